What follows belongs to an exercise in optimizing a design on an open flow for small area, a short achievable clock period and few clock cycles per item; a production flow would make more cautious choices. At most, simulation tests tie the RTL to the original design; equivalence was not proved. Order is by start time. A run may have started before the one above it ended, and the first run may already hold edits. Some runs may be left out. An edit can pass the tests and still lose a function that they never use. Function not checked in runs 2 to 6, 12 to 19, 31, 32, 34, 37, 39 and 40: the RTL went through the layout flow alone. No activity file was given, so power comes from the tool's default toggle rates.

==> design/flow/design.v <==
module qubit_measure #(
    parameter int          WIDTH     = 16,
    parameter int          FRAC_BITS = 14,
    parameter int          RAND_W    = 16,
    parameter logic [15:0] SEED      = 16'hACE1
) (
    input  logic                    clk,
    input  logic                    rst,
    input  logic                    in_valid,
    output logic                    in_ready,
    input  logic signed [WIDTH-1:0] in_alpha,
    input  logic signed [WIDTH-1:0] in_beta,
    output logic                    out_valid,
    input  logic                    out_ready,
    output logic                    out_bit,
    output logic [WIDTH-1:0]        out_alpha,
    output logic [WIDTH-1:0]        out_beta,
    output logic                    out_err
);
    typedef enum logic [2:0] {
        IDLE = 3'd0,
        SQA  = 3'd1,
        SQB  = 3'd2,
        CMP  = 3'd3,
        OUT  = 3'd4
    } state_t;
    localparam int PW = 2 * WIDTH;           
    localparam int TW = PW + 1;              
    localparam int MW = TW + RAND_W;         
    localparam logic [WIDTH-1:0] ONE = WIDTH'(1) << FRAC_BITS;
    state_t state;
    state_t state_nx;
    logic signed [WIDTH-1:0] alpha_q;
    logic signed [WIDTH-1:0] beta_q;
    logic [PW-1:0]           p0_q;
    logic [PW-1:0]           p1_q;
    logic [15:0]             lfsr_q;
    logic [15:0]             lfsr_nx;
    logic signed [WIDTH-1:0] mult_a;
    logic signed [PW-1:0]    mult_ext;
    logic signed [PW-1:0]    sq_s;
    logic [PW-1:0]           sq;
    logic [TW-1:0]           total;
    logic [RAND_W-1:0]       r_lfsr;
    logic [RAND_W-1:0]       r_sel;
    logic [MW-1:0]           prod;
    logic [TW-1:0]           thr;
    logic                    total_zero;
    logic                    cmp_bit;
    always_ff @(posedge clk) begin
        if (rst) begin
            state <= IDLE;
        end else begin
            state <= state_nx;
        end
    end
    always_comb begin
        state_nx  = state;
        mult_a    = alpha_q;
        in_ready  = 1'b0;
        out_valid = 1'b0;
        case (state)
            IDLE: begin
                in_ready = 1'b1;
                if (in_valid) begin
                    state_nx = SQA;
                end
            end
            SQA: begin
                state_nx = SQB;
            end
            SQB: begin
                mult_a   = beta_q;
                state_nx = CMP;
            end
            CMP: begin
                state_nx = OUT;
            end
            OUT: begin
                out_valid = 1'b1;
                if (out_ready) begin
                    state_nx = IDLE;
                end
            end
            default: begin
                state_nx = IDLE;
            end
        endcase
    end
    assign mult_ext = PW'(mult_a);
    assign sq_s     = mult_ext * mult_ext;
    assign sq       = sq_s;
    assign lfsr_nx = lfsr_q[0] ? ((lfsr_q >> 1) ^ 16'hB400) : (lfsr_q >> 1);
    generate
        if (RAND_W <= 16) begin : g_rand_narrow
            assign r_lfsr = lfsr_q[RAND_W-1:0];
        end else begin : g_rand_wide
            assign r_lfsr = {{(RAND_W - 16){1'b0}}, lfsr_q};
        end
    endgenerate
    assign r_sel = r_lfsr;
    assign total      = {1'b0, p0_q} + {1'b0, p1_q};
    assign prod       = {{RAND_W{1'b0}}, total} * {{TW{1'b0}}, r_sel};
    assign thr        = prod[MW-1:RAND_W];
    assign total_zero = (total == '0);
    assign cmp_bit    = !total_zero && (thr >= {1'b0, p0_q});
    always_ff @(posedge clk) begin
        if (rst) begin
            alpha_q   <= '0;
            beta_q    <= '0;
            p0_q      <= '0;
            p1_q      <= '0;
            lfsr_q    <= SEED;
            out_bit   <= 1'b0;
            out_alpha <= '0;
            out_beta  <= '0;
            out_err   <= 1'b0;
        end else begin
            lfsr_q <= lfsr_nx;
            case (state)
                IDLE: begin
                    if (in_valid) begin
                        alpha_q <= in_alpha;
                        beta_q  <= in_beta;
                    end
                end
                SQA: begin
                    p0_q <= sq;
                end
                SQB: begin
                    p1_q <= sq;
                end
                CMP: begin
                    out_bit   <= cmp_bit;
                    out_err   <= total_zero;
                    out_alpha <= cmp_bit ? '0 : ONE;
                    out_beta  <= cmp_bit ? ONE : '0;
                end
                default: begin
                end
            endcase
        end
    end
endmodule
==> design/flow/run.sh <==
#!/bin/bash
# synth_recipe.tcl (not shown) runs the flow's synth.tcl, then flattens the netlist and writes it again
# the make line also repeats each setting of config.mk as NAME=value (left out here)
make -C /OpenROAD-flow-scripts/flow DESIGN_CONFIG=/design/flow/config.mk WORK_HOME=/design/flow/orfs CLKGATE_MAP_FILE= SYNTH_SCRIPT=/design/flow/synth_recipe.tcl finish
==> design/flow/config.mk <==
export PLATFORM = sky130hd
export DESIGN_NAME = qubit_measure
export DESIGN_NICKNAME = qubit_measure
export VERILOG_FILES = /design/flow/design.v
export SDC_FILE = /design/flow/constraint.sdc
export NUM_CORES = 4
export LEC_CHECK = 0
export CAP_MARGIN = 20
export CORE_MARGIN = 2
export CORE_UTILIZATION = 40
export SLEW_MARGIN = 20
==> design/flow/constraint.sdc <==
create_clock -name core_clock -period 11.0 [get_ports {clk}]
set_input_delay 2.2000 -clock core_clock [delete_from_list [all_inputs] [get_ports {clk}]]
set_output_delay 2.2000 -clock core_clock [all_outputs]
set_load 0.01 [all_outputs]
==> impl_metrics.json, run 1 <==
{
  "status": "finished clean",
  "endpoint_kind": "register",
  "cts_tree": "done",
  "ir_drop_mv": 0.261,
  "clkLatencyLatePin_ns": 0.47,
  "max_slew_margin": 0.362,
  "multi_input_area_sq_um": 25600,
  "ys_async_sr_fraction": 0,
  "worstPathRequired_ns": 11.34,
  "tightest_slew_ns": 0.957,
  "yosysWarnings": 1,
  "ys.flop_type": "dfxtp_1",
  "start_util": 0.405,
  "max_cap_viol_count": 0,
  "rows": 102,
  "netlist_area_sq_um": 31500,
  "intPower_mw": 3.19,
  "drive_gt1_frac": 0.0490,
  "drt-vias-per-instance": 5.03,
  "drtAntennaViolNets": 0,
  "final_cell_count_no_fill": 4731,
  "cts_max_level": 4,
  "crit_fanout": 17,
  "swShare": 0.541,
  "final_area_sq_um": 34000,
  "post_dp_cell_area_sq_um": 33200,
  "via_count": 23777,
  "gp_congestion": 0.869,
  "timing.final.crit_period_ns": 10.45,
  "wire_per_inst_microns": 16.6,
  "power_switching_mw": 3.76,
  "slew_viol_final": 0,
  "place_inst": 4690,
  "avgSynthCellArea_sq_um": 8.56,
  "fp.dieH_microns": 285,
  "synth_edf_count": 0,
  "pwr-share-clk": 0.086,
  "final_common_cell": "inv_1",
  "synth.distinct_cells": 74,
  "nets": 4648,
  "grt_pass1_wl_microns": 132000,
  "area_delta_synth_final_pct": 8.05,
  "regArea_sq_um": 2330,
  "port_buffers": 41,
  "cts_hold_buf": 0,
  "dr.first_iter.drc_count": 1370,
  "seq_power_share": 0.072,
  "power_per_cell_area_nw_per_um2": 204,
  "cts_sinks": 116,
  "drc_errors": 0,
  "setup_tns_ns": 0,
  "cts_buffer_depth": 2,
  "combPwrFrac": 0.842,
  "boundaryPins": 72,
  "drtPass1Iterations": 5,
  "overflow": 0,
  "leakage_nw": 16.4,
  "wl_microns": 78500,
  "worst_path_most_repeated_cell": "fa_1",
  "slowest_stage": "or4_4",
  "grt_usage": 0.204,
  "dp_hpwl_microns": 63400,
  "min_path_cells": 2,
  "final_cell_mix": "inv_1 (827), fa_1 (669), nand2_1 (606)",
  "timing.final.crit_share": 0.950,
  "setup_viol": 0,
  "n_antenna_cell": 0,
  "final_util": 0.438,
  "grt_pass1_vias": 25313,
  "root_buffer": "clkbuf_16",
  "synthCells": 3679,
  "path_class": "register to register",
  "reg2reg_depth": 39,
  "synth-seq-cells": 116,
  "hold_class": "register to register",
  "synth-seq-area-share": 0.0737,
  "finalPower_mw": 6.95,
  "cts_made_buffers": 17,
  "hold_violations": 0,
  "max_freq_mhz": 95.7,
  "path_clk_slew_ns": 0.06,
  "die_x_microns": 285,
  "die_area_sq_um": 81000,
  "antenna_found_initial": 2,
  "grt_max_degree": 89,
  "startpoint_type": "register",
  "fin_skew_ns": 0.0231,
  "cpPeakStageDelay_ns": 0.57,
  "nFillCells": 7846,
  "core_sq_um": 77700,
  "cp.arrival_ns": 10.79
}
==> power groups by stage <==
stage / registers (mW) / clock network [mW] / logic, mW
finish: 0.499 / 0.598 / 5.85
global route: 0.504 / 0.624 / 6.71
global placement: 0.508 / 0 / 5.72
CTS: 0.499 / 0.606 / 5.82
floorplan: 0.486 / 0 / 4.19
detailed placement: 0.508 / 0 / 5.78
==> per-layer routing <==
metal  global-route usage  wire length [microns]
met4               0.0484                   1650
met1                0.264                  33100
met5                    0                     17
met2                0.357                  39300
met3               0.0294                   4360
==> what timing repair did <==
action,in CTS,in global routing
hold endpoints to repair,0,0
setup buffers,0,8
gates resized for setup,1,35
endpoints found under the setup margin,1,2
pin swaps,0,4
==> state kept, by name, indices dropped and copies added (netlist names) <==
register / flops
lfsr_q: 16
beta_q: 16
out_alpha: 1
out_beta: 1
out_err: 1
p1_q: 31
state: 3
alpha_q: 16
p0_q: 31
==> layout make-up <==
cell class                 instances  area share
clock buffer                      22      0.0145
clock inverter                    10     0.00349
inverter                         834      0.0920
multi-input combinational       2583       0.752
sequential                       116      0.0683
tap                             1040      0.0382
timing repair buffer             126      0.0315
==> critical path: cells and delay by family (launching register included) <==
family          cells  cell delay (ns)
xor+xnor            1             0.18
buf+inv             5             0.59
simple gates       10             1.97
flops               1             0.33
compound gates     14             3.22
fa+ha+maj           9             4.05
==> cell families (layout without fill, tap and decap cells) <==
family                   count (synthesis)  after routing  synth area share
AND/OR/NAND/NOR                       1124           1124             0.164
buffers and inverters                 1009            992             0.124
adder cells (fa/ha/maj)                934            934             0.530
flip-flops                             116            116            0.0737
XOR/XNOR                                91             91            0.0253
other                                    1             30          0.000119
AO/OA/AOI/OAI                          391            391            0.0785
multiplexers                            13             13           0.00421
==> synthesized netlist by cell type (all sizes together), types with 5 or more instances <==
master	n	area (sq um)
nand3	25	125
o21a	12	90.1
nand3b	7	52.6
o21bai	11	82.6
and4	5	43.8
a2111oi	7	61.3
or3	9	56.3
o21ai	49	245
a21oi	171	856
a31oi	6	37.5
clkinv	5	18.8
nand2	608	2280
nor2	140	526
a221oi	5	43.8
fa	669	13400
and2	205	1280
ha	265	3320
mux2i	11	110
nor4	6	43.8
inv	829	3110
nor3b	5	37.5
o211ai	6	45.0
a211oi	20	150
o31ai	6	45.0
nand4	21	131
xor2	27	236
a211o	5	43.8
dfxtp	116	2320
or2	9	56.3
buf	37	264
nor2b	20	125
clkbuf	138	518
o31a	5	43.8
nor3	31	155
nand2b	10	62.6
a21o	50	375
or4	5	41.3
xnor2	64	561
and3	13	81.3
==> worst paths after layout <==
check | from | end | slack [ns]
hold / removal | alpha_q[6] | alpha_q[6] | 0.45
setup / recovery | p0_q[6] | out_beta[14] | 0.55
setup reg to reg | p0_q[6] | out_beta[14] | 0.55
hold reg to reg | alpha_q[6] | alpha_q[6] | 0.45
==> stage by stage <==
stage               hold slack, ns  worst slack [ns]
floorplan                    0.434              1.12
global placement             0.443             0.150
detailed placement           0.449           -0.0143
CTS                          0.457            0.0196
global route                 0.468           -0.0747
finish                       0.455             0.549
Testbench counts, summed over its fixed seeds: cycles 10,240, items 2,048.
--- run 2: outline of the changes from run 1 ---
design/flow/design.v: 144 -> 2982 lines; modules unchanged: 0
  qubit_measure: edited, 144 -> 2963 lines, shown in part
  qm_fa: new, 10 lines
  qm_ha: new, 9 lines
==> module qubit_measure, changes in run 2, first 43 of 3096 lines <==
@@ -1,144 +1,2963 @@
-module qubit_measure #(
-    parameter int          WIDTH     = 16,
-    parameter int          FRAC_BITS = 14,
-    parameter int          RAND_W    = 16,
-    parameter logic [15:0] SEED      = 16'hACE1
-) (
-    input  logic                    clk,
-    input  logic                    rst,
-    input  logic                    in_valid,
-    output logic                    in_ready,
-    input  logic signed [WIDTH-1:0] in_alpha,
-    input  logic signed [WIDTH-1:0] in_beta,
-    output logic                    out_valid,
-    input  logic                    out_ready,
-    output logic                    out_bit,
-    output logic [WIDTH-1:0]        out_alpha,
-    output logic [WIDTH-1:0]        out_beta,
-    output logic                    out_err
+module qubit_measure (
+    input  logic               clk,
+    input  logic               rst,
+    input  logic               in_valid,
+    output logic               in_ready,
+    input  logic signed [15:0] in_alpha,
+    input  logic signed [15:0] in_beta,
+    output logic               out_valid,
+    input  logic               out_ready,
+    output logic               out_bit,
+    output logic [15:0]        out_alpha,
+    output logic [15:0]        out_beta,
+    output logic               out_err
 );
-    typedef enum logic [2:0] {
-        IDLE = 3'd0,
-        SQA  = 3'd1,
-        SQB  = 3'd2,
-        CMP  = 3'd3,
-        OUT  = 3'd4
-    } state_t;
-    localparam int PW = 2 * WIDTH;           
-    localparam int TW = PW + 1;              
-    localparam int MW = TW + RAND_W;         
==> module qm_fa as of run 2 <==
module qm_fa (
    input  logic a,
    input  logic b,
    input  logic c,
    output logic s,
    output logic co
);
    assign s  = a ^ b ^ c;
    assign co = (a & b) | (a & c) | (b & c);
endmodule
==> module qm_ha as of run 2 <==
module qm_ha (
    input  logic a,
    input  logic b,
    output logic s,
    output logic co
);
    assign s  = a ^ b;
    assign co = a & b;
endmodule
--- a/design/flow/config.mk
+++ b/design/flow/config.mk
@@ -9,3 +9,5 @@
 export CORE_MARGIN = 2
 export CORE_UTILIZATION = 40
 export SLEW_MARGIN = 20
+export SYNTH_HIERARCHICAL = 1
+export SYNTH_MINIMUM_KEEP_SIZE = 0
==> impl_metrics.json, run 2 <==
{
  "status": "finished clean",
  "overflow": 0,
  "start_util": 0.403,
  "dr.first_iter.drc_count": 2214,
  "boundaryPins": 72,
  "post_dp_cell_area_sq_um": 30800,
  "drive_gt1_frac": 0.0514,
  "path_class": "register to register",
  "cts_sinks": 129,
  "synth-seq-area-share": 0.0886,
  "crit_fanout": 34,
  "via_count": 25374,
  "ys_async_sr_fraction": 0,
  "worstPathRequired_ns": 11.24,
  "core_sq_um": 74400,
  "grt_pass1_wl_microns": 145000,
  "area_delta_synth_final_pct": 4.58,
  "synthCells": 3511,
  "synth_top_area_frac": 0.303,
  "port_buffers": 41,
  "antenna_found_initial": 1,
  "hold_violations": 0,
  "drc_errors": 0,
  "cts.repair.resized": 0,
  "ys.flop_type": "dfxtp_1",
  "grt_usage": 0.236,
  "startpoint_type": "register",
  "largest_register_ffs": 32,
  "timing.final.crit_share": 0.659,
  "ys_top_cells_by_area": "fa_1 (30%), dfxtp_1 (8.1%), ha_1 (7.9%), maj3_1 (6.0%), a21oi_1 (6.0%)",
  "synth.distinct_cells": 67,
  "top_regs": "t_q: 32 flops, p0_q: 30 flops",
  "final_area_sq_um": 31400,
  "fin_skew_ns": 0.0138,
  "path_cells": "buf_4 > xor2_2 > buf_4 > inv_1 > nor2_2 > buf_4 > a22oi_1 > o22ai_1 > a21oi_1 > fa_1 > fa_1 > fa_1 > fa_1 > ha_1 > a21o_1 > a21o_1 > a21oi_1 > nand3_1 > o21ai_1 > o41ai_2 > xnor2_1 > o31ai_2 > mux2_2",
  "synth-seq-cells": 129,
  "avgSynthCellArea_sq_um": 8.55,
  "wl_microns": 90200,
  "yosys.area.top_type": "fa_1",
  "slew_viol_final": 0,
  "cts_max_level": 4,
  "grt_pass1_vias": 25118,
  "slowest_stage": "dfxtp_2",
  "dp_hpwl_microns": 63600,
  "synth_edf_count": 8,
  "cpPeakStageDelay_ns": 0.64,
  "setup_tns_ns": 0,
  "drtPass1Iterations": 6,
  "top_register": "t_q",
  "hold_class": "register to register",
  "dp_slack_ns": 3.85,
  "timing.final.crit_period_ns": 7.25,
  "setup_viol": 0,
  "root_buffer": "clkbuf_16",
  "cts_hold_buf": 0,
  "fin_ws_ns": 3.75,
  "post_cts_buffers": 0,
  "yosysWarnings": 8,
  "max_cap_viol_count": 0,
  "rows": 100,
  "cts_made_buffers": 17,
  "final_common_cell": "fa_1",
  "rsz0062_at_grt": "false",
  "fp.dieH_microns": 278,
  "drt-vias-per-instance": 5.96,
  "gp_congestion": 0.880,
  "final_util": 0.422,
  "die_x_microns": 278,
  "path_clk_slew_ns": 0.07,
  "max_freq_mhz": 138,
  "yosysMostFrequentCell": "fa_1",
  "cts_tree": "done",
  "clkLatencyLatePin_ns": 0.49,
  "tightest_slew_ns": 1.13,
  "drtAntennaViolNets": 0,
  "nets": 3955,
  "cp.arrival_ns": 7.49,
  "netlist_area_sq_um": 30000,
  "wire_per_inst_microns": 21.2,
  "max_slew_margin": 0.247,
  "synth_commonest_cells": "fa_1 (454), a21oi_1 (358), clkbuf_1 (312), nand2_1 (298), and2_1 (241)",
  "worst_path_most_repeated_cell": "fa_1",
  "grt_max_degree": 82,
  "final_cell_mix": "fa_1 (454), a21oi_1 (358), nand2_1 (298)",
  "cts_buffer_depth": 2,
  "endpoint_kind": "register",
  "die_area_sq_um": 77300
}
==> run 2: cell types whose count changed after synthesis, moves of 75 or more <==
cell / previous run / this run
clkbuf_1: 138 / 312
a21oi_1: 171 / 358
inv_1: 827 / 84
maj3_1: 0 / 180
o31ai_1: 6 / 142
fa_1: 669 / 454
ha_1: 265 / 190
nor2b_1: 20 / 181
o22ai_1: 4 / 181
nand2_1: 607 / 298
==> run 2: Yosys stat by module (local to each module, per instance) <==
module,cell area [sq um],cells inside,flops+latches
qubit_measure,20000,2981,129
qm_fa,20.0,1,0
qm_ha,12.5,1,0
==> run 2: final timing paths <==
path	start	to	slack [ns]	cells past startpoint
setup reg to reg	lfsr_q[0]	qb_q[2]	3.75	23
hold reg to reg	v1_q	v2_q	0.44	1
hold / removal	v1_q	v2_q	0.44	1
setup / recovery	lfsr_q[0]	qb_q[2]	3.75	23
==> run 2: logic make-up after synthesis <==
family	after synthesis	synth area share
flip-flops	129	0.0886
AO/OA/AOI/OAI	983	0.205
AND/OR/NAND/NOR	1007	0.175
other	2	0.000250
multiplexers	12	0.00429
XOR/XNOR	69	0.0201
adder cells (fa/ha/maj)	824	0.442
buffers and inverters	485	0.0647
==> run 2: per-stage QoR <==
stage	std cells	hold slack, ns
6_report	4258	0.437
5_1_grt	4257	0.471
4_1_cts	4257	0.445
3_5_place_dp	4225	0.430
3_3_place_gp	4225	0.418
2_1_floorplan	3540	0.414
==> run 2: per-layer routing <==
layer  part of all wire  GRT usage  wire length (microns)
met4              0.028     0.0819                   2530
met2               0.48      0.394                  43500
met3              0.059     0.0269                   5360
met1               0.43      0.316                  38800
met5                  0          0                      0
==> run 2: worst max-delay path, delay by kind of cell (launching register included) <==
kind            cells  cell delay, ns
simple gates        2            0.24
mux                 1            0.27
xor+xnor            2            0.42
compound gates      9            1.69
flops               1            0.64
fa+ha+maj           5            2.18
buf+inv             4            1.50
==> run 2: area by class of cell <==
type                            count  area (sq um)
Clock inverter                      9           106
Multi-Input combinational cell   2926         25600
Fill cell                        7388         43000
Tap cell                          969          1210
Inverter                           84           315
Timing Repair Buffer              117           981
Clock buffer                       23           478
Sequential cell                   129          2690
Antenna cell                        1          2.50
Power of run 2 is not shown: default switching activity piles up to over one toggle a cycle in this logic, so the estimate is an artifact.
## Run 3: large edit since run 2, in outline
design/flow/design.v: 2982 -> 2995 lines; modules unchanged: 2
  qubit_measure: edited, 2963 -> 2966 lines, shown in part
  qm_bsel: new, 10 lines
==> module qubit_measure, changes in run 3, first 61 of 3001 lines <==
@@ -12,30 +12,34 @@
     output logic [15:0]        out_beta,
     output logic               out_err
 );
-    logic        push, res_bit, res_err;
-    logic [15:0] lfsr_q, lfsr_nx, r;
+    localparam int LAT = 4;           
+    localparam int D   = 6;           
+    logic        acc, take, push, res_bit, res_err;
+    logic [15:0] lfsr_q, lfsr_nx;
     logic [15:0] a_q, b_q;
-    logic        v1_q, v2_q, z2_q;
+    logic [LAT:1] v_q;
+    logic [31:0] p0_d, t_d;
     logic [47:0] xa, xb;
     assign lfsr_nx = lfsr_q[0] ? ((lfsr_q >> 1) ^ 16'hB400) : (lfsr_q >> 1);
     always_ff @(posedge clk) begin
         if (rst) lfsr_q <= 16'hACE1;
         else     lfsr_q <= lfsr_nx;
     end
-    assign r = lfsr_nx;
+    logic [15:0] rs0;
+    assign rs0 = lfsr_q[0] ? ((lfsr_q >> 1) ^ 16'hB400) : (lfsr_q >> 1);
+    logic [17:0] rx;
+    logic [7:0]  e1_q, e2_q, en_q;
+    logic        er15_q;
+    assign rx = {1'b0, rs0, 1'b0};
     always_ff @(posedge clk) begin
-        a_q  <= in_alpha;
-        b_q  <= in_beta;
-        v1_q <= acc;
-        v2_q <= v1_q & ~rst;
+        for (int k = 0; k < 8; k++) begin
+            e1_q[k] <= rx[2*k+1] ^ rx[2*k];
+            e2_q[k] <= (rx[2*k+2] & ~rx[2*k+1] & ~rx[2*k]) | (~rx[2*k+2] & rx[2*k+1] & rx[2*k]);
+            en_q[k] <= rx[2*k+2];
+        end
+        er15_q <= rs0[15];
     end
-    logic [31:0] p0_d, t_d, p0_q, t_q;
-    always_ff @(posedge clk) begin
-        p0_q <= p0_d;
-        t_q  <= t_d;
-        z2_q <= (a_q == 16'd0) && (b_q == 16'd0);
-    end
-    logic pd1;
+    logic pp1;
     logic pp2;
     logic pp3;
     logic pp4;
@@ -50,7 +54,7 @@
     logic pp13;
     logic pp14;
     logic pp15;
-    logic pd16;
+    logic pp16;
     logic pp17;
     logic pp18;
     logic pp19;
@@ -64,8 +68,8 @@
     logic pp27;
==> module qm_bsel as of run 3 <==
module qm_bsel (
    input  logic one,
    input  logic two,
    input  logic neg,
    input  logic x1,
    input  logic x0,
    output logic p
);
    assign p = ((one & x1) | (two & x0)) ^ neg;
endmodule
==> impl_metrics.json, run 3 <==
{
  "drc_errors": 0,
  "hold_violations": 0,
  "slew_viol_final": 0,
  "critPathTopFamily": "adder cells",
  "cts_hold_buf": 0,
  "grt_usage": 0.195,
  "reg2reg_depth": 16,
  "core_sq_um": 71200,
  "status": "finished clean",
  "hold_class": "register to register",
  "antenna_found_initial": 0,
  "nets": 3176,
  "ys_top_cells_by_area": "fa_1 (32%), dfxtp_1 (20%), a22oi_2 (11%), xnor2_1 (9.1%), ha_1 (7.9%)",
  "max_cap_viol_count": 0,
  "synth-seq-cells": 297,
  "startpoint_type": "register",
  "path_cells": "buf_4 > and2_1 > fa_1 > fa_1 > fa_1 > fa_1 > fa_1 > ha_1 > a21o_1 > a21o_1 > a21o_1 > a21o_1 > a21oi_1 > nor2b_1 > o21ai_0 > nand2b_1",
  "synth-seq-area-share": 0.211,
  "yosysWarnings": 8,
  "yosys.area.top_type": "fa_1",
  "path_class": "register to register",
  "grt_pass1_wl_microns": 115000,
  "port_buffers": 41,
  "crit_fanout": 66,
  "die_x_microns": 272,
  "setup_tns_ns": 0,
  "ys_async_sr_fraction": 0,
  "netlist_area_sq_um": 28700,
  "drtAntennaViolNets": 0,
  "slowest_stage": "buf_4",
  "grt_pass1_vias": 20613,
  "grt.met3_usage": 0.0288,
  "rsz0062_at_grt": "false",
  "cts_max_level": 2,
  "boundaryPins": 72,
  "grt_max_degree": 67,
  "max_freq_mhz": 189,
  "r2r_end": "g_q[2]",
  "fp.dieH_microns": 272,
  "path_clk_slew_ns": 0.06,
  "clkLatencyLatePin_ns": 0.56,
  "cp.arrival_ns": 5.73,
  "nFillCells": 6498,
  "dp_hpwl_microns": 50800,
  "start_util": 0.403,
  "cts.repair.resized": 0,
  "max_slew_margin": 0.262,
  "min_to": "zt_q",
  "setup_viol": 0,
  "n_antenna_cell": 0,
  "worstPathRequired_ns": 11.44,
  "synthCells": 2400,
  "drtPass1Iterations": 5,
  "die_area_sq_um": 74000,
  "drt-vias-per-instance": 5.28,
  "critPathBufInv": 1,
  "top_register": "t_q",
  "wl_microns": 69400,
  "avgSynthCellArea_sq_um": 12.0,
  "overflow": 0,
  "dp_slack_ns": 5.70,
  "post_dp_cell_area_sq_um": 30500,
  "regToRegSetupSlack_ns": 5.71,
  "synth_edf_count": 12,
  "top_regs": "t_q: 32 flops, sa0_q: 31 flops, sa1_q: 31 flops",
  "synth_top_area_frac": 0.322,
  "final_area_sq_um": 31700,
  "grt-busiest-layer": "met2",
  "rows": 98,
  "final_common_cell": "fa_1",
  "drive_gt1_frac": 0.164,
  "via_count": 18333,
  "root_buffer": "clkbuf_16",
  "synth.distinct_cells": 65,
  "cts_sinks": 297,
  "final_cell_mix": "fa_1 (462), xnor2_1 (300), dfxtp_1 (261)",
  "cts_tree": "done",
  "synth_commonest_cells": "fa_1 (462), xnor2_1 (300), dfxtp_1 (285), a22oi_2 (256), and2_1 (241)",
  "met2_usage": 0.326,
  "timing.final.crit_period_ns": 5.29,
  "fin_skew_ns": 0.0239,
  "dr.first_iter.drc_count": 970,
  "area_delta_synth_final_pct": 10.5,
  "worst_path_most_repeated_cell": "fa_1",
  "post_cts_buffers": 0,
  "largest_register_ffs": 32,
  "hp-start": "zs_q",
  "cts_made_buffers": 37,
  "gp_congestion": 0.871,
  "min_path_cells": 0,
  "fin_ws_ns": 5.71,
  "ys.flop_type": "dfxtp_1",
  "yosysMostFrequentCell": "fa_1",
  "cpPeakStageDelay_ns": 0.64,
  "cts_buffer_depth": 3,
  "reg2reg_from": "en_q[7]",
  "timing.final.crit_share": 0.481,
  "tightest_slew_ns": 1.11,
  "wire_per_inst_microns": 20.0,
  "groute.layer.met1.usage": 0.259,
  "endpoint_kind": "register"
}
==> run 3: changes by cell type after synthesis, sizes merged, moves of 126 or more <==
cell,before,now
maj3,180,0
nor2b,181,55
clkbuf,312,45
nand2,298,45
xnor2,45,300
a22oi,60,258
a21oi,360,67
o22ai,181,0
dfxtp,121,285
o31ai,144,2
==> run 3: worst max path at each step <==
| stage | start | to | slack, ns | cells after the start |
|---|---|---|---|---|
| final | en_q[7] | g_q[2] | 5.71 | 16 |
| after global routing | en_q[7] | g_q[2] | 5.44 | 16 |
| after CTS | en_q[7] | g_q[2] | 5.67 | 16 |
| after detailed placement | t_q[0] | g_q[2] | 5.70 | 15 |
| after global placement | en_q[7] | g_q[4] | 5.83 | 16 |
| after floorplan | en_q[7] | g_q[4] | 5.48 | 16 |
==> run 3: per-stage QoR <==
step,instances,utilization,hold slack (ns)
floorplan,2451,-,0.310
global placement,3408,0.428,0.319
detailed placement,3408,0.428,0.315
CTS,3473,0.446,0.340
global route,3473,0.446,0.355
finish,3473,0.446,0.335
==> run 3: worst reg2reg max path, cell delays in order (launching register included) <==
cell      delay (ns)
dfxtp_2         0.31
buf_4           0.64
and2_1          0.38
fa_1            0.43
fa_1            0.53
fa_1            0.48
fa_1            0.55
fa_1            0.43
ha_1            0.30
a21o_1          0.16
a21o_1          0.17
a21o_1          0.18
a21o_1          0.17
a21oi_1         0.15
nor2b_1         0.06
o21ai_0         0.16
nand2b_1        0.08
==> run 3: cell type report <==
type	instances	area, sq um	share of cell area
multi-input cells	2001	22200	0.698
well taps	950	1190	0.0375
inverters	77	289	0.00911
repair buffers	83	726	0.0229
clock inverters	16	218	0.00686
flip-flops and latches	297	6100	0.192
clock buffers	49	1050	0.0332
==> run 3: cells by family after synthesis <==
group                    after synthesis  synth area share
AND/OR/NAND/NOR                      494            0.0996
other                                  2          0.000261
flip-flops                           297             0.211
buffers and inverters                153            0.0240
multiplexers                          10           0.00392
adder cells (fa/ha/maj)              643             0.401
XOR/XNOR                             319            0.0972
AO/OA/AOI/OAI                        482             0.163
==> run 3: layer usage <==
layer / vias to the layer above / part of all wire
met3: 129 / 0.048
met2: 450 / 0.48
li1: 8359 / -
met4: 0 / 0.030
met5: - / 0
met1: 9395 / 0.44
==> run 3: Yosys stat by module (local to each module, per instance) <==
module	times used	cells	cell area (sq um)	flip-flops and latches
qm_bsel	256	2	21.3	0
qm_fa	460	1	20.0	0
qm_ha	76	1	12.5	0
qubit_measure	1	1352	13100	297
Power of run 3 is left out for the same reason.
==> inputs of run 4 (changes only) <==
--- a/design/flow/design.v
+++ b/design/flow/design.v
@@ -1724,9 +1724,8 @@
     logic xc1675;
     logic xs1676;
     logic xc1677;
-    logic [5:0] g_q;
-    logic [5:0] p_q;
-    logic top_q;
+    logic [47:0] xa_q;
+    logic [47:0] xb_q;
     logic zr_q;
     logic bg_q;
     logic r15_q;
@@ -2886,9 +2885,8 @@
         p0_q <= p0_d[30:0];
         t_q <= t_d;
         zt_q <= zs_q;
-        g_q <= g_d;
-        p_q <= p_d;
-        top_q <= xp[47];
+        xa_q <= xa;
+        xb_q <= xb;
         zr_q <= zt_q;
         bg_q <= t_q[31];
         r15_q <= er15_q;
@@ -2899,30 +2897,9 @@
         v_q[3] <= v_q[2] & ~rst;
         v_q[4] <= v_q[3] & ~rst;
     end
-    localparam int NB = 6;
-    localparam int BK = 8;
-    logic [NB-1:0] g_d, p_d;
-    logic [47:0]   xg, xp;
-    logic          cy;
-    assign xg = xa & xb;
-    assign xp = xa ^ xb;
-    always_comb begin
-        for (int i = 0; i < NB; i++) begin
-            g_d[i] = 1'b0;
-            p_d[i] = 1'b1;
-            for (int j = 0; j < BK; j++) begin
-                if (i * BK + j < 47) begin
-                    g_d[i] = xg[i*BK+j] | (xp[i*BK+j] & g_d[i]);
-                    p_d[i] = p_d[i] & xp[i*BK+j];
-                end
-            end
-        end
-    end
-    always_comb begin
-        cy = 1'b0;
-        for (int i = 0; i < NB; i++) cy = g_q[i] | (p_q[i] & cy);
-    end
-    assign res_bit = bg_q ? r15_q : (~zr_q & ~(top_q ^ cy));
+    logic [47:0] xs;
+    assign xs = xa_q + xb_q;
+    assign res_bit = bg_q ? r15_q : (~zr_q & ~xs[47]);
     assign res_err = zr_q;
     assign push = v_q[LAT];
     logic [D-1:0] qv_q, qb_q, qe_q;
==> impl_metrics.json, run 4 <==
{
  "status": "finished clean",
  "grt_pass1_wl_microns": 119000,
  "synth.distinct_cells": 68,
  "max_cap_viol_count": 0,
  "fin_skew_ns": 0.0203,
  "ys_top_cells_by_area": "fa_1 (31%), dfxtp_1 (24%), a22oi_2 (11%), xnor2_1 (8.6%), ha_1 (7.5%)",
  "port_buffers": 41,
  "yosysWarnings": 8,
  "hold_violations": 0,
  "endpoint_kind": "register",
  "cts_made_buffers": 47,
  "area_delta_synth_final_pct": 11.2,
  "synth-seq-area-share": 0.255,
  "grt_pass1_vias": 21143,
  "root_buffer": "clkbuf_16",
  "ys.flop_type": "dfxtp_1",
  "cp.arrival_ns": 4.99,
  "wire_per_inst_microns": 20.5,
  "synthCells": 2454,
  "fp.dieH_microns": 279,
  "synth-seq-cells": 380,
  "n_antenna_cell": 0,
  "top_regs": "xa_q: 48 flops, xb_q: 47 flops, t_q: 32 flops",
  "final_area_sq_um": 33700,
  "via_count": 18919,
  "regToRegSetupSlack_ns": 6.93,
  "cts_buffer_depth": 3,
  "die_area_sq_um": 77900,
  "ys_async_sr_fraction": 0,
  "drtAntennaViolNets": 0,
  "slowest_stage": "clkdlybuf4s50_1",
  "drive_gt1_frac": 0.165,
  "start_util": 0.406,
  "met2_usage": 0.325,
  "final_common_cell": "fa_1",
  "cts_tree": "done",
  "grt_usage": 0.192,
  "boundaryPins": 72,
  "dr.first_iter.drc_count": 1110,
  "groute.layer.met1.usage": 0.255,
  "path_clk_slew_ns": 0.06,
  "tightest_slew_ns": 1.20,
  "grt.met3_usage": 0.0237,
  "avgSynthCellArea_sq_um": 12.3,
  "crit_fanout": 30,
  "post_cts_buffers": 0,
  "startpoint_type": "input pin",
  "startpoint": "rst",
  "slew_viol_final": 0,
  "synth_top_area_frac": 0.305,
  "hold_class": "register to register",
  "cts_hold_buf": 0,
  "final_util": 0.451,
  "dp_hpwl_microns": 52100,
  "rows": 100,
  "timing.final.crit_share": 0.412,
  "grt-busiest-layer": "met2",
  "gp_congestion": 0.904,
  "max_freq_mhz": 221,
  "timing.final.crit_period_ns": 4.53,
  "reg2reg_depth": 7,
  "post_dp_cell_area_sq_um": 32000,
  "final_cell_mix": "fa_1 (462), dfxtp_1 (339), xnor2_1 (299)",
  "worstPathRequired_ns": 11.46,
  "drtPass1Iterations": 5,
  "cts.repair.resized": 0,
  "drt-vias-per-instance": 5.31,
  "core_sq_um": 74700,
  "largest_register_ffs": 48,
  "netlist_area_sq_um": 30300,
  "cpPeakStageDelay_ns": 0.45,
  "yosys.area.top_type": "fa_1",
  "drc_errors": 0,
  "die_x_microns": 279,
  "r2r_end": "xb_q[33]",
  "cp-endpoint": "rdy_q",
  "antenna_found_initial": 1,
  "yosysMostFrequentCell": "fa_1",
  "path_cells": "clkdlybuf4s50_1 > buf_4 > nand2b_1 > or2_2 > inv_2 > ha_1 > inv_1 > ha_1 > fa_1 > xnor2_1 > xnor2_1 > nor2_1 > nand2_1",
  "cts_max_level": 2,
  "setup_viol": 0,
  "nets": 3237,
  "top_register": "xa_q",
  "synth_edf_count": 12,
  "setup_tns_ns": 0,
  "synth_commonest_cells": "fa_1 (462), dfxtp_1 (368), xnor2_1 (299), a22oi_2 (256), and2_1 (248)",
  "cts_sinks": 380,
  "wl_microns": 73100,
  "path_class": "input pin to register",
  "clkLatencyLatePin_ns": 0.59,
  "grt_max_degree": 55,
  "reg2reg_from": "en_q[7]",
  "overflow": 0,
  "max_slew_margin": 0.201,
  "rsz0062_at_grt": "false"
}
[run 4: changes by cell type after synthesis, sizes merged, moves of 8 or more]
cell,change
and2,+8
dfxtp,+83
inv,-10
o21ai,-20
o31ai,+9
[run 4: how the worst min path moves through the flow]
stage                        from    to  slack (ns)  cells past startpoint
final                     t_q[31]  bg_q        0.33                      0
after global routing      t_q[31]  bg_q        0.35                      0
after CTS                 t_q[31]  bg_q        0.33                      0
after detailed placement  t_q[31]  bg_q        0.31                      0
after global placement       zs_q  zt_q        0.32                      0
after floorplan           t_q[31]  bg_q        0.31                      0
[run 4: critical path, delay by kind of cell]
| kind | cells | cell delay [ns] |
|---|---|---|
| AND/OR/NAND/NOR | 4 | 0.74 |
| XOR/XNOR | 2 | 0.30 |
| adder cells (fa/ha/maj) | 3 | 0.86 |
| buffers and inverters | 4 | 0.90 |
[run 4: metal layers]
layer	wire, microns	vias to the layer above
met5	12	-
met4	2020	2
met3	3400	118
met2	35500	502
met1	32200	9742
li1	-	8555
[run 4: area by class of cell]
class	instances	area, sq um
multi-input cells	1981	22100
flip-flops and latches	380	7760
inverters	67	251
fillers	6723	41000
clock buffers	68	1330
repair buffers	81	711
clock inverters	19	325
well taps	969	1210
[run 4: through the flow]
| step | setup WS, ns | hold WS, ns | instances |
|---|---|---|---|
| after floorplan | 6.74 | 0.310 | 2505 |
| after global placement | 5.98 | 0.318 | 3478 |
| after detailed placement | 5.93 | 0.315 | 3478 |
| after CTS | 6.52 | 0.328 | 3565 |
| after global routing | 6.25 | 0.345 | 3565 |
| final | 6.47 | 0.328 | 3565 |
[run 4: cells by family after synthesis]
family,synth area share
simple gates,0.0906
xor+xnor,0.0937
flops,0.255
compound gates,0.155
other cells,0.000248
fa+ha+maj,0.380
buf+inv,0.0217
mux,0.00351
[run 4: Yosys stat by module, one instance, submodules excluded]
module / cells inside / times used / area, sq um
qm_fa: 1 / 460 / 20.0
qm_bsel: 2 / 256 / 21.3
qm_ha: 1 / 76 / 12.5
qubit_measure: 1406 / 1 / 14700
Power of run 4 is not shown: the default activity estimate is doubtful for this run.
==> inputs of run 5 (changes only) <==
--- a/design/flow/design.v
+++ b/design/flow/design.v
@@ -2892,7 +2892,7 @@
         r15_q <= er15_q;
     end
     always_ff @(posedge clk) begin
-        v_q[1] <= acc;
+        v_q[1] <= acc & ~rst;
         v_q[2] <= v_q[1] & ~rst;
         v_q[3] <= v_q[2] & ~rst;
         v_q[4] <= v_q[3] & ~rst;
@@ -2904,11 +2904,18 @@
     assign push = v_q[LAT];
     logic [D-1:0] qv_q, qb_q, qe_q;
     logic [D-1:0] sv, sb, se;
-    logic [2:0] cnt_q, cnt_nx;
-    logic rdy_q;
-    assign acc    = in_valid & rdy_q & ~rst;
-    assign take   = qv_q[0] & out_ready & ~rst;
-    assign cnt_nx = cnt_q + {{(2){1'b0}}, acc} - {{(2){1'b0}}, take};
+    logic [D+1:0] oc;              
+    logic [D:1]   oc_q, oc_nx;
+    logic         rdy_q, inc, dec;
+    assign acc = in_valid & rdy_q;
+    assign take = qv_q[0] & out_ready;
+    assign inc = acc & ~take;
+    assign dec = take & ~acc;
+    assign oc  = {1'b0, oc_q, 1'b1};
+    always_comb begin
+        for (int i = 1; i <= D; i++)
+            oc_nx[i] = inc ? oc[i-1] : (dec ? oc[i+1] : oc[i]);
+    end
     always_comb begin
         sv = take ? {1'b0, qv_q[D-1:1]} : qv_q;
         sb = take ? {1'b0, qb_q[D-1:1]} : qb_q;
@@ -2924,12 +2931,12 @@
     always_ff @(posedge clk) begin
         if (rst) begin
             qv_q  <= '0;
-            cnt_q <= '0;
+            oc_q  <= '0;
             rdy_q <= 1'b1;
         end else begin
             qv_q  <= sv;
-            cnt_q <= cnt_nx;
-            rdy_q <= (cnt_nx < D);
+            oc_q  <= oc_nx;
+            rdy_q <= ~oc_nx[D];
         end
         qb_q <= sb;
         qe_q <= se;
==> impl_metrics.json, run 5 <==
{
  "antenna_found_initial": 0,
  "synth_top_area_frac": 0.304,
  "crit_fanout": 15,
  "multi_input_area_sq_um": 22100,
  "rows": 101,
  "cts_max_level": 2,
  "area_delta_synth_final_pct": 10.9,
  "top_register": "xa_q",
  "synth_commonest_cells": "fa_1 (461), dfxtp_1 (371), xnor2_1 (297), a22oi_2 (256), and2_1 (246)",
  "timing.final.crit_period_ns": 4.14,
  "cts_tree": "done",
  "cts_made_buffers": 44,
  "die_area_sq_um": 78100,
  "grt-busiest-layer": "met2",
  "core_sq_um": 75600,
  "drtPass1Iterations": 5,
  "fin_skew_ns": 0.0219,
  "post_dp_cell_area_sq_um": 32100,
  "max_freq_mhz": 241,
  "synth_comb_area_leader": "adder cells",
  "endpoint_kind": "register",
  "ys_top_cells_by_area": "fa_1 (30%), dfxtp_1 (24%), a22oi_2 (11%), xnor2_1 (8.6%), ha_1 (7.5%)",
  "via_count": 19142,
  "setup_tns_ns": 0,
  "dr.first_iter.drc_count": 1331,
  "fp.dieH_microns": 280,
  "boundaryPins": 72,
  "ys.flop_type": "dfxtp_1",
  "ys_async_sr_fraction": 0,
  "grt_pass1_wl_microns": 118000,
  "avgSynthCellArea_sq_um": 12.3,
  "max_cap_viol_count": 0,
  "cts_hold_buf": 0,
  "synth_mux_area_frac": 0.00482,
  "synthCells": 2466,
  "max_slew_margin": 0.213,
  "grt_max_degree": 67,
  "final_area_sq_um": 33700,
  "groute.layer.met1.usage": 0.260,
  "root_buffer": "clkbuf_16",
  "reg2reg_depth": 11,
  "wl_microns": 72700,
  "gp_congestion": 0.824,
  "netlist_area_sq_um": 30400,
  "setup_viol": 0,
  "drtAntennaViolNets": 0,
  "regToRegSetupSlack_ns": 6.97,
  "tightest_slew_ns": 1.18,
  "grt.met3_usage": 0.0218,
  "hold_class": "register to register",
  "cts_buffer_depth": 3,
  "yosysWarnings": 8,
  "dp_hpwl_microns": 51300,
  "met2_usage": 0.319,
  "grt_pass1_vias": 21026,
  "cts.repair.resized": 0,
  "nets": 3246,
  "final_common_cell": "fa_1",
  "synth-simple-area-share": 0.0906,
  "cp.arrival_ns": 4.46,
  "cts_sinks": 383,
  "start_util": 0.402,
  "synth_edf_count": 12,
  "n_antenna_cell": 0,
  "status": "finished clean",
  "post_cts_buffers": 0,
  "synth_xor_xnor_area_share": 0.0920,
  "min_path_cells": 0,
  "synth.distinct_cells": 63,
  "clkLatencyLatePin_ns": 0.58,
  "hold_violations": 0,
  "drive_gt1_frac": 0.159,
  "top_regs": "xa_q: 48 flops, xb_q: 47 flops, t_q: 32 flops",
  "worstPathRequired_ns": 11.32,
  "final_cell_mix": "fa_1 (461), dfxtp_1 (345), xnor2_1 (297)",
  "path_clk_slew_ns": 0.06,
  "slew_viol_final": 0,
  "yosysMostFrequentCell": "fa_1",
  "grt_usage": 0.190,
  "synth_compound_area_frac": 0.155,
  "overflow": 0,
  "synth_adder_area_share": 0.379,
  "wire_per_inst_microns": 20.3,
  "regArea_sq_um": 7820,
  "timing.final.crit_share": 0.377,
  "hold_ws_ns": 0.335,
  "final_util": 0.446,
  "nFillCells": 6932,
  "synth-seq-area-share": 0.256,
  "die_x_microns": 280,
  "drt-vias-per-instance": 5.35,
  "path_class": "input pin to register",
  "synth-seq-cells": 383,
  "largest_register_ffs": 48,
  "rsz0062_at_grt": "false",
  "drc_errors": 0,
  "startpoint_type": "input pin",
  "yosys.area.top_type": "fa_1",
  "port_buffers": 41
}
## run 5: cell types whose count changed in the layout (fill, tap and decap cells not counted), moves of 5 or more
| cell | change |
|---|---|
| a21boi_1 | -5 |
| and3_1 | +5 |
| dfxtp_1 | +6 |
| nor2_1 | +13 |
| o21a_1 | -8 |
| o21ai_0 | +9 |
## run 5: modules after synthesis (local to each module, per instance)
module,cell area (sq um),times used,cells
qm_fa,20.0,460,1
qubit_measure,14800,1,1418
qm_bsel,21.3,256,2
qm_ha,12.5,76,1
## run 5: final timing paths
kind                            startpoint      end
worst min-delay path               t_q[31]     bg_q
worst max register to register    sa0_q[9]  t_q[30]
worst min register to register     t_q[31]     bg_q
worst max-delay path             out_ready  qe_q[4]
## run 5: cell families after synthesis
family          count (synthesis)
fa+ha+maj                     642
xor+xnor                      319
other cells                     2
compound gates                487
buf+inv                       145
simple gates                  474
flops                         383
mux                            14
## run 5: area by class of cell
| cell class | count | area share |
|---|---|---|
| Sequential cell | 383 | 0.232 |
| Clock inverter | 22 | 0.0103 |
| Clock buffer | 59 | 0.0360 |
| Multi-Input combinational cell | 1989 | 0.656 |
| Tap cell | 978 | 0.0363 |
| Inverter | 69 | 0.00769 |
| Timing Repair Buffer | 81 | 0.0211 |
## run 5: stage by stage
stage	instances	setup slack, ns
floorplan	2517	6.74
global placement	3500	6.36
detailed placement	3500	6.29
CTS	3581	6.90
global route	3581	6.67
finish	3581	6.86
## run 5: routing by layer
layer | vias to the layer above | share of wire
li1 | 8581 | -
met1 | 9956 | 0.45
met2 | 488 | 0.48
met3 | 117 | 0.042
met4 | 0 | 0.023
met5 | - | 0
## run 5: worst max-delay path, cell delays in order
cell and delay (ns):
clkdlybuf4s50_1 0.46, nand2_1 0.39, clkinv_1 0.36, and2_0 0.22, o21ai_0 0.44, mux2_2 0.39
Power of run 5 is not shown: the default activity estimate is doubtful for this run.
## Run 6: large edit since run 5, in outline
design/flow/design.v: 2979 -> 3188 lines; modules unchanged: 3
  qubit_measure: edited, 2950 -> 3159 lines, shown in part
==> module qubit_measure, changes in run 6, first 76 of 2968 lines <==
@@ -12,8 +12,8 @@
     output logic [15:0]        out_beta,
     output logic               out_err
 );
-    localparam int LAT = 4;           
-    localparam int D   = 6;           
+    localparam int LAT = 5;           
+    localparam int D   = 7;           
     logic        acc, take, push, res_bit, res_err;
     logic [15:0] lfsr_q, lfsr_nx;
     logic [15:0] a_q, b_q;
@@ -39,6 +39,18 @@
         end
         er15_q <= rs0[15];
     end
+    logic [17:0] rxb;
+    logic [7:0]  e1b_q, e2b_q, enb_q;
+    logic        er15b_q;
+    assign rxb = {1'b0, lfsr_q, 1'b0};
+    always_ff @(posedge clk) begin
+        for (int k = 0; k < 8; k++) begin
+            e1b_q[k] <= rxb[2*k+1] ^ rxb[2*k];
+            e2b_q[k] <= (rxb[2*k+2] & ~rxb[2*k+1] & ~rxb[2*k]) | (~rxb[2*k+2] & rxb[2*k+1] & rxb[2*k]);
+            enb_q[k] <= rxb[2*k+2];
+        end
+        er15b_q <= lfsr_q[15];
+    end
     logic pp1;
     logic pp2;
     logic pp3;
@@ -861,40 +873,40 @@
     logic [30:0] p0_q;
     logic [31:0] t_q;
     logic zt_q;
-    logic bnn815;
-    logic bp816;
-    logic bp817;
-    logic bp818;
-    logic bp819;
-    logic bp820;
-    logic bp821;
-    logic bp822;
-    logic bp823;
-    logic bp824;
-    logic bp825;
-    logic bp826;
-    logic bp827;
-    logic bp828;
-    logic bp829;
-    logic bp830;
-    logic bp831;
-    logic bp832;
-    logic bp833;
-    logic bp834;
-    logic bp835;
-    logic bp836;
-    logic bp837;
-    logic bp838;
-    logic bp839;
-    logic bp840;
-    logic bp841;
-    logic bp842;
-    logic bp843;
-    logic bp844;
-    logic bp845;
-    logic bp846;
+    logic np815;
+    logic np816;
+    logic np817;
+    logic np818;
+    logic np819;
+    logic np820;
+    logic np821;
+    logic np822;
+    logic np823;
+    logic np824;
==> impl_metrics.json, run 6 <==
{
  "startpoint": "out_ready",
  "setup_tns_ns": 0,
  "drtAntennaViolNets": 0,
  "place_inst": 3776,
  "endpoint_kind": "register",
  "worstPathRequired_ns": 11.39,
  "status": "finished clean",
  "drtPass1Iterations": 5,
  "cts_made_buffers": 54,
  "fin_skew_ns": 0.0444,
  "die_x_microns": 293,
  "grt_pass1_wl_microns": 123000,
  "path_clk_slew_ns": 0.07,
  "rsz0062_at_grt": "false",
  "root_buffer": "clkbuf_16",
  "via_count": 19988,
  "cts_buffer_depth": 3,
  "synth_top_area_frac": 0.284,
  "slew_viol_final": 0,
  "boundaryPins": 72,
  "timing.final.crit_period_ns": 3.87,
  "synth_commonest_cells": "dfxtp_1 (474), fa_1 (469), xnor2_1 (297), a22oi_2 (256), and2_1 (249)",
  "nets": 3485,
  "fp.dieH_microns": 293,
  "port_buffers": 41,
  "synth_edf_count": 14,
  "max_cap_viol_count": 0,
  "netlist_area_sq_um": 33500,
  "reg2reg_from": "sa0_q[10]",
  "yosysWarnings": 8,
  "max_slew_margin": 0.239,
  "ys_top_cells_by_area": "dfxtp_1 (28%), fa_1 (28%), a22oi_2 (9.6%), ha_1 (8.5%), xnor2_1 (7.8%)",
  "drt-vias-per-instance": 5.15,
  "multi_input_area_sq_um": 23100,
  "core_sq_um": 83300,
  "final_area_sq_um": 37100,
  "fin_ws_ns": 7.13,
  "hold_violations": 0,
  "avgSynthCellArea_sq_um": 12.5,
  "crit_fanout": 19,
  "cts_tree": "done",
  "overflow": 0,
  "n_antenna_cell": 0,
  "gp_congestion": 0.834,
  "start_util": 0.402,
  "setup_viol": 0,
  "antenna_found_initial": 0,
  "drive_gt1_frac": 0.151,
  "dr.first_iter.drc_count": 851,
  "cts.repair.resized": 0,
  "wl_microns": 74500,
  "cts_max_level": 2,
  "post_dp_cell_area_sq_um": 35100,
  "path_class": "input pin to register",
  "drc_errors": 0,
  "regArea_sq_um": 9940,
  "final_cell_count_no_fill": 3878,
  "cts_sinks": 488,
  "die_area_sq_um": 86000,
  "final_cell_mix": "fa_1 (469), dfxtp_1 (450), xnor2_1 (297)",
  "post_cts_buffers": 0,
  "timing.final.crit_share": 0.352,
  "nFillCells": 7560,
  "ys.flop_type": "dfxtp_1",
  "cp.arrival_ns": 4.26,
  "yosysMostFrequentCell": "dfxtp_1",
  "startpoint_type": "input pin",
  "grt_pass1_vias": 22420,
  "hold_class": "register to register",
  "wire_per_inst_microns": 19.2,
  "ys_async_sr_fraction": 0,
  "yosys.area.top_type": "dfxtp_1",
  "max_freq_mhz": 258,
  "dp_slack_ns": 6.54,
  "area_delta_synth_final_pct": 11.0,
  "final_common_cell": "fa_1",
  "synthCells": 2669,
  "grt_max_degree": 36,
  "clkLatencyLatePin_ns": 0.64,
  "grt_usage": 0.177,
  "synth-seq-area-share": 0.296,
  "hp-start": "z2_q",
  "synth.distinct_cells": 69,
  "tightest_slew_ns": 1.14,
  "cts_hold_buf": 0,
  "synth-seq-cells": 488,
  "rows": 106,
  "dp_hpwl_microns": 56200
}
[run 6: Yosys stat by module (local to each module, per instance)]
module | copies in the design | cell area (sq um) | cells inside
qubit_measure | 1 | 17100 | 1567
qm_bsel | 256 | 21.3 | 2
qm_fa | 468 | 20.0 | 1
qm_ha | 122 | 12.5 | 1
[run 6: kinds of logic (layout without fill, tap and decap cells)]
group	count (synthesis)	count (layout)	synth area share
compound gates	501	501	0.144
xor+xnor	316	316	0.0827
buf+inv	146	226	0.0199
other cells	2	51	0.000225
flops	488	488	0.296
simple gates	500	500	0.0850
mux	19	19	0.00595
fa+ha+maj	697	697	0.366
[run 6: path summary, 6_finish.rpt]
check / endpoint / slack (ns) / cells past startpoint
worst max-delay path: qe_q[5] / 7.13 / 6
worst min-delay path: zr_q / 0.32 / 0
worst max register to register: t_q[31] / 7.13 / 11
worst min register to register: zr_q / 0.32 / 0
[run 6: worst max-delay path, stage by stage]
cell and delay (ns):
clkdlybuf4s50_1 0.47, nand2_1 0.50, inv_2 0.22, and2_1 0.20, o21ai_1 0.28, mux2_2 0.38
[run 6: through the flow]
stage,hold slack [ns],util
6_report,0.324,0.446
5_1_grt,0.332,0.446
4_1_cts,0.328,0.446
3_5_place_dp,0.313,0.422
3_3_place_gp,0.317,0.422
2_1_floorplan,0.310,-
[run 6: metal layers]
metal,global-route usage,vias up,part of all wire
li1,-,9237,-
met2,0.296,402,0.47
met5,0,-,0
met4,0.0482,0,0.021
met1,0.243,10230,0.47
met3,0.0221,119,0.039
[run 6: cell type report]
type                    instances  area share
inverters                      67     0.00677
clock inverters                34      0.0130
multi-input cells            2084       0.621
flip-flops and latches        488       0.268
repair buffers                 57      0.0143
well taps                    1080      0.0364
clock buffers                  68      0.0409
Power of run 6 is not shown: the default activity estimate is doubtful for this run.
--- run 7: outline of the changes from run 6 ---
design/flow/design.v: 3188 -> 2992 lines; modules unchanged: 3
  qubit_measure: edited, 3159 -> 2963 lines, shown in part
==> module qubit_measure as of run 7, first 61 of 2963 lines <==
module qubit_measure (
    input  logic               clk,
    input  logic               rst,
    input  logic               in_valid,
    output logic               in_ready,
    input  logic signed [15:0] in_alpha,
    input  logic signed [15:0] in_beta,
    output logic               out_valid,
    input  logic               out_ready,
    output logic               out_bit,
    output logic [15:0]        out_alpha,
    output logic [15:0]        out_beta,
    output logic               out_err
);
    localparam int LAT = 5;           
    localparam int D   = 7;           
    logic        acc, take, push, res_bit, res_err;
    logic [15:0] lfsr_q, lfsr_nx;
    logic [15:0] a_q, b_q;
    logic [4:1] v_q;
    logic [31:0] p0_d, t_d;
    logic [47:0] xa, xb;
    assign lfsr_nx = lfsr_q[0] ? ((lfsr_q >> 1) ^ 16'hB400) : (lfsr_q >> 1);
    always_ff @(posedge clk) begin
        if (rst) lfsr_q <= 16'hACE1;
        else     lfsr_q <= lfsr_nx;
    end
    logic [15:0] rs0;
    assign rs0 = lfsr_q[0] ? ((lfsr_q >> 1) ^ 16'hB400) : (lfsr_q >> 1);
    logic [17:0] rx;
    logic [7:0]  e1_q, e2_q, en_q;
    logic        er15_q;
    assign rx = {1'b0, rs0, 1'b0};
    always_ff @(posedge clk) begin
        for (int k = 0; k < 8; k++) begin
            e1_q[k] <= rx[2*k+1] ^ rx[2*k];
            e2_q[k] <= (rx[2*k+2] & ~rx[2*k+1] & ~rx[2*k]) | (~rx[2*k+2] & rx[2*k+1] & rx[2*k]);
            en_q[k] <= rx[2*k+2];
        end
        er15_q <= rs0[15];
    end
    logic pp1;
    logic pp2;
    logic pp3;
    logic pp4;
    logic pp5;
    logic pp6;
    logic pp7;
    logic pp8;
    logic pp9;
    logic pp10;
    logic pp11;
    logic pp12;
    logic pp13;
    logic pp14;
    logic pp15;
    logic pp16;
    logic pp17;
    logic pp18;
    logic pp19;
    logic pp20;
==> impl_metrics.json, run 7 <==
{
  "dp_slack_ns": 6.06,
  "tightest_slew_ns": 1.23,
  "rsz0062_at_grt": "false",
  "drc_errors": 0,
  "cts.repair.resized": 0,
  "dr.first_iter.drc_count": 874,
  "grt_pass1_vias": 21315,
  "endpoint_kind": "register",
  "max_freq_mhz": 229,
  "max_cap_viol_count": 0,
  "synth_commonest_cells": "fa_1 (461), dfxtp_1 (386), xnor2_1 (296), a22oi_2 (256), and2_1 (247)",
  "via_count": 18941,
  "fin_ws_ns": 6.64,
  "cp.arrival_ns": 4.84,
  "place_inst": 3503,
  "cts_sinks": 390,
  "area_delta_synth_final_pct": 10.8,
  "ys_async_sr_fraction": 0,
  "wl_microns": 72500,
  "yosysMostFrequentCell": "fa_1",
  "min_to": "zt_q",
  "worstPathRequired_ns": 11.48,
  "synth-seq-cells": 390,
  "startpoint_type": "input pin",
  "crit_fanout": 23,
  "n_antenna_cell": 0,
  "overflow": 0,
  "drtPass1Iterations": 4,
  "boundaryPins": 72,
  "fp.dieH_microns": 280,
  "slowest_stage": "nand2_1",
  "regToRegSetupSlack_ns": 6.87,
  "timing.final.crit_share": 0.396,
  "grt_usage": 0.190,
  "yosys.area.top_type": "fa_1",
  "r2r_end": "xb_q[17]",
  "synth_top_area_frac": 0.303,
  "synth-seq-area-share": 0.258,
  "fin_skew_ns": 0.0229,
  "reg2reg_from": "en_q[7]",
  "timing.final.crit_period_ns": 4.36,
  "root_buffer": "clkbuf_16",
  "die_x_microns": 280,
  "core_sq_um": 75700,
  "top_regs": "xa_q: 48 flops, xb_q: 47 flops, t_q: 32 flops",
  "antenna_found_initial": 2,
  "gp_congestion": 0.819,
  "nFillCells": 6851,
  "start_util": 0.402,
  "wire_per_inst_microns": 20.2,
  "rows": 101,
  "synth.distinct_cells": 63,
  "die_area_sq_um": 78300,
  "cts_max_level": 2,
  "ys_top_cells_by_area": "fa_1 (30%), dfxtp_1 (25%), a22oi_2 (11%), xnor2_1 (8.5%), ha_1 (7.4%)",
  "cts_tree": "done",
  "path_depth": 7,
  "drtAntennaViolNets": 0,
  "hold_ws_ns": 0.338,
  "final_cell_count_no_fill": 3584,
  "cpPeakStageDelay_ns": 0.63,
  "path_cells": "clkdlybuf4s50_1 > nand2_1 > clkinv_1 > ha_1 > or3b_2 > a21oi_1 > inv_1",
  "setup_tns_ns": 0,
  "critPathBufInv": 3,
  "max_slew_margin": 0.178,
  "final_common_cell": "fa_1",
  "cts_buffer_depth": 3,
  "reg2reg_depth": 7,
  "drive_gt1_frac": 0.161,
  "ys.flop_type": "dfxtp_1",
  "cts_hold_buf": 0,
  "path_class": "input pin to register",
  "hold_class": "register to register",
  "slew_viol_final": 0,
  "hp-start": "zs_q",
  "grt_max_degree": 39,
  "path_clk_slew_ns": 0.06,
  "min_path_cells": 0,
  "status": "finished clean",
  "dp_hpwl_microns": 51300,
  "setup_viol": 0,
  "grt_pass1_wl_microns": 118000,
  "avgSynthCellArea_sq_um": 12.3,
  "synth_edf_count": 4,
  "critPathTopFamily": "simple AND/OR/NAND/NOR gates",
  "drt-vias-per-instance": 5.28,
  "netlist_area_sq_um": 30400,
  "port_buffers": 41,
  "clkLatencyLatePin_ns": 0.59,
  "yosysWarnings": 9,
  "final_cell_mix": "fa_1 (461), dfxtp_1 (358), xnor2_1 (296)",
  "cts_made_buffers": 47,
  "top_register": "xa_q",
  "hold_violations": 0,
  "largest_register_ffs": 48,
  "nets": 3252,
  "post_cts_buffers": 0,
  "synthCells": 2470
}
## run 7: modules after synthesis (local to each module, per instance)
module	flops+latches	cells inside
qm_bsel	0	2
qm_ha	0	1
qubit_measure	390	1422
qm_fa	0	1
## run 7: worst max-delay path by stage
stage               from  endpoint  slack [ns]
6_report       out_ready     rdy_q        6.64
5_1_grt        out_ready     rdy_q        6.47
4_1_cts        out_ready     rdy_q        6.68
3_5_place_dp   out_ready     rdy_q        6.06
3_3_place_gp   out_ready     rdy_q        6.07
2_1_floorplan    en_q[7]  xb_q[33]        6.77
## run 7: routing by layer
metal	wire length, microns	GRT usage
met1	32200	0.248
met2	35700	0.328
met3	2810	0.0248
met4	1800	0.0584
met5	0	0
## run 7: per-stage QoR
stage               instance area (sq um)  utilization
CTS                                 33700        0.446
finish                              33700        0.446
global route                        33700        0.446
detailed placement                  32200        0.425
global placement                    32200        0.425
floorplan                           30600            -
## run 7: cells by family (layout without fill, tap and decap cells)
family                   count (synthesis)  count (layout)  synth area share
adder cells (fa/ha/maj)                642             642             0.378
AND/OR/NAND/NOR                        476             476            0.0902
AO/OA/AOI/OAI                          475             475             0.152
flip-flops                             390             390             0.258
XOR/XNOR                               322             322            0.0927
buffers and inverters                  138             223            0.0208
multiplexers                            25              25           0.00847
other                                    2              53          0.000247
## run 7: area by class of cell
| class | instances | area (sq um) | area share |
|---|---|---|---|
| multi-input combinational | 1993 | 22100 | 0.657 |
| clock inverter | 15 | 200 | 0.00593 |
| clock buffer | 66 | 1340 | 0.0397 |
| inverter | 61 | 229 | 0.00679 |
| timing repair buffer | 81 | 711 | 0.0211 |
| sequential | 390 | 7890 | 0.234 |
| tap | 978 | 1220 | 0.0363 |
Testbench counts for the RTL of run 7, summed over its fixed seeds: cycles 2,096, items 2,048.
Power of run 7 is not shown: the default activity estimate is doubtful for this run.
==> inputs of run 8 (changes only) <==
--- a/design/flow/config.mk
+++ b/design/flow/config.mk
@@ -8,6 +8,7 @@
 export CAP_MARGIN = 20
 export CORE_MARGIN = 2
 export CORE_UTILIZATION = 40
+export CTS_BUF_LIST = sky130_fd_sc_hd__clkbuf_4 sky130_fd_sc_hd__clkbuf_8
 export SLEW_MARGIN = 20
 export SYNTH_HIERARCHICAL = 1
 export SYNTH_MINIMUM_KEEP_SIZE = 0
==> impl_metrics.json, run 8 <==
{
  "rows": 101,
  "avgSynthCellArea_sq_um": 12.3,
  "synth_mux_area_frac": 0.00847,
  "synth-seq-cells": 390,
  "setup_viol": 0,
  "root_buffer": "clkbuf_8",
  "cts_made_buffers": 72,
  "yosys.area.top_type": "fa_1",
  "max_slew_margin": 0.188,
  "synth_xor_xnor_area_share": 0.0927,
  "start_util": 0.402,
  "fin_skew_ns": 0.0313,
  "synth.distinct_cells": 63,
  "startpoint_type": "input pin",
  "cts_tree": "done",
  "synthCells": 2470,
  "slew_viol_final": 0,
  "die_area_sq_um": 78300,
  "netlist_area_sq_um": 30400,
  "drive_gt1_frac": 0.181,
  "cts.repair.resized": 0,
  "nFillCells": 6864,
  "dp_hpwl_microns": 51300,
  "synth_commonest_cells": "fa_1 (461), dfxtp_1 (386), xnor2_1 (296), a22oi_2 (256), and2_1 (247)",
  "wire_per_inst_microns": 20.2,
  "rsz0062_at_grt": "false",
  "fp.dieH_microns": 280,
  "port_buffers": 41,
  "synth_top_area_frac": 0.303,
  "synth_edf_count": 4,
  "path_class": "input pin to register",
  "final_common_cell": "fa_1",
  "cts_max_level": 3,
  "grt_pass1_vias": 21621,
  "hold_violations": 0,
  "top_regs": "xa_q: 48 flops, xb_q: 47 flops, t_q: 32 flops",
  "ys_top_cells_by_area": "fa_1 (30%), dfxtp_1 (25%), a22oi_2 (11%), xnor2_1 (8.5%), ha_1 (7.4%)",
  "area_delta_synth_final_pct": 11.5,
  "synth-simple-area-share": 0.0902,
  "synth_comb_area_leader": "adder cells",
  "tightest_slew_ns": 1.22,
  "timing.final.crit_period_ns": 4.29,
  "worstPathRequired_ns": 11.55,
  "cts_hold_buf": 0,
  "cp.arrival_ns": 4.84,
  "cts_sinks": 390,
  "largest_register_ffs": 48,
  "clkLatencyLatePin_ns": 0.67,
  "drtPass1Iterations": 5,
  "cts_buffer_depth": 3,
  "timing.final.crit_share": 0.390,
  "synth-seq-area-share": 0.258,
  "setup_tns_ns": 0,
  "nets": 3277,
  "core_sq_um": 75700,
  "hold_class": "register to register",
  "synth_adder_area_share": 0.378,
  "wl_microns": 73300,
  "die_x_microns": 280,
  "synth_compound_area_frac": 0.152,
  "gp_congestion": 0.819,
  "drt-vias-per-instance": 5.29,
  "grt_max_degree": 39,
  "ys.flop_type": "dfxtp_1",
  "ys_async_sr_fraction": 0,
  "path_clk_slew_ns": 0.06,
  "max_cap_viol_count": 0,
  "top_register": "xa_q",
  "drtAntennaViolNets": 0,
  "final_util": 0.448,
  "drc_errors": 0,
  "crit_fanout": 23,
  "overflow": 0,
  "grt_pass1_wl_microns": 119000,
  "max_freq_mhz": 233,
  "dr.first_iter.drc_count": 926,
  "yosysMostFrequentCell": "fa_1",
  "boundaryPins": 72,
  "antenna_found_initial": 3,
  "grt_usage": 0.192,
  "via_count": 19250,
  "yosysWarnings": 9,
  "status": "finished clean",
  "endpoint_kind": "register",
  "final_cell_mix": "fa_1 (461), dfxtp_1 (358), xnor2_1 (296)",
  "post_cts_buffers": 0
}
run 8: cell counts after synthesis:
No cell type changed its count.
run 8: kinds of logic (layout without fill, tap and decap cells):
group,after synthesis,count (layout)
other,2,55
multiplexers,25,25
XOR/XNOR,322,322
AND/OR/NAND/NOR,476,476
buffers and inverters,138,274
adder cells (fa/ha/maj),642,642
flip-flops,390,390
AO/OA/AOI/OAI,475,475
run 8: worst max-delay path, cell delays in order:
cell and delay (ns):
clkdlybuf4s50_1 0.46, nand2_1 0.63, clkinv_1 0.49, ha_1 0.34
or3b_2 0.46, a21oi_1 0.19, inv_1 0.06
run 8: stage by stage:
| stage | worst slack, ns | cells | hold slack [ns] | area (sq um) |
|---|---|---|---|---|
| 2_1_floorplan | 6.77 | 2521 | 0.310 | 30600 |
| 3_3_place_gp | 6.07 | 3503 | 0.316 | 32200 |
| 3_5_place_dp | 6.06 | 3503 | 0.329 | 32200 |
| 4_1_cts | 6.78 | 3635 | 0.341 | 33900 |
| 5_1_grt | 6.56 | 3637 | 0.350 | 33900 |
| 6_report | 6.71 | 3637 | 0.333 | 33900 |
run 8: Yosys stat by module (local to each module, per instance):
| module | area [sq um] | copies in the design | flops+latches | cells inside |
|---|---|---|---|---|
| qubit_measure | 14800 | 1 | 390 | 1422 |
| qm_bsel | 21.3 | 256 | 0 | 2 |
| qm_fa | 20.0 | 460 | 0 | 1 |
| qm_ha | 12.5 | 76 | 0 | 1 |
run 8: cell type report:
type | count | area (sq um) | area share
diodes | 2 | 5.00 | 0.000148
clock buffers | 107 | 1370 | 0.0405
clock inverters | 25 | 352 | 0.0104
inverters | 61 | 229 | 0.00675
multi-input cells | 1993 | 22100 | 0.653
flip-flops and latches | 390 | 7890 | 0.232
well taps | 978 | 1220 | 0.0361
repair buffers | 81 | 711 | 0.0209
run 8: routing by layer:
layer | GRT usage | vias up | wire, microns
met5 | 0 | - | 0
met4 | 0.0757 | 0 | 2250
met3 | 0.0268 | 165 | 3510
met2 | 0.329 | 536 | 35800
met1 | 0.245 | 9885 | 31800
li1 | - | 8664 | -
run 8: final timing paths:
path                   from       end  slack [ns]  depth (start not counted)
hold reg to reg        zs_q      zt_q        0.33                          0
setup / recovery  out_ready     rdy_q        6.71                          7
setup reg to reg    en_q[7]  xb_q[17]        6.85                          7
hold / removal         zs_q      zt_q        0.33                          0
Power of run 8 is not shown: the default activity estimate is doubtful for this run.
==> inputs of run 9 (changes only) <==
==> design/flow/flow/run.sh (new file) <==
#!/bin/bash
# Standard layout, with timing repair aiming for extra setup slack.
cp standard.sh standard_sh_copy.txt
cp synth_recipe.tcl synth_recipe_copy.txt
export SETUP_SLACK_MARGIN=7.2
bash standard.sh > standard.log 2>&1
==> design/flow/standard.sh (new file) <==
#!/bin/bash
# synth_recipe.tcl (not shown) runs the flow's synth.tcl, then flattens the netlist and writes it again
# the make line also repeats each setting of config.mk as NAME=value (left out here)
make -C /OpenROAD-flow-scripts/flow DESIGN_CONFIG=/design/flow/config.mk WORK_HOME=/design/flow/orfs CLKGATE_MAP_FILE= SYNTH_SCRIPT=/design/flow/synth_recipe.tcl "${@:-finish}"
--- a/design/flow/config.mk
+++ b/design/flow/config.mk
@@ -8,7 +8,6 @@
 export CAP_MARGIN = 20
 export CORE_MARGIN = 2
 export CORE_UTILIZATION = 40
-export CTS_BUF_LIST = sky130_fd_sc_hd__clkbuf_4 sky130_fd_sc_hd__clkbuf_8
 export SLEW_MARGIN = 20
 export SYNTH_HIERARCHICAL = 1
 export SYNTH_MINIMUM_KEEP_SIZE = 0
removed: design/flow/run.sh
==> impl_metrics.json, run 9 <==
{
  "status": "finished clean",
  "cts_max_level": 2,
  "synth.distinct_cells": 63,
  "port_buffers": 41,
  "drc_errors": 0,
  "drive_gt1_frac": 0.169,
  "max_cap_viol_count": 0,
  "max_slew_margin": 0.199,
  "setup_tns_ns": 0,
  "reg2reg_depth": 6,
  "hold_violations": 0,
  "synth-seq-cells": 390,
  "drtPass1Iterations": 5,
  "yosys.area.top_type": "fa_1",
  "clkLatencyLatePin_ns": 0.59,
  "ys.flop_type": "dfxtp_1",
  "endpoint_kind": "register",
  "timing.final.crit_period_ns": 3.77,
  "nFillCells": 6878,
  "slew_viol_final": 0,
  "dp_hpwl_microns": 51400,
  "gp_congestion": 0.823,
  "synth-seq-area-share": 0.258,
  "ys_top_cells_by_area": "fa_1 (30%), dfxtp_1 (25%), a22oi_2 (11%), xnor2_1 (8.5%), ha_1 (7.4%)",
  "synth_comb_area_leader": "adder cells",
  "hold_class": "register to register",
  "critPathBufInv": 0,
  "overflow": 0,
  "synth_compound_area_frac": 0.152,
  "netlist_area_sq_um": 30400,
  "synth-simple-area-share": 0.0902,
  "min_path_cells": 0,
  "synth_mux_area_frac": 0.00847,
  "rows": 101,
  "wl_microns": 72500,
  "startpoint_type": "register",
  "fin_skew_ns": 0.0174,
  "via_count": 19033,
  "cts_tree": "done",
  "path_depth": 6,
  "synth_edf_count": 4,
  "root_buffer": "clkbuf_16",
  "boundaryPins": 72,
  "final_common_cell": "fa_1",
  "top_regs": "xa_q: 48 flops, xb_q: 47 flops, t_q: 32 flops",
  "cpPeakStageDelay_ns": 1.11,
  "cts_sinks": 390,
  "critPathTopFamily": "adder cells",
  "path_class": "register to register",
  "start_util": 0.402,
  "yosysWarnings": 9,
  "synthCells": 2470,
  "die_x_microns": 280,
  "avgSynthCellArea_sq_um": 12.3,
  "core_sq_um": 75700,
  "cts_buffer_depth": 3,
  "die_area_sq_um": 78300,
  "worst_path_most_repeated_cell": "fa_1",
  "slowest_stage": "dfxtp_1",
  "final_cell_mix": "fa_1 (461), dfxtp_1 (353), xnor2_1 (296)",
  "crit_fanout": 17,
  "top_register": "xa_q",
  "largest_register_ffs": 48,
  "fp.dieH_microns": 280,
  "grt_pass1_wl_microns": 117000,
  "max_freq_mhz": 265,
  "wire_per_inst_microns": 20.2,
  "nets": 3254,
  "setup_viol": 0,
  "grt_pass1_vias": 21434,
  "yosysMostFrequentCell": "fa_1",
  "path_cells": "and2_1 > fa_1 > fa_1 > fa_1 > fa_1 > fa_1",
  "cp.arrival_ns": 4.24,
  "drtAntennaViolNets": 0,
  "synth_adder_area_share": 0.378,
  "antenna_found_initial": 1,
  "synth_xor_xnor_area_share": 0.0927,
  "dr.first_iter.drc_count": 902,
  "n_antenna_cell": 0,
  "worstPathRequired_ns": 11.47,
  "synth_top_area_frac": 0.303,
  "area_delta_synth_final_pct": 11.2,
  "ys_async_sr_fraction": 0,
  "path_clk_slew_ns": 0.06,
  "timing.final.crit_share": 0.343,
  "drt-vias-per-instance": 5.30,
  "tightest_slew_ns": 1.20,
  "grt_max_degree": 67,
  "synth_commonest_cells": "fa_1 (461), dfxtp_1 (386), xnor2_1 (296), a22oi_2 (256), and2_1 (247)",
  "grt_usage": 0.189,
  "cts_made_buffers": 47,
  "rsz0062_at_grt": "true"
}
run 9: per-module statistics from Yosys (local to each module, per instance):
module | flip-flops and latches | area [sq um]
qubit_measure | 390 | 14800
qm_ha | 0 | 12.5
qm_fa | 0 | 20.0
qm_bsel | 0 | 21.3
run 9: area by class of cell:
| type | instances | area, sq um | share of cell area |
|---|---|---|---|
| sequential | 390 | 7890 | 0.233 |
| inverter | 61 | 230 | 0.00680 |
| tap | 978 | 1220 | 0.0361 |
| timing repair buffer | 83 | 738 | 0.0218 |
| clock buffer | 60 | 1320 | 0.0388 |
| multi-input combinational | 1993 | 22200 | 0.655 |
| clock inverter | 24 | 280 | 0.00828 |
run 9: what timing repair did:
action / CTS / global route
hold buffers: 0 / 0
endpoints found under the setup margin: 14 / 16
resized for setup: 5 / 14
pin swaps: 0 / 1
setup buffers: 0 / 1
run 9: logic make-up after synthesis:
family                     Yosys count
xor gates and xnor gates           322
muxes                               25
DFF                                390
adders and majority gates          642
other                                2
AOI/OAI and AO/OA                  475
buffers and inverters              138
and+or+nand+nor                    476
run 9: worst reg2reg max path, stage by stage (launching register included):
cell	delay (ns)
dfxtp_1	1.11
and2_1	0.27
fa_1	0.45
fa_1	0.49
fa_1	0.42
fa_1	0.51
fa_1	0.41
run 9: metal layers:
metal	routed length, microns	part of all wire	track usage
met1	31900	0.44	0.244
met2	35300	0.49	0.324
met4	1960	0.027	0.0651
met3	3260	0.045	0.0290
met5	0	0	0
run 9: final timing paths:
kind / from / endpoint / slack (ns)
hold reg to reg: zt_q / zr_q / 0.33
hold / removal: zt_q / zr_q / 0.33
setup reg to reg: t_q[6] / xb_q[23] / 7.23
setup / recovery: t_q[6] / xb_q[23] / 7.23
run 9: stage by stage:
stage                      util  area (sq um)  setup WS, ns  cells  hold WS [ns]
after floorplan               -         30600          7.21   2521         0.310
after global placement    0.425         32200          6.08   3503         0.318
after detailed placement  0.425         32200          6.08   3503         0.321
after CTS                 0.446         33800          7.21   3587         0.336
after global routing      0.447         33900          7.14   3589         0.345
final                     0.447         33900          7.23   3589         0.333
Power of run 9 is not shown: the default activity estimate is doubtful for this run.
==> inputs of run 10 (changes only) <==
==> design/flow/flow/run.sh (replaced) <==
#!/bin/bash
# Standard layout (standard.sh), with timing repair aiming for extra
# setup slack so that the achieved period is short. The clock period and
# constraints are the design's.
set -euo pipefail
export SETUP_SLACK_MARGIN=8.0
bash standard.sh > standard.log 2>&1
==> impl_metrics.json, run 10 <==
{
  "die_x_microns": 280,
  "synth.distinct_cells": 63,
  "status": "finished clean",
  "grt_max_degree": 36,
  "hold_ws_ns": 0.327,
  "core_sq_um": 75700,
  "final_common_cell": "fa_1",
  "synth_top_area_frac": 0.303,
  "worstPathRequired_ns": 8.80,
  "gp_congestion": 0.808,
  "timing.final.crit_period_ns": 3.37,
  "final_cell_count_no_fill": 3759,
  "grt_pass1_vias": 22390,
  "wire_per_inst_microns": 22.4,
  "fin_skew_ns": 0.0207,
  "grt_usage": 0.215,
  "cp.arrival_ns": 1.17,
  "drtPass1Iterations": 5,
  "nets": 3424,
  "avgSynthCellArea_sq_um": 12.3,
  "drt-vias-per-instance": 5.40,
  "cts_made_buffers": 46,
  "post_dp_cell_area_sq_um": 32300,
  "ys.flop_type": "dfxtp_1",
  "root_buffer": "clkbuf_16",
  "max_freq_mhz": 297,
  "rows": 101,
  "path_class": "register to output port",
  "hold_violations": 0,
  "critPathTopFamily": "flip-flops",
  "ys_top_cells_by_area": "fa_1 (30%), dfxtp_1 (25%), a22oi_2 (11%), xnor2_1 (8.5%), ha_1 (7.4%)",
  "fp.dieH_microns": 280,
  "top_regs": "xa_q: 48 flops, xb_q: 47 flops, t_q: 32 flops",
  "clkLatencyLatePin_ns": 0.61,
  "largest_register_ffs": 48,
  "via_count": 20317,
  "place_inst": 3465,
  "synthCells": 2470,
  "synth_edf_count": 4,
  "die_area_sq_um": 78300,
  "cts_max_level": 2,
  "tightest_slew_ns": 0.624,
  "antenna_found_initial": 2,
  "cts_tree": "done",
  "cts_sinks": 390,
  "cpPeakStageDelay_ns": 0.39,
  "endpoint_kind": "output port",
  "top_register": "xa_q",
  "start_util": 0.402,
  "ys_async_sr_fraction": 0,
  "yosysMostFrequentCell": "fa_1",
  "boundaryPins": 72,
  "critPathBufInv": 2,
  "synth_commonest_cells": "fa_1 (461), dfxtp_1 (386), xnor2_1 (296), a22oi_2 (256), and2_1 (247)",
  "drive_gt1_frac": 0.308,
  "area_delta_synth_final_pct": 22.3,
  "synth-seq-cells": 390,
  "crit_fanout": 3,
  "cts_hold_buf": 0,
  "startpoint_type": "register",
  "cts_buffer_depth": 3,
  "timing.final.crit_share": 0.306,
  "yosysWarnings": 9,
  "hold_class": "register to register",
  "final_cell_mix": "fa_1 (364), dfxtp_1 (293), xnor2_1 (277)",
  "final_area_sq_um": 37200,
  "drtAntennaViolNets": 0,
  "dr.first_iter.drc_count": 1199,
  "overflow": 0,
  "port_buffers": 41,
  "dp_hpwl_microns": 52100,
  "yosys.area.top_type": "fa_1",
  "drc_errors": 0,
  "path_cells": "inv_1 > buf_2",
  "rsz0062_at_grt": "true",
  "setup_tns_ns": 0,
  "synth-seq-area-share": 0.258,
  "slowest_stage": "edfxtp_1",
  "slew_viol_final": 0,
  "max_slew_margin": 0.583,
  "setup_viol": 0,
  "grt_pass1_wl_microns": 130000,
  "wl_microns": 84200,
  "path_clk_slew_ns": 0.06,
  "max_cap_viol_count": 0,
  "netlist_area_sq_um": 30400
}
[run 10: what timing repair did]
action	4_1_cts	5_1_grt
gates resized for setup	177	97
setup buffers	125	82
setup endpoints to repair	133	100
gates cloned	4	0
pin swaps	54	80
[run 10: logic make-up (layout without fill, tap and decap cells)]
family,after synthesis,after routing,synth area share
xor gates and xnor gates,322,322,0.0927
adders and majority gates,642,642,0.378
muxes,25,25,0.00847
buffers and inverters,138,396,0.0208
DFF,390,390,0.258
and+or+nand+nor,476,477,0.0902
AOI/OAI and AO/OA,475,475,0.152
other,2,54,0.000247
[run 10: layout make-up]
cell class                 count  area, sq um
fill                        6547        38500
tap                          978         1220
multi-input combinational   1994        23000
clock inverter                17          294
clock buffer                  65         1390
sequential                   390         8100
timing repair buffer         253         2970
antenna                        1         2.50
inverter                      61          234
[run 10: layer usage]
layer | GRT usage | vias up | wire (microns)
li1 | - | 8943 | -
met1 | 0.267 | 10462 | 34400
met2 | 0.364 | 674 | 40900
met3 | 0.0374 | 238 | 4700
met4 | 0.103 | 0 | 4120
met5 | 0 | - | 0
[run 10: final timing paths]
check / slack (ns) / endpoint / cells past startpoint / from
min reg2reg: 0.33 / bg_q / 0 / t_q[31]
min: 0.33 / bg_q / 0 / t_q[31]
max: 7.63 / out_alpha[14] / 2 / qb_q[0]
max reg2reg: 7.65 / t_q[31] / 11 / sa1_q[11]
[run 10: modules after synthesis (local to each module, per instance)]
module / cells / flops+latches / area, sq um
qm_fa: 1 / 0 / 20.0
qubit_measure: 1422 / 390 / 14800
qm_ha: 1 / 0 / 12.5
qm_bsel: 2 / 0 / 21.3
[run 10: through the flow]
step | utilization | setup WS [ns]
final | 0.492 | 7.63
after floorplan | - | 7.52
after CTS | 0.477 | 7.60
after detailed placement | 0.427 | 6.72
after global routing | 0.492 | 7.52
after global placement | 0.427 | 6.71
Power of run 10 is not shown: the default activity estimate is doubtful for this run.
==> inputs of run 11 (changes only) <==
==> design/flow/flow/run.sh (replaced) <==
#!/bin/bash
# Standard layout (standard.sh), with timing repair aiming for extra
# setup slack so that the achieved period is short. The clock period and
# constraints are the design's.
set -euo pipefail
export SETUP_SLACK_MARGIN=7.6
bash standard.sh > standard.log 2>&1
==> impl_metrics.json, run 11 <==
{
  "cp.arrival_ns": 3.95,
  "tightest_slew_ns": 0.761,
  "cts_made_buffers": 47,
  "grt_pass1_vias": 21363,
  "yosysMostFrequentCell": "fa_1",
  "setup_tns_ns": 0,
  "path_class": "register to register",
  "cpPeakStageDelay_ns": 0.55,
  "start_util": 0.402,
  "max_slew_margin": 0.493,
  "rsz0062_at_grt": "true",
  "top_layer_used": "met4",
  "ys_async_sr_fraction": 0,
  "timing.final.crit_period_ns": 3.44,
  "synth_commonest_cells": "fa_1 (461), dfxtp_1 (386), xnor2_1 (296), a22oi_2 (256), and2_1 (247)",
  "fin_ws_ns": 7.56,
  "drt-vias-per-instance": 5.30,
  "wire_per_inst_microns": 20.4,
  "synth_edf_count": 4,
  "antenna_found_initial": 0,
  "startpoint": "sa0_q[12]",
  "area_delta_synth_final_pct": 14.2,
  "fp.dieH_microns": 280,
  "hp-start": "t_q[31]",
  "synth.distinct_cells": 63,
  "core_sq_um": 75700,
  "drtPass1Iterations": 5,
  "wl_met3_microns": 3400,
  "dp_hpwl_microns": 51100,
  "final_cell_count_no_fill": 3645,
  "die_x_microns": 280,
  "cts_max_level": 2,
  "crit_fanout": 4,
  "path_clk_slew_ns": 0.06,
  "die_area_sq_um": 78300,
  "dr.first_iter.drc_count": 911,
  "synthCells": 2470,
  "boundaryPins": 72,
  "routed-wl-met2_microns": 36300,
  "hold_class": "register to register",
  "port_buffers": 41,
  "drive_gt1_frac": 0.206,
  "max_cap_viol_count": 0,
  "status": "finished clean",
  "n_antenna_cell": 0,
  "met1_length_microns": 32400,
  "cts_sinks": 390,
  "startpoint_type": "register",
  "dp_slack_ns": 6.72,
  "wl_microns": 74200,
  "netlist_area_sq_um": 30400,
  "setup_viol": 0,
  "rows": 101,
  "ys.flop_type": "dfxtp_1",
  "cts_buffer_depth": 3,
  "synth-seq-area-share": 0.258,
  "gp_congestion": 0.830,
  "overflow": 0,
  "yosysWarnings": 9,
  "worstPathRequired_ns": 11.51,
  "largest_register_ffs": 48,
  "slew_viol_final": 0,
  "reg2reg_from": "sa0_q[12]",
  "fin_skew_ns": 0.0272,
  "final_common_cell": "fa_1",
  "top_regs": "xa_q: 48 flops, xb_q: 47 flops, t_q: 32 flops",
  "worst_path_most_repeated_cell": "a21o_1",
  "synth-seq-cells": 390,
  "synth_top_area_frac": 0.303,
  "path_cells": "fa_1 > fa_1 > ha_4 > nor3_1 > o21ai_1 > o211ai_1 > a31oi_4 > buf_4 > buf_6 > a21o_1 > a21o_1 > a21o_1 > a21oi_2 > xnor2_1",
  "drc_errors": 0,
  "yosys.area.top_type": "fa_1",
  "grt_pass1_wl_microns": 119000,
  "hold_violations": 0,
  "ys_top_cells_by_area": "fa_1 (30%), dfxtp_1 (25%), a22oi_2 (11%), xnor2_1 (8.5%), ha_1 (7.4%)",
  "avgSynthCellArea_sq_um": 12.3,
  "final_cell_mix": "fa_1 (459), dfxtp_1 (335), xnor2_1 (295)",
  "drtAntennaViolNets": 0,
  "nets": 3312,
  "endpoint_kind": "register",
  "place_inst": 3493,
  "timing.final.crit_share": 0.313,
  "grt_usage": 0.192,
  "slowest_stage": "fa_1",
  "top_register": "xa_q",
  "root_buffer": "clkbuf_16",
  "clkLatencyLatePin_ns": 0.60,
  "cts_tree": "done",
  "max_freq_mhz": 290,
  "via_count": 19310,
  "grt_max_degree": 36,
  "cts_hold_buf": 0
}
## run 11: cell counts after synthesis
Identical to the previous run, type by type.
## run 11: cells by family after synthesis
| family | share of synthesized area |
|---|---|
| AND/OR/NAND/NOR | 0.0902 |
| other | 0.000247 |
| buffers and inverters | 0.0208 |
| multiplexers | 0.00847 |
| XOR/XNOR | 0.0927 |
| flip-flops | 0.258 |
| adder cells (fa/ha/maj) | 0.378 |
| AO/OA/AOI/OAI | 0.152 |
## run 11: final cells by class
type                       count  area [sq um]
fill                        6798         40900
tap                          978          1220
clock buffer                  59          1290
timing repair buffer         140          1370
inverter                      61           230
multi-input combinational   1994         22500
sequential                   390          7960
clock inverter                23           233
## run 11: per-stage QoR
step | utilization | hold WS, ns | instance area, sq um
6_report | 0.459 | 0.326 | 34800
5_1_grt | 0.459 | 0.332 | 34800
4_1_cts | 0.451 | 0.330 | 34200
3_5_place_dp | 0.425 | 0.315 | 32200
3_3_place_gp | 0.425 | 0.315 | 32200
2_1_floorplan | - | 0.310 | 30800
## run 11: per-layer routing
layer	up-vias	track usage
met3	144	0.0280
met5	-	0
met2	513	0.329
li1	8714	-
met4	0	0.0603
met1	9939	0.249
## run 11: worst max-delay path: cells and delay by family, from the launching register on
kind                       cells  cell delay (ns)
adders and majority gates      3             1.22
AOI/OAI and AO/OA              7             1.17
DFF                            1             0.33
buffers and inverters          2             0.27
and+or+nand+nor                1             0.26
xor gates and xnor gates       1             0.13
## run 11: worst paths after layout
kind / endpoint / slack (ns) / cells past startpoint
setup / recovery: t_q[19] / 7.56 / 14
hold / removal: bg_q / 0.33 / 0
setup reg to reg: t_q[19] / 7.56 / 14
hold reg to reg: bg_q / 0.33 / 0
## run 11: per-module statistics from Yosys (local to each module, per instance)
| module | cells | area [sq um] |
|---|---|---|
| qm_bsel | 2 | 21.3 |
| qm_ha | 1 | 12.5 |
| qm_fa | 1 | 20.0 |
| qubit_measure | 1422 | 14800 |
## run 11: timing repair
item	CTS	global route
hold endpoints to repair	0	0
setup buffers	14	53
gates resized for setup	83	44
pin swaps	18	12
cloned	2	1
setup endpoints to repair	72	43
Power of run 11 is not shown: the default activity estimate is doubtful for this run.
==> inputs of run 12 (changes only) <==
--- a/design/flow/design.v
+++ b/design/flow/design.v
@@ -12,8 +12,8 @@
     output logic [15:0]        out_beta,
     output logic               out_err
 );
-    localparam int LAT = 5;           
-    localparam int D   = 7;           
+    localparam int LAT = 4;           
+    localparam int D   = 6;           
     logic        acc, take, push, res_bit, res_err;
     logic [15:0] lfsr_q, lfsr_nx;
     logic [15:0] a_q, b_q;
@@ -35,10 +35,12 @@
         for (int k = 0; k < 8; k++) begin
             e1_q[k] <= rx[2*k+1] ^ rx[2*k];
             e2_q[k] <= (rx[2*k+2] & ~rx[2*k+1] & ~rx[2*k]) | (~rx[2*k+2] & rx[2*k+1] & rx[2*k]);
-            en_q[k] <= rx[2*k+2];
         end
-        er15_q <= rs0[15];
     end
+    always_comb begin
+        for (int k = 0; k < 8; k++) en_q[k] = lfsr_q[2*k+1];
+    end
+    assign er15_q = lfsr_q[15];
     logic pp1;
     logic pp2;
     logic pp3;
@@ -1724,11 +1726,13 @@
     logic xc1675;
     logic xs1676;
     logic xc1677;
-    logic [47:0] xa_q;
-    logic [47:0] xb_q;
     logic zr_q;
     logic bg_q;
     logic r15_q;
+    logic [11:0] xlo;
+    logic xc_q;
+    logic [36:0] xa_q;
+    logic [36:0] xb_q;
     assign pp1 = a_q[0];
     assign pp2 = a_q[0] & a_q[1];
     assign pp3 = a_q[0] & a_q[2];
@@ -2874,6 +2878,7 @@
     qm_fa u_xs1676 (.a(xs1586), .b(np844), .c(xc1585), .s(xs1676), .co(xc1677));
     assign xa = {xc1677, xc1675, xc1673, xc1671, xc1669, xc1667, xc1665, xc1663, xc1661, xc1659, xc1657, xc1655, xc1653, xc1651, xc1649, xc1647, xc1645, xc1643, xc1641, xc1639, xc1637, xc1635, xc1633, xc1631, xc1629, xc1627, xc1625, xc1623, xc1621, xc1619, xc1617, xc1615, xc1613, xc1611, xc1609, xc1607, xc1605, xc1603, xc1601, xc1599, xc1597, xc1595, xc1593, xc1591, xc1589, xs1588, bp848, en_q[0]};
     assign xb = {xc1587, xs1676, xs1674, xs1672, xs1670, xs1668, xs1666, xs1664, xs1662, xs1660, xs1658, xs1656, xs1654, xs1652, xs1650, xs1648, xs1646, xs1644, xs1642, xs1640, xs1638, xs1636, xs1634, xs1632, xs1630, xs1628, xs1626, xs1624, xs1622, xs1620, xs1618, xs1616, xs1614, xs1612, xs1610, xs1608, xs1606, xs1604, xs1602, xs1600, xs1598, xs1596, xs1594, xs1592, xs1590, bp880, 1'b0, bp847};
+    assign xlo = {1'b0, xa[10:0]} + {1'b0, xb[10:0]};
     always_ff @(posedge clk) begin
         a_q <= in_alpha;
         b_q <= in_beta;
@@ -2885,11 +2890,12 @@
         p0_q <= p0_d[30:0];
         t_q <= t_d;
         zt_q <= zs_q;
-        xa_q <= xa;
-        xb_q <= xb;
         zr_q <= zt_q;
         bg_q <= t_q[31];
         r15_q <= er15_q;
+        xc_q <= xlo[11];
+        xa_q <= xa[47:11];
+        xb_q <= xb[47:11];
     end
     always_ff @(posedge clk) begin
         v_q[1] <= acc & ~rst;
@@ -2897,17 +2903,14 @@
         v_q[3] <= v_q[2] & ~rst;
         v_q[4] <= v_q[3] & ~rst;
     end
-    logic [47:0] xs;
-    assign xs = xa_q + xb_q;
-    assign res_bit = bg_q ? r15_q : (~zr_q & ~xs[47]);
+    logic [36:0] xs;
+    assign xs = xa_q + xb_q + {{(36){1'b0}}, xc_q};
+    assign res_bit = bg_q ? r15_q : (~zr_q & ~xs[36]);
     assign res_err = zr_q;
-    logic rv_q, rb_q, re_q;
-    always_ff @(posedge clk) begin
-        rv_q <= v_q[LAT-1] & ~rst;
-        rb_q <= res_bit;
-        re_q <= res_err;
-    end
-    assign push = rv_q;
+    logic rb_q, re_q;
+    assign rb_q = res_bit;
+    assign re_q = res_err;
+    assign push = v_q[LAT];
     logic [D-1:0] qv_q, qb_q, qe_q;
     logic [D-1:0] sv, sb, se;
     logic [D+1:0] oc;              
==> design/flow/flow/run.sh (replaced) <==
#!/bin/bash
# The standard layout (standard.sh) with timing repair aiming for extra
# setup slack, so that the achieved period is short. The clock period and
# constraints stay the design's.
set -euo pipefail
export SETUP_SLACK_MARGIN=7.6
export POST_SYNTH_TCL="$(pwd)/flow/downsize.tcl"
bash standard.sh > standard.log 2>&1
==> design/flow/flow/downsize.tcl (new file) <==
# Run after synthesis (POST_SYNTH_TCL): set every combinational cell that
# synthesis gave a drive strength above 1 to its drive-1 variant. The timing
# repair later sizes up what the critical paths need. Registers keep their
# cell type and size.
set n 0
foreach inst [get_cells *] {
  set m [get_property $inst ref_name]
  if {[regexp {^(sky130_fd_sc_hd__[a-z0-9]+)_([0-9]+)$} $m -> base sz] && $sz > 1} {
    if {[regexp {df|dl|sdf|edf|conb|clkbuf|clkinv|clkdly|tap|fill|decap} $base]} { continue }
    set cand "${base}_1"
    if {[llength [get_lib_cells -quiet */$cand]] > 0} {
      replace_cell $inst $cand
      incr n
    }
  }
}
puts "downsize: $n cells set to drive strength 1"
==> impl_metrics.json, run 12 <==
{
  "synthCells": 2473,
  "crit_fanout": 4,
  "n_antenna_cell": 0,
  "min_path_cells": 0,
  "clkLatencyLatePin_ns": 0.58,
  "tightest_slew_ns": 0.837,
  "drc_errors": 0,
  "timing.final.crit_period_ns": 3.57,
  "die_x_microns": 270,
  "rsz0062_at_grt": "true",
  "final_cell_count_no_fill": 3562,
  "drive_gt1_frac": 0.0858,
  "nets": 3271,
  "top_regs": "xa_q: 37 flops, xb_q: 37 flops, t_q: 32 flops",
  "timing.final.crit_share": 0.325,
  "worstPathRequired_ns": 11.48,
  "avgSynthCellArea_sq_um": 11.5,
  "startpoint_type": "register",
  "r2r_end": "t_q[31]",
  "reg2reg_depth": 11,
  "die_area_sq_um": 73000,
  "via_count": 19783,
  "dr.first_iter.drc_count": 1547,
  "cts_buffer_depth": 3,
  "regToRegSetupSlack_ns": 7.43,
  "slew_viol_final": 0,
  "wl_microns": 77600,
  "boundaryPins": 72,
  "final_cell_mix": "fa_1 (457), dfxtp_1 (304), xnor2_1 (288)",
  "setup_tns_ns": 0,
  "cts_tree": "done",
  "cp.arrival_ns": 4.05,
  "final_area_sq_um": 32400,
  "dp_hpwl_microns": 50200,
  "grt_pass1_wl_microns": 121000,
  "wire_per_inst_microns": 21.8,
  "grt_max_degree": 39,
  "grt_usage": 0.211,
  "endpoint_kind": "register",
  "nFillCells": 6322,
  "final_common_cell": "fa_1",
  "fp.dieH_microns": 270,
  "core_sq_um": 70000,
  "drt-vias-per-instance": 5.55,
  "port_buffers": 41,
  "drtPass1Iterations": 6,
  "max_freq_mhz": 280,
  "min_to": "bg_q",
  "hold_class": "register to register",
  "post_dp_cell_area_sq_um": 30100,
  "overflow": 0,
  "cts_max_level": 2,
  "cts_sinks": 355,
  "drtAntennaViolNets": 0,
  "hp-start": "t_q[31]",
  "path_class": "register to register",
  "place_inst": 3454,
  "max_cap_viol_count": 0,
  "reg2reg_from": "sa1_q[12]",
  "yosysWarnings": 9,
  "max_slew_margin": 0.441,
  "root_buffer": "clkbuf_16",
  "gp_congestion": 0.840,
  "hold_violations": 0,
  "setup_viol": 0,
  "rows": 97,
  "fin_skew_ns": 0.0301,
  "status": "finished clean",
  "area_delta_synth_final_pct": 14.3,
  "start_util": 0.405,
  "grt_pass1_vias": 21651,
  "path_clk_slew_ns": 0.06,
  "cts_made_buffers": 42,
  "antenna_found_initial": 1,
  "netlist_area_sq_um": 28300
}
-- run 12: cell type report --
cell class                 count  area, sq um  share of cell area
clock buffer                  57         1210              0.0374
clock inverter                16          225             0.00695
inverter                      66          251             0.00776
multi-input combinational   2028        21200               0.654
sequential                   355         7270               0.224
tap                          940         1180              0.0363
timing repair buffer         100         1070              0.0331
-- run 12: metal layers --
| layer | part of all wire | wire [microns] | GRT usage | up-vias |
|---|---|---|---|---|
| met5 | 0 | 0 | 0 | - |
| met4 | 0.031 | 2400 | 0.0820 | 0 |
| met3 | 0.077 | 5940 | 0.0393 | 192 |
| met2 | 0.47 | 36100 | 0.339 | 827 |
| met1 | 0.43 | 33100 | 0.282 | 10092 |
| li1 | - | - | - | 8672 |
-- run 12: how the worst max path moves through the flow --
stage / from / end / slack (ns) / cells after the start
floorplan: sa0_q[14] / t_q[31] / 7.51 / 11
global placement: out_ready / rdy_q / 6.86 / 7
detailed placement: out_ready / rdy_q / 6.86 / 7
CTS: sa1_q[12] / t_q[31] / 7.37 / 11
global route: sa1_q[14] / t_q[26] / 7.27 / 15
finish: sa1_q[12] / t_q[31] / 7.43 / 11
-- run 12: worst max-delay path, cell delays in order, from the launching register on --
cell	delay, ns
dfxtp_2	0.32
fa_1	0.55
fa_1	0.46
ha_4	0.32
nand4_1	0.11
or3_4	0.39
or4_4	0.44
a31o_4	0.25
a21oi_4	0.16
a31oi_4	0.12
o211a_1	0.23
a211oi_2	0.15
-- run 12: what timing repair did --
item | CTS | global route
hold buffers | 0 | 0
pin swaps | 31 | 21
cloned | 2 | 0
setup buffers | 22 | 11
resized for setup | 95 | 54
setup endpoints to repair | 74 | 52
-- run 12: through the flow --
stage	util	hold WS [ns]	setup WS (ns)
6_report	0.463	0.341	7.43
5_1_grt	0.463	0.348	7.27
4_1_cts	0.457	0.343	7.37
3_5_place_dp	0.430	0.338	6.86
3_3_place_gp	0.430	0.316	6.86
2_1_floorplan	-	0.310	7.51
Power of run 12 is not shown: the default activity estimate is doubtful for this run.
==> inputs of run 13 (changes only) <==
--- a/design/flow/config.mk
+++ b/design/flow/config.mk
@@ -8,6 +8,7 @@
 export CAP_MARGIN = 20
 export CORE_MARGIN = 2
 export CORE_UTILIZATION = 40
+export CTS_CLUSTER_SIZE = 30
 export SLEW_MARGIN = 20
 export SYNTH_HIERARCHICAL = 1
 export SYNTH_MINIMUM_KEEP_SIZE = 0
==> impl_metrics.json, run 13 <==
{
  "netlist_area_sq_um": 28300,
  "gp_congestion": 0.840,
  "wire_per_inst_microns": 21.8,
  "status": "finished clean",
  "drt-vias-per-instance": 5.55,
  "dp_hpwl_microns": 50200,
  "rsz0062_at_grt": "true",
  "wl_microns": 77600,
  "timing.final.crit_share": 0.325,
  "start_util": 0.405,
  "setup_viol": 0,
  "overflow": 0,
  "root_buffer": "clkbuf_16",
  "cts_max_level": 2,
  "cp.arrival_ns": 4.05,
  "clkLatencyLatePin_ns": 0.58,
  "drc_errors": 0,
  "path_cells": "fa_1 > fa_1 > ha_4 > nand4_1 > or3_4 > or4_4 > a31o_4 > a21oi_4 > a31oi_4 > o211a_1 > a211oi_2",
  "top_regs": "xa_q: 37 flops, xb_q: 37 flops, t_q: 32 flops",
  "tightest_slew_ns": 0.837,
  "hp-start": "t_q[31]",
  "drive_gt1_frac": 0.0858,
  "grt_usage": 0.211,
  "hold_ws_ns": 0.341,
  "nets": 3271,
  "drtAntennaViolNets": 0,
  "port_buffers": 41,
  "slew_viol_final": 0,
  "via_count": 19783,
  "die_x_microns": 270,
  "hold_class": "register to register",
  "antenna_found_initial": 1,
  "rows": 97,
  "final_area_sq_um": 32400,
  "core_sq_um": 70000,
  "yosysWarnings": 9,
  "die_area_sq_um": 73000,
  "max_slew_margin": 0.441,
  "startpoint_type": "register",
  "synthCells": 2473,
  "cts_hold_buf": 0,
  "grt_pass1_vias": 21651,
  "timing.final.crit_period_ns": 3.57,
  "crit_fanout": 4,
  "fin_skew_ns": 0.0301,
  "worstPathRequired_ns": 11.48,
  "post_dp_cell_area_sq_um": 30100,
  "n_antenna_cell": 0,
  "fp.dieH_microns": 270,
  "startpoint": "sa1_q[12]",
  "area_delta_synth_final_pct": 14.3,
  "path_class": "register to register",
  "avgSynthCellArea_sq_um": 11.5,
  "grt_max_degree": 39,
  "slowest_stage": "fa_1",
  "cpPeakStageDelay_ns": 0.55,
  "path_clk_slew_ns": 0.06,
  "cts_buffer_depth": 3,
  "regToRegSetupSlack_ns": 7.43,
  "setup_tns_ns": 0,
  "max_cap_viol_count": 0,
  "cts_made_buffers": 42,
  "hold_violations": 0,
  "final_common_cell": "fa_1",
  "cts_sinks": 355,
  "endpoint_kind": "register",
  "drtPass1Iterations": 6,
  "dr.first_iter.drc_count": 1547,
  "max_freq_mhz": 280,
  "reg2reg_from": "sa1_q[12]",
  "boundaryPins": 72,
  "cts_tree": "done",
  "final_cell_mix": "fa_1 (457), dfxtp_1 (304), xnor2_1 (288)",
  "grt_pass1_wl_microns": 121000,
  "worst_path_most_repeated_cell": "fa_1"
}
run 13: what timing repair did:
action,in CTS,in global routing
resized for setup,95,54
cloned,2,0
setup endpoints to repair,74,52
pin swaps,31,21
setup buffers,22,11
run 13: worst paths after layout:
kind | endpoint | cells past startpoint
hold / removal | bg_q | 0
setup / recovery | t_q[31] | 11
setup reg to reg | t_q[31] | 11
hold reg to reg | bg_q | 0
run 13: area by class of cell:
| type | count | area, sq um |
|---|---|---|
| Clock buffer | 57 | 1210 |
| Timing Repair Buffer | 100 | 1070 |
| Fill cell | 6322 | 37600 |
| Inverter | 66 | 251 |
| Multi-Input combinational cell | 2028 | 21200 |
| Sequential cell | 355 | 7270 |
| Tap cell | 940 | 1180 |
| Clock inverter | 16 | 225 |
run 13: stage by stage:
stage                     instances   util  worst slack [ns]
after floorplan                2524      -              7.51
after global placement         3454  0.430              6.86
after detailed placement       3454  0.430              6.86
after CTS                      3551  0.457              7.37
after global routing           3562  0.463              7.27
final                          3562  0.463              7.43
run 13: worst max-delay path: cells and delay by family, from the launching register on:
family	cells	cell delay, ns
adder cells (fa/ha/maj)	3	1.33
AND/OR/NAND/NOR	3	0.94
AO/OA/AOI/OAI	5	0.91
flip-flops	1	0.32
run 13: metal layers:
metal	wire (microns)	track usage	part of all wire	vias up
met5	0	0	0	-
met4	2400	0.0820	0.031	0
met3	5940	0.0393	0.077	192
met2	36100	0.339	0.47	827
met1	33100	0.282	0.43	10092
li1	-	-	-	8672
Power of run 13 is not shown: the default activity estimate is doubtful for this run.
==> inputs of run 14 (changes only) <==
--- a/design/flow/config.mk
+++ b/design/flow/config.mk
@@ -8,7 +8,7 @@
 export CAP_MARGIN = 20
 export CORE_MARGIN = 2
 export CORE_UTILIZATION = 40
-export CTS_CLUSTER_SIZE = 30
+export CTS_CLUSTER_SIZE = 60
 export SLEW_MARGIN = 20
 export SYNTH_HIERARCHICAL = 1
 export SYNTH_MINIMUM_KEEP_SIZE = 0
==> impl_metrics.json, run 14 <==
{
  "fin_skew_ns": 0.0307,
  "n_antenna_cell": 0,
  "cts_max_level": 2,
  "nets": 3271,
  "grt_pass1_vias": 21648,
  "overflow": 0,
  "cts_buffer_depth": 3,
  "drt-vias-per-instance": 5.55,
  "timing.final.crit_share": 0.325,
  "die_x_microns": 270,
  "dr.first_iter.drc_count": 1508,
  "critPathBufInv": 0,
  "drc_errors": 0,
  "cts_sinks": 355,
  "setup_tns_ns": 0,
  "cts_tree": "done",
  "max_slew_margin": 0.445,
  "endpoint_kind": "register",
  "start_util": 0.405,
  "cpPeakStageDelay_ns": 0.55,
  "drive_gt1_frac": 0.0858,
  "drtPass1Iterations": 6,
  "netlist_area_sq_um": 28300,
  "cp.arrival_ns": 4.05,
  "nFillCells": 6322,
  "boundaryPins": 72,
  "slowest_stage": "fa_1",
  "area_delta_synth_final_pct": 14.3,
  "crit_fanout": 7,
  "max_freq_mhz": 280,
  "drtAntennaViolNets": 0,
  "status": "finished clean",
  "final_cell_mix": "fa_1 (457), dfxtp_1 (304), xnor2_1 (288)",
  "min_path_cells": 0,
  "wl_microns": 77800,
  "cts_made_buffers": 42,
  "min_to": "bg_q",
  "setup_viol": 0,
  "die_area_sq_um": 73000,
  "path_cells": "fa_1 > fa_1 > ha_2 > nand2_1 > or3_4 > or4_4 > a31o_4 > a21oi_4 > a31oi_4 > o211a_1 > a211oi_2",
  "rows": 97,
  "fp.dieH_microns": 270,
  "path_class": "register to register",
  "reg2reg_depth": 11,
  "port_buffers": 41,
  "final_common_cell": "fa_1",
  "via_count": 19771,
  "hold_class": "register to register",
  "grt_max_degree": 39,
  "hp-start": "t_q[31]",
  "max_cap_viol_count": 0,
  "regToRegSetupSlack_ns": 7.43,
  "timing.final.crit_period_ns": 3.57,
  "avgSynthCellArea_sq_um": 11.5,
  "yosysWarnings": 9,
  "grt_pass1_wl_microns": 121000,
  "gp_congestion": 0.840,
  "grt_usage": 0.211,
  "startpoint_type": "register",
  "tightest_slew_ns": 0.832,
  "slew_viol_final": 0,
  "wire_per_inst_microns": 21.8,
  "worst_path_most_repeated_cell": "fa_1",
  "rsz0062_at_grt": "true",
  "hold_violations": 0,
  "r2r_end": "t_q[31]",
  "root_buffer": "clkbuf_16",
  "core_sq_um": 70000,
  "clkLatencyLatePin_ns": 0.59,
  "path_clk_slew_ns": 0.06,
  "synthCells": 2473,
  "worstPathRequired_ns": 11.48,
  "reg2reg_from": "sa0_q[16]",
  "dp_hpwl_microns": 50200,
  "critPathTopFamily": "adder cells",
  "antenna_found_initial": 1,
  "top_regs": "xa_q: 37 flops, xb_q: 37 flops, t_q: 32 flops"
}
## run 14: final cells by class
| class | count | area (sq um) | area share |
|---|---|---|---|
| clock buffers | 57 | 1210 | 0.0374 |
| clock inverters | 16 | 225 | 0.00695 |
| inverters | 66 | 251 | 0.00776 |
| repair buffers | 100 | 1070 | 0.0331 |
| flip-flops and latches | 355 | 7270 | 0.224 |
| multi-input cells | 2028 | 21200 | 0.654 |
| well taps | 940 | 1180 | 0.0363 |
## run 14: worst max path at each step
stage	startpoint	to	depth (start not counted)
after floorplan	sa0_q[14]	t_q[31]	11
after global placement	out_ready	rdy_q	7
after detailed placement	out_ready	rdy_q	7
after CTS	sa1_q[12]	t_q[31]	11
after global routing	sa1_q[14]	t_q[26]	15
final	sa0_q[16]	t_q[31]	11
## run 14: what timing repair did
action                                  CTS  global route
endpoints found under the setup margin   74            52
pin swaps                                31            21
hold buffers                              0             0
gates resized for setup                  95            54
cloned                                    2             0
setup buffers                            22            11
## run 14: routing by layer
layer / GRT usage / vias up / part of all wire / wire length [microns]
met5: 0 / - / 0 / 0
met4: 0.0820 / 0 / 0.033 / 2540
met3: 0.0393 / 208 / 0.078 / 6090
met2: 0.339 / 847 / 0.46 / 35900
met1: 0.282 / 10046 / 0.43 / 33200
li1: - / 8670 / - / -
## run 14: per-stage QoR
stage / util / instances / hold WS, ns / area, sq um / setup slack, ns
finish: 0.463 / 3562 / 0.341 / 32400 / 7.43
global route: 0.463 / 3562 / 0.348 / 32400 / 7.27
detailed placement: 0.430 / 3454 / 0.338 / 30100 / 6.86
floorplan: - / 2524 / 0.310 / 28700 / 7.51
global placement: 0.430 / 3454 / 0.316 / 30100 / 6.86
CTS: 0.457 / 3551 / 0.343 / 32000 / 7.37
Power of run 14 is not shown: the default activity estimate is doubtful for this run.
==> inputs of run 15 (changes only) <==
--- a/design/flow/config.mk
+++ b/design/flow/config.mk
@@ -8,7 +8,8 @@
 export CAP_MARGIN = 20
 export CORE_MARGIN = 2
 export CORE_UTILIZATION = 40
-export CTS_CLUSTER_SIZE = 60
+export CTS_CLUSTER_DIAMETER = 150
+export CTS_CLUSTER_SIZE = 30
 export SLEW_MARGIN = 20
 export SYNTH_HIERARCHICAL = 1
 export SYNTH_MINIMUM_KEEP_SIZE = 0
==> impl_metrics.json, run 15 <==
{
  "status": "finished clean",
  "path_class": "register to register",
  "tightest_slew_ns": 0.825,
  "setup_viol": 0,
  "nets": 3252,
  "cts_tree": "done",
  "drtAntennaViolNets": 0,
  "die_x_microns": 270,
  "cts_hold_buf": 0,
  "hold_violations": 0,
  "cpPeakStageDelay_ns": 0.54,
  "path_clk_slew_ns": 0.12,
  "overflow": 0,
  "timing.final.crit_share": 0.328,
  "cts_max_level": 1,
  "drive_gt1_frac": 0.0795,
  "slowest_stage": "fa_1",
  "rsz0062_at_grt": "true",
  "via_count": 19511,
  "grt_usage": 0.206,
  "path_cells": "fa_1 > fa_1 > ha_4 > nand4_1 > or3_4 > or4_4 > a31o_4 > a21oi_4 > a31oi_4 > o211a_1 > a211oi_2",
  "timing.final.crit_period_ns": 3.61,
  "startpoint_type": "register",
  "port_buffers": 41,
  "wl_microns": 76300,
  "antenna_found_initial": 1,
  "drt-vias-per-instance": 5.54,
  "grt_max_degree": 39,
  "final_cell_mix": "fa_1 (448), dfxtp_1 (301), xnor2_1 (288)",
  "setup_tns_ns": 0,
  "start_util": 0.405,
  "final_common_cell": "fa_1",
  "boundaryPins": 72,
  "hold_class": "register to register",
  "worstPathRequired_ns": 11.46,
  "worst_path_most_repeated_cell": "fa_1",
  "root_buffer": "clkbuf_16",
  "synthCells": 2473,
  "grt_pass1_wl_microns": 119000,
  "cts_sinks": 355,
  "crit_fanout": 5,
  "startpoint": "sa0_q[13]",
  "endpoint_kind": "register",
  "drtPass1Iterations": 7,
  "grt_pass1_vias": 21306,
  "max_freq_mhz": 277,
  "hold_ws_ns": 0.331,
  "core_sq_um": 70000,
  "fin_skew_ns": 0.0237,
  "avgSynthCellArea_sq_um": 11.5,
  "gp_congestion": 0.840,
  "cts_buffer_depth": 3,
  "reg2reg_from": "sa0_q[13]",
  "rows": 97,
  "drc_errors": 0,
  "cp.arrival_ns": 4.07,
  "dp_hpwl_microns": 50200,
  "area_delta_synth_final_pct": 11.3,
  "max_slew_margin": 0.449,
  "netlist_area_sq_um": 28300,
  "n_antenna_cell": 0,
  "top_regs": "xa_q: 37 flops, xb_q: 37 flops, t_q: 32 flops",
  "yosysWarnings": 9,
  "dr.first_iter.drc_count": 1361,
  "wire_per_inst_microns": 21.7,
  "final_cell_count_no_fill": 3520,
  "place_inst": 3454,
  "die_area_sq_um": 73000,
  "cts_made_buffers": 16,
  "slew_viol_final": 0,
  "hp-start": "t_q[31]",
  "fp.dieH_microns": 270,
  "max_cap_viol_count": 0,
  "clkLatencyLatePin_ns": 0.56
}
[run 15: cell count changes in the layout (fill, tap and decap cells not counted), sizes merged]
| cell | before | now |
|---|---|---|
| clkinv | 7 | 0 |
| clkinvlp | 3 | 2 |
| buf | 63 | 69 |
| clkdlybuf4s15 | 1 | 2 |
| inv | 67 | 68 |
| clkbuf | 57 | 20 |
| bufinv | 5 | 0 |
[run 15: cell type report]
| type | count | area [sq um] |
|---|---|---|
| inverters | 66 | 251 |
| clock inverters | 4 | 41.3 |
| flip-flops and latches | 355 | 7270 |
| repair buffers | 107 | 1140 |
| clock buffers | 20 | 437 |
| well taps | 940 | 1180 |
| multi-input cells | 2028 | 21200 |
| fillers | 6409 | 38500 |
[run 15: critical path: cells and delay by family (launching register included)]
family	cells	cell delay [ns]
AOI/OAI and AO/OA	5	0.91
adders and majority gates	3	1.31
DFF	1	0.35
and+or+nand+nor	3	0.96
[run 15: per-layer routing]
layer,up-vias,track usage,part of all wire
met5,-,0,0
met4,0,0.0606,0.031
met3,167,0.0336,0.077
met2,783,0.336,0.46
met1,9960,0.281,0.43
li1,8601,-,-
[run 15: repair_timing]
action | 4_1_cts | 5_1_grt
gates resized for setup | 92 | 74
cloned | 2 | 0
pin swaps | 20 | 17
hold endpoints to repair | 0 | 0
endpoints found under the setup margin | 76 | 51
setup buffers | 20 | 20
[run 15: through the flow]
step / setup WS (ns) / area (sq um) / utilization
6_report: 7.39 / 31500 / 0.450
5_1_grt: 7.27 / 31500 / 0.450
4_1_cts: 7.35 / 31100 / 0.443
3_5_place_dp: 6.86 / 30100 / 0.430
3_3_place_gp: 6.86 / 30100 / 0.430
2_1_floorplan: 7.51 / 28700 / -
[run 15: final timing paths]
check | cells past startpoint | to | slack (ns)
worst max register to register | 11 | t_q[31] | 7.39
worst min register to register | 0 | bg_q | 0.33
worst min-delay path | 0 | bg_q | 0.33
worst max-delay path | 11 | t_q[31] | 7.39
Power of run 15 is not shown: the default activity estimate is doubtful for this run.
==> inputs of run 16 (changes only) <==
--- a/design/flow/config.mk
+++ b/design/flow/config.mk
@@ -7,9 +7,7 @@
 export LEC_CHECK = 0
 export CAP_MARGIN = 20
 export CORE_MARGIN = 2
-export CORE_UTILIZATION = 40
-export CTS_CLUSTER_DIAMETER = 150
-export CTS_CLUSTER_SIZE = 30
+export CORE_UTILIZATION = 60
 export SLEW_MARGIN = 20
 export SYNTH_HIERARCHICAL = 1
 export SYNTH_MINIMUM_KEEP_SIZE = 0
==> impl_metrics.json, run 16 <==
{
  "status": "finished clean",
  "setup_viol": 0,
  "cts_sinks": 355,
  "start_util": 0.609,
  "startpoint_type": "register",
  "nFillCells": 3520,
  "grt_pass1_vias": 21051,
  "core_sq_um": 46600,
  "timing.final.crit_period_ns": 3.69,
  "worst_path_most_repeated_cell": "fa_1",
  "hold_ws_ns": 0.329,
  "hold_violations": 0,
  "cts_tree": "done",
  "netlist_area_sq_um": 28300,
  "cts_hold_buf": 0,
  "nets": 3269,
  "drc_errors": 0,
  "grt_max_degree": 39,
  "fp.dieH_microns": 221,
  "multi_input_area_sq_um": 21200,
  "place_inst": 3112,
  "crit_fanout": 4,
  "reg2reg_depth": 11,
  "synthCells": 2473,
  "cts_max_level": 2,
  "drive_gt1_frac": 0.0920,
  "path_class": "register to register",
  "antenna_found_initial": 0,
  "tightest_slew_ns": 0.979,
  "path_depth": 11,
  "die_x_microns": 221,
  "slowest_stage": "fa_1",
  "drtPass1Iterations": 7,
  "top_regs": "xa_q: 37 flops, xb_q: 37 flops, t_q: 32 flops",
  "drtAntennaViolNets": 0,
  "clkLatencyLatePin_ns": 0.58,
  "root_buffer": "clkbuf_16",
  "via_count": 19858,
  "overflow": 0,
  "wire_per_inst_microns": 23.0,
  "max_slew_margin": 0.347,
  "path_clk_slew_ns": 0.06,
  "setup_tns_ns": 0,
  "max_freq_mhz": 271,
  "endpoint_kind": "register",
  "cts_made_buffers": 40,
  "timing.final.crit_share": 0.335,
  "area_delta_synth_final_pct": 12.8,
  "path_cells": "fa_1 > fa_1 > ha_1 > nand2_1 > or3_4 > or4_4 > a31o_1 > a21oi_2 > a31oi_4 > o211a_1 > a211oi_2",
  "boundaryPins": 72,
  "n_antenna_cell": 0,
  "yosysWarnings": 9,
  "startpoint": "sa0_q[17]",
  "regArea_sq_um": 7290,
  "rows": 79,
  "grt_pass1_wl_microns": 116000,
  "cp.arrival_ns": 4.18,
  "fin_skew_ns": 0.0194,
  "die_area_sq_um": 49000,
  "dp_slack_ns": 6.82,
  "hp-start": "t_q[31]",
  "port_buffers": 41,
  "min_path_cells": 0,
  "final_cell_mix": "fa_1 (447), dfxtp_1 (298), xnor2_1 (287)",
  "final_cell_count_no_fill": 3226,
  "cpPeakStageDelay_ns": 0.56,
  "critPathBufInv": 0,
  "drt-vias-per-instance": 6.16,
  "slew_viol_final": 0,
  "gp_congestion": 0.852,
  "reg2reg_from": "sa0_q[17]",
  "worstPathRequired_ns": 11.49,
  "avgSynthCellArea_sq_um": 11.5,
  "dp_hpwl_microns": 49200,
  "critPathTopFamily": "adder cells",
  "hold_class": "register to register",
  "dr.first_iter.drc_count": 1719,
  "final_common_cell": "fa_1",
  "fin_ws_ns": 7.31,
  "cts_buffer_depth": 3,
  "grt_usage": 0.303,
  "max_cap_viol_count": 0,
  "wl_microns": 74200,
  "rsz0062_at_grt": "true"
}
## run 16: what timing repair did
action | in CTS | in global routing
resized for setup | 94 | 82
pin swaps | 26 | 22
setup buffers | 28 | 15
cloned | 1 | 0
endpoints found under the setup margin | 71 | 42
## run 16: stage by stage
stage | instance area (sq um) | utilization
after global routing | 32000 | 0.686
after detailed placement | 29600 | 0.637
after global placement | 29600 | 0.637
final | 32000 | 0.686
after floorplan | 28700 | -
after CTS | 31500 | 0.677
## run 16: worst paths after layout
path / endpoint / slack, ns
setup / recovery: t_q[31] / 7.31
hold / removal: bg_q / 0.33
setup reg to reg: t_q[31] / 7.31
hold reg to reg: bg_q / 0.33
## run 16: cell type report
type | count | area share
tap | 607 | 0.0238
sequential | 355 | 0.228
inverter | 66 | 0.00787
multi-input combinational | 2028 | 0.664
timing repair buffer | 100 | 0.0336
clock buffer | 55 | 0.0357
clock inverter | 15 | 0.00717
## run 16: per-layer routing
layer	global-route usage	vias to the layer above	share of wire
li1	-	8665	-
met1	0.407	10086	0.41
met2	0.501	925	0.47
met3	0.0532	182	0.082
met4	0.0940	0	0.034
met5	0	-	0
Power of run 16 is not shown: the default activity estimate is doubtful for this run.
==> inputs of run 17 (changes only) <==
--- a/design/flow/config.mk
+++ b/design/flow/config.mk
@@ -7,7 +7,9 @@
 export LEC_CHECK = 0
 export CAP_MARGIN = 20
 export CORE_MARGIN = 2
-export CORE_UTILIZATION = 60
+export CORE_UTILIZATION = 40
+export CTS_CLUSTER_DIAMETER = 100
+export CTS_CLUSTER_SIZE = 20
 export SLEW_MARGIN = 20
 export SYNTH_HIERARCHICAL = 1
 export SYNTH_MINIMUM_KEEP_SIZE = 0
==> impl_metrics.json, run 17 <==
{
  "status": "finished clean",
  "avgSynthCellArea_sq_um": 11.5,
  "rows": 97,
  "grt_pass1_wl_microns": 120000,
  "fp.dieH_microns": 270,
  "cts_sinks": 355,
  "synthCells": 2473,
  "antenna_found_initial": 1,
  "crit_fanout": 7,
  "cts_made_buffers": 25,
  "cts_max_level": 1,
  "dp_hpwl_microns": 50200,
  "clkLatencyLatePin_ns": 0.59,
  "worstPathRequired_ns": 11.50,
  "tightest_slew_ns": 0.822,
  "start_util": 0.405,
  "top_regs": "xa_q: 37 flops, xb_q: 37 flops, t_q: 32 flops",
  "boundaryPins": 72,
  "hold_violations": 0,
  "hp-start": "t_q[31]",
  "wire_per_inst_microns": 21.8,
  "endpoint_kind": "register",
  "grt-busiest-layer": "met2",
  "grt_usage": 0.207,
  "drtAntennaViolNets": 0,
  "max_freq_mhz": 278,
  "via_count": 19714,
  "setup_tns_ns": 0,
  "overflow": 0,
  "drt-vias-per-instance": 5.57,
  "reg2reg_from": "sa0_q[16]",
  "r2r_end": "t_q[31]",
  "met2_usage": 0.338,
  "drive_gt1_frac": 0.0797,
  "timing.final.crit_period_ns": 3.59,
  "fin_ws_ns": 7.41,
  "grt_pass1_vias": 21346,
  "path_class": "register to register",
  "grt_max_degree": 39,
  "final_common_cell": "fa_1",
  "cts_buffer_depth": 3,
  "final_cell_mix": "fa_1 (457), dfxtp_1 (301), xnor2_1 (288)",
  "dr.first_iter.drc_count": 1558,
  "cts_tree": "done",
  "min_to": "bg_q",
  "path_clk_slew_ns": 0.09,
  "hold_ws_ns": 0.343,
  "min_path_cells": 0,
  "regToRegSetupSlack_ns": 7.41,
  "drc_errors": 0,
  "nFillCells": 6370,
  "dp_slack_ns": 6.86,
  "nets": 3261,
  "groute.layer.met1.usage": 0.283,
  "die_x_microns": 270,
  "startpoint_type": "register",
  "root_buffer": "clkbuf_16",
  "slew_viol_final": 0,
  "timing.final.crit_share": 0.327,
  "rsz0062_at_grt": "true",
  "netlist_area_sq_um": 28300,
  "setup_viol": 0,
  "max_slew_margin": 0.451,
  "core_sq_um": 70000,
  "yosysWarnings": 9,
  "drtPass1Iterations": 7,
  "max_cap_viol_count": 0,
  "die_area_sq_um": 73000,
  "fin_skew_ns": 0.0228,
  "regArea_sq_um": 7270,
  "hold_class": "register to register",
  "wl_microns": 77200,
  "reg2reg_depth": 11,
  "multi_input_area_sq_um": 21200,
  "port_buffers": 41,
  "grt.met3_usage": 0.0308,
  "cp.arrival_ns": 4.10,
  "area_delta_synth_final_pct": 12.2,
  "gp_congestion": 0.840
}
## run 17: cell types whose count changed in the layout (fill, tap and decap cells not counted), sizes merged
| cell | before | now |
|---|---|---|
| dlymetal6s2s | 0 | 1 |
| dlygate4sd2 | 2 | 0 |
| inv | 65 | 73 |
| diode | 0 | 1 |
| clkinv | 6 | 2 |
| clkinvlp | 5 | 1 |
| clkdlybuf4s50 | 33 | 34 |
| clkbuf | 57 | 29 |
| buf | 62 | 69 |
| bufinv | 5 | 2 |
| bufbuf | 0 | 1 |
## run 17: layout make-up
cell class,instances,area share
diodes,1,0.0000787
inverters,66,0.00791
repair buffers,107,0.0358
clock buffers,28,0.0200
flip-flops and latches,355,0.229
well taps,940,0.0370
clock inverters,12,0.00515
multi-input cells,2028,0.665
## run 17: worst max-delay path by stage
| stage | from | to | slack (ns) | cells past startpoint |
|---|---|---|---|---|
| floorplan | sa0_q[14] | t_q[31] | 7.51 | 11 |
| global placement | out_ready | rdy_q | 6.86 | 7 |
| detailed placement | out_ready | rdy_q | 6.86 | 7 |
| CTS | sa1_q[14] | t_q[31] | 7.37 | 11 |
| global route | sa0_q[11] | t_q[31] | 7.31 | 11 |
| finish | sa0_q[16] | t_q[31] | 7.41 | 11 |
## run 17: worst max-delay path, stage by stage (launching register included)
cell	delay, ns
dfxtp_1	0.34
fa_1	0.55
fa_1	0.42
ha_2	0.41
nand2_1	0.10
or3_4	0.34
or4_4	0.44
a31o_4	0.25
a21oi_4	0.16
a31oi_4	0.12
o211a_1	0.23
a211oi_2	0.15
## run 17: what timing repair did
item	CTS	global route
pin swaps	24	17
endpoints found under the hold margin	0	0
hold buffers	0	0
resized for setup	89	64
setup endpoints to repair	74	52
gates cloned	2	0
setup buffers	19	21
## run 17: routing by layer
| metal | vias up | share of wire |
|---|---|---|
| met5 | - | 0 |
| met4 | 0 | 0.029 |
| met3 | 170 | 0.078 |
| met2 | 868 | 0.46 |
| met1 | 10045 | 0.43 |
| li1 | 8631 | - |
## run 17: stage by stage
stage / util / std cells / area, sq um
5_1_grt: 0.454 / 3536 / 31800
3_3_place_gp: 0.430 / 3454 / 30100
2_1_floorplan: - / 2524 / 28700
4_1_cts: 0.447 / 3515 / 31300
6_report: 0.454 / 3537 / 31800
3_5_place_dp: 0.430 / 3454 / 30100
Power of run 17 is not shown: the default activity estimate is doubtful for this run.
==> inputs of run 18 (changes only) <==
--- a/design/flow/config.mk
+++ b/design/flow/config.mk
@@ -8,8 +8,8 @@
 export CAP_MARGIN = 20
 export CORE_MARGIN = 2
 export CORE_UTILIZATION = 40
-export CTS_CLUSTER_DIAMETER = 100
-export CTS_CLUSTER_SIZE = 20
+export CTS_CLUSTER_DIAMETER = 120
+export CTS_CLUSTER_SIZE = 25
 export SLEW_MARGIN = 20
 export SYNTH_HIERARCHICAL = 1
 export SYNTH_MINIMUM_KEEP_SIZE = 0
==> impl_metrics.json, run 18 <==
{
  "regArea_sq_um": 7270,
  "die_x_microns": 270,
  "place_inst": 3454,
  "cpPeakStageDelay_ns": 0.55,
  "max_freq_mhz": 279,
  "drt-vias-per-instance": 5.56,
  "fin_ws_ns": 7.42,
  "clkLatencyLatePin_ns": 0.57,
  "timing.final.crit_share": 0.326,
  "setup_viol": 0,
  "path_clk_slew_ns": 0.11,
  "core_sq_um": 70000,
  "grt_pass1_wl_microns": 120000,
  "cts_tree": "done",
  "cts_buffer_depth": 3,
  "worstPathRequired_ns": 11.47,
  "fin_skew_ns": 0.0429,
  "grt_pass1_vias": 21285,
  "cts_max_level": 1,
  "final_cell_count_no_fill": 3526,
  "slew_viol_final": 0,
  "nets": 3258,
  "drive_gt1_frac": 0.0746,
  "crit_fanout": 3,
  "timing.final.crit_period_ns": 3.58,
  "cp.arrival_ns": 4.05,
  "drtAntennaViolNets": 0,
  "top_regs": "xa_q: 37 flops, xb_q: 37 flops, t_q: 32 flops",
  "hold_class": "register to register",
  "multi_input_area_sq_um": 21200,
  "startpoint_type": "register",
  "hold_violations": 0,
  "dp_hpwl_microns": 50200,
  "max_slew_margin": 0.433,
  "rsz0062_at_grt": "true",
  "boundaryPins": 72,
  "dr.first_iter.drc_count": 1413,
  "die_area_sq_um": 73000,
  "start_util": 0.405,
  "grt_usage": 0.206,
  "max_cap_viol_count": 0,
  "path_class": "register to register",
  "port_buffers": 41,
  "path_cells": "fa_1 > fa_1 > ha_4 > nand4_1 > or3_4 > or4_4 > a31o_4 > a21oi_4 > a31oi_4 > o211a_1 > a211oi_2",
  "n_antenna_cell": 0,
  "tightest_slew_ns": 0.849,
  "root_buffer": "clkbuf_16",
  "cts_made_buffers": 18,
  "worst_path_most_repeated_cell": "fa_1",
  "final_util": 0.451,
  "fp.dieH_microns": 270,
  "yosysWarnings": 9,
  "antenna_found_initial": 0,
  "via_count": 19611,
  "drc_errors": 0,
  "rows": 97,
  "wire_per_inst_microns": 21.7,
  "nFillCells": 6406,
  "setup_tns_ns": 0,
  "drtPass1Iterations": 6,
  "overflow": 0,
  "grt_max_degree": 39,
  "endpoint_kind": "register",
  "avgSynthCellArea_sq_um": 11.5,
  "netlist_area_sq_um": 28300,
  "synthCells": 2473,
  "slowest_stage": "fa_1",
  "final_cell_mix": "fa_1 (458), dfxtp_1 (302), xnor2_1 (288)",
  "status": "finished clean",
  "final_common_cell": "fa_1",
  "gp_congestion": 0.840,
  "dp_slack_ns": 6.86,
  "area_delta_synth_final_pct": 11.3,
  "cts_sinks": 355,
  "wl_microns": 76500
}
-- run 18: cell types whose count changed in the layout (fill, tap and decap cells not counted), sizes merged --
| cell | before | now |
|---|---|---|
| diode | 1 | 0 |
| inv | 73 | 65 |
| clkinv | 2 | 3 |
| buf | 69 | 72 |
| bufinv | 2 | 0 |
| clkbuf | 29 | 24 |
| clkdlybuf4s15 | 1 | 2 |
-- run 18: worst paths after layout --
path,from,end,slack (ns),cells after the start
min reg2reg,t_q[31],bg_q,0.33,0
min,t_q[31],bg_q,0.33,0
max,sa0_q[14],t_q[31],7.42,11
max reg2reg,sa0_q[14],t_q[31],7.42,11
-- run 18: cell type report --
| cell class | count | share of cell area |
|---|---|---|
| multi-input combinational | 2028 | 0.671 |
| sequential | 355 | 0.230 |
| tap | 940 | 0.0373 |
| timing repair buffer | 111 | 0.0364 |
| clock buffer | 23 | 0.0159 |
| inverter | 66 | 0.00797 |
| clock inverter | 3 | 0.000833 |
-- run 18: metrics by stage --
step           area, sq um  hold slack (ns)
3_5_place_dp         30100            0.338
6_report             31500            0.326
5_1_grt              31500            0.344
2_1_floorplan        28700            0.310
4_1_cts              31200            0.340
3_3_place_gp         30100            0.316
-- run 18: timing repair --
item | in CTS | in global routing
endpoints found under the setup margin | 77 | 64
hold buffers | 0 | 0
endpoints found under the hold margin | 0 | 0
pin swaps | 26 | 14
setup buffers | 27 | 17
gates resized for setup | 97 | 52
gates cloned | 1 | 1
-- run 18: critical path, delay by kind of cell, from the launching register on --
family	cells	cell delay (ns)
adders and majority gates	3	1.30
AOI/OAI and AO/OA	5	0.92
DFF	1	0.34
and+or+nand+nor	3	0.95
-- run 18: layer usage --
layer	up-vias	wire length (microns)	global-route usage
li1	8611	-	-
met1	10012	33100	0.285
met2	828	35500	0.338
met3	160	5730	0.0282
met4	0	2250	0.0618
met5	-	0	0
Power of run 18 is not shown: the default activity estimate is doubtful for this run.
==> inputs of run 19 (changes only) <==
==> design/flow/flow/run.sh (replaced) <==
#!/bin/bash
set -euo pipefail
export SETUP_SLACK_MARGIN=7.8
export POST_SYNTH_TCL="$(pwd)/flow/downsize.tcl"
bash standard.sh > standard.log 2>&1
--- a/design/flow/config.mk
+++ b/design/flow/config.mk
@@ -8,8 +8,8 @@
 export CAP_MARGIN = 20
 export CORE_MARGIN = 2
 export CORE_UTILIZATION = 40
-export CTS_CLUSTER_DIAMETER = 120
-export CTS_CLUSTER_SIZE = 25
+export CTS_CLUSTER_DIAMETER = 100
+export CTS_CLUSTER_SIZE = 20
 export SLEW_MARGIN = 20
 export SYNTH_HIERARCHICAL = 1
 export SYNTH_MINIMUM_KEEP_SIZE = 0
==> impl_metrics.json, run 19 <==
{
  "netlist_area_sq_um": 28300,
  "critPathBufInv": 0,
  "clkLatencyLatePin_ns": 0.58,
  "port_buffers": 41,
  "drt-vias-per-instance": 5.59,
  "grt_pass1_vias": 21515,
  "endpoint_kind": "register",
  "grt_max_degree": 39,
  "setup_viol": 0,
  "dr.first_iter.drc_count": 1746,
  "avgSynthCellArea_sq_um": 11.5,
  "rsz0062_at_grt": "true",
  "yosysWarnings": 9,
  "die_x_microns": 270,
  "critPathTopFamily": "adder cells",
  "cp.arrival_ns": 4.11,
  "cts_tree": "done",
  "max_freq_mhz": 277,
  "timing.final.crit_share": 0.328,
  "overflow": 0,
  "status": "finished clean",
  "rows": 97,
  "cts_hold_buf": 0,
  "grt_pass1_wl_microns": 124000,
  "path_clk_slew_ns": 0.08,
  "dp_hpwl_microns": 50600,
  "drtAntennaViolNets": 0,
  "final_cell_count_no_fill": 3568,
  "start_util": 0.405,
  "tightest_slew_ns": 0.727,
  "grt_usage": 0.214,
  "cts_max_level": 1,
  "boundaryPins": 72,
  "drc_errors": 0,
  "area_delta_synth_final_pct": 15.4,
  "slowest_stage": "fa_1",
  "max_slew_margin": 0.515,
  "die_area_sq_um": 73000,
  "cts_made_buffers": 24,
  "hold_class": "register to register",
  "cpPeakStageDelay_ns": 0.55,
  "cts_buffer_depth": 3,
  "core_sq_um": 70000,
  "regToRegSetupSlack_ns": 7.39,
  "path_depth": 11,
  "drtPass1Iterations": 6,
  "wire_per_inst_microns": 22.4,
  "path_cells": "fa_1 > fa_1 > ha_4 > nand4_1 > or3_4 > or4_4 > a31o_4 > a21oi_4 > a31oi_4 > o211a_1 > a211oi_2",
  "nets": 3296,
  "reg2reg_depth": 11,
  "final_util": 0.467,
  "min_path_cells": 0,
  "path_class": "register to register",
  "final_cell_mix": "fa_1 (412), dfxtp_1 (290), xnor2_1 (279)",
  "worst_path_most_repeated_cell": "fa_1",
  "gp_congestion": 0.867,
  "cts_sinks": 355,
  "fp.dieH_microns": 270,
  "final_common_cell": "fa_1",
  "wl_microns": 79800,
  "antenna_found_initial": 0,
  "root_buffer": "clkbuf_16",
  "setup_tns_ns": 0,
  "hold_violations": 0,
  "timing.final.crit_period_ns": 3.61,
  "top_regs": "xa_q: 37 flops, xb_q: 37 flops, t_q: 32 flops",
  "max_cap_viol_count": 0,
  "via_count": 19948,
  "startpoint_type": "register",
  "crit_fanout": 4,
  "synthCells": 2473,
  "drive_gt1_frac": 0.130,
  "place_inst": 3446,
  "worstPathRequired_ns": 11.50,
  "slew_viol_final": 0,
  "fin_skew_ns": 0.0219
}
-- run 19: worst paths after layout --
path         startpoint      end
max reg2reg   sa1_q[11]  t_q[31]
min             t_q[31]     bg_q
max           sa1_q[11]  t_q[31]
min reg2reg     t_q[31]     bg_q
-- run 19: layer usage --
metal | GRT usage | share of wire | routed length (microns)
met5 | 0 | 0 | 0
met4 | 0.0776 | 0.034 | 2750
met2 | 0.351 | 0.46 | 37000
met1 | 0.290 | 0.42 | 33600
met3 | 0.0318 | 0.081 | 6430
-- run 19: worst register-to-register path, delay by kind of cell, from the launching register on --
kind	cells	cell delay, ns
adders and majority gates	3	1.32
and+or+nand+nor	3	0.95
AOI/OAI and AO/OA	5	0.94
DFF	1	0.33
-- run 19: area by class of cell --
| type | count | area [sq um] |
|---|---|---|
| Fill cell | 6326 | 37300 |
| Multi-Input combinational cell | 2028 | 21500 |
| Sequential cell | 355 | 7300 |
| Timing Repair Buffer | 143 | 1720 |
| Tap cell | 940 | 1180 |
| Clock buffer | 28 | 637 |
| Inverter | 66 | 251 |
| Clock inverter | 7 | 78.8 |
| Antenna cell | 1 | 2.50 |
-- run 19: stage by stage --
step	hold slack [ns]	area [sq um]	setup slack, ns
2_1_floorplan	0.310	28900	7.50
3_3_place_gp	0.318	30200	6.85
3_5_place_dp	0.316	30200	6.85
4_1_cts	0.337	32000	7.37
5_1_grt	0.345	32700	7.30
6_report	0.334	32700	7.39
-- run 19: repair_timing --
item | CTS | global route
gates cloned | 2 | 0
setup buffers | 56 | 28
resized for setup | 133 | 85
pin swaps | 42 | 50
setup endpoints to repair | 93 | 73
Power of run 19 is not shown: the default activity estimate is doubtful for this run.
## Run 20: large edit since run 19, in outline
design/flow/design.v: 2995 -> 3000 lines; modules unchanged: 3
  qubit_measure: edited, 2966 -> 2971 lines, shown in part
==> module qubit_measure, changes in run 20, first 92 of 1643 lines <==
@@ -737,71 +737,72 @@
     logic qbc694;
     logic qbs695;
     logic qbc696;
+    logic qms697;
+    logic qmc698;
+    logic qms699;
+    logic qmc700;
+    logic qms701;
+    logic qmc702;
+    logic qms703;
+    logic qmc704;
+    logic qms705;
+    logic qmc706;
+    logic qms707;
+    logic qmc708;
+    logic qms709;
+    logic qmc710;
+    logic qms711;
+    logic qmc712;
+    logic qms713;
+    logic qmc714;
+    logic qms715;
+    logic qmc716;
+    logic qms717;
+    logic qmc718;
+    logic qms719;
+    logic qmc720;
+    logic qms721;
+    logic qmc722;
+    logic qms723;
+    logic qmc724;
+    logic qms725;
+    logic qmc726;
+    logic qms727;
+    logic qmc728;
+    logic qms729;
+    logic qmc730;
+    logic qms731;
+    logic qmc732;
+    logic qms733;
+    logic qmc734;
+    logic qms735;
+    logic qmc736;
+    logic qms737;
+    logic qmc738;
+    logic qms739;
+    logic qmc740;
+    logic qms741;
+    logic qmc742;
+    logic qms743;
+    logic qmc744;
+    logic qms745;
+    logic qmc746;
+    logic qms747;
+    logic qmc748;
+    logic qms749;
+    logic qmc750;
+    logic qms751;
+    logic qmc752;
+    logic qms753;
+    logic qmc754;
+    logic qms755;
+    logic qmc756;
     logic [31:0] sa0_q;
     logic [31:0] sb0_q;
-    logic [31:0] sa1_q;
+    logic [31:0] sm_q;
+    logic [31:0] cm_q;
     logic [31:0] sb1_q;
     logic zs_q;
-    logic qts697;
-    logic qtc698;
-    logic qts699;
-    logic qtc700;
-    logic qts701;
-    logic qtc702;
-    logic qts703;
-    logic qtc704;
-    logic qts705;
-    logic qtc706;
-    logic qts707;
-    logic qtc708;
-    logic qts709;
-    logic qtc710;
-    logic qts711;
-    logic qtc712;
-    logic qts713;
-    logic qtc714;
-    logic qts715;
-    logic qtc716;
-    logic qts717;
==> design/flow/flow/run.sh (replaced) <==
#!/bin/bash
set -euo pipefail
export SETUP_SLACK_MARGIN=7.6
export POST_SYNTH_TCL="$(pwd)/flow/downsize.tcl"
bash standard.sh > standard.log 2>&1
==> impl_metrics.json, run 20 <==
{
  "fin_skew_ns": 0.0168,
  "max_freq_mhz": 297,
  "setup_viol": 0,
  "cts_sinks": 383,
  "drive_gt1_frac": 0.0681,
  "hold_class": "register to register",
  "max_cap_viol_count": 0,
  "path_clk_slew_ns": 0.09,
  "synthCells": 2496,
  "timing.final.crit_share": 0.306,
  "die_area_sq_um": 74300,
  "port_buffers": 41,
  "cts_made_buffers": 25,
  "final_area_sq_um": 31900,
  "grt_pass1_wl_microns": 118000,
  "die_x_microns": 273,
  "grt_usage": 0.197,
  "endpoint_kind": "output port",
  "top_regs": "xa_q: 37 flops, xb_q: 37 flops, t_q: 32 flops",
  "nFillCells": 6574,
  "final_cell_mix": "fa_1 (459), dfxtp_1 (307), xnor2_1 (295)",
  "via_count": 19207,
  "rows": 98,
  "rsz0062_at_grt": "true",
  "drtPass1Iterations": 9,
  "fin_ws_ns": 7.63,
  "final_cell_count_no_fill": 3535,
  "slowest_stage": "edfxtp_1",
  "clkLatencyLatePin_ns": 0.59,
  "timing.final.crit_period_ns": 3.37,
  "crit_fanout": 3,
  "fp.dieH_microns": 273,
  "overflow": 0,
  "setup_tns_ns": 0,
  "antenna_found_initial": 1,
  "root_buffer": "clkbuf_16",
  "cts_hold_buf": 0,
  "post_dp_cell_area_sq_um": 30500,
  "hold_violations": 0,
  "wl_microns": 72500,
  "cts_buffer_depth": 3,
  "path_cells": "inv_1 > buf_2",
  "start_util": 0.404,
  "dr.first_iter.drc_count": 1534,
  "cts_tree": "done",
  "startpoint_type": "register",
  "area_delta_synth_final_pct": 10.4,
  "wire_per_inst_microns": 20.5,
  "slew_viol_final": 0,
  "yosysWarnings": 9,
  "drt-vias-per-instance": 5.43,
  "place_inst": 3475,
  "max_slew_margin": 0.480,
  "avgSynthCellArea_sq_um": 11.6,
  "drc_errors": 0,
  "cp.arrival_ns": 1.17,
  "gp_congestion": 0.863,
  "dp_slack_ns": 6.77,
  "grt_pass1_vias": 21200,
  "core_sq_um": 71500,
  "nets": 3253,
  "netlist_area_sq_um": 28900,
  "grt_max_degree": 39,
  "regArea_sq_um": 7870,
  "tightest_slew_ns": 0.780,
  "worstPathRequired_ns": 8.80,
  "n_antenna_cell": 0,
  "path_class": "register to output port",
  "drtAntennaViolNets": 0,
  "final_common_cell": "fa_1",
  "cpPeakStageDelay_ns": 0.40,
  "dp_hpwl_microns": 50400,
  "boundaryPins": 72,
  "multi_input_area_sq_um": 20900,
  "status": "finished clean",
  "cts_max_level": 1
}
## run 20: final timing paths
| kind | from | to | slack [ns] | depth (start not counted) |
|---|---|---|---|---|
| worst max register to register | e2_q[0] | xb_q[21] | 7.67 | 7 |
| worst min-delay path | zs_q | zt_q | 0.34 | 0 |
| worst min register to register | zs_q | zt_q | 0.34 | 0 |
| worst max-delay path | qb_q[0] | out_alpha[14] | 7.63 | 2 |
## run 20: worst max-delay path, delay by kind of cell (launching register included)
| kind | cells | cell delay, ns |
|---|---|---|
| buf+inv | 2 | 0.18 |
| flops | 1 | 0.40 |
## run 20: layout make-up
class | count | area share
sequential | 383 | 0.247
clock buffer | 30 | 0.0209
inverter | 67 | 0.00801
timing repair buffer | 81 | 0.0252
clock inverter | 8 | 0.00424
tap | 950 | 0.0373
multi-input combinational | 2016 | 0.657
## run 20: timing repair
action                     CTS  global route
setup buffers               12             9
setup endpoints to repair   83            58
cloned                       1             0
pin swaps                    2             1
gates resized for setup     94            42
## run 20: stage by stage
step	hold WS, ns	util
after detailed placement	0.330	0.427
after CTS	0.348	0.443
after global routing	0.358	0.446
final	0.340	0.446
after floorplan	0.310	-
after global placement	0.324	0.427
## run 20: metal layers
metal  wire length [microns]  vias up  GRT usage
li1                        -     8597          -
met1                   31600     9772      0.270
met4                    1770        0     0.0479
met5                       0        -          0
met2                   34400      697      0.330
met3                    4820      141     0.0281
Testbench counts for the RTL of run 20, summed over its fixed seeds: cycles 2,088, items 2,048.
Power of run 20 is not shown: the default activity estimate is doubtful for this run.
==> inputs of run 21 (changes only) <==
==> design/flow/flow/run.sh (replaced) <==
#!/bin/bash
set -euo pipefail
export SETUP_SLACK_MARGIN=8.0
export POST_SYNTH_TCL="$(pwd)/flow/downsize.tcl"
bash standard.sh > standard.log 2>&1
==> impl_metrics.json, run 21 <==
{
  "status": "finished clean",
  "area_delta_synth_final_pct": 23.5,
  "cts_made_buffers": 26,
  "min_to": "zt_q",
  "cpPeakStageDelay_ns": 0.55,
  "nets": 3445,
  "grt_max_degree": 33,
  "critPathBufInv": 2,
  "grt.met3_usage": 0.0348,
  "max_slew_margin": 0.617,
  "wl_microns": 86100,
  "min_path_cells": 0,
  "drc_errors": 0,
  "n_antenna_cell": 0,
  "path_clk_slew_ns": 0.09,
  "reg2reg_depth": 9,
  "top_regs": "xa_q: 37 flops, xb_q: 37 flops, t_q: 32 flops",
  "drtAntennaViolNets": 0,
  "drtPass1Iterations": 6,
  "drive_gt1_frac": 0.250,
  "dr.first_iter.drc_count": 1791,
  "rows": 98,
  "hold_violations": 0,
  "via_count": 20714,
  "gp_congestion": 0.835,
  "grt_pass1_vias": 22457,
  "nFillCells": 6221,
  "tightest_slew_ns": 0.574,
  "startpoint_type": "register",
  "overflow": 0,
  "max_cap_viol_count": 0,
  "die_area_sq_um": 74300,
  "endpoint_kind": "register",
  "netlist_area_sq_um": 28900,
  "cts_sinks": 383,
  "max_freq_mhz": 294,
  "cts_tree": "done",
  "hold_class": "register to register",
  "clkLatencyLatePin_ns": 0.60,
  "rsz0062_at_grt": "true",
  "path_cells": "buf_12 > buf_12 > a22oi_2 > xnor2_1 > fa_1 > fa_2 > fa_2 > fa_2 > fa_2",
  "worst_path_most_repeated_cell": "fa_2",
  "final_common_cell": "fa_1",
  "port_buffers": 41,
  "grt_pass1_wl_microns": 132000,
  "met2_usage": 0.390,
  "wire_per_inst_microns": 23.1,
  "timing.final.crit_period_ns": 3.40,
  "final_cell_mix": "fa_1 (295), dfxtp_1 (287), xnor2_1 (280)",
  "cts_hold_buf": 0,
  "r2r_end": "xb_q[17]",
  "groute.layer.met1.usage": 0.294,
  "critPathTopFamily": "adder cells",
  "dp_hpwl_microns": 50700,
  "antenna_found_initial": 0,
  "grt-busiest-layer": "met2",
  "cts_max_level": 1,
  "drt-vias-per-instance": 5.56,
  "timing.final.crit_share": 0.310,
  "yosysWarnings": 9,
  "crit_fanout": 7,
  "cp.arrival_ns": 3.89,
  "hp-start": "zs_q",
  "path_class": "register to register",
  "setup_tns_ns": 0,
  "regToRegSetupSlack_ns": 7.60,
  "die_x_microns": 273,
  "slew_viol_final": 0,
  "fp.dieH_microns": 273,
  "regArea_sq_um": 8010,
  "multi_input_area_sq_um": 22200,
  "root_buffer": "clkbuf_16",
  "slowest_stage": "fa_2",
  "reg2reg_from": "e1_q[0]",
  "setup_viol": 0,
  "synthCells": 2496,
  "fin_skew_ns": 0.0233,
  "start_util": 0.404,
  "cts_buffer_depth": 3,
  "boundaryPins": 72,
  "grt_usage": 0.229,
  "core_sq_um": 71500,
  "worstPathRequired_ns": 11.48,
  "avgSynthCellArea_sq_um": 11.6
}
## run 21: changes by cell type in the layout (fill, tap and decap cells not counted), sizes merged
cell	previous run	this run
buf	45	231
bufbuf	0	4
bufinv	2	0
clkbuf	31	35
clkdlybuf4s15	1	0
clkdlybuf4s50	34	32
clkinv	0	5
dlygate4sd2	0	1
inv	71	69
## run 21: worst max path at each step
stage	from	end	slack, ns	cells past startpoint
final	e1_q[0]	xb_q[17]	7.60	9
after global routing	e1_q[0]	xb_q[19]	7.55	9
after CTS	qb_q[0]	out_alpha[14]	7.60	2
after detailed placement	out_ready	rdy_q	6.79	7
after global placement	out_ready	rdy_q	6.81	7
after floorplan	out_ready	rdy_q	7.51	8
## run 21: routing by layer
layer / part of all wire / vias to the layer above
met5: 0 / -
met4: 0.042 / 0
met3: 0.077 / 203
met2: 0.49 / 982
met1: 0.39 / 10537
li1: - / 8992
## run 21: repair_timing
action | in CTS | in global routing
setup buffers | 173 | 47
gates resized for setup | 314 | 150
gates cloned | 5 | 1
setup endpoints to repair | 172 | 105
pin swaps | 148 | 114
## run 21: stage by stage
stage                     area (sq um)  instances  hold slack, ns  setup slack [ns]   util
after floorplan                  29600       2547           0.310              7.51      -
after global placement           30800       3462           0.318              6.81  0.430
after detailed placement         30800       3462           0.314              6.79  0.430
after CTS                        34700       3680           0.333              7.60  0.485
after global routing             35600       3728           0.339              7.55  0.499
final                            35600       3728           0.332              7.60  0.499
## run 21: layout make-up
class / count / share of cell area
Clock inverter: 9 / 0.00348
Inverter: 67 / 0.00716
Tap cell: 950 / 0.0333
Sequential cell: 383 / 0.225
Clock buffer: 31 / 0.0193
Timing Repair Buffer: 272 / 0.0903
Multi-Input combinational cell: 2016 / 0.622
Power of run 21 is not shown: the default activity estimate is doubtful for this run.
==> inputs of run 22 (changes only) <==
--- a/design/flow/design.v
+++ b/design/flow/design.v
@@ -2920,7 +2920,7 @@
     logic [D-1:0] sv, sb, se;
     logic [D+1:0] oc;              
     logic [D:1]   oc_q, oc_nx;
-    logic         rdy_q, inc, dec;
+    logic         rdy_q, inc, dec, ob_q, oe_q;
     assign acc = in_valid & rdy_q;
     assign take = qv_q[0] & out_ready;
     assign inc = acc & ~take;
@@ -2930,25 +2930,25 @@
         for (int i = 1; i <= D; i++)
             oc_nx[i] = inc ? oc[i-1] : (dec ? oc[i+1] : oc[i]);
     end
-    logic [D-1:0] v0, b0, e0, v1, b1, e1, vs;
+    logic [D-1:0] vs, bs, es, w0, w1, v0, b0, e0, v1, b1, e1;
     assign vs = {1'b0, qv_q[D-1:1]};
+    assign bs = {1'b0, qb_q[D-1:1]};
+    assign es = {1'b0, qe_q[D-1:1]};
     always_comb begin
-        v0 = qv_q; b0 = qb_q; e0 = qe_q;
-        v1 = {1'b0, qv_q[D-1:1]};
-        b1 = {1'b0, qb_q[D-1:1]};
-        e1 = {1'b0, qe_q[D-1:1]};
         for (int i = 0; i < D; i++) begin
-            if (push && !qv_q[i] && (i == 0 || qv_q[i-1])) begin
-                v0[i] = 1'b1; b0[i] = rb_q; e0[i] = re_q;
-            end
-            if (push && !vs[i] && (i == 0 || vs[i-1])) begin
-                v1[i] = 1'b1; b1[i] = rb_q; e1[i] = re_q;
-            end
+            w0[i] = push & ~qv_q[i] & ((i == 0) | qv_q[(i == 0) ? 0 : i-1]);
+            w1[i] = push & ~vs[i] & ((i == 0) | vs[(i == 0) ? 0 : i-1]);
         end
     end
-    assign sv = take ? v1 : v0;
-    assign sb = take ? b1 : b0;
-    assign se = take ? e1 : e0;
+    assign v0 = qv_q | w0;
+    assign b0 = (qb_q & ~w0) | ({D{rb_q}} & w0);
+    assign e0 = (qe_q & ~w0) | ({D{re_q}} & w0);
+    assign v1 = vs | w1;
+    assign b1 = (bs & ~w1) | ({D{rb_q}} & w1);
+    assign e1 = (es & ~w1) | ({D{re_q}} & w1);
+    assign sv = ({D{take}} & v1) | ({D{~take}} & v0);
+    assign sb = ({D{take}} & b1) | ({D{~take}} & b0);
+    assign se = ({D{take}} & e1) | ({D{~take}} & e0);
     always_ff @(posedge clk) begin
         if (rst) begin
             qv_q  <= '0;
@@ -2961,13 +2961,15 @@
         end
         qb_q <= sb;
         qe_q <= se;
+        ob_q <= take ? b1[0] : (qv_q[0] ? qb_q[0] : rb_q);
+        oe_q <= take ? e1[0] : (qv_q[0] ? qe_q[0] : re_q);
     end
     assign in_ready  = rdy_q;
     assign out_valid = qv_q[0];
-    assign out_bit   = qb_q[0];
-    assign out_err   = qe_q[0];
-    assign out_alpha = {1'b0, ~qb_q[0], 14'd0};
-    assign out_beta  = {1'b0, qb_q[0], 14'd0};
+    assign out_bit   = ob_q;
+    assign out_err   = oe_q;
+    assign out_alpha = {1'b0, ~ob_q, 14'd0};
+    assign out_beta  = {1'b0, ob_q, 14'd0};
 endmodule
 module qm_fa (
     input  logic a,
==> design/flow/flow/run.sh (replaced) <==
#!/bin/bash
set -euo pipefail
export SETUP_SLACK_MARGIN=7.6
export POST_SYNTH_TCL="$(pwd)/flow/downsize.tcl"
bash standard.sh > standard.log 2>&1
==> impl_metrics.json, run 22 <==
{
  "drt-vias-per-instance": 5.44,
  "drive_gt1_frac": 0.0729,
  "path_class": "register to register",
  "regToRegSetupSlack_ns": 7.60,
  "grt_pass1_wl_microns": 120000,
  "cts_max_level": 1,
  "routed-wl-met2_microns": 35500,
  "drtPass1Iterations": 6,
  "status": "finished clean",
  "endpoint_kind": "register",
  "tightest_slew_ns": 0.788,
  "netlist_area_sq_um": 28900,
  "setup_tns_ns": 0,
  "wl_met3_microns": 5120,
  "dr.first_iter.drc_count": 1412,
  "path_clk_slew_ns": 0.09,
  "fp.dieH_microns": 273,
  "timing.final.crit_share": 0.309,
  "start_util": 0.404,
  "startpoint_type": "register",
  "final_util": 0.449,
  "worst_path_most_repeated_cell": "fa_1",
  "nets": 3271,
  "r2r_end": "xb_q[25]",
  "top_layer_used": "met4",
  "cpPeakStageDelay_ns": 0.55,
  "fin_skew_ns": 0.0478,
  "final_common_cell": "fa_1",
  "reg2reg_from": "lfsr_q[15]",
  "grt_pass1_vias": 21220,
  "gp_congestion": 0.833,
  "port_buffers": 41,
  "top_regs": "xa_q: 37 flops, xb_q: 37 flops, t_q: 32 flops",
  "die_x_microns": 273,
  "antenna_found_initial": 0,
  "multi_input_area_sq_um": 20900,
  "worstPathRequired_ns": 11.51,
  "min_path_cells": 0,
  "yosysWarnings": 7,
  "cts_buffer_depth": 3,
  "avgSynthCellArea_sq_um": 11.6,
  "clkLatencyLatePin_ns": 0.63,
  "dp_hpwl_microns": 51000,
  "die_area_sq_um": 74400,
  "cts_hold_buf": 0,
  "max_slew_margin": 0.475,
  "cts_tree": "done",
  "cts_sinks": 385,
  "drtAntennaViolNets": 0,
  "core_sq_um": 71500,
  "synthCells": 2489,
  "via_count": 19336,
  "rows": 98,
  "wire_per_inst_microns": 21.2,
  "cp.arrival_ns": 3.91,
  "n_antenna_cell": 0,
  "hp-start": "t_q[31]",
  "timing.final.crit_period_ns": 3.40,
  "grt_usage": 0.204,
  "drc_errors": 0,
  "rsz0062_at_grt": "true",
  "max_cap_viol_count": 0,
  "grt_max_degree": 42,
  "slew_viol_final": 0,
  "min_to": "bg_q",
  "final_cell_mix": "fa_1 (450), dfxtp_1 (317), xnor2_1 (298)",
  "root_buffer": "clkbuf_16",
  "path_cells": "buf_16 > and2_1 > fa_1 > fa_1 > fa_1 > fa_1 > fa_1",
  "slowest_stage": "fa_1",
  "max_freq_mhz": 294,
  "area_delta_synth_final_pct": 11.2,
  "cts_made_buffers": 28,
  "crit_fanout": 41,
  "met1_length_microns": 32600,
  "overflow": 0,
  "boundaryPins": 72,
  "reg2reg_depth": 7,
  "regArea_sq_um": 7870,
  "hold_class": "register to register",
  "wl_microns": 75200,
  "setup_viol": 0,
  "nFillCells": 6600,
  "hold_violations": 0
}
[run 22: cell types whose count changed in the layout (fill, tap and decap cells not counted), moves of 32 or more]
cell     change
buf_4       -82
fa_2       -155
and2_1      +47
fa_1       +155
and2_4      -46
a22oi_1     +32
dfxtp_4     -60
dfxtp_2     +32
buf_12      -38
[run 22: area by class of cell]
| cell class | count | area share |
|---|---|---|
| clock buffer | 33 | 0.0227 |
| clock inverter | 10 | 0.00491 |
| inverter | 66 | 0.00771 |
| multi-input combinational | 2009 | 0.650 |
| sequential | 385 | 0.245 |
| tap | 950 | 0.0370 |
| timing repair buffer | 102 | 0.0332 |
[run 22: critical path, delay by kind of cell (launching register included)]
kind / cells / cell delay [ns]
adder cells (fa/ha/maj): 5 / 2.46
flip-flops: 1 / 0.39
buffers and inverters: 1 / 0.21
AND/OR/NAND/NOR: 1 / 0.17
[run 22: how the worst max path moves through the flow]
stage / cells past startpoint / startpoint / endpoint / slack [ns]
6_report: 7 / lfsr_q[15] / xb_q[25] / 7.60
4_1_cts: 1 / qv_q[0] / out_valid / 7.51
2_1_floorplan: 7 / lfsr_q[15] / xb_q[23] / 7.55
3_3_place_gp: 7 / out_ready / rdy_q / 6.84
5_1_grt: 7 / lfsr_q[15] / xb_q[25] / 7.56
3_5_place_dp: 7 / out_ready / rdy_q / 6.84
[run 22: stage by stage]
step                      std cells  setup slack [ns]  area (sq um)  hold WS, ns
after global placement         3481              6.84         30700        0.316
after detailed placement       3481              6.84         30700        0.312
after floorplan                2540              7.55         29200        0.310
after global routing           3555              7.56         32100        0.336
after CTS                      3536              7.51         31800        0.320
final                          3555              7.60         32100        0.315
[run 22: timing repair]
action / 4_1_cts / 5_1_grt
gates resized for setup: 85 / 57
setup endpoints to repair: 76 / 49
endpoints found under the hold margin: 0 / 0
pin swaps: 1 / 7
setup buffers: 12 / 19
cloned: 0 / 0
[run 22: metal layers]
metal	up-vias	global-route usage
li1	8612	-
met1	9866	0.275
met2	723	0.339
met3	135	0.0317
met4	0	0.0613
met5	-	0
Testbench counts for the RTL of run 22, summed over its fixed seeds: cycles 2,088, items 2,048.
Power of run 22 is not shown: the default activity estimate is doubtful for this run.
==> inputs of run 23 (changes only) <==
==> design/flow/flow/run.sh (replaced) <==
#!/bin/bash
set -euo pipefail
export SETUP_SLACK_MARGIN=7.8
export POST_SYNTH_TCL="$(pwd)/flow/downsize.tcl"
bash standard.sh > standard.log 2>&1
==> impl_metrics.json, run 23 <==
{
  "rows": 98,
  "min_path_cells": 0,
  "r2r_end": "xb_q[10]",
  "nets": 3320,
  "regArea_sq_um": 7950,
  "drtAntennaViolNets": 0,
  "netlist_area_sq_um": 28900,
  "grt_pass1_wl_microns": 122000,
  "gp_congestion": 0.849,
  "min_to": "zt_q",
  "die_area_sq_um": 74400,
  "place_inst": 3481,
  "fin_skew_ns": 0.0234,
  "cts_tree": "done",
  "dp_hpwl_microns": 51100,
  "regToRegSetupSlack_ns": 7.68,
  "avgSynthCellArea_sq_um": 11.6,
  "fp.dieH_microns": 273,
  "grt_max_degree": 39,
  "dr.first_iter.drc_count": 1484,
  "n_antenna_cell": 0,
  "rsz0062_at_grt": "true",
  "max_freq_mhz": 300,
  "cp.arrival_ns": 1.13,
  "cts_buffer_depth": 3,
  "cts_hold_buf": 0,
  "cts_made_buffers": 26,
  "drtPass1Iterations": 8,
  "root_buffer": "clkbuf_16",
  "timing.final.crit_period_ns": 3.33,
  "grt_usage": 0.209,
  "reg2reg_depth": 8,
  "grt_pass1_vias": 21546,
  "multi_input_area_sq_um": 21300,
  "endpoint_kind": "output port",
  "path_clk_slew_ns": 0.09,
  "startpoint_type": "register",
  "hp-start": "zs_q",
  "max_cap_viol_count": 0,
  "top_regs": "xa_q: 37 flops, xb_q: 37 flops, t_q: 32 flops",
  "nFillCells": 6426,
  "slew_viol_final": 0,
  "overflow": 0,
  "wl_microns": 78300,
  "antenna_found_initial": 0,
  "port_buffers": 41,
  "start_util": 0.404,
  "drive_gt1_frac": 0.129,
  "cts_sinks": 385,
  "hold_class": "register to register",
  "status": "finished clean",
  "core_sq_um": 71500,
  "boundaryPins": 72,
  "crit_fanout": 3,
  "drc_errors": 0,
  "via_count": 19734,
  "yosysWarnings": 7,
  "synthCells": 2489,
  "final_common_cell": "fa_1",
  "area_delta_synth_final_pct": 14.8,
  "clkLatencyLatePin_ns": 0.60,
  "die_x_microns": 273,
  "tightest_slew_ns": 0.656,
  "final_cell_count_no_fill": 3602,
  "path_class": "register to output port",
  "final_cell_mix": "fa_1 (394), dfxtp_1 (316), xnor2_1 (289)",
  "drt-vias-per-instance": 5.48,
  "final_util": 0.464,
  "setup_viol": 0,
  "cts_max_level": 1,
  "timing.final.crit_share": 0.303,
  "reg2reg_from": "e2_q[0]",
  "worstPathRequired_ns": 8.80,
  "hold_violations": 0,
  "wire_per_inst_microns": 21.7,
  "max_slew_margin": 0.561,
  "setup_tns_ns": 0
}
run 23: timing repair:
item,4_1_cts,5_1_grt
endpoints found under the setup margin,113,70
gates cloned,2,0
setup buffers,43,37
pin swaps,22,45
resized for setup,196,115
run 23: per-layer routing:
| metal | vias to the layer above | track usage | routed length (microns) |
|---|---|---|---|
| li1 | 8708 | - | - |
| met1 | 10039 | 0.279 | 33000 |
| met2 | 798 | 0.345 | 36800 |
| met3 | 189 | 0.0356 | 5640 |
| met4 | 0 | 0.0664 | 2820 |
| met5 | - | 0 | 0 |
run 23: worst max-delay path by stage:
stage                     startpoint       endpoint  slack, ns
final                           ob_q  out_alpha[14]       7.67
after floorplan           lfsr_q[15]       xb_q[23]       7.55
after CTS                       ob_q  out_alpha[14]       7.63
after global placement     out_ready          rdy_q       6.83
after detailed placement   out_ready          rdy_q       6.84
after global routing         e2_q[0]       xb_q[10]       7.62
run 23: area by class of cell:
class / count / area share
repair buffers: 153 / 0.0497
clock buffers: 29 / 0.0200
flip-flops and latches: 385 / 0.240
inverters: 66 / 0.00758
clock inverters: 10 / 0.00521
well taps: 950 / 0.0358
multi-input cells: 2009 / 0.642
run 23: per-stage QoR:
| step | hold WS (ns) | setup WS (ns) | area [sq um] |
|---|---|---|---|
| floorplan | 0.310 | 7.55 | 29200 |
| global placement | 0.317 | 6.83 | 30700 |
| detailed placement | 0.314 | 6.84 | 30700 |
| CTS | 0.333 | 7.63 | 32500 |
| global route | 0.347 | 7.62 | 33200 |
| finish | 0.325 | 7.67 | 33200 |
run 23: worst max-delay path, cell delays in order, from the launching register on:
cell     delay [ns]
dfxtp_2        0.36
inv_1          0.04
buf_2          0.13
Power of run 23 is not shown: the default activity estimate is doubtful for this run.
==> inputs of run 24 (changes only) <==
==> design/flow/flow/run.sh (replaced) <==
#!/bin/bash
set -euo pipefail
export SETUP_SLACK_MARGIN=7.6
export POST_SYNTH_TCL="$(pwd)/flow/downsize.tcl"
bash standard.sh > standard.log 2>&1
--- a/design/flow/config.mk
+++ b/design/flow/config.mk
@@ -10,6 +10,7 @@
 export CORE_UTILIZATION = 40
 export CTS_CLUSTER_DIAMETER = 100
 export CTS_CLUSTER_SIZE = 20
+export PLACE_DENSITY = 0.75
 export SLEW_MARGIN = 20
 export SYNTH_HIERARCHICAL = 1
 export SYNTH_MINIMUM_KEEP_SIZE = 0
==> impl_metrics.json, run 24 <==
{
  "max_cap_viol_count": 0,
  "endpoint_kind": "register",
  "cts_max_level": 1,
  "path_class": "register to register",
  "path_clk_slew_ns": 0.09,
  "cts_tree": "done",
  "cp.arrival_ns": 3.75,
  "final_common_cell": "fa_1",
  "status": "finished clean",
  "final_cell_count_no_fill": 3537,
  "die_area_sq_um": 74400,
  "cpPeakStageDelay_ns": 0.50,
  "boundaryPins": 72,
  "reg2reg_depth": 8,
  "fp.dieH_microns": 273,
  "r2r_end": "xa_q[13]",
  "setup_tns_ns": 0,
  "hold_violations": 0,
  "slew_viol_final": 0,
  "cts_sinks": 385,
  "place_inst": 3476,
  "max_slew_margin": 0.493,
  "drt-vias-per-instance": 5.53,
  "avgSynthCellArea_sq_um": 11.6,
  "nFillCells": 6460,
  "drtPass1Iterations": 7,
  "die_x_microns": 273,
  "top_regs": "xa_q: 37 flops, xb_q: 37 flops, t_q: 32 flops",
  "via_count": 19557,
  "cp-endpoint": "xa_q[13]",
  "reg2reg_from": "t_q[21]",
  "grt_pass1_wl_microns": 113000,
  "drive_gt1_frac": 0.0630,
  "slowest_stage": "fa_1",
  "setup_viol": 0,
  "hold_class": "register to register",
  "clkLatencyLatePin_ns": 0.58,
  "wire_per_inst_microns": 20.0,
  "rows": 98,
  "root_buffer": "clkbuf_16",
  "wl_microns": 70900,
  "worst_path_most_repeated_cell": "fa_1",
  "drc_errors": 0,
  "gp_congestion": 0.852,
  "cts_buffer_depth": 3,
  "timing.final.crit_share": 0.303,
  "timing.final.crit_period_ns": 3.33,
  "grt_pass1_vias": 20818,
  "core_sq_um": 71500,
  "overflow": 0,
  "drtAntennaViolNets": 0,
  "dr.first_iter.drc_count": 1753,
  "cts_hold_buf": 0,
  "start_util": 0.404,
  "path_depth": 8,
  "startpoint_type": "register",
  "antenna_found_initial": 1,
  "path_cells": "buf_8 > a22oi_1 > xnor2_1 > fa_1 > fa_1 > fa_1 > fa_1 > fa_1",
  "crit_fanout": 17,
  "max_freq_mhz": 300,
  "grt_max_degree": 39,
  "fin_skew_ns": 0.0214,
  "critPathTopFamily": "adder cells",
  "netlist_area_sq_um": 28900,
  "area_delta_synth_final_pct": 10.4,
  "port_buffers": 41,
  "yosysWarnings": 7,
  "nets": 3255,
  "dp_hpwl_microns": 47100,
  "regToRegSetupSlack_ns": 7.67,
  "n_antenna_cell": 0,
  "startpoint": "t_q[21]",
  "rsz0062_at_grt": "true",
  "synthCells": 2489,
  "grt_usage": 0.189,
  "hold_ws_ns": 0.331,
  "tightest_slew_ns": 0.760,
  "critPathBufInv": 1,
  "cts_made_buffers": 26,
  "final_cell_mix": "fa_1 (460), dfxtp_1 (316), xnor2_1 (298)",
  "worstPathRequired_ns": 11.42
}
==> run 24: per-stage QoR <==
stage               setup slack [ns]  utilization  cell area (sq um)
floorplan                       7.55            -              29200
global placement                6.85        0.428              30600
detailed placement              6.87        0.428              30600
CTS                             7.55        0.442              31600
global route                    7.54        0.446              31900
finish                          7.67        0.446              31900
==> run 24: worst min path at each step <==
stage	from	to	slack [ns]	cells after the start
floorplan	t_q[31]	bg_q	0.31	0
global placement	zt_q	zr_q	0.31	0
detailed placement	zt_q	zr_q	0.32	0
CTS	zt_q	zr_q	0.33	0
global route	zt_q	zr_q	0.33	0
finish	zt_q	zr_q	0.33	0
==> run 24: layout make-up <==
| type | count | area, sq um | area share |
|---|---|---|---|
| multi-input cells | 2009 | 20800 | 0.654 |
| flip-flops and latches | 385 | 7890 | 0.247 |
| well taps | 950 | 1190 | 0.0373 |
| repair buffers | 88 | 940 | 0.0295 |
| clock buffers | 30 | 666 | 0.0209 |
| inverters | 66 | 248 | 0.00777 |
| clock inverters | 9 | 110 | 0.00345 |
==> run 24: routing by layer <==
metal,vias to the layer above,part of all wire,track usage
met1,9847,0.41,0.244
met5,-,0.00017,0
li1,8570,-,-
met4,2,0.035,0.0674
met3,197,0.087,0.0403
met2,941,0.47,0.314
==> run 24: timing repair <==
action,in CTS,in global routing
pin swaps,1,1
setup buffers,9,12
gates cloned,1,0
setup endpoints to repair,76,62
resized for setup,67,58
==> run 24: worst register-to-register path, stage by stage, from the launching register on <==
cell and delay [ns]:
dfxtp_1 0.33, buf_8 0.16, a22oi_1 0.24, xnor2_1 0.17, fa_1 0.45, fa_1 0.48, fa_1 0.41, fa_1 0.42
fa_1 0.50
Power of run 24 is not shown: the default activity estimate is doubtful for this run.
==> inputs of run 25 (changes only) <==
--- a/design/flow/config.mk
+++ b/design/flow/config.mk
@@ -10,7 +10,7 @@
 export CORE_UTILIZATION = 40
 export CTS_CLUSTER_DIAMETER = 100
 export CTS_CLUSTER_SIZE = 20
-export PLACE_DENSITY = 0.75
+export GPL_ROUTABILITY_DRIVEN = 0
 export SLEW_MARGIN = 20
 export SYNTH_HIERARCHICAL = 1
 export SYNTH_MINIMUM_KEEP_SIZE = 0
==> impl_metrics.json, run 25 <==
{
  "grt_usage": 0.204,
  "worstPathRequired_ns": 11.51,
  "drtPass1Iterations": 6,
  "timing.final.crit_period_ns": 3.40,
  "cts_max_level": 1,
  "status": "finished clean",
  "fin_ws_ns": 7.60,
  "yosysWarnings": 7,
  "port_buffers": 41,
  "die_area_sq_um": 74400,
  "avgSynthCellArea_sq_um": 11.6,
  "via_count": 19336,
  "start_util": 0.404,
  "max_cap_viol_count": 0,
  "dr.first_iter.drc_count": 1412,
  "setup_tns_ns": 0,
  "area_delta_synth_final_pct": 11.2,
  "fp.dieH_microns": 273,
  "rows": 98,
  "timing.final.crit_share": 0.309,
  "path_class": "register to register",
  "boundaryPins": 72,
  "drt-vias-per-instance": 5.44,
  "cts_buffer_depth": 3,
  "dp_slack_ns": 6.84,
  "cp.arrival_ns": 3.91,
  "synthCells": 2489,
  "final_util": 0.449,
  "slew_viol_final": 0,
  "cts_sinks": 385,
  "nFillCells": 6600,
  "netlist_area_sq_um": 28900,
  "cts_tree": "done",
  "setup_viol": 0,
  "die_x_microns": 273,
  "antenna_found_initial": 0,
  "multi_input_area_sq_um": 20900,
  "overflow": 0,
  "endpoint_kind": "register",
  "drc_errors": 0,
  "startpoint_type": "register",
  "cts_made_buffers": 28,
  "final_common_cell": "fa_1",
  "dp_hpwl_microns": 51000,
  "root_buffer": "clkbuf_16",
  "drtAntennaViolNets": 0,
  "drive_gt1_frac": 0.0729,
  "grt_pass1_vias": 21220,
  "top_regs": "xa_q: 37 flops, xb_q: 37 flops, t_q: 32 flops",
  "n_antenna_cell": 0,
  "max_freq_mhz": 294,
  "final_cell_mix": "fa_1 (450), dfxtp_1 (317), xnor2_1 (298)",
  "grt_pass1_wl_microns": 120000,
  "wl_microns": 75200,
  "path_clk_slew_ns": 0.09,
  "hold_class": "register to register",
  "regArea_sq_um": 7870,
  "nets": 3271,
  "max_slew_margin": 0.475,
  "hold_violations": 0,
  "crit_fanout": 41,
  "clkLatencyLatePin_ns": 0.63,
  "core_sq_um": 71500,
  "wire_per_inst_microns": 21.2,
  "tightest_slew_ns": 0.788,
  "cts_hold_buf": 0,
  "rsz0062_at_grt": "true",
  "grt_max_degree": 42,
  "fin_skew_ns": 0.0478
}
## run 25: changes by cell type in the layout (fill, tap and decap cells not counted), sizes merged
cell,change
clkdlybuf4s50,+1
bufbuf,-1
dlymetal6s2s,-1
buf,+16
inv,+3
clkinvlp,-1
clkinv,-1
clkbuf,+2
## run 25: final cells by class
type	count	area share
clock inverters	10	0.00491
multi-input cells	2009	0.650
repair buffers	102	0.0332
inverters	66	0.00771
flip-flops and latches	385	0.245
well taps	950	0.0370
clock buffers	33	0.0227
## run 25: path summary, 6_finish.rpt
| path | from | endpoint | slack (ns) | depth (start not counted) |
|---|---|---|---|---|
| min reg2reg | t_q[31] | bg_q | 0.32 | 0 |
| min | t_q[31] | bg_q | 0.32 | 0 |
| max reg2reg | lfsr_q[15] | xb_q[25] | 7.60 | 7 |
| max | lfsr_q[15] | xb_q[25] | 7.60 | 7 |
## run 25: metrics by stage
step                cells  cell area [sq um]  hold WS, ns
finish               3555              32100        0.315
global route         3555              32100        0.336
CTS                  3536              31800        0.320
detailed placement   3481              30700        0.312
global placement     3481              30700        0.316
floorplan            2540              29200        0.310
## run 25: worst max-delay path: stages, from the launching register on
cell and delay [ns]:
dfxtp_4 0.39, buf_16 0.21, and2_1 0.17, fa_1 0.44, fa_1 0.45, fa_1 0.50, fa_1 0.55, fa_1 0.52
## run 25: routing by layer
layer / global-route usage / wire length, microns
met4: 0.0613 / 1940
met3: 0.0317 / 5120
met5: 0 / 0
met2: 0.339 / 35500
met1: 0.275 / 32600
## run 25: timing repair
action / in CTS / in global routing
pin swaps: 1 / 7
resized for setup: 85 / 57
setup buffers: 12 / 19
endpoints found under the setup margin: 76 / 49
Power of run 25 is not shown: the default activity estimate is doubtful for this run.
==> inputs of run 26 (changes only) <==
--- a/design/flow/config.mk
+++ b/design/flow/config.mk
@@ -10,7 +10,7 @@
 export CORE_UTILIZATION = 40
 export CTS_CLUSTER_DIAMETER = 100
 export CTS_CLUSTER_SIZE = 20
-export GPL_ROUTABILITY_DRIVEN = 0
+export PLACE_DENSITY = 0.88
 export SLEW_MARGIN = 20
 export SYNTH_HIERARCHICAL = 1
 export SYNTH_MINIMUM_KEEP_SIZE = 0
==> impl_metrics.json, run 26 <==
{
  "hold_ws_ns": 0.347,
  "root_buffer": "clkbuf_16",
  "cts_tree": "done",
  "final_util": 0.446,
  "drc_errors": 0,
  "via_count": 20214,
  "reg2reg_from": "t_q[21]",
  "gp_congestion": 0.868,
  "slew_viol_final": 0,
  "endpoint_kind": "register",
  "wl_microns": 72200,
  "timing.final.crit_share": 0.312,
  "wire_per_inst_microns": 20.4,
  "startpoint_type": "register",
  "critPathBufInv": 1,
  "cp.arrival_ns": 3.87,
  "path_cells": "buf_6 > a22oi_1 > xnor2_1 > fa_1 > fa_1 > fa_1 > fa_1 > fa_1",
  "cts_max_level": 1,
  "top_regs": "xa_q: 37 flops, xb_q: 37 flops, t_q: 32 flops",
  "critPathTopFamily": "adder cells",
  "cpPeakStageDelay_ns": 0.54,
  "cts_sinks": 385,
  "grt_pass1_wl_microns": 115000,
  "regToRegSetupSlack_ns": 7.57,
  "tightest_slew_ns": 0.716,
  "clkLatencyLatePin_ns": 0.59,
  "yosysWarnings": 7,
  "path_class": "register to register",
  "path_clk_slew_ns": 0.08,
  "fin_skew_ns": 0.0388,
  "status": "finished clean",
  "boundaryPins": 72,
  "worstPathRequired_ns": 11.44,
  "grt_pass1_vias": 21796,
  "reg2reg_depth": 8,
  "hold_violations": 0,
  "r2r_end": "xb_q[12]",
  "port_buffers": 41,
  "synthCells": 2489,
  "drtPass1Iterations": 7,
  "overflow": 0,
  "rsz0062_at_grt": "true",
  "slowest_stage": "fa_1",
  "max_cap_viol_count": 0,
  "nets": 3255,
  "avgSynthCellArea_sq_um": 11.6,
  "max_freq_mhz": 291,
  "setup_viol": 0,
  "cp-endpoint": "xb_q[12]",
  "drtAntennaViolNets": 0,
  "die_x_microns": 273,
  "crit_fanout": 17,
  "grt_max_degree": 39,
  "antenna_found_initial": 0,
  "setup_tns_ns": 0,
  "die_area_sq_um": 74400,
  "area_delta_synth_final_pct": 10.4,
  "dp_hpwl_microns": 48400,
  "grt_usage": 0.192,
  "drive_gt1_frac": 0.0619,
  "cts_made_buffers": 26,
  "path_depth": 8,
  "cts_buffer_depth": 3,
  "fp.dieH_microns": 273,
  "worst_path_most_repeated_cell": "fa_1",
  "hold_class": "register to register",
  "netlist_area_sq_um": 28900,
  "rows": 98,
  "startpoint": "t_q[21]",
  "core_sq_um": 71500,
  "final_cell_mix": "fa_1 (456), dfxtp_1 (319), xnor2_1 (297)",
  "final_common_cell": "fa_1",
  "timing.final.crit_period_ns": 3.43,
  "n_antenna_cell": 0,
  "max_slew_margin": 0.510,
  "drt-vias-per-instance": 5.72,
  "start_util": 0.404,
  "dr.first_iter.drc_count": 2370
}
-- run 26: metal layers --
metal / up-vias / track usage / wire length [microns]
li1: 8575 / - / -
met1: 10013 / 0.230 / 26800
met2: 1268 / 0.328 / 34800
met3: 358 / 0.0418 / 7090
met4: 0 / 0.0878 / 3590
met5: - / 0.00257 / 0
-- run 26: worst min-delay path by stage --
stage,start,to,slack (ns),depth (start not counted)
final,zt_q,zr_q,0.35,0
after global placement,zt_q,zr_q,0.34,0
after global routing,zt_q,zr_q,0.35,0
after CTS,zt_q,zr_q,0.36,0
after floorplan,t_q[31],bg_q,0.31,0
after detailed placement,zt_q,zr_q,0.34,0
-- run 26: cell type report --
| type | instances | area [sq um] |
|---|---|---|
| clock buffer | 32 | 694 |
| clock inverter | 6 | 90.1 |
| fill | 6126 | 39600 |
| inverter | 66 | 248 |
| multi-input combinational | 2009 | 20900 |
| sequential | 385 | 7890 |
| tap | 950 | 1190 |
| timing repair buffer | 88 | 908 |
-- run 26: what timing repair did --
item                       CTS  global route
cloned                       0             0
setup buffers               10             7
pin swaps                    1             6
resized for setup           59            62
hold buffers                 0             0
setup endpoints to repair   77            62
-- run 26: worst register-to-register path, stage by stage (launching register included) --
cell	delay, ns
dfxtp_1	0.32
buf_6	0.17
a22oi_1	0.27
xnor2_1	0.17
fa_1	0.48
fa_1	0.45
fa_1	0.44
fa_1	0.54
fa_1	0.48
-- run 26: metrics by stage --
stage	cells	instance area (sq um)	setup WS, ns
floorplan	2540	29200	7.55
global placement	3481	30600	6.87
detailed placement	3481	30600	6.84
CTS	3529	31600	7.57
global route	3536	31900	7.53
finish	3536	31900	7.57
Power of run 26 is not shown: the default activity estimate is doubtful for this run.
==> inputs of run 27 (changes only) <==
==> design/flow/flow/run.sh (replaced) <==
#!/bin/bash
set -euo pipefail
export SETUP_SLACK_MARGIN=7.7
export POST_SYNTH_TCL="$(pwd)/flow/downsize.tcl"
bash standard.sh > standard.log 2>&1
--- a/design/flow/config.mk
+++ b/design/flow/config.mk
@@ -10,7 +10,7 @@
 export CORE_UTILIZATION = 40
 export CTS_CLUSTER_DIAMETER = 100
 export CTS_CLUSTER_SIZE = 20
-export PLACE_DENSITY = 0.88
+export PLACE_DENSITY = 0.8
 export SLEW_MARGIN = 20
 export SYNTH_HIERARCHICAL = 1
 export SYNTH_MINIMUM_KEEP_SIZE = 0
==> impl_metrics.json, run 27 <==
{
  "root_buffer": "clkbuf_16",
  "startpoint_type": "register",
  "cts_hold_buf": 0,
  "setup_tns_ns": 0,
  "setup_viol": 0,
  "drtAntennaViolNets": 0,
  "gp_congestion": 0.862,
  "clkLatencyLatePin_ns": 0.59,
  "die_area_sq_um": 74400,
  "yosysWarnings": 7,
  "status": "finished clean",
  "cp.arrival_ns": 1.17,
  "top_regs": "xa_q: 37 flops, xb_q: 37 flops, t_q: 32 flops",
  "start_util": 0.404,
  "path_class": "register to output port",
  "drc_errors": 0,
  "netlist_area_sq_um": 28900,
  "grt_pass1_vias": 21142,
  "dr.first_iter.drc_count": 2143,
  "path_clk_slew_ns": 0.08,
  "final_cell_mix": "fa_1 (432), dfxtp_1 (309), xnor2_1 (297)",
  "cts_sinks": 385,
  "cts_max_level": 1,
  "core_sq_um": 71500,
  "overflow": 0,
  "hold_class": "register to register",
  "drt-vias-per-instance": 5.60,
  "slowest_stage": "dfxtp_4",
  "port_buffers": 41,
  "cts_made_buffers": 24,
  "max_slew_margin": 0.512,
  "max_cap_viol_count": 0,
  "endpoint_kind": "output port",
  "tightest_slew_ns": 0.732,
  "die_x_microns": 273,
  "fp.dieH_microns": 273,
  "fin_skew_ns": 0.0265,
  "worstPathRequired_ns": 8.80,
  "dp_slack_ns": 6.89,
  "grt_max_degree": 39,
  "avgSynthCellArea_sq_um": 11.6,
  "final_common_cell": "fa_1",
  "crit_fanout": 2,
  "regArea_sq_um": 7940,
  "dp_hpwl_microns": 47600,
  "path_cells": "buf_6 > buf_6",
  "timing.final.crit_period_ns": 3.37,
  "max_freq_mhz": 297,
  "timing.final.crit_share": 0.306,
  "via_count": 20031,
  "n_antenna_cell": 0,
  "grt_pass1_wl_microns": 114000,
  "grt_usage": 0.191,
  "hold_ws_ns": 0.351,
  "antenna_found_initial": 0,
  "drive_gt1_frac": 0.0953,
  "worst_path_most_repeated_cell": "buf_6",
  "slew_viol_final": 0,
  "fin_ws_ns": 7.63,
  "nets": 3297,
  "hold_violations": 0,
  "rsz0062_at_grt": "true",
  "wire_per_inst_microns": 20.2,
  "cts_buffer_depth": 3,
  "rows": 98,
  "area_delta_synth_final_pct": 12.3,
  "boundaryPins": 72,
  "nFillCells": 6334,
  "wl_microns": 72300,
  "synthCells": 2489,
  "cts_tree": "done",
  "final_area_sq_um": 32400,
  "multi_input_area_sq_um": 21000,
  "cpPeakStageDelay_ns": 0.36,
  "drtPass1Iterations": 9,
  "post_dp_cell_area_sq_um": 30600
}
run 27: metal layers:
layer / routed length (microns) / global-route usage / vias to the layer above
met4: 3110 / 0.0778 / 0
met1: 28700 / 0.243 / 9994
met2: 34000 / 0.319 / 1088
met3: 6400 / 0.0366 / 288
met5: 0 / 0 / -
li1: - / - / 8661
run 27: metrics by stage:
step,std cells,utilization
after global placement,3477,0.429
after CTS,3519,0.443
after detailed placement,3477,0.429
after global routing,3574,0.454
final,3574,0.454
after floorplan,2540,-
run 27: cell type report:
class / count / area share
multi-input combinational: 2009 / 0.647
sequential: 385 / 0.245
timing repair buffer: 132 / 0.0436
tap: 950 / 0.0366
clock buffer: 26 / 0.0187
inverter: 66 / 0.00763
clock inverter: 6 / 0.00197
run 27: final timing paths:
| kind | start | end | depth (start not counted) | slack (ns) |
|---|---|---|---|---|
| worst max-delay path | ob_q | out_beta[14] | 2 | 7.63 |
| worst min-delay path | zt_q | zr_q | 0 | 0.35 |
| worst max register to register | e2_q[0] | xb_q[11] | 8 | 7.66 |
| worst min register to register | zt_q | zr_q | 0 | 0.35 |
run 27: critical path, delay by kind of cell (launching register included):
kind	cells	cell delay (ns)
flip-flops	1	0.36
buffers and inverters	2	0.23
run 27: repair_timing:
| action | 4_1_cts | 5_1_grt |
|---|---|---|
| gates cloned | 2 | 1 |
| setup buffers | 8 | 54 |
| pin swaps | 1 | 17 |
| setup endpoints to repair | 89 | 57 |
| gates resized for setup | 115 | 91 |
Power of run 27 is not shown: the default activity estimate is doubtful for this run.
==> inputs of run 28 (changes only) <==
==> design/flow/flow/run.sh (replaced) <==
#!/bin/bash
set -euo pipefail
export SETUP_SLACK_MARGIN=7.6
export POST_SYNTH_TCL="$(pwd)/flow/downsize.tcl"
bash standard.sh > standard.log 2>&1
--- a/design/flow/config.mk
+++ b/design/flow/config.mk
@@ -8,9 +8,10 @@
 export CAP_MARGIN = 20
 export CORE_MARGIN = 2
 export CORE_UTILIZATION = 40
-export CTS_CLUSTER_DIAMETER = 100
-export CTS_CLUSTER_SIZE = 20
-export PLACE_DENSITY = 0.8
+export CTS_BUF_LIST = sky130_fd_sc_hd__clkbuf_8
+export CTS_CLUSTER_DIAMETER = 80
+export CTS_CLUSTER_SIZE = 12
+export PLACE_DENSITY = 0.75
 export SLEW_MARGIN = 20
 export SYNTH_HIERARCHICAL = 1
 export SYNTH_MINIMUM_KEEP_SIZE = 0
==> impl_metrics.json, run 28 <==
{
  "status": "finished clean",
  "setup_viol": 0,
  "synthCells": 2489,
  "cp.arrival_ns": 3.85,
  "endpoint_kind": "register",
  "wire_per_inst_microns": 19.8,
  "drive_gt1_frac": 0.0640,
  "grt_usage": 0.190,
  "drtAntennaViolNets": 0,
  "area_delta_synth_final_pct": 9.62,
  "hold_violations": 0,
  "yosysWarnings": 7,
  "hold_class": "register to register",
  "cts_hold_buf": 0,
  "core_sq_um": 71500,
  "boundaryPins": 72,
  "rsz0062_at_grt": "true",
  "fin_ws_ns": 7.64,
  "rows": 98,
  "nFillCells": 6481,
  "cts_max_level": 2,
  "slew_viol_final": 0,
  "startpoint_type": "register",
  "tightest_slew_ns": 0.765,
  "crit_fanout": 17,
  "clkLatencyLatePin_ns": 0.64,
  "drtPass1Iterations": 6,
  "path_class": "register to register",
  "timing.final.crit_period_ns": 3.36,
  "cts_made_buffers": 40,
  "dp_hpwl_microns": 47100,
  "grt_max_degree": 39,
  "dp_slack_ns": 6.87,
  "timing.final.crit_share": 0.306,
  "overflow": 0,
  "fp.dieH_microns": 273,
  "netlist_area_sq_um": 28900,
  "drc_errors": 0,
  "max_slew_margin": 0.490,
  "avgSynthCellArea_sq_um": 11.6,
  "port_buffers": 41,
  "hold_ws_ns": 0.335,
  "die_x_microns": 273,
  "final_common_cell": "fa_1",
  "grt_pass1_wl_microns": 113000,
  "cts_tree": "done",
  "max_freq_mhz": 297,
  "root_buffer": "clkbuf_8",
  "dr.first_iter.drc_count": 1908,
  "worstPathRequired_ns": 11.49,
  "nets": 3261,
  "gp_congestion": 0.852,
  "wl_microns": 70100,
  "top_regs": "xa_q: 37 flops, xb_q: 37 flops, t_q: 32 flops",
  "final_cell_mix": "fa_1 (460), dfxtp_1 (316), xnor2_1 (298)",
  "die_area_sq_um": 74400,
  "path_clk_slew_ns": 0.09,
  "drt-vias-per-instance": 5.53,
  "max_cap_viol_count": 0,
  "cts_buffer_depth": 3,
  "cts_sinks": 385,
  "fin_skew_ns": 0.0358,
  "start_util": 0.404,
  "antenna_found_initial": 2,
  "grt_pass1_vias": 20857,
  "setup_tns_ns": 0,
  "via_count": 19612
}
run 28: path summary, 6_finish.rpt:
check / startpoint / endpoint / slack, ns / cells after the start
worst max-delay path: t_q[15] / xb_q[22] / 7.64 / 6
worst min-delay path: zt_q / zr_q / 0.33 / 0
worst max register to register: t_q[15] / xb_q[22] / 7.64 / 6
worst min register to register: zt_q / zr_q / 0.33 / 0
run 28: through the flow:
step	cell area, sq um	utilization	std cells
floorplan	29200	-	2540
global placement	30600	0.428	3476
detailed placement	30600	0.428	3476
CTS	31500	0.440	3541
global route	31700	0.443	3546
finish	31700	0.443	3546
run 28: repair_timing:
item                       in CTS  in global routing
setup buffers                   9                  4
resized for setup              72                 48
gates cloned                    1                  0
pin swaps                       1                  1
setup endpoints to repair      76                 58
run 28: layout make-up:
cell class                 count  area (sq um)  share of cell area
multi-input combinational   2009         20800               0.658
sequential                   385          7890               0.249
tap                          950          1190              0.0375
timing repair buffer          80           835              0.0264
clock buffer                  41           564              0.0178
inverter                      66           248             0.00782
clock inverter                14          88.8             0.00281
antenna                        1          2.50           0.0000790
run 28: metal layers:
metal | share of wire | up-vias | track usage
met5 | 0.00019 | - | 0
met4 | 0.035 | 2 | 0.0707
met1 | 0.41 | 9841 | 0.245
met2 | 0.47 | 977 | 0.311
li1 | - | 8580 | -
met3 | 0.089 | 212 | 0.0436
run 28: critical path, cell delays in order, from the launching register on:
cell and delay (ns):
dfxtp_2 0.69, and2_1 0.23, fa_1 0.45, fa_1 0.46, fa_1 0.44, fa_1 0.52, fa_1 0.43
Power of run 28 is not shown: the default activity estimate is doubtful for this run.
==> inputs of run 29 (changes only) <==
--- a/design/flow/config.mk
+++ b/design/flow/config.mk
@@ -9,8 +9,8 @@
 export CORE_MARGIN = 2
 export CORE_UTILIZATION = 40
 export CTS_BUF_LIST = sky130_fd_sc_hd__clkbuf_8
-export CTS_CLUSTER_DIAMETER = 80
-export CTS_CLUSTER_SIZE = 12
+export CTS_CLUSTER_DIAMETER = 100
+export CTS_CLUSTER_SIZE = 15
 export PLACE_DENSITY = 0.75
 export SLEW_MARGIN = 20
 export SYNTH_HIERARCHICAL = 1
==> impl_metrics.json, run 29 <==
{
  "dp_hpwl_microns": 47100,
  "overflow": 0,
  "boundaryPins": 72,
  "clkLatencyLatePin_ns": 0.68,
  "regToRegSetupSlack_ns": 7.65,
  "cp.arrival_ns": 1.16,
  "hp-start": "zt_q",
  "die_x_microns": 273,
  "avgSynthCellArea_sq_um": 11.6,
  "drtPass1Iterations": 7,
  "hold_class": "register to register",
  "drive_gt1_frac": 0.0604,
  "cts_made_buffers": 31,
  "top_regs": "xa_q: 37 flops, xb_q: 37 flops, t_q: 32 flops",
  "regArea_sq_um": 7900,
  "port_buffers": 41,
  "wire_per_inst_microns": 19.8,
  "cts_sinks": 385,
  "drc_errors": 0,
  "fp.dieH_microns": 273,
  "worstPathRequired_ns": 8.80,
  "min_to": "zr_q",
  "via_count": 19456,
  "core_sq_um": 71500,
  "fin_skew_ns": 0.0488,
  "final_area_sq_um": 31500,
  "root_buffer": "clkbuf_8",
  "min_path_cells": 0,
  "start_util": 0.404,
  "reg2reg_from": "t_q[14]",
  "cts_max_level": 1,
  "reg2reg_depth": 6,
  "nFillCells": 6498,
  "grt_pass1_wl_microns": 112000,
  "rows": 98,
  "wl_microns": 70100,
  "r2r_end": "xb_q[20]",
  "path_clk_slew_ns": 0.10,
  "nets": 3252,
  "timing.final.crit_share": 0.306,
  "drtAntennaViolNets": 0,
  "gp_congestion": 0.852,
  "max_slew_margin": 0.481,
  "tightest_slew_ns": 0.779,
  "cts_buffer_depth": 3,
  "crit_fanout": 3,
  "slew_viol_final": 0,
  "yosysWarnings": 7,
  "grt_usage": 0.189,
  "area_delta_synth_final_pct": 9.14,
  "max_cap_viol_count": 0,
  "antenna_found_initial": 2,
  "cts_tree": "done",
  "setup_tns_ns": 0,
  "rsz0062_at_grt": "true",
  "netlist_area_sq_um": 28900,
  "final_common_cell": "fa_1",
  "endpoint_kind": "output port",
  "final_cell_mix": "fa_1 (461), dfxtp_1 (316), xnor2_1 (298)",
  "timing.final.crit_period_ns": 3.36,
  "status": "finished clean",
  "startpoint_type": "register",
  "hold_violations": 0,
  "die_area_sq_um": 74400,
  "path_class": "register to output port",
  "grt_pass1_vias": 20791,
  "setup_viol": 0,
  "max_freq_mhz": 297,
  "synthCells": 2489,
  "post_dp_cell_area_sq_um": 30600,
  "multi_input_area_sq_um": 20800,
  "grt_max_degree": 39,
  "drt-vias-per-instance": 5.51,
  "dr.first_iter.drc_count": 1828
}
run 29: per-stage QoR:
stage,cells,utilization,setup slack [ns],hold slack [ns]
floorplan,2540,-,7.55,0.310
detailed placement,3476,0.428,6.87,0.316
finish,3533,0.441,7.64,0.334
global route,3533,0.441,7.57,0.341
CTS,3529,0.439,7.46,0.338
global placement,3476,0.428,6.85,0.314
run 29: per-layer routing:
layer	GRT usage	part of all wire	up-vias	routed length (microns)
met5	0	0.00017	-	12
met4	0.0681	0.036	2	2490
met3	0.0400	0.088	223	6180
met2	0.311	0.47	988	32800
met1	0.246	0.41	9686	28500
li1	-	-	8557	-
run 29: worst max path at each step:
stage                    endpoint  slack (ns)       start  depth (start not counted)
floorplan                xb_q[23]        7.55  lfsr_q[15]                          7
global placement            rdy_q        6.85   out_ready                          7
detailed placement          rdy_q        6.87   out_ready                          7
CTS                     out_valid        7.46     qv_q[0]                          1
global route             xb_q[20]        7.57     t_q[29]                          8
finish              out_alpha[14]        7.64        ob_q                          2
run 29: timing repair:
item,CTS,global route
resized for setup,69,50
cloned,1,0
pin swaps,1,0
endpoints found under the setup margin,77,62
hold buffers,0,0
hold endpoints to repair,0,0
setup buffers,10,3
run 29: layout make-up:
type / instances / area share
Tap cell: 950 / 0.0377
Antenna cell: 1 / 0.0000794
Multi-Input combinational cell: 2009 / 0.661
Sequential cell: 385 / 0.251
Clock buffer: 32 / 0.0140
Clock inverter: 10 / 0.00286
Timing Repair Buffer: 80 / 0.0259
Inverter: 66 / 0.00786
run 29: critical path: stages (launching register included):
cell and delay, ns:
dfxtp_2 0.35, inv_1 0.03, buf_2 0.13
Power of run 29 is not shown: the default activity estimate is doubtful for this run.
--- run 30: outline of the changes from run 29 ---
design/flow/design.v: 3002 -> 4392 lines; modules unchanged: 3
  qubit_measure: edited, 2973 -> 4363 lines, shown in part
==> module qubit_measure, changes in run 30, first 99 of 4365 lines <==
@@ -863,879 +863,1574 @@
     logic qtc814;
     logic qts815;
     logic qtc816;
+    logic ag817;
+    logic ag818;
+    logic ag819;
+    logic ag820;
+    logic ag821;
+    logic ag822;
+    logic ag823;
+    logic ag824;
+    logic ag825;
+    logic ag826;
+    logic ag827;
+    logic ag828;
+    logic ag829;
+    logic ag830;
+    logic ag831;
+    logic ag832;
+    logic ag833;
+    logic ag834;
+    logic ag835;
+    logic ag836;
+    logic ag837;
+    logic ag838;
+    logic ag839;
+    logic ag840;
+    logic ag841;
+    logic ag842;
+    logic ag843;
+    logic ag844;
+    logic ag845;
+    logic ag846;
+    logic ag847;
+    logic ag848;
+    logic ap849;
+    logic ap850;
+    logic ap851;
+    logic ap852;
+    logic ap853;
+    logic ap854;
+    logic ap855;
+    logic ap856;
+    logic ap857;
+    logic ap858;
+    logic ap859;
+    logic ap860;
+    logic ap861;
+    logic ap862;
+    logic ap863;
+    logic ap864;
+    logic ap865;
+    logic ap866;
+    logic ap867;
+    logic ap868;
+    logic ap869;
+    logic ap870;
+    logic ap871;
+    logic ap872;
+    logic ap873;
+    logic ap874;
+    logic ap875;
+    logic ap876;
+    logic ap877;
+    logic ap878;
+    logic ap879;
+    logic ap880;
+    logic ag881;
+    logic ap882;
+    logic ag883;
+    logic ap884;
+    logic ag885;
+    logic ap886;
+    logic ag887;
+    logic ap888;
+    logic ag889;
+    logic ap890;
+    logic ag891;
+    logic ap892;
+    logic ag893;
+    logic ap894;
+    logic ag895;
+    logic ap896;
+    logic ag897;
+    logic ap898;
+    logic ag899;
+    logic ap900;
+    logic ag901;
+    logic ap902;
+    logic ag903;
+    logic ap904;
+    logic ag905;
+    logic ap906;
+    logic ag907;
+    logic ap908;
+    logic ag909;
+    logic ap910;
+    logic ag911;
==> impl_metrics.json, run 30 <==
{
  "critPathTopFamily": "adder cells",
  "gp_congestion": 0.820,
  "slew_viol_final": 0,
  "drc_errors": 0,
  "setup_viol": 0,
  "synthCells": 2410,
  "netlist_area_sq_um": 28100,
  "dr.first_iter.drc_count": 1944,
  "cts_made_buffers": 34,
  "drive_gt1_frac": 0.0795,
  "nets": 3144,
  "final_cell_mix": "fa_1 (459), dfxtp_1 (309), xnor2_1 (293)",
  "cts_buffer_depth": 3,
  "endpoint_kind": "register",
  "core_sq_um": 69800,
  "via_count": 18952,
  "port_buffers": 41,
  "avgSynthCellArea_sq_um": 11.7,
  "timing.final.crit_period_ns": 3.37,
  "die_x_microns": 269,
  "startpoint_type": "register",
  "grt_max_degree": 39,
  "max_cap_viol_count": 0,
  "status": "finished clean",
  "yosysWarnings": 7,
  "path_class": "register to register",
  "hold_class": "register to register",
  "top_regs": "xa_q: 37 flops, xb_q: 37 flops, t_q: 32 flops",
  "final_common_cell": "fa_1",
  "area_delta_synth_final_pct": 10.7,
  "wire_per_inst_microns": 19.8,
  "clkLatencyLatePin_ns": 0.63,
  "antenna_found_initial": 1,
  "path_clk_slew_ns": 0.11,
  "slowest_stage": "fa_1",
  "cts_tree": "done",
  "cts_max_level": 2,
  "setup_tns_ns": 0,
  "crit_fanout": 17,
  "grt_usage": 0.186,
  "wl_microns": 68300,
  "drtPass1Iterations": 6,
  "start_util": 0.403,
  "dp_hpwl_microns": 45100,
  "worstPathRequired_ns": 11.48,
  "cts_hold_buf": 0,
  "overflow": 0,
  "rsz0062_at_grt": "true",
  "worst_path_most_repeated_cell": "fa_1",
  "boundaryPins": 72,
  "cts_sinks": 385,
  "drt-vias-per-instance": 5.48,
  "grt_pass1_wl_microns": 108000,
  "max_freq_mhz": 297,
  "path_cells": "and2_1 > fa_1 > fa_1 > fa_1 > fa_1 > fa_1",
  "die_area_sq_um": 72400,
  "cpPeakStageDelay_ns": 0.66,
  "fin_skew_ns": 0.0460,
  "hold_violations": 0,
  "fp.dieH_microns": 269,
  "root_buffer": "clkbuf_8",
  "rows": 97,
  "tightest_slew_ns": 0.832,
  "cp.arrival_ns": 3.86,
  "max_slew_margin": 0.441,
  "critPathBufInv": 0,
  "timing.final.crit_share": 0.306,
  "grt_pass1_vias": 19971,
  "drtAntennaViolNets": 0
}
[run 30: per-stage QoR]
| step | area, sq um | hold WS [ns] | worst slack [ns] | std cells | util |
|---|---|---|---|---|---|
| 6_report | 31100 | 0.335 | 7.63 | 3458 | 0.446 |
| 5_1_grt | 31100 | 0.344 | 7.54 | 3458 | 0.446 |
| 4_1_cts | 30700 | 0.336 | 7.51 | 3441 | 0.440 |
| 3_5_place_dp | 29800 | 0.314 | 6.66 | 3385 | 0.427 |
| 3_3_place_gp | 29800 | 0.313 | 6.69 | 3385 | 0.427 |
| 2_1_floorplan | 28400 | 0.310 | 7.51 | 2461 | - |
[run 30: routing by layer]
| layer | vias up | global-route usage | share of wire |
|---|---|---|---|
| met1 | 9559 | 0.245 | 0.42 |
| li1 | 8290 | - | - |
| met5 | - | 0.00132 | 0 |
| met3 | 180 | 0.0388 | 0.087 |
| met2 | 923 | 0.301 | 0.46 |
| met4 | 0 | 0.0710 | 0.034 |
[run 30: area by class of cell]
class / count / area, sq um
Antenna cell: 1 / 2.50
Clock buffer: 35 / 482
Clock inverter: 13 / 136
Fill cell: 6363 / 38700
Inverter: 76 / 289
Multi-Input combinational cell: 1922 / 20200
Sequential cell: 385 / 7930
Tap cell: 940 / 1180
Timing Repair Buffer: 86 / 936
[run 30: worst paths after layout]
check	startpoint	end	slack, ns	depth (start not counted)
setup / recovery	a_q[14]	cm_q[18]	7.63	6
hold / removal	zs_q	zt_q	0.34	0
setup reg to reg	a_q[14]	cm_q[18]	7.63	6
hold reg to reg	zs_q	zt_q	0.34	0
[run 30: what timing repair did]
item | 4_1_cts | 5_1_grt
setup buffers | 6 | 16
endpoints found under the setup margin | 82 | 60
pin swaps | 3 | 16
gates cloned | 2 | 0
gates resized for setup | 88 | 76
Testbench counts for the RTL of run 30, summed over its fixed seeds: cycles 2,088, items 2,048.
Power of run 30 is not shown: the default activity estimate is doubtful for this run.
==> inputs of run 31 (changes only) <==
--- a/design/flow/design.v
+++ b/design/flow/design.v
@@ -2431,144 +2431,144 @@
     logic cp2373;
     logic cg2374;
     logic cp2375;
-    assign pp1 = a_q[0];
-    assign pp2 = a_q[0] & a_q[1];
-    assign pp3 = a_q[0] & a_q[2];
-    assign pp4 = a_q[0] & a_q[3];
-    assign pp5 = a_q[0] & a_q[4];
-    assign pp6 = a_q[0] & a_q[5];
-    assign pp7 = a_q[0] & a_q[6];
-    assign pp8 = a_q[0] & a_q[7];
-    assign pp9 = a_q[0] & a_q[8];
-    assign pp10 = a_q[0] & a_q[9];
-    assign pp11 = a_q[0] & a_q[10];
-    assign pp12 = a_q[0] & a_q[11];
-    assign pp13 = a_q[0] & a_q[12];
-    assign pp14 = a_q[0] & a_q[13];
-    assign pp15 = a_q[0] & a_q[14];
-    assign pp16 = a_q[1];
-    assign pp17 = a_q[1] & a_q[2];
-    assign pp18 = a_q[1] & a_q[3];
-    assign pp19 = a_q[1] & a_q[4];
-    assign pp20 = a_q[1] & a_q[5];
-    assign pp21 = a_q[1] & a_q[6];
-    assign pp22 = a_q[1] & a_q[7];
-    assign pp23 = a_q[1] & a_q[8];
-    assign pp24 = a_q[1] & a_q[9];
-    assign pp25 = a_q[1] & a_q[10];
-    assign pp26 = a_q[1] & a_q[11];
-    assign pp27 = a_q[1] & a_q[12];
-    assign pp28 = a_q[1] & a_q[13];
-    assign pp29 = a_q[1] & a_q[14];
-    assign pp30 = a_q[15] & ~a_q[1];
-    assign pp31 = a_q[2];
-    assign pp32 = a_q[2] & a_q[3];
-    assign pp33 = a_q[2] & a_q[4];
-    assign pp34 = a_q[2] & a_q[5];
-    assign pp35 = a_q[2] & a_q[6];
-    assign pp36 = a_q[2] & a_q[7];
-    assign pp37 = a_q[2] & a_q[8];
-    assign pp38 = a_q[2] & a_q[9];
-    assign pp39 = a_q[2] & a_q[10];
-    assign pp40 = a_q[2] & a_q[11];
-    assign pp41 = a_q[2] & a_q[12];
-    assign pp42 = a_q[2] & a_q[13];
-    assign pp43 = a_q[2] & a_q[14];
-    assign pp44 = a_q[15] & ~a_q[2];
-    assign pp45 = a_q[3];
-    assign pp46 = a_q[3] & a_q[4];
-    assign pp47 = a_q[3] & a_q[5];
-    assign pp48 = a_q[3] & a_q[6];
-    assign pp49 = a_q[3] & a_q[7];
-    assign pp50 = a_q[3] & a_q[8];
-    assign pp51 = a_q[3] & a_q[9];
-    assign pp52 = a_q[3] & a_q[10];
-    assign pp53 = a_q[3] & a_q[11];
-    assign pp54 = a_q[3] & a_q[12];
-    assign pp55 = a_q[3] & a_q[13];
-    assign pp56 = a_q[3] & a_q[14];
-    assign pp57 = a_q[15] & ~a_q[3];
-    assign pp58 = a_q[4];
-    assign pp59 = a_q[4] & a_q[5];
-    assign pp60 = a_q[4] & a_q[6];
-    assign pp61 = a_q[4] & a_q[7];
-    assign pp62 = a_q[4] & a_q[8];
-    assign pp63 = a_q[4] & a_q[9];
-    assign pp64 = a_q[4] & a_q[10];
-    assign pp65 = a_q[4] & a_q[11];
-    assign pp66 = a_q[4] & a_q[12];
-    assign pp67 = a_q[4] & a_q[13];
-    assign pp68 = a_q[4] & a_q[14];
-    assign pp69 = a_q[15] & ~a_q[4];
-    assign pp70 = a_q[5];
-    assign pp71 = a_q[5] & a_q[6];
-    assign pp72 = a_q[5] & a_q[7];
-    assign pp73 = a_q[5] & a_q[8];
-    assign pp74 = a_q[5] & a_q[9];
-    assign pp75 = a_q[5] & a_q[10];
-    assign pp76 = a_q[5] & a_q[11];
-    assign pp77 = a_q[5] & a_q[12];
-    assign pp78 = a_q[5] & a_q[13];
-    assign pp79 = a_q[5] & a_q[14];
-    assign pp80 = a_q[15] & ~a_q[5];
-    assign pp81 = a_q[6];
-    assign pp82 = a_q[6] & a_q[7];
-    assign pp83 = a_q[6] & a_q[8];
-    assign pp84 = a_q[6] & a_q[9];
-    assign pp85 = a_q[6] & a_q[10];
-    assign pp86 = a_q[6] & a_q[11];
-    assign pp87 = a_q[6] & a_q[12];
-    assign pp88 = a_q[6] & a_q[13];
-    assign pp89 = a_q[6] & a_q[14];
-    assign pp90 = a_q[15] & ~a_q[6];
-    assign pp91 = a_q[7];
-    assign pp92 = a_q[7] & a_q[8];
-    assign pp93 = a_q[7] & a_q[9];
-    assign pp94 = a_q[7] & a_q[10];
-    assign pp95 = a_q[7] & a_q[11];
-    assign pp96 = a_q[7] & a_q[12];
-    assign pp97 = a_q[7] & a_q[13];
-    assign pp98 = a_q[7] & a_q[14];
-    assign pp99 = a_q[15] & ~a_q[7];
-    assign pp100 = a_q[8];
-    assign pp101 = a_q[8] & a_q[9];
-    assign pp102 = a_q[8] & a_q[10];
-    assign pp103 = a_q[8] & a_q[11];
-    assign pp104 = a_q[8] & a_q[12];
-    assign pp105 = a_q[8] & a_q[13];
-    assign pp106 = a_q[8] & a_q[14];
-    assign pp107 = a_q[15] & ~a_q[8];
-    assign pp108 = a_q[9];
-    assign pp109 = a_q[9] & a_q[10];
-    assign pp110 = a_q[9] & a_q[11];
-    assign pp111 = a_q[9] & a_q[12];
-    assign pp112 = a_q[9] & a_q[13];
-    assign pp113 = a_q[9] & a_q[14];
-    assign pp114 = a_q[15] & ~a_q[9];
-    assign pp115 = a_q[10];
-    assign pp116 = a_q[10] & a_q[11];
-    assign pp117 = a_q[10] & a_q[12];
-    assign pp118 = a_q[10] & a_q[13];
-    assign pp119 = a_q[10] & a_q[14];
-    assign pp120 = a_q[15] & ~a_q[10];
-    assign pp121 = a_q[11];
-    assign pp122 = a_q[11] & a_q[12];
-    assign pp123 = a_q[11] & a_q[13];
-    assign pp124 = a_q[11] & a_q[14];
-    assign pp125 = a_q[15] & ~a_q[11];
-    assign pp126 = a_q[12];
-    assign pp127 = a_q[12] & a_q[13];
-    assign pp128 = a_q[12] & a_q[14];
-    assign pp129 = a_q[15] & ~a_q[12];
-    assign pp130 = a_q[13];
-    assign pp131 = a_q[13] & a_q[14];
-    assign pp132 = a_q[15] & ~a_q[13];
-    assign pp133 = a_q[14];
-    assign pp134 = a_q[15] & ~a_q[14];
-    assign pp135 = a_q[15] & a_q[0];
-    assign pp136 = a_q[15] & ~a_q[0];
-    assign pp137 = a_q[15];
-    assign pp138 = a_q[15];
+    assign pp1 = ~a_q[0];
+    assign pp2 = ~(a_q[0] | a_q[1]);
+    assign pp3 = ~(a_q[0] | a_q[2]);
+    assign pp4 = ~(a_q[0] | a_q[3]);
+    assign pp5 = ~(a_q[0] | a_q[4]);
+    assign pp6 = ~(a_q[0] | a_q[5]);
+    assign pp7 = ~(a_q[0] | a_q[6]);
+    assign pp8 = ~(a_q[0] | a_q[7]);
+    assign pp9 = ~(a_q[0] | a_q[8]);
+    assign pp10 = ~(a_q[0] | a_q[9]);
+    assign pp11 = ~(a_q[0] | a_q[10]);
+    assign pp12 = ~(a_q[0] | a_q[11]);
+    assign pp13 = ~(a_q[0] | a_q[12]);
+    assign pp14 = ~(a_q[0] | a_q[13]);
+    assign pp15 = ~(a_q[0] | a_q[14]);
+    assign pp16 = ~a_q[1];
+    assign pp17 = ~(a_q[1] | a_q[2]);
+    assign pp18 = ~(a_q[1] | a_q[3]);
+    assign pp19 = ~(a_q[1] | a_q[4]);
+    assign pp20 = ~(a_q[1] | a_q[5]);
+    assign pp21 = ~(a_q[1] | a_q[6]);
+    assign pp22 = ~(a_q[1] | a_q[7]);
+    assign pp23 = ~(a_q[1] | a_q[8]);
+    assign pp24 = ~(a_q[1] | a_q[9]);
+    assign pp25 = ~(a_q[1] | a_q[10]);
+    assign pp26 = ~(a_q[1] | a_q[11]);
+    assign pp27 = ~(a_q[1] | a_q[12]);
+    assign pp28 = ~(a_q[1] | a_q[13]);
+    assign pp29 = ~(a_q[1] | a_q[14]);
+    assign pp30 = ~a_q[15] & a_q[1];
+    assign pp31 = ~a_q[2];
+    assign pp32 = ~(a_q[2] | a_q[3]);
+    assign pp33 = ~(a_q[2] | a_q[4]);
+    assign pp34 = ~(a_q[2] | a_q[5]);
+    assign pp35 = ~(a_q[2] | a_q[6]);
+    assign pp36 = ~(a_q[2] | a_q[7]);
+    assign pp37 = ~(a_q[2] | a_q[8]);
+    assign pp38 = ~(a_q[2] | a_q[9]);
+    assign pp39 = ~(a_q[2] | a_q[10]);
+    assign pp40 = ~(a_q[2] | a_q[11]);
+    assign pp41 = ~(a_q[2] | a_q[12]);
+    assign pp42 = ~(a_q[2] | a_q[13]);
+    assign pp43 = ~(a_q[2] | a_q[14]);
+    assign pp44 = ~a_q[15] & a_q[2];
+    assign pp45 = ~a_q[3];
+    assign pp46 = ~(a_q[3] | a_q[4]);
+    assign pp47 = ~(a_q[3] | a_q[5]);
+    assign pp48 = ~(a_q[3] | a_q[6]);
+    assign pp49 = ~(a_q[3] | a_q[7]);
+    assign pp50 = ~(a_q[3] | a_q[8]);
+    assign pp51 = ~(a_q[3] | a_q[9]);
+    assign pp52 = ~(a_q[3] | a_q[10]);
+    assign pp53 = ~(a_q[3] | a_q[11]);
+    assign pp54 = ~(a_q[3] | a_q[12]);
+    assign pp55 = ~(a_q[3] | a_q[13]);
+    assign pp56 = ~(a_q[3] | a_q[14]);
+    assign pp57 = ~a_q[15] & a_q[3];
+    assign pp58 = ~a_q[4];
+    assign pp59 = ~(a_q[4] | a_q[5]);
+    assign pp60 = ~(a_q[4] | a_q[6]);
+    assign pp61 = ~(a_q[4] | a_q[7]);
+    assign pp62 = ~(a_q[4] | a_q[8]);
+    assign pp63 = ~(a_q[4] | a_q[9]);
+    assign pp64 = ~(a_q[4] | a_q[10]);
+    assign pp65 = ~(a_q[4] | a_q[11]);
+    assign pp66 = ~(a_q[4] | a_q[12]);
+    assign pp67 = ~(a_q[4] | a_q[13]);
+    assign pp68 = ~(a_q[4] | a_q[14]);
+    assign pp69 = ~a_q[15] & a_q[4];
+    assign pp70 = ~a_q[5];
+    assign pp71 = ~(a_q[5] | a_q[6]);
+    assign pp72 = ~(a_q[5] | a_q[7]);
+    assign pp73 = ~(a_q[5] | a_q[8]);
+    assign pp74 = ~(a_q[5] | a_q[9]);
+    assign pp75 = ~(a_q[5] | a_q[10]);
+    assign pp76 = ~(a_q[5] | a_q[11]);
+    assign pp77 = ~(a_q[5] | a_q[12]);
+    assign pp78 = ~(a_q[5] | a_q[13]);
+    assign pp79 = ~(a_q[5] | a_q[14]);
+    assign pp80 = ~a_q[15] & a_q[5];
+    assign pp81 = ~a_q[6];
+    assign pp82 = ~(a_q[6] | a_q[7]);
+    assign pp83 = ~(a_q[6] | a_q[8]);
+    assign pp84 = ~(a_q[6] | a_q[9]);
+    assign pp85 = ~(a_q[6] | a_q[10]);
+    assign pp86 = ~(a_q[6] | a_q[11]);
+    assign pp87 = ~(a_q[6] | a_q[12]);
+    assign pp88 = ~(a_q[6] | a_q[13]);
+    assign pp89 = ~(a_q[6] | a_q[14]);
+    assign pp90 = ~a_q[15] & a_q[6];
+    assign pp91 = ~a_q[7];
+    assign pp92 = ~(a_q[7] | a_q[8]);
+    assign pp93 = ~(a_q[7] | a_q[9]);
+    assign pp94 = ~(a_q[7] | a_q[10]);
+    assign pp95 = ~(a_q[7] | a_q[11]);
+    assign pp96 = ~(a_q[7] | a_q[12]);
+    assign pp97 = ~(a_q[7] | a_q[13]);
+    assign pp98 = ~(a_q[7] | a_q[14]);
+    assign pp99 = ~a_q[15] & a_q[7];
+    assign pp100 = ~a_q[8];
+    assign pp101 = ~(a_q[8] | a_q[9]);
+    assign pp102 = ~(a_q[8] | a_q[10]);
+    assign pp103 = ~(a_q[8] | a_q[11]);
+    assign pp104 = ~(a_q[8] | a_q[12]);
+    assign pp105 = ~(a_q[8] | a_q[13]);
+    assign pp106 = ~(a_q[8] | a_q[14]);
+    assign pp107 = ~a_q[15] & a_q[8];
+    assign pp108 = ~a_q[9];
+    assign pp109 = ~(a_q[9] | a_q[10]);
+    assign pp110 = ~(a_q[9] | a_q[11]);
+    assign pp111 = ~(a_q[9] | a_q[12]);
+    assign pp112 = ~(a_q[9] | a_q[13]);
+    assign pp113 = ~(a_q[9] | a_q[14]);
+    assign pp114 = ~a_q[15] & a_q[9];
+    assign pp115 = ~a_q[10];
+    assign pp116 = ~(a_q[10] | a_q[11]);
+    assign pp117 = ~(a_q[10] | a_q[12]);
+    assign pp118 = ~(a_q[10] | a_q[13]);
+    assign pp119 = ~(a_q[10] | a_q[14]);
+    assign pp120 = ~a_q[15] & a_q[10];
+    assign pp121 = ~a_q[11];
+    assign pp122 = ~(a_q[11] | a_q[12]);
+    assign pp123 = ~(a_q[11] | a_q[13]);
+    assign pp124 = ~(a_q[11] | a_q[14]);
+    assign pp125 = ~a_q[15] & a_q[11];
+    assign pp126 = ~a_q[12];
+    assign pp127 = ~(a_q[12] | a_q[13]);
+    assign pp128 = ~(a_q[12] | a_q[14]);
+    assign pp129 = ~a_q[15] & a_q[12];
+    assign pp130 = ~a_q[13];
+    assign pp131 = ~(a_q[13] | a_q[14]);
+    assign pp132 = ~a_q[15] & a_q[13];
+    assign pp133 = ~a_q[14];
+    assign pp134 = ~a_q[15] & a_q[14];
+    assign pp135 = ~(a_q[15] | a_q[0]);
+    assign pp136 = ~a_q[15] & a_q[0];
+    assign pp137 = ~a_q[15];
+    assign pp138 = ~a_q[15];
     qm_ha u_qas139 (.a(pp12), .b(pp25), .s(qas139), .co(qac140));
     qm_ha u_qas141 (.a(pp13), .b(pp26), .s(qas141), .co(qac142));
     qm_fa u_qas143 (.a(pp14), .b(pp27), .c(pp40), .s(qas143), .co(qac144));
@@ -2674,144 +2674,144 @@
     qm_fa u_qas343 (.a(pp133), .b(qac292), .c(qas293), .s(qas343), .co(qac344));
     qm_ha u_qas345 (.a(pp132), .b(qac294), .s(qas345), .co(qac346));
     qm_ha u_qas347 (.a(pp134), .b(pp137), .s(qas347), .co(qac348));
-    assign pp349 = b_q[0];
-    assign pp350 = b_q[0] & b_q[1];
-    assign pp351 = b_q[0] & b_q[2];
-    assign pp352 = b_q[0] & b_q[3];
-    assign pp353 = b_q[0] & b_q[4];
-    assign pp354 = b_q[0] & b_q[5];
-    assign pp355 = b_q[0] & b_q[6];
-    assign pp356 = b_q[0] & b_q[7];
-    assign pp357 = b_q[0] & b_q[8];
-    assign pp358 = b_q[0] & b_q[9];
-    assign pp359 = b_q[0] & b_q[10];
-    assign pp360 = b_q[0] & b_q[11];
-    assign pp361 = b_q[0] & b_q[12];
-    assign pp362 = b_q[0] & b_q[13];
-    assign pp363 = b_q[0] & b_q[14];
-    assign pp364 = b_q[1];
-    assign pp365 = b_q[1] & b_q[2];
-    assign pp366 = b_q[1] & b_q[3];
-    assign pp367 = b_q[1] & b_q[4];
-    assign pp368 = b_q[1] & b_q[5];
-    assign pp369 = b_q[1] & b_q[6];
-    assign pp370 = b_q[1] & b_q[7];
-    assign pp371 = b_q[1] & b_q[8];
-    assign pp372 = b_q[1] & b_q[9];
-    assign pp373 = b_q[1] & b_q[10];
-    assign pp374 = b_q[1] & b_q[11];
-    assign pp375 = b_q[1] & b_q[12];
-    assign pp376 = b_q[1] & b_q[13];
-    assign pp377 = b_q[1] & b_q[14];
-    assign pp378 = b_q[15] & ~b_q[1];
-    assign pp379 = b_q[2];
-    assign pp380 = b_q[2] & b_q[3];
-    assign pp381 = b_q[2] & b_q[4];
-    assign pp382 = b_q[2] & b_q[5];
-    assign pp383 = b_q[2] & b_q[6];
-    assign pp384 = b_q[2] & b_q[7];
-    assign pp385 = b_q[2] & b_q[8];
-    assign pp386 = b_q[2] & b_q[9];
-    assign pp387 = b_q[2] & b_q[10];
-    assign pp388 = b_q[2] & b_q[11];
-    assign pp389 = b_q[2] & b_q[12];
-    assign pp390 = b_q[2] & b_q[13];
-    assign pp391 = b_q[2] & b_q[14];
-    assign pp392 = b_q[15] & ~b_q[2];
-    assign pp393 = b_q[3];
-    assign pp394 = b_q[3] & b_q[4];
-    assign pp395 = b_q[3] & b_q[5];
-    assign pp396 = b_q[3] & b_q[6];
-    assign pp397 = b_q[3] & b_q[7];
-    assign pp398 = b_q[3] & b_q[8];
-    assign pp399 = b_q[3] & b_q[9];
-    assign pp400 = b_q[3] & b_q[10];
-    assign pp401 = b_q[3] & b_q[11];
-    assign pp402 = b_q[3] & b_q[12];
-    assign pp403 = b_q[3] & b_q[13];
-    assign pp404 = b_q[3] & b_q[14];
-    assign pp405 = b_q[15] & ~b_q[3];
-    assign pp406 = b_q[4];
-    assign pp407 = b_q[4] & b_q[5];
-    assign pp408 = b_q[4] & b_q[6];
-    assign pp409 = b_q[4] & b_q[7];
-    assign pp410 = b_q[4] & b_q[8];
-    assign pp411 = b_q[4] & b_q[9];
-    assign pp412 = b_q[4] & b_q[10];
-    assign pp413 = b_q[4] & b_q[11];
-    assign pp414 = b_q[4] & b_q[12];
-    assign pp415 = b_q[4] & b_q[13];
-    assign pp416 = b_q[4] & b_q[14];
-    assign pp417 = b_q[15] & ~b_q[4];
-    assign pp418 = b_q[5];
-    assign pp419 = b_q[5] & b_q[6];
-    assign pp420 = b_q[5] & b_q[7];
-    assign pp421 = b_q[5] & b_q[8];
-    assign pp422 = b_q[5] & b_q[9];
-    assign pp423 = b_q[5] & b_q[10];
-    assign pp424 = b_q[5] & b_q[11];
-    assign pp425 = b_q[5] & b_q[12];
-    assign pp426 = b_q[5] & b_q[13];
-    assign pp427 = b_q[5] & b_q[14];
-    assign pp428 = b_q[15] & ~b_q[5];
-    assign pp429 = b_q[6];
-    assign pp430 = b_q[6] & b_q[7];
-    assign pp431 = b_q[6] & b_q[8];
-    assign pp432 = b_q[6] & b_q[9];
-    assign pp433 = b_q[6] & b_q[10];
-    assign pp434 = b_q[6] & b_q[11];
-    assign pp435 = b_q[6] & b_q[12];
-    assign pp436 = b_q[6] & b_q[13];
-    assign pp437 = b_q[6] & b_q[14];
-    assign pp438 = b_q[15] & ~b_q[6];
-    assign pp439 = b_q[7];
-    assign pp440 = b_q[7] & b_q[8];
-    assign pp441 = b_q[7] & b_q[9];
-    assign pp442 = b_q[7] & b_q[10];
-    assign pp443 = b_q[7] & b_q[11];
-    assign pp444 = b_q[7] & b_q[12];
-    assign pp445 = b_q[7] & b_q[13];
-    assign pp446 = b_q[7] & b_q[14];
-    assign pp447 = b_q[15] & ~b_q[7];
-    assign pp448 = b_q[8];
-    assign pp449 = b_q[8] & b_q[9];
-    assign pp450 = b_q[8] & b_q[10];
-    assign pp451 = b_q[8] & b_q[11];
-    assign pp452 = b_q[8] & b_q[12];
-    assign pp453 = b_q[8] & b_q[13];
-    assign pp454 = b_q[8] & b_q[14];
-    assign pp455 = b_q[15] & ~b_q[8];
-    assign pp456 = b_q[9];
-    assign pp457 = b_q[9] & b_q[10];
-    assign pp458 = b_q[9] & b_q[11];
-    assign pp459 = b_q[9] & b_q[12];
-    assign pp460 = b_q[9] & b_q[13];
-    assign pp461 = b_q[9] & b_q[14];
-    assign pp462 = b_q[15] & ~b_q[9];
-    assign pp463 = b_q[10];
-    assign pp464 = b_q[10] & b_q[11];
-    assign pp465 = b_q[10] & b_q[12];
-    assign pp466 = b_q[10] & b_q[13];
-    assign pp467 = b_q[10] & b_q[14];
-    assign pp468 = b_q[15] & ~b_q[10];
-    assign pp469 = b_q[11];
-    assign pp470 = b_q[11] & b_q[12];
-    assign pp471 = b_q[11] & b_q[13];
-    assign pp472 = b_q[11] & b_q[14];
-    assign pp473 = b_q[15] & ~b_q[11];
-    assign pp474 = b_q[12];
-    assign pp475 = b_q[12] & b_q[13];
-    assign pp476 = b_q[12] & b_q[14];
-    assign pp477 = b_q[15] & ~b_q[12];
-    assign pp478 = b_q[13];
-    assign pp479 = b_q[13] & b_q[14];
-    assign pp480 = b_q[15] & ~b_q[13];
-    assign pp481 = b_q[14];
-    assign pp482 = b_q[15] & ~b_q[14];
-    assign pp483 = b_q[15] & b_q[0];
-    assign pp484 = b_q[15] & ~b_q[0];
-    assign pp485 = b_q[15];
-    assign pp486 = b_q[15];
+    assign pp349 = ~b_q[0];
+    assign pp350 = ~(b_q[0] | b_q[1]);
+    assign pp351 = ~(b_q[0] | b_q[2]);
+    assign pp352 = ~(b_q[0] | b_q[3]);
+    assign pp353 = ~(b_q[0] | b_q[4]);
+    assign pp354 = ~(b_q[0] | b_q[5]);
+    assign pp355 = ~(b_q[0] | b_q[6]);
+    assign pp356 = ~(b_q[0] | b_q[7]);
+    assign pp357 = ~(b_q[0] | b_q[8]);
+    assign pp358 = ~(b_q[0] | b_q[9]);
+    assign pp359 = ~(b_q[0] | b_q[10]);
+    assign pp360 = ~(b_q[0] | b_q[11]);
+    assign pp361 = ~(b_q[0] | b_q[12]);
+    assign pp362 = ~(b_q[0] | b_q[13]);
+    assign pp363 = ~(b_q[0] | b_q[14]);
+    assign pp364 = ~b_q[1];
+    assign pp365 = ~(b_q[1] | b_q[2]);
+    assign pp366 = ~(b_q[1] | b_q[3]);
+    assign pp367 = ~(b_q[1] | b_q[4]);
+    assign pp368 = ~(b_q[1] | b_q[5]);
+    assign pp369 = ~(b_q[1] | b_q[6]);
+    assign pp370 = ~(b_q[1] | b_q[7]);
+    assign pp371 = ~(b_q[1] | b_q[8]);
+    assign pp372 = ~(b_q[1] | b_q[9]);
+    assign pp373 = ~(b_q[1] | b_q[10]);
+    assign pp374 = ~(b_q[1] | b_q[11]);
+    assign pp375 = ~(b_q[1] | b_q[12]);
+    assign pp376 = ~(b_q[1] | b_q[13]);
+    assign pp377 = ~(b_q[1] | b_q[14]);
+    assign pp378 = ~b_q[15] & b_q[1];
+    assign pp379 = ~b_q[2];
+    assign pp380 = ~(b_q[2] | b_q[3]);
+    assign pp381 = ~(b_q[2] | b_q[4]);
+    assign pp382 = ~(b_q[2] | b_q[5]);
+    assign pp383 = ~(b_q[2] | b_q[6]);
+    assign pp384 = ~(b_q[2] | b_q[7]);
+    assign pp385 = ~(b_q[2] | b_q[8]);
+    assign pp386 = ~(b_q[2] | b_q[9]);
+    assign pp387 = ~(b_q[2] | b_q[10]);
+    assign pp388 = ~(b_q[2] | b_q[11]);
+    assign pp389 = ~(b_q[2] | b_q[12]);
+    assign pp390 = ~(b_q[2] | b_q[13]);
+    assign pp391 = ~(b_q[2] | b_q[14]);
+    assign pp392 = ~b_q[15] & b_q[2];
+    assign pp393 = ~b_q[3];
+    assign pp394 = ~(b_q[3] | b_q[4]);
+    assign pp395 = ~(b_q[3] | b_q[5]);
+    assign pp396 = ~(b_q[3] | b_q[6]);
+    assign pp397 = ~(b_q[3] | b_q[7]);
+    assign pp398 = ~(b_q[3] | b_q[8]);
+    assign pp399 = ~(b_q[3] | b_q[9]);
+    assign pp400 = ~(b_q[3] | b_q[10]);
+    assign pp401 = ~(b_q[3] | b_q[11]);
+    assign pp402 = ~(b_q[3] | b_q[12]);
+    assign pp403 = ~(b_q[3] | b_q[13]);
+    assign pp404 = ~(b_q[3] | b_q[14]);
+    assign pp405 = ~b_q[15] & b_q[3];
+    assign pp406 = ~b_q[4];
+    assign pp407 = ~(b_q[4] | b_q[5]);
+    assign pp408 = ~(b_q[4] | b_q[6]);
+    assign pp409 = ~(b_q[4] | b_q[7]);
+    assign pp410 = ~(b_q[4] | b_q[8]);
+    assign pp411 = ~(b_q[4] | b_q[9]);
+    assign pp412 = ~(b_q[4] | b_q[10]);
+    assign pp413 = ~(b_q[4] | b_q[11]);
+    assign pp414 = ~(b_q[4] | b_q[12]);
+    assign pp415 = ~(b_q[4] | b_q[13]);
+    assign pp416 = ~(b_q[4] | b_q[14]);
+    assign pp417 = ~b_q[15] & b_q[4];
+    assign pp418 = ~b_q[5];
+    assign pp419 = ~(b_q[5] | b_q[6]);
+    assign pp420 = ~(b_q[5] | b_q[7]);
+    assign pp421 = ~(b_q[5] | b_q[8]);
+    assign pp422 = ~(b_q[5] | b_q[9]);
+    assign pp423 = ~(b_q[5] | b_q[10]);
+    assign pp424 = ~(b_q[5] | b_q[11]);
+    assign pp425 = ~(b_q[5] | b_q[12]);
+    assign pp426 = ~(b_q[5] | b_q[13]);
+    assign pp427 = ~(b_q[5] | b_q[14]);
+    assign pp428 = ~b_q[15] & b_q[5];
+    assign pp429 = ~b_q[6];
+    assign pp430 = ~(b_q[6] | b_q[7]);
+    assign pp431 = ~(b_q[6] | b_q[8]);
+    assign pp432 = ~(b_q[6] | b_q[9]);
+    assign pp433 = ~(b_q[6] | b_q[10]);
+    assign pp434 = ~(b_q[6] | b_q[11]);
+    assign pp435 = ~(b_q[6] | b_q[12]);
+    assign pp436 = ~(b_q[6] | b_q[13]);
+    assign pp437 = ~(b_q[6] | b_q[14]);
+    assign pp438 = ~b_q[15] & b_q[6];
+    assign pp439 = ~b_q[7];
+    assign pp440 = ~(b_q[7] | b_q[8]);
+    assign pp441 = ~(b_q[7] | b_q[9]);
+    assign pp442 = ~(b_q[7] | b_q[10]);
+    assign pp443 = ~(b_q[7] | b_q[11]);
+    assign pp444 = ~(b_q[7] | b_q[12]);
+    assign pp445 = ~(b_q[7] | b_q[13]);
+    assign pp446 = ~(b_q[7] | b_q[14]);
+    assign pp447 = ~b_q[15] & b_q[7];
+    assign pp448 = ~b_q[8];
+    assign pp449 = ~(b_q[8] | b_q[9]);
+    assign pp450 = ~(b_q[8] | b_q[10]);
+    assign pp451 = ~(b_q[8] | b_q[11]);
+    assign pp452 = ~(b_q[8] | b_q[12]);
+    assign pp453 = ~(b_q[8] | b_q[13]);
+    assign pp454 = ~(b_q[8] | b_q[14]);
+    assign pp455 = ~b_q[15] & b_q[8];
+    assign pp456 = ~b_q[9];
+    assign pp457 = ~(b_q[9] | b_q[10]);
+    assign pp458 = ~(b_q[9] | b_q[11]);
+    assign pp459 = ~(b_q[9] | b_q[12]);
+    assign pp460 = ~(b_q[9] | b_q[13]);
+    assign pp461 = ~(b_q[9] | b_q[14]);
+    assign pp462 = ~b_q[15] & b_q[9];
+    assign pp463 = ~b_q[10];
+    assign pp464 = ~(b_q[10] | b_q[11]);
+    assign pp465 = ~(b_q[10] | b_q[12]);
+    assign pp466 = ~(b_q[10] | b_q[13]);
+    assign pp467 = ~(b_q[10] | b_q[14]);
+    assign pp468 = ~b_q[15] & b_q[10];
+    assign pp469 = ~b_q[11];
+    assign pp470 = ~(b_q[11] | b_q[12]);
+    assign pp471 = ~(b_q[11] | b_q[13]);
+    assign pp472 = ~(b_q[11] | b_q[14]);
+    assign pp473 = ~b_q[15] & b_q[11];
+    assign pp474 = ~b_q[12];
+    assign pp475 = ~(b_q[12] | b_q[13]);
+    assign pp476 = ~(b_q[12] | b_q[14]);
+    assign pp477 = ~b_q[15] & b_q[12];
+    assign pp478 = ~b_q[13];
+    assign pp479 = ~(b_q[13] | b_q[14]);
+    assign pp480 = ~b_q[15] & b_q[13];
+    assign pp481 = ~b_q[14];
+    assign pp482 = ~b_q[15] & b_q[14];
+    assign pp483 = ~(b_q[15] | b_q[0]);
+    assign pp484 = ~b_q[15] & b_q[0];
+    assign pp485 = ~b_q[15];
+    assign pp486 = ~b_q[15];
     qm_ha u_qbs487 (.a(pp360), .b(pp373), .s(qbs487), .co(qbc488));
     qm_ha u_qbs489 (.a(pp361), .b(pp374), .s(qbs489), .co(qbc490));
     qm_fa u_qbs491 (.a(pp362), .b(pp375), .c(pp388), .s(qbs491), .co(qbc492));
@@ -3521,7 +3521,7 @@
     assign np1356 = ~p0_q[29];
     assign np1357 = ~p0_q[30];
     assign bnn1358 = ~en_q[0];
-    qm_bsel u_bp1359 (.one(e1_q[0]), .two(e2_q[0]), .neg(en_q[0]), .x1(t_q[0]), .x0(1'b0), .p(bp1359));
+    assign bp1359 = (e1_q[0] & t_q[0]) ^ en_q[0];
     qm_bsel u_bp1360 (.one(e1_q[0]), .two(e2_q[0]), .neg(en_q[0]), .x1(t_q[1]), .x0(t_q[0]), .p(bp1360));
     qm_bsel u_bp1361 (.one(e1_q[0]), .two(e2_q[0]), .neg(en_q[0]), .x1(t_q[2]), .x0(t_q[1]), .p(bp1361));
     qm_bsel u_bp1362 (.one(e1_q[0]), .two(e2_q[0]), .neg(en_q[0]), .x1(t_q[3]), .x0(t_q[2]), .p(bp1362));
@@ -3552,9 +3552,9 @@
     qm_bsel u_bp1387 (.one(e1_q[0]), .two(e2_q[0]), .neg(en_q[0]), .x1(t_q[28]), .x0(t_q[27]), .p(bp1387));
     qm_bsel u_bp1388 (.one(e1_q[0]), .two(e2_q[0]), .neg(en_q[0]), .x1(t_q[29]), .x0(t_q[28]), .p(bp1388));
     qm_bsel u_bp1389 (.one(e1_q[0]), .two(e2_q[0]), .neg(en_q[0]), .x1(t_q[30]), .x0(t_q[29]), .p(bp1389));
-    qm_bsel u_bp1390 (.one(e1_q[0]), .two(e2_q[0]), .neg(en_q[0]), .x1(1'b0), .x0(t_q[30]), .p(bp1390));
+    assign bp1390 = (e2_q[0] & t_q[30]) ^ en_q[0];
     assign bnn1391 = ~en_q[1];
-    qm_bsel u_bp1392 (.one(e1_q[1]), .two(e2_q[1]), .neg(en_q[1]), .x1(t_q[0]), .x0(1'b0), .p(bp1392));
+    assign bp1392 = (e1_q[1] & t_q[0]) ^ en_q[1];
     qm_bsel u_bp1393 (.one(e1_q[1]), .two(e2_q[1]), .neg(en_q[1]), .x1(t_q[1]), .x0(t_q[0]), .p(bp1393));
     qm_bsel u_bp1394 (.one(e1_q[1]), .two(e2_q[1]), .neg(en_q[1]), .x1(t_q[2]), .x0(t_q[1]), .p(bp1394));
     qm_bsel u_bp1395 (.one(e1_q[1]), .two(e2_q[1]), .neg(en_q[1]), .x1(t_q[3]), .x0(t_q[2]), .p(bp1395));
@@ -3585,9 +3585,9 @@
     qm_bsel u_bp1420 (.one(e1_q[1]), .two(e2_q[1]), .neg(en_q[1]), .x1(t_q[28]), .x0(t_q[27]), .p(bp1420));
     qm_bsel u_bp1421 (.one(e1_q[1]), .two(e2_q[1]), .neg(en_q[1]), .x1(t_q[29]), .x0(t_q[28]), .p(bp1421));
     qm_bsel u_bp1422 (.one(e1_q[1]), .two(e2_q[1]), .neg(en_q[1]), .x1(t_q[30]), .x0(t_q[29]), .p(bp1422));
-    qm_bsel u_bp1423 (.one(e1_q[1]), .two(e2_q[1]), .neg(en_q[1]), .x1(1'b0), .x0(t_q[30]), .p(bp1423));
+    assign bp1423 = (e2_q[1] & t_q[30]) ^ en_q[1];
     assign bnn1424 = ~en_q[2];
-    qm_bsel u_bp1425 (.one(e1_q[2]), .two(e2_q[2]), .neg(en_q[2]), .x1(t_q[0]), .x0(1'b0), .p(bp1425));
+    assign bp1425 = (e1_q[2] & t_q[0]) ^ en_q[2];
     qm_bsel u_bp1426 (.one(e1_q[2]), .two(e2_q[2]), .neg(en_q[2]), .x1(t_q[1]), .x0(t_q[0]), .p(bp1426));
     qm_bsel u_bp1427 (.one(e1_q[2]), .two(e2_q[2]), .neg(en_q[2]), .x1(t_q[2]), .x0(t_q[1]), .p(bp1427));
     qm_bsel u_bp1428 (.one(e1_q[2]), .two(e2_q[2]), .neg(en_q[2]), .x1(t_q[3]), .x0(t_q[2]), .p(bp1428));
@@ -3618,9 +3618,9 @@
     qm_bsel u_bp1453 (.one(e1_q[2]), .two(e2_q[2]), .neg(en_q[2]), .x1(t_q[28]), .x0(t_q[27]), .p(bp1453));
     qm_bsel u_bp1454 (.one(e1_q[2]), .two(e2_q[2]), .neg(en_q[2]), .x1(t_q[29]), .x0(t_q[28]), .p(bp1454));
     qm_bsel u_bp1455 (.one(e1_q[2]), .two(e2_q[2]), .neg(en_q[2]), .x1(t_q[30]), .x0(t_q[29]), .p(bp1455));
-    qm_bsel u_bp1456 (.one(e1_q[2]), .two(e2_q[2]), .neg(en_q[2]), .x1(1'b0), .x0(t_q[30]), .p(bp1456));
+    assign bp1456 = (e2_q[2] & t_q[30]) ^ en_q[2];
     assign bnn1457 = ~en_q[3];
-    qm_bsel u_bp1458 (.one(e1_q[3]), .two(e2_q[3]), .neg(en_q[3]), .x1(t_q[0]), .x0(1'b0), .p(bp1458));
+    assign bp1458 = (e1_q[3] & t_q[0]) ^ en_q[3];
     qm_bsel u_bp1459 (.one(e1_q[3]), .two(e2_q[3]), .neg(en_q[3]), .x1(t_q[1]), .x0(t_q[0]), .p(bp1459));
     qm_bsel u_bp1460 (.one(e1_q[3]), .two(e2_q[3]), .neg(en_q[3]), .x1(t_q[2]), .x0(t_q[1]), .p(bp1460));
     qm_bsel u_bp1461 (.one(e1_q[3]), .two(e2_q[3]), .neg(en_q[3]), .x1(t_q[3]), .x0(t_q[2]), .p(bp1461));
@@ -3651,9 +3651,9 @@
     qm_bsel u_bp1486 (.one(e1_q[3]), .two(e2_q[3]), .neg(en_q[3]), .x1(t_q[28]), .x0(t_q[27]), .p(bp1486));
     qm_bsel u_bp1487 (.one(e1_q[3]), .two(e2_q[3]), .neg(en_q[3]), .x1(t_q[29]), .x0(t_q[28]), .p(bp1487));
     qm_bsel u_bp1488 (.one(e1_q[3]), .two(e2_q[3]), .neg(en_q[3]), .x1(t_q[30]), .x0(t_q[29]), .p(bp1488));
-    qm_bsel u_bp1489 (.one(e1_q[3]), .two(e2_q[3]), .neg(en_q[3]), .x1(1'b0), .x0(t_q[30]), .p(bp1489));
+    assign bp1489 = (e2_q[3] & t_q[30]) ^ en_q[3];
     assign bnn1490 = ~en_q[4];
-    qm_bsel u_bp1491 (.one(e1_q[4]), .two(e2_q[4]), .neg(en_q[4]), .x1(t_q[0]), .x0(1'b0), .p(bp1491));
+    assign bp1491 = (e1_q[4] & t_q[0]) ^ en_q[4];
     qm_bsel u_bp1492 (.one(e1_q[4]), .two(e2_q[4]), .neg(en_q[4]), .x1(t_q[1]), .x0(t_q[0]), .p(bp1492));
     qm_bsel u_bp1493 (.one(e1_q[4]), .two(e2_q[4]), .neg(en_q[4]), .x1(t_q[2]), .x0(t_q[1]), .p(bp1493));
     qm_bsel u_bp1494 (.one(e1_q[4]), .two(e2_q[4]), .neg(en_q[4]), .x1(t_q[3]), .x0(t_q[2]), .p(bp1494));
@@ -3684,9 +3684,9 @@
     qm_bsel u_bp1519 (.one(e1_q[4]), .two(e2_q[4]), .neg(en_q[4]), .x1(t_q[28]), .x0(t_q[27]), .p(bp1519));
     qm_bsel u_bp1520 (.one(e1_q[4]), .two(e2_q[4]), .neg(en_q[4]), .x1(t_q[29]), .x0(t_q[28]), .p(bp1520));
     qm_bsel u_bp1521 (.one(e1_q[4]), .two(e2_q[4]), .neg(en_q[4]), .x1(t_q[30]), .x0(t_q[29]), .p(bp1521));
-    qm_bsel u_bp1522 (.one(e1_q[4]), .two(e2_q[4]), .neg(en_q[4]), .x1(1'b0), .x0(t_q[30]), .p(bp1522));
+    assign bp1522 = (e2_q[4] & t_q[30]) ^ en_q[4];
     assign bnn1523 = ~en_q[5];
-    qm_bsel u_bp1524 (.one(e1_q[5]), .two(e2_q[5]), .neg(en_q[5]), .x1(t_q[0]), .x0(1'b0), .p(bp1524));
+    assign bp1524 = (e1_q[5] & t_q[0]) ^ en_q[5];
     qm_bsel u_bp1525 (.one(e1_q[5]), .two(e2_q[5]), .neg(en_q[5]), .x1(t_q[1]), .x0(t_q[0]), .p(bp1525));
     qm_bsel u_bp1526 (.one(e1_q[5]), .two(e2_q[5]), .neg(en_q[5]), .x1(t_q[2]), .x0(t_q[1]), .p(bp1526));
     qm_bsel u_bp1527 (.one(e1_q[5]), .two(e2_q[5]), .neg(en_q[5]), .x1(t_q[3]), .x0(t_q[2]), .p(bp1527));
@@ -3717,9 +3717,9 @@
     qm_bsel u_bp1552 (.one(e1_q[5]), .two(e2_q[5]), .neg(en_q[5]), .x1(t_q[28]), .x0(t_q[27]), .p(bp1552));
     qm_bsel u_bp1553 (.one(e1_q[5]), .two(e2_q[5]), .neg(en_q[5]), .x1(t_q[29]), .x0(t_q[28]), .p(bp1553));
     qm_bsel u_bp1554 (.one(e1_q[5]), .two(e2_q[5]), .neg(en_q[5]), .x1(t_q[30]), .x0(t_q[29]), .p(bp1554));
-    qm_bsel u_bp1555 (.one(e1_q[5]), .two(e2_q[5]), .neg(en_q[5]), .x1(1'b0), .x0(t_q[30]), .p(bp1555));
+    assign bp1555 = (e2_q[5] & t_q[30]) ^ en_q[5];
     assign bnn1556 = ~en_q[6];
-    qm_bsel u_bp1557 (.one(e1_q[6]), .two(e2_q[6]), .neg(en_q[6]), .x1(t_q[0]), .x0(1'b0), .p(bp1557));
+    assign bp1557 = (e1_q[6] & t_q[0]) ^ en_q[6];
     qm_bsel u_bp1558 (.one(e1_q[6]), .two(e2_q[6]), .neg(en_q[6]), .x1(t_q[1]), .x0(t_q[0]), .p(bp1558));
     qm_bsel u_bp1559 (.one(e1_q[6]), .two(e2_q[6]), .neg(en_q[6]), .x1(t_q[2]), .x0(t_q[1]), .p(bp1559));
     qm_bsel u_bp1560 (.one(e1_q[6]), .two(e2_q[6]), .neg(en_q[6]), .x1(t_q[3]), .x0(t_q[2]), .p(bp1560));
@@ -3750,9 +3750,9 @@
     qm_bsel u_bp1585 (.one(e1_q[6]), .two(e2_q[6]), .neg(en_q[6]), .x1(t_q[28]), .x0(t_q[27]), .p(bp1585));
     qm_bsel u_bp1586 (.one(e1_q[6]), .two(e2_q[6]), .neg(en_q[6]), .x1(t_q[29]), .x0(t_q[28]), .p(bp1586));
     qm_bsel u_bp1587 (.one(e1_q[6]), .two(e2_q[6]), .neg(en_q[6]), .x1(t_q[30]), .x0(t_q[29]), .p(bp1587));
-    qm_bsel u_bp1588 (.one(e1_q[6]), .two(e2_q[6]), .neg(en_q[6]), .x1(1'b0), .x0(t_q[30]), .p(bp1588));
+    assign bp1588 = (e2_q[6] & t_q[30]) ^ en_q[6];
     assign bnn1589 = ~en_q[7];
-    qm_bsel u_bp1590 (.one(e1_q[7]), .two(e2_q[7]), .neg(en_q[7]), .x1(t_q[0]), .x0(1'b0), .p(bp1590));
+    assign bp1590 = (e1_q[7] & t_q[0]) ^ en_q[7];
     qm_bsel u_bp1591 (.one(e1_q[7]), .two(e2_q[7]), .neg(en_q[7]), .x1(t_q[1]), .x0(t_q[0]), .p(bp1591));
     qm_bsel u_bp1592 (.one(e1_q[7]), .two(e2_q[7]), .neg(en_q[7]), .x1(t_q[2]), .x0(t_q[1]), .p(bp1592));
     qm_bsel u_bp1593 (.one(e1_q[7]), .two(e2_q[7]), .neg(en_q[7]), .x1(t_q[3]), .x0(t_q[2]), .p(bp1593));
@@ -3783,7 +3783,7 @@
     qm_bsel u_bp1618 (.one(e1_q[7]), .two(e2_q[7]), .neg(en_q[7]), .x1(t_q[28]), .x0(t_q[27]), .p(bp1618));
     qm_bsel u_bp1619 (.one(e1_q[7]), .two(e2_q[7]), .neg(en_q[7]), .x1(t_q[29]), .x0(t_q[28]), .p(bp1619));
     qm_bsel u_bp1620 (.one(e1_q[7]), .two(e2_q[7]), .neg(en_q[7]), .x1(t_q[30]), .x0(t_q[29]), .p(bp1620));
-    qm_bsel u_bp1621 (.one(e1_q[7]), .two(e2_q[7]), .neg(en_q[7]), .x1(1'b0), .x0(t_q[30]), .p(bp1621));
+    assign bp1621 = (e2_q[7] & t_q[30]) ^ en_q[7];
     assign bm1622 = er15_q & t_q[0];
     assign bm1623 = er15_q & t_q[1];
     assign bm1624 = er15_q & t_q[2];
@@ -4274,14 +4274,14 @@
     assign cg2374 = cg2366 | (cp2367 & cg2372);
     assign cp2375 = cp2367 & cp2373;
     always_ff @(posedge clk) begin
-        a_q <= in_alpha;
-        b_q <= in_beta;
+        a_q <= ~in_alpha;
+        b_q <= ~in_beta;
         sa0_q <= {qac348, qac346, qac344, qac342, qac340, qac338, qac336, qac334, qac332, qac330, qac328, qac326, qac324, qac322, qac320, qac318, qac316, qac314, qac312, qac310, qac308, qac306, qac304, qac302, qac300, qac298, qac296, qas295, pp3, pp2, 1'b0, pp1};
         sb0_q <= {pp138, qas347, qas345, qas343, qas341, qas339, qas337, qas335, qas333, qas331, qas329, qas327, qas325, qas323, qas321, qas319, qas317, qas315, qas313, qas311, qas309, qas307, qas305, qas303, qas301, qas299, qas297, pp31, 1'b0, pp16, 1'b0, 1'b0};
         sm_q <= {qmc754, qmc752, qmc750, qmc748, qmc746, qmc744, qmc742, qmc740, qmc738, qmc736, qmc734, qmc732, qmc730, qmc728, qmc726, qmc724, qmc722, qmc720, qmc718, qmc716, qmc714, qmc712, qmc710, qmc708, qmc706, qmc704, qmc702, qmc700, qmc698, qms697, 1'b0, pp1};
         cm_q <= {qms755, qms753, qms751, qms749, qms747, qms745, qms743, qms741, qms739, qms737, qms735, qms733, qms731, qms729, qms727, qms725, qms723, qms721, qms719, qms717, qms715, qms713, qms711, qms709, qms707, qms705, qms703, qms701, qms699, pp350, 1'b0, pp349};
         sb1_q <= {pp486, qbs695, qbs693, qbs691, qbs689, qbs687, qbs685, qbs683, qbs681, qbs679, qbs677, qbs675, qbs673, qbs671, qbs669, qbs667, qbs665, qbs663, qbs661, qbs659, qbs657, qbs655, qbs653, qbs651, qbs649, qbs647, qbs645, pp379, 1'b0, pp364, 1'b0, 1'b0};
-        zs_q <= (a_q == 16'd0) && (b_q == 16'd0);
+        zs_q <= (a_q == 16'hffff) && (b_q == 16'hffff);
         p0_q <= p0_d[30:0];
         t_q <= t_d;
         zt_q <= zs_q;
==> impl_metrics.json, run 31 <==
{
  "reg2reg_from": "t_q[6]",
  "gp_congestion": 0.872,
  "setup_tns_ns": 0,
  "max_freq_mhz": 293,
  "hp-start": "t_q[31]",
  "die_area_sq_um": 71800,
  "grt_max_degree": 39,
  "path_clk_slew_ns": 0.10,
  "cts_buffer_depth": 3,
  "top_regs": "xa_q: 37 flops, xb_q: 37 flops, t_q: 32 flops",
  "startpoint": "t_q[6]",
  "path_cells": "a22oi_2 > xnor2_2 > fa_1 > fa_1 > fa_1 > a222oi_1 > a22oi_1 > maj3_2 > maj3_2",
  "overflow": 0,
  "drtAntennaViolNets": 0,
  "dr.first_iter.drc_count": 1767,
  "grt_pass1_wl_microns": 109000,
  "timing.final.crit_share": 0.311,
  "via_count": 19133,
  "worst_path_most_repeated_cell": "fa_1",
  "final_common_cell": "fa_1",
  "fp.dieH_microns": 268,
  "avgSynthCellArea_sq_um": 11.1,
  "max_slew_margin": 0.496,
  "rsz0062_at_grt": "true",
  "port_buffers": 41,
  "grt_pass1_vias": 19867,
  "cts_tree": "done",
  "critPathTopFamily": "adder cells",
  "hold_violations": 0,
  "crit_fanout": 2,
  "cts_made_buffers": 31,
  "drtPass1Iterations": 6,
  "endpoint_kind": "register",
  "cts_max_level": 1,
  "core_sq_um": 68800,
  "final_cell_mix": "fa_1 (446), nor2_1 (323), dfxtp_1 (312)",
  "root_buffer": "clkbuf_8",
  "tightest_slew_ns": 0.756,
  "max_cap_viol_count": 0,
  "rows": 96,
  "critPathBufInv": 0,
  "timing.final.crit_period_ns": 3.42,
  "cp.arrival_ns": 3.99,
  "synthCells": 2509,
  "hold_class": "register to register",
  "routed-wl-met2_microns": 31000,
  "cts_sinks": 385,
  "drt-vias-per-instance": 5.46,
  "wire_per_inst_microns": 19.5,
  "netlist_area_sq_um": 27900,
  "grt_usage": 0.191,
  "yosysWarnings": 7,
  "met1_length_microns": 28100,
  "path_class": "register to register",
  "fin_skew_ns": 0.0220,
  "start_util": 0.405,
  "slowest_stage": "fa_1",
  "antenna_found_initial": 1,
  "drive_gt1_frac": 0.0828,
  "status": "finished clean",
  "cpPeakStageDelay_ns": 0.55,
  "slew_viol_final": 0,
  "drc_errors": 0,
  "wl_met3_microns": 6240,
  "wl_microns": 68200,
  "startpoint_type": "register",
  "boundaryPins": 72,
  "worstPathRequired_ns": 11.57,
  "dp_hpwl_microns": 46800,
  "clkLatencyLatePin_ns": 0.67,
  "nets": 3202,
  "top_layer_used": "met4",
  "die_x_microns": 268,
  "setup_viol": 0,
  "area_delta_synth_final_pct": 9.86
}
run 31: final timing paths:
kind	end	slack (ns)	cells past startpoint
max	xc_q	7.58	9
min	bg_q	0.34	0
max reg2reg	xc_q	7.58	9
min reg2reg	bg_q	0.34	0
run 31: area by class of cell:
type	instances	area, sq um
tap	931	1160
clock inverter	12	101
multi-input combinational	1904	19400
inverter	137	518
antenna	1	2.50
timing repair buffer	104	1040
fill	6318	38200
sequential	385	7940
clock buffer	31	427
run 31: routing by layer:
| layer | vias to the layer above | GRT usage |
|---|---|---|
| met5 | - | 0 |
| met1 | 9492 | 0.257 |
| met3 | 206 | 0.0351 |
| met2 | 1044 | 0.308 |
| li1 | 8391 | - |
| met4 | 0 | 0.0735 |
run 31: worst reg2reg max path, cell delays in order (launching register included):
cell	delay, ns
dfxtp_4	0.38
a22oi_2	0.22
xnor2_2	0.14
fa_1	0.46
fa_1	0.55
fa_1	0.45
a222oi_1	0.34
a22oi_1	0.17
maj3_2	0.33
maj3_2	0.28
run 31: stage by stage:
stage                     area [sq um]  setup slack [ns]  utilization  instances  hold slack [ns]
after floorplan                  28200              7.46            -       2544            0.310
after global placement           29400              6.79        0.428       3420            0.313
after detailed placement         29400              6.77        0.428       3420            0.314
after CTS                        30400              7.45        0.442       3494            0.336
after global routing             30600              7.45        0.445       3505            0.342
final                            30600              7.58        0.445       3505            0.335
run 31: what timing repair did:
item	in CTS	in global routing
setup buffers	30	10
endpoints found under the setup margin	74	50
hold buffers	0	0
resized for setup	75	46
cloned	1	0
pin swaps	10	4
Power of run 31 is not shown: the default activity estimate is doubtful for this run.
## Run 32: large edit since run 31, in outline
design/flow/design.v: 4392 -> 4330 lines; modules unchanged: 3
  qubit_measure: edited, 4363 -> 4301 lines, shown in part
==> module qubit_measure, changes in run 32, first 82 of 2315 lines <==
@@ -30,7 +30,7 @@
     logic [17:0] rx;
     logic [7:0]  e1_q, e2_q, en_q;
     logic        er15_q;
-    assign rx = {1'b0, rs0, 1'b0};
+    assign rx = {1'b0, rs0 ^ 16'h8000, 1'b0};
     always_ff @(posedge clk) begin
         for (int k = 0; k < 8; k++) begin
             e1_q[k] <= rx[2*k+1] ^ rx[2*k];
@@ -38,7 +38,7 @@
         end
     end
     always_comb begin
-        for (int k = 0; k < 8; k++) en_q[k] = lfsr_q[2*k+1];
+        for (int k = 0; k < 8; k++) en_q[k] = lfsr_q[2*k+1] ^ (k == 7);
     end
     assign er15_q = lfsr_q[15];
     logic pp1;
@@ -1671,49 +1671,49 @@
     logic bp1619;
     logic bp1620;
     logic bp1621;
-    logic bm1622;
-    logic bm1623;
-    logic bm1624;
-    logic bm1625;
-    logic bm1626;
-    logic bm1627;
-    logic bm1628;
-    logic bm1629;
-    logic bm1630;
-    logic bm1631;
-    logic bm1632;
-    logic bm1633;
-    logic bm1634;
-    logic bm1635;
-    logic bm1636;
-    logic bm1637;
-    logic bm1638;
-    logic bm1639;
-    logic bm1640;
-    logic bm1641;
-    logic bm1642;
-    logic bm1643;
-    logic bm1644;
-    logic bm1645;
-    logic bm1646;
-    logic bm1647;
-    logic bm1648;
-    logic bm1649;
-    logic bm1650;
-    logic bm1651;
-    logic bm1652;
-    logic xs1653;
-    logic xc1654;
-    logic xs1655;
-    logic xc1656;
-    logic xs1657;
-    logic xc1658;
-    logic xs1659;
-    logic xc1660;
-    logic xs1661;
-    logic xc1662;
-    logic xs1663;
-    logic xc1664;
+    logic xs1622;
+    logic xc1623;
+    logic xs1624;
+    logic xc1625;
+    logic xs1626;
+    logic xc1627;
+    logic xs1628;
+    logic xc1629;
+    logic xs1630;
+    logic xc1631;
+    logic xs1632;
+    logic xc1633;
+    logic xs1634;
+    logic xc1635;
+    logic xs1636;
+    logic xc1637;
+    logic xs1638;
==> impl_metrics.json, run 32 <==
{
  "status": "finished clean",
  "fin_skew_ns": 0.0248,
  "dp_hpwl_microns": 46100,
  "cts_sinks": 385,
  "cts_buffer_depth": 3,
  "slew_viol_final": 0,
  "cts_max_level": 1,
  "via_count": 19114,
  "drtAntennaViolNets": 0,
  "hold_violations": 0,
  "final_common_cell": "fa_1",
  "final_cell_mix": "fa_1 (445), nor2_1 (323), dfxtp_1 (314)",
  "rsz0062_at_grt": "true",
  "clkLatencyLatePin_ns": 0.66,
  "nets": 3204,
  "max_freq_mhz": 291,
  "fp.dieH_microns": 267,
  "setup_viol": 0,
  "die_x_microns": 267,
  "overflow": 0,
  "core_sq_um": 68700,
  "grt_pass1_wl_microns": 109000,
  "synthCells": 2504,
  "setup_tns_ns": 0,
  "max_cap_viol_count": 0,
  "path_class": "register to register",
  "worstPathRequired_ns": 11.55,
  "wl_microns": 67900,
  "cts_made_buffers": 29,
  "crit_fanout": 8,
  "yosysWarnings": 7,
  "port_buffers": 41,
  "root_buffer": "clkbuf_8",
  "drtPass1Iterations": 6,
  "avgSynthCellArea_sq_um": 11.1,
  "drc_errors": 0,
  "start_util": 0.404,
  "rows": 96,
  "path_clk_slew_ns": 0.11,
  "timing.final.crit_share": 0.312,
  "timing.final.crit_period_ns": 3.44,
  "startpoint_type": "register",
  "max_slew_margin": 0.419,
  "gp_congestion": 0.887,
  "tightest_slew_ns": 0.850,
  "hold_class": "register to register",
  "netlist_area_sq_um": 27800,
  "antenna_found_initial": 0,
  "wire_per_inst_microns": 19.4,
  "top_regs": "xa_q: 37 flops, xb_q: 37 flops, t_q: 32 flops",
  "cp.arrival_ns": 3.99,
  "endpoint_kind": "register",
  "area_delta_synth_final_pct": 10.1,
  "boundaryPins": 72,
  "cts_hold_buf": 0,
  "dr.first_iter.drc_count": 1892,
  "hold_ws_ns": 0.339,
  "grt_pass1_vias": 20216,
  "die_area_sq_um": 71500,
  "drive_gt1_frac": 0.0892,
  "cts_tree": "done",
  "drt-vias-per-instance": 5.46,
  "grt_max_degree": 39,
  "grt_usage": 0.192,
  "n_antenna_cell": 0
}
[run 32: final timing paths]
path | depth (start not counted) | slack (ns) | end | startpoint
worst max-delay path | 9 | 7.56 | xb_q[13] | e1_q[0]
worst min-delay path | 0 | 0.34 | bg_q | t_q[31]
worst max register to register | 9 | 7.56 | xb_q[13] | e1_q[0]
worst min register to register | 0 | 0.34 | bg_q | t_q[31]
[run 32: repair_timing]
item	in CTS	in global routing
resized for setup	121	65
endpoints found under the setup margin	89	58
setup buffers	32	8
pin swaps	27	24
cloned	2	1
[run 32: cell type report]
class | count | area (sq um)
repair inverters | 1 | 7.51
repair buffers | 108 | 1090
flip-flops and latches | 385 | 7920
multi-input cells | 1899 | 19400
well taps | 931 | 1160
inverters | 141 | 542
clock buffers | 29 | 399
clock inverters | 5 | 48.8
fillers | 6354 | 38100
[run 32: critical path: stages (launching register included)]
cell     delay (ns)
dfxtp_4        0.37
buf_6          0.14
buf_12         0.15
a22oi_2        0.20
xnor2_1        0.11
fa_1           0.58
fa_1           0.45
fa_2           0.37
fa_1           0.54
fa_1           0.41
[run 32: through the flow]
| step | instances | setup slack [ns] | cell area [sq um] | utilization |
|---|---|---|---|---|
| 5_1_grt | 3499 | 7.49 | 30600 | 0.445 |
| 6_report | 3499 | 7.56 | 30600 | 0.445 |
| 4_1_cts | 3490 | 7.48 | 30300 | 0.441 |
| 3_3_place_gp | 3422 | 6.45 | 29300 | 0.426 |
| 3_5_place_dp | 3422 | 6.44 | 29300 | 0.426 |
| 2_1_floorplan | 2539 | 7.38 | 28000 | - |
[run 32: routing by layer]
metal / up-vias / GRT usage / routed length (microns)
met5: - / 0 / 0
met4: 0 / 0.0756 / 2550
met3: 147 / 0.0407 / 6000
met2: 935 / 0.308 / 31100
met1: 9623 / 0.255 / 28200
li1: 8409 / - / -
Power of run 32 is not shown: the default activity estimate is doubtful for this run.
==> inputs of run 33 (changes only) <==
--- a/design/flow/design.v
+++ b/design/flow/design.v
@@ -2241,6 +2241,9 @@
     logic cp2186;
     logic cg2187;
     logic cp2188;
+    logic xc_q;
+    logic [39:0] xa_q;
+    logic [39:0] xb_q;
     logic cg2189;
     logic cp2190;
     logic cg2191;
@@ -2253,9 +2256,6 @@
     logic cp2198;
     logic cg2199;
     logic cp2200;
-    logic xc_q;
-    logic [36:0] xa_q;
-    logic [36:0] xb_q;
     logic cg2201;
     logic cp2202;
     logic cg2203;
@@ -4041,106 +4041,106 @@
     assign cp2172 = xa[6] | xb[6];
     assign cg2173 = xa[7] & xb[7];
     assign cp2174 = xa[7] | xb[7];
-    assign cg2175 = xa[8] & xb[8];
-    assign cp2176 = xa[8] | xb[8];
-    assign cg2177 = xa[9] & xb[9];
-    assign cp2178 = xa[9] | xb[9];
-    assign cg2179 = xa[10] & xb[10];
-    assign cp2180 = xa[10] | xb[10];
-    assign cg2181 = cg2161 | (cp2162 & cg2159);
-    assign cp2182 = cp2162 & cp2160;
-    assign cg2183 = cg2165 | (cp2166 & cg2163);
-    assign cp2184 = cp2166 & cp2164;
-    assign cg2185 = cg2169 | (cp2170 & cg2167);
-    assign cp2186 = cp2170 & cp2168;
-    assign cg2187 = cg2173 | (cp2174 & cg2171);
-    assign cp2188 = cp2174 & cp2172;
-    assign cg2189 = cg2177 | (cp2178 & cg2175);
-    assign cp2190 = cp2178 & cp2176;
-    assign cg2191 = cg2183 | (cp2184 & cg2181);
-    assign cp2192 = cp2184 & cp2182;
-    assign cg2193 = cg2187 | (cp2188 & cg2185);
-    assign cp2194 = cp2188 & cp2186;
-    assign cg2195 = cg2179 | (cp2180 & cg2189);
-    assign cp2196 = cp2180 & cp2190;
-    assign cg2197 = cg2193 | (cp2194 & cg2191);
-    assign cp2198 = cp2194 & cp2192;
-    assign cg2199 = cg2195 | (cp2196 & cg2197);
-    assign cp2200 = cp2196 & cp2198;
-    assign cg2201 = xa_q[0] & xb_q[0];
-    assign cp2202 = xa_q[0] | xb_q[0];
-    assign cg2203 = xa_q[1] & xb_q[1];
-    assign cp2204 = xa_q[1] | xb_q[1];
-    assign cg2205 = xa_q[2] & xb_q[2];
-    assign cp2206 = xa_q[2] | xb_q[2];
-    assign cg2207 = xa_q[3] & xb_q[3];
-    assign cp2208 = xa_q[3] | xb_q[3];
-    assign cg2209 = xa_q[4] & xb_q[4];
-    assign cp2210 = xa_q[4] | xb_q[4];
-    assign cg2211 = xa_q[5] & xb_q[5];
-    assign cp2212 = xa_q[5] | xb_q[5];
-    assign cg2213 = xa_q[6] & xb_q[6];
-    assign cp2214 = xa_q[6] | xb_q[6];
-    assign cg2215 = xa_q[7] & xb_q[7];
-    assign cp2216 = xa_q[7] | xb_q[7];
-    assign cg2217 = xa_q[8] & xb_q[8];
-    assign cp2218 = xa_q[8] | xb_q[8];
-    assign cg2219 = xa_q[9] & xb_q[9];
-    assign cp2220 = xa_q[9] | xb_q[9];
-    assign cg2221 = xa_q[10] & xb_q[10];
-    assign cp2222 = xa_q[10] | xb_q[10];
-    assign cg2223 = xa_q[11] & xb_q[11];
-    assign cp2224 = xa_q[11] | xb_q[11];
-    assign cg2225 = xa_q[12] & xb_q[12];
-    assign cp2226 = xa_q[12] | xb_q[12];
-    assign cg2227 = xa_q[13] & xb_q[13];
-    assign cp2228 = xa_q[13] | xb_q[13];
-    assign cg2229 = xa_q[14] & xb_q[14];
-    assign cp2230 = xa_q[14] | xb_q[14];
-    assign cg2231 = xa_q[15] & xb_q[15];
-    assign cp2232 = xa_q[15] | xb_q[15];
-    assign cg2233 = xa_q[16] & xb_q[16];
-    assign cp2234 = xa_q[16] | xb_q[16];
-    assign cg2235 = xa_q[17] & xb_q[17];
-    assign cp2236 = xa_q[17] | xb_q[17];
-    assign cg2237 = xa_q[18] & xb_q[18];
-    assign cp2238 = xa_q[18] | xb_q[18];
-    assign cg2239 = xa_q[19] & xb_q[19];
-    assign cp2240 = xa_q[19] | xb_q[19];
-    assign cg2241 = xa_q[20] & xb_q[20];
-    assign cp2242 = xa_q[20] | xb_q[20];
-    assign cg2243 = xa_q[21] & xb_q[21];
-    assign cp2244 = xa_q[21] | xb_q[21];
-    assign cg2245 = xa_q[22] & xb_q[22];
-    assign cp2246 = xa_q[22] | xb_q[22];
-    assign cg2247 = xa_q[23] & xb_q[23];
-    assign cp2248 = xa_q[23] | xb_q[23];
-    assign cg2249 = xa_q[24] & xb_q[24];
-    assign cp2250 = xa_q[24] | xb_q[24];
-    assign cg2251 = xa_q[25] & xb_q[25];
-    assign cp2252 = xa_q[25] | xb_q[25];
-    assign cg2253 = xa_q[26] & xb_q[26];
-    assign cp2254 = xa_q[26] | xb_q[26];
-    assign cg2255 = xa_q[27] & xb_q[27];
-    assign cp2256 = xa_q[27] | xb_q[27];
-    assign cg2257 = xa_q[28] & xb_q[28];
-    assign cp2258 = xa_q[28] | xb_q[28];
-    assign cg2259 = xa_q[29] & xb_q[29];
-    assign cp2260 = xa_q[29] | xb_q[29];
-    assign cg2261 = xa_q[30] & xb_q[30];
-    assign cp2262 = xa_q[30] | xb_q[30];
-    assign cg2263 = xa_q[31] & xb_q[31];
-    assign cp2264 = xa_q[31] | xb_q[31];
-    assign cg2265 = xa_q[32] & xb_q[32];
-    assign cp2266 = xa_q[32] | xb_q[32];
-    assign cg2267 = xa_q[33] & xb_q[33];
-    assign cp2268 = xa_q[33] | xb_q[33];
-    assign cg2269 = xa_q[34] & xb_q[34];
-    assign cp2270 = xa_q[34] | xb_q[34];
-    assign cg2271 = xa_q[35] & xb_q[35];
-    assign cp2272 = xa_q[35] | xb_q[35];
-    assign cg2273 = cg2201 | (cp2202 & xc_q);
-    assign cp2274 = cp2202 & 1'b0;
+    assign cg2175 = cg2161 | (cp2162 & cg2159);
+    assign cp2176 = cp2162 & cp2160;
+    assign cg2177 = cg2165 | (cp2166 & cg2163);
+    assign cp2178 = cp2166 & cp2164;
+    assign cg2179 = cg2169 | (cp2170 & cg2167);
+    assign cp2180 = cp2170 & cp2168;
+    assign cg2181 = cg2173 | (cp2174 & cg2171);
+    assign cp2182 = cp2174 & cp2172;
+    assign cg2183 = cg2177 | (cp2178 & cg2175);
+    assign cp2184 = cp2178 & cp2176;
+    assign cg2185 = cg2181 | (cp2182 & cg2179);
+    assign cp2186 = cp2182 & cp2180;
+    assign cg2187 = cg2185 | (cp2186 & cg2183);
+    assign cp2188 = cp2186 & cp2184;
+    assign cg2189 = xa_q[0] & xb_q[0];
+    assign cp2190 = xa_q[0] | xb_q[0];
+    assign cg2191 = xa_q[1] & xb_q[1];
+    assign cp2192 = xa_q[1] | xb_q[1];
+    assign cg2193 = xa_q[2] & xb_q[2];
+    assign cp2194 = xa_q[2] | xb_q[2];
+    assign cg2195 = xa_q[3] & xb_q[3];
+    assign cp2196 = xa_q[3] | xb_q[3];
+    assign cg2197 = xa_q[4] & xb_q[4];
+    assign cp2198 = xa_q[4] | xb_q[4];
+    assign cg2199 = xa_q[5] & xb_q[5];
+    assign cp2200 = xa_q[5] | xb_q[5];
+    assign cg2201 = xa_q[6] & xb_q[6];
+    assign cp2202 = xa_q[6] | xb_q[6];
+    assign cg2203 = xa_q[7] & xb_q[7];
+    assign cp2204 = xa_q[7] | xb_q[7];
+    assign cg2205 = xa_q[8] & xb_q[8];
+    assign cp2206 = xa_q[8] | xb_q[8];
+    assign cg2207 = xa_q[9] & xb_q[9];
+    assign cp2208 = xa_q[9] | xb_q[9];
+    assign cg2209 = xa_q[10] & xb_q[10];
+    assign cp2210 = xa_q[10] | xb_q[10];
+    assign cg2211 = xa_q[11] & xb_q[11];
+    assign cp2212 = xa_q[11] | xb_q[11];
+    assign cg2213 = xa_q[12] & xb_q[12];
+    assign cp2214 = xa_q[12] | xb_q[12];
+    assign cg2215 = xa_q[13] & xb_q[13];
+    assign cp2216 = xa_q[13] | xb_q[13];
+    assign cg2217 = xa_q[14] & xb_q[14];
+    assign cp2218 = xa_q[14] | xb_q[14];
+    assign cg2219 = xa_q[15] & xb_q[15];
+    assign cp2220 = xa_q[15] | xb_q[15];
+    assign cg2221 = xa_q[16] & xb_q[16];
+    assign cp2222 = xa_q[16] | xb_q[16];
+    assign cg2223 = xa_q[17] & xb_q[17];
+    assign cp2224 = xa_q[17] | xb_q[17];
+    assign cg2225 = xa_q[18] & xb_q[18];
+    assign cp2226 = xa_q[18] | xb_q[18];
+    assign cg2227 = xa_q[19] & xb_q[19];
+    assign cp2228 = xa_q[19] | xb_q[19];
+    assign cg2229 = xa_q[20] & xb_q[20];
+    assign cp2230 = xa_q[20] | xb_q[20];
+    assign cg2231 = xa_q[21] & xb_q[21];
+    assign cp2232 = xa_q[21] | xb_q[21];
+    assign cg2233 = xa_q[22] & xb_q[22];
+    assign cp2234 = xa_q[22] | xb_q[22];
+    assign cg2235 = xa_q[23] & xb_q[23];
+    assign cp2236 = xa_q[23] | xb_q[23];
+    assign cg2237 = xa_q[24] & xb_q[24];
+    assign cp2238 = xa_q[24] | xb_q[24];
+    assign cg2239 = xa_q[25] & xb_q[25];
+    assign cp2240 = xa_q[25] | xb_q[25];
+    assign cg2241 = xa_q[26] & xb_q[26];
+    assign cp2242 = xa_q[26] | xb_q[26];
+    assign cg2243 = xa_q[27] & xb_q[27];
+    assign cp2244 = xa_q[27] | xb_q[27];
+    assign cg2245 = xa_q[28] & xb_q[28];
+    assign cp2246 = xa_q[28] | xb_q[28];
+    assign cg2247 = xa_q[29] & xb_q[29];
+    assign cp2248 = xa_q[29] | xb_q[29];
+    assign cg2249 = xa_q[30] & xb_q[30];
+    assign cp2250 = xa_q[30] | xb_q[30];
+    assign cg2251 = xa_q[31] & xb_q[31];
+    assign cp2252 = xa_q[31] | xb_q[31];
+    assign cg2253 = xa_q[32] & xb_q[32];
+    assign cp2254 = xa_q[32] | xb_q[32];
+    assign cg2255 = xa_q[33] & xb_q[33];
+    assign cp2256 = xa_q[33] | xb_q[33];
+    assign cg2257 = xa_q[34] & xb_q[34];
+    assign cp2258 = xa_q[34] | xb_q[34];
+    assign cg2259 = xa_q[35] & xb_q[35];
+    assign cp2260 = xa_q[35] | xb_q[35];
+    assign cg2261 = xa_q[36] & xb_q[36];
+    assign cp2262 = xa_q[36] | xb_q[36];
+    assign cg2263 = xa_q[37] & xb_q[37];
+    assign cp2264 = xa_q[37] | xb_q[37];
+    assign cg2265 = xa_q[38] & xb_q[38];
+    assign cp2266 = xa_q[38] | xb_q[38];
+    assign cg2267 = cg2189 | (cp2190 & xc_q);
+    assign cp2268 = cp2190 & 1'b0;
+    assign cg2269 = cg2193 | (cp2194 & cg2191);
+    assign cp2270 = cp2194 & cp2192;
+    assign cg2271 = cg2197 | (cp2198 & cg2195);
+    assign cp2272 = cp2198 & cp2196;
+    assign cg2273 = cg2201 | (cp2202 & cg2199);
+    assign cp2274 = cp2202 & cp2200;
     assign cg2275 = cg2205 | (cp2206 & cg2203);
     assign cp2276 = cp2206 & cp2204;
     assign cg2277 = cg2209 | (cp2210 & cg2207);
@@ -4175,34 +4175,34 @@
     assign cp2306 = cp2266 & cp2264;
     assign cg2307 = cg2269 | (cp2270 & cg2267);
     assign cp2308 = cp2270 & cp2268;
-    assign cg2309 = cg2275 | (cp2276 & cg2273);
-    assign cp2310 = cp2276 & cp2274;
-    assign cg2311 = cg2279 | (cp2280 & cg2277);
-    assign cp2312 = cp2280 & cp2278;
-    assign cg2313 = cg2283 | (cp2284 & cg2281);
-    assign cp2314 = cp2284 & cp2282;
-    assign cg2315 = cg2287 | (cp2288 & cg2285);
-    assign cp2316 = cp2288 & cp2286;
-    assign cg2317 = cg2291 | (cp2292 & cg2289);
-    assign cp2318 = cp2292 & cp2290;
-    assign cg2319 = cg2295 | (cp2296 & cg2293);
-    assign cp2320 = cp2296 & cp2294;
-    assign cg2321 = cg2299 | (cp2300 & cg2297);
-    assign cp2322 = cp2300 & cp2298;
-    assign cg2323 = cg2303 | (cp2304 & cg2301);
-    assign cp2324 = cp2304 & cp2302;
-    assign cg2325 = cg2307 | (cp2308 & cg2305);
-    assign cp2326 = cp2308 & cp2306;
-    assign cg2327 = cg2311 | (cp2312 & cg2309);
-    assign cp2328 = cp2312 & cp2310;
-    assign cg2329 = cg2315 | (cp2316 & cg2313);
-    assign cp2330 = cp2316 & cp2314;
-    assign cg2331 = cg2319 | (cp2320 & cg2317);
-    assign cp2332 = cp2320 & cp2318;
-    assign cg2333 = cg2323 | (cp2324 & cg2321);
-    assign cp2334 = cp2324 & cp2322;
-    assign cg2335 = cg2271 | (cp2272 & cg2325);
-    assign cp2336 = cp2272 & cp2326;
+    assign cg2309 = cg2273 | (cp2274 & cg2271);
+    assign cp2310 = cp2274 & cp2272;
+    assign cg2311 = cg2277 | (cp2278 & cg2275);
+    assign cp2312 = cp2278 & cp2276;
+    assign cg2313 = cg2281 | (cp2282 & cg2279);
+    assign cp2314 = cp2282 & cp2280;
+    assign cg2315 = cg2285 | (cp2286 & cg2283);
+    assign cp2316 = cp2286 & cp2284;
+    assign cg2317 = cg2289 | (cp2290 & cg2287);
+    assign cp2318 = cp2290 & cp2288;
+    assign cg2319 = cg2293 | (cp2294 & cg2291);
+    assign cp2320 = cp2294 & cp2292;
+    assign cg2321 = cg2297 | (cp2298 & cg2295);
+    assign cp2322 = cp2298 & cp2296;
+    assign cg2323 = cg2301 | (cp2302 & cg2299);
+    assign cp2324 = cp2302 & cp2300;
+    assign cg2325 = cg2305 | (cp2306 & cg2303);
+    assign cp2326 = cp2306 & cp2304;
+    assign cg2327 = cg2309 | (cp2310 & cg2307);
+    assign cp2328 = cp2310 & cp2308;
+    assign cg2329 = cg2313 | (cp2314 & cg2311);
+    assign cp2330 = cp2314 & cp2312;
+    assign cg2331 = cg2317 | (cp2318 & cg2315);
+    assign cp2332 = cp2318 & cp2316;
+    assign cg2333 = cg2321 | (cp2322 & cg2319);
+    assign cp2334 = cp2322 & cp2320;
+    assign cg2335 = cg2325 | (cp2326 & cg2323);
+    assign cp2336 = cp2326 & cp2324;
     assign cg2337 = cg2329 | (cp2330 & cg2327);
     assign cp2338 = cp2330 & cp2328;
     assign cg2339 = cg2333 | (cp2334 & cg2331);
@@ -4226,9 +4226,9 @@
         zr_q <= zt_q;
         bg_q <= t_q[31];
         r15_q <= er15_q;
-        xc_q <= cg2199;
-        xa_q <= xa[47:11];
-        xb_q <= xb[47:11];
+        xc_q <= cg2187;
+        xa_q <= xa[47:8];
+        xb_q <= xb[47:8];
     end
     always_ff @(posedge clk) begin
         v_q[1] <= acc & ~rst;
@@ -4237,7 +4237,7 @@
         v_q[4] <= v_q[3] & ~rst;
     end
     logic xsg;
-    assign xsg = xa_q[36] ^ xb_q[36] ^ cg2343;
+    assign xsg = xa_q[39] ^ xb_q[39] ^ cg2343;
     assign res_bit = bg_q ? r15_q : (~zr_q & ~xsg);
     assign res_err = zr_q;
     logic rb_q, re_q;
==> impl_metrics.json, run 33 <==
{
  "reg2reg_from": "e1_q[0]",
  "grt_usage": 0.183,
  "top_regs": "xa_q: 40 flops, xb_q: 40 flops, t_q: 32 flops",
  "startpoint_type": "register",
  "drt-vias-per-instance": 5.36,
  "nets": 3166,
  "cp.arrival_ns": 1.16,
  "regToRegSetupSlack_ns": 7.67,
  "n_antenna_cell": 0,
  "start_util": 0.405,
  "wire_per_inst_microns": 18.6,
  "final_cell_mix": "fa_1 (457), dfxtp_1 (323), nor2_1 (316)",
  "drc_errors": 0,
  "timing.final.crit_share": 0.306,
  "critPathBufInv": 2,
  "startpoint": "ob_q",
  "slew_viol_final": 0,
  "grt_pass1_wl_microns": 104000,
  "setup_tns_ns": 0,
  "netlist_area_sq_um": 27700,
  "antenna_found_initial": 1,
  "synthCells": 2472,
  "tightest_slew_ns": 0.761,
  "die_x_microns": 267,
  "path_depth": 2,
  "gp_congestion": 0.868,
  "path_cells": "inv_2 > buf_6",
  "cts_buffer_depth": 3,
  "endpoint_kind": "output port",
  "clkLatencyLatePin_ns": 0.68,
  "fp.dieH_microns": 267,
  "r2r_end": "xb_q[22]",
  "setup_viol": 0,
  "nFillCells": 6291,
  "boundaryPins": 72,
  "dp_slack_ns": 6.73,
  "fin_skew_ns": 0.0360,
  "area_delta_synth_final_pct": 9.46,
  "cts_max_level": 1,
  "overflow": 0,
  "via_count": 18580,
  "dr.first_iter.drc_count": 1875,
  "drtPass1Iterations": 6,
  "cts_made_buffers": 30,
  "fin_ws_ns": 7.64,
  "rows": 96,
  "final_area_sq_um": 30400,
  "drtAntennaViolNets": 0,
  "rsz0062_at_grt": "true",
  "max_freq_mhz": 297,
  "timing.final.crit_period_ns": 3.36,
  "path_class": "register to output port",
  "max_cap_viol_count": 0,
  "wl_microns": 64300,
  "max_slew_margin": 0.492,
  "drive_gt1_frac": 0.0801,
  "root_buffer": "clkbuf_8",
  "slowest_stage": "dfxtp_2",
  "regArea_sq_um": 8010,
  "post_dp_cell_area_sq_um": 29300,
  "hold_violations": 0,
  "core_sq_um": 68600,
  "die_area_sq_um": 71500,
  "dp_hpwl_microns": 46000,
  "reg2reg_depth": 8,
  "status": "finished clean",
  "grt_pass1_vias": 19392,
  "cts_tree": "done",
  "worstPathRequired_ns": 8.80,
  "path_clk_slew_ns": 0.10,
  "multi_input_area_sq_um": 19200,
  "hold_class": "register to register",
  "place_inst": 3398,
  "cts_sinks": 391,
  "avgSynthCellArea_sq_um": 11.2,
  "grt_max_degree": 39,
  "final_common_cell": "fa_1",
  "yosysWarnings": 7,
  "crit_fanout": 3,
  "port_buffers": 41,
  "cp-endpoint": "out_alpha[14]",
  "cpPeakStageDelay_ns": 0.35,
  "final_cell_count_no_fill": 3464,
  "critPathTopFamily": "flip-flops"
}
run 33: cell count changes in the layout (fill, tap and decap cells not counted), sizes merged, moves of 7 or more:
cell   before  now
o21ai      49   37
a31oi       7   14
maj3        4   14
nand2      69   54
nor2      325  318
a22oi     252  244
run 33: worst min-delay path by stage:
stage,startpoint,endpoint,slack (ns),cells after the start
after CTS,zs_q,zt_q,0.33,0
after global routing,zs_q,zt_q,0.35,0
after global placement,zs_q,zt_q,0.31,0
final,zs_q,zt_q,0.33,0
after floorplan,t_q[31],bg_q,0.31,0
after detailed placement,zs_q,zt_q,0.31,0
run 33: final cells by class:
cell class	instances	area share
Clock buffer	30	0.0136
Clock inverter	8	0.00144
Sequential cell	391	0.264
Timing Repair Buffer	102	0.0317
Inverter	139	0.0174
Tap cell	931	0.0384
Multi-Input combinational cell	1863	0.634
run 33: what timing repair did:
| item | 4_1_cts | 5_1_grt |
|---|---|---|
| setup buffers | 20 | 8 |
| setup endpoints to repair | 76 | 61 |
| resized for setup | 67 | 78 |
| pin swaps | 1 | 19 |
| hold buffers | 0 | 0 |
run 33: layer usage:
| metal | track usage | share of wire |
|---|---|---|
| met3 | 0.0275 | 0.074 |
| met4 | 0.0594 | 0.036 |
| met5 | 0 | 0 |
| met2 | 0.297 | 0.46 |
| met1 | 0.251 | 0.43 |
run 33: metrics by stage:
stage                     hold slack [ns]  utilization
after CTS                           0.334        0.438
after global routing                0.349        0.443
after floorplan                     0.310            -
after detailed placement            0.312        0.428
final                               0.333        0.443
after global placement              0.314        0.428
run 33: worst register-to-register path, stage by stage (launching register included):
cell	delay [ns]
dfxtp_4	0.38
buf_12	0.15
a22oi_1	0.22
xnor2_1	0.12
fa_1	0.58
fa_1	0.46
fa_2	0.38
fa_1	0.52
fa_1	0.41
Testbench counts for the RTL of run 33, summed over its fixed seeds: cycles 2,088, items 2,048.
Power of run 33 is not shown: the default activity estimate is doubtful for this run.
==> inputs of run 34 (changes only) <==
--- a/design/flow/design.v
+++ b/design/flow/design.v
@@ -2233,6 +2233,9 @@
     logic cp2178;
     logic cg2179;
     logic cp2180;
+    logic xc_q;
+    logic [41:0] xa_q;
+    logic [41:0] xb_q;
     logic cg2181;
     logic cp2182;
     logic cg2183;
@@ -2241,9 +2244,6 @@
     logic cp2186;
     logic cg2187;
     logic cp2188;
-    logic xc_q;
-    logic [39:0] xa_q;
-    logic [39:0] xb_q;
     logic cg2189;
     logic cp2190;
     logic cg2191;
@@ -4037,104 +4037,104 @@
     assign cp2168 = xa[4] | xb[4];
     assign cg2169 = xa[5] & xb[5];
     assign cp2170 = xa[5] | xb[5];
-    assign cg2171 = xa[6] & xb[6];
-    assign cp2172 = xa[6] | xb[6];
-    assign cg2173 = xa[7] & xb[7];
-    assign cp2174 = xa[7] | xb[7];
-    assign cg2175 = cg2161 | (cp2162 & cg2159);
-    assign cp2176 = cp2162 & cp2160;
-    assign cg2177 = cg2165 | (cp2166 & cg2163);
-    assign cp2178 = cp2166 & cp2164;
-    assign cg2179 = cg2169 | (cp2170 & cg2167);
-    assign cp2180 = cp2170 & cp2168;
-    assign cg2181 = cg2173 | (cp2174 & cg2171);
-    assign cp2182 = cp2174 & cp2172;
-    assign cg2183 = cg2177 | (cp2178 & cg2175);
-    assign cp2184 = cp2178 & cp2176;
-    assign cg2185 = cg2181 | (cp2182 & cg2179);
-    assign cp2186 = cp2182 & cp2180;
-    assign cg2187 = cg2185 | (cp2186 & cg2183);
-    assign cp2188 = cp2186 & cp2184;
-    assign cg2189 = xa_q[0] & xb_q[0];
-    assign cp2190 = xa_q[0] | xb_q[0];
-    assign cg2191 = xa_q[1] & xb_q[1];
-    assign cp2192 = xa_q[1] | xb_q[1];
-    assign cg2193 = xa_q[2] & xb_q[2];
-    assign cp2194 = xa_q[2] | xb_q[2];
-    assign cg2195 = xa_q[3] & xb_q[3];
-    assign cp2196 = xa_q[3] | xb_q[3];
-    assign cg2197 = xa_q[4] & xb_q[4];
-    assign cp2198 = xa_q[4] | xb_q[4];
-    assign cg2199 = xa_q[5] & xb_q[5];
-    assign cp2200 = xa_q[5] | xb_q[5];
-    assign cg2201 = xa_q[6] & xb_q[6];
-    assign cp2202 = xa_q[6] | xb_q[6];
-    assign cg2203 = xa_q[7] & xb_q[7];
-    assign cp2204 = xa_q[7] | xb_q[7];
-    assign cg2205 = xa_q[8] & xb_q[8];
-    assign cp2206 = xa_q[8] | xb_q[8];
-    assign cg2207 = xa_q[9] & xb_q[9];
-    assign cp2208 = xa_q[9] | xb_q[9];
-    assign cg2209 = xa_q[10] & xb_q[10];
-    assign cp2210 = xa_q[10] | xb_q[10];
-    assign cg2211 = xa_q[11] & xb_q[11];
-    assign cp2212 = xa_q[11] | xb_q[11];
-    assign cg2213 = xa_q[12] & xb_q[12];
-    assign cp2214 = xa_q[12] | xb_q[12];
-    assign cg2215 = xa_q[13] & xb_q[13];
-    assign cp2216 = xa_q[13] | xb_q[13];
-    assign cg2217 = xa_q[14] & xb_q[14];
-    assign cp2218 = xa_q[14] | xb_q[14];
-    assign cg2219 = xa_q[15] & xb_q[15];
-    assign cp2220 = xa_q[15] | xb_q[15];
-    assign cg2221 = xa_q[16] & xb_q[16];
-    assign cp2222 = xa_q[16] | xb_q[16];
-    assign cg2223 = xa_q[17] & xb_q[17];
-    assign cp2224 = xa_q[17] | xb_q[17];
-    assign cg2225 = xa_q[18] & xb_q[18];
-    assign cp2226 = xa_q[18] | xb_q[18];
-    assign cg2227 = xa_q[19] & xb_q[19];
-    assign cp2228 = xa_q[19] | xb_q[19];
-    assign cg2229 = xa_q[20] & xb_q[20];
-    assign cp2230 = xa_q[20] | xb_q[20];
-    assign cg2231 = xa_q[21] & xb_q[21];
-    assign cp2232 = xa_q[21] | xb_q[21];
-    assign cg2233 = xa_q[22] & xb_q[22];
-    assign cp2234 = xa_q[22] | xb_q[22];
-    assign cg2235 = xa_q[23] & xb_q[23];
-    assign cp2236 = xa_q[23] | xb_q[23];
-    assign cg2237 = xa_q[24] & xb_q[24];
-    assign cp2238 = xa_q[24] | xb_q[24];
-    assign cg2239 = xa_q[25] & xb_q[25];
-    assign cp2240 = xa_q[25] | xb_q[25];
-    assign cg2241 = xa_q[26] & xb_q[26];
-    assign cp2242 = xa_q[26] | xb_q[26];
-    assign cg2243 = xa_q[27] & xb_q[27];
-    assign cp2244 = xa_q[27] | xb_q[27];
-    assign cg2245 = xa_q[28] & xb_q[28];
-    assign cp2246 = xa_q[28] | xb_q[28];
-    assign cg2247 = xa_q[29] & xb_q[29];
-    assign cp2248 = xa_q[29] | xb_q[29];
-    assign cg2249 = xa_q[30] & xb_q[30];
-    assign cp2250 = xa_q[30] | xb_q[30];
-    assign cg2251 = xa_q[31] & xb_q[31];
-    assign cp2252 = xa_q[31] | xb_q[31];
-    assign cg2253 = xa_q[32] & xb_q[32];
-    assign cp2254 = xa_q[32] | xb_q[32];
-    assign cg2255 = xa_q[33] & xb_q[33];
-    assign cp2256 = xa_q[33] | xb_q[33];
-    assign cg2257 = xa_q[34] & xb_q[34];
-    assign cp2258 = xa_q[34] | xb_q[34];
-    assign cg2259 = xa_q[35] & xb_q[35];
-    assign cp2260 = xa_q[35] | xb_q[35];
-    assign cg2261 = xa_q[36] & xb_q[36];
-    assign cp2262 = xa_q[36] | xb_q[36];
-    assign cg2263 = xa_q[37] & xb_q[37];
-    assign cp2264 = xa_q[37] | xb_q[37];
-    assign cg2265 = xa_q[38] & xb_q[38];
-    assign cp2266 = xa_q[38] | xb_q[38];
-    assign cg2267 = cg2189 | (cp2190 & xc_q);
-    assign cp2268 = cp2190 & 1'b0;
+    assign cg2171 = cg2161 | (cp2162 & cg2159);
+    assign cp2172 = cp2162 & cp2160;
+    assign cg2173 = cg2165 | (cp2166 & cg2163);
+    assign cp2174 = cp2166 & cp2164;
+    assign cg2175 = cg2169 | (cp2170 & cg2167);
+    assign cp2176 = cp2170 & cp2168;
+    assign cg2177 = cg2173 | (cp2174 & cg2171);
+    assign cp2178 = cp2174 & cp2172;
+    assign cg2179 = cg2175 | (cp2176 & cg2177);
+    assign cp2180 = cp2176 & cp2178;
+    assign cg2181 = xa_q[0] & xb_q[0];
+    assign cp2182 = xa_q[0] | xb_q[0];
+    assign cg2183 = xa_q[1] & xb_q[1];
+    assign cp2184 = xa_q[1] | xb_q[1];
+    assign cg2185 = xa_q[2] & xb_q[2];
+    assign cp2186 = xa_q[2] | xb_q[2];
+    assign cg2187 = xa_q[3] & xb_q[3];
+    assign cp2188 = xa_q[3] | xb_q[3];
+    assign cg2189 = xa_q[4] & xb_q[4];
+    assign cp2190 = xa_q[4] | xb_q[4];
+    assign cg2191 = xa_q[5] & xb_q[5];
+    assign cp2192 = xa_q[5] | xb_q[5];
+    assign cg2193 = xa_q[6] & xb_q[6];
+    assign cp2194 = xa_q[6] | xb_q[6];
+    assign cg2195 = xa_q[7] & xb_q[7];
+    assign cp2196 = xa_q[7] | xb_q[7];
+    assign cg2197 = xa_q[8] & xb_q[8];
+    assign cp2198 = xa_q[8] | xb_q[8];
+    assign cg2199 = xa_q[9] & xb_q[9];
+    assign cp2200 = xa_q[9] | xb_q[9];
+    assign cg2201 = xa_q[10] & xb_q[10];
+    assign cp2202 = xa_q[10] | xb_q[10];
+    assign cg2203 = xa_q[11] & xb_q[11];
+    assign cp2204 = xa_q[11] | xb_q[11];
+    assign cg2205 = xa_q[12] & xb_q[12];
+    assign cp2206 = xa_q[12] | xb_q[12];
+    assign cg2207 = xa_q[13] & xb_q[13];
+    assign cp2208 = xa_q[13] | xb_q[13];
+    assign cg2209 = xa_q[14] & xb_q[14];
+    assign cp2210 = xa_q[14] | xb_q[14];
+    assign cg2211 = xa_q[15] & xb_q[15];
+    assign cp2212 = xa_q[15] | xb_q[15];
+    assign cg2213 = xa_q[16] & xb_q[16];
+    assign cp2214 = xa_q[16] | xb_q[16];
+    assign cg2215 = xa_q[17] & xb_q[17];
+    assign cp2216 = xa_q[17] | xb_q[17];
+    assign cg2217 = xa_q[18] & xb_q[18];
+    assign cp2218 = xa_q[18] | xb_q[18];
+    assign cg2219 = xa_q[19] & xb_q[19];
+    assign cp2220 = xa_q[19] | xb_q[19];
+    assign cg2221 = xa_q[20] & xb_q[20];
+    assign cp2222 = xa_q[20] | xb_q[20];
+    assign cg2223 = xa_q[21] & xb_q[21];
+    assign cp2224 = xa_q[21] | xb_q[21];
+    assign cg2225 = xa_q[22] & xb_q[22];
+    assign cp2226 = xa_q[22] | xb_q[22];
+    assign cg2227 = xa_q[23] & xb_q[23];
+    assign cp2228 = xa_q[23] | xb_q[23];
+    assign cg2229 = xa_q[24] & xb_q[24];
+    assign cp2230 = xa_q[24] | xb_q[24];
+    assign cg2231 = xa_q[25] & xb_q[25];
+    assign cp2232 = xa_q[25] | xb_q[25];
+    assign cg2233 = xa_q[26] & xb_q[26];
+    assign cp2234 = xa_q[26] | xb_q[26];
+    assign cg2235 = xa_q[27] & xb_q[27];
+    assign cp2236 = xa_q[27] | xb_q[27];
+    assign cg2237 = xa_q[28] & xb_q[28];
+    assign cp2238 = xa_q[28] | xb_q[28];
+    assign cg2239 = xa_q[29] & xb_q[29];
+    assign cp2240 = xa_q[29] | xb_q[29];
+    assign cg2241 = xa_q[30] & xb_q[30];
+    assign cp2242 = xa_q[30] | xb_q[30];
+    assign cg2243 = xa_q[31] & xb_q[31];
+    assign cp2244 = xa_q[31] | xb_q[31];
+    assign cg2245 = xa_q[32] & xb_q[32];
+    assign cp2246 = xa_q[32] | xb_q[32];
+    assign cg2247 = xa_q[33] & xb_q[33];
+    assign cp2248 = xa_q[33] | xb_q[33];
+    assign cg2249 = xa_q[34] & xb_q[34];
+    assign cp2250 = xa_q[34] | xb_q[34];
+    assign cg2251 = xa_q[35] & xb_q[35];
+    assign cp2252 = xa_q[35] | xb_q[35];
+    assign cg2253 = xa_q[36] & xb_q[36];
+    assign cp2254 = xa_q[36] | xb_q[36];
+    assign cg2255 = xa_q[37] & xb_q[37];
+    assign cp2256 = xa_q[37] | xb_q[37];
+    assign cg2257 = xa_q[38] & xb_q[38];
+    assign cp2258 = xa_q[38] | xb_q[38];
+    assign cg2259 = xa_q[39] & xb_q[39];
+    assign cp2260 = xa_q[39] | xb_q[39];
+    assign cg2261 = xa_q[40] & xb_q[40];
+    assign cp2262 = xa_q[40] | xb_q[40];
+    assign cg2263 = cg2181 | (cp2182 & xc_q);
+    assign cp2264 = cp2182 & 1'b0;
+    assign cg2265 = cg2185 | (cp2186 & cg2183);
+    assign cp2266 = cp2186 & cp2184;
+    assign cg2267 = cg2189 | (cp2190 & cg2187);
+    assign cp2268 = cp2190 & cp2188;
     assign cg2269 = cg2193 | (cp2194 & cg2191);
     assign cp2270 = cp2194 & cp2192;
     assign cg2271 = cg2197 | (cp2198 & cg2195);
@@ -4191,26 +4191,26 @@
     assign cp2322 = cp2298 & cp2296;
     assign cg2323 = cg2301 | (cp2302 & cg2299);
     assign cp2324 = cp2302 & cp2300;
-    assign cg2325 = cg2305 | (cp2306 & cg2303);
-    assign cp2326 = cp2306 & cp2304;
-    assign cg2327 = cg2309 | (cp2310 & cg2307);
-    assign cp2328 = cp2310 & cp2308;
-    assign cg2329 = cg2313 | (cp2314 & cg2311);
-    assign cp2330 = cp2314 & cp2312;
-    assign cg2331 = cg2317 | (cp2318 & cg2315);
-    assign cp2332 = cp2318 & cp2316;
-    assign cg2333 = cg2321 | (cp2322 & cg2319);
-    assign cp2334 = cp2322 & cp2320;
-    assign cg2335 = cg2325 | (cp2326 & cg2323);
-    assign cp2336 = cp2326 & cp2324;
-    assign cg2337 = cg2329 | (cp2330 & cg2327);
-    assign cp2338 = cp2330 & cp2328;
-    assign cg2339 = cg2333 | (cp2334 & cg2331);
-    assign cp2340 = cp2334 & cp2332;
-    assign cg2341 = cg2339 | (cp2340 & cg2337);
-    assign cp2342 = cp2340 & cp2338;
-    assign cg2343 = cg2335 | (cp2336 & cg2341);
-    assign cp2344 = cp2336 & cp2342;
+    assign cg2325 = cg2307 | (cp2308 & cg2305);
+    assign cp2326 = cp2308 & cp2306;
+    assign cg2327 = cg2311 | (cp2312 & cg2309);
+    assign cp2328 = cp2312 & cp2310;
+    assign cg2329 = cg2315 | (cp2316 & cg2313);
+    assign cp2330 = cp2316 & cp2314;
+    assign cg2331 = cg2319 | (cp2320 & cg2317);
+    assign cp2332 = cp2320 & cp2318;
+    assign cg2333 = cg2323 | (cp2324 & cg2321);
+    assign cp2334 = cp2324 & cp2322;
+    assign cg2335 = cg2327 | (cp2328 & cg2325);
+    assign cp2336 = cp2328 & cp2326;
+    assign cg2337 = cg2331 | (cp2332 & cg2329);
+    assign cp2338 = cp2332 & cp2330;
+    assign cg2339 = cg2303 | (cp2304 & cg2333);
+    assign cp2340 = cp2304 & cp2334;
+    assign cg2341 = cg2337 | (cp2338 & cg2335);
+    assign cp2342 = cp2338 & cp2336;
+    assign cg2343 = cg2339 | (cp2340 & cg2341);
+    assign cp2344 = cp2340 & cp2342;
     always_ff @(posedge clk) begin
         a_q <= ~in_alpha;
         b_q <= ~in_beta;
@@ -4226,9 +4226,9 @@
         zr_q <= zt_q;
         bg_q <= t_q[31];
         r15_q <= er15_q;
-        xc_q <= cg2187;
-        xa_q <= xa[47:8];
-        xb_q <= xb[47:8];
+        xc_q <= cg2179;
+        xa_q <= xa[47:6];
+        xb_q <= xb[47:6];
     end
     always_ff @(posedge clk) begin
         v_q[1] <= acc & ~rst;
@@ -4237,7 +4237,7 @@
         v_q[4] <= v_q[3] & ~rst;
     end
     logic xsg;
-    assign xsg = xa_q[39] ^ xb_q[39] ^ cg2343;
+    assign xsg = xa_q[41] ^ xb_q[41] ^ cg2343;
     assign res_bit = bg_q ? r15_q : (~zr_q & ~xsg);
     assign res_err = zr_q;
     logic rb_q, re_q;
==> impl_metrics.json, run 34 <==
{
  "yosysWarnings": 7,
  "via_count": 18824,
  "drtAntennaViolNets": 0,
  "hold_ws_ns": 0.343,
  "setup_viol": 0,
  "dr.first_iter.drc_count": 1899,
  "top_regs": "xa_q: 42 flops, xb_q: 42 flops, t_q: 32 flops",
  "root_buffer": "clkbuf_8",
  "start_util": 0.405,
  "core_sq_um": 68800,
  "final_util": 0.441,
  "crit_fanout": 8,
  "rows": 96,
  "setup_tns_ns": 0,
  "grt_pass1_vias": 19591,
  "clkLatencyLatePin_ns": 0.67,
  "path_class": "register to register",
  "gp_congestion": 0.902,
  "grt_max_degree": 39,
  "worstPathRequired_ns": 11.55,
  "grt_pass1_wl_microns": 105000,
  "drive_gt1_frac": 0.0681,
  "nets": 3173,
  "hold_class": "register to register",
  "cts_max_level": 1,
  "netlist_area_sq_um": 27900,
  "drtPass1Iterations": 7,
  "antenna_found_initial": 1,
  "cts_made_buffers": 30,
  "final_cell_mix": "fa_1 (463), dfxtp_1 (334), nor2_1 (320)",
  "place_inst": 3412,
  "max_freq_mhz": 296,
  "drc_errors": 0,
  "wire_per_inst_microns": 19.2,
  "status": "finished clean",
  "min_path_cells": 0,
  "startpoint_type": "register",
  "fin_skew_ns": 0.0225,
  "max_slew_margin": 0.457,
  "synthCells": 2488,
  "slowest_stage": "fa_1",
  "nFillCells": 6268,
  "die_x_microns": 268,
  "final_cell_count_no_fill": 3471,
  "cts_buffer_depth": 3,
  "die_area_sq_um": 71800,
  "drt-vias-per-instance": 5.42,
  "timing.final.crit_period_ns": 3.37,
  "path_clk_slew_ns": 0.11,
  "wl_microns": 66600,
  "timing.final.crit_share": 0.307,
  "grt_usage": 0.185,
  "slew_viol_final": 0,
  "cts_hold_buf": 0,
  "endpoint_kind": "register",
  "cts_tree": "done",
  "rsz0062_at_grt": "true",
  "hold_violations": 0,
  "avgSynthCellArea_sq_um": 11.2,
  "area_delta_synth_final_pct": 8.93,
  "boundaryPins": 72,
  "overflow": 0,
  "worst_path_most_repeated_cell": "fa_1",
  "dp_hpwl_microns": 46700,
  "n_antenna_cell": 0,
  "tightest_slew_ns": 0.813,
  "port_buffers": 41,
  "final_common_cell": "fa_1",
  "max_cap_viol_count": 0,
  "cpPeakStageDelay_ns": 0.53,
  "reg2reg_depth": 8,
  "fp.dieH_microns": 268,
  "cts_sinks": 395,
  "cp.arrival_ns": 3.93,
  "path_cells": "buf_6 > a22oi_1 > xnor2_1 > fa_1 > fa_1 > fa_1 > fa_1 > fa_1"
}
run 34: metal layers:
metal,GRT usage,up-vias,part of all wire
met5,0,-,0.00018
met3,0.0335,192,0.080
li1,-,8308,-
met1,0.246,9439,0.41
met4,0.0734,2,0.046
met2,0.301,883,0.46
run 34: what timing repair did:
action	in CTS	in global routing
endpoints found under the setup margin	84	64
pin swaps	5	7
gates resized for setup	66	61
cloned	1	0
setup buffers	5	15
run 34: metrics by stage:
| step | worst slack (ns) | cell area (sq um) |
|---|---|---|
| floorplan | 7.50 | 28100 |
| global placement | 6.65 | 29400 |
| detailed placement | 6.65 | 29400 |
| CTS | 7.44 | 30000 |
| global route | 7.57 | 30300 |
| finish | 7.63 | 30300 |
run 34: final timing paths:
| path | start | to | slack (ns) |
|---|---|---|---|
| worst min register to register | t_q[31] | bg_q | 0.34 |
| worst min-delay path | t_q[31] | bg_q | 0.34 |
| worst max register to register | e2_q[0] | xb_q[22] | 7.63 |
| worst max-delay path | e2_q[0] | xb_q[22] | 7.63 |
run 34: layout make-up:
class	count	area, sq um	share of cell area
inverters	142	541	0.0178
multi-input cells	1872	19200	0.632
clock buffers	30	413	0.0136
flip-flops and latches	395	8070	0.266
well taps	931	1160	0.0384
repair buffers	93	905	0.0298
clock inverters	8	65.1	0.00214
run 34: critical path, delay by kind of cell (launching register included):
family	cells	cell delay, ns
AO/OA/AOI/OAI	1	0.21
XOR/XNOR	1	0.16
adder cells (fa/ha/maj)	5	2.33
buffers and inverters	1	0.17
flip-flops	1	0.39
Power of run 34 is not shown: the default activity estimate is doubtful for this run.
==> inputs of run 35 (changes only) <==
==> design/flow/design.v: back to that of run 33 <==
==> design/flow/flow/run.sh (replaced) <==
#!/bin/bash
set -euo pipefail
export SETUP_SLACK_MARGIN=7.5
export POST_SYNTH_TCL="$(pwd)/flow/downsize.tcl"
bash standard.sh > standard.log 2>&1
==> impl_metrics.json, run 35 <==
{
  "timing.final.crit_period_ns": 3.48,
  "status": "finished clean",
  "path_class": "register to register",
  "antenna_found_initial": 2,
  "root_buffer": "clkbuf_8",
  "endpoint_kind": "register",
  "fp.dieH_microns": 267,
  "wire_per_inst_microns": 18.6,
  "grt_pass1_vias": 19323,
  "dp_hpwl_microns": 45600,
  "fin_skew_ns": 0.0202,
  "rsz0062_at_grt": "true",
  "startpoint_type": "register",
  "final_cell_mix": "fa_1 (466), dfxtp_1 (347), nor2_1 (318)",
  "cts_buffer_depth": 3,
  "reg2reg_from": "e1_q[0]",
  "cts_tree": "done",
  "cts_hold_buf": 0,
  "drc_errors": 0,
  "drtAntennaViolNets": 0,
  "tightest_slew_ns": 0.876,
  "crit_fanout": 4,
  "hold_violations": 0,
  "reg2reg_depth": 10,
  "grt_max_degree": 39,
  "synthCells": 2472,
  "cts_sinks": 391,
  "gp_congestion": 0.887,
  "max_cap_viol_count": 0,
  "overflow": 0,
  "die_x_microns": 267,
  "dr.first_iter.drc_count": 2113,
  "grt_usage": 0.184,
  "netlist_area_sq_um": 27700,
  "start_util": 0.405,
  "cts_max_level": 1,
  "die_area_sq_um": 71500,
  "max_slew_margin": 0.415,
  "min_path_cells": 0,
  "slew_viol_final": 0,
  "setup_tns_ns": 0,
  "drive_gt1_frac": 0.0597,
  "core_sq_um": 68600,
  "hold_class": "register to register",
  "avgSynthCellArea_sq_um": 11.2,
  "setup_viol": 0,
  "nFillCells": 6271,
  "regToRegSetupSlack_ns": 7.52,
  "top_regs": "xa_q: 40 flops, xb_q: 40 flops, t_q: 32 flops",
  "via_count": 18480,
  "wl_microns": 64500,
  "final_common_cell": "fa_1",
  "grt_pass1_wl_microns": 104000,
  "min_to": "zt_q",
  "yosysWarnings": 7,
  "clkLatencyLatePin_ns": 0.68,
  "path_clk_slew_ns": 0.10,
  "hp-start": "zs_q",
  "worstPathRequired_ns": 11.56,
  "port_buffers": 41,
  "timing.final.crit_share": 0.317,
  "drt-vias-per-instance": 5.34,
  "cts_made_buffers": 30,
  "boundaryPins": 72,
  "max_freq_mhz": 287,
  "drtPass1Iterations": 6,
  "area_delta_synth_final_pct": 8.57,
  "nets": 3164,
  "cp.arrival_ns": 4.05,
  "rows": 96,
  "r2r_end": "xc_q"
}
==> run 35: worst max-delay path: stages, from the launching register on <==
cell	delay (ns)
dfxtp_4	0.37
a22oi_2	0.19
xnor2_1	0.14
ha_1	0.27
maj3_1	0.36
o21bai_1	0.19
maj3_1	0.39
maj3_1	0.36
maj3_1	0.37
maj3_1	0.36
maj3_1	0.36
==> run 35: how the worst max path moves through the flow <==
| stage | end | cells past startpoint | from |
|---|---|---|---|
| 2_1_floorplan | xc_q | 9 | lfsr_q[1] |
| 3_3_place_gp | rdy_q | 7 | out_ready |
| 3_5_place_dp | rdy_q | 7 | out_ready |
| 4_1_cts | out_valid | 1 | qv_q[0] |
| 5_1_grt | xc_q | 10 | e1_q[0] |
| 6_report | xc_q | 10 | e1_q[0] |
==> run 35: area by class of cell <==
type | count | area [sq um] | share of cell area
well taps | 931 | 1160 | 0.0387
diodes | 1 | 2.50 | 0.0000831
clock buffers | 31 | 427 | 0.0142
multi-input cells | 1863 | 19100 | 0.635
repair buffers | 100 | 875 | 0.0290
clock inverters | 6 | 41.3 | 0.00137
inverters | 139 | 529 | 0.0176
flip-flops and latches | 391 | 7950 | 0.264
==> run 35: stage by stage <==
step	hold WS, ns	util	area [sq um]	worst slack, ns	cells
2_1_floorplan	0.310	-	28000	7.36	2507
3_3_place_gp	0.314	0.428	29400	6.78	3402
3_5_place_dp	0.316	0.428	29400	6.74	3402
4_1_cts	0.338	0.437	30000	7.46	3450
5_1_grt	0.346	0.439	30100	7.45	3462
6_report	0.341	0.439	30100	7.52	3462
==> run 35: repair_timing <==
item / CTS / global route
endpoints found under the hold margin: 0 / 0
setup buffers: 11 / 11
endpoints found under the setup margin: 71 / 39
resized for setup: 45 / 29
pin swaps: 0 / 1
==> run 35: per-layer routing <==
layer | wire (microns) | global-route usage | share of wire
met1 | 26800 | 0.247 | 0.42
met2 | 29500 | 0.292 | 0.46
met4 | 2670 | 0.0779 | 0.041
met5 | 0 | 0 | 0
met3 | 5510 | 0.0338 | 0.085
Testbench counts for the RTL of run 35, summed over its fixed seeds: cycles 2,088, items 2,048.
Power of run 35 is not shown: the default activity estimate is doubtful for this run.
==> inputs of run 36 (changes only) <==
==> design/flow/flow/run.sh (replaced) <==
#!/bin/bash
set -euo pipefail
export SETUP_SLACK_MARGIN=7.7
export POST_SYNTH_TCL="$(pwd)/flow/downsize.tcl"
bash standard.sh > standard.log 2>&1
==> impl_metrics.json, run 36 <==
{
  "status": "finished clean",
  "min_path_cells": 0,
  "crit_fanout": 3,
  "grt_usage": 0.185,
  "slowest_stage": "dfxtp_2",
  "critPathBufInv": 2,
  "setup_tns_ns": 0,
  "boundaryPins": 72,
  "hp-start": "zs_q",
  "min_to": "zt_q",
  "area_delta_synth_final_pct": 11.2,
  "setup_viol": 0,
  "antenna_found_initial": 0,
  "n_antenna_cell": 0,
  "rows": 96,
  "worst_path_most_repeated_cell": "buf_6",
  "hold_ws_ns": 0.334,
  "path_clk_slew_ns": 0.10,
  "final_util": 0.450,
  "cts_buffer_depth": 3,
  "wl_microns": 65600,
  "avgSynthCellArea_sq_um": 11.2,
  "r2r_end": "xb_q[16]",
  "timing.final.crit_period_ns": 3.43,
  "clkLatencyLatePin_ns": 0.66,
  "top_regs": "xa_q: 40 flops, xb_q: 40 flops, t_q: 32 flops",
  "max_cap_viol_count": 0,
  "dr.first_iter.drc_count": 1844,
  "wl_met3_microns": 5270,
  "via_count": 18612,
  "cts_made_buffers": 30,
  "tightest_slew_ns": 0.731,
  "regToRegSetupSlack_ns": 7.67,
  "reg2reg_depth": 9,
  "routed-wl-met2_microns": 30700,
  "max_slew_margin": 0.512,
  "slew_viol_final": 0,
  "drtPass1Iterations": 6,
  "cp.arrival_ns": 1.23,
  "grt_pass1_wl_microns": 106000,
  "grt_pass1_vias": 19451,
  "multi_input_area_sq_um": 19500,
  "fin_skew_ns": 0.0359,
  "timing.final.crit_share": 0.312,
  "rsz0062_at_grt": "true",
  "wire_per_inst_microns": 18.9,
  "cts_max_level": 1,
  "critPathTopFamily": "flip-flops",
  "endpoint_kind": "output port",
  "max_freq_mhz": 292,
  "port_buffers": 41,
  "synthCells": 2472,
  "root_buffer": "clkbuf_8",
  "startpoint": "ob_q",
  "met1_length_microns": 27700,
  "gp_congestion": 0.864,
  "worstPathRequired_ns": 8.80,
  "core_sq_um": 68600,
  "drive_gt1_frac": 0.108,
  "start_util": 0.405,
  "cts_tree": "done",
  "top_layer_used": "met4",
  "nets": 3182,
  "netlist_area_sq_um": 27700,
  "regArea_sq_um": 8030,
  "cpPeakStageDelay_ns": 0.35,
  "startpoint_type": "register",
  "dp_hpwl_microns": 46200,
  "die_x_microns": 267,
  "path_cells": "buf_6 > buf_6",
  "fp.dieH_microns": 267,
  "grt_max_degree": 39,
  "hold_violations": 0,
  "drt-vias-per-instance": 5.35,
  "path_class": "register to output port",
  "die_area_sq_um": 71500,
  "drtAntennaViolNets": 0,
  "hold_class": "register to register",
  "final_common_cell": "fa_1",
  "nFillCells": 6137,
  "yosysWarnings": 7,
  "final_cell_mix": "fa_1 (431), dfxtp_1 (320), nor2_1 (314)",
  "drc_errors": 0,
  "reg2reg_from": "e2_q[0]",
  "overflow": 0,
  "cts_sinks": 391
}
## run 36: cell type report
class | count | area share
clock buffer | 31 | 0.0138
inverter | 139 | 0.0173
clock inverter | 6 | 0.00154
tap | 931 | 0.0377
sequential | 391 | 0.260
timing repair buffer | 118 | 0.0390
multi-input combinational | 1863 | 0.630
## run 36: metrics by stage
stage,cell area [sq um],setup WS (ns),std cells
final,30900,7.57,3479
after CTS,30400,7.50,3464
after global routing,30900,7.52,3479
after detailed placement,29400,6.76,3400
after floorplan,28000,7.48,2507
after global placement,29400,6.78,3400
## run 36: worst max-delay path by stage
stage / to / slack, ns / cells past startpoint
6_report: out_beta[14] / 7.57 / 2
5_1_grt: out_beta[14] / 7.52 / 2
4_1_cts: out_valid / 7.50 / 1
3_5_place_dp: rdy_q / 6.76 / 7
3_3_place_gp: rdy_q / 6.78 / 7
2_1_floorplan: rdy_q / 7.48 / 8
## run 36: repair_timing
action | 4_1_cts | 5_1_grt
pin swaps | 20 | 41
endpoints found under the hold margin | 0 | 0
setup endpoints to repair | 84 | 77
setup buffers | 27 | 14
hold buffers | 0 | 0
gates resized for setup | 123 | 107
cloned | 0 | 1
## run 36: routing by layer
metal	vias to the layer above	global-route usage
met3	127	0.0347
li1	8291	-
met5	-	0
met1	9330	0.254
met4	0	0.0515
met2	864	0.301
## run 36: worst register-to-register path, stage by stage (launching register included)
cell     delay [ns]
dfxtp_4        0.37
buf_4          0.13
buf_8          0.15
a22oi_2        0.21
xnor2_2        0.09
fa_2           0.55
fa_2           0.44
fa_2           0.35
fa_2           0.53
fa_1           0.40
Power of run 36 is not shown: the default activity estimate is doubtful for this run.
## Run 37: large edit since run 36, in outline
design/flow/design.v: 4330 -> 4140 lines; modules unchanged: 3
  qubit_measure: edited, 4301 -> 4111 lines, shown in part
==> module qubit_measure, changes in run 37, first 96 of 4401 lines <==
@@ -802,6 +802,8 @@
     logic [31:0] sm_q;
     logic [31:0] cm_q;
     logic [31:0] sb1_q;
+    logic [10:0] pl_d;
+    logic [10:0] pl_q;
     logic zs_q;
     logic qts757;
     logic qtc758;
@@ -863,6 +865,7 @@
     logic qtc814;
     logic qts815;
     logic qtc816;
+    logic [21:0] p0h;
     logic ag817;
     logic ag818;
     logic ag819;
@@ -885,16 +888,16 @@
     logic ag836;
     logic ag837;
     logic ag838;
-    logic ag839;
-    logic ag840;
-    logic ag841;
-    logic ag842;
-    logic ag843;
-    logic ag844;
-    logic ag845;
-    logic ag846;
-    logic ag847;
-    logic ag848;
+    logic ap839;
+    logic ap840;
+    logic ap841;
+    logic ap842;
+    logic ap843;
+    logic ap844;
+    logic ap845;
+    logic ap846;
+    logic ap847;
+    logic ap848;
     logic ap849;
     logic ap850;
     logic ap851;
@@ -907,280 +910,280 @@
     logic ap858;
     logic ap859;
     logic ap860;
-    logic ap861;
-    logic ap862;
+    logic ag861;
+    logic ag862;
     logic ap863;
-    logic ap864;
+    logic ag864;
     logic ap865;
-    logic ap866;
+    logic ag866;
     logic ap867;
-    logic ap868;
+    logic ag868;
     logic ap869;
-    logic ap870;
+    logic ag870;
     logic ap871;
-    logic ap872;
+    logic ag872;
     logic ap873;
-    logic ap874;
+    logic ag874;
     logic ap875;
-    logic ap876;
+    logic ag876;
     logic ap877;
-    logic ap878;
+    logic ag878;
     logic ap879;
-    logic ap880;
-    logic ag881;
-    logic ap882;
-    logic ag883;
-    logic ap884;
-    logic ag885;
-    logic ap886;
-    logic ag887;
-    logic ap888;
-    logic ag889;
-    logic ap890;
-    logic ag891;
-    logic ap892;
-    logic ag893;
-    logic ap894;
-    logic ag895;
-    logic ap896;
-    logic ag897;
-    logic ap898;
==> design/flow/flow/run.sh (replaced) <==
#!/bin/bash
set -euo pipefail
export SETUP_SLACK_MARGIN=7.6
export POST_SYNTH_TCL="$(pwd)/flow/downsize.tcl"
bash standard.sh > standard.log 2>&1
==> impl_metrics.json, run 37 <==
{
  "status": "finished clean",
  "area_delta_synth_final_pct": 8.77,
  "grt_usage": 0.184,
  "final_common_cell": "fa_1",
  "rsz0062_at_grt": "true",
  "max_cap_viol_count": 0,
  "crit_fanout": 9,
  "hold_class": "register to register",
  "drc_errors": 0,
  "setup_tns_ns": 0,
  "critPathBufInv": 1,
  "avgSynthCellArea_sq_um": 11.2,
  "max_freq_mhz": 295,
  "slowest_stage": "fa_1",
  "top_regs": "xa_q: 40 flops, xb_q: 40 flops, t_q: 32 flops",
  "dr.first_iter.drc_count": 1770,
  "nets": 3172,
  "netlist_area_sq_um": 27700,
  "path_cells": "buf_12 > a22oi_1 > xnor2_1 > fa_1 > fa_1 > fa_1 > fa_1 > fa_1",
  "yosysWarnings": 7,
  "port_buffers": 41,
  "antenna_found_initial": 3,
  "path_class": "register to register",
  "tightest_slew_ns": 0.870,
  "boundaryPins": 72,
  "fp.dieH_microns": 267,
  "cts_made_buffers": 29,
  "cts_buffer_depth": 3,
  "drtPass1Iterations": 6,
  "critPathTopFamily": "adder cells",
  "regArea_sq_um": 7910,
  "timing.final.crit_period_ns": 3.39,
  "worst_path_most_repeated_cell": "fa_1",
  "slew_viol_final": 0,
  "die_x_microns": 267,
  "cts_sinks": 385,
  "cts_max_level": 1,
  "nFillCells": 6303,
  "cp.arrival_ns": 3.96,
  "core_sq_um": 68500,
  "gp_congestion": 0.871,
  "timing.final.crit_share": 0.309,
  "grt_pass1_vias": 19384,
  "multi_input_area_sq_um": 19100,
  "final_cell_mix": "fa_1 (468), nor2_1 (323), dfxtp_1 (310)",
  "wire_per_inst_microns": 19.0,
  "final_util": 0.439,
  "fin_skew_ns": 0.0368,
  "overflow": 0,
  "dp_hpwl_microns": 46100,
  "worstPathRequired_ns": 11.57,
  "path_clk_slew_ns": 0.11,
  "wl_microns": 64900,
  "setup_viol": 0,
  "synthCells": 2479,
  "root_buffer": "clkbuf_8",
  "hold_violations": 0,
  "die_area_sq_um": 71200,
  "start_util": 0.404,
  "max_slew_margin": 0.419,
  "drtAntennaViolNets": 0,
  "clkLatencyLatePin_ns": 0.68,
  "endpoint_kind": "register",
  "drt-vias-per-instance": 5.44,
  "grt_pass1_wl_microns": 104000,
  "rows": 96,
  "cpPeakStageDelay_ns": 0.57,
  "drive_gt1_frac": 0.0726,
  "cts_tree": "done",
  "via_count": 18584,
  "startpoint_type": "register",
  "grt_max_degree": 39
}
run 37: cell count changes in the layout (fill, tap and decap cells not counted), sizes merged, moves of 4 or more:
| cell | delta |
|---|---|
| a21o | -5 |
| a21oi | +5 |
| a22oi | +5 |
| buf | -15 |
| dfxtp | -6 |
| inv | +11 |
| maj3 | -11 |
| nand3 | +4 |
| nor2 | +6 |
| nor2b | -4 |
| nor3 | -5 |
| xnor2 | -4 |
run 37: final timing paths:
check / startpoint / endpoint / slack, ns / cells past startpoint
setup / recovery: e1_q[0] / xb_q[18] / 7.61 / 8
hold / removal: pl_q[8] / p0_q[8] / 0.30 / 0
setup reg to reg: e1_q[0] / xb_q[18] / 7.61 / 8
hold reg to reg: pl_q[8] / p0_q[8] / 0.30 / 0
run 37: what timing repair did:
item                                    in CTS  in global routing
setup buffers                                9                 29
hold buffers                                 0                  0
pin swaps                                    1                  2
endpoints found under the setup margin      74                 53
gates cloned                                 1                  0
resized for setup                           65                 60
run 37: cell type report:
type                    count  share of cell area
multi-input cells        1865               0.635
inverters                 149              0.0187
repair buffers            103              0.0319
flip-flops and latches    385               0.263
well taps                 882              0.0367
clock buffers              29              0.0133
clock inverters             4            0.000874
diodes                      2            0.000166
run 37: through the flow:
step / area (sq um) / hold WS, ns / std cells / worst slack, ns
floorplan: 27900 / 0.310 / 2514 / 7.51
global placement: 29100 / 0.311 / 3345 / 6.73
detailed placement: 29100 / 0.312 / 3345 / 6.72
CTS: 29700 / 0.312 / 3388 / 7.58
global route: 30100 / 0.319 / 3418 / 7.56
finish: 30100 / 0.300 / 3419 / 7.61
run 37: layer usage:
layer	share of wire	up-vias	global-route usage	routed length [microns]
met5	0	-	0	0
met4	0.035	0	0.0621	2260
met3	0.086	155	0.0388	5580
met2	0.46	839	0.297	29900
met1	0.42	9326	0.246	27100
li1	-	8264	-	-
Power of run 37 is not shown: the default activity estimate is doubtful for this run.
==> inputs of run 38 (changes only) <==
==> design/flow/design.v: back to that of run 33 <==
==> design/flow/flow/run.sh (replaced) <==
#!/bin/bash
set -euo pipefail
export SETUP_SLACK_MARGIN=7.6
export BUFFER_PORTS_ARGS="-buffer_cell sky130_fd_sc_hd__buf_1"
export POST_SYNTH_TCL="$(pwd)/flow/downsize.tcl"
bash standard.sh > standard.log 2>&1
==> impl_metrics.json, run 38 <==
{
  "drtPass1Iterations": 9,
  "drtAntennaViolNets": 0,
  "grt_usage": 0.187,
  "worstPathRequired_ns": 8.80,
  "max_cap_viol_count": 0,
  "timing.final.crit_period_ns": 3.36,
  "netlist_area_sq_um": 27700,
  "core_sq_um": 68600,
  "final_cell_count_no_fill": 3461,
  "grt_pass1_vias": 19514,
  "cts_sinks": 391,
  "avgSynthCellArea_sq_um": 11.2,
  "crit_fanout": 3,
  "nFillCells": 6295,
  "n_antenna_cell": 0,
  "regArea_sq_um": 8010,
  "hp-start": "zs_q",
  "wl_microns": 65900,
  "cts_made_buffers": 30,
  "startpoint_type": "register",
  "tightest_slew_ns": 0.753,
  "die_x_microns": 267,
  "port_buffers": 41,
  "place_inst": 3398,
  "timing.final.crit_share": 0.305,
  "cts_max_level": 1,
  "regToRegSetupSlack_ns": 7.65,
  "cp.arrival_ns": 1.16,
  "synthCells": 2472,
  "r2r_end": "xb_q[19]",
  "status": "finished clean",
  "final_area_sq_um": 30200,
  "dr.first_iter.drc_count": 1559,
  "clkLatencyLatePin_ns": 0.67,
  "reg2reg_depth": 8,
  "slew_viol_final": 0,
  "post_dp_cell_area_sq_um": 29100,
  "setup_tns_ns": 0,
  "rsz0062_at_grt": "true",
  "root_buffer": "clkbuf_8",
  "drive_gt1_frac": 0.0798,
  "via_count": 18596,
  "max_freq_mhz": 298,
  "die_area_sq_um": 71500,
  "cts_tree": "done",
  "grt_pass1_wl_microns": 106000,
  "path_class": "register to output port",
  "top_regs": "xa_q: 40 flops, xb_q: 40 flops, t_q: 32 flops",
  "max_slew_margin": 0.498,
  "final_common_cell": "fa_1",
  "fp.dieH_microns": 267,
  "min_path_cells": 0,
  "min_to": "zt_q",
  "path_clk_slew_ns": 0.10,
  "reg2reg_from": "e1_q[0]",
  "multi_input_area_sq_um": 19300,
  "gp_congestion": 0.898,
  "antenna_found_initial": 0,
  "cts_hold_buf": 0,
  "nets": 3164,
  "grt_max_degree": 39,
  "start_util": 0.405,
  "yosysWarnings": 7,
  "hold_class": "register to register",
  "dp_hpwl_microns": 47300,
  "hold_violations": 0,
  "fin_skew_ns": 0.0234,
  "cts_buffer_depth": 3,
  "area_delta_synth_final_pct": 8.68,
  "setup_viol": 0,
  "overflow": 0,
  "endpoint_kind": "output port",
  "rows": 96,
  "boundaryPins": 72,
  "drc_errors": 0,
  "wire_per_inst_microns": 19.0,
  "final_cell_mix": "fa_1 (462), dfxtp_1 (324), nor2_1 (317)",
  "drt-vias-per-instance": 5.37
}
[run 38: final cells by class]
class	count	share of cell area
well taps	931	0.0386
repair buffers	100	0.0237
inverters	139	0.0174
clock inverters	7	0.00162
flip-flops and latches	391	0.266
multi-input cells	1863	0.639
clock buffers	30	0.0137
[run 38: timing repair]
action	4_1_cts	5_1_grt
pin swaps	0	20
endpoints found under the setup margin	78	69
gates resized for setup	47	89
setup buffers	5	21
[run 38: critical path: stages (launching register included)]
cell and delay, ns:
dfxtp_2 0.34, inv_1 0.03, buf_2 0.12
[run 38: worst max path at each step]
stage | start | end | slack, ns | cells past startpoint
finish | ob_q | out_alpha[14] | 7.64 | 2
global route | sm_q[2] | t_q[31] | 7.52 | 15
detailed placement | e2_q[0] | xc_q | 7.21 | 10
global placement | e2_q[0] | xc_q | 7.23 | 10
CTS | e1_q[0] | xc_q | 7.52 | 10
floorplan | out_ready | rdy_q | 7.48 | 8
[run 38: per-stage QoR]
| step | util | setup WS (ns) | hold WS (ns) |
|---|---|---|---|
| 2_1_floorplan | - | 7.48 | 0.310 |
| 3_3_place_gp | 0.424 | 7.23 | 0.317 |
| 3_5_place_dp | 0.424 | 7.21 | 0.332 |
| 4_1_cts | 0.433 | 7.52 | 0.358 |
| 5_1_grt | 0.440 | 7.52 | 0.362 |
| 6_report | 0.440 | 7.64 | 0.356 |
[run 38: routing by layer]
metal  track usage  vias to the layer above  wire length, microns
met3        0.0335                      140                  5490
li1              -                     8251                     -
met1         0.259                     9322                 27900
met4        0.0556                        0                  1950
met2         0.299                      883                 30500
met5             0                        -                     0
Testbench counts for the RTL of run 38, summed over its fixed seeds: cycles 2,088, items 2,048.
Power of run 38 is not shown: the default activity estimate is doubtful for this run.
==> inputs of run 39 (changes only) <==
--- a/design/flow/design.v
+++ b/design/flow/design.v
@@ -2242,8 +2242,6 @@
     logic cg2187;
     logic cp2188;
     logic xc_q;
-    logic [39:0] xa_q;
-    logic [39:0] xb_q;
     logic cg2189;
     logic cp2190;
     logic cg2191;
@@ -2360,6 +2358,9 @@
     logic cp2302;
     logic cg2303;
     logic cp2304;
+    logic [19:0] xg_q;
+    logic [19:0] xp_q;
+    logic xt_q;
     logic cg2305;
     logic cp2306;
     logic cg2307;
@@ -4055,162 +4056,162 @@
     assign cp2186 = cp2182 & cp2180;
     assign cg2187 = cg2185 | (cp2186 & cg2183);
     assign cp2188 = cp2186 & cp2184;
-    assign cg2189 = xa_q[0] & xb_q[0];
-    assign cp2190 = xa_q[0] | xb_q[0];
-    assign cg2191 = xa_q[1] & xb_q[1];
-    assign cp2192 = xa_q[1] | xb_q[1];
-    assign cg2193 = xa_q[2] & xb_q[2];
-    assign cp2194 = xa_q[2] | xb_q[2];
-    assign cg2195 = xa_q[3] & xb_q[3];
-    assign cp2196 = xa_q[3] | xb_q[3];
-    assign cg2197 = xa_q[4] & xb_q[4];
-    assign cp2198 = xa_q[4] | xb_q[4];
-    assign cg2199 = xa_q[5] & xb_q[5];
-    assign cp2200 = xa_q[5] | xb_q[5];
-    assign cg2201 = xa_q[6] & xb_q[6];
-    assign cp2202 = xa_q[6] | xb_q[6];
-    assign cg2203 = xa_q[7] & xb_q[7];
-    assign cp2204 = xa_q[7] | xb_q[7];
-    assign cg2205 = xa_q[8] & xb_q[8];
-    assign cp2206 = xa_q[8] | xb_q[8];
-    assign cg2207 = xa_q[9] & xb_q[9];
-    assign cp2208 = xa_q[9] | xb_q[9];
-    assign cg2209 = xa_q[10] & xb_q[10];
-    assign cp2210 = xa_q[10] | xb_q[10];
-    assign cg2211 = xa_q[11] & xb_q[11];
-    assign cp2212 = xa_q[11] | xb_q[11];
-    assign cg2213 = xa_q[12] & xb_q[12];
-    assign cp2214 = xa_q[12] | xb_q[12];
-    assign cg2215 = xa_q[13] & xb_q[13];
-    assign cp2216 = xa_q[13] | xb_q[13];
-    assign cg2217 = xa_q[14] & xb_q[14];
-    assign cp2218 = xa_q[14] | xb_q[14];
-    assign cg2219 = xa_q[15] & xb_q[15];
-    assign cp2220 = xa_q[15] | xb_q[15];
-    assign cg2221 = xa_q[16] & xb_q[16];
-    assign cp2222 = xa_q[16] | xb_q[16];
-    assign cg2223 = xa_q[17] & xb_q[17];
-    assign cp2224 = xa_q[17] | xb_q[17];
-    assign cg2225 = xa_q[18] & xb_q[18];
-    assign cp2226 = xa_q[18] | xb_q[18];
-    assign cg2227 = xa_q[19] & xb_q[19];
-    assign cp2228 = xa_q[19] | xb_q[19];
-    assign cg2229 = xa_q[20] & xb_q[20];
-    assign cp2230 = xa_q[20] | xb_q[20];
-    assign cg2231 = xa_q[21] & xb_q[21];
-    assign cp2232 = xa_q[21] | xb_q[21];
-    assign cg2233 = xa_q[22] & xb_q[22];
-    assign cp2234 = xa_q[22] | xb_q[22];
-    assign cg2235 = xa_q[23] & xb_q[23];
-    assign cp2236 = xa_q[23] | xb_q[23];
-    assign cg2237 = xa_q[24] & xb_q[24];
-    assign cp2238 = xa_q[24] | xb_q[24];
-    assign cg2239 = xa_q[25] & xb_q[25];
-    assign cp2240 = xa_q[25] | xb_q[25];
-    assign cg2241 = xa_q[26] & xb_q[26];
-    assign cp2242 = xa_q[26] | xb_q[26];
-    assign cg2243 = xa_q[27] & xb_q[27];
-    assign cp2244 = xa_q[27] | xb_q[27];
-    assign cg2245 = xa_q[28] & xb_q[28];
-    assign cp2246 = xa_q[28] | xb_q[28];
-    assign cg2247 = xa_q[29] & xb_q[29];
-    assign cp2248 = xa_q[29] | xb_q[29];
-    assign cg2249 = xa_q[30] & xb_q[30];
-    assign cp2250 = xa_q[30] | xb_q[30];
-    assign cg2251 = xa_q[31] & xb_q[31];
-    assign cp2252 = xa_q[31] | xb_q[31];
-    assign cg2253 = xa_q[32] & xb_q[32];
-    assign cp2254 = xa_q[32] | xb_q[32];
-    assign cg2255 = xa_q[33] & xb_q[33];
-    assign cp2256 = xa_q[33] | xb_q[33];
-    assign cg2257 = xa_q[34] & xb_q[34];
-    assign cp2258 = xa_q[34] | xb_q[34];
-    assign cg2259 = xa_q[35] & xb_q[35];
-    assign cp2260 = xa_q[35] | xb_q[35];
-    assign cg2261 = xa_q[36] & xb_q[36];
-    assign cp2262 = xa_q[36] | xb_q[36];
-    assign cg2263 = xa_q[37] & xb_q[37];
-    assign cp2264 = xa_q[37] | xb_q[37];
-    assign cg2265 = xa_q[38] & xb_q[38];
-    assign cp2266 = xa_q[38] | xb_q[38];
-    assign cg2267 = cg2189 | (cp2190 & xc_q);
-    assign cp2268 = cp2190 & 1'b0;
-    assign cg2269 = cg2193 | (cp2194 & cg2191);
-    assign cp2270 = cp2194 & cp2192;
-    assign cg2271 = cg2197 | (cp2198 & cg2195);
-    assign cp2272 = cp2198 & cp2196;
-    assign cg2273 = cg2201 | (cp2202 & cg2199);
-    assign cp2274 = cp2202 & cp2200;
-    assign cg2275 = cg2205 | (cp2206 & cg2203);
-    assign cp2276 = cp2206 & cp2204;
-    assign cg2277 = cg2209 | (cp2210 & cg2207);
-    assign cp2278 = cp2210 & cp2208;
-    assign cg2279 = cg2213 | (cp2214 & cg2211);
-    assign cp2280 = cp2214 & cp2212;
-    assign cg2281 = cg2217 | (cp2218 & cg2215);
-    assign cp2282 = cp2218 & cp2216;
-    assign cg2283 = cg2221 | (cp2222 & cg2219);
-    assign cp2284 = cp2222 & cp2220;
-    assign cg2285 = cg2225 | (cp2226 & cg2223);
-    assign cp2286 = cp2226 & cp2224;
-    assign cg2287 = cg2229 | (cp2230 & cg2227);
-    assign cp2288 = cp2230 & cp2228;
-    assign cg2289 = cg2233 | (cp2234 & cg2231);
-    assign cp2290 = cp2234 & cp2232;
-    assign cg2291 = cg2237 | (cp2238 & cg2235);
-    assign cp2292 = cp2238 & cp2236;
-    assign cg2293 = cg2241 | (cp2242 & cg2239);
-    assign cp2294 = cp2242 & cp2240;
-    assign cg2295 = cg2245 | (cp2246 & cg2243);
-    assign cp2296 = cp2246 & cp2244;
-    assign cg2297 = cg2249 | (cp2250 & cg2247);
-    assign cp2298 = cp2250 & cp2248;
-    assign cg2299 = cg2253 | (cp2254 & cg2251);
-    assign cp2300 = cp2254 & cp2252;
-    assign cg2301 = cg2257 | (cp2258 & cg2255);
-    assign cp2302 = cp2258 & cp2256;
-    assign cg2303 = cg2261 | (cp2262 & cg2259);
-    assign cp2304 = cp2262 & cp2260;
-    assign cg2305 = cg2265 | (cp2266 & cg2263);
-    assign cp2306 = cp2266 & cp2264;
-    assign cg2307 = cg2269 | (cp2270 & cg2267);
-    assign cp2308 = cp2270 & cp2268;
-    assign cg2309 = cg2273 | (cp2274 & cg2271);
-    assign cp2310 = cp2274 & cp2272;
-    assign cg2311 = cg2277 | (cp2278 & cg2275);
-    assign cp2312 = cp2278 & cp2276;
-    assign cg2313 = cg2281 | (cp2282 & cg2279);
-    assign cp2314 = cp2282 & cp2280;
-    assign cg2315 = cg2285 | (cp2286 & cg2283);
-    assign cp2316 = cp2286 & cp2284;
-    assign cg2317 = cg2289 | (cp2290 & cg2287);
-    assign cp2318 = cp2290 & cp2288;
-    assign cg2319 = cg2293 | (cp2294 & cg2291);
-    assign cp2320 = cp2294 & cp2292;
-    assign cg2321 = cg2297 | (cp2298 & cg2295);
-    assign cp2322 = cp2298 & cp2296;
-    assign cg2323 = cg2301 | (cp2302 & cg2299);
-    assign cp2324 = cp2302 & cp2300;
-    assign cg2325 = cg2305 | (cp2306 & cg2303);
-    assign cp2326 = cp2306 & cp2304;
-    assign cg2327 = cg2309 | (cp2310 & cg2307);
-    assign cp2328 = cp2310 & cp2308;
-    assign cg2329 = cg2313 | (cp2314 & cg2311);
-    assign cp2330 = cp2314 & cp2312;
-    assign cg2331 = cg2317 | (cp2318 & cg2315);
-    assign cp2332 = cp2318 & cp2316;
-    assign cg2333 = cg2321 | (cp2322 & cg2319);
-    assign cp2334 = cp2322 & cp2320;
-    assign cg2335 = cg2325 | (cp2326 & cg2323);
-    assign cp2336 = cp2326 & cp2324;
-    assign cg2337 = cg2329 | (cp2330 & cg2327);
-    assign cp2338 = cp2330 & cp2328;
-    assign cg2339 = cg2333 | (cp2334 & cg2331);
-    assign cp2340 = cp2334 & cp2332;
-    assign cg2341 = cg2339 | (cp2340 & cg2337);
-    assign cp2342 = cp2340 & cp2338;
-    assign cg2343 = cg2335 | (cp2336 & cg2341);
-    assign cp2344 = cp2336 & cp2342;
+    assign cg2189 = xa[8] & xb[8];
+    assign cp2190 = xa[8] | xb[8];
+    assign cg2191 = xa[9] & xb[9];
+    assign cp2192 = xa[9] | xb[9];
+    assign cg2193 = cg2191 | (cp2192 & cg2189);
+    assign cp2194 = cp2192 & cp2190;
+    assign cg2195 = xa[10] & xb[10];
+    assign cp2196 = xa[10] | xb[10];
+    assign cg2197 = xa[11] & xb[11];
+    assign cp2198 = xa[11] | xb[11];
+    assign cg2199 = cg2197 | (cp2198 & cg2195);
+    assign cp2200 = cp2198 & cp2196;
+    assign cg2201 = xa[12] & xb[12];
+    assign cp2202 = xa[12] | xb[12];
+    assign cg2203 = xa[13] & xb[13];
+    assign cp2204 = xa[13] | xb[13];
+    assign cg2205 = cg2203 | (cp2204 & cg2201);
+    assign cp2206 = cp2204 & cp2202;
+    assign cg2207 = xa[14] & xb[14];
+    assign cp2208 = xa[14] | xb[14];
+    assign cg2209 = xa[15] & xb[15];
+    assign cp2210 = xa[15] | xb[15];
+    assign cg2211 = cg2209 | (cp2210 & cg2207);
+    assign cp2212 = cp2210 & cp2208;
+    assign cg2213 = xa[16] & xb[16];
+    assign cp2214 = xa[16] | xb[16];
+    assign cg2215 = xa[17] & xb[17];
+    assign cp2216 = xa[17] | xb[17];
+    assign cg2217 = cg2215 | (cp2216 & cg2213);
+    assign cp2218 = cp2216 & cp2214;
+    assign cg2219 = xa[18] & xb[18];
+    assign cp2220 = xa[18] | xb[18];
+    assign cg2221 = xa[19] & xb[19];
+    assign cp2222 = xa[19] | xb[19];
+    assign cg2223 = cg2221 | (cp2222 & cg2219);
+    assign cp2224 = cp2222 & cp2220;
+    assign cg2225 = xa[20] & xb[20];
+    assign cp2226 = xa[20] | xb[20];
+    assign cg2227 = xa[21] & xb[21];
+    assign cp2228 = xa[21] | xb[21];
+    assign cg2229 = cg2227 | (cp2228 & cg2225);
+    assign cp2230 = cp2228 & cp2226;
+    assign cg2231 = xa[22] & xb[22];
+    assign cp2232 = xa[22] | xb[22];
+    assign cg2233 = xa[23] & xb[23];
+    assign cp2234 = xa[23] | xb[23];
+    assign cg2235 = cg2233 | (cp2234 & cg2231);
+    assign cp2236 = cp2234 & cp2232;
+    assign cg2237 = xa[24] & xb[24];
+    assign cp2238 = xa[24] | xb[24];
+    assign cg2239 = xa[25] & xb[25];
+    assign cp2240 = xa[25] | xb[25];
+    assign cg2241 = cg2239 | (cp2240 & cg2237);
+    assign cp2242 = cp2240 & cp2238;
+    assign cg2243 = xa[26] & xb[26];
+    assign cp2244 = xa[26] | xb[26];
+    assign cg2245 = xa[27] & xb[27];
+    assign cp2246 = xa[27] | xb[27];
+    assign cg2247 = cg2245 | (cp2246 & cg2243);
+    assign cp2248 = cp2246 & cp2244;
+    assign cg2249 = xa[28] & xb[28];
+    assign cp2250 = xa[28] | xb[28];
+    assign cg2251 = xa[29] & xb[29];
+    assign cp2252 = xa[29] | xb[29];
+    assign cg2253 = cg2251 | (cp2252 & cg2249);
+    assign cp2254 = cp2252 & cp2250;
+    assign cg2255 = xa[30] & xb[30];
+    assign cp2256 = xa[30] | xb[30];
+    assign cg2257 = xa[31] & xb[31];
+    assign cp2258 = xa[31] | xb[31];
+    assign cg2259 = cg2257 | (cp2258 & cg2255);
+    assign cp2260 = cp2258 & cp2256;
+    assign cg2261 = xa[32] & xb[32];
+    assign cp2262 = xa[32] | xb[32];
+    assign cg2263 = xa[33] & xb[33];
+    assign cp2264 = xa[33] | xb[33];
+    assign cg2265 = cg2263 | (cp2264 & cg2261);
+    assign cp2266 = cp2264 & cp2262;
+    assign cg2267 = xa[34] & xb[34];
+    assign cp2268 = xa[34] | xb[34];
+    assign cg2269 = xa[35] & xb[35];
+    assign cp2270 = xa[35] | xb[35];
+    assign cg2271 = cg2269 | (cp2270 & cg2267);
+    assign cp2272 = cp2270 & cp2268;
+    assign cg2273 = xa[36] & xb[36];
+    assign cp2274 = xa[36] | xb[36];
+    assign cg2275 = xa[37] & xb[37];
+    assign cp2276 = xa[37] | xb[37];
+    assign cg2277 = cg2275 | (cp2276 & cg2273);
+    assign cp2278 = cp2276 & cp2274;
+    assign cg2279 = xa[38] & xb[38];
+    assign cp2280 = xa[38] | xb[38];
+    assign cg2281 = xa[39] & xb[39];
+    assign cp2282 = xa[39] | xb[39];
+    assign cg2283 = cg2281 | (cp2282 & cg2279);
+    assign cp2284 = cp2282 & cp2280;
+    assign cg2285 = xa[40] & xb[40];
+    assign cp2286 = xa[40] | xb[40];
+    assign cg2287 = xa[41] & xb[41];
+    assign cp2288 = xa[41] | xb[41];
+    assign cg2289 = cg2287 | (cp2288 & cg2285);
+    assign cp2290 = cp2288 & cp2286;
+    assign cg2291 = xa[42] & xb[42];
+    assign cp2292 = xa[42] | xb[42];
+    assign cg2293 = xa[43] & xb[43];
+    assign cp2294 = xa[43] | xb[43];
+    assign cg2295 = cg2293 | (cp2294 & cg2291);
+    assign cp2296 = cp2294 & cp2292;
+    assign cg2297 = xa[44] & xb[44];
+    assign cp2298 = xa[44] | xb[44];
+    assign cg2299 = xa[45] & xb[45];
+    assign cp2300 = xa[45] | xb[45];
+    assign cg2301 = cg2299 | (cp2300 & cg2297);
+    assign cp2302 = cp2300 & cp2298;
+    assign cg2303 = xa[46] & xb[46];
+    assign cp2304 = xa[46] | xb[46];
+    assign cg2305 = xg_q[0] | (xp_q[0] & xc_q);
+    assign cp2306 = xp_q[0] & 1'b0;
+    assign cg2307 = xg_q[2] | (xp_q[2] & xg_q[1]);
+    assign cp2308 = xp_q[2] & xp_q[1];
+    assign cg2309 = xg_q[4] | (xp_q[4] & xg_q[3]);
+    assign cp2310 = xp_q[4] & xp_q[3];
+    assign cg2311 = xg_q[6] | (xp_q[6] & xg_q[5]);
+    assign cp2312 = xp_q[6] & xp_q[5];
+    assign cg2313 = xg_q[8] | (xp_q[8] & xg_q[7]);
+    assign cp2314 = xp_q[8] & xp_q[7];
+    assign cg2315 = xg_q[10] | (xp_q[10] & xg_q[9]);
+    assign cp2316 = xp_q[10] & xp_q[9];
+    assign cg2317 = xg_q[12] | (xp_q[12] & xg_q[11]);
+    assign cp2318 = xp_q[12] & xp_q[11];
+    assign cg2319 = xg_q[14] | (xp_q[14] & xg_q[13]);
+    assign cp2320 = xp_q[14] & xp_q[13];
+    assign cg2321 = xg_q[16] | (xp_q[16] & xg_q[15]);
+    assign cp2322 = xp_q[16] & xp_q[15];
+    assign cg2323 = xg_q[18] | (xp_q[18] & xg_q[17]);
+    assign cp2324 = xp_q[18] & xp_q[17];
+    assign cg2325 = cg2307 | (cp2308 & cg2305);
+    assign cp2326 = cp2308 & cp2306;
+    assign cg2327 = cg2311 | (cp2312 & cg2309);
+    assign cp2328 = cp2312 & cp2310;
+    assign cg2329 = cg2315 | (cp2316 & cg2313);
+    assign cp2330 = cp2316 & cp2314;
+    assign cg2331 = cg2319 | (cp2320 & cg2317);
+    assign cp2332 = cp2320 & cp2318;
+    assign cg2333 = cg2323 | (cp2324 & cg2321);
+    assign cp2334 = cp2324 & cp2322;
+    assign cg2335 = cg2327 | (cp2328 & cg2325);
+    assign cp2336 = cp2328 & cp2326;
+    assign cg2337 = cg2331 | (cp2332 & cg2329);
+    assign cp2338 = cp2332 & cp2330;
+    assign cg2339 = xg_q[19] | (xp_q[19] & cg2333);
+    assign cp2340 = xp_q[19] & cp2334;
+    assign cg2341 = cg2337 | (cp2338 & cg2335);
+    assign cp2342 = cp2338 & cp2336;
+    assign cg2343 = cg2339 | (cp2340 & cg2341);
+    assign cp2344 = cp2340 & cp2342;
     always_ff @(posedge clk) begin
         a_q <= ~in_alpha;
         b_q <= ~in_beta;
@@ -4227,8 +4228,9 @@
         bg_q <= t_q[31];
         r15_q <= er15_q;
         xc_q <= cg2187;
-        xa_q <= xa[47:8];
-        xb_q <= xb[47:8];
+        xg_q <= {cg2303, cg2301, cg2295, cg2289, cg2283, cg2277, cg2271, cg2265, cg2259, cg2253, cg2247, cg2241, cg2235, cg2229, cg2223, cg2217, cg2211, cg2205, cg2199, cg2193};
+        xp_q <= {cp2304, cp2302, cp2296, cp2290, cp2284, cp2278, cp2272, cp2266, cp2260, cp2254, cp2248, cp2242, cp2236, cp2230, cp2224, cp2218, cp2212, cp2206, cp2200, cp2194};
+        xt_q <= xa[47] ^ xb[47];
     end
     always_ff @(posedge clk) begin
         v_q[1] <= acc & ~rst;
@@ -4237,7 +4239,7 @@
         v_q[4] <= v_q[3] & ~rst;
     end
     logic xsg;
-    assign xsg = xa_q[39] ^ xb_q[39] ^ cg2343;
+    assign xsg = xt_q ^ cg2343;
     assign res_bit = bg_q ? r15_q : (~zr_q & ~xsg);
     assign res_err = zr_q;
     logic rb_q, re_q;
==> design/flow/flow/run.sh (replaced) <==
#!/bin/bash
set -euo pipefail
export SETUP_SLACK_MARGIN=7.6
export POST_SYNTH_TCL="$(pwd)/flow/downsize.tcl"
bash standard.sh > standard.log 2>&1
==> impl_metrics.json, run 39 <==
{
  "status": "finished clean",
  "max_freq_mhz": 280,
  "drt-vias-per-instance": 5.56,
  "grt_usage": 0.190,
  "grt_max_degree": 39,
  "multi_input_area_sq_um": 19500,
  "setup_tns_ns": 0,
  "dr.first_iter.drc_count": 1562,
  "largest_register_ffs": 32,
  "cts_max_level": 1,
  "max_cap_viol_count": 0,
  "path_class": "register to register",
  "fin_skew_ns": 0.0347,
  "nFillCells": 6125,
  "setup_viol": 0,
  "hold_class": "register to register",
  "cp.arrival_ns": 4.13,
  "cts_hold_buf": 0,
  "worstPathRequired_ns": 11.56,
  "final_cell_mix": "fa_1 (437), nor2_1 (320), xnor2_1 (280)",
  "netlist_area_sq_um": 27100,
  "rsz0062_at_grt": "true",
  "dp_hpwl_microns": 46100,
  "avgSynthCellArea_sq_um": 11.0,
  "drive_gt1_frac": 0.0975,
  "rows": 95,
  "die_x_microns": 264,
  "top_register": "t_q",
  "cts_tree": "done",
  "clkLatencyLatePin_ns": 0.68,
  "boundaryPins": 72,
  "via_count": 18899,
  "tightest_slew_ns": 0.794,
  "hold_violations": 0,
  "drtPass1Iterations": 5,
  "endpoint_kind": "register",
  "area_delta_synth_final_pct": 11.6,
  "core_sq_um": 67000,
  "antenna_found_initial": 1,
  "cts_made_buffers": 28,
  "timing.final.crit_share": 0.324,
  "fp.dieH_microns": 264,
  "cts_sinks": 352,
  "root_buffer": "clkbuf_8",
  "grt_pass1_vias": 19698,
  "regArea_sq_um": 7270,
  "max_slew_margin": 0.465,
  "path_clk_slew_ns": 0.11,
  "drtAntennaViolNets": 0,
  "port_buffers": 41,
  "top_regs": "t_q: 32 flops, cm_q: 31 flops",
  "synthCells": 2452,
  "grt_pass1_wl_microns": 107000,
  "nets": 3156,
  "final_common_cell": "fa_1",
  "startpoint_type": "register",
  "slew_viol_final": 0,
  "overflow": 0,
  "gp_congestion": 0.881,
  "crit_fanout": 9,
  "drc_errors": 0,
  "wire_per_inst_microns": 19.9,
  "yosysWarnings": 7,
  "die_area_sq_um": 69800,
  "start_util": 0.404,
  "wl_microns": 67500,
  "timing.final.crit_period_ns": 3.57,
  "cts_buffer_depth": 3
}
[run 39: cell count changes in the layout (fill, tap and decap cells not counted), moves of 23 or more]
cell             previous run  this run
a21oi_1                    44        67
fa_2                        5        30
buf_1                      36         0
clkdlybuf4s50_1             0        33
dfxtp_1                   324       276
fa_1                      462       437
[run 39: timing repair]
item	in CTS	in global routing
gates resized for setup	133	73
setup buffers	28	25
endpoints found under the setup margin	62	46
pin swaps	7	17
[run 39: layout make-up]
class,instances,share of cell area
Inverter,125,0.0158
Antenna cell,1,0.0000828
Clock buffer,28,0.0128
Sequential cell,352,0.241
Timing Repair Buffer,115,0.0474
Multi-Input combinational cell,1895,0.644
Tap cell,873,0.0361
Clock inverter,9,0.00290
[run 39: worst max-delay path, cell delays in order (launching register included)]
cell,delay (ns)
dfxtp_4,0.37
buf_12,0.15
a22oi_2,0.15
xnor2_1,0.12
fa_1,0.58
fa_1,0.44
fa_2,0.36
fa_1,0.58
fa_1,0.47
a21oi_1,0.17
nor2_1,0.07
[run 39: per-layer routing]
layer | wire length [microns] | vias up | global-route usage
met2 | 31000 | 994 | 0.309
met3 | 5920 | 190 | 0.0345
met4 | 3110 | 0 | 0.0765
li1 | - | 8270 | -
met1 | 27500 | 9445 | 0.253
met5 | 0 | - | 0
[run 39: through the flow]
stage	std cells	hold slack, ns	worst slack, ns	area, sq um	utilization
detailed placement	3307	0.313	6.76	28600	0.426
floorplan	2487	0.310	7.44	27400	-
global placement	3307	0.312	6.79	28600	0.426
CTS	3372	0.338	7.47	29600	0.442
global route	3398	0.350	7.33	30200	0.451
finish	3398	0.338	7.43	30200	0.451
[run 39: worst paths after layout]
kind         cells past startpoint  slack, ns  startpoint      end
max                             10       7.43     e2_q[0]  xg_q[7]
min                              0       0.34        zt_q     zr_q
max reg2reg                     10       7.43     e2_q[0]  xg_q[7]
min reg2reg                      0       0.34        zt_q     zr_q
Power of run 39 is left out: the tool's default activity adds up to more than one toggle a clock period on the data nets, which glitch-free logic cannot reach.
==> inputs of run 40 (changes only) <==
--- a/design/flow/config.mk
+++ b/design/flow/config.mk
@@ -8,9 +8,8 @@
 export CAP_MARGIN = 20
 export CORE_MARGIN = 2
 export CORE_UTILIZATION = 40
-export CTS_BUF_LIST = sky130_fd_sc_hd__clkbuf_8
 export CTS_CLUSTER_DIAMETER = 100
-export CTS_CLUSTER_SIZE = 15
+export CTS_CLUSTER_SIZE = 20
 export PLACE_DENSITY = 0.75
 export SLEW_MARGIN = 20
 export SYNTH_HIERARCHICAL = 1
==> impl_metrics.json, run 40 <==
{
  "final_common_cell": "fa_1",
  "synthCells": 2452,
  "fp.dieH_microns": 264,
  "hold_class": "register to register",
  "max_cap_viol_count": 0,
  "rsz0062_at_grt": "true",
  "clkLatencyLatePin_ns": 0.57,
  "tightest_slew_ns": 0.901,
  "cts_sinks": 352,
  "cts_buffer_depth": 3,
  "via_count": 18966,
  "top_register": "t_q",
  "die_area_sq_um": 69800,
  "overflow": 0,
  "startpoint_type": "register",
  "timing.final.crit_period_ns": 3.60,
  "path_clk_slew_ns": 0.08,
  "avgSynthCellArea_sq_um": 11.0,
  "area_delta_synth_final_pct": 13.0,
  "reg2reg_depth": 11,
  "fin_ws_ns": 7.40,
  "status": "finished clean",
  "wl_microns": 68700,
  "worstPathRequired_ns": 11.46,
  "cts_tree": "done",
  "r2r_end": "xg_q[8]",
  "final_util": 0.456,
  "yosysWarnings": 7,
  "crit_fanout": 5,
  "grt_pass1_wl_microns": 108000,
  "dp_hpwl_microns": 46100,
  "cts_made_buffers": 22,
  "dr.first_iter.drc_count": 1770,
  "min_to": "zr_q",
  "rows": 95,
  "slew_viol_final": 0,
  "boundaryPins": 72,
  "final_cell_count_no_fill": 3401,
  "netlist_area_sq_um": 27100,
  "gp_congestion": 0.881,
  "root_buffer": "clkbuf_16",
  "wire_per_inst_microns": 20.2,
  "timing.final.crit_share": 0.328,
  "antenna_found_initial": 0,
  "regToRegSetupSlack_ns": 7.40,
  "core_sq_um": 67000,
  "drc_errors": 0,
  "place_inst": 3307,
  "start_util": 0.404,
  "grt_usage": 0.192,
  "hp-start": "zt_q",
  "cts_max_level": 1,
  "setup_viol": 0,
  "reg2reg_from": "e1_q[0]",
  "endpoint_kind": "register",
  "grt_pass1_vias": 19906,
  "final_cell_mix": "fa_1 (423), nor2_1 (319), dfxtp_1 (278)",
  "port_buffers": 41,
  "max_freq_mhz": 278,
  "grt_max_degree": 39,
  "dp_slack_ns": 6.76,
  "nets": 3158,
  "drtAntennaViolNets": 0,
  "cp.arrival_ns": 4.06,
  "path_class": "register to register",
  "fin_skew_ns": 0.0138,
  "die_x_microns": 264,
  "drive_gt1_frac": 0.110,
  "cts_hold_buf": 0,
  "drtPass1Iterations": 6,
  "max_slew_margin": 0.393,
  "largest_register_ffs": 32,
  "setup_tns_ns": 0,
  "min_path_cells": 0,
  "hold_violations": 0,
  "top_regs": "t_q: 32 flops, cm_q: 31 flops",
  "drt-vias-per-instance": 5.58
}
==> run 40: worst max path at each step <==
stage | from | to | slack [ns] | depth (start not counted)
6_report | e1_q[0] | xg_q[8] | 7.40 | 11
3_5_place_dp | out_ready | rdy_q | 6.76 | 7
3_3_place_gp | out_ready | rdy_q | 6.79 | 7
5_1_grt | e1_q[0] | xg_q[8] | 7.29 | 11
4_1_cts | e2_q[0] | xp_q[7] | 7.40 | 9
2_1_floorplan | lfsr_q[15] | xg_q[5] | 7.44 | 8
==> run 40: critical path, stage by stage (launching register included) <==
cell and delay (ns):
dfxtp_4 0.40, buf_12 0.14, buf_6 0.11, a22oi_2 0.18
xnor2_1 0.11, fa_1 0.52, fa_2 0.45, fa_2 0.36
fa_2 0.54, fa_2 0.44, a31oi_1 0.17, nor2_1 0.06
==> run 40: timing repair <==
item                                    in CTS  in global routing
endpoints found under the setup margin      62                 52
pin swaps                                   35                 32
setup buffers                               35                 25
gates resized for setup                    151                 73
cloned                                       1                  0
==> run 40: per-layer routing <==
metal | vias to the layer above | global-route usage | part of all wire
li1 | 8279 | - | -
met3 | 188 | 0.0347 | 0.090
met5 | - | 0 | 0
met1 | 9487 | 0.255 | 0.40
met4 | 0 | 0.0828 | 0.046
met2 | 1012 | 0.310 | 0.46
==> run 40: layout make-up <==
| cell class | instances | area, sq um |
|---|---|---|
| antenna | 1 | 2.50 |
| clock inverter | 4 | 57.6 |
| multi-input combinational | 1895 | 19600 |
| sequential | 352 | 7260 |
| inverter | 125 | 477 |
| fill | 6061 | 36500 |
| tap | 873 | 1090 |
| clock buffer | 28 | 604 |
| timing repair buffer | 123 | 1460 |
==> run 40: metrics by stage <==
stage	hold WS (ns)	area [sq um]
CTS	0.334	30000
finish	0.334	30600
detailed placement	0.313	28600
global placement	0.312	28600
floorplan	0.310	27400
global route	0.346	30600
Power of run 40 is left out for the same reason.
==> inputs of run 41 (changes only) <==
==> design/flow/design.v: back to that of run 33 <==
--- a/design/flow/config.mk
+++ b/design/flow/config.mk
@@ -7,9 +7,10 @@
 export LEC_CHECK = 0
 export CAP_MARGIN = 20
 export CORE_MARGIN = 2
-export CORE_UTILIZATION = 40
-export CTS_CLUSTER_DIAMETER = 100
-export CTS_CLUSTER_SIZE = 20
+export CORE_UTILIZATION = 45
+export CTS_BUF_LIST = sky130_fd_sc_hd__clkbuf_8
+export CTS_CLUSTER_DIAMETER = 80
+export CTS_CLUSTER_SIZE = 12
 export PLACE_DENSITY = 0.75
 export SLEW_MARGIN = 20
 export SYNTH_HIERARCHICAL = 1
==> impl_metrics.json, run 41 <==
{
  "regArea_sq_um": 8000,
  "max_freq_mhz": 296,
  "drive_gt1_frac": 0.0872,
  "via_count": 18993,
  "yosysWarnings": 7,
  "cpPeakStageDelay_ns": 0.57,
  "worst_path_most_repeated_cell": "fa_1",
  "fp.dieH_microns": 252,
  "avgSynthCellArea_sq_um": 11.2,
  "antenna_found_initial": 0,
  "multi_input_area_sq_um": 19200,
  "path_class": "register to register",
  "overflow": 0,
  "cts_max_level": 2,
  "critPathTopFamily": "adder cells",
  "clkLatencyLatePin_ns": 0.64,
  "dr.first_iter.drc_count": 1737,
  "cts_buffer_depth": 3,
  "status": "finished clean",
  "core_sq_um": 61400,
  "tightest_slew_ns": 0.767,
  "fin_skew_ns": 0.0361,
  "grt_usage": 0.214,
  "grt_pass1_wl_microns": 108000,
  "grt_max_degree": 39,
  "cts_tree": "done",
  "top_regs": "xa_q: 40 flops, xb_q: 40 flops, t_q: 32 flops",
  "nets": 3188,
  "cts_hold_buf": 0,
  "timing.final.crit_period_ns": 3.37,
  "setup_tns_ns": 0,
  "setup_viol": 0,
  "max_slew_margin": 0.489,
  "hold_violations": 0,
  "nFillCells": 5223,
  "die_x_microns": 252,
  "max_cap_viol_count": 0,
  "die_area_sq_um": 63700,
  "drtPass1Iterations": 7,
  "crit_fanout": 15,
  "endpoint_kind": "register",
  "hold_ws_ns": 0.337,
  "cts_sinks": 391,
  "dp_slack_ns": 6.71,
  "cp.arrival_ns": 3.88,
  "path_clk_slew_ns": 0.10,
  "drt-vias-per-instance": 5.67,
  "path_cells": "buf_12 > buf_4 > a22oi_2 > xnor2_1 > fa_1 > fa_1 > fa_2 > fa_1 > fa_1",
  "start_util": 0.452,
  "root_buffer": "clkbuf_8",
  "timing.final.crit_share": 0.307,
  "drtAntennaViolNets": 0,
  "area_delta_synth_final_pct": 9.91,
  "slowest_stage": "fa_1",
  "hold_class": "register to register",
  "wire_per_inst_microns": 20.2,
  "final_cell_mix": "fa_1 (462), dfxtp_1 (326), nor2_1 (317)",
  "critPathBufInv": 2,
  "dp_hpwl_microns": 47500,
  "boundaryPins": 72,
  "fin_ws_ns": 7.63,
  "worstPathRequired_ns": 11.51,
  "cts_made_buffers": 40,
  "synthCells": 2472,
  "rsz0062_at_grt": "true",
  "grt_pass1_vias": 20381,
  "port_buffers": 41,
  "gp_congestion": 0.916,
  "drc_errors": 0,
  "final_common_cell": "fa_1",
  "slew_viol_final": 0,
  "startpoint_type": "register",
  "rows": 91,
  "netlist_area_sq_um": 27700,
  "wl_microns": 67700
}
## run 41: through the flow
| step | area (sq um) | cells | util |
|---|---|---|---|
| global placement | 29100 | 3255 | 0.475 |
| finish | 30500 | 3349 | 0.497 |
| detailed placement | 29100 | 3255 | 0.475 |
| global route | 30500 | 3348 | 0.497 |
| CTS | 30200 | 3333 | 0.492 |
| floorplan | 28000 | 2507 | - |
## run 41: worst paths after layout
path / startpoint / end / slack [ns] / cells after the start
max reg2reg: e2_q[0] / xb_q[23] / 7.63 / 9
max: e2_q[0] / xb_q[23] / 7.63 / 9
min reg2reg: t_q[31] / bg_q / 0.34 / 0
min: t_q[31] / bg_q / 0.34 / 0
## run 41: per-layer routing
layer,track usage,up-vias,part of all wire
met5,0,-,0
met4,0.0962,0,0.044
met3,0.0433,218,0.080
met2,0.354,946,0.47
met1,0.273,9523,0.40
li1,-,8306,-
## run 41: timing repair
action                     CTS  global route
pin swaps                    4            14
setup endpoints to repair   86            62
setup buffers               26            15
gates cloned                 1             0
gates resized for setup     71            67
## run 41: layout make-up
class / instances / share of cell area
Timing Repair Buffer: 113 / 0.0362
Clock buffer: 42 / 0.0190
Sequential cell: 391 / 0.262
Multi-Input combinational cell: 1863 / 0.630
Tap cell: 790 / 0.0324
Inverter: 139 / 0.0174
Timing Repair inverter: 1 / 0.000246
Antenna cell: 1 / 0.0000821
Clock inverter: 9 / 0.00226
Testbench counts for the RTL of run 41, summed over its fixed seeds: cycles 2,088, items 2,048.
Power of run 41 is not shown: the default activity estimate is doubtful for this run.
==> inputs of run 42 (changes only) <==
--- a/design/flow/config.mk
+++ b/design/flow/config.mk
@@ -7,7 +7,7 @@
 export LEC_CHECK = 0
 export CAP_MARGIN = 20
 export CORE_MARGIN = 2
-export CORE_UTILIZATION = 45
+export CORE_UTILIZATION = 40
 export CTS_BUF_LIST = sky130_fd_sc_hd__clkbuf_8
 export CTS_CLUSTER_DIAMETER = 80
 export CTS_CLUSTER_SIZE = 12
==> impl_metrics.json, run 42 <==
{
  "boundaryPins": 72,
  "setup_viol": 0,
  "die_x_microns": 267,
  "area_delta_synth_final_pct": 10.1,
  "grt_pass1_vias": 19545,
  "grt_max_degree": 39,
  "final_common_cell": "fa_1",
  "grt_usage": 0.186,
  "wl_microns": 64800,
  "avgSynthCellArea_sq_um": 11.2,
  "nFillCells": 6269,
  "tightest_slew_ns": 0.749,
  "min_path_cells": 0,
  "cts_buffer_depth": 3,
  "wire_per_inst_microns": 18.6,
  "via_count": 18695,
  "slew_viol_final": 0,
  "cts_made_buffers": 40,
  "crit_fanout": 14,
  "grt_pass1_wl_microns": 105000,
  "top_regs": "xa_q: 40 flops, xb_q: 40 flops, t_q: 32 flops",
  "r2r_end": "xb_q[18]",
  "min_to": "zt_q",
  "hold_class": "register to register",
  "drc_errors": 0,
  "clkLatencyLatePin_ns": 0.64,
  "n_antenna_cell": 0,
  "status": "finished clean",
  "timing.final.crit_period_ns": 3.33,
  "core_sq_um": 68600,
  "root_buffer": "clkbuf_8",
  "overflow": 0,
  "rows": 96,
  "worstPathRequired_ns": 11.50,
  "nets": 3177,
  "die_area_sq_um": 71500,
  "yosysWarnings": 7,
  "path_clk_slew_ns": 0.09,
  "met1_length_microns": 27400,
  "dp_slack_ns": 6.73,
  "gp_congestion": 0.868,
  "rsz0062_at_grt": "true",
  "antenna_found_initial": 1,
  "reg2reg_depth": 8,
  "fp.dieH_microns": 267,
  "max_freq_mhz": 300,
  "cts_sinks": 391,
  "dr.first_iter.drc_count": 1927,
  "hold_violations": 0,
  "hp-start": "zs_q",
  "routed-wl-met2_microns": 29900,
  "final_cell_mix": "fa_1 (461), dfxtp_1 (323), nor2_1 (317)",
  "start_util": 0.405,
  "netlist_area_sq_um": 27700,
  "cts_max_level": 2,
  "cp.arrival_ns": 3.83,
  "cts_tree": "done",
  "regToRegSetupSlack_ns": 7.67,
  "fin_skew_ns": 0.0239,
  "drtPass1Iterations": 7,
  "drtAntennaViolNets": 0,
  "final_area_sq_um": 30600,
  "top_layer_used": "met4",
  "drt-vias-per-instance": 5.37,
  "timing.final.crit_share": 0.303,
  "wl_met3_microns": 5210,
  "startpoint_type": "register",
  "max_slew_margin": 0.501,
  "cts_hold_buf": 0,
  "fin_ws_ns": 7.67,
  "max_cap_viol_count": 0,
  "dp_hpwl_microns": 46000,
  "post_dp_cell_area_sq_um": 29300,
  "reg2reg_from": "e1_q[0]",
  "synthCells": 2472,
  "path_class": "register to register",
  "endpoint_kind": "register",
  "setup_tns_ns": 0,
  "port_buffers": 41,
  "drive_gt1_frac": 0.0828
}
run 42: metal layers:
layer | global-route usage | vias to the layer above
li1 | - | 8276
met1 | 0.252 | 9411
met2 | 0.301 | 863
met3 | 0.0341 | 145
met4 | 0.0648 | 0
met5 | 0 | -
run 42: worst max path at each step:
| stage | from | endpoint | slack, ns | cells past startpoint |
|---|---|---|---|---|
| floorplan | out_ready | rdy_q | 7.48 | 8 |
| global placement | out_ready | rdy_q | 6.77 | 7 |
| detailed placement | out_ready | rdy_q | 6.73 | 7 |
| CTS | qv_q[0] | out_valid | 7.49 | 1 |
| global route | sm_q[2] | t_q[31] | 7.58 | 15 |
| finish | e1_q[0] | xb_q[18] | 7.67 | 8 |
run 42: final cells by class:
type / count / area (sq um) / area share
Clock buffer: 43 / 592 / 0.0194
Clock inverter: 10 / 86.3 / 0.00283
Inverter: 139 / 529 / 0.0173
Multi-Input combinational cell: 1863 / 19200 / 0.628
Sequential cell: 391 / 8020 / 0.262
Tap cell: 931 / 1160 / 0.0381
Timing Repair Buffer: 103 / 968 / 0.0317
run 42: worst max-delay path, stage by stage, from the launching register on:
cell	delay, ns
dfxtp_4	0.37
buf_12	0.15
a22oi_1	0.21
xnor2_1	0.16
fa_1	0.45
fa_1	0.46
fa_1	0.39
fa_1	0.54
fa_1	0.43
run 42: per-stage QoR:
| stage | hold slack [ns] | util | cells |
|---|---|---|---|
| 6_report | 0.331 | 0.446 | 3480 |
| 5_1_grt | 0.345 | 0.446 | 3480 |
| 4_1_cts | 0.331 | 0.442 | 3471 |
| 3_5_place_dp | 0.312 | 0.428 | 3398 |
| 3_3_place_gp | 0.314 | 0.428 | 3398 |
| 2_1_floorplan | 0.310 | - | 2507 |
run 42: what timing repair did:
item,CTS,global route
endpoints found under the setup margin,78,73
pin swaps,1,16
gates resized for setup,67,70
setup buffers,20,9
Power of run 42 is not shown: the default activity estimate is doubtful for this run.

-- re-timing with driven ports --
How much do the figures lean on ideal ports? The routed layouts below were timed once more, with nothing changed but the port constraints. Step 1: set_driving_cell puts a clkbuf_16 on clk and a buf_2 on each other input, an assumption about the parent block. Step 2 moves the port delays by t, midway between the first and last clock arrival at a register: inputs arrive t later, outputs are due t later. That takes back most of the time a late clock gives input paths. Three values: no drivers, after step 1, after step 2; two values: the first two.
| run | t (ns) | setup WS [ns] | worst setup path at the end | worst register clock-pin slew, ns | pins driven straight from the clock port |
|---|---|---|---|---|---|
| run 1 | 0.508 | 0.549 / 0.549 / 0.549 | register to register | 0.08 / 0.08 | 1 |
| run 2 | 0.543 | 3.749 / 3.749 / 3.749 | register to register | 0.07 / 0.07 | 1 |
| run 3 | 0.605 | 5.708 / 5.708 / 5.708 | register to register | 0.06 / 0.06 | 1 |
| run 4 | 0.637 | 6.466 / 6.502 / 5.864 | input to register | 0.06 / 0.06 | 1 |
| run 5 | 0.634 | 6.856 / 6.893 / 6.259 | input to register | 0.06 / 0.06 | 1 |
| run 6 | 0.675 | 7.130 / 7.085 / 6.494 | input to register | 0.07 / 0.07 | 1 |
| run 7 | 0.643 | 6.640 / 6.675 / 6.032 | input to register | 0.06 / 0.06 | 1 |
| run 8 | 0.712 | 6.711 / 6.740 / 6.028 | input to register | 0.07 / 0.07 | 1 |
| run 9 | 0.649 | 7.228 / 7.228 / 6.755 | input to register | 0.06 / 0.06 | 1 |
| run 10 | 0.657 | 7.630 / 7.569 / 7.510 | input to register | 0.07 / 0.07 | 1 |
| run 11 | 0.639 | 7.556 / 7.556 / 7.170 | input to register | 0.07 / 0.07 | 1 |
| run 12 | 0.631 | 7.427 / 7.427 / 7.247 | input to register | 0.07 / 0.07 | 1 |
| run 13 | 0.631 | 7.427 / 7.427 / 7.247 | input to register | 0.07 / 0.07 | 1 |
| run 14 | 0.631 | 7.428 / 7.428 / 7.247 | input to register | 0.07 / 0.07 | 1 |
| run 15 | 0.605 | 7.390 / 7.390 / 7.265 | input to register | 0.12 / 0.12 | 1 |
| run 16 | 0.627 | 7.310 / 7.310 / 7.253 | input to register | 0.07 / 0.07 | 1 |
| run 17 | 0.647 | 7.408 / 7.408 / 7.261 | input to register | 0.09 / 0.09 | 1 |
| run 18 | 0.609 | 7.416 / 7.416 / 7.271 | input to register | 0.11 / 0.11 | 1 |
| run 19 | 0.635 | 7.390 / 7.390 / 7.296 | input to register | 0.09 / 0.09 | 1 |
| run 20 | 0.645 | 7.629 / 7.568 / 7.064 | input to register | 0.09 / 0.09 | 1 |
| run 21 | 0.651 | 7.595 / 7.557 / 7.532 | input to register | 0.09 / 0.09 | 1 |
| run 22 | 0.668 | 7.597 / 7.597 / 7.044 | input to register | 0.09 / 0.09 | 1 |
| run 23 | 0.655 | 7.667 / 7.605 / 7.268 | input to register | 0.09 / 0.09 | 1 |
| run 24 | 0.634 | 7.666 / 7.645 / 7.269 | input to register | 0.09 / 0.09 | 1 |
| run 25 | 0.668 | 7.597 / 7.597 / 7.044 | input to register | 0.09 / 0.09 | 1 |
| run 26 | 0.629 | 7.569 / 7.569 / 7.300 | input to register | 0.09 / 0.09 | 1 |
| run 27 | 0.633 | 7.634 / 7.573 / 7.186 | input to register | 0.09 / 0.09 | 1 |
| run 28 | 0.676 | 7.636 / 7.600 / 7.045 | input to register | 0.09 / 0.09 | 1 |
| run 29 | 0.715 | 7.636 / 7.579 / 6.985 | input to register | 0.10 / 0.10 | 1 |
| run 30 | 0.655 | 7.629 / 7.607 / 7.160 | input to register | 0.11 / 0.11 | 1 |
| run 31 | 0.722 | 7.584 / 7.564 / 7.300 | input to register | 0.10 / 0.10 | 1 |
| run 32 | 0.700 | 7.563 / 7.563 / 7.046 | input to register | 0.11 / 0.11 | 1 |
| run 33 | 0.708 | 7.639 / 7.587 / 7.086 | input to register | 0.11 / 0.11 | 1 |
| run 34 | 0.708 | 7.625 / 7.596 / 7.029 | input to register | 0.11 / 0.11 | 1 |
| run 35 | 0.726 | 7.518 / 7.515 / 7.093 | input to register | 0.11 / 0.11 | 1 |
| run 36 | 0.695 | 7.573 / 7.522 / 7.131 | input to register | 0.11 / 0.11 | 1 |
| run 37 | 0.714 | 7.606 / 7.581 / 7.143 | input to register | 0.11 / 0.11 | 1 |
| run 38 | 0.714 | 7.643 / 7.592 / 7.206 | input to register | 0.11 / 0.11 | 1 |
| run 39 | 0.718 | 7.431 / 7.431 / 7.116 | input to register | 0.11 / 0.11 | 1 |
| run 40 | 0.619 | 7.397 / 7.397 / 7.187 | input to register | 0.09 / 0.09 | 1 |
| run 41 | 0.674 | 7.626 / 7.575 / 7.051 | input to register | 0.10 / 0.10 | 1 |
| run 42 | 0.676 | 7.671 / 7.632 / 7.058 | input to register | 0.09 / 0.09 | 1 |
After both steps every run listed still meets setup and hold. For run 8, which loses most, drivers alone change the setup slack by +0.029 ns; drivers and shift together by -0.683 ns.
